Source: an optimization exercise on an open RTL-to-GDS flow (aim: small area and a short achievable clock period). Production flows keep margins and buffers that such runs may drop.
At most, simulation tests tie the RTL to the original design; equivalence was not proved.
The runs stand in the order in which they began. Some may have run side by side, so a run need not build on the results above it, and the first need not be the original design.
The series may have gaps, and a smaller design here may also do less where the tests do not look.
Only the layout flow was run in runs 2 to 4, 10 to 16, 18 to 20, 26, 28 and 32; the RTL was not checked for function there.
Power figures rest on the tool's default switching activity, not on a simulated workload.

### design/flow/design.v
`default_nettype none
package fp32_fmt_pkg;
  localparam int block_size_lp = 32;
  localparam int fp_width_lp = 32;
  localparam int exp_width_lp = 8;
  localparam int frac_width_lp = 23;
  typedef union packed {
    logic [fp_width_lp-1:0] raw;
    struct packed {
      logic                     sign;
      logic [exp_width_lp-1:0]  exp;
      logic [frac_width_lp-1:0] frac;
    } fields;
  } fp32_word_u;
endpackage
`default_nettype wire
`default_nettype none
package bfp_code_pkg;
  localparam int mag_width_lp = 5;
  localparam int code_width_lp = mag_width_lp + 1;
  localparam int shift_width_lp = $clog2(mag_width_lp + 1);
  localparam int latency_lp = 3;
endpackage
`default_nettype wire
`timescale 1ns/10ps
`default_nettype none
import fp32_fmt_pkg::*;
import bfp_code_pkg::*;
module bfp_exp_decode
(
  input  logic                    clk,
  input  logic                    reset_i,
  input  logic                    in_valid_i,
  input  logic [block_size_lp-1:0][fp_width_lp-1:0]   block_i,
  output logic                    valid_o,
  output logic [block_size_lp-1:0]                    sign_o,
  output logic [block_size_lp-1:0][exp_width_lp-1:0]  exp_o,
  output logic [block_size_lp-1:0][mag_width_lp-1:0]  sig_o,
  output logic [exp_width_lp-1:0] max_exp_o
);
  function automatic logic [exp_width_lp-1:0] exp_max(
    input logic [exp_width_lp-1:0] a,
    input logic [exp_width_lp-1:0] b
  );
    exp_max = (a >= b) ? a : b;
  endfunction
  logic [block_size_lp-1:0][exp_width_lp-1:0]  lvl0;
  logic [block_size_lp/2-1:0][exp_width_lp-1:0]  lvl1;
  logic [block_size_lp/4-1:0][exp_width_lp-1:0]  lvl2;
  logic [block_size_lp/8-1:0][exp_width_lp-1:0]  lvl3;
  logic [block_size_lp/16-1:0][exp_width_lp-1:0]  lvl4;
  logic [exp_width_lp-1:0] max_exp;
  logic [block_size_lp-1:0][mag_width_lp-1:0]  sig;
  logic [block_size_lp-1:0]                    sign;
  for (genvar i = 0; i < block_size_lp; i++) begin : g_field
    fp32_fmt_pkg::fp32_word_u word;
    assign word    = block_i[i];
    assign sign[i] = word.fields.sign;
    assign lvl0[i] = word.fields.exp;
    assign sig[i]  = {|word.fields.exp,
                      word.fields.frac[frac_width_lp-1 -: mag_width_lp-1]};
  end
  for (genvar k = 0; k < block_size_lp/2; k++) begin : g_lvl1
    assign lvl1[k] = exp_max(lvl0[2*k], lvl0[2*k+1]);
  end
  for (genvar k = 0; k < block_size_lp/4; k++) begin : g_lvl2
    assign lvl2[k] = exp_max(lvl1[2*k], lvl1[2*k+1]);
  end
  for (genvar k = 0; k < block_size_lp/8; k++) begin : g_lvl3
    assign lvl3[k] = exp_max(lvl2[2*k], lvl2[2*k+1]);
  end
  for (genvar k = 0; k < block_size_lp/16; k++) begin : g_lvl4
    assign lvl4[k] = exp_max(lvl3[2*k], lvl3[2*k+1]);
  end
  assign max_exp = exp_max(lvl4[0], lvl4[1]);
  always_ff @(posedge clk) begin
    if (reset_i) begin
      valid_o <= 1'b0;
    end else begin
      valid_o <= in_valid_i;
    end
  end
  always_ff @(posedge clk) begin
    max_exp_o <= max_exp;
    for (int i = 0; i < block_size_lp; i++) begin
      sign_o[i] <= sign[i];
      exp_o[i]  <= lvl0[i];
      sig_o[i]  <= sig[i];
    end
  end
endmodule
`default_nettype wire
`timescale 1ns/10ps
`default_nettype none
import fp32_fmt_pkg::*;
import bfp_code_pkg::*;
module bfp_align_execute
(
  input  logic                    clk,
  input  logic                    reset_i,
  input  logic                    valid_i,
  input  logic [block_size_lp-1:0]                    sign_i,
  input  logic [block_size_lp-1:0][exp_width_lp-1:0]  exp_i,
  input  logic [block_size_lp-1:0][mag_width_lp-1:0]  sig_i,
  input  logic [exp_width_lp-1:0] max_exp_i,
  output logic                    valid_o,
  output logic [block_size_lp-1:0]                    sign_o,
  output logic [block_size_lp-1:0][mag_width_lp-1:0]  mag_o,
  output logic [exp_width_lp-1:0] shared_exp_o
);
  logic [block_size_lp-1:0][exp_width_lp-1:0]    diff;
  logic [block_size_lp-1:0][shift_width_lp-1:0]  shamt;
  logic [block_size_lp-1:0][mag_width_lp-1:0]    mag;
  always_comb begin
    for (int i = 0; i < block_size_lp; i++) begin
      diff[i] = max_exp_i - exp_i[i];
      if (diff[i] >= exp_width_lp'(mag_width_lp)) begin
        shamt[i] = shift_width_lp'(mag_width_lp);
      end else begin
        shamt[i] = diff[i][shift_width_lp-1:0];
      end
      if (exp_i[i] == '0) begin
        mag[i] = '0;
      end else begin
        mag[i] = sig_i[i] >> shamt[i];
      end
    end
  end
  always_ff @(posedge clk) begin
    if (reset_i) begin
      valid_o <= 1'b0;
    end else begin
      valid_o <= valid_i;
    end
  end
  always_ff @(posedge clk) begin
    shared_exp_o <= max_exp_i;
    for (int i = 0; i < block_size_lp; i++) begin
      sign_o[i] <= sign_i[i];
      mag_o[i]  <= mag[i];
    end
  end
endmodule
`default_nettype wire
`timescale 1ns/10ps
`default_nettype none
import fp32_fmt_pkg::*;
import bfp_code_pkg::*;
module bfp_code_result
(
  input  logic                     clk,
  input  logic                     reset_i,
  input  logic                     valid_i,
  input  logic [block_size_lp-1:0]                     sign_i,
  input  logic [block_size_lp-1:0][mag_width_lp-1:0]   mag_i,
  input  logic [exp_width_lp-1:0]  shared_exp_i,
  output logic                     out_valid_o,
  output logic [exp_width_lp-1:0]  shared_exp_o,
  output logic [block_size_lp-1:0][code_width_lp-1:0]  codes_o
);
  logic [block_size_lp-1:0][code_width_lp-1:0]  code;
  always_comb begin
    for (int i = 0; i < block_size_lp; i++) begin
      code[i] = {sign_i[i], mag_i[i]};
    end
  end
  always_ff @(posedge clk) begin
    if (reset_i) begin
      out_valid_o  <= 1'b0;
      shared_exp_o <= '0;
      for (int i = 0; i < block_size_lp; i++) begin
        codes_o[i] <= '0;
      end
    end else begin
      out_valid_o <= valid_i;
      if (valid_i) begin
        shared_exp_o <= shared_exp_i;
        for (int i = 0; i < block_size_lp; i++) begin
          codes_o[i] <= code[i];
        end
      end
    end
  end
endmodule
`default_nettype wire
`timescale 1ns/10ps
`default_nettype none
import fp32_fmt_pkg::*;
import bfp_code_pkg::*;
module bfp_quant_top
(
  input  logic                     clk,
  input  logic                     reset_i,
  input  logic                     in_valid_i,
  input  logic [block_size_lp*fp_width_lp-1:0]   block_i,
  output logic                                   out_valid_o,
  output logic [exp_width_lp-1:0]                shared_exp_o,
  output logic [block_size_lp*code_width_lp-1:0] codes_o
);
  logic                    dec_valid;
  logic [block_size_lp-1:0]                    dec_sign;
  logic [block_size_lp-1:0][exp_width_lp-1:0]  dec_exp;
  logic [block_size_lp-1:0][mag_width_lp-1:0]  dec_sig;
  logic [exp_width_lp-1:0] dec_max_exp;
  logic                    exe_valid;
  logic [block_size_lp-1:0]                    exe_sign;
  logic [block_size_lp-1:0][mag_width_lp-1:0]  exe_mag;
  logic [exp_width_lp-1:0] exe_shared_exp;
  logic [block_size_lp-1:0][code_width_lp-1:0]  codes;
  for (genvar i = 0; i < block_size_lp; i++) begin : g_word
    assign codes_o[i*code_width_lp +: code_width_lp] = codes[i];
  end
  bfp_exp_decode u_decode (
    .clk        (clk),
    .reset_i    (reset_i),
    .in_valid_i (in_valid_i),
    .block_i    (block_i),
    .valid_o    (dec_valid),
    .sign_o     (dec_sign),
    .exp_o      (dec_exp),
    .sig_o      (dec_sig),
    .max_exp_o  (dec_max_exp)
  );
  bfp_align_execute u_execute (
    .clk          (clk),
    .reset_i      (reset_i),
    .valid_i      (dec_valid),
    .sign_i       (dec_sign),
    .exp_i        (dec_exp),
    .sig_i        (dec_sig),
    .max_exp_i    (dec_max_exp),
    .valid_o      (exe_valid),
    .sign_o       (exe_sign),
    .mag_o        (exe_mag),
    .shared_exp_o (exe_shared_exp)
  );
  bfp_code_result u_result (
    .clk          (clk),
    .reset_i      (reset_i),
    .valid_i      (exe_valid),
    .sign_i       (exe_sign),
    .mag_i        (exe_mag),
    .shared_exp_i (exe_shared_exp),
    .out_valid_o  (out_valid_o),
    .shared_exp_o (shared_exp_o),
    .codes_o      (codes)
  );
endmodule
`default_nettype wire
### design/flow/run.sh
#!/bin/bash
# synth_recipe.tcl (not shown) runs the flow's synth.tcl, then flattens the netlist and writes it again
# the make line also repeats each setting of config.mk as NAME=value (left out here)
make -C /OpenROAD-flow-scripts/flow DESIGN_CONFIG=/design/flow/config.mk WORK_HOME=/design/flow/orfs CLKGATE_MAP_FILE= SYNTH_SCRIPT=/design/flow/synth_recipe.tcl finish
### design/flow/config.mk
export PLATFORM = sky130hd
export DESIGN_NAME = bfp_quant_top
export DESIGN_NICKNAME = bfp_quant_top
export VERILOG_FILES = /design/flow/design.v
export SDC_FILE = /design/flow/constraint.sdc
export NUM_CORES = 4
export LEC_CHECK = 0
export CAP_MARGIN = 20
export CORE_AREA = 5 5 445 445
export DIE_AREA = 0 0 450 450
export SLEW_MARGIN = 20
### design/flow/constraint.sdc
create_clock -name core_clock -period 10.0 [get_ports {clk}]
set_input_delay 2.0000 -clock core_clock [delete_from_list [all_inputs] [get_ports {clk}]]
set_output_delay 2.0000 -clock core_clock [all_outputs]
set_load 0.01 [all_outputs]
==> results of run 1 <==
[worst paths after layout]
| check | from | to | cells after the start |
|---|---|---|---|
| worst min-delay path | u_decode.sign_o[25] | u_execute.sign_o[25] | 0 |
| worst min register to register | u_decode.sign_o[25] | u_execute.sign_o[25] | 0 |
| worst max register to register | u_decode.max_exp_o[0] | u_execute.mag_o[96] | 12 |
| worst max-delay path | block_i[121] | u_decode.max_exp_o[7] | 47 |
[logic make-up (layout without fill, tap and decap cells)]
kind of cell    count (synthesis)  in the layout  synth area share, %
simple gates                 1218           1218                 13.3
compound gates                925            925                 14.5
flops                         859            859                 38.8
buf+inv                       671           2040                 5.79
fa+ha+maj                     499            499                 14.6
mux                           480            480                 11.7
xor+xnor                       65             65                 1.30
other cells                     0             27                    0
[state kept, by name, summed over array words and instances (netlist names)]
signal / cells
u_decode.exp_o: 256
u_decode.sig_o: 160
u_result.shared_exp_o: 8
u_execute.shared_exp_o: 8
u_result.codes_o: 192
u_execute.valid_o: 1
u_result.out_valid_o: 1
u_decode.max_exp_o: 8
u_decode.valid_o: 1
u_execute.mag_o: 160
u_decode.sign_o: 32
u_execute.sign_o: 32
[area by class of cell]
| cell class | count | area [µm²] |
|---|---|---|
| diodes | 27 | 67.6 |
| well taps | 2526 | 3160 |
| fillers | 19754 | 130000 |
| clock inverters | 49 | 584 |
| flip-flops and latches | 859 | 17200 |
| clock buffers | 130 | 2730 |
| repair buffers | 1279 | 11400 |
| inverters | 582 | 2180 |
| multi-input cells | 3187 | 25300 |
[worst max-delay path, delay by kind of cell]
family | cells | cell delay (ns)
AOI/OAI and AO/OA | 25 | 4.15
adders and majority gates | 5 | 1.29
buffers and inverters | 7 | 1.09
muxes | 3 | 0.69
and+or+nand+nor | 7 | 0.97
[repair_timing]
action,in CTS,in global routing
pin swaps,6,54
setup buffers,2,22
resized for setup,18,190
setup endpoints to repair,8,8
[power by group through the flow]
stage	sequential (W)	clock [W]	combinational (W)
finish	0.00394	0.00369	0.00727
global route	0.00396	0.00393	0.00806
CTS	0.00395	0.00380	0.00709
detailed placement	0.00402	0	0.00699
global placement	0.00402	0	0.00679
floorplan	0.00389	0	0.00443
[layer usage]
metal / routed length, µm / vias up / part of all wire [%] / track usage, %
li1: - / 19250 / - / -
met1: 68400 / 18382 / 41 / 18.0
met2: 78200 / 955 / 47 / 27.0
met3: 10800 / 305 / 6.5 / 4.42
met4: 8860 / 12 / 5.3 / 7.52
met5: 88 / - / 0.053 / 0
[placed cells by master, fill, tap and decap left out, types with 56 or more instances in the layout]
master,synthesis,layout
dfxtp_1,859,851
buf_4,3,646
inv_1,582,577
clkdlybuf4s50_1,0,569
ha_1,466,456
nor2_1,422,413
mux2i_1,404,377
nand2_1,238,235
a21oi_1,198,168
o21ai_0,170,155
nor4_1,132,131
clkbuf_16,0,100
nor2b_1,91,90
o21a_1,89,88
nor3_1,78,77
a211o_1,69,69
a211oi_1,60,58
a21o_1,56,56
[per-stage QoR]
stage | cell area [µm²] | setup TNS [ns] | setup slack, ns
finish | 62600 | 0 | 0.368
detailed placement | 58200 | -8.44 | -1.09
global route | 62600 | -0.349 | -0.0696
floorplan | 44400 | 0 | 0.0486
global placement | 58200 | -7.58 | -0.977
CTS | 61600 | 0 | 0.0149
==> reports/metrics.cfg, run 1 <==
[floorplanning]
rows=161
dieArea_um2=203000
core_area_um2=193000
die_h_um=450
start_util_pct=23.0
ios=1228
fp.dieW_um=450

[routing]
drc_errors=0
vias_per_cell=4.50
first_pass_iters=7
vias=38904
drt_iter0_drc=1757
ant_nets=0
finalWirelength_um=166000
wl_per_cell_um=19.2

[global_route]
grt_util_all_layers_pct=15.7
antenna_found_initial=51
grt-ovfl-total=0
grt_pass1_wl_um=243000
grt_max_degree=89
grt_pass1_vias=39538

[job]
max-cap-violations=0

[synthesis]
syn_area_um2=44300
synthMostInstantiatedCell=dfxtp_1
yosys.cell_types.count=94
synth-async-reset-ratio_pct=0
synth.avg_cell_area_um2=9.40
synth_top_area_cell=dfxtp_1
ys_seq_area_share_pct=38.8
postSynthCellCount=4717
yosys.area.top_type_share_pct=38.8
ys_top_cells_by_area=dfxtp_1 (39%), ha_1 (13%), mux2i_1 (9.1%)
synth_commonest_cells=dfxtp_1 (859), inv_1 (582), ha_1 (466)
postSynthNetCount=6242
synth_warnings=3
ys_ff_latch=859
synth_edf_count=0
ys.flop_type=dfxtp_1

[setup_path]
crit_arrival_ns=10.24
cp_slowest_stage_delay_ns=0.55
path_class=in2reg
endpoint_kind=register
r2r_slack_ns=5.21
slowest_stage=clkdlybuf4s50_1
crit_top_cell=a21o_1
crit_required_ns=10.60
cp-start-kind=input pin
cp_max_fo=7

[sta]
final_hold_viol_count=0
max_freq_ghz=0.104
fin_crit_sh_pct=96.3
holdWs_ns=0.326
maxSlewViolCount=0
slew_headroom_pct=36.9
finalSetupViolCount=0
tightest_slew_ns=0.947
period_minus_slack_ns=9.63
fin_skew_ns=0.0236

[min_path]
min_path_type=reg2reg

[power_and_ir_drop]
power_frac_clock_pct=24.8
p_leak_nw=27.6
p_total_w=0.0149
comb_power_share_pct=48.8
seqPwrFrac_pct=26.4
switching_share_pct=38.2
power_switching_w=0.00569
peakVddDrop_mv=0.190
powerDensity_nw_per_um2=238
p_int_w=0.00920

[placement]
gp_congestion=0.863
dp.cells=8409
numPortBuffers=619
dp_hpwl_um=134000

[clock_tree]
cts_buffer_depth=3
clk_pin_slew_worst_paths_ns=0.06
cts_root_buffer=clkbuf_16
cts_hold_buffers=0
cts_sinks=859
clk_latency_ns=0.70
cts_buffers=97
cts_tree=done
cts-htree-levels=3

[layout]
instances_no_fill=8639
fin_nets=7531
fin_util_pct=32.5
drive_gt1_share_pct=17.6
area_delta_synth_final_pct=41.1

[status]
status=timing/DRC/antenna clean

==> inputs of run 2 (changes only) <==
==> design/flow/design.v (replaced) <==
`default_nettype none
package fp32_fmt_pkg;
  localparam int block_size_lp = 32;
  localparam int fp_width_lp = 32;
  localparam int exp_width_lp = 8;
  localparam int frac_width_lp = 23;
  typedef union packed {
    logic [fp_width_lp-1:0] raw;
    struct packed {
      logic                     sign;
      logic [exp_width_lp-1:0]  exp;
      logic [frac_width_lp-1:0] frac;
    } fields;
  } fp32_word_u;
endpackage
`default_nettype wire
`default_nettype none
package bfp_code_pkg;
  localparam int mag_width_lp = 5;
  localparam int code_width_lp = mag_width_lp + 1;
  localparam int shift_width_lp = $clog2(mag_width_lp + 1);
  localparam int latency_lp = 1;
endpackage
`default_nettype wire
`timescale 1ns/10ps
`default_nettype none
import fp32_fmt_pkg::*;
import bfp_code_pkg::*;
module bfp_exp_decode
(
  input  logic [block_size_lp-1:0][exp_width_lp-1:0]  exp_i,
  output logic [exp_width_lp-1:0]                     max_exp_o
);
  always_comb begin
    max_exp_o = '0;
    for (int i = 0; i < block_size_lp; i++) begin
      if (exp_i[i] > max_exp_o) max_exp_o = exp_i[i];
    end
  end
endmodule
`default_nettype wire
`timescale 1ns/10ps
`default_nettype none
import fp32_fmt_pkg::*;
import bfp_code_pkg::*;
module bfp_align_execute
(
  input  logic [exp_width_lp-1:0]   exp_i,
  input  logic [mag_width_lp-2:0]   frac_i,
  input  logic [exp_width_lp-1:0]   max_exp_i,
  output logic [mag_width_lp-1:0]   mag_o
);
  logic [exp_width_lp-1:0] diff;
  always_comb begin
    diff = max_exp_i - exp_i;
    if (exp_i == '0 || diff >= exp_width_lp'(mag_width_lp)) begin
      mag_o = '0;
    end else begin
      mag_o = {1'b1, frac_i} >> diff[shift_width_lp-1:0];
    end
  end
endmodule
`default_nettype wire
`timescale 1ns/10ps
`default_nettype none
import fp32_fmt_pkg::*;
import bfp_code_pkg::*;
module bfp_code_result
(
  input  logic                     clk,
  input  logic                     reset_i,
  input  logic                     valid_i,
  input  logic [exp_width_lp-1:0]  shared_exp_i,
  input  logic [block_size_lp*code_width_lp-1:0]  codes_i,
  output logic                     out_valid_o,
  output logic [exp_width_lp-1:0]  shared_exp_o,
  output logic [block_size_lp*code_width_lp-1:0]  codes_o
);
  always_ff @(posedge clk) begin
    if (reset_i) begin
      out_valid_o  <= 1'b0;
      shared_exp_o <= '0;
      codes_o      <= '0;
    end else begin
      out_valid_o <= valid_i;
      if (valid_i) begin
        shared_exp_o <= shared_exp_i;
        codes_o      <= codes_i;
      end
    end
  end
endmodule
`default_nettype wire
`timescale 1ns/10ps
`default_nettype none
import fp32_fmt_pkg::*;
import bfp_code_pkg::*;
module bfp_quant_top
(
  input  logic                     clk,
  input  logic                     reset_i,
  input  logic                     in_valid_i,
  input  logic [block_size_lp*fp_width_lp-1:0]   block_i,
  output logic                                   out_valid_o,
  output logic [exp_width_lp-1:0]                shared_exp_o,
  output logic [block_size_lp*code_width_lp-1:0] codes_o
);
  logic [block_size_lp-1:0][exp_width_lp-1:0]   exps;
  logic [exp_width_lp-1:0]                      max_exp;
  logic [block_size_lp*code_width_lp-1:0]       codes;
  for (genvar i = 0; i < block_size_lp; i++) begin : g_word
    logic [mag_width_lp-1:0] mag;
    assign exps[i] = block_i[fp_width_lp*i + frac_width_lp +: exp_width_lp];
    bfp_align_execute u_align (
      .exp_i     (exps[i]),
      .frac_i    (block_i[fp_width_lp*i + frac_width_lp - mag_width_lp + 1 +: mag_width_lp - 1]),
      .max_exp_i (max_exp),
      .mag_o     (mag)
    );
    assign codes[code_width_lp*i +: code_width_lp] = {block_i[fp_width_lp*i + fp_width_lp - 1], mag};
  end
  bfp_exp_decode u_decode (
    .exp_i     (exps),
    .max_exp_o (max_exp)
  );
  bfp_code_result u_result (
    .clk          (clk),
    .reset_i      (reset_i),
    .valid_i      (in_valid_i),
    .shared_exp_i (max_exp),
    .codes_i      (codes),
    .out_valid_o  (out_valid_o),
    .shared_exp_o (shared_exp_o),
    .codes_o      (codes_o)
  );
endmodule
`default_nettype wire
==> reports/metrics.cfg, run 2 <==
[sta]
rsz0062_at_grt=true
finalSetupViolCount=168  ; was 0
setup_slack_ns=-45.90  ; was 0.368 ns
period_minus_slack_ns=55.90  ; was 9.63 ns
tightest_slew_ns=0.996  ; was 0.947 ns
maxSlewViolCount=0  ; unchanged
fin_skew_ns=0  ; was 0.0236 ns
fin_crit_sh_pct=559  ; was 96.3%
max_freq_ghz=0.0179  ; was 0.104 GHz
slew_headroom_pct=33.6  ; was 36.9%
final_hold_viol_count=0  ; unchanged

[placement]
dp_hpwl_um=150000  ; was 134,000 µm
numPortBuffers=619  ; unchanged
gp_congestion=0.940  ; was 0.863
dp.cells=8343  ; was 8,409

[routing]
vias=38902  ; was 38,904
vias_per_cell=4.46  ; was 4.50
first_pass_iters=5  ; was 7
wl_per_cell_um=20.8  ; was 19.2 µm
finalWirelength_um=181000  ; was 166,000 µm
drt_iter0_drc=2107  ; was 1,757
drc_errors=0  ; unchanged
ant_nets=0  ; unchanged

[global_route]
grt_util_all_layers_pct=16.7  ; was 15.7%
antenna_found_initial=45  ; was 51
grt_max_degree=81  ; was 89
grt_pass1_wl_um=257000  ; was 243,000 µm
grt-ovfl-total=0  ; unchanged
grt_pass1_vias=39736  ; was 39,538

[setup_path]
crit_required_ns=10.54  ; was 10.60 ns
cp_slowest_stage_delay_ns=0.49  ; was 0.55 ns
crit_arrival_ns=56.44  ; was 10.24 ns
path_class=in2reg  ; unchanged
cp-start-kind=input pin  ; unchanged
cp_max_fo=8  ; was 7
slowest_stage=or4b_4  ; was clkdlybuf4s50_1
crit_top_cell=buf_4  ; was a21o_1
endpoint_kind=register  ; unchanged

[synthesis]
yosys.cell_types.count=106  ; was 94
postSynthCellCount=3934  ; was 4,717
ys_seq_area_share_pct=13.5  ; was 38.8%
postSynthNetCount=5410  ; was 6,242
ys_top_cells_by_area=ha_1 (17%), dfxtp_1 (13%), inv_1 (6.1%)  ; was dfxtp_1 (39%), ha_1 (13%), mux2i_1 (9.1%)
synth.avg_cell_area_um2=7.60  ; was 9.40 µm²
yosys.area.top_type_share_pct=17.4  ; was 38.8%
synth-async-reset-ratio_pct=0  ; unchanged
syn_area_um2=29900  ; was 44,300 µm²
synthMostInstantiatedCell=inv_1  ; was dfxtp_1
synth_commonest_cells=inv_1 (483), ha_1 (417), a21oi_1 (308)  ; was dfxtp_1 (859), inv_1 (582), ha_1 (466)
synth_edf_count=0  ; unchanged
ys.flop_type=dfxtp_1  ; unchanged
ys_ff_latch=201  ; was 859
synth_warnings=3  ; unchanged
synth_top_area_cell=ha_1  ; was dfxtp_1

[clock_tree]
cts-htree-levels=1  ; was 3
clk_pin_slew_worst_paths_ns=0.06  ; about the same
cts_tree=done  ; unchanged
cts_sinks=201  ; was 859
clk_latency_ns=0.63  ; was 0.70 ns
cts_root_buffer=clkbuf_16  ; unchanged
cts_buffers=29  ; was 97
cts_buffer_depth=3  ; unchanged

[layout]
area_delta_synth_final_pct=90.2  ; was 41.1%
largest_reg_flops=192  ; was 256
n_fill_cell=20265  ; was 19,754
instances_no_fill=8717  ; was 8,639
layout_commonest_cell=buf_4  ; was dfxtp_1
layout_common_cells=buf_4 (1,574), clkdlybuf4s50_1 (602), inv_1 (431), ha_1 (319), nand2_1 (261)  ; was dfxtp_1 (851), buf_4 (646), inv_1 (577), clkdlybuf4s50_1 (569), ha_1 (456)
drive_gt1_share_pct=39.7  ; was 17.6%
fin_nets=7620  ; was 7,531
reg_top3=u_result.codes_o x192, u_result.shared_exp_o x8, u_result.out_valid_o x1  ; was u_decode.exp_o x256, u_result.codes_o x192
top_register=u_result.codes_o  ; was u_decode.exp_o

[floorplanning]
start_util_pct=15.5  ; was 23.0%
fp.dieW_um=450  ; unchanged
ios=1228  ; unchanged
core_area_um2=193000  ; unchanged
die_h_um=450  ; unchanged
rows=161  ; unchanged
dieArea_um2=203000  ; unchanged

[status]
so.violations=negative setup slack
status=complete, but fails checks  ; was timing/DRC/antenna clean

[job]
max-cap-violations=0  ; unchanged

[min_path]
min_path_type=reg2reg  ; unchanged

-- run 2: path summary, 6_finish.rpt --
check / startpoint / endpoint / slack [ns] / depth (start not counted)
worst max-delay path: block_i[24] / u_result.codes_o[106] / -45.90 / 322
worst min-delay path: u_result.codes_o[67] / u_result.codes_o[67] / 0.44 / 2
worst max register to register: u_result.codes_o[191] / u_result.codes_o[191] / 9.27 / 2
worst min register to register: u_result.codes_o[67] / u_result.codes_o[67] / 0.44 / 2
-- run 2: final cells by class --
cell class,instances,area [µm²],share of cell area [%]
Multi-Input combinational cell,3158,27700,48.6
Timing Repair Buffer,2269,19100,33.5
Sequential cell,201,4020,7.07
Tap cell,2526,3160,5.56
Inverter,485,1840,3.24
Clock buffer,32,757,1.33
Clock inverter,22,308,0.541
Antenna cell,24,60.1,0.106
-- run 2: what timing repair did --
item | in CTS | in global routing
setup endpoints to repair | 168 | 168
hold buffers | 0 | 0
pin swaps | 280 | 229
gates cloned | 10 | 1
gates resized for setup | 476 | 318
setup buffers | 218 | 80
-- run 2: kinds of logic after synthesis --
| family | synth area share, % |
|---|---|
| buffers and inverters | 7.40 |
| flip-flops | 13.5 |
| adder cells (fa/ha/maj) | 19.9 |
| XOR/XNOR | 7.91 |
| multiplexers | 7.02 |
| AND/OR/NAND/NOR | 16.5 |
| AO/OA/AOI/OAI | 27.8 |
-- run 2: routing by layer --
metal  track usage (%)  vias up  wire [µm]
met5                 0        -        147
met4              10.3       24      13900
met3              3.74      354      10800
met2              28.9      997      85700
met1              18.6    18721      70700
li1                  -    18806          -
-- run 2: through the flow --
stage | setup TNS (ns) | area [µm²] | hold WS (ns) | worst slack, ns | utilization [%]
finish | -7639.70 | 56900 | 0.443 | -45.90 | 29.5
global route | -8078.29 | 56900 | 0.466 | -48.48 | 29.5
CTS | -7520.15 | 54700 | 0.448 | -45.03 | 28.4
detailed placement | -8207.57 | 50200 | 0.438 | -49.24 | 26.1
global placement | -7913.32 | 50200 | 0.438 | -47.54 | 26.1
floorplan | -7762.76 | 30900 | 0.469 | -46.96 | -
-- run 2: worst max-delay path: cells and delay by family --
kind / cells / cell delay, ns
compound gates: 120 / 20.96
xor+xnor: 2 / 0.20
fa+ha+maj: 32 / 7.81
mux: 27 / 6.89
buf+inv: 64 / 7.41
simple gates: 77 / 11.02
Power of run 2 is not shown: default switching activity piles up to over one toggle a cycle in this logic, so the estimate is an artifact.
==> inputs of run 3 (changes only) <==
--- a/design/flow/design.v
+++ b/design/flow/design.v
@@ -31,12 +31,42 @@
   input  logic [block_size_lp-1:0][exp_width_lp-1:0]  exp_i,
   output logic [exp_width_lp-1:0]                     max_exp_o
 );
-  always_comb begin
-    max_exp_o = '0;
-    for (int i = 0; i < block_size_lp; i++) begin
-      if (exp_i[i] > max_exp_o) max_exp_o = exp_i[i];
+  function automatic logic exp_ge(
+    input logic [exp_width_lp-1:0] a,
+    input logic [exp_width_lp-1:0] b
+  );
+    logic ge;
+    ge = 1'b1;
+    for (int k = 0; k < exp_width_lp; k++) begin
+      ge = (a[k] & ~b[k]) | (~(~a[k] & b[k]) & ge);
     end
+    exp_ge = ge;
+  endfunction
+  function automatic logic [exp_width_lp-1:0] exp_max(
+    input logic [exp_width_lp-1:0] a,
+    input logic [exp_width_lp-1:0] b
+  );
+    exp_max = exp_ge(a, b) ? a : b;
+  endfunction
+  logic [31:0][exp_width_lp-1:0] lvl0;
+  logic [15:0][exp_width_lp-1:0] lvl1;
+  logic [7:0][exp_width_lp-1:0]  lvl2;
+  logic [3:0][exp_width_lp-1:0]  lvl3;
+  logic [1:0][exp_width_lp-1:0]  lvl4;
+  assign lvl0 = exp_i;
+  for (genvar k = 0; k < 16; k++) begin : g_lvl1
+    assign lvl1[k] = exp_max(lvl0[2*k], lvl0[2*k+1]);
   end
+  for (genvar k = 0; k < 8; k++) begin : g_lvl2
+    assign lvl2[k] = exp_max(lvl1[2*k], lvl1[2*k+1]);
+  end
+  for (genvar k = 0; k < 4; k++) begin : g_lvl3
+    assign lvl3[k] = exp_max(lvl2[2*k], lvl2[2*k+1]);
+  end
+  for (genvar k = 0; k < 2; k++) begin : g_lvl4
+    assign lvl4[k] = exp_max(lvl3[2*k], lvl3[2*k+1]);
+  end
+  assign max_exp_o = exp_max(lvl4[0], lvl4[1]);
 endmodule
 `default_nettype wire
 `timescale 1ns/10ps
@@ -48,16 +78,22 @@
   input  logic [exp_width_lp-1:0]   exp_i,
   input  logic [mag_width_lp-2:0]   frac_i,
   input  logic [exp_width_lp-1:0]   max_exp_i,
+  input  logic [exp_width_lp-4:0]   max_hi_m1_i,
   output logic [mag_width_lp-1:0]   mag_o
 );
-  logic [exp_width_lp-1:0] diff;
+  logic [2:0] t;
+  logic       bw0, bw1, bw2;
+  logic       hi_ok, live;
   always_comb begin
-    diff = max_exp_i - exp_i;
-    if (exp_i == '0 || diff >= exp_width_lp'(mag_width_lp)) begin
-      mag_o = '0;
-    end else begin
-      mag_o = {1'b1, frac_i} >> diff[shift_width_lp-1:0];
-    end
+    t[0] = max_exp_i[0] ^ exp_i[0];
+    bw0  = ~max_exp_i[0] & exp_i[0];
+    t[1] = max_exp_i[1] ^ exp_i[1] ^ bw0;
+    bw1  = (~max_exp_i[1] & exp_i[1]) | (~(max_exp_i[1] ^ exp_i[1]) & bw0);
+    t[2] = max_exp_i[2] ^ exp_i[2] ^ bw1;
+    bw2  = (~max_exp_i[2] & exp_i[2]) | (~(max_exp_i[2] ^ exp_i[2]) & bw1);
+    hi_ok = bw2 ? (exp_i[7:3] == max_hi_m1_i) : (exp_i[7:3] == max_exp_i[7:3]);
+    live  = (|exp_i) & hi_ok & (~t[2] | ~(t[1] | t[0]));
+    mag_o = live ? ({1'b1, frac_i} >> t) : '0;
   end
 endmodule
 `default_nettype wire
@@ -108,6 +144,8 @@
   logic [block_size_lp-1:0][exp_width_lp-1:0]   exps;
   logic [exp_width_lp-1:0]                      max_exp;
   logic [block_size_lp*code_width_lp-1:0]       codes;
+  logic [exp_width_lp-4:0]                      max_hi_m1;
+  assign max_hi_m1 = max_exp[exp_width_lp-1:3] - 1'b1;
   for (genvar i = 0; i < block_size_lp; i++) begin : g_word
     logic [mag_width_lp-1:0] mag;
     assign exps[i] = block_i[fp_width_lp*i + frac_width_lp +: exp_width_lp];
@@ -115,6 +153,7 @@
       .exp_i     (exps[i]),
       .frac_i    (block_i[fp_width_lp*i + frac_width_lp - mag_width_lp + 1 +: mag_width_lp - 1]),
       .max_exp_i (max_exp),
+      .max_hi_m1_i (max_hi_m1),
       .mag_o     (mag)
     );
     assign codes[code_width_lp*i +: code_width_lp] = {block_i[fp_width_lp*i + fp_width_lp - 1], mag};
==> reports/metrics.cfg, run 3 <==
[routing]
drt_iter0_drc=1919  ; was 2,107
wl_per_cell_um=21.8  ; was 20.8 µm
drc_errors=0  ; unchanged
vias=32089  ; was 38,902
finalWirelength_um=162000  ; was 181,000 µm
first_pass_iters=8  ; was 5
vias_per_cell=4.31  ; was 4.46
ant_nets=0  ; unchanged

[setup_path]
slowest_stage=clkdlybuf4s50_1  ; was or4b_4
endpoint_kind=register  ; unchanged
r2r_slack_ns=9.26  ; was 9.27 ns
path_class=in2reg  ; unchanged
critPathTopFamily=compound AO/OA/AOI/OAI gates  ; unchanged
r2r_end=u_result.codes_o[90]  ; was u_result.codes_o[191]
crit_top_cell=buf_4  ; unchanged
rr_worst_depth=2  ; unchanged
cp_max_fo=8  ; unchanged
cp_slowest_stage_delay_ns=0.53  ; was 0.49 ns
crit_arrival_ns=11.15  ; was 56.44 ns
crit_buf_inv=13  ; was 64
crit_required_ns=10.59  ; was 10.54 ns
cp-start-kind=input pin  ; unchanged
rr_startpoint=u_result.codes_o[90]  ; was u_result.codes_o[191]

[min_path]
min_from=u_result.codes_o[49]  ; was u_result.codes_o[67]
min_path_cells=2  ; unchanged
min_path_type=reg2reg  ; unchanged
holdPathEnd=u_result.codes_o[49]  ; was u_result.codes_o[67]

[global_route]
grt_max_degree=160  ; was 81
grt_util_all_layers_pct=14.9  ; was 16.7%
grt_pass1_vias=31774  ; was 39,736
grt_pass1_wl_um=222000  ; was 257,000 µm
antenna_found_initial=61  ; was 45
grt-ovfl-total=0  ; unchanged

[clock_tree]
clk_latency_ns=0.65  ; was 0.63 ns
cts_root_buffer=clkbuf_16  ; unchanged
clk_pin_slew_worst_paths_ns=0.06  ; about the same
cts-htree-levels=1  ; unchanged
cts_sinks=201  ; unchanged
cts_tree=done  ; unchanged
cts_buffer_depth=3  ; unchanged
cts_hold_buffers=0  ; unchanged
cts_buffers=30  ; was 29

[layout]
fin_nets=5988  ; was 7,620
final_area_um2=45900  ; was 56,900 µm²
drive_gt1_share_pct=35.6  ; was 39.7%
reg_top3=u_result.codes_o x192, u_result.shared_exp_o x8, u_result.out_valid_o x1  ; unchanged
n_fill_cell=20957  ; was 20,265
area_delta_synth_final_pct=88.0  ; was 90.2%
largest_reg_flops=192  ; unchanged
fin_util_pct=23.8  ; was 29.5%
layout_common_cells=buf_4 (1,082), clkdlybuf4s50_1 (561), nand2_1 (388), nor2_1 (203), dfxtp_1 (201)  ; was buf_4 (1,574), clkdlybuf4s50_1 (602), inv_1 (431), ha_1 (319), nand2_1 (261)
layout_commonest_cell=buf_4  ; unchanged
top_register=u_result.codes_o  ; unchanged

[job]
max-cap-violations=0  ; unchanged

[synthesis]
synth.avg_cell_area_um2=7.61  ; was 7.60 µm²
ys_top_cells_by_area=dfxtp_1 (16%), mux2i_1 (8.0%), nand2_1 (6.3%)  ; was ha_1 (17%), dfxtp_1 (13%), inv_1 (6.1%)
synth_edf_count=0  ; unchanged
yosys.area.top_type_share_pct=16.5  ; was 17.4%
synth_top_area_cell=dfxtp_1  ; was ha_1
synth_warnings=3  ; unchanged
ys_seq_area_share_pct=16.5  ; was 13.5%
synth_commonest_cells=nand2_1 (407), nor2_1 (212), dfxtp_1 (201)  ; was inv_1 (483), ha_1 (417), a21oi_1 (308)
ys_ff_latch=201  ; unchanged
postSynthCellCount=3205  ; was 3,934
postSynthNetCount=4329  ; was 5,410
ys.flop_type=dfxtp_1  ; unchanged
syn_area_um2=24400  ; was 29,900 µm²
yosys.cell_types.count=115  ; was 106
synthMostInstantiatedCell=nand2_1  ; was inv_1
synth-async-reset-ratio_pct=0  ; unchanged

[sta]
rsz0062_at_grt=true  ; unchanged
max_freq_ghz=0.0947  ; was 0.0179 GHz
fin_crit_sh_pct=106  ; was 559%
holdWs_ns=0.450  ; was 0.443 ns
slew_headroom_pct=28.5  ; was 33.6%
final_hold_viol_count=0  ; unchanged
tightest_slew_ns=1.07  ; was 0.996 ns
setup_slack_ns=-0.560  ; was -45.90 ns
maxSlewViolCount=0  ; unchanged
fin_skew_ns=0  ; unchanged
period_minus_slack_ns=10.56  ; was 55.90 ns
finalSetupViolCount=160  ; was 168

[placement]
placed_cell_area_um2=41500  ; was 50,200 µm²
dp_hpwl_um=135000  ; was 150,000 µm
gp_congestion=0.934  ; was 0.940
numPortBuffers=619  ; unchanged

[floorplanning]
ios=1228  ; unchanged
start_util_pct=12.7  ; was 15.5%
die_h_um=450  ; unchanged
dieArea_um2=203000  ; unchanged
fp.dieW_um=450  ; unchanged
rows=161  ; unchanged
core_area_um2=193000  ; unchanged

[status]
status=complete, but fails checks  ; unchanged
so.violations=negative setup slack  ; unchanged

==> run 3: cell count changes in the layout (fill, tap and decap cells not counted), moves of 83 or more <==
cell	before	now
buf_4	1574	1082
inv_1	431	145
a21o_1	177	23
ha_1	319	9
a21oi_2	116	33
nand2_1	261	388
==> run 3: per-stage QoR <==
| step | instances | setup WS [ns] | TNS [ns] |
|---|---|---|---|
| CTS | 7364 | -0.443 | -30.99 |
| finish | 7441 | -0.560 | -53.06 |
| floorplan | 3205 | -0.942 | -86.73 |
| global placement | 7252 | -1.83 | -258.65 |
| detailed placement | 7252 | -1.91 | -264.63 |
| global route | 7433 | -0.892 | -104.44 |
==> run 3: logic make-up (layout without fill, tap and decap cells) <==
group | count (synthesis) | count (layout) | share of synthesized area, %
AND/OR/NAND/NOR | 1144 | 1144 | 23.1
buffers and inverters | 313 | 1995 | 5.22
AO/OA/AOI/OAI | 957 | 957 | 27.8
other | 0 | 28 | 0
adder cells (fa/ha/maj) | 137 | 137 | 8.62
flip-flops | 201 | 201 | 16.5
multiplexers | 252 | 252 | 10.8
XOR/XNOR | 201 | 201 | 7.95
==> run 3: layer usage <==
layer  routed length, µm  track usage (%)
met5                 179                0
met4                9370             7.38
met3               13900             5.14
met2               77000             25.3
met1               62000             16.6
==> run 3: how the worst max path moves through the flow <==
stage                 start               endpoint  slack, ns  cells after the start
2_1_floorplan  block_i[698]   u_result.codes_o[44]      -0.94                     34
3_3_place_gp   block_i[665]  u_result.codes_o[169]      -1.83                     41
3_5_place_dp   block_i[921]   u_result.codes_o[21]      -1.91                     40
4_1_cts        block_i[697]   u_result.codes_o[44]      -0.44                     39
5_1_grt        block_i[571]   u_result.codes_o[34]      -0.89                     43
6_report       block_i[858]   u_result.codes_o[34]      -0.56                     46
==> run 3: area by class of cell <==
| cell class | instances | area, µm² | share of cell area, % |
|---|---|---|---|
| multi-input combinational | 2691 | 21500 | 46.8 |
| timing repair buffer | 1783 | 15500 | 33.9 |
| sequential | 201 | 4020 | 8.77 |
| tap | 2526 | 3160 | 6.89 |
| clock buffer | 39 | 825 | 1.80 |
| inverter | 157 | 589 | 1.29 |
| clock inverter | 16 | 180 | 0.393 |
| antenna | 28 | 70.1 | 0.153 |
==> run 3: worst min-delay path, stage by stage, from the launching register on <==
cell and delay (ns):
dfxtp_1 0.31, nand2_1 0.05, o21ai_1 0.05
==> run 3: what timing repair did <==
item                                    4_1_cts  5_1_grt
resized for setup                           354      321
gates cloned                                  0        2
pin swaps                                   159      173
setup buffers                                57       51
endpoints found under the setup margin      160      160
Power of run 3 is left out for the same reason.
==> inputs of run 4 (changes only) <==
--- a/design/flow/design.v
+++ b/design/flow/design.v
@@ -29,44 +29,24 @@
 module bfp_exp_decode
 (
   input  logic [block_size_lp-1:0][exp_width_lp-1:0]  exp_i,
-  output logic [exp_width_lp-1:0]                     max_exp_o
+  output logic [exp_width_lp-1:0]                     max_exp_o,
+  output logic [block_size_lp-1:0]                    hi_eq_o
 );
-  function automatic logic exp_ge(
-    input logic [exp_width_lp-1:0] a,
-    input logic [exp_width_lp-1:0] b
-  );
-    logic ge;
-    ge = 1'b1;
+  logic [exp_width_lp:0][block_size_lp-1:0] run;
+  logic [exp_width_lp-1:0][block_size_lp-1:0] bits;
+  always_comb begin
     for (int k = 0; k < exp_width_lp; k++) begin
-      ge = (a[k] & ~b[k]) | (~(~a[k] & b[k]) & ge);
+      for (int i = 0; i < block_size_lp; i++) begin
+        bits[k][i] = exp_i[i][k];
+      end
     end
-    exp_ge = ge;
-  endfunction
-  function automatic logic [exp_width_lp-1:0] exp_max(
-    input logic [exp_width_lp-1:0] a,
-    input logic [exp_width_lp-1:0] b
-  );
-    exp_max = exp_ge(a, b) ? a : b;
-  endfunction
-  logic [31:0][exp_width_lp-1:0] lvl0;
-  logic [15:0][exp_width_lp-1:0] lvl1;
-  logic [7:0][exp_width_lp-1:0]  lvl2;
-  logic [3:0][exp_width_lp-1:0]  lvl3;
-  logic [1:0][exp_width_lp-1:0]  lvl4;
-  assign lvl0 = exp_i;
-  for (genvar k = 0; k < 16; k++) begin : g_lvl1
-    assign lvl1[k] = exp_max(lvl0[2*k], lvl0[2*k+1]);
+    run[exp_width_lp] = '1;
+    for (int k = exp_width_lp - 1; k >= 0; k--) begin
+      max_exp_o[k] = |(run[k+1] & bits[k]);
+      run[k] = run[k+1] & (bits[k] | {block_size_lp{~max_exp_o[k]}});
+    end
   end
-  for (genvar k = 0; k < 8; k++) begin : g_lvl2
-    assign lvl2[k] = exp_max(lvl1[2*k], lvl1[2*k+1]);
-  end
-  for (genvar k = 0; k < 4; k++) begin : g_lvl3
-    assign lvl3[k] = exp_max(lvl2[2*k], lvl2[2*k+1]);
-  end
-  for (genvar k = 0; k < 2; k++) begin : g_lvl4
-    assign lvl4[k] = exp_max(lvl3[2*k], lvl3[2*k+1]);
-  end
-  assign max_exp_o = exp_max(lvl4[0], lvl4[1]);
+  assign hi_eq_o = run[3];
 endmodule
 `default_nettype wire
 `timescale 1ns/10ps
@@ -79,6 +59,7 @@
   input  logic [mag_width_lp-2:0]   frac_i,
   input  logic [exp_width_lp-1:0]   max_exp_i,
   input  logic [exp_width_lp-4:0]   max_hi_m1_i,
+  input  logic                      hi_eq_i,
   output logic [mag_width_lp-1:0]   mag_o
 );
   logic [2:0] t;
@@ -91,7 +72,7 @@
     bw1  = (~max_exp_i[1] & exp_i[1]) | (~(max_exp_i[1] ^ exp_i[1]) & bw0);
     t[2] = max_exp_i[2] ^ exp_i[2] ^ bw1;
     bw2  = (~max_exp_i[2] & exp_i[2]) | (~(max_exp_i[2] ^ exp_i[2]) & bw1);
-    hi_ok = bw2 ? (exp_i[7:3] == max_hi_m1_i) : (exp_i[7:3] == max_exp_i[7:3]);
+    hi_ok = bw2 ? (exp_i[7:3] == max_hi_m1_i) : hi_eq_i;
     live  = (|exp_i) & hi_ok & (~t[2] | ~(t[1] | t[0]));
     mag_o = live ? ({1'b1, frac_i} >> t) : '0;
   end
@@ -145,6 +126,7 @@
   logic [exp_width_lp-1:0]                      max_exp;
   logic [block_size_lp*code_width_lp-1:0]       codes;
   logic [exp_width_lp-4:0]                      max_hi_m1;
+  logic [block_size_lp-1:0]                     hi_eq;
   assign max_hi_m1 = max_exp[exp_width_lp-1:3] - 1'b1;
   for (genvar i = 0; i < block_size_lp; i++) begin : g_word
     logic [mag_width_lp-1:0] mag;
@@ -154,13 +136,15 @@
       .frac_i    (block_i[fp_width_lp*i + frac_width_lp - mag_width_lp + 1 +: mag_width_lp - 1]),
       .max_exp_i (max_exp),
       .max_hi_m1_i (max_hi_m1),
+      .hi_eq_i   (hi_eq[i]),
       .mag_o     (mag)
     );
     assign codes[code_width_lp*i +: code_width_lp] = {block_i[fp_width_lp*i + fp_width_lp - 1], mag};
   end
   bfp_exp_decode u_decode (
     .exp_i     (exps),
-    .max_exp_o (max_exp)
+    .max_exp_o (max_exp),
+    .hi_eq_o   (hi_eq)
   );
   bfp_code_result u_result (
     .clk          (clk),
==> reports/metrics.cfg, run 4 <==
[synthesis]
ys_ff_latch=201  ; unchanged
synth-async-reset-ratio_pct=0  ; unchanged
muxShareOfSynthArea_pct=3.16  ; was 10.8%
yosys.cell_types.count=77  ; was 115
synth_warnings=3  ; unchanged
postSynthNetCount=3545  ; was 4,329
synth-simple-area-share_pct=19.3  ; was 23.1%
yosys.area.top_type_share_pct=21.6  ; was 16.5%
synth_compound_area_share_pct=27.1  ; was 27.8%
synth_comb_area_leader=compound AO/OA/AOI/OAI gates  ; unchanged
synthXorXnorAreaFrac_pct=6.15  ; was 7.95%
synth_commonest_cells=inv_1 (239), dfxtp_1 (201), nor2_1 (173)  ; was nand2_1 (407), nor2_1 (212), dfxtp_1 (201)
synthAdderAreaFrac_pct=15.5  ; was 8.62%
ys.flop_type=dfxtp_1  ; unchanged
synthMostInstantiatedCell=inv_1  ; was nand2_1
syn_area_um2=18600  ; was 24,400 µm²
postSynthCellCount=2325  ; was 3,205
synth_top_area_cell=dfxtp_1  ; unchanged
ys_seq_area_share_pct=21.6  ; was 16.5%
synth.avg_cell_area_um2=8.02  ; was 7.61 µm²
ys_top_cells_by_area=dfxtp_1 (22%), ha_1 (8.7%), fa_1 (6.9%)  ; was dfxtp_1 (16%), mux2i_1 (8.0%), nand2_1 (6.3%)
synth_edf_count=0  ; unchanged

[clock_tree]
cts_sinks=201  ; unchanged
cts_buffers=28  ; was 30
cts_hold_buffers=0  ; unchanged
cts-htree-levels=1  ; unchanged
clk_pin_slew_worst_paths_ns=0.06  ; about the same
clk_latency_ns=0.60  ; was 0.65 ns
cts_buffer_depth=3  ; unchanged
cts_root_buffer=clkbuf_16  ; unchanged
cts_tree=done  ; unchanged

[sta]
holdWs_ns=0.447  ; was 0.450 ns
setup_slack_ns=-3.53  ; was -0.560 ns
tightest_slew_ns=0.780  ; was 1.07 ns
fin_skew_ns=0  ; unchanged
rsz0062_at_grt=true  ; unchanged
maxSlewViolCount=0  ; unchanged
final_hold_viol_count=0  ; unchanged
finalSetupViolCount=162  ; was 160
tns_ns=-522.05  ; was -53.06 ns
max_freq_ghz=0.0739  ; was 0.0947 GHz
slew_headroom_pct=47.4  ; was 28.5%
fin_crit_sh_pct=135  ; was 106%
period_minus_slack_ns=13.53  ; was 10.56 ns

[layout]
largest_reg_flops=192  ; unchanged
instances_no_fill=6181  ; was 7,441
area_delta_synth_final_pct=106  ; was 88.0%
layout_common_cells=clkdlybuf4s50_1 (585), buf_4 (558), inv_1 (219), dfxtp_1 (201), nor2_1 (150)  ; was buf_4 (1,082), clkdlybuf4s50_1 (561), nand2_1 (388), nor2_1 (203), dfxtp_1 (201)
layout_commonest_cell=clkdlybuf4s50_1  ; was buf_4
final_area_um2=38400  ; was 45,900 µm²
top_register=u_result.codes_o  ; unchanged
fin_nets=4779  ; was 5,988
reg_top3=u_result.codes_o x192, u_result.shared_exp_o x8, u_result.out_valid_o x1  ; unchanged
drive_gt1_share_pct=36.5  ; was 35.6%

[routing]
first_pass_iters=8  ; unchanged
finalWirelength_um=179000  ; was 162,000 µm
drt_iter0_drc=1937  ; was 1,919
vias=25755  ; was 32,089
ant_nets=0  ; unchanged
wl_per_cell_um=28.9  ; was 21.8 µm
drc_errors=0  ; unchanged
vias_per_cell=4.17  ; was 4.31

[floorplanning]
ios=1228  ; unchanged
start_util_pct=9.68  ; was 12.7%
die_h_um=450  ; unchanged
rows=161  ; unchanged
fp.dieW_um=450  ; unchanged
dieArea_um2=203000  ; unchanged
core_area_um2=193000  ; unchanged

[global_route]
grt_max_degree=137  ; was 160
antenna_found_initial=182  ; was 61
grt_util_all_layers_pct=16.7  ; was 14.9%
grt_pass1_vias=25967  ; was 31,774
grt-ovfl-total=0  ; unchanged
grt_pass1_wl_um=232000  ; was 222,000 µm

[placement]
gp_congestion=1.04  ; was 0.934
placed_cell_area_um2=32900  ; was 41,500 µm²
dp.cells=5952  ; was 7,252
numPortBuffers=619  ; unchanged
dp_hpwl_um=153000  ; was 135,000 µm

[setup_path]
cp_slowest_stage_delay_ns=0.54  ; was 0.53 ns
critPathTopFamily=simple AND/OR/NAND/NOR gates  ; was compound AO/OA/AOI/OAI gates
rr_startpoint=u_result.shared_exp_o[1]  ; was u_result.codes_o[90]
path_class=in2reg  ; unchanged
slowest_stage=a311oi_1  ; was clkdlybuf4s50_1
crit_buf_inv=27  ; was 13
crit_required_ns=10.50  ; was 10.59 ns
cp_max_fo=7  ; was 8
endpoint_kind=register  ; unchanged
cp-start-kind=input pin  ; unchanged
crit_top_cell=buf_12  ; was buf_4
crit_path_start=block_i[574]  ; was block_i[858]
crit_arrival_ns=14.03  ; was 11.15 ns
r2r_slack_ns=8.95  ; was 9.26 ns

[power_and_ir_drop]
p_leak_nw=14.4
peakVddDrop_mv=0.139
powerDensity_nw_per_um2=154

[min_path]
min_from=u_result.codes_o[183]  ; was u_result.codes_o[49]
min_path_type=reg2reg  ; unchanged

[status]
status=complete, but fails checks  ; unchanged
so.violations=negative setup slack  ; unchanged

[job]
max-cap-violations=0  ; unchanged

[run 4: cells by family (layout without fill, tap and decap cells)]
kind of cell / Yosys count / count (layout)
buf+inv: 336 / 1592
compound gates: 739 / 739
xor+xnor: 130 / 130
other cells: 0 / 74
mux: 58 / 58
simple gates: 668 / 668
fa+ha+maj: 193 / 193
flops: 201 / 201
[run 4: power breakdown]
group	switching, W	internal, W
Clock	0.000459	0.000608
Sequential	0.0000124	0.000822
Combinational	0.00206	0.00195
Total	0.00253	0.00338
[run 4: path summary, 6_finish.rpt]
check / endpoint / cells after the start
hold / removal: u_result.codes_o[183] / 2
setup reg to reg: u_result.shared_exp_o[1] / 2
hold reg to reg: u_result.codes_o[183] / 2
setup / recovery: u_result.codes_o[58] / 66
[run 4: layout make-up]
class,instances,area [µm²]
Timing Repair Buffer,1301,12300
Antenna cell,74,185
Inverter,239,911
Clock inverter,15,126
Sequential cell,201,4020
Clock buffer,37,826
Fill cell,21228,154000
Tap cell,2526,3160
Multi-Input combinational cell,1788,16900
[run 4: stage by stage]
stage | util [%] | power, W | setup slack (ns)
6_report | 20.0 | 0.00591 | -3.53
5_1_grt | 19.9 | 0.00623 | -3.63
4_1_cts | 19.3 | 0.00560 | -3.09
3_5_place_dp | 17.1 | 0.00395 | -6.10
3_3_place_gp | 17.1 | 0.00392 | -6.75
2_1_floorplan | - | 0.00239 | -2.61
[run 4: layer usage]
| metal | share of wire, % | vias to the layer above | GRT usage (%) |
|---|---|---|---|
| li1 | - | 11177 | - |
| met1 | 33 | 12415 | 16.1 |
| met2 | 45 | 1458 | 27.0 |
| met3 | 11 | 647 | 7.64 |
| met4 | 10 | 58 | 14.3 |
| met5 | 0.23 | - | 0 |
[run 4: worst min-delay path: cells and delay by family, from the launching register on]
family,cells,cell delay (ns)
AOI/OAI and AO/OA,1,0.05
DFF,1,0.31
and+or+nand+nor,1,0.05
[run 4: repair_timing]
| item | 4_1_cts | 5_1_grt |
|---|---|---|
| setup buffers | 69 | 42 |
| resized for setup | 605 | 221 |
| hold endpoints to repair | 0 | 0 |
| pin swaps | 177 | 152 |
| cloned | 11 | 0 |
| endpoints found under the setup margin | 162 | 162 |
==> inputs of run 5 (changes only) <==
==> design/flow/design.v (replaced) <==
`default_nettype none
package fp32_fmt_pkg;
  localparam int block_size_lp = 32;
  localparam int fp_width_lp = 32;
  localparam int exp_width_lp = 8;
  localparam int frac_width_lp = 23;
  typedef union packed {
    logic [fp_width_lp-1:0] raw;
    struct packed {
      logic                     sign;
      logic [exp_width_lp-1:0]  exp;
      logic [frac_width_lp-1:0] frac;
    } fields;
  } fp32_word_u;
endpackage
`default_nettype wire
`default_nettype none
package bfp_code_pkg;
  localparam int mag_width_lp = 5;
  localparam int code_width_lp = mag_width_lp + 1;
  localparam int shift_width_lp = $clog2(mag_width_lp + 1);
  localparam int latency_lp = 1;
  localparam int group_size_lp = 8;
  localparam int group_num_lp  = 32 / group_size_lp;
endpackage
`default_nettype wire
`timescale 1ns/10ps
`default_nettype none
import fp32_fmt_pkg::*;
import bfp_code_pkg::*;
module bfp_exp_decode
(
  input  logic [group_size_lp-1:0][fp_width_lp-1:0]   word_i,
  output logic [exp_width_lp-1:0]                     max_exp_o,
  output logic [group_size_lp-1:0]                    sign_o,
  output logic [group_size_lp-1:0][mag_width_lp-1:0]  mag_o
);
  function automatic logic exp_ge(input logic [7:0] a, input logic [7:0] b);
    logic ge;
    ge = 1'b1;
    for (int k = 0; k < 8; k++) begin
      ge = (a[k] & ~b[k]) | (~(~a[k] & b[k]) & ge);
    end
    exp_ge = ge;
  endfunction
  function automatic logic [7:0] exp_max(input logic [7:0] a, input logic [7:0] b);
    exp_max = exp_ge(a, b) ? a : b;
  endfunction
  function automatic logic [3:0] exp_dist(
    input logic [7:0] mx,
    input logic [4:0] mx_hi_m1,
    input logic [7:0] e
  );
    logic [2:0] t;
    logic       b0, b1, b2, hi_ok;
    t[0]  = mx[0] ^ e[0];
    b0    = ~mx[0] & e[0];
    t[1]  = mx[1] ^ e[1] ^ b0;
    b1    = (~mx[1] & e[1]) | (~(mx[1] ^ e[1]) & b0);
    t[2]  = mx[2] ^ e[2] ^ b1;
    b2    = (~mx[2] & e[2]) | (~(mx[2] ^ e[2]) & b1);
    hi_ok = b2 ? (e[7:3] == mx_hi_m1) : (e[7:3] == mx[7:3]);
    exp_dist = {hi_ok & (~t[2] | ~(t[1] | t[0])), t};
  endfunction
  logic [2*group_size_lp-1:1][exp_width_lp-1:0] node;
  logic [4:0] hi_m1;
  for (genvar i = 0; i < group_size_lp; i++) begin : g_leaf
    assign node[group_size_lp + i] = word_i[i][30:23];
  end
  for (genvar k = 1; k < group_size_lp; k++) begin : g_node
    assign node[k] = exp_max(node[2*k], node[2*k+1]);
  end
  assign max_exp_o = node[1];
  assign hi_m1     = node[1][7:3] - 1'b1;
  for (genvar i = 0; i < group_size_lp; i++) begin : g_elem
    logic [3:0] dst;
    assign dst      = exp_dist(node[1], hi_m1, word_i[i][30:23]);
    assign sign_o[i] = word_i[i][31];
    bfp_align_execute u_shift (
      .mag_i   ({1'b1, word_i[i][22:19]}),
      .live_i  (dst[3] & |word_i[i][30:23]),
      .shamt_i (dst[2:0]),
      .mag_o   (mag_o[i])
    );
  end
endmodule
`default_nettype wire
`timescale 1ns/10ps
`default_nettype none
import fp32_fmt_pkg::*;
import bfp_code_pkg::*;
module bfp_align_execute
(
  input  logic [mag_width_lp-1:0]   mag_i,
  input  logic                      live_i,
  input  logic [2:0]                shamt_i,
  output logic [mag_width_lp-1:0]   mag_o
);
  assign mag_o = live_i ? (mag_i >> shamt_i) : '0;
endmodule
`default_nettype wire
`timescale 1ns/10ps
`default_nettype none
import fp32_fmt_pkg::*;
import bfp_code_pkg::*;
module bfp_code_result
(
  input  logic [group_num_lp-1:0][exp_width_lp-1:0]  grp_exp_i,
  input  logic [block_size_lp-1:0][mag_width_lp-1:0] grp_mag_i,
  output logic [exp_width_lp-1:0]                    shared_exp_o,
  output logic [block_size_lp-1:0][mag_width_lp-1:0] mag_o
);
  function automatic logic exp_ge(input logic [7:0] a, input logic [7:0] b);
    logic ge;
    ge = 1'b1;
    for (int k = 0; k < 8; k++) begin
      ge = (a[k] & ~b[k]) | (~(~a[k] & b[k]) & ge);
    end
    exp_ge = ge;
  endfunction
  function automatic logic [7:0] exp_max(input logic [7:0] a, input logic [7:0] b);
    exp_max = exp_ge(a, b) ? a : b;
  endfunction
  function automatic logic [3:0] exp_dist(
    input logic [7:0] mx,
    input logic [4:0] mx_hi_m1,
    input logic [7:0] e
  );
    logic [2:0] t;
    logic       b0, b1, b2, hi_ok;
    t[0]  = mx[0] ^ e[0];
    b0    = ~mx[0] & e[0];
    t[1]  = mx[1] ^ e[1] ^ b0;
    b1    = (~mx[1] & e[1]) | (~(mx[1] ^ e[1]) & b0);
    t[2]  = mx[2] ^ e[2] ^ b1;
    b2    = (~mx[2] & e[2]) | (~(mx[2] ^ e[2]) & b1);
    hi_ok = b2 ? (e[7:3] == mx_hi_m1) : (e[7:3] == mx[7:3]);
    exp_dist = {hi_ok & (~t[2] | ~(t[1] | t[0])), t};
  endfunction
  logic [2*group_num_lp-1:1][exp_width_lp-1:0] node;
  logic [4:0] hi_m1;
  for (genvar g = 0; g < group_num_lp; g++) begin : g_leaf
    assign node[group_num_lp + g] = grp_exp_i[g];
  end
  for (genvar k = 1; k < group_num_lp; k++) begin : g_node
    assign node[k] = exp_max(node[2*k], node[2*k+1]);
  end
  assign shared_exp_o = node[1];
  assign hi_m1        = node[1][7:3] - 1'b1;
  for (genvar g = 0; g < group_num_lp; g++) begin : g_grp
    logic [3:0] dst;
    assign dst = exp_dist(node[1], hi_m1, grp_exp_i[g]);
    for (genvar j = 0; j < group_size_lp; j++) begin : g_elem
      bfp_align_execute u_shift (
        .mag_i   (grp_mag_i[g*group_size_lp + j]),
        .live_i  (dst[3]),
        .shamt_i (dst[2:0]),
        .mag_o   (mag_o[g*group_size_lp + j])
      );
    end
  end
endmodule
`default_nettype wire
`timescale 1ns/10ps
`default_nettype none
import fp32_fmt_pkg::*;
import bfp_code_pkg::*;
module bfp_quant_top
(
  input  logic                     clk,
  input  logic                     reset_i,
  input  logic                     in_valid_i,
  input  logic [block_size_lp*fp_width_lp-1:0]   block_i,
  output logic                                   out_valid_o,
  output logic [exp_width_lp-1:0]                shared_exp_o,
  output logic [block_size_lp*code_width_lp-1:0] codes_o
);
  logic [group_num_lp-1:0][exp_width_lp-1:0]  grp_exp_n, grp_exp_r;
  logic [block_size_lp-1:0][mag_width_lp-1:0] grp_mag_n, grp_mag_r;
  logic [block_size_lp-1:0]                   sign_n, sign_r;
  logic [block_size_lp-1:0][mag_width_lp-1:0] mag;
  for (genvar g = 0; g < group_num_lp; g++) begin : g_grp
    bfp_exp_decode u_group (
      .word_i    (block_i[g*group_size_lp*fp_width_lp +: group_size_lp*fp_width_lp]),
      .max_exp_o (grp_exp_n[g]),
      .sign_o    (sign_n[g*group_size_lp +: group_size_lp]),
      .mag_o     (grp_mag_n[g*group_size_lp +: group_size_lp])
    );
  end
  always_ff @(posedge clk) begin
    if (reset_i) begin
      out_valid_o <= 1'b0;
      grp_exp_r   <= '0;
      grp_mag_r   <= '0;
      sign_r      <= '0;
    end else begin
      out_valid_o <= in_valid_i;
      if (in_valid_i) begin
        grp_exp_r <= grp_exp_n;
        grp_mag_r <= grp_mag_n;
        sign_r    <= sign_n;
      end
    end
  end
  bfp_code_result u_merge (
    .grp_exp_i    (grp_exp_r),
    .grp_mag_i    (grp_mag_r),
    .shared_exp_o (shared_exp_o),
    .mag_o        (mag)
  );
  for (genvar i = 0; i < block_size_lp; i++) begin : g_word
    assign codes_o[i*code_width_lp +: code_width_lp] = {sign_r[i], mag[i]};
  end
endmodule
`default_nettype wire
--- a/design/flow/config.mk
+++ b/design/flow/config.mk
@@ -6,6 +6,6 @@
 export NUM_CORES = 4
 export LEC_CHECK = 0
 export CAP_MARGIN = 20
-export CORE_AREA = 5 5 445 445
-export DIE_AREA = 0 0 450 450
+export CORE_MARGIN = 2
+export CORE_UTILIZATION = 40
 export SLEW_MARGIN = 20
==> reports/metrics.cfg, run 5 <==
[synthesis]
muxShareOfSynthArea_pct=12.7  ; was 3.16%
ys_seq_area_share_pct=14.9  ; was 21.6%
synth-async-reset-ratio_pct=0  ; unchanged
synth_compound_area_share_pct=29.5  ; was 27.1%
synth_warnings=3  ; unchanged
synth_top_area_cell=dfxtp_1  ; unchanged
synthXorXnorAreaFrac_pct=6.50  ; was 6.15%
postSynthNetCount=5250  ; was 3,545
syn_area_um2=30200  ; was 18,600 µm²
synthAdderAreaFrac_pct=7.76  ; was 15.5%
yosys.area.top_type_share_pct=14.9  ; was 21.6%
synth_commonest_cells=nand2_1 (480), nor2_1 (275), o21ai_0 (274)  ; was inv_1 (239), dfxtp_1 (201), nor2_1 (173)
synth_comb_area_leader=compound AO/OA/AOI/OAI gates  ; unchanged
yosys.cell_types.count=119  ; was 77
synthMostInstantiatedCell=nand2_1  ; was inv_1
synth_edf_count=0  ; unchanged
synth-simple-area-share_pct=23.0  ; was 19.3%
ys.flop_type=dfxtp_1  ; unchanged
ys_top_cells_by_area=dfxtp_1 (15%), mux2i_1 (8.9%), nand2_1 (6.0%)  ; was dfxtp_1 (22%), ha_1 (8.7%), fa_1 (6.9%)
ys_ff_latch=225  ; was 201
synth.avg_cell_area_um2=7.36  ; was 8.02 µm²
postSynthCellCount=4110  ; was 2,325

[floorplanning]
fp.dieW_um=279  ; was 450 µm
die_h_um=279  ; was 450 µm
rows=100  ; was 161
start_util_pct=40.5  ; was 9.68%

[status]
lastStage=3_2_place_iop
status=stopped before the end  ; was complete, but fails checks
error=[ERROR PPL-0024] Number of IO pins (1228) exceeds maximum number of available positions (1004). Increase the die perimeter from 1115.88um to 1670.08um.

-- run 5: changes by cell type after synthesis, moves of 78 or more --
| cell | delta |
|---|---|
| mux2i_1 | +219 |
| mux2_2 | +84 |
| o22ai_1 | -78 |
| nor3_1 | +96 |
| a21oi_1 | +143 |
| nand2_1 | +387 |
| o21ai_0 | +139 |
| clkbuf_1 | +130 |
| ha_1 | -88 |
| nor2_1 | +102 |
-- run 5: cells by family after synthesis --
group,after synthesis
and+or+nand+nor,1433
AOI/OAI and AO/OA,1277
buffers and inverters,442
muxes,368
DFF,225
xor gates and xnor gates,214
adders and majority gates,151
==> inputs of run 6 (changes only) <==
--- a/design/flow/config.mk
+++ b/design/flow/config.mk
@@ -8,4 +8,5 @@
 export CAP_MARGIN = 20
 export CORE_MARGIN = 2
 export CORE_UTILIZATION = 40
+export SETUP_SLACK_MARGIN = 4
 export SLEW_MARGIN = 20
==> reports/metrics.cfg, run 6 <==
[synthesis]
synth_commonest_cells=nand2_1 (480), nor2_1 (275), o21ai_0 (274)  ; unchanged
synth_edf_count=0  ; unchanged
syn_area_um2=30200  ; unchanged
yosys.area.top_type_share_pct=14.9  ; unchanged
synthMostInstantiatedCell=nand2_1  ; unchanged
postSynthNetCount=5250  ; unchanged
postSynthCellCount=4110  ; unchanged
ys.flop_type=dfxtp_1  ; unchanged
ys_seq_area_share_pct=14.9  ; unchanged
synth_top_area_cell=dfxtp_1  ; unchanged
ys_ff_latch=225  ; unchanged
ys_top_cells_by_area=dfxtp_1 (15%), mux2i_1 (8.9%), nand2_1 (6.0%)  ; unchanged
synth_warnings=3  ; unchanged
synth-async-reset-ratio_pct=0  ; unchanged
synth.avg_cell_area_um2=7.36  ; unchanged
yosys.cell_types.count=119  ; unchanged

[floorplanning]
fp.dieW_um=279  ; unchanged
start_util_pct=40.5  ; unchanged
rows=100  ; unchanged
die_h_um=279  ; unchanged

[status]
error=[ERROR PPL-0024] Number of IO pins (1228) exceeds maximum number of available positions (1004). Increase the die perimeter from 1115.88um to 1670.08um.  ; unchanged
lastStage=3_2_place_iop  ; unchanged
status=stopped before the end  ; unchanged

==> run 6: cell counts after synthesis <==
Identical to the previous run, type by type.
==> run 6: kinds of logic after synthesis <==
group / Yosys count / synth area share [%]
flops: 225 / 14.9
simple gates: 1433 / 23.0
buf+inv: 442 / 5.73
mux: 368 / 12.7
fa+ha+maj: 151 / 7.76
compound gates: 1277 / 29.5
xor+xnor: 214 / 6.50
==> inputs of run 7 (changes only) <==
--- a/design/flow/config.mk
+++ b/design/flow/config.mk
@@ -6,7 +6,7 @@
 export NUM_CORES = 4
 export LEC_CHECK = 0
 export CAP_MARGIN = 20
-export CORE_MARGIN = 2
-export CORE_UTILIZATION = 40
-export SETUP_SLACK_MARGIN = 4
+export CORE_AREA = 5 5 415 415
+export DIE_AREA = 0 0 420 420
+export SETUP_SLACK_MARGIN = 2
 export SLEW_MARGIN = 20
==> reports/metrics.cfg, run 7 <==
[synthesis]
yosys.cell_types.count=119  ; unchanged
synth_warnings=3  ; unchanged
ys_ff_latch=225  ; unchanged
synth_top_area_cell=dfxtp_1  ; unchanged
synth_commonest_cells=nand2_1 (480), nor2_1 (275), o21ai_0 (274)  ; unchanged
postSynthNetCount=5250  ; unchanged
ys_seq_area_share_pct=14.9  ; unchanged
synthMostInstantiatedCell=nand2_1  ; unchanged
syn_area_um2=30200  ; unchanged
ys.flop_type=dfxtp_1  ; unchanged
synth-async-reset-ratio_pct=0  ; unchanged
ys_top_cells_by_area=dfxtp_1 (15%), mux2i_1 (8.9%), nand2_1 (6.0%)  ; unchanged
yosys.area.top_type_share_pct=14.9  ; unchanged
synth_edf_count=0  ; unchanged
synth.avg_cell_area_um2=7.36  ; unchanged
postSynthCellCount=4110  ; unchanged

[layout]
n_fill_cell=17847
top_register=grp_mag_r
reg_top3=grp_mag_r x160, grp_exp_r x32, sign_r x32
drive_gt1_share_pct=27.5
fin_nets=6036
layout_common_cells=nand2_1 (462), buf_4 (327), nor2_1 (255), a21oi_1 (228), o21ai_0 (228)
area_delta_synth_final_pct=54.1
layout_commonest_cell=nand2_1
largest_reg_flops=160

[min_path]
min_path_cells=2
min_path_type=reg2reg
holdPathEnd=grp_mag_r[0]
min_from=grp_mag_r[0]

[setup_path]
r2r_slack_ns=9.11
slowest_stage=fa_2
crit_path_start=grp_exp_r[16]
crit_required_ns=8.00
rr_startpoint=grp_exp_r[4]
rr_worst_depth=2
endpoint_kind=primary output
cp_max_fo=7
crit_arrival_ns=7.15
r2r_end=grp_exp_r[4]
path_class=reg2out
cp_slowest_stage_delay_ns=0.43
cp-start-kind=register

[sta]
tightest_slew_ns=1.09
fin_skew_ns=0
fin_crit_sh_pct=91.5
setup_slack_ns=0.855
slew_headroom_pct=27.3
tns_ns=0
final_hold_viol_count=0
period_minus_slack_ns=9.15
maxSlewViolCount=0
max_freq_ghz=0.109
rsz0062_at_grt=true
finalSetupViolCount=0

[routing]
drt_iter0_drc=3809
wl_per_cell_um=24.1
vias=37040
finalWirelength_um=172000
vias_per_cell=5.19
drc_errors=0
ant_nets=0
first_pass_iters=8

[global_route]
grt_pass1_wl_um=238000
grt.met1_usage_pct=22.4
grt-ovfl-total=0
use_met2_pct=31.0
grt_max_degree=78
grt_util_all_layers_pct=17.9
grt_pass1_vias=34294
grt.busiest_layer=met2
antenna_found_initial=43
met3_usage_pct=2.03

[clock_tree]
clk_latency_ns=0.60
clk_pin_slew_worst_paths_ns=0.06
cts_tree=done
cts-htree-levels=1
cts_sinks=225
cts_buffers=31
cts_buffer_depth=3
cts_root_buffer=clkbuf_16
cts_hold_buffers=0

[floorplanning]
rows=150  ; was 100
ios=1228
start_util_pct=18.1  ; was 40.5%
core_area_um2=167000
dieArea_um2=176000
die_h_um=420  ; was 279 µm
fp.dieW_um=420  ; was 279 µm

[placement]
gp_congestion=0.957
dp_hpwl_um=135000
pre_cts_ws_ns=0.121
numPortBuffers=619

[job]
max-cap-violations=0

[power_and_ir_drop]
peakVddDrop_mv=0.213
p_total_w=0.0135
powerDensity_nw_per_um2=289
p_leak_nw=19.0

[status]
status=timing/DRC/antenna clean  ; was stopped before the end

## run 7: cell counts after synthesis
No cell type changed its count.
## run 7: layer usage
| layer | share of wire, % | wire, µm | vias up |
|---|---|---|---|
| li1 | - | - | 16877 |
| met1 | 39 | 67900 | 18012 |
| met2 | 49 | 83800 | 1767 |
| met3 | 6.6 | 11400 | 372 |
| met4 | 5.2 | 9020 | 12 |
| met5 | 0.037 | 63 | - |
## run 7: kinds of logic after synthesis
family / count (synthesis) / share of synthesized area (%)
adders and majority gates: 151 / 7.76
muxes: 368 / 12.7
DFF: 225 / 14.9
AOI/OAI and AO/OA: 1277 / 29.5
and+or+nand+nor: 1433 / 23.0
xor gates and xnor gates: 214 / 6.50
buffers and inverters: 442 / 5.73
## run 7: area by class of cell
cell class	count	area [µm²]	share of cell area [%]
diodes	8	20.0	0.0430
clock buffers	43	881	1.89
clock inverters	12	269	0.577
inverters	212	813	1.75
multi-input cells	3455	28300	60.6
flip-flops and latches	225	4520	9.69
well taps	2204	2760	5.92
repair buffers	971	9090	19.5
## run 7: how the worst max path moves through the flow
stage | end | slack, ns
after floorplan | grp_mag_r[156] | 1.81
after global placement | codes_o[91] | 0.18
after detailed placement | codes_o[85] | 0.12
after CTS | codes_o[43] | 0.77
after global routing | codes_o[109] | 0.60
final | codes_o[55] | 0.85
## run 7: timing repair
item                       4_1_cts  5_1_grt
gates cloned                    11        6
setup buffers                   60      142
pin swaps                       81      164
resized for setup              679      935
setup endpoints to repair      320      320
## run 7: report_power, final
| group | switching (W) | leakage (nW) | internal (W) | total, W |
|---|---|---|---|---|
| Sequential | 0.0000810 | 1.83 | 0.000953 | 0.00103 |
| Combinational | 0.00684 | 16.6 | 0.00431 | 0.0111 |
| Clock | 0.000477 | 0.554 | 0.000814 | 0.00129 |
| Total | 0.00739 | 19.0 | 0.00608 | 0.0135 |
## run 7: critical path, delay by kind of cell (launching register included)
family	cells	cell delay (ns)
adders and majority gates	7	2.23
DFF	1	0.35
muxes	2	0.62
and+or+nand+nor	4	0.60
AOI/OAI and AO/OA	9	1.59
buffers and inverters	7	1.14
## run 7: stage by stage
| stage | util (%) | hold WS, ns | area, µm² | instances |
|---|---|---|---|---|
| floorplan | - | 0.420 | 31900 | 4110 |
| global placement | 24.5 | 0.443 | 40900 | 6847 |
| detailed placement | 24.5 | 0.444 | 40900 | 6847 |
| CTS | 25.8 | 0.457 | 43200 | 6973 |
| global route | 27.9 | 0.482 | 46600 | 7130 |
| finish | 27.9 | 0.457 | 46600 | 7130 |
==> inputs of run 8 (changes only) <==
--- a/design/flow/config.mk
+++ b/design/flow/config.mk
@@ -6,7 +6,7 @@
 export NUM_CORES = 4
 export LEC_CHECK = 0
 export CAP_MARGIN = 20
-export CORE_AREA = 5 5 415 415
-export DIE_AREA = 0 0 420 420
-export SETUP_SLACK_MARGIN = 2
+export CORE_AREA = 5 5 445 445
+export DIE_AREA = 0 0 450 450
+export SETUP_SLACK_MARGIN = 4
 export SLEW_MARGIN = 20
==> reports/metrics.cfg, run 8 <==
[status]
status=timing/DRC/antenna clean  ; unchanged

[sta]
slew_headroom_pct=28.5  ; was 27.3%
final_hold_viol_count=0  ; unchanged
finalSetupViolCount=0  ; unchanged
max_freq_ghz=0.108  ; was 0.109 GHz
tns_ns=0  ; unchanged
fin_skew_ns=0  ; unchanged
fin_crit_sh_pct=93.0  ; was 91.5%
period_minus_slack_ns=9.30  ; was 9.15 ns
maxSlewViolCount=0  ; unchanged
rsz0062_at_grt=true  ; unchanged
tightest_slew_ns=1.07  ; was 1.09 ns

[floorplanning]
start_util_pct=15.7  ; was 18.1%
dieArea_um2=203000  ; was 176,000 µm²
fp.dieW_um=450  ; was 420 µm
core_area_um2=193000  ; was 167,000 µm²
rows=161  ; was 150
ios=1228  ; unchanged
die_h_um=450  ; was 420 µm

[setup_path]
path_class=reg2out  ; unchanged
slowest_stage=a222oi_1  ; was fa_2
crit_arrival_ns=7.30  ; was 7.15 ns
cp_max_fo=6  ; was 7
endpoint_kind=primary output  ; unchanged
crit_required_ns=8.00  ; about the same
critPathTopFamily=adder cells  ; unchanged
rr_worst_depth=3  ; was 2
cp-start-kind=register  ; unchanged
crit_buf_inv=6  ; was 7
cp_slowest_stage_delay_ns=0.45  ; was 0.43 ns
path_depth=27  ; was 29
crit_top_cell=maj3_2

[clock_tree]
cts_tree=done  ; unchanged
cts_buffer_depth=3  ; unchanged
cts_sinks=225  ; unchanged
cts_buffers=35  ; was 31
cts_root_buffer=clkbuf_16  ; unchanged
cts-htree-levels=2  ; was 1
clk_pin_slew_worst_paths_ns=0.06  ; about the same
clk_latency_ns=0.59  ; was 0.60 ns

[global_route]
grt_pass1_vias=34075  ; was 34,294
grt-ovfl-total=0  ; unchanged
grt_util_all_layers_pct=16.3  ; was 17.9%
antenna_found_initial=89  ; was 43
grt_max_degree=89  ; was 78
grt_pass1_wl_um=246000  ; was 238,000 µm

[min_path]
min_path_cells=2  ; unchanged
min_path_type=reg2reg  ; unchanged

[placement]
numPortBuffers=619  ; unchanged
gp_congestion=0.949  ; was 0.957
dp_hpwl_um=143000  ; was 135,000 µm

[synthesis]
synth.avg_cell_area_um2=7.36  ; unchanged
ys_seq_area_share_pct=14.9  ; unchanged
ys_top_cells_by_area=dfxtp_1 (15%), mux2i_1 (8.9%), nand2_1 (6.0%)  ; unchanged
synth_top_area_cell=dfxtp_1  ; unchanged
yosys.cell_types.count=119  ; unchanged
synth_commonest_cells=nand2_1 (480), nor2_1 (275), o21ai_0 (274)  ; unchanged
synth-async-reset-ratio_pct=0  ; unchanged
synthMostInstantiatedCell=nand2_1  ; unchanged
synth_warnings=3  ; unchanged
yosys.area.top_type_share_pct=14.9  ; unchanged
ys_ff_latch=225  ; unchanged
ys.flop_type=dfxtp_1  ; unchanged
synth_edf_count=0  ; unchanged
postSynthNetCount=5250  ; unchanged
syn_area_um2=30200  ; unchanged
postSynthCellCount=4110  ; unchanged

[routing]
vias=37470  ; was 37,040
finalWirelength_um=182000  ; was 172,000 µm
vias_per_cell=4.90  ; was 5.19
wl_per_cell_um=23.8  ; was 24.1 µm
drt_iter0_drc=3303  ; was 3,809
drc_errors=0  ; unchanged
ant_nets=0  ; unchanged
first_pass_iters=6  ; was 8

[power_and_ir_drop]
power_frac_clock_pct=8.7  ; was 9.6%
powerDensity_nw_per_um2=300  ; was 289 nW/µm²
p_int_w=0.00713  ; was 0.00608 W
switching_share_pct=53.6  ; was 54.9%
p_leak_nw=20.6  ; was 19.0 nW
p_total_w=0.0154  ; was 0.0135 W
peakVddDrop_mv=0.300  ; was 0.213 mV
comb_power_share_pct=84.7  ; was 82.7%
seqPwrFrac_pct=6.7  ; was 7.7%
power_switching_w=0.00823  ; was 0.00739 W

[job]
max-cap-violations=0  ; unchanged

[layout]
layout_commonest_cell=nand2_1  ; unchanged
layout_common_cells=nand2_1 (440), buf_4 (367), nor2_1 (249), dfxtp_1 (221), mux2i_1 (220)  ; was nand2_1 (462), buf_4 (327), nor2_1 (255), a21oi_1 (228), o21ai_0 (228)
area_delta_synth_final_pct=69.2  ; was 54.1%
reg_top3=grp_mag_r x160, grp_exp_r x32, sign_r x32  ; unchanged
fin_util_pct=26.6  ; was 27.9%
largest_reg_flops=160  ; unchanged
top_register=grp_mag_r  ; unchanged
fin_nets=6187  ; was 6,036
drive_gt1_share_pct=35.9  ; was 27.5%

run 8: cell count changes in the layout (fill, tap and decap cells not counted), sizes merged, moves of 2 or more:
cell           delta
buf             +193
bufinv            -3
clkbuf           +25
clkdlybuf4s15     -2
clkdlybuf4s50    -25
clkinv           +11
clkinvlp          +3
diode            +42
dlymetal6s2s     -46
inv               +3
or3               -2
run 8: cells by family after synthesis:
group	Yosys count	share of synthesized area [%]
AO/OA/AOI/OAI	1277	29.5
AND/OR/NAND/NOR	1433	23.0
XOR/XNOR	214	6.50
multiplexers	368	12.7
adder cells (fa/ha/maj)	151	7.76
flip-flops	225	14.9
buffers and inverters	442	5.73
run 8: layer usage:
metal	track usage (%)	up-vias	share of wire, %
li1	-	17241	-
met1	19.7	18117	39
met2	25.8	1602	45
met3	4.58	456	8.7
met4	9.27	54	7.0
met5	0	-	0.19
run 8: worst reg2reg max path, delay by kind of cell, from the launching register on:
kind | cells | cell delay [ns]
DFF | 1 | 0.39
and+or+nand+nor | 1 | 0.25
buffers and inverters | 1 | 0.11
AOI/OAI and AO/OA | 1 | 0.13
run 8: final cells by class:
| type | count | area, µm² |
|---|---|---|
| multi-input combinational | 3451 | 30500 |
| clock inverter | 26 | 320 |
| sequential | 225 | 4510 |
| clock buffer | 37 | 893 |
| inverter | 212 | 840 |
| tap | 2526 | 3160 |
| antenna | 50 | 125 |
| timing repair buffer | 1122 | 10800 |
| fill | 20415 | 141000 |
run 8: path summary, 6_finish.rpt:
kind | end | startpoint | slack [ns]
max | codes_o[145] | grp_exp_r[16] | 0.70
min | grp_mag_r[25] | grp_mag_r[25] | 0.45
max reg2reg | grp_mag_r[36] | grp_mag_r[36] | 9.09
min reg2reg | grp_mag_r[25] | grp_mag_r[25] | 0.45
run 8: repair_timing:
action | 4_1_cts | 5_1_grt
setup buffers | 56 | 354
gates resized for setup | 506 | 1401
hold buffers | 0 | 0
endpoints found under the setup margin | 355 | 355
pin swaps | 41 | 410
gates cloned | 8 | 4
run 8: per-stage QoR:
stage	std cells	area (µm²)	worst slack [ns]	hold slack (ns)
2_1_floorplan	4110	34000	1.81	0.420
3_3_place_gp	7114	42700	0.361	0.447
3_5_place_dp	7114	42700	0.223	0.442
4_1_cts	7241	44800	0.441	0.451
5_1_grt	7626	51100	0.396	0.485
6_report	7649	51200	0.703	0.454
run 8: power groups by stage:
| stage | registers, W | clock network, W | logic, W |
|---|---|---|---|
| 2_1_floorplan | 0.00102 | 0 | 0.00745 |
| 3_3_place_gp | 0.00104 | 0 | 0.00993 |
| 3_5_place_dp | 0.00104 | 0 | 0.0101 |
| 4_1_cts | 0.00102 | 0.00137 | 0.0107 |
| 5_1_grt | 0.00103 | 0.00140 | 0.0138 |
| 6_report | 0.00102 | 0.00133 | 0.0130 |
==> inputs of run 9 (changes only) <==
--- a/design/flow/config.mk
+++ b/design/flow/config.mk
@@ -8,5 +8,4 @@
 export CAP_MARGIN = 20
 export CORE_AREA = 5 5 445 445
 export DIE_AREA = 0 0 450 450
-export SETUP_SLACK_MARGIN = 4
 export SLEW_MARGIN = 20
==> reports/metrics.cfg, run 9 <==
[synthesis]
ys.flop_type=dfxtp_1  ; unchanged
postSynthNetCount=5250  ; unchanged
syn_area_um2=30200  ; unchanged
yosys.cell_types.count=119  ; unchanged
synthMostInstantiatedCell=nand2_1  ; unchanged
postSynthCellCount=4110  ; unchanged
ys_seq_area_share_pct=14.9  ; unchanged
synth_edf_count=0  ; unchanged
ys_top_cells_by_area=dfxtp_1 (15%), mux2i_1 (8.9%), nand2_1 (6.0%)  ; unchanged
yosys.area.top_type_share_pct=14.9  ; unchanged
synth_top_area_cell=dfxtp_1  ; unchanged
synth-async-reset-ratio_pct=0  ; unchanged
synth.avg_cell_area_um2=7.36  ; unchanged
ys_ff_latch=225  ; unchanged
synth_warnings=3  ; unchanged
synth_commonest_cells=nand2_1 (480), nor2_1 (275), o21ai_0 (274)  ; unchanged

[setup_path]
crit_required_ns=8.00  ; about the same
critPathTopFamily=adder cells  ; unchanged
crit_buf_inv=4  ; was 6
endpoint_kind=primary output  ; unchanged
crit_arrival_ns=7.88  ; was 7.30 ns
slowest_stage=clkdlybuf4s50_1  ; was a222oi_1
cp-start-kind=register  ; unchanged
cp_slowest_stage_delay_ns=0.53  ; was 0.45 ns
path_class=reg2out  ; unchanged
crit_top_cell=maj3_2  ; unchanged
cp_max_fo=40  ; was 6

[job]
max-cap-violations=0  ; unchanged

[global_route]
grt.met1_usage_pct=20.2  ; was 19.7%
grt_util_all_layers_pct=16.5  ; was 16.3%
grt.busiest_layer=met2  ; unchanged
grt_pass1_vias=34056  ; was 34,075
grt-ovfl-total=0  ; unchanged
use_met2_pct=27.0  ; was 25.8%
antenna_found_initial=51  ; was 89
grt_pass1_wl_um=249000  ; was 246,000 µm
grt_max_degree=79  ; was 89
met3_usage_pct=4.39  ; was 4.58%

[sta]
fin_skew_ns=0  ; unchanged
rsz0062_at_grt=true  ; unchanged
final_hold_viol_count=0  ; unchanged
fin_crit_sh_pct=98.8  ; was 93.0%
tightest_slew_ns=1.03  ; was 1.07 ns
slew_headroom_pct=31.2  ; was 28.5%
period_minus_slack_ns=9.88  ; was 9.30 ns
finalSetupViolCount=0  ; unchanged
max_freq_ghz=0.101  ; was 0.108 GHz
maxSlewViolCount=0  ; unchanged

[layout]
n_fill_cell=21315  ; was 20,415
largest_reg_flops=160  ; unchanged
instances_no_fill=7331  ; was 7,649
area_delta_synth_final_pct=38.8  ; was 69.2%
fin_nets=5894  ; was 6,187
drive_gt1_share_pct=11.9  ; was 35.9%
layout_commonest_cell=clkdlybuf4s50_1  ; was nand2_1
final_area_um2=42000  ; was 51,200 µm²
top_register=grp_mag_r  ; unchanged
layout_common_cells=clkdlybuf4s50_1 (542), nand2_1 (480), nor2_1 (274), o21ai_0 (274), mux2i_1 (267)  ; was nand2_1 (440), buf_4 (367), nor2_1 (249), dfxtp_1 (221), mux2i_1 (220)
reg_top3=grp_mag_r x160, grp_exp_r x32, sign_r x32  ; unchanged

[placement]
numPortBuffers=619  ; unchanged
placed_cell_area_um2=40500  ; was 42,700 µm²
dp_hpwl_um=148000  ; was 143,000 µm
gp_congestion=0.957  ; was 0.949
dp.cells=7238  ; was 7,114

[floorplanning]
core_area_um2=193000  ; unchanged
die_h_um=450  ; unchanged
fp.dieW_um=450  ; unchanged
ios=1228  ; unchanged
dieArea_um2=203000  ; unchanged
rows=161  ; unchanged
start_util_pct=15.7  ; unchanged

[clock_tree]
cts_sinks=225  ; unchanged
clk_pin_slew_worst_paths_ns=0.06  ; about the same
cts_buffer_depth=3  ; unchanged
cts-htree-levels=2  ; unchanged
cts_buffers=34  ; was 35
clk_latency_ns=0.56  ; was 0.59 ns
cts_tree=done  ; unchanged
cts_root_buffer=clkbuf_16  ; unchanged
cts_hold_buffers=0  ; unchanged

[routing]
first_pass_iters=7  ; was 6
drc_errors=0  ; unchanged
ant_nets=0  ; unchanged
finalWirelength_um=176000  ; was 182,000 µm
vias_per_cell=4.86  ; was 4.90
vias=35623  ; was 37,470
drt_iter0_drc=3457  ; was 3,303
wl_per_cell_um=24.0  ; was 23.8 µm

[power_and_ir_drop]
peakVddDrop_mv=0.194  ; was 0.300 mV
powerDensity_nw_per_um2=272  ; was 300 nW/µm²
p_leak_nw=15.8  ; was 20.6 nW

[min_path]
min_path_type=reg2reg  ; unchanged

[status]
status=timing/DRC/antenna clean  ; unchanged

==> run 9: layer usage <==
| layer | vias up | wire [µm] |
|---|---|---|
| met3 | 248 | 14400 |
| met2 | 1405 | 80600 |
| met4 | 36 | 9230 |
| met1 | 17321 | 71800 |
| met5 | - | 228 |
| li1 | 16613 | - |
==> run 9: what timing repair did <==
item                       in CTS  in global routing
pin swaps                       4                  2
gates resized for setup        23                 46
cloned                          1                  0
setup buffers                   3                  2
setup endpoints to repair     143                119
==> run 9: worst register-to-register path, stage by stage (launching register included) <==
cell      delay (ns)
dfxtp_1         0.47
nor2_1          0.07
a211oi_1        0.23
==> run 9: final timing paths <==
| kind | endpoint | slack [ns] | startpoint | depth (start not counted) |
|---|---|---|---|---|
| hold reg to reg | grp_mag_r[70] | 0.46 | grp_mag_r[70] | 2 |
| hold / removal | grp_mag_r[70] | 0.46 | grp_mag_r[70] | 2 |
| setup reg to reg | grp_exp_r[11] | 9.14 | grp_exp_r[11] | 2 |
| setup / recovery | codes_o[13] | 0.12 | grp_exp_r[16] | 26 |
==> run 9: cells by family after synthesis <==
| group | count (synthesis) | synth area share (%) |
|---|---|---|
| AO/OA/AOI/OAI | 1277 | 29.5 |
| XOR/XNOR | 214 | 6.50 |
| adder cells (fa/ha/maj) | 151 | 7.76 |
| buffers and inverters | 442 | 5.73 |
| flip-flops | 225 | 14.9 |
| multiplexers | 368 | 12.7 |
| AND/OR/NAND/NOR | 1433 | 23.0 |
==> run 9: power breakdown <==
part	internal (W)	switching [W]	total [W]
combinational	0.00348	0.00569	0.00917
sequential	0.000952	0.0000636	0.00102
clock	0.000717	0.000535	0.00125
==> run 9: cell type report <==
| type | count | area [µm²] | area share, % |
|---|---|---|---|
| multi-input combinational | 3444 | 24200 | 57.7 |
| sequential | 225 | 4510 | 10.7 |
| inverter | 212 | 796 | 1.89 |
| clock buffer | 42 | 952 | 2.27 |
| clock inverter | 20 | 191 | 0.456 |
| tap | 2526 | 3160 | 7.53 |
| timing repair buffer | 837 | 8090 | 19.3 |
| antenna | 25 | 62.6 | 0.149 |
==> run 9: stage by stage <==
step           TNS [ns]  hold slack [ns]  setup slack, ns  util (%)  power [W]
6_report              0            0.461            0.118      21.8     0.0114
3_3_place_gp          0            0.447           0.0488      21.0    0.00989
2_1_floorplan         0            0.420             1.08         -    0.00692
3_5_place_dp          0            0.447           0.0611      21.0     0.0100
5_1_grt          -0.725            0.479           -0.114      21.8     0.0123
4_1_cts               0            0.460           0.0178      21.7     0.0114
==> inputs of run 10 (changes only) <==
==> design/flow/design.v (replaced) <==
`default_nettype none
package fp32_fmt_pkg;
  localparam int block_size_lp = 32;
  localparam int fp_width_lp = 32;
  localparam int exp_width_lp = 8;
  localparam int frac_width_lp = 23;
  typedef union packed {
    logic [fp_width_lp-1:0] raw;
    struct packed {
      logic                     sign;
      logic [exp_width_lp-1:0]  exp;
      logic [frac_width_lp-1:0] frac;
    } fields;
  } fp32_word_u;
endpackage
`default_nettype wire
`default_nettype none
package bfp_code_pkg;
  localparam int mag_width_lp = 5;
  localparam int code_width_lp = mag_width_lp + 1;
  localparam int shift_width_lp = $clog2(mag_width_lp + 1);
  localparam int latency_lp = 1;
  localparam int group_size_lp = 4;
  localparam int group_num_lp  = 32 / group_size_lp;
endpackage
`default_nettype wire
`timescale 1ns/10ps
`default_nettype none
import fp32_fmt_pkg::*;
import bfp_code_pkg::*;
module bfp_exp_decode
#(
  parameter int n_p = 8
)
(
  input  logic [n_p-1:0][exp_width_lp-1:0]  exp_i,
  output logic [exp_width_lp-1:0]           max_exp_o,
  output logic [n_p-1:0][3:0]               dist_o
);
  logic [4:0][n_p-1:0]              run;
  logic [exp_width_lp-1:0][n_p-1:0] bits;
  logic [4:0]                       hi_m1;
  logic [n_p-1:0]                   hi_eq;
  always_comb begin
    for (int k = 0; k < exp_width_lp; k++) begin
      for (int i = 0; i < n_p; i++) begin
        bits[k][i] = exp_i[i][k];
      end
    end
    run[4] = '1;
    for (int k = 3; k >= 0; k--) begin
      max_exp_o[2*k+1] = |(run[k+1] & bits[2*k+1]);
      max_exp_o[2*k]   = max_exp_o[2*k+1] ? |(run[k+1] & bits[2*k+1] & bits[2*k])
                                          : |(run[k+1] & bits[2*k]);
      run[k] = run[k+1] & (bits[2*k+1] | {n_p{~max_exp_o[2*k+1]}})
                        & (bits[2*k]   | {n_p{~max_exp_o[2*k]}});
    end
  end
  assign hi_eq = run[2] & ~(bits[3] ^ {n_p{max_exp_o[3]}});
  assign hi_m1 = max_exp_o[7:3] - 5'd1;
  for (genvar i = 0; i < n_p; i++) begin : g_dist
    logic [3:0] low;
    logic       hi_ok;
    assign low   = {1'b0, max_exp_o[2:0]} - {1'b0, exp_i[i][2:0]};
    assign hi_ok = low[3] ? (exp_i[i][7:3] == hi_m1) : hi_eq[i];
    assign dist_o[i] = {hi_ok & (~low[2] | (low[1:0] == 2'd0)), low[2:0]};
  end
endmodule
module bfp_exp_tree
#(
  parameter int n_p = 8
)
(
  input  logic [n_p-1:0][exp_width_lp-1:0]  exp_i,
  output logic [exp_width_lp-1:0]           max_exp_o,
  output logic [n_p-1:0][3:0]               dist_o
);
  function automatic logic exp_ge(input logic [7:0] a, input logic [7:0] b);
    logic [7:0] g0, p0;
    logic [3:0] g1, p1;
    logic [1:0] g2, p2;
    g0 = a & ~b;
    p0 = a | ~b;
    g0[0] = p0[0];
    for (int k = 0; k < 4; k++) begin
      g1[k] = g0[2*k+1] | (p0[2*k+1] & g0[2*k]);
      p1[k] = p0[2*k+1] & p0[2*k];
    end
    for (int k = 0; k < 2; k++) begin
      g2[k] = g1[2*k+1] | (p1[2*k+1] & g1[2*k]);
      p2[k] = p1[2*k+1] & p1[2*k];
    end
    exp_ge = g2[1] | (p2[1] & g2[0]);
  endfunction
  logic [2*n_p-1:1][exp_width_lp-1:0] node;
  logic [4:0]                         hi_m1;
  for (genvar i = 0; i < n_p; i++) begin : g_leaf
    assign node[n_p + i] = exp_i[i];
  end
  for (genvar k = 1; k < n_p; k++) begin : g_node
    assign node[k] = exp_ge(node[2*k], node[2*k+1]) ? node[2*k] : node[2*k+1];
  end
  assign max_exp_o = node[1];
  assign hi_m1     = max_exp_o[7:3] - 5'd1;
  for (genvar i = 0; i < n_p; i++) begin : g_dist
    logic [3:0] low;
    logic       hi_ok;
    assign low   = {1'b0, max_exp_o[2:0]} - {1'b0, exp_i[i][2:0]};
    assign hi_ok = low[3] ? (exp_i[i][7:3] == hi_m1) : (exp_i[i][7:3] == max_exp_o[7:3]);
    assign dist_o[i] = {hi_ok & (~low[2] | (low[1:0] == 2'd0)), low[2:0]};
  end
endmodule
`default_nettype wire
`timescale 1ns/10ps
`default_nettype none
import fp32_fmt_pkg::*;
import bfp_code_pkg::*;
module bfp_shift_decode
(
  input  logic [3:0]                dist_i,
  output logic [mag_width_lp-1:0]   sel_o
);
  for (genvar k = 0; k < mag_width_lp; k++) begin : g_sel
    assign sel_o[k] = dist_i[3] & (dist_i[2:0] == 3'(k));
  end
endmodule
module bfp_align_execute
(
  input  logic [mag_width_lp-1:0]   mag_i,
  input  logic [mag_width_lp-1:0]   sel_i,
  output logic [mag_width_lp-1:0]   mag_o
);
  always_comb begin
    mag_o = '0;
    for (int k = 0; k < mag_width_lp; k++) begin
      mag_o = mag_o | ({mag_width_lp{sel_i[k]}} & (mag_i >> k));
    end
  end
endmodule
`default_nettype wire
`timescale 1ns/10ps
`default_nettype none
import fp32_fmt_pkg::*;
import bfp_code_pkg::*;
module bfp_code_result
(
  input  logic [group_size_lp-1:0][fp_width_lp-1:0]   word_i,
  output logic [exp_width_lp-1:0]                     max_exp_o,
  output logic [group_size_lp-1:0]                    sign_o,
  output logic [group_size_lp-1:0][mag_width_lp-1:0]  mag_o
);
  logic [group_size_lp-1:0][exp_width_lp-1:0] exps;
  logic [group_size_lp-1:0][3:0]              dst;
  for (genvar i = 0; i < group_size_lp; i++) begin : g_exp
    assign exps[i] = word_i[i][30:23];
  end
  bfp_exp_decode #(.n_p(group_size_lp)) u_max (
    .exp_i     (exps),
    .max_exp_o (max_exp_o),
    .dist_o    (dst)
  );
  for (genvar i = 0; i < group_size_lp; i++) begin : g_elem
    logic [mag_width_lp-1:0] sel;
    assign sign_o[i] = word_i[i][31];
    bfp_shift_decode u_sel (
      .dist_i ({dst[i][3] & |exps[i], dst[i][2:0]}),
      .sel_o  (sel)
    );
    bfp_align_execute u_shift (
      .mag_i   ({1'b1, word_i[i][22:19]}),
      .sel_i   (sel),
      .mag_o   (mag_o[i])
    );
  end
endmodule
`default_nettype wire
`timescale 1ns/10ps
`default_nettype none
import fp32_fmt_pkg::*;
import bfp_code_pkg::*;
module bfp_quant_top
(
  input  logic                     clk,
  input  logic                     reset_i,
  input  logic                     in_valid_i,
  input  logic [block_size_lp*fp_width_lp-1:0]   block_i,
  output logic                                   out_valid_o,
  output logic [exp_width_lp-1:0]                shared_exp_o,
  output logic [block_size_lp*code_width_lp-1:0] codes_o
);
  logic [group_num_lp-1:0][exp_width_lp-1:0]  grp_exp_n, grp_exp_r;
  logic [block_size_lp-1:0][mag_width_lp-1:0] grp_mag_n, grp_mag_r;
  logic [block_size_lp-1:0]                   sign_n, sign_r;
  logic [group_num_lp-1:0][3:0]               grp_dst;
  logic [exp_width_lp-1:0]                    max_exp;
  logic                                       clear_r;
  for (genvar g = 0; g < group_num_lp; g++) begin : g_grp
    bfp_code_result u_group (
      .word_i    (block_i[g*group_size_lp*fp_width_lp +: group_size_lp*fp_width_lp]),
      .max_exp_o (grp_exp_n[g]),
      .sign_o    (sign_n[g*group_size_lp +: group_size_lp]),
      .mag_o     (grp_mag_n[g*group_size_lp +: group_size_lp])
    );
  end
  always_ff @(posedge clk) begin
    if (reset_i) begin
      out_valid_o <= 1'b0;
      clear_r     <= 1'b1;
    end else begin
      out_valid_o <= in_valid_i;
      if (in_valid_i) begin
        clear_r <= 1'b0;
      end
    end
  end
  always_ff @(posedge clk) begin
    if (in_valid_i) begin
      grp_exp_r <= grp_exp_n;
      grp_mag_r <= grp_mag_n;
      sign_r    <= sign_n;
    end
  end
  bfp_exp_tree #(.n_p(group_num_lp)) u_merge (
    .exp_i     (grp_exp_r),
    .max_exp_o (max_exp),
    .dist_o    (grp_dst)
  );
  assign shared_exp_o = clear_r ? '0 : max_exp;
  logic [group_num_lp-1:0][mag_width_lp-1:0] grp_sel;
  for (genvar g = 0; g < group_num_lp; g++) begin : g_sel
    bfp_shift_decode u_sel (
      .dist_i ({grp_dst[g][3] & ~clear_r, grp_dst[g][2:0]}),
      .sel_o  (grp_sel[g])
    );
  end
  for (genvar i = 0; i < block_size_lp; i++) begin : g_word
    logic [mag_width_lp-1:0] mag;
    bfp_align_execute u_shift (
      .mag_i   (grp_mag_r[i]),
      .sel_i   (grp_sel[i/group_size_lp]),
      .mag_o   (mag)
    );
    assign codes_o[i*code_width_lp +: code_width_lp] = {sign_r[i] & ~clear_r, mag};
  end
endmodule
`default_nettype wire
==> design/flow/flow/run.sh (new file) <==
#!/bin/bash
# The standard layout (standard.sh: standard synthesis, floorplan,
# placement, CTS, routing), with one change: the buffer that placement puts
# on every input and output port is sky130_fd_sc_hd__buf_1 instead of the
# cell buffer_ports picks by default (clkdlybuf4s50_1, a slow delay cell).
# Every port still gets its own buffer.
set -euo pipefail
export BUFFER_PORTS_ARGS="-buffer_cell sky130_fd_sc_hd__buf_1"
bash standard.sh > standard.log 2>&1
==> design/flow/standard.sh (new file) <==
#!/bin/bash
# synth_recipe.tcl (not shown) runs the flow's synth.tcl, then flattens the netlist and writes it again
# the make line also repeats each setting of config.mk as NAME=value (left out here)
make -C /OpenROAD-flow-scripts/flow DESIGN_CONFIG=/design/flow/config.mk WORK_HOME=/design/flow/orfs CLKGATE_MAP_FILE= SYNTH_SCRIPT=/design/flow/synth_recipe.tcl "${@:-finish}"
removed: design/flow/run.sh
==> reports/metrics.cfg, run 10 <==
[setup_path]
crit_required_ns=8.00  ; about the same
endpoint_kind=primary output  ; unchanged
cp-start-kind=register  ; unchanged
path_class=reg2out  ; unchanged
crit_arrival_ns=7.72  ; was 7.88 ns
cp_max_fo=16  ; was 40

[synthesis]
postSynthCellCount=3519  ; was 4,110
yosys.area.top_type_share_pct=26.3  ; was 14.9%
ys_top_cells_by_area=edfxtp_1 (26%), ha_1 (6.9%), mux2i_1 (5.0%)  ; was dfxtp_1 (15%), mux2i_1 (8.9%), nand2_1 (6.0%)
synth_commonest_cells=inv_1 (285), nor2_1 (284), nand2_1 (271)  ; was nand2_1 (480), nor2_1 (275), o21ai_0 (274)
synth_warnings=4  ; was 3
postSynthNetCount=4747  ; was 5,250
synth_top_area_cell=edfxtp_1  ; was dfxtp_1
syn_area_um2=29200  ; was 30,200 µm²
ys_seq_area_share_pct=26.4  ; was 14.9%
synth_edf_count=256  ; was 0
yosys.cell_types.count=97  ; was 119
synth.avg_cell_area_um2=8.30  ; was 7.36 µm²
ys.flop_type=edfxtp_1  ; was dfxtp_1
ys_ff_latch=258  ; was 225
synth-async-reset-ratio_pct=0  ; unchanged
synthMostInstantiatedCell=inv_1  ; was nand2_1

[power_and_ir_drop]
powerDensity_nw_per_um2=356  ; was 272 nW/µm²
peakVddDrop_mv=0.227  ; was 0.194 mV
p_leak_nw=14.0  ; was 15.8 nW

[routing]
first_pass_iters=6  ; was 7
wl_per_cell_um=21.4  ; was 24.0 µm
drc_errors=0  ; unchanged
ant_nets=0  ; unchanged
finalWirelength_um=144000  ; was 176,000 µm
vias_per_cell=4.56  ; was 4.86
vias=30671  ; was 35,623
drt_iter0_drc=2350  ; was 3,457

[layout]
fin_nets=5397  ; was 5,894
n_fill_cell=21603  ; was 21,315
final_area_um2=37500  ; was 42,000 µm²
drive_gt1_share_pct=10.8  ; was 11.9%
layout_commonest_cell=buf_1  ; was clkdlybuf4s50_1
instances_no_fill=6733  ; was 7,331
reg_top3=grp_mag_r x160, grp_exp_r x64, sign_r x32  ; was grp_mag_r x160, grp_exp_r x32, sign_r x32
area_delta_synth_final_pct=28.4  ; was 38.8%
layout_common_cells=buf_1 (565), inv_1 (284), nor2_1 (283), nand2_1 (268), edfxtp_1 (256)  ; was clkdlybuf4s50_1 (542), nand2_1 (480), nor2_1 (274), o21ai_0 (274), mux2i_1 (267)
top_register=grp_mag_r  ; unchanged
largest_reg_flops=160  ; unchanged

[sta]
max_freq_ghz=0.103  ; was 0.101 GHz
fin_crit_sh_pct=97.2  ; was 98.8%
finalSetupViolCount=0  ; unchanged
period_minus_slack_ns=9.72  ; was 9.88 ns
maxSlewViolCount=0  ; unchanged
slew_headroom_pct=32.1  ; was 31.2%
fin_skew_ns=0  ; unchanged
tightest_slew_ns=1.02  ; was 1.03 ns
final_hold_viol_count=0  ; unchanged

[placement]
placed_cell_area_um2=35200  ; was 40,500 µm²
dp_hpwl_um=121000  ; was 148,000 µm
gp_congestion=0.951  ; was 0.957
numPortBuffers=619  ; unchanged
dp.cells=6607  ; was 7,238

[global_route]
antenna_found_initial=49  ; was 51
grt_pass1_wl_um=205000  ; was 249,000 µm
grt-ovfl-total=0  ; unchanged
grt_max_degree=122  ; was 79
grt_util_all_layers_pct=13.4  ; was 16.5%
grt_pass1_vias=29917  ; was 34,056

[floorplanning]
ios=1228  ; unchanged
die_h_um=450  ; unchanged
start_util_pct=15.2  ; was 15.7%
fp.dieW_um=450  ; unchanged
dieArea_um2=203000  ; unchanged
core_area_um2=193000  ; unchanged
rows=161  ; unchanged

[job]
max-cap-violations=0  ; unchanged

[clock_tree]
cts_buffers=37  ; was 34
cts_buffer_depth=3  ; unchanged
clk_latency_ns=0.60  ; was 0.56 ns
clk_pin_slew_worst_paths_ns=0.06  ; about the same
cts_hold_buffers=0  ; unchanged
cts_root_buffer=clkbuf_16  ; unchanged
cts_sinks=258  ; was 225
cts_tree=done  ; unchanged
cts-htree-levels=2  ; unchanged

[status]
status=timing/DRC/antenna clean  ; unchanged

[min_path]
min_path_type=reg2reg  ; unchanged

run 10: changes by cell type after synthesis, sizes merged, moves of 101 or more:
cell	before	now
dfxtp	225	2
mux2i	276	145
nand2	482	271
o21ai	308	156
edfxtp	0	256
ha	41	161
clkbuf	191	90
run 10: critical path, cell delays in order (launching register included):
cell	delay (ns)
edfxtp_1	0.47
nand2b_4	0.18
maj3_2	0.33
a2111oi_4	0.35
nor2_4	0.14
mux2_4	0.36
a32oi_2	0.25
o211ai_2	0.17
o21a_4	0.28
a21o_4	0.25
mux2_4	0.33
a221oi_4	0.32
a21boi_4	0.12
a211oi_4	0.38
buf_6	0.21
nor3_1	0.07
a31o_4	0.32
ha_1	0.40
o21ai_1	0.18
nor2b_4	0.25
nand2_1	0.08
xnor2_1	0.15
xnor2_1	0.15
a211oi_2	0.30
nand4_1	0.12
buf_4	0.23
nor2_1	0.48
buf_4	0.23
run 10: path summary, 6_finish.rpt:
path / slack [ns] / cells after the start / start / end
max: 0.28 / 27 / grp_exp_r[0] / codes_o[60]
min: 1.18 / 2 / clear_r / clear_r
max reg2reg: 8.42 / 2 / clear_r / clear_r
min reg2reg: 1.18 / 2 / clear_r / clear_r
run 10: through the flow:
step	setup WS (ns)	hold WS (ns)	setup TNS [ns]	power (W)	utilization, %
floorplan	0.294	0.914	0	0.00818	-
finish	0.276	1.18	0	0.0133	19.5
detailed placement	-0.134	1.18	-1.13	0.0113	18.3
global placement	-0.0799	1.17	-0.326	0.0112	18.3
global route	-0.0714	1.28	-1.70	0.0144	19.5
CTS	-0.00982	1.21	-0.0129	0.0130	19.2
run 10: cell families after synthesis:
kind of cell | Yosys count | synth area share (%)
buffers and inverters | 434 | 5.67
multiplexers | 190 | 6.71
XOR/XNOR | 187 | 5.60
AND/OR/NAND/NOR | 1329 | 23.3
flip-flops | 258 | 26.4
adder cells (fa/ha/maj) | 207 | 9.84
AO/OA/AOI/OAI | 914 | 22.4
run 10: where the power goes:
part           internal [W]  switching [W]  leakage, nW
clock network      0.000786       0.000578        0.587
logic               0.00391        0.00664         10.9
registers           0.00133       0.000104         2.48
run 10: cell type report:
type / count / area (µm²) / share of cell area [%]
multi-input cells: 2828 / 20500 / 54.7
flip-flops and latches: 258 / 7730 / 20.6
repair buffers: 752 / 3760 / 10.0
well taps: 2526 / 3160 / 8.42
inverters: 292 / 1100 / 2.92
clock buffers: 44 / 972 / 2.59
clock inverters: 21 / 264 / 0.703
diodes: 12 / 30.0 / 0.0800
run 10: metal layers:
| layer | global-route usage (%) | routed length [µm] | up-vias |
|---|---|---|---|
| met1 | 16.6 | 60500 | 14801 |
| met4 | 4.60 | 5430 | 16 |
| li1 | - | - | 14450 |
| met5 | 0 | 113 | - |
| met3 | 2.64 | 9320 | 217 |
| met2 | 23.3 | 68800 | 1187 |
run 10: timing repair:
action                                  in CTS  in global routing
resized for setup                           57                 91
hold endpoints to repair                     0                  0
endpoints found under the setup margin     160                160
setup buffers                               22                 25
pin swaps                                    7                 24
cloned                                       1                  1
==> inputs of run 11 (changes only) <==
==> design/flow/run.sh (new file) <==
#!/bin/bash
# synth_recipe.tcl (not shown) runs the flow's synth.tcl, then flattens the netlist and writes it again
# the make line also repeats each setting of config.mk as NAME=value (left out here)
make -C /OpenROAD-flow-scripts/flow DESIGN_CONFIG=/design/flow/config.mk WORK_HOME=/design/flow/orfs CLKGATE_MAP_FILE= SYNTH_SCRIPT=/design/flow/synth_recipe.tcl finish
removed: design/flow/flow/run.sh
removed: design/flow/standard.sh
==> reports/metrics.cfg, run 11 <==
[min_path]
min_path_type=reg2reg  ; unchanged
min_path_cells=2  ; unchanged
holdPathEnd=clear_r  ; unchanged
min_from=clear_r  ; unchanged

[routing]
finalWirelength_um=147000  ; was 144,000 µm
vias_per_cell=4.52  ; was 4.56
dr_wl_met3_um=8440  ; was 9320 µm
top_layer_used=met5  ; unchanged
drc_errors=0  ; unchanged
drt_iter0_drc=2345  ; was 2,350
wl_met1_um=62500  ; was 60,500 µm
ant_nets=0  ; unchanged
met2_length_um=70900  ; was 68,800 µm
vias=30724  ; was 30,671
wl_per_cell_um=21.6  ; was 21.4 µm
first_pass_iters=5  ; was 6

[setup_path]
r2r_end=clear_r  ; unchanged
r2r_slack_ns=8.77  ; was 8.42 ns
crit_arrival_ns=7.74  ; was 7.72 ns
endpoint_kind=primary output  ; unchanged
crit_required_ns=8.00  ; about the same
cp-start-kind=register  ; unchanged
cp_slowest_stage_delay_ns=0.59  ; was 0.48 ns
rr_worst_depth=2  ; unchanged
cp_max_fo=9  ; was 16
rr_startpoint=clear_r  ; unchanged
crit_top_cell=buf_4
path_class=reg2out  ; unchanged
slowest_stage=clkdlybuf4s50_1  ; was nor2_1

[sta]
holdWs_ns=0.986  ; was 1.18 ns
slew_headroom_pct=28.1  ; was 32.1%
max_freq_ghz=0.103  ; about the same
fin_crit_sh_pct=97.4  ; was 97.2%
setup_slack_ns=0.260  ; was 0.276 ns
finalSetupViolCount=0  ; unchanged
period_minus_slack_ns=9.74  ; was 9.72 ns
maxSlewViolCount=0  ; unchanged
rsz0062_at_grt=true
tightest_slew_ns=1.08  ; was 1.02 ns
fin_skew_ns=0  ; unchanged
final_hold_viol_count=0  ; unchanged

[floorplanning]
die_h_um=450  ; unchanged
dieArea_um2=203000  ; unchanged
start_util_pct=15.2  ; unchanged
ios=1228  ; unchanged
core_area_um2=193000  ; unchanged
rows=161  ; unchanged
fp.dieW_um=450  ; unchanged

[global_route]
grt_pass1_vias=30454  ; was 29,917
grt_max_degree=74  ; was 122
grt_util_all_layers_pct=13.6  ; was 13.4%
antenna_found_initial=32  ; was 49
grt-ovfl-total=0  ; unchanged
grt_pass1_wl_um=208000  ; was 205,000 µm

[job]
max-cap-violations=0  ; unchanged

[synthesis]
synth_top_area_cell=edfxtp_1  ; unchanged
yosys.area.top_type_share_pct=26.3  ; unchanged
ys_ff_latch=258  ; unchanged
synth-async-reset-ratio_pct=0  ; unchanged
postSynthNetCount=4747  ; unchanged
synth_edf_count=256  ; unchanged
synthMostInstantiatedCell=inv_1  ; unchanged
ys.flop_type=edfxtp_1  ; unchanged
postSynthCellCount=3519  ; unchanged
ys_top_cells_by_area=edfxtp_1 (26%), ha_1 (6.9%), mux2i_1 (5.0%)  ; unchanged
syn_area_um2=29200  ; unchanged
yosys.cell_types.count=97  ; unchanged
ys_seq_area_share_pct=26.4  ; unchanged
synth_commonest_cells=inv_1 (285), nor2_1 (284), nand2_1 (271)  ; unchanged
synth.avg_cell_area_um2=8.30  ; unchanged
synth_warnings=4  ; unchanged

[power_and_ir_drop]
powerDensity_nw_per_um2=338  ; was 356 nW/µm²
peakVddDrop_mv=0.418  ; was 0.227 mV
p_leak_nw=16.7  ; was 14.0 nW

[clock_tree]
cts_buffer_depth=3  ; unchanged
cts_root_buffer=clkbuf_16  ; unchanged
cts_sinks=258  ; unchanged
cts_tree=done  ; unchanged
clk_pin_slew_worst_paths_ns=0.06  ; about the same
cts-htree-levels=2  ; unchanged
clk_latency_ns=0.60  ; about the same
cts_buffers=38  ; was 37

[placement]
numPortBuffers=619  ; unchanged
gp_congestion=0.931  ; was 0.951
pre_cts_ws_ns=-0.211  ; was -0.134 ns
dp_hpwl_um=122000  ; was 121,000 µm

[layout]
largest_reg_flops=160  ; unchanged
layout_common_cells=clkdlybuf4s50_1 (509), inv_1 (284), nor2_1 (281), nand2_1 (264), edfxtp_1 (256)  ; was buf_1 (565), inv_1 (284), nor2_1 (283), nand2_1 (268), edfxtp_1 (256)
fin_util_pct=21.8  ; was 19.5%
drive_gt1_share_pct=12.7  ; was 10.8%
area_delta_synth_final_pct=43.4  ; was 28.4%
top_register=grp_mag_r  ; unchanged
reg_top3=grp_mag_r x160, grp_exp_r x64, sign_r x32  ; unchanged
layout_commonest_cell=clkdlybuf4s50_1  ; was buf_1
fin_nets=5454  ; was 5,397

[status]
status=timing/DRC/antenna clean  ; unchanged

## run 11: cell counts after synthesis
No cell type changed its count.
## run 11: area by class of cell
cell class                      count  area (µm²)
Timing Repair Buffer              809        7960
Multi-Input combinational cell   2827       20600
Inverter                          292        1100
Fill cell                       20996      151000
Sequential cell                   258        7730
Clock inverter                     28         349
Clock buffer                       40         958
Antenna cell                       13        32.5
Tap cell                         2526        3160
## run 11: worst max-delay path by stage
stage | endpoint | from | cells past startpoint | slack [ns]
final | codes_o[129] | grp_exp_r[35] | 33 | 0.26
after global routing | codes_o[2] | grp_exp_r[38] | 35 | -0.09
after CTS | codes_o[121] | grp_exp_r[0] | 32 | -0.03
after detailed placement | codes_o[55] | grp_exp_r[38] | 26 | -0.21
after global placement | codes_o[55] | grp_exp_r[42] | 26 | -0.21
after floorplan | codes_o[73] | grp_exp_r[42] | 30 | 0.29
## run 11: critical path: cells and delay by family (launching register included)
| family | cells | cell delay [ns] |
|---|---|---|
| AO/OA/AOI/OAI | 12 | 2.44 |
| XOR/XNOR | 2 | 0.33 |
| adder cells (fa/ha/maj) | 2 | 0.65 |
| buffers and inverters | 9 | 1.84 |
| flip-flops | 1 | 0.45 |
| multiplexers | 1 | 0.39 |
| AND/OR/NAND/NOR | 7 | 1.03 |
## run 11: logic make-up (layout without fill, tap and decap cells)
logic type      after synthesis  in the layout  share of synthesized area [%]
xor+xnor                    187            187                           5.60
buf+inv                     434           1169                           5.67
flops                       258            258                           26.4
simple gates               1329           1329                           23.3
compound gates              914            914                           22.4
other cells                   0             13                              0
mux                         190            190                           6.71
fa+ha+maj                   207            207                           9.84
## run 11: stage by stage
stage | cells | area, µm² | TNS [ns] | power (W)
after CTS | 6761 | 41200 | -0.0543 | 0.0136
after global placement | 6666 | 39400 | -2.11 | 0.0116
after floorplan | 3519 | 29200 | 0 | 0.00818
after detailed placement | 6666 | 39400 | -1.94 | 0.0117
final | 6793 | 41900 | 0 | 0.0142
after global routing | 6782 | 41900 | -0.633 | 0.0152
## run 11: repair_timing
item / 4_1_cts / 5_1_grt
hold buffers: 0 / 0
setup buffers: 25 / 18
endpoints found under the hold margin: 0 / 0
pin swaps: 12 / 21
gates resized for setup: 96 / 167
setup endpoints to repair: 159 / 159
gates cloned: 2 / 2
## run 11: where the power goes
| part | internal, W | total, W | switching, W |
|---|---|---|---|
| sequential | 0.00133 | 0.00144 | 0.000115 |
| combinational | 0.00442 | 0.0113 | 0.00684 |
| clock | 0.000843 | 0.00145 | 0.000602 |
| total | 0.00660 | 0.0142 | 0.00755 |
## run 11: layer usage
| layer | global-route usage [%] | vias to the layer above |
|---|---|---|
| met5 | 0 | - |
| met4 | 3.86 | 14 |
| met3 | 2.44 | 212 |
| met2 | 23.9 | 1060 |
| met1 | 17.0 | 14890 |
| li1 | - | 14548 |
==> inputs of run 12 (changes only) <==
==> design/flow/flow/run.sh (new file) <==
#!/bin/bash
# The standard layout (standard.sh: standard synthesis, floorplan,
# placement, CTS, routing), with one change: the buffer that placement puts
# on every input and output port is sky130_fd_sc_hd__buf_1 instead of the
# cell buffer_ports picks by default (clkdlybuf4s50_1, a slow delay cell).
# Every port still gets its own buffer.
set -euo pipefail
export BUFFER_PORTS_ARGS="-buffer_cell sky130_fd_sc_hd__buf_1"
bash standard.sh > standard.log 2>&1
==> design/flow/standard.sh (new file) <==
#!/bin/bash
# synth_recipe.tcl (not shown) runs the flow's synth.tcl, then flattens the netlist and writes it again
# the make line also repeats each setting of config.mk as NAME=value (left out here)
make -C /OpenROAD-flow-scripts/flow DESIGN_CONFIG=/design/flow/config.mk WORK_HOME=/design/flow/orfs CLKGATE_MAP_FILE= SYNTH_SCRIPT=/design/flow/synth_recipe.tcl "${@:-finish}"
--- a/design/flow/config.mk
+++ b/design/flow/config.mk
@@ -5,6 +5,7 @@
 export SDC_FILE = /design/flow/constraint.sdc
 export NUM_CORES = 4
 export LEC_CHECK = 0
+export ABC_AREA = 1
 export CAP_MARGIN = 20
 export CORE_AREA = 5 5 445 445
 export DIE_AREA = 0 0 450 450
removed: design/flow/run.sh
==> reports/metrics.cfg, run 12 <==
[synthesis]
yosys.cell_types.count=61  ; was 97
ys.flop_type=edfxtp_1  ; unchanged
synth-async-reset-ratio_pct=0  ; unchanged
synth_warnings=4  ; unchanged
ys_top_cells_by_area=edfxtp_1 (25%), nand2_1 (13%), nand3_1 (10%)  ; was edfxtp_1 (26%), ha_1 (6.9%), mux2i_1 (5.0%)
syn_area_um2=30900  ; was 29,200 µm²
yosys.area.top_type_share_pct=24.8  ; was 26.3%
ys_ff_latch=258  ; unchanged
postSynthNetCount=5961  ; was 4,747
synthMostInstantiatedCell=nand2_1  ; was inv_1
synth_edf_count=256  ; unchanged
synth_top_area_cell=edfxtp_1  ; unchanged
ys_seq_area_share_pct=25.0  ; was 26.4%
synth_commonest_cells=nand2_1 (1,098), inv_1 (733), nand3_1 (644)  ; was inv_1 (285), nor2_1 (284), nand2_1 (271)
synth.avg_cell_area_um2=6.54  ; was 8.30 µm²
postSynthCellCount=4733  ; was 3,519

[layout]
layout_commonest_cell=nand2_1  ; was clkdlybuf4s50_1
drive_gt1_share_pct=5.15  ; was 12.7%
fin_nets=6575  ; was 5,454
top_register=grp_mag_r  ; unchanged
final_area_um2=37700  ; was 41,900 µm²
reg_top3=grp_mag_r x160, grp_exp_r x64, sign_r x32  ; unchanged
multi_input_area_um2=19800  ; was 20,600 µm²
area_delta_synth_final_pct=21.9  ; was 43.4%
n_fill_cell=21900  ; was 20,996
fin_util_pct=19.6  ; was 21.8%
largest_reg_flops=160  ; unchanged
seqCellArea_um2=7730  ; unchanged
layout_common_cells=nand2_1 (1,098), inv_1 (732), nand3_1 (643), buf_1 (614), nor2_1 (379)  ; was clkdlybuf4s50_1 (509), inv_1 (284), nor2_1 (281), nand2_1 (264), edfxtp_1 (256)

[global_route]
grt_pass1_vias=33512  ; was 30,454
antenna_found_initial=70  ; was 32
grt-ovfl-total=0  ; unchanged
grt_max_degree=126  ; was 74
grt_pass1_wl_um=230000  ; was 208,000 µm
grt_util_all_layers_pct=15.3  ; was 13.6%

[setup_path]
path_class=reg2out  ; unchanged
r2r_slack_ns=8.69  ; was 8.77 ns
crit_top_cell=nand2_1  ; was buf_4
crit_arrival_ns=7.34  ; was 7.74 ns
cp_max_fo=13  ; was 9
critPathTopFamily=simple AND/OR/NAND/NOR gates  ; was compound AO/OA/AOI/OAI gates
crit_buf_inv=6  ; was 9
cp-start-kind=register  ; unchanged
endpoint_kind=primary output  ; unchanged
crit_required_ns=8.00  ; about the same
slowest_stage=fa_1  ; was clkdlybuf4s50_1
cp_slowest_stage_delay_ns=0.67  ; was 0.59 ns

[clock_tree]
clk_pin_slew_worst_paths_ns=0.06  ; about the same
cts_root_buffer=clkbuf_16  ; unchanged
cts-htree-levels=2  ; unchanged
cts_buffer_depth=3  ; unchanged
cts_tree=done  ; unchanged
cts_buffers=37  ; was 38
clk_latency_ns=0.59  ; was 0.60 ns
cts_sinks=258  ; unchanged
cts_hold_buffers=0  ; unchanged

[routing]
drc_errors=0  ; unchanged
drt_iter0_drc=2879  ; was 2,345
ant_nets=0  ; unchanged
wl_per_cell_um=20.5  ; was 21.6 µm
vias=35868  ; was 30,724
vias_per_cell=4.52  ; about the same
finalWirelength_um=163000  ; was 147,000 µm
first_pass_iters=6  ; was 5

[sta]
max_freq_ghz=0.107  ; was 0.103 GHz
period_minus_slack_ns=9.34  ; was 9.74 ns
tns_ns=0  ; unchanged
slew_headroom_pct=27.7  ; was 28.1%
tightest_slew_ns=1.08  ; about the same
maxSlewViolCount=0  ; unchanged
final_hold_viol_count=0  ; unchanged
rsz0062_at_grt=false  ; was true
fin_skew_ns=0  ; unchanged
finalSetupViolCount=0  ; unchanged
fin_crit_sh_pct=93.4  ; was 97.4%

[placement]
numPortBuffers=619  ; unchanged
placed_cell_area_um2=36400  ; was 39,400 µm²
gp_congestion=0.949  ; was 0.931
dp_hpwl_um=140000  ; was 122,000 µm

[floorplanning]
core_area_um2=193000  ; unchanged
fp.dieW_um=450  ; unchanged
rows=161  ; unchanged
ios=1228  ; unchanged
die_h_um=450  ; unchanged
start_util_pct=16.1  ; was 15.2%
dieArea_um2=203000  ; unchanged

[power_and_ir_drop]
peakVddDrop_mv=0.371  ; was 0.418 mV
p_leak_nw=16.4  ; was 16.7 nW
powerDensity_nw_per_um2=341  ; was 338 nW/µm²

[min_path]
min_path_type=reg2reg  ; unchanged

[job]
max-cap-violations=0  ; unchanged

[status]
status=timing/DRC/antenna clean  ; unchanged

[run 12: power by group]
part | total (W) | switching, W | leakage (nW) | internal [W]
Combinational | 0.0100 | 0.00723 | 13.4 | 0.00280
Sequential | 0.00146 | 0.000126 | 2.48 | 0.00134
Clock | 0.00136 | 0.000570 | 0.579 | 0.000792
[run 12: layout make-up]
cell class,instances,share of cell area [%]
clock inverters,22,0.676
well taps,2526,8.38
diodes,36,0.239
inverters,744,7.41
flip-flops and latches,258,20.5
clock buffers,44,2.52
multi-input cells,3608,52.5
repair buffers,698,7.82
[run 12: worst paths after layout]
check,start,to,cells past startpoint
hold reg to reg,clear_r,clear_r,2
setup / recovery,grp_exp_r[55],codes_o[69],36
setup reg to reg,clear_r,clear_r,2
hold / removal,clear_r,clear_r,2
[run 12: kinds of logic after synthesis]
kind of cell | synth area share (%)
AO/OA/AOI/OAI | 9.96
AND/OR/NAND/NOR | 42.8
adder cells (fa/ha/maj) | 9.10
buffers and inverters | 11.2
flip-flops | 25.0
XOR/XNOR | 2.01
[run 12: what timing repair did]
action / 4_1_cts / 5_1_grt
endpoints found under the setup margin: 0 / 97
resized for setup: 0 / 12
setup buffers: 0 / 4
[run 12: metal layers]
layer  GRT usage (%)  share of wire (%)  vias to the layer above
met1            17.9                 40                    16685
met3            3.45                6.8                      282
li1                -                  -                    17552
met4            8.83                5.7                       18
met5               0              0.075                        -
met2            25.8                 48                     1331
[run 12: per-stage QoR]
stage | instances | total power, W | setup WS [ns] | hold WS, ns
final | 7936 | 0.0129 | 0.658 | 0.929
after detailed placement | 7829 | 0.0113 | 0.524 | 0.973
after global placement | 7829 | 0.0112 | 0.516 | 0.953
after floorplan | 4733 | 0.00821 | 2.23 | 0.597
after global routing | 7923 | 0.0140 | 0.0648 | 1.01
after CTS | 7895 | 0.0127 | 0.142 | 0.982
[run 12: worst min-delay path, cell delays in order, from the launching register on]
cell     delay (ns)
dfxtp_2        0.62
nor2_1         0.21
nor2_1         0.05
==> inputs of run 13 (changes only) <==
==> design/flow/flow/run.sh (replaced) <==
#!/bin/bash
# The standard layout (standard.sh: standard synthesis script,
# floorplan, placement, CTS, routing) with two changes:
# - synthesis leaves adders to abc: ADDER_MAP_FILE is empty, so Yosys's
#   extract_fa pass does not turn the small subtracts into half/full adder
#   cells (registers, names and flip-flop cells are unchanged);
# - the buffer that placement puts on every input and output port is
#   sky130_fd_sc_hd__buf_1 instead of the default delay cell
#   (clkdlybuf4s50_1). Every port still gets its own buffer.
# standard.sh writes each tool's log under orfs/logs; its own output goes
# to standard.log here.
set -euo pipefail
export ADDER_MAP_FILE=
export BUFFER_PORTS_ARGS="-buffer_cell sky130_fd_sc_hd__buf_1"
bash standard.sh > standard.log 2>&1
==> reports/metrics.cfg, run 13 <==
[layout]
drive_gt1_share_pct=5.08  ; was 5.15%
instances_no_fill=8815  ; was 7,936
largest_reg_flops=160  ; unchanged
area_delta_synth_final_pct=20.5  ; was 21.9%
n_fill_cell=22397  ; was 21,900
fin_nets=7254  ; was 6,575
top_register=grp_mag_r  ; unchanged
reg_top3=grp_mag_r x160, grp_exp_r x64, sign_r x32  ; unchanged
layout_commonest_cell=nand2_1  ; unchanged
layout_common_cells=nand2_1 (1,615), nand3_1 (921), inv_1 (899), nor2_1 (661), buf_1 (618)  ; was nand2_1 (1,098), inv_1 (732), nand3_1 (643), buf_1 (614), nor2_1 (379)

[sta]
tightest_slew_ns=0.954  ; was 1.08 ns
fin_skew_ns=0  ; unchanged
slew_headroom_pct=35.9  ; was 27.7%
tns_ns=0  ; unchanged
finalSetupViolCount=0  ; unchanged
period_minus_slack_ns=9.44  ; was 9.34 ns
maxSlewViolCount=0  ; unchanged
max_freq_ghz=0.106  ; was 0.107 GHz
final_hold_viol_count=0  ; unchanged
fin_crit_sh_pct=94.4  ; was 93.4%
rsz0062_at_grt=false  ; unchanged

[setup_path]
crit_end=codes_o[117]  ; was codes_o[69]
rr_startpoint=clear_r  ; unchanged
crit_required_ns=8.00  ; about the same
cp-start-kind=register  ; unchanged
endpoint_kind=primary output  ; unchanged
cp_slowest_stage_delay_ns=0.58  ; was 0.67 ns
rr_worst_depth=3  ; was 2
slowest_stage=edfxtp_1  ; was fa_1
path_class=reg2out  ; unchanged
cp_max_fo=30  ; was 13
r2r_slack_ns=8.59  ; was 8.69 ns
crit_arrival_ns=7.44  ; was 7.34 ns
r2r_end=clear_r  ; unchanged
crit_top_cell=nand2_1  ; unchanged
crit_path_start=grp_exp_r[39]  ; was grp_exp_r[55]

[power_and_ir_drop]
switching_share_pct=61.5  ; was 61.7%
peakVddDrop_mv=0.236  ; was 0.371 mV
p_int_w=0.00413  ; was 0.00492 W
powerDensity_nw_per_um2=275  ; was 341 nW/µm²
power_switching_w=0.00661  ; was 0.00793 W
p_leak_nw=18.9  ; was 16.4 nW
seqPwrFrac_pct=13.8  ; was 11.4%
power_frac_clock_pct=13.3  ; was 10.6%
comb_power_share_pct=72.8  ; was 78.0%

[global_route]
grt-ovfl-total=0  ; unchanged
grt_max_degree=87  ; was 126
antenna_found_initial=88  ; was 70
grt_util_all_layers_pct=15.0  ; was 15.3%
grt_pass1_wl_um=229000  ; was 230,000 µm
grt_pass1_vias=35151  ; was 33,512

[synthesis]
synth_commonest_cells=nand2_1 (1,615), nand3_1 (921), inv_1 (899)  ; was nand2_1 (1,098), inv_1 (733), nand3_1 (644)
synth_top_area_cell=edfxtp_1  ; unchanged
synth.avg_cell_area_um2=5.78  ; was 6.54 µm²
postSynthNetCount=6630  ; was 5,961
postSynthCellCount=5603  ; was 4,733
synth_edf_count=256  ; unchanged
syn_area_um2=32400  ; was 30,900 µm²
yosys.cell_types.count=50  ; was 61
synth_warnings=4  ; unchanged
synth-async-reset-ratio_pct=0  ; unchanged
synthMostInstantiatedCell=nand2_1  ; unchanged
ys_top_cells_by_area=edfxtp_1 (24%), nand2_1 (19%), nand3_1 (14%)  ; was edfxtp_1 (25%), nand2_1 (13%), nand3_1 (10%)
ys_seq_area_share_pct=23.9  ; was 25.0%
yosys.area.top_type_share_pct=23.7  ; was 24.8%
ys_ff_latch=258  ; unchanged
ys.flop_type=edfxtp_1  ; unchanged

[clock_tree]
cts_tree=done  ; unchanged
cts_hold_buffers=0  ; unchanged
cts_buffer_depth=3  ; unchanged
cts_resized=0  ; unchanged
cts_sinks=258  ; unchanged
cts_setup_buffers=0  ; unchanged
cts_buffers=38  ; was 37
clk_latency_ns=0.57  ; was 0.59 ns
cts_root_buffer=clkbuf_16  ; unchanged
cts-htree-levels=2  ; unchanged
clk_pin_slew_worst_paths_ns=0.06  ; about the same

[routing]
finalWirelength_um=160000  ; was 163,000 µm
drt_iter0_drc=3099  ; was 2,879
ant_nets=0  ; unchanged
first_pass_iters=6  ; unchanged
vias=38767  ; was 35,868
vias_per_cell=4.40  ; was 4.52
drc_errors=0  ; unchanged
wl_per_cell_um=18.1  ; was 20.5 µm

[floorplanning]
fp.dieW_um=450  ; unchanged
die_h_um=450  ; unchanged
rows=161  ; unchanged
start_util_pct=16.8  ; was 16.1%
dieArea_um2=203000  ; unchanged
ios=1228  ; unchanged
core_area_um2=193000  ; unchanged

[min_path]
min_path_type=reg2reg  ; unchanged

[job]
max-cap-violations=0  ; unchanged

[placement]
dp.cells=8713  ; was 7,829
dp_hpwl_um=136000  ; was 140,000 µm
gp_congestion=0.967  ; was 0.949
numPortBuffers=619  ; unchanged

[status]
status=timing/DRC/antenna clean  ; unchanged

==> run 13: changes by cell type after synthesis, moves of 35 or more <==
cell	delta
inv_2	+42
inv_1	+166
nand4_1	-90
nand3_1	+277
nand2_2	+47
clkbuf_1	-35
nor3_1	-39
fa_1	-40
nand2_1	+517
xor2_1	+50
ha_1	-161
nor2_1	+277
==> run 13: how the worst min path moves through the flow <==
stage            start  slack, ns      end  depth (start not counted)
3_5_place_dp   clear_r       1.03  clear_r                          3
3_3_place_gp   clear_r       1.02  clear_r                          3
4_1_cts        clear_r       1.04  clear_r                          3
5_1_grt        clear_r       1.07  clear_r                          3
2_1_floorplan  clear_r       0.60  clear_r                          3
6_report       clear_r        1.0  clear_r                          3
==> run 13: cells by family (layout without fill, tap and decap cells) <==
group,Yosys count,after routing,share of synthesized area (%)
compound gates,391,391,6.91
flops,258,258,23.9
buf+inv,1015,1666,12.3
other cells,0,35,0
xor+xnor,128,128,3.46
simple gates,3811,3811,53.4
==> run 13: final cells by class <==
type	instances	area, µm²	area share, %
multi-input combinational	4330	20700	53.0
sequential	258	7730	19.8
inverter	954	3580	9.17
tap	2526	3160	8.10
timing repair buffer	645	2530	6.49
clock buffer	47	1010	2.58
clock inverter	20	264	0.676
antenna	35	87.6	0.224
==> run 13: power by group through the flow <==
stage | sequential [W] | clock [W] | combinational, W
after global routing | 0.00150 | 0.00153 | 0.00862
after global placement | 0.00151 | 0 | 0.00774
after detailed placement | 0.00151 | 0 | 0.00775
after CTS | 0.00149 | 0.00150 | 0.00778
after floorplan | 0.00142 | 0 | 0.00537
final | 0.00148 | 0.00143 | 0.00782
==> run 13: critical path, delay by kind of cell, from the launching register on <==
| family | cells | cell delay [ns] |
|---|---|---|
| and+or+nand+nor | 24 | 4.00 |
| buffers and inverters | 5 | 1.09 |
| AOI/OAI and AO/OA | 4 | 1.09 |
| DFF | 1 | 0.58 |
==> run 13: routing by layer <==
metal	GRT usage, %	vias to the layer above	routed length, µm
met5	0	-	75
met4	7.64	12	8640
met3	3.21	318	13100
met2	25.1	1407	74100
met1	18.2	17269	63900
li1	-	19761	-
==> run 13: metrics by stage <==
stage	hold WS [ns]	power, W	util [%]	setup slack (ns)	instance area (µm²)
2_1_floorplan	0.597	0.00679	-	3.95	32400
3_3_place_gp	1.02	0.00925	19.6	1.13	37700
3_5_place_dp	1.03	0.00926	19.6	1.16	37700
4_1_cts	1.04	0.0108	20.2	0.432	38900
5_1_grt	1.07	0.0117	20.2	0.0444	39000
6_report	0.999	0.0107	20.3	0.558	39000
==> inputs of run 14 (changes only) <==
==> design/flow/design.v: back to that of run 4 <==
==> reports/metrics.cfg, run 14 <==
[setup_path]
path_class=in2reg  ; was reg2out
endpoint_kind=register  ; was primary output
crit_required_ns=10.57  ; was 8.00 ns
crit_path_start=block_i[382]  ; was grp_exp_r[39]
slowest_stage=nor2_4  ; was edfxtp_1
rr_startpoint=u_result.shared_exp_o[5]  ; was clear_r
crit_arrival_ns=10.62  ; was 7.44 ns
r2r_slack_ns=9.19  ; was 8.59 ns
crit_top_cell=nand2_4  ; was nand2_1
cp-start-kind=input pin  ; was register
cp_max_fo=8  ; was 30
cp_slowest_stage_delay_ns=0.23  ; was 0.58 ns
rr_worst_depth=4  ; was 3
crit_end=u_result.codes_o[15]  ; was codes_o[117]
r2r_end=u_result.shared_exp_o[5]  ; was clear_r

[global_route]
grt_max_degree=83  ; was 87
grt_util_all_layers_pct=15.9  ; was 15.0%
antenna_found_initial=212  ; was 88
grt_pass1_vias=29422  ; was 35,151
grt-ovfl-total=0  ; unchanged
grt_pass1_wl_um=226000  ; was 229,000 µm

[synthesis]
ys.flop_type=dfxtp_1  ; was edfxtp_1
synth_compound_area_share_pct=9.56  ; was 6.91%
synthMostInstantiatedCell=nand2_1  ; unchanged
synth_top_area_cell=nand2_1  ; was edfxtp_1
syn_area_um2=21400  ; was 32,400 µm²
ys_seq_area_share_pct=18.8  ; was 23.9%
postSynthCellCount=4225  ; was 5,603
synth_warnings=3  ; was 4
synth-async-reset-ratio_pct=0  ; unchanged
synthXorXnorAreaFrac_pct=3.96  ; was 3.46%
synthAdderAreaFrac_pct=0  ; unchanged
yosys.area.top_type_share_pct=32.2  ; was 23.7%
synth-simple-area-share_pct=53.9  ; was 53.4%
synth.avg_cell_area_um2=5.07  ; was 5.78 µm²
yosys.cell_types.count=27  ; was 50
postSynthNetCount=5252  ; was 6,630
ys_top_cells_by_area=nand2_1 (32%), dfxtp_1 (19%), nand3_1 (10%)  ; was edfxtp_1 (24%), nand2_1 (19%), nand3_1 (14%)
synth_edf_count=0  ; was 256
ys_ff_latch=201  ; was 258
synth_comb_area_leader=simple AND/OR/NAND/NOR gates  ; unchanged
muxShareOfSynthArea_pct=0  ; unchanged
synth_commonest_cells=nand2_1 (1,837), inv_1 (551), nand3_1 (436)  ; was nand2_1 (1,615), nand3_1 (921), inv_1 (899)

[min_path]
min_path_type=reg2reg  ; unchanged
min_path_cells=2  ; was 3

[layout]
reg_top3=u_result.codes_o x192, u_result.shared_exp_o x8, u_result.out_valid_o x1  ; was grp_mag_r x160, grp_exp_r x64, sign_r x32
area_delta_synth_final_pct=75.3  ; was 20.5%
fin_nets=6574  ; was 7,254
largest_reg_flops=192  ; was 160
drive_gt1_share_pct=28.5  ; was 5.08%
final_area_um2=37600  ; was 39,000 µm²
layout_common_cells=nand2_1 (1,480), buf_4 (691), buf_1 (590), inv_1 (539), nand3_1 (342)  ; was nand2_1 (1,615), nand3_1 (921), inv_1 (899), nor2_1 (661), buf_1 (618)
instances_no_fill=8170  ; was 8,815
top_register=u_result.codes_o  ; was grp_mag_r
layout_commonest_cell=nand2_1  ; unchanged

[sta]
rsz0062_at_grt=true  ; was false
tightest_slew_ns=1.02  ; was 0.954 ns
tns_ns=-0.480  ; was 0 ns
period_minus_slack_ns=10.05  ; was 9.44 ns
final_hold_viol_count=0  ; unchanged
max_freq_ghz=0.0995  ; was 0.106 GHz
fin_skew_ns=0  ; unchanged
finalSetupViolCount=22  ; was 0
setup_slack_ns=-0.0470  ; was 0.558 ns
fin_crit_sh_pct=100  ; was 94.4%
maxSlewViolCount=0  ; unchanged
slew_headroom_pct=31.9  ; was 35.9%

[placement]
dp.cells=7973  ; was 8,713
dp_hpwl_um=147000  ; was 136,000 µm
pre_cts_ws_ns=-2.13  ; was 1.16 ns
placed_cell_area_um2=32100  ; was 37,700 µm²
numPortBuffers=619  ; unchanged
gp_congestion=0.934  ; was 0.967

[floorplanning]
fp.dieW_um=450  ; unchanged
start_util_pct=11.1  ; was 16.8%
core_area_um2=193000  ; unchanged
dieArea_um2=203000  ; unchanged
die_h_um=450  ; unchanged
rows=161  ; unchanged
ios=1228  ; unchanged

[power_and_ir_drop]
powerDensity_nw_per_um2=159  ; was 275 nW/µm²
p_total_w=0.00596  ; was 0.0107 W
p_leak_nw=18.7  ; was 18.9 nW
peakVddDrop_mv=0.138  ; was 0.236 mV

[routing]
wl_per_cell_um=21.6  ; was 18.1 µm
vias=32319  ; was 38,767
drc_errors=0  ; unchanged
first_pass_iters=5  ; was 6
ant_nets=0  ; unchanged
drt_iter0_drc=1895  ; was 3,099
finalWirelength_um=177000  ; was 160,000 µm
vias_per_cell=3.96  ; was 4.40

[clock_tree]
cts-htree-levels=1  ; was 2
cts_buffers=28  ; was 38
cts_hold_buffers=0  ; unchanged
cts_buffer_depth=3  ; unchanged
cts_sinks=201  ; was 258
clk_pin_slew_worst_paths_ns=0.06  ; about the same
cts_root_buffer=clkbuf_16  ; unchanged
cts_tree=done  ; unchanged
clk_latency_ns=0.64  ; was 0.57 ns

[status]
so.violations=negative setup slack
status=complete, but fails checks  ; was timing/DRC/antenna clean

[job]
max-cap-violations=0  ; unchanged

==> run 14: layout make-up <==
class | count | area, µm²
diodes | 79 | 198
clock buffers | 39 | 823
clock inverters | 9 | 113
fillers | 22314 | 155000
inverters | 627 | 2390
multi-input cells | 3276 | 17400
flip-flops and latches | 201 | 4020
well taps | 2526 | 3160
repair buffers | 1413 | 9470
==> run 14: timing repair <==
item,CTS,global route
pin swaps,9,183
setup buffers,14,44
gates resized for setup,134,824
setup endpoints to repair,161,161
gates cloned,5,17
==> run 14: metal layers <==
layer  vias to the layer above  wire length [µm]  track usage [%]
met2                      1235             88700             28.6
li1                      15956                 -                -
met1                     14555             58100             15.1
met3                       553             16800             6.35
met5                         -               131                0
met4                        20             12900             10.1
==> run 14: critical path: cells and delay by family <==
kind,cells,cell delay [ns]
AOI/OAI and AO/OA,2,0.16
buffers and inverters,18,2.78
and+or+nand+nor,59,5.62
==> run 14: where the power goes <==
| part | internal, W | switching [W] | total (W) | leakage [nW] |
|---|---|---|---|---|
| Sequential | 0.000867 | 0.0000338 | 0.000901 | 1.63 |
| Combinational | 0.00164 | 0.00235 | 0.00398 | 16.6 |
| Clock | 0.000620 | 0.000455 | 0.00108 | 0.453 |
==> run 14: kinds of logic (layout without fill, tap and decap cells) <==
family / Yosys count / count (layout)
simple gates: 2812 / 2812
buf+inv: 748 / 2088
compound gates: 367 / 367
flops: 201 / 201
xor+xnor: 97 / 97
other cells: 0 / 79
==> run 14: metrics by stage <==
step           utilization, %  hold slack, ns
2_1_floorplan               -           0.490
3_3_place_gp             16.7           0.452
3_5_place_dp             16.7           0.454
4_1_cts                  17.6           0.463
5_1_grt                  19.5           0.479
6_report                 19.5           0.463
==> run 14: worst min-delay path by stage <==
| stage | from | end | slack (ns) |
|---|---|---|---|
| after floorplan | u_result.codes_o[0] | u_result.codes_o[0] | 0.49 |
| after global placement | u_result.codes_o[55] | u_result.codes_o[55] | 0.45 |
| after detailed placement | u_result.codes_o[142] | u_result.codes_o[142] | 0.45 |
| after CTS | u_result.codes_o[142] | u_result.codes_o[142] | 0.46 |
| after global routing | u_result.codes_o[61] | u_result.codes_o[61] | 0.48 |
| final | u_result.codes_o[114] | u_result.codes_o[114] | 0.46 |
==> inputs of run 15 (changes only) <==
==> design/flow/design.v (replaced) <==
`default_nettype none
package fp32_fmt_pkg;
  localparam int block_size_lp = 32;
  localparam int fp_width_lp = 32;
  localparam int exp_width_lp = 8;
  localparam int frac_width_lp = 23;
  typedef union packed {
    logic [fp_width_lp-1:0] raw;
    struct packed {
      logic                     sign;
      logic [exp_width_lp-1:0]  exp;
      logic [frac_width_lp-1:0] frac;
    } fields;
  } fp32_word_u;
endpackage
`default_nettype wire
`default_nettype none
package bfp_code_pkg;
  localparam int mag_width_lp = 5;
  localparam int code_width_lp = mag_width_lp + 1;
  localparam int shift_width_lp = $clog2(mag_width_lp + 1);
  localparam int latency_lp = 1;
  localparam int group_size_lp = 8;
  localparam int group_num_lp  = 32 / group_size_lp;
endpackage
`default_nettype wire
`timescale 1ns/10ps
`default_nettype none
import fp32_fmt_pkg::*;
import bfp_code_pkg::*;
module bfp_exp_decode
#(
  parameter int n_p = 8
)
(
  input  logic [n_p-1:0][exp_width_lp-1:0]  exp_i,
  output logic [exp_width_lp-1:0]           max_exp_o,
  output logic [n_p-1:0][3:0]               dist_o
);
  logic [4:0][n_p-1:0]              run;
  logic [exp_width_lp-1:0][n_p-1:0] bits;
  logic [4:0]                       hi_m1;
  logic [n_p-1:0]                   hi_eq;
  always_comb begin
    for (int k = 0; k < exp_width_lp; k++) begin
      for (int i = 0; i < n_p; i++) begin
        bits[k][i] = exp_i[i][k];
      end
    end
    run[4] = '1;
    for (int k = 3; k >= 0; k--) begin
      max_exp_o[2*k+1] = |(run[k+1] & bits[2*k+1]);
      max_exp_o[2*k]   = max_exp_o[2*k+1] ? |(run[k+1] & bits[2*k+1] & bits[2*k])
                                          : |(run[k+1] & bits[2*k]);
      run[k] = run[k+1] & (bits[2*k+1] | {n_p{~max_exp_o[2*k+1]}})
                        & (bits[2*k]   | {n_p{~max_exp_o[2*k]}});
    end
  end
  assign hi_eq = run[2] & ~(bits[3] ^ {n_p{max_exp_o[3]}});
  assign hi_m1 = max_exp_o[7:3] - 5'd1;
  for (genvar i = 0; i < n_p; i++) begin : g_dist
    logic [3:0] low;
    logic       hi_ok;
    assign low   = {1'b0, max_exp_o[2:0]} - {1'b0, exp_i[i][2:0]};
    assign hi_ok = low[3] ? (exp_i[i][7:3] == hi_m1) : hi_eq[i];
    assign dist_o[i] = {hi_ok & (~low[2] | (low[1:0] == 2'd0)), low[2:0]};
  end
endmodule
module bfp_exp_tree
#(
  parameter int n_p = 8
)
(
  input  logic [n_p-1:0][exp_width_lp-1:0]  exp_i,
  output logic [exp_width_lp-1:0]           max_exp_o,
  output logic [n_p-1:0][3:0]               dist_o
);
  function automatic logic exp_ge(input logic [7:0] a, input logic [7:0] b);
    logic [7:0] g0, p0;
    logic [3:0] g1, p1;
    logic [1:0] g2, p2;
    g0 = a & ~b;
    p0 = a | ~b;
    g0[0] = p0[0];
    for (int k = 0; k < 4; k++) begin
      g1[k] = g0[2*k+1] | (p0[2*k+1] & g0[2*k]);
      p1[k] = p0[2*k+1] & p0[2*k];
    end
    for (int k = 0; k < 2; k++) begin
      g2[k] = g1[2*k+1] | (p1[2*k+1] & g1[2*k]);
      p2[k] = p1[2*k+1] & p1[2*k];
    end
    exp_ge = g2[1] | (p2[1] & g2[0]);
  endfunction
  logic [2*n_p-1:1][exp_width_lp-1:0] node;
  logic [4:0]                         hi_m1;
  for (genvar i = 0; i < n_p; i++) begin : g_leaf
    assign node[n_p + i] = exp_i[i];
  end
  for (genvar k = 1; k < n_p; k++) begin : g_node
    assign node[k] = exp_ge(node[2*k], node[2*k+1]) ? node[2*k] : node[2*k+1];
  end
  assign max_exp_o = node[1];
  assign hi_m1     = max_exp_o[7:3] - 5'd1;
  for (genvar i = 0; i < n_p; i++) begin : g_dist
    logic [3:0] low;
    logic       hi_ok;
    assign low   = {1'b0, max_exp_o[2:0]} - {1'b0, exp_i[i][2:0]};
    assign hi_ok = low[3] ? (exp_i[i][7:3] == hi_m1) : (exp_i[i][7:3] == max_exp_o[7:3]);
    assign dist_o[i] = {hi_ok & (~low[2] | (low[1:0] == 2'd0)), low[2:0]};
  end
endmodule
`default_nettype wire
`timescale 1ns/10ps
`default_nettype none
import fp32_fmt_pkg::*;
import bfp_code_pkg::*;
module bfp_shift_decode
(
  input  logic [3:0]                dist_i,
  output logic [mag_width_lp-1:0]   sel_o
);
  for (genvar k = 0; k < mag_width_lp; k++) begin : g_sel
    assign sel_o[k] = dist_i[3] & (dist_i[2:0] == 3'(k));
  end
endmodule
module bfp_align_execute
(
  input  logic [mag_width_lp-1:0]   mag_i,
  input  logic [mag_width_lp-1:0]   sel_i,
  output logic [mag_width_lp-1:0]   mag_o
);
  always_comb begin
    mag_o = '0;
    for (int k = 0; k < mag_width_lp; k++) begin
      mag_o = mag_o | ({mag_width_lp{sel_i[k]}} & (mag_i >> k));
    end
  end
endmodule
`default_nettype wire
`timescale 1ns/10ps
`default_nettype none
import fp32_fmt_pkg::*;
import bfp_code_pkg::*;
module bfp_code_result
(
  input  logic [group_size_lp-1:0][fp_width_lp-1:0]   word_i,
  output logic [exp_width_lp-1:0]                     max_exp_o,
  output logic [group_size_lp-1:0]                    sign_o,
  output logic [group_size_lp-1:0][mag_width_lp-1:0]  mag_o
);
  logic [group_size_lp-1:0][exp_width_lp-1:0] exps;
  logic [group_size_lp-1:0][3:0]              dst;
  for (genvar i = 0; i < group_size_lp; i++) begin : g_exp
    assign exps[i] = word_i[i][30:23];
  end
  bfp_exp_decode #(.n_p(group_size_lp)) u_max (
    .exp_i     (exps),
    .max_exp_o (max_exp_o),
    .dist_o    (dst)
  );
  for (genvar i = 0; i < group_size_lp; i++) begin : g_elem
    logic [mag_width_lp-1:0] sel;
    assign sign_o[i] = word_i[i][31];
    bfp_shift_decode u_sel (
      .dist_i ({dst[i][3] & |exps[i], dst[i][2:0]}),
      .sel_o  (sel)
    );
    bfp_align_execute u_shift (
      .mag_i   ({1'b1, word_i[i][22:19]}),
      .sel_i   (sel),
      .mag_o   (mag_o[i])
    );
  end
endmodule
`default_nettype wire
`timescale 1ns/10ps
`default_nettype none
import fp32_fmt_pkg::*;
import bfp_code_pkg::*;
module bfp_quant_top
(
  input  logic                     clk,
  input  logic                     reset_i,
  input  logic                     in_valid_i,
  input  logic [block_size_lp*fp_width_lp-1:0]   block_i,
  output logic                                   out_valid_o,
  output logic [exp_width_lp-1:0]                shared_exp_o,
  output logic [block_size_lp*code_width_lp-1:0] codes_o
);
  logic [group_num_lp-1:0][exp_width_lp-1:0]  grp_exp_n, grp_exp_r;
  logic [block_size_lp-1:0][mag_width_lp-1:0] grp_mag_n, grp_mag_r;
  logic [block_size_lp-1:0]                   sign_n, sign_r;
  logic [group_num_lp-1:0][3:0]               grp_dst;
  logic [exp_width_lp-1:0]                    max_exp;
  logic                                       clear_r;
  for (genvar g = 0; g < group_num_lp; g++) begin : g_grp
    bfp_code_result u_group (
      .word_i    (block_i[g*group_size_lp*fp_width_lp +: group_size_lp*fp_width_lp]),
      .max_exp_o (grp_exp_n[g]),
      .sign_o    (sign_n[g*group_size_lp +: group_size_lp]),
      .mag_o     (grp_mag_n[g*group_size_lp +: group_size_lp])
    );
  end
  always_ff @(posedge clk) begin
    if (reset_i) begin
      out_valid_o <= 1'b0;
      clear_r     <= 1'b1;
    end else begin
      out_valid_o <= in_valid_i;
      if (in_valid_i) begin
        clear_r <= 1'b0;
      end
    end
  end
  always_ff @(posedge clk) begin
    if (in_valid_i) begin
      grp_exp_r <= grp_exp_n;
      grp_mag_r <= grp_mag_n;
      sign_r    <= sign_n;
    end
  end
  bfp_exp_tree #(.n_p(group_num_lp)) u_merge (
    .exp_i     (grp_exp_r),
    .max_exp_o (max_exp),
    .dist_o    (grp_dst)
  );
  assign shared_exp_o = clear_r ? '0 : max_exp;
  logic [group_num_lp-1:0][mag_width_lp-1:0] grp_sel;
  for (genvar g = 0; g < group_num_lp; g++) begin : g_sel
    bfp_shift_decode u_sel (
      .dist_i ({grp_dst[g][3] & ~clear_r, grp_dst[g][2:0]}),
      .sel_o  (grp_sel[g])
    );
  end
  for (genvar i = 0; i < block_size_lp; i++) begin : g_word
    logic [mag_width_lp-1:0] mag;
    bfp_align_execute u_shift (
      .mag_i   (grp_mag_r[i]),
      .sel_i   (grp_sel[i/group_size_lp]),
      .mag_o   (mag)
    );
    assign codes_o[i*code_width_lp +: code_width_lp] = {sign_r[i] & ~clear_r, mag};
  end
endmodule
`default_nettype wire
==> design/flow/flow/run.sh (replaced) <==
#!/bin/bash
# The standard layout (standard.sh: standard synthesis, floorplan,
# placement, CTS, routing), with one change: the buffer that placement puts
# on every input and output port is sky130_fd_sc_hd__buf_1 instead of the
# cell buffer_ports picks by default (clkdlybuf4s50_1, a slow delay cell).
# Every port still gets its own buffer.
set -euo pipefail
export BUFFER_PORTS_ARGS="-buffer_cell sky130_fd_sc_hd__buf_1"
bash standard.sh > standard.log 2>&1
==> reports/metrics.cfg, run 15 <==
[status]
status=timing/DRC/antenna clean  ; was complete, but fails checks

[routing]
vias=35471  ; was 32,319
drt_iter0_drc=3228  ; was 1,895
wl_per_cell_um=22.3  ; was 21.6 µm
drc_errors=0  ; unchanged
finalWirelength_um=171000  ; was 177,000 µm
vias_per_cell=4.62  ; was 3.96
ant_nets=0  ; unchanged
first_pass_iters=6  ; was 5

[clock_tree]
clk_pin_slew_worst_paths_ns=0.06  ; about the same
cts_resized=0  ; was 134
cts_buffers=35  ; was 28
clk_latency_ns=0.59  ; was 0.64 ns
cts_sinks=226  ; was 201
cts-htree-levels=2  ; was 1
cts_buffer_depth=3  ; unchanged
cts_tree=done  ; unchanged
cts_root_buffer=clkbuf_16  ; unchanged
cts_hold_buffers=0  ; unchanged
cts_setup_buffers=0  ; was 14

[synthesis]
syn_area_um2=29000  ; was 21,400 µm²
ys.flop_type=edfxtp_1  ; was dfxtp_1
synth.avg_cell_area_um2=6.50  ; was 5.07 µm²
synth_edf_count=224  ; was 0
postSynthNetCount=5671  ; was 5,252
yosys.cell_types.count=47  ; was 27
yosys.area.top_type_share_pct=23.2  ; was 32.2%
synth_top_area_cell=edfxtp_1  ; was nand2_1
ys_top_cells_by_area=edfxtp_1 (23%), nand4_1 (12%), nand2_1 (11%)  ; was nand2_1 (32%), dfxtp_1 (19%), nand3_1 (10%)
synthMostInstantiatedCell=nand2_1  ; unchanged
postSynthCellCount=4463  ; was 4,225
synth_warnings=4  ; was 3
synth-async-reset-ratio_pct=0  ; unchanged
ys_seq_area_share_pct=23.3  ; was 18.8%
synth_commonest_cells=nand2_1 (864), inv_1 (700), nand3_1 (625)  ; was nand2_1 (1,837), inv_1 (551), nand3_1 (436)
ys_ff_latch=226  ; was 201

[layout]
seqCellArea_um2=6770  ; was 4020 µm²
final_area_um2=36000  ; was 37,600 µm²
largest_reg_flops=160  ; was 192
layout_common_cells=nand2_1 (864), inv_1 (700), nand3_1 (624), buf_1 (614), nand4_1 (552)  ; was nand2_1 (1,480), buf_4 (691), buf_1 (590), inv_1 (539), nand3_1 (342)
area_delta_synth_final_pct=24.1  ; was 75.3%
reg_top3=grp_mag_r x160, grp_exp_r x32, sign_r x32  ; was u_result.codes_o x192, u_result.shared_exp_o x8, u_result.out_valid_o x1
drive_gt1_share_pct=6.95  ; was 28.5%
top_register=grp_mag_r  ; was u_result.codes_o
n_fill_cell=22111  ; was 22,314
multi_input_area_um2=19000  ; was 17,400 µm²
fin_nets=6306  ; was 6,574
layout_commonest_cell=nand2_1  ; unchanged

[sta]
fin_crit_sh_pct=92.5  ; was 100%
slew_headroom_pct=23.2  ; was 31.9%
period_minus_slack_ns=9.25  ; was 10.05 ns
final_hold_viol_count=0  ; unchanged
max_freq_ghz=0.108  ; was 0.0995 GHz
tightest_slew_ns=1.14  ; was 1.02 ns
finalSetupViolCount=0  ; was 22
tns_ns=0  ; was -0.480 ns
rsz0062_at_grt=false  ; was true
fin_skew_ns=0  ; unchanged
maxSlewViolCount=0  ; unchanged

[global_route]
grt_pass1_wl_um=238000  ; was 226,000 µm
antenna_found_initial=49  ; was 212
grt_pass1_vias=33405  ; was 29,422
grt_util_all_layers_pct=16.0  ; was 15.9%
grt_max_degree=131  ; was 83
grt-ovfl-total=0  ; unchanged

[placement]
numPortBuffers=619  ; unchanged
gp_congestion=0.958  ; was 0.934
dp_hpwl_um=147000  ; about the same
placed_cell_area_um2=34700  ; was 32,100 µm²

[setup_path]
r2r_end=clear_r  ; was u_result.shared_exp_o[5]
path_class=in2reg  ; unchanged
rr_startpoint=clear_r  ; was u_result.shared_exp_o[5]
r2r_slack_ns=8.99  ; was 9.19 ns
endpoint_kind=register  ; unchanged
slowest_stage=a21oi_1  ; was nor2_4
crit_required_ns=10.32  ; was 10.57 ns
cp_max_fo=12  ; was 8
cp-start-kind=input pin  ; unchanged
crit_arrival_ns=9.56  ; was 10.62 ns
rr_worst_depth=2  ; was 4
cp_slowest_stage_delay_ns=0.83  ; was 0.23 ns
crit_top_cell=nand2_1  ; was nand2_4

[min_path]
holdPathEnd=clear_r  ; was u_result.codes_o[114]
min_path_cells=2  ; unchanged
min_from=clear_r  ; was u_result.codes_o[114]
min_path_type=reg2reg  ; unchanged

[floorplanning]
dieArea_um2=203000  ; unchanged
start_util_pct=15.1  ; was 11.1%
ios=1228  ; unchanged
die_h_um=450  ; unchanged
rows=161  ; unchanged
fp.dieW_um=450  ; unchanged
core_area_um2=193000  ; unchanged

[power_and_ir_drop]
peakVddDrop_mv=0.265  ; was 0.138 mV
p_total_w=0.00791  ; was 0.00596 W
powerDensity_nw_per_um2=220  ; was 159 nW/µm²
p_leak_nw=15.7  ; was 18.7 nW

[job]
max-cap-violations=0  ; unchanged

==> run 15: changes by cell type after synthesis, sizes merged, moves of 134 or more <==
cell,change
dfxtp,-199
edfxtp,+224
ha,+145
nand2,-943
nand3,+188
nand4,+520
nor3,+134
==> run 15: worst max path at each step <==
stage                   from        endpoint  slack [ns]  cells past startpoint
2_1_floorplan   block_i[510]   grp_mag_r[42]        1.84                     39
6_report        block_i[957]  grp_mag_r[137]        0.75                     35
3_3_place_gp    block_i[446]   grp_mag_r[58]        0.06                     39
5_1_grt         block_i[957]  grp_mag_r[137]        0.10                     35
3_5_place_dp    block_i[957]  grp_mag_r[137]        0.30                     36
4_1_cts        grp_exp_r[23]    codes_o[128]        0.26                     31
==> run 15: cell type report <==
type                    instances  share of cell area, %
well taps                    2526                   8.78
inverters                     722                   7.53
multi-input cells            3397                   52.8
repair buffers                716                   8.60
clock buffers                  38                   2.46
clock inverters                26                  0.848
diodes                         34                  0.236
flip-flops and latches        226                   18.8
==> run 15: kinds of logic after synthesis <==
kind of cell	after synthesis	synth area share [%]
compound gates	312	6.34
xor+xnor	87	2.63
fa+ha+maj	181	8.74
buf+inv	840	11.5
flops	226	23.3
simple gates	2817	47.5
==> run 15: per-stage QoR <==
stage	utilization [%]	setup slack, ns	hold WS [ns]	instances
6_report	18.7	0.755	0.767	7685
5_1_grt	18.7	0.104	0.805	7673
4_1_cts	18.6	0.257	0.777	7651
3_5_place_dp	18.0	0.296	0.769	7587
3_3_place_gp	18.0	0.0598	0.763	7587
2_1_floorplan	-	1.84	0.597	4463
==> run 15: power by group <==
group | switching, W | internal, W
sequential | 0.0000901 | 0.00115
combinational | 0.00397 | 0.00141
clock | 0.000536 | 0.000762
total | 0.00459 | 0.00332
==> run 15: metal layers <==
layer  vias to the layer above  wire length [µm]  GRT usage (%)
met3                       305             10100           2.40
met4                        18             14000           11.3
li1                      16914                 -              -
met2                      1517             79800           27.0
met5                         -               117              0
met1                     16717             67000           18.7
==> run 15: worst max-delay path, delay by kind of cell <==
family                   cells  cell delay, ns
AO/OA/AOI/OAI                3            1.60
XOR/XNOR                     1            0.67
adder cells (fa/ha/maj)      3            0.94
buffers and inverters        5            0.59
AND/OR/NAND/NOR             23            3.73
==> inputs of run 16 (changes only) <==
==> design/flow/design.v (replaced) <==
`default_nettype none
package fp32_fmt_pkg;
  localparam int block_size_lp = 32;
  localparam int fp_width_lp = 32;
  localparam int exp_width_lp = 8;
  localparam int frac_width_lp = 23;
  typedef union packed {
    logic [fp_width_lp-1:0] raw;
    struct packed {
      logic                     sign;
      logic [exp_width_lp-1:0]  exp;
      logic [frac_width_lp-1:0] frac;
    } fields;
  } fp32_word_u;
endpackage
`default_nettype wire
`default_nettype none
package bfp_code_pkg;
  localparam int mag_width_lp = 5;
  localparam int code_width_lp = mag_width_lp + 1;
  localparam int shift_width_lp = $clog2(mag_width_lp + 1);
  localparam int latency_lp = 1;
endpackage
`default_nettype wire
`timescale 1ns/10ps
`default_nettype none
import fp32_fmt_pkg::*;
import bfp_code_pkg::*;
module bfp_exp_decode
#(
  parameter int n_p = 8
)
(
  input  logic [n_p-1:0][exp_width_lp-1:0]  exp_i,
  output logic [exp_width_lp-1:0]           max_exp_o,
  output logic [n_p-1:0][3:0]               dist_o
);
  localparam int n_step_lp = 3;
  function automatic int lo_c(input int s);
    lo_c = (s == 0) ? 5 : (s == 1) ? 2 : 0;
  endfunction
  function automatic int wd_c(input int s);
    wd_c = (s == 2) ? 2 : 3;
  endfunction
  logic [n_step_lp:0][n_p-1:0]      run;
  logic [exp_width_lp-1:0][n_p-1:0] bits;
  logic [4:0]                       hi_m1;
  logic [n_p-1:0]                   hi_eq;
  logic [n_p-1:0]                   term;
  logic [3:0]                       any;
  logic [1:0]                       up;
  always_comb begin
    for (int k = 0; k < exp_width_lp; k++) begin
      for (int i = 0; i < n_p; i++) begin
        bits[k][i] = exp_i[i][k];
      end
    end
    run[0] = '1;
    max_exp_o = '0;
    for (int s = 0; s < n_step_lp; s++) begin
      for (int j = wd_c(s) - 1; j >= 0; j--) begin
        for (int pat = 0; pat < 4; pat++) begin
          term = run[s] & bits[lo_c(s) + j];
          for (int q = 0; q < 2; q++) begin
            if (j + 1 + q < wd_c(s) && ((pat >> q) & 1) == 1) term = term & bits[lo_c(s) + j + 1 + q];
          end
          any[pat] = |term;
        end
        up = '0;
        for (int q = 0; q < 2; q++) begin
          if (j + 1 + q < wd_c(s)) up[q] = max_exp_o[lo_c(s) + j + 1 + q];
        end
        max_exp_o[lo_c(s) + j] = any[up];
      end
      run[s+1] = run[s];
      for (int j = 0; j < wd_c(s); j++) begin
        run[s+1] = run[s+1] & (bits[lo_c(s) + j] | {n_p{~max_exp_o[lo_c(s) + j]}});
      end
    end
  end
  assign hi_eq = run[1] & ~(bits[4] ^ {n_p{max_exp_o[4]}}) & ~(bits[3] ^ {n_p{max_exp_o[3]}});
  assign hi_m1 = max_exp_o[7:3] - 5'd1;
  for (genvar i = 0; i < n_p; i++) begin : g_dist
    logic [3:0] low;
    logic       hi_ok;
    assign low   = {1'b0, max_exp_o[2:0]} - {1'b0, exp_i[i][2:0]};
    assign hi_ok = low[3] ? (exp_i[i][7:3] == hi_m1) : hi_eq[i];
    assign dist_o[i] = {hi_ok & (~low[2] | (low[1:0] == 2'd0)), low[2:0]};
  end
endmodule
module bfp_exp_tree
#(
  parameter int n_p = 8
)
(
  input  logic [n_p-1:0][exp_width_lp-1:0]  exp_i,
  output logic [exp_width_lp-1:0]           max_exp_o,
  output logic [n_p-1:0][3:0]               dist_o
);
  function automatic logic exp_ge(input logic [7:0] a, input logic [7:0] b);
    logic [7:0] g0, p0;
    logic [3:0] g1, p1;
    logic [1:0] g2, p2;
    g0 = a & ~b;
    p0 = a | ~b;
    g0[0] = p0[0];
    for (int k = 0; k < 4; k++) begin
      g1[k] = g0[2*k+1] | (p0[2*k+1] & g0[2*k]);
      p1[k] = p0[2*k+1] & p0[2*k];
    end
    for (int k = 0; k < 2; k++) begin
      g2[k] = g1[2*k+1] | (p1[2*k+1] & g1[2*k]);
      p2[k] = p1[2*k+1] & p1[2*k];
    end
    exp_ge = g2[1] | (p2[1] & g2[0]);
  endfunction
  logic [2*n_p-1:1][exp_width_lp-1:0] node;
  logic [4:0]                         hi_m1;
  for (genvar i = 0; i < n_p; i++) begin : g_leaf
    assign node[n_p + i] = exp_i[i];
  end
  for (genvar k = 1; k < n_p; k++) begin : g_node
    assign node[k] = exp_ge(node[2*k], node[2*k+1]) ? node[2*k] : node[2*k+1];
  end
  assign max_exp_o = node[1];
  assign hi_m1     = max_exp_o[7:3] - 5'd1;
  for (genvar i = 0; i < n_p; i++) begin : g_dist
    logic [3:0] low;
    logic       hi_ok;
    assign low   = {1'b0, max_exp_o[2:0]} - {1'b0, exp_i[i][2:0]};
    assign hi_ok = low[3] ? (exp_i[i][7:3] == hi_m1) : (exp_i[i][7:3] == max_exp_o[7:3]);
    assign dist_o[i] = {hi_ok & (~low[2] | (low[1:0] == 2'd0)), low[2:0]};
  end
endmodule
`default_nettype wire
`timescale 1ns/10ps
`default_nettype none
import fp32_fmt_pkg::*;
import bfp_code_pkg::*;
module bfp_shift_decode
(
  input  logic [3:0]                dist_i,
  output logic [mag_width_lp-1:0]   sel_o
);
  for (genvar k = 0; k < mag_width_lp; k++) begin : g_sel
    assign sel_o[k] = dist_i[3] & (dist_i[2:0] == 3'(k));
  end
endmodule
module bfp_align_execute
(
  input  logic [mag_width_lp-1:0]   mag_i,
  input  logic [mag_width_lp-1:0]   sel_i,
  output logic [mag_width_lp-1:0]   mag_o
);
  always_comb begin
    mag_o = '0;
    for (int k = 0; k < mag_width_lp; k++) begin
      mag_o = mag_o | ({mag_width_lp{sel_i[k]}} & (mag_i >> k));
    end
  end
endmodule
`default_nettype wire
`timescale 1ns/10ps
`default_nettype none
import fp32_fmt_pkg::*;
import bfp_code_pkg::*;
module bfp_code_result
(
  input  logic                     clk,
  input  logic                     reset_i,
  input  logic                     valid_i,
  input  logic [exp_width_lp-1:0]  shared_exp_i,
  input  logic [block_size_lp*code_width_lp-1:0]  codes_i,
  output logic                     out_valid_o,
  output logic [exp_width_lp-1:0]  shared_exp_o,
  output logic [block_size_lp*code_width_lp-1:0]  codes_o
);
  always_ff @(posedge clk) begin
    if (reset_i) begin
      out_valid_o  <= 1'b0;
      shared_exp_o <= '0;
      codes_o      <= '0;
    end else begin
      out_valid_o <= valid_i;
      if (valid_i) begin
        shared_exp_o <= shared_exp_i;
        codes_o      <= codes_i;
      end
    end
  end
endmodule
`default_nettype wire
`timescale 1ns/10ps
`default_nettype none
import fp32_fmt_pkg::*;
import bfp_code_pkg::*;
module bfp_quant_top
(
  input  logic                     clk,
  input  logic                     reset_i,
  input  logic                     in_valid_i,
  input  logic [block_size_lp*fp_width_lp-1:0]   block_i,
  output logic                                   out_valid_o,
  output logic [exp_width_lp-1:0]                shared_exp_o,
  output logic [block_size_lp*code_width_lp-1:0] codes_o
);
  logic [block_size_lp-1:0][exp_width_lp-1:0]  exps;
  logic [block_size_lp-1:0][3:0]               dst;
  logic [exp_width_lp-1:0]                     max_exp;
  logic [block_size_lp*code_width_lp-1:0]      codes;
  for (genvar i = 0; i < block_size_lp; i++) begin : g_exp
    assign exps[i] = block_i[fp_width_lp*i + frac_width_lp +: exp_width_lp];
  end
  bfp_exp_decode #(.n_p(block_size_lp)) u_decode (
    .exp_i     (exps),
    .max_exp_o (max_exp),
    .dist_o    (dst)
  );
  for (genvar i = 0; i < block_size_lp; i++) begin : g_word
    logic [mag_width_lp-1:0] sel;
    logic [mag_width_lp-1:0] mag;
    bfp_shift_decode u_sel (
      .dist_i ({dst[i][3] & |exps[i], dst[i][2:0]}),
      .sel_o  (sel)
    );
    bfp_align_execute u_shift (
      .mag_i ({1'b1, block_i[fp_width_lp*i + frac_width_lp - mag_width_lp + 1 +: mag_width_lp - 1]}),
      .sel_i (sel),
      .mag_o (mag)
    );
    assign codes[code_width_lp*i +: code_width_lp] = {block_i[fp_width_lp*i + fp_width_lp - 1], mag};
  end
  bfp_code_result u_result (
    .clk          (clk),
    .reset_i      (reset_i),
    .valid_i      (in_valid_i),
    .shared_exp_i (max_exp),
    .codes_i      (codes),
    .out_valid_o  (out_valid_o),
    .shared_exp_o (shared_exp_o),
    .codes_o      (codes_o)
  );
endmodule
`default_nettype wire
==> design/flow/flow/run.sh (replaced) <==
#!/bin/bash
# The standard layout (standard.sh: standard synthesis script,
# floorplan, placement, CTS, routing) with two changes:
# - synthesis leaves adders to abc: ADDER_MAP_FILE is empty, so Yosys's
#   extract_fa pass does not turn the small subtracts into half/full adder
#   cells (registers, names and flip-flop cells are unchanged);
# - the buffer that placement puts on every input and output port is
#   sky130_fd_sc_hd__buf_1 instead of the default delay cell
#   (clkdlybuf4s50_1). Every port still gets its own buffer.
# standard.sh writes each tool's log under orfs/logs; its own output goes
# to standard.log here.
set -euo pipefail
export ADDER_MAP_FILE=
export BUFFER_PORTS_ARGS="-buffer_cell sky130_fd_sc_hd__buf_1"
bash standard.sh > standard.log 2>&1
==> reports/metrics.cfg, run 16 <==
[status]
status=timing/DRC/antenna clean  ; unchanged

[layout]
largest_reg_flops=192  ; was 160
area_delta_synth_final_pct=31.4  ; was 24.1%
drive_gt1_share_pct=8.34  ; was 6.95%
layout_commonest_cell=nand2_1  ; unchanged
fin_nets=6296  ; was 6,306
final_area_um2=32200  ; was 36,000 µm²
seqCellArea_um2=4020  ; was 6770 µm²
n_fill_cell=22889  ; was 22,111
reg_top3=u_result.codes_o x192, u_result.shared_exp_o x8, u_result.out_valid_o x1  ; was grp_mag_r x160, grp_exp_r x32, sign_r x32
multi_input_area_um2=17700  ; was 19,000 µm²
top_register=u_result.codes_o  ; was grp_mag_r
layout_common_cells=nand2_1 (1,138), nor2_1 (815), buf_1 (618), nand3_1 (563), inv_1 (454)  ; was nand2_1 (864), inv_1 (700), nand3_1 (624), buf_1 (614), nand4_1 (552)

[clock_tree]
cts_hold_buffers=0  ; unchanged
cts_root_buffer=clkbuf_16  ; unchanged
clk_pin_slew_worst_paths_ns=0.06  ; about the same
cts_setup_buffers=0  ; unchanged
cts_buffers=29  ; was 35
cts_tree=done  ; unchanged
cts-htree-levels=1  ; was 2
cts_buffer_depth=3  ; unchanged
cts_sinks=201  ; was 226
clk_latency_ns=0.63  ; was 0.59 ns
cts_resized=0  ; unchanged

[floorplanning]
rows=161  ; unchanged
dieArea_um2=203000  ; unchanged
core_area_um2=193000  ; unchanged
ios=1228  ; unchanged
fp.dieW_um=450  ; unchanged
die_h_um=450  ; unchanged
start_util_pct=12.7  ; was 15.1%

[synthesis]
syn_area_um2=24600  ; was 29,000 µm²
ys.flop_type=dfxtp_1  ; was edfxtp_1
yosys.cell_types.count=46  ; was 47
synth-async-reset-ratio_pct=0  ; unchanged
synth_top_area_cell=nand2_1  ; was edfxtp_1
synthMostInstantiatedCell=nand2_1  ; unchanged
synth_warnings=3  ; was 4
postSynthNetCount=5572  ; was 5,671
ys_seq_area_share_pct=16.4  ; was 23.3%
ys_ff_latch=201  ; was 226
ys_top_cells_by_area=nand2_1 (17%), dfxtp_1 (16%), nor2_1 (12%)  ; was edfxtp_1 (23%), nand4_1 (12%), nand2_1 (11%)
synth_edf_count=0  ; was 224
yosys.area.top_type_share_pct=17.4  ; was 23.2%
postSynthCellCount=4545  ; was 4,463
synth.avg_cell_area_um2=5.40  ; was 6.50 µm²
synth_commonest_cells=nand2_1 (1,139), nor2_1 (815), nand3_1 (563)  ; was nand2_1 (864), inv_1 (700), nand3_1 (625)

[sta]
rsz0062_at_grt=false  ; unchanged
slew_headroom_pct=38.4  ; was 23.2%
tightest_slew_ns=0.925  ; was 1.14 ns
period_minus_slack_ns=8.72  ; was 9.25 ns
tns_ns=0  ; unchanged
fin_crit_sh_pct=87.2  ; was 92.5%
maxSlewViolCount=0  ; unchanged
finalSetupViolCount=0  ; unchanged
fin_skew_ns=0  ; unchanged
max_freq_ghz=0.115  ; was 0.108 GHz
final_hold_viol_count=0  ; unchanged

[routing]
drc_errors=0  ; unchanged
vias_per_cell=4.42  ; was 4.62
wl_per_cell_um=23.1  ; was 22.3 µm
ant_nets=0  ; unchanged
first_pass_iters=6  ; unchanged
finalWirelength_um=183000  ; was 171,000 µm
drt_iter0_drc=3875  ; was 3,228
vias=34891  ; was 35,471

[setup_path]
path_class=in2reg  ; unchanged
slowest_stage=o21ai_0  ; was a21oi_1
cp_slowest_stage_delay_ns=0.64  ; was 0.83 ns
cp_max_fo=20  ; was 12
crit_arrival_ns=9.29  ; was 9.56 ns
crit_top_cell=nand2_1  ; unchanged
crit_required_ns=10.57  ; was 10.32 ns
cp-start-kind=input pin  ; unchanged
endpoint_kind=register  ; unchanged

[placement]
dp_hpwl_um=155000  ; was 147,000 µm
gp_congestion=1.01  ; was 0.958
numPortBuffers=619  ; unchanged
placed_cell_area_um2=31100  ; was 34,700 µm²

[power_and_ir_drop]
powerDensity_nw_per_um2=179  ; was 220 nW/µm²
peakVddDrop_mv=0.124  ; was 0.265 mV
p_leak_nw=14.6  ; was 15.7 nW

[job]
max-cap-violations=0  ; unchanged

[global_route]
grt_pass1_wl_um=244000  ; was 238,000 µm
grt_max_degree=116  ; was 131
grt-ovfl-total=0  ; unchanged
grt_pass1_vias=31272  ; was 33,405
grt_util_all_layers_pct=17.0  ; was 16.0%
antenna_found_initial=234  ; was 49

[min_path]
min_path_type=reg2reg  ; unchanged

## run 16: changes by cell type in the layout (fill, tap and decap cells not counted), moves of 60 or more
cell and change:
nand4_1 -323, nor3_1 -96, or2_2 -60, inv_1 -246, buf_4 +139, o21ai_0 +255, nand3_1 -61, ha_1 -145
edfxtp_1 -224, nand2_1 +274, dfxtp_1 +200, nor2_1 +456
## run 16: area by class of cell
class	count	area share, %
flip-flops and latches	201	12.5
clock buffers	35	2.38
inverters	503	5.88
multi-input cells	3664	54.8
diodes	80	0.621
repair buffers	870	13.6
clock inverters	17	0.493
well taps	2526	9.80
## run 16: cell families (layout without fill, tap and decap cells)
| group | count (synthesis) | after routing | share of synthesized area (%) |
|---|---|---|---|
| other | 0 | 80 | 0 |
| buffers and inverters | 680 | 1425 | 11.7 |
| XOR/XNOR | 140 | 140 | 5.70 |
| AO/OA/AOI/OAI | 537 | 537 | 11.9 |
| flip-flops | 201 | 201 | 16.4 |
| AND/OR/NAND/NOR | 2987 | 2987 | 54.3 |
## run 16: power by group
part	internal, W	leakage (nW)	switching (W)
clock network	0.000579	0.458	0.000471
logic	0.00126	12.5	0.00256
registers	0.000878	1.66	0.0000380
## run 16: stage by stage
stage	total power [W]	util [%]	std cells	hold WS (ns)	setup slack, ns
6_report	0.00579	16.7	7896	0.472	1.28
5_1_grt	0.00624	16.7	7863	0.495	1.02
4_1_cts	0.00580	16.6	7816	0.477	1.70
3_5_place_dp	0.00471	16.2	7764	0.463	1.05
3_3_place_gp	0.00470	16.2	7764	0.456	0.988
2_1_floorplan	0.00324	-	4545	0.484	3.63
## run 16: critical path: cells and delay by family
kind | cells | cell delay (ns)
AO/OA/AOI/OAI | 2 | 0.73
buffers and inverters | 6 | 1.63
AND/OR/NAND/NOR | 31 | 4.84
## run 16: metal layers
layer  vias up  GRT usage [%]  wire length [µm]
li1      16519              -                 -
met3       588           6.10             18800
met4        60           10.5             13900
met5         -              0               408
met1     15813           18.2             65600
met2      1911           28.4             84100
## run 16: worst paths after layout
path                         start               endpoint  slack [ns]  depth (start not counted)
min           u_result.codes_o[82]   u_result.codes_o[82]        0.47                          2
max                   block_i[862]   u_result.codes_o[31]        1.28                         39
min reg2reg   u_result.codes_o[82]   u_result.codes_o[82]        0.47                          2
max reg2reg  u_result.codes_o[141]  u_result.codes_o[141]        9.27                          2
==> inputs of run 17 (changes only) <==
--- a/design/flow/design.v
+++ b/design/flow/design.v
@@ -35,50 +35,26 @@
   output logic [exp_width_lp-1:0]           max_exp_o,
   output logic [n_p-1:0][3:0]               dist_o
 );
-  localparam int n_step_lp = 3;
-  function automatic int lo_c(input int s);
-    lo_c = (s == 0) ? 5 : (s == 1) ? 2 : 0;
-  endfunction
-  function automatic int wd_c(input int s);
-    wd_c = (s == 2) ? 2 : 3;
-  endfunction
-  logic [n_step_lp:0][n_p-1:0]      run;
+  logic [4:0][n_p-1:0]              run;
   logic [exp_width_lp-1:0][n_p-1:0] bits;
   logic [4:0]                       hi_m1;
   logic [n_p-1:0]                   hi_eq;
-  logic [n_p-1:0]                   term;
-  logic [3:0]                       any;
-  logic [1:0]                       up;
   always_comb begin
     for (int k = 0; k < exp_width_lp; k++) begin
       for (int i = 0; i < n_p; i++) begin
         bits[k][i] = exp_i[i][k];
       end
     end
-    run[0] = '1;
-    max_exp_o = '0;
-    for (int s = 0; s < n_step_lp; s++) begin
-      for (int j = wd_c(s) - 1; j >= 0; j--) begin
-        for (int pat = 0; pat < 4; pat++) begin
-          term = run[s] & bits[lo_c(s) + j];
-          for (int q = 0; q < 2; q++) begin
-            if (j + 1 + q < wd_c(s) && ((pat >> q) & 1) == 1) term = term & bits[lo_c(s) + j + 1 + q];
-          end
-          any[pat] = |term;
-        end
-        up = '0;
-        for (int q = 0; q < 2; q++) begin
-          if (j + 1 + q < wd_c(s)) up[q] = max_exp_o[lo_c(s) + j + 1 + q];
-        end
-        max_exp_o[lo_c(s) + j] = any[up];
-      end
-      run[s+1] = run[s];
-      for (int j = 0; j < wd_c(s); j++) begin
-        run[s+1] = run[s+1] & (bits[lo_c(s) + j] | {n_p{~max_exp_o[lo_c(s) + j]}});
-      end
-    end
-  end
-  assign hi_eq = run[1] & ~(bits[4] ^ {n_p{max_exp_o[4]}}) & ~(bits[3] ^ {n_p{max_exp_o[3]}});
+    run[4] = '1;
+    for (int k = 3; k >= 0; k--) begin
+      max_exp_o[2*k+1] = |(run[k+1] & bits[2*k+1]);
+      max_exp_o[2*k]   = max_exp_o[2*k+1] ? |(run[k+1] & bits[2*k+1] & bits[2*k])
+                                          : |(run[k+1] & bits[2*k]);
+      run[k] = run[k+1] & (bits[2*k+1] | {n_p{~max_exp_o[2*k+1]}})
+                        & (bits[2*k]   | {n_p{~max_exp_o[2*k]}});
+    end
+  end
+  assign hi_eq = run[2] & ~(bits[3] ^ {n_p{max_exp_o[3]}});
   assign hi_m1 = max_exp_o[7:3] - 5'd1;
   for (genvar i = 0; i < n_p; i++) begin : g_dist
     logic [3:0] low;
==> reports/metrics.cfg, run 17 <==
[synthesis]
ys_seq_area_share_pct=17.2  ; was 16.4%
synth-simple-area-share_pct=56.6  ; was 54.3%
ys_ff_latch=201  ; unchanged
postSynthNetCount=5302  ; was 5,572
ys.flop_type=dfxtp_1  ; unchanged
synthAdderAreaFrac_pct=0  ; unchanged
yosys.cell_types.count=34  ; was 46
synth_top_area_cell=dfxtp_1  ; was nand2_1
ys_top_cells_by_area=dfxtp_1 (17%), nand2_1 (17%), nand3_1 (12%)  ; was nand2_1 (17%), dfxtp_1 (16%), nor2_1 (12%)
synth_compound_area_share_pct=11.8  ; was 11.9%
synth-async-reset-ratio_pct=0  ; unchanged
muxShareOfSynthArea_pct=0  ; unchanged
syn_area_um2=23300  ; was 24,600 µm²
synth.avg_cell_area_um2=5.46  ; was 5.40 µm²
synthXorXnorAreaFrac_pct=3.68  ; was 5.70%
yosys.area.top_type_share_pct=17.2  ; was 17.4%
synthMostInstantiatedCell=nand2_1  ; unchanged
synth_warnings=3  ; unchanged
synth_commonest_cells=nand2_1 (1,068), nor2_1 (623), nand3_1 (577)  ; was nand2_1 (1,139), nor2_1 (815), nand3_1 (563)
synth_comb_area_leader=simple AND/OR/NAND/NOR gates  ; unchanged
postSynthCellCount=4275  ; was 4,545
synth_edf_count=0  ; unchanged

[floorplanning]
core_area_um2=193000  ; unchanged
fp.dieW_um=450  ; unchanged
rows=161  ; unchanged
start_util_pct=12.1  ; was 12.7%
dieArea_um2=203000  ; unchanged
ios=1228  ; unchanged
die_h_um=450  ; unchanged

[clock_tree]
cts_buffers=28  ; was 29
cts_sinks=201  ; unchanged
cts_hold_buffers=0  ; unchanged
clk_pin_slew_worst_paths_ns=0.06  ; about the same
cts_buffer_depth=3  ; unchanged
clk_latency_ns=0.62  ; was 0.63 ns
cts_resized=0  ; unchanged
cts_tree=done  ; unchanged
cts_setup_buffers=0  ; unchanged
cts_root_buffer=clkbuf_16  ; unchanged
cts-htree-levels=1  ; unchanged

[power_and_ir_drop]
power_switching_w=0.00277  ; was 0.00307 W
powerDensity_nw_per_um2=169  ; was 179 nW/µm²
p_leak_nw=13.3  ; was 14.6 nW
switching_share_pct=54.8  ; was 53.1%
p_int_w=0.00228  ; was 0.00271 W
comb_power_share_pct=61.3  ; was 66.0%
peakVddDrop_mv=0.128  ; was 0.124 mV
seqPwrFrac_pct=18.0  ; was 15.8%
power_frac_clock_pct=20.7  ; was 18.2%

[sta]
fin_skew_ns=0  ; unchanged
rsz0062_at_grt=false  ; unchanged
slew_headroom_pct=37.5  ; was 38.4%
finalSetupViolCount=0  ; unchanged
final_hold_viol_count=0  ; unchanged
max_freq_ghz=0.104  ; was 0.115 GHz
tightest_slew_ns=0.936  ; was 0.925 ns
maxSlewViolCount=0  ; unchanged
tns_ns=0  ; unchanged
fin_crit_sh_pct=96.1  ; was 87.2%
period_minus_slack_ns=9.61  ; was 8.72 ns

[layout]
reg_top3=u_result.codes_o x192, u_result.shared_exp_o x8, u_result.out_valid_o x1  ; unchanged
layout_common_cells=nand2_1 (1,065), nor2_1 (622), buf_1 (618), nand3_1 (577), inv_1 (454)  ; was nand2_1 (1,138), nor2_1 (815), buf_1 (618), nand3_1 (563), inv_1 (454)
final_area_um2=30000  ; was 32,200 µm²
fin_nets=5890  ; was 6,296
layout_commonest_cell=nand2_1  ; unchanged
instances_no_fill=7486  ; was 7,896
drive_gt1_share_pct=6.45  ; was 8.34%
top_register=u_result.codes_o  ; unchanged
n_fill_cell=22873  ; was 22,889
area_delta_synth_final_pct=28.3  ; was 31.4%
largest_reg_flops=192  ; unchanged

[global_route]
grt_pass1_vias=28721  ; was 31,272
antenna_found_initial=204  ; was 234
grt_util_all_layers_pct=15.8  ; was 17.0%
grt-ovfl-total=0  ; unchanged
grt_pass1_wl_um=226000  ; was 244,000 µm
grt_max_degree=169  ; was 116

[placement]
placed_cell_area_um2=28800  ; was 31,100 µm²
gp_congestion=0.971  ; was 1.01
dp.cells=7359  ; was 7,764
numPortBuffers=619  ; unchanged
dp_hpwl_um=146000  ; was 155,000 µm

[setup_path]
slowest_stage=nor2_2  ; was o21ai_0
cp_slowest_stage_delay_ns=0.40  ; was 0.64 ns
endpoint_kind=register  ; unchanged
crit_arrival_ns=10.17  ; was 9.29 ns
rr_worst_depth=2  ; unchanged
cp_max_fo=33  ; was 20
crit_required_ns=10.56  ; was 10.57 ns
cp-start-kind=input pin  ; unchanged
path_class=in2reg  ; unchanged

[routing]
drc_errors=0  ; unchanged
wl_per_cell_um=22.6  ; was 23.1 µm
vias=32204  ; was 34,891
vias_per_cell=4.30  ; was 4.42
finalWirelength_um=170000  ; was 183,000 µm
ant_nets=0  ; unchanged
drt_iter0_drc=3186  ; was 3,875
first_pass_iters=8  ; was 6

[min_path]
min_path_type=reg2reg  ; unchanged
min_path_cells=2  ; unchanged

[status]
status=timing/DRC/antenna clean  ; unchanged

[job]
max-cap-violations=0  ; unchanged

==> run 17: final timing paths <==
check                           start  slack (ns)                        to
min reg2reg  u_result.shared_exp_o[3]        0.48  u_result.shared_exp_o[3]
min          u_result.shared_exp_o[3]        0.48  u_result.shared_exp_o[3]
max                      block_i[765]        0.39     u_result.codes_o[151]
max reg2reg       u_result.codes_o[3]        9.30       u_result.codes_o[3]
==> run 17: final cells by class <==
cell class	count	area, µm²	area share (%)
clock buffer	37	785	2.62
timing repair buffer	692	2960	9.89
tap	2526	3160	10.6
multi-input combinational	3456	16900	56.3
clock inverter	11	134	0.447
antenna	79	198	0.660
sequential	201	4020	13.4
inverter	484	1820	6.08
==> run 17: metal layers <==
metal	share of wire [%]	up-vias	GRT usage, %
met5	0.10	-	0
met4	7.2	28	11.6
met3	8.8	465	4.93
met2	49	1466	26.8
met1	35	14612	16.4
li1	-	15633	-
==> run 17: power by group through the flow <==
stage | combinational [W] | sequential [W] | clock (W)
5_1_grt | 0.00344 | 0.000918 | 0.00110
3_3_place_gp | 0.00304 | 0.000924 | 0
2_1_floorplan | 0.00201 | 0.000958 | 0
3_5_place_dp | 0.00306 | 0.000926 | 0
4_1_cts | 0.00307 | 0.000909 | 0.00108
6_report | 0.00310 | 0.000910 | 0.00104
==> run 17: per-stage QoR <==
step	hold slack [ns]	total power (W)	utilization [%]	setup WS, ns
finish	0.481	0.00505	15.6	0.395
global route	0.510	0.00546	15.5	0.164
CTS	0.482	0.00506	15.5	0.683
detailed placement	0.469	0.00398	15.0	0.0333
global placement	0.467	0.00397	15.0	0.0203
floorplan	0.516	0.00297	-	3.34
==> run 17: kinds of logic (layout without fill, tap and decap cells) <==
family | count (synthesis) | count (layout)
and+or+nand+nor | 2876 | 2876
DFF | 201 | 201
other | 0 | 79
AOI/OAI and AO/OA | 482 | 482
buffers and inverters | 618 | 1224
xor gates and xnor gates | 98 | 98
==> run 17: critical path, delay by kind of cell <==
family | cells | cell delay [ns]
simple gates | 35 | 5.85
buf+inv | 7 | 1.73
compound gates | 3 | 0.44
==> inputs of run 18 (changes only) <==
--- a/design/flow/design.v
+++ b/design/flow/design.v
@@ -152,16 +152,10 @@
   output logic [block_size_lp*code_width_lp-1:0]  codes_o
 );
   always_ff @(posedge clk) begin
-    if (reset_i) begin
-      out_valid_o  <= 1'b0;
-      shared_exp_o <= '0;
-      codes_o      <= '0;
-    end else begin
-      out_valid_o <= valid_i;
-      if (valid_i) begin
-        shared_exp_o <= shared_exp_i;
-        codes_o      <= codes_i;
-      end
+    out_valid_o <= valid_i & ~reset_i;
+    if (valid_i | reset_i) begin
+      shared_exp_o <= shared_exp_i;
+      codes_o      <= codes_i;
     end
   end
 endmodule
@@ -196,7 +190,7 @@
     logic [mag_width_lp-1:0] sel;
     logic [mag_width_lp-1:0] mag;
     bfp_shift_decode u_sel (
-      .dist_i ({dst[i][3] & |exps[i], dst[i][2:0]}),
+      .dist_i ({dst[i][3] & |exps[i] & ~reset_i, dst[i][2:0]}),
       .sel_o  (sel)
     );
     bfp_align_execute u_shift (
@@ -204,13 +198,13 @@
       .sel_i (sel),
       .mag_o (mag)
     );
-    assign codes[code_width_lp*i +: code_width_lp] = {block_i[fp_width_lp*i + fp_width_lp - 1], mag};
+    assign codes[code_width_lp*i +: code_width_lp] = {block_i[fp_width_lp*i + fp_width_lp - 1] & ~reset_i, mag};
   end
   bfp_code_result u_result (
     .clk          (clk),
     .reset_i      (reset_i),
     .valid_i      (in_valid_i),
-    .shared_exp_i (max_exp),
+    .shared_exp_i (max_exp & {exp_width_lp{~reset_i}}),
     .codes_i      (codes),
     .out_valid_o  (out_valid_o),
     .shared_exp_o (shared_exp_o),
--- a/design/flow/config.mk
+++ b/design/flow/config.mk
@@ -9,4 +9,5 @@
 export CAP_MARGIN = 20
 export CORE_AREA = 5 5 445 445
 export DIE_AREA = 0 0 450 450
+export PLACE_DENSITY = 0.85
 export SLEW_MARGIN = 20
==> reports/metrics.cfg, run 18 <==
[clock_tree]
cts_buffers=29  ; was 28
cts_tree=done  ; unchanged
cts_resized=0  ; unchanged
cts_sinks=201  ; unchanged
cts-htree-levels=1  ; unchanged
cts_hold_buffers=0  ; unchanged
clk_pin_slew_worst_paths_ns=0.06  ; about the same
cts_setup_buffers=0  ; unchanged
cts_root_buffer=clkbuf_16  ; unchanged
cts_buffer_depth=3  ; unchanged

[setup_path]
cp_slowest_stage_delay_ns=0.45  ; was 0.40 ns
path_class=in2reg  ; unchanged
slowest_stage=o21ai_0  ; was nor2_2
crit_required_ns=10.42  ; was 10.56 ns
crit_arrival_ns=10.02  ; was 10.17 ns
crit_top_cell=nand2_1
endpoint_kind=register  ; unchanged
cp_max_fo=35  ; was 33
cp-start-kind=input pin  ; unchanged

[global_route]
grt-ovfl-total=0  ; unchanged
grt_util_all_layers_pct=16.9  ; was 15.8%
antenna_found_initial=157  ; was 204
grt_max_degree=114  ; was 169
grt_pass1_wl_um=235000  ; was 226,000 µm
grt_pass1_vias=27947  ; was 28,721

[routing]
ant_nets=0  ; unchanged
first_pass_iters=8  ; unchanged
drt_iter0_drc=3158  ; was 3,186
vias_per_cell=4.19  ; was 4.30
wl_per_cell_um=24.8  ; was 22.6 µm
drc_errors=0  ; unchanged
finalWirelength_um=181000  ; was 170,000 µm
vias=30606  ; was 32,204

[synthesis]
synth-async-reset-ratio_pct=0  ; unchanged
synth_edf_count=200  ; was 0
yosys.area.top_type_share_pct=25.9  ; was 17.2%
syn_area_um2=23200  ; was 23,300 µm²
synth_top_area_cell=edfxtp_1  ; was dfxtp_1
postSynthNetCount=4869  ; was 5,302
ys_ff_latch=201  ; unchanged
synth.avg_cell_area_um2=6.03  ; was 5.46 µm²
synth_warnings=3  ; unchanged
ys_seq_area_share_pct=26.0  ; was 17.2%
yosys.cell_types.count=36  ; was 34
postSynthCellCount=3842  ; was 4,275
ys_top_cells_by_area=edfxtp_1 (26%), nand2_1 (16%), nand3_1 (11%)  ; was dfxtp_1 (17%), nand2_1 (17%), nand3_1 (12%)
synthMostInstantiatedCell=nand2_1  ; unchanged
synth_commonest_cells=nand2_1 (1,014), nor2_1 (539), inv_1 (532)  ; was nand2_1 (1,068), nor2_1 (623), nand3_1 (577)
ys.flop_type=edfxtp_1  ; was dfxtp_1

[sta]
setup_slack_ns=0.404  ; was 0.395 ns
rsz0062_at_grt=false  ; unchanged
fin_crit_sh_pct=96.0  ; was 96.1%
tightest_slew_ns=1.07  ; was 0.936 ns
finalSetupViolCount=0  ; unchanged
max_freq_ghz=0.104  ; about the same
final_hold_viol_count=0  ; unchanged
maxSlewViolCount=0  ; unchanged
period_minus_slack_ns=9.60  ; was 9.61 ns
tns_ns=0  ; unchanged
slew_headroom_pct=28.6  ; was 37.5%

[layout]
drive_gt1_share_pct=12.2  ; was 6.45%
fin_nets=5698  ; was 5,890
layout_commonest_cell=nand2_1  ; unchanged
final_area_um2=31600  ; was 30,000 µm²
layout_common_cells=nand2_1 (1,013), buf_1 (618), nor2_1 (538), inv_1 (531), nand3_1 (502)  ; was nand2_1 (1,065), nor2_1 (622), buf_1 (618), nand3_1 (577), inv_1 (454)
n_fill_cell=22334  ; was 22,873
instances_no_fill=7296  ; was 7,486
fin_util_pct=16.4  ; was 15.6%
largest_reg_flops=192  ; unchanged
reg_top3=u_result.codes_o x192, u_result.shared_exp_o x8, u_result.out_valid_o x1  ; unchanged
top_register=u_result.codes_o  ; unchanged
area_delta_synth_final_pct=36.2  ; was 28.3%

[floorplanning]
start_util_pct=12.0  ; was 12.1%
rows=161  ; unchanged
core_area_um2=193000  ; unchanged
ios=1228  ; unchanged
die_h_um=450  ; unchanged
fp.dieW_um=450  ; unchanged
dieArea_um2=203000  ; unchanged

[placement]
placed_cell_area_um2=30400  ; was 28,800 µm²
dp.cells=7166  ; was 7,359
dp_hpwl_um=159000  ; was 146,000 µm
pre_cts_ws_ns=0.161  ; was 0.0333 ns
numPortBuffers=619  ; unchanged
gp_congestion=1.05  ; was 0.971

[power_and_ir_drop]
p_leak_nw=15.0  ; was 13.3 nW
peakVddDrop_mv=0.134  ; was 0.128 mV
powerDensity_nw_per_um2=177  ; was 169 nW/µm²

[status]
status=timing/DRC/antenna clean  ; unchanged

[job]
max-cap-violations=0  ; unchanged

[min_path]
min_path_type=in2reg  ; was reg2reg

==> run 18: cell count changes in the layout (fill, tap and decap cells not counted), moves of 32 or more <==
cell / before / now
nand3_1: 577 / 502
nor2_1: 622 / 538
nor4_1: 32 / 86
o21ai_0: 264 / 17
edfxtp_1: 0 / 200
a31oi_1: 32 / 0
nand4_1: 309 / 251
buf_4: 66 / 227
nand2_1: 1065 / 1013
dfxtp_1: 201 / 1
inv_1: 454 / 531
inv_2: 20 / 114
==> run 18: per-stage QoR <==
| stage | hold slack [ns] | total power, W |
|---|---|---|
| 6_report | 1.58 | 0.00558 |
| 5_1_grt | 1.56 | 0.00598 |
| 4_1_cts | 1.53 | 0.00561 |
| 3_5_place_dp | 2.21 | 0.00446 |
| 3_3_place_gp | 2.21 | 0.00443 |
| 2_1_floorplan | 2.11 | 0.00296 |
==> run 18: final timing paths <==
kind	to	slack [ns]	startpoint	cells past startpoint
worst max-delay path	u_result.codes_o[183]	0.40	block_i[190]	42
worst min-delay path	u_result.out_valid_o	1.58	in_valid_i	3
==> run 18: cell type report <==
class	instances	area (µm²)	area share (%)
diodes	77	193	0.610
clock buffers	34	744	2.36
clock inverters	19	226	0.717
inverters	665	2500	7.91
multi-input cells	2908	14300	45.3
flip-flops and latches	201	6030	19.1
well taps	2526	3160	10.0
repair buffers	866	4430	14.0
==> run 18: power breakdown <==
group | internal (W) | leakage, nW | switching, W | total (W)
sequential | 0.00109 | 2.17 | 0.0000493 | 0.00114
combinational | 0.00104 | 12.4 | 0.00229 | 0.00333
clock | 0.000656 | 0.470 | 0.000459 | 0.00111
==> run 18: cell families (layout without fill, tap and decap cells) <==
| group | after synthesis | count (layout) | synth area share (%) |
|---|---|---|---|
| AOI/OAI and AO/OA | 195 | 195 | 5.00 |
| xor gates and xnor gates | 130 | 130 | 4.91 |
| other | 0 | 77 | 0 |
| DFF | 201 | 201 | 26.0 |
| buffers and inverters | 733 | 1584 | 12.6 |
| and+or+nand+nor | 2583 | 2583 | 51.5 |
==> run 18: per-layer routing <==
layer	wire, µm	track usage, %	up-vias
met5	104	0	-
met4	18900	16.3	16
met3	15600	4.65	565
met2	86800	28.5	1682
met1	59400	16.7	13951
li1	-	-	14392
==> run 18: critical path: cells and delay by family <==
| kind | cells | cell delay (ns) |
|---|---|---|
| AOI/OAI and AO/OA | 2 | 0.66 |
| buffers and inverters | 7 | 1.51 |
| and+or+nand+nor | 33 | 5.71 |
==> inputs of run 19 (changes only) <==
==> design/flow/design.v: back to that of run 16 <==
--- a/design/flow/config.mk
+++ b/design/flow/config.mk
@@ -9,5 +9,5 @@
 export CAP_MARGIN = 20
 export CORE_AREA = 5 5 445 445
 export DIE_AREA = 0 0 450 450
-export PLACE_DENSITY = 0.85
+export GPL_TIMING_DRIVEN = 0
 export SLEW_MARGIN = 20
==> reports/metrics.cfg, run 19 <==
[status]
status=timing/DRC/antenna clean  ; unchanged

[layout]
layout_commonest_cell=nand2_1  ; unchanged
multi_input_area_um2=17700  ; was 14,300 µm²
fin_util_pct=16.2  ; was 16.4%
drive_gt1_share_pct=5.77  ; was 12.2%
n_fill_cell=22952  ; was 22,334
seqCellArea_um2=4020  ; was 6030 µm²
area_delta_synth_final_pct=27.3  ; was 36.2%
reg_top3=u_result.codes_o x192, u_result.shared_exp_o x8, u_result.out_valid_o x1  ; unchanged
layout_common_cells=nand2_1 (1,139), nor2_1 (815), buf_1 (610), nand3_1 (563), inv_1 (455)  ; was nand2_1 (1,013), buf_1 (618), nor2_1 (538), inv_1 (531), nand3_1 (502)
largest_reg_flops=192  ; unchanged
instances_no_fill=7804  ; was 7,296
fin_nets=6202  ; was 5,698
top_register=u_result.codes_o  ; unchanged

[clock_tree]
cts-htree-levels=1  ; unchanged
clk_pin_slew_worst_paths_ns=0.06  ; about the same
cts_hold_buffers=0  ; unchanged
cts_buffer_depth=3  ; unchanged
cts_setup_buffers=0  ; unchanged
cts_tree=done  ; unchanged
cts_root_buffer=clkbuf_16  ; unchanged
clk_latency_ns=0.62
cts_resized=0  ; unchanged
cts_buffers=28  ; was 29
cts_sinks=201  ; unchanged

[setup_path]
path_class=in2reg  ; unchanged
crit_required_ns=10.57  ; was 10.42 ns
rr_worst_depth=2
rr_startpoint=u_result.codes_o[147]
cp-start-kind=input pin  ; unchanged
slowest_stage=a2111oi_1  ; was o21ai_0
crit_top_cell=nor2_1  ; was nand2_1
cp_max_fo=10  ; was 35
r2r_slack_ns=8.75
cp_slowest_stage_delay_ns=0.85  ; was 0.45 ns
endpoint_kind=register  ; unchanged
r2r_end=u_result.codes_o[147]
crit_arrival_ns=10.17  ; was 10.02 ns

[sta]
setup_slack_ns=0.399  ; was 0.404 ns
period_minus_slack_ns=9.60  ; about the same
final_hold_viol_count=0  ; unchanged
max_freq_ghz=0.104  ; about the same
slew_headroom_pct=14.3  ; was 28.6%
maxSlewViolCount=0  ; unchanged
rsz0062_at_grt=false  ; unchanged
fin_crit_sh_pct=96.0  ; about the same
fin_skew_ns=0
finalSetupViolCount=0  ; unchanged
tightest_slew_ns=1.29  ; was 1.07 ns

[synthesis]
synth_comb_area_leader=simple AND/OR/NAND/NOR gates  ; unchanged
synth_commonest_cells=nand2_1 (1,139), nor2_1 (815), nand3_1 (563)  ; was nand2_1 (1,014), nor2_1 (539), inv_1 (532)
synth_warnings=3  ; unchanged
synth.avg_cell_area_um2=5.40  ; was 6.03 µm²
synth-async-reset-ratio_pct=0  ; unchanged
muxShareOfSynthArea_pct=0  ; unchanged
synthAdderAreaFrac_pct=0  ; unchanged
ys.flop_type=dfxtp_1  ; was edfxtp_1
synth-simple-area-share_pct=54.3  ; was 51.5%
ys_seq_area_share_pct=16.4  ; was 26.0%
synth_top_area_cell=nand2_1  ; was edfxtp_1
synthXorXnorAreaFrac_pct=5.70  ; was 4.91%
postSynthCellCount=4545  ; was 3,842
synthMostInstantiatedCell=nand2_1  ; unchanged
yosys.area.top_type_share_pct=17.4  ; was 25.9%
postSynthNetCount=5572  ; was 4,869
synth_edf_count=0  ; was 200
syn_area_um2=24600  ; was 23,200 µm²
ys_ff_latch=201  ; unchanged
yosys.cell_types.count=46  ; was 36
synth_compound_area_share_pct=11.9  ; was 5.00%
ys_top_cells_by_area=nand2_1 (17%), dfxtp_1 (16%), nor2_1 (12%)  ; was edfxtp_1 (26%), nand2_1 (16%), nand3_1 (11%)

[floorplanning]
die_h_um=450  ; unchanged
fp.dieW_um=450  ; unchanged
start_util_pct=12.7  ; was 12.0%
rows=161  ; unchanged
core_area_um2=193000  ; unchanged
dieArea_um2=203000  ; unchanged
ios=1228  ; unchanged

[placement]
pre_cts_ws_ns=0.225  ; was 0.161 ns
numPortBuffers=598  ; was 619
dp_hpwl_um=180000  ; was 159,000 µm
gp_congestion=1.08  ; was 1.05
dp.cells=7671  ; was 7,166

[global_route]
grt_pass1_vias=31944  ; was 27,947
grt_max_degree=14  ; was 114
antenna_found_initial=238  ; was 157
grt-ovfl-total=0  ; unchanged
grt_util_all_layers_pct=19.6  ; was 16.9%
grt_pass1_wl_um=275000  ; was 235,000 µm

[job]
max-cap-violations=0  ; unchanged

[min_path]
min_path_type=reg2reg  ; was in2reg
holdPathEnd=u_result.codes_o[82]  ; was u_result.out_valid_o
min_from=u_result.codes_o[82]  ; was in_valid_i
min_path_cells=2  ; was 3

[power_and_ir_drop]
p_leak_nw=14.0  ; was 15.0 nW
p_int_w=0.00251  ; was 0.00278 W
power_switching_w=0.00323  ; was 0.00280 W
seqPwrFrac_pct=16.0  ; was 20.4%
powerDensity_nw_per_um2=184  ; was 177 nW/µm²
power_frac_clock_pct=20.4  ; was 20.0%
peakVddDrop_mv=0.120  ; was 0.134 mV
comb_power_share_pct=63.6  ; was 59.6%
switching_share_pct=56.3  ; was 50.2%

[routing]
finalWirelength_um=212000  ; was 181,000 µm
drc_errors=0  ; unchanged
wl_per_cell_um=27.1  ; was 24.8 µm
vias=36023  ; was 30,606
ant_nets=0  ; unchanged
vias_per_cell=4.62  ; was 4.19
first_pass_iters=7  ; was 8
drt_iter0_drc=4278  ; was 3,158

[run 19: worst max-delay path by stage]
stage,from,slack [ns],cells after the start,end
global route,block_i[894],0.43,38,u_result.codes_o[138]
detailed placement,block_i[158],0.23,35,u_result.codes_o[126]
global placement,block_i[158],-0.09,35,u_result.codes_o[126]
CTS,block_i[158],0.83,35,u_result.codes_o[127]
floorplan,block_i[190],3.63,44,u_result.codes_o[157]
finish,block_i[894],0.40,34,u_result.codes_o[127]
[run 19: worst max-delay path: cells and delay by family]
family          cells  cell delay [ns]
compound gates      2             1.10
buf+inv             8             2.96
simple gates       24             4.04
[run 19: logic make-up (layout without fill, tap and decap cells)]
kind of cell	Yosys count	count (layout)
DFF	201	201
buffers and inverters	680	1332
other	0	81
AOI/OAI and AO/OA	537	537
and+or+nand+nor	2987	2987
xor gates and xnor gates	140	140
[run 19: layout make-up]
cell class	instances	share of cell area [%]
clock inverter	18	0.833
inverter	503	6.05
clock buffer	34	2.51
tap	2526	10.1
antenna	81	0.649
buffer	177	3.16
multi-input combinational	3664	56.5
sequential	201	12.9
timing repair buffer	600	7.27
[run 19: stage by stage]
stage / power, W / area [µm²] / TNS, ns / hold WS (ns)
3_5_place_dp: 0.00448 / 30000 / 0 / 0.466
2_1_floorplan: 0.00324 / 24600 / 0 / 0.484
5_1_grt: 0.00612 / 31200 / 0 / 0.519
6_report: 0.00574 / 31300 / 0 / 0.474
4_1_cts: 0.00568 / 31000 / 0 / 0.478
3_3_place_gp: 0.00446 / 30000 / -0.284 / 0.464
[run 19: routing by layer]
metal | global-route usage (%) | routed length [µm] | vias up | share of wire [%]
li1 | - | - | 16356 | -
met1 | 21.5 | 75800 | 16541 | 36
met2 | 31.4 | 93100 | 2318 | 44
met3 | 7.05 | 23100 | 740 | 11
met4 | 14.1 | 19000 | 68 | 9.0
met5 | 0 | 449 | - | 0.21
[run 19: power by group through the flow]
stage	Sequential, W	Clock (W)	Combinational, W
6_report	0.000920	0.00117	0.00365
2_1_floorplan	0.000964	0	0.00227
3_5_place_dp	0.000934	0	0.00355
4_1_cts	0.000918	0.00120	0.00356
5_1_grt	0.000927	0.00122	0.00397
3_3_place_gp	0.000933	0	0.00353
==> inputs of run 20 (changes only) <==
--- a/design/flow/config.mk
+++ b/design/flow/config.mk
@@ -9,5 +9,5 @@
 export CAP_MARGIN = 20
 export CORE_AREA = 5 5 445 445
 export DIE_AREA = 0 0 450 450
-export GPL_TIMING_DRIVEN = 0
+export PLACE_DENSITY = 0.85
 export SLEW_MARGIN = 20
==> reports/metrics.cfg, run 20 <==
[layout]
fin_nets=6134  ; was 6,202
instances_no_fill=7746  ; was 7,804
top_register=u_result.codes_o  ; unchanged
layout_commonest_cell=nand2_1  ; unchanged
area_delta_synth_final_pct=26.1  ; was 27.3%
largest_reg_flops=192  ; unchanged
final_area_um2=30900  ; was 31,300 µm²
layout_common_cells=nand2_1 (1,139), nor2_1 (815), buf_1 (618), nand3_1 (563), inv_1 (454)  ; was nand2_1 (1,139), nor2_1 (815), buf_1 (610), nand3_1 (563), inv_1 (455)
reg_top3=u_result.codes_o x192, u_result.shared_exp_o x8, u_result.out_valid_o x1  ; unchanged
drive_gt1_share_pct=5.34  ; was 5.77%

[sta]
rsz0062_at_grt=false  ; unchanged
tns_ns=0  ; unchanged
max_freq_ghz=0.115  ; was 0.104 GHz
finalSetupViolCount=0  ; unchanged
maxSlewViolCount=0  ; unchanged
fin_skew_ns=0  ; unchanged
final_hold_viol_count=0  ; unchanged
period_minus_slack_ns=8.70  ; was 9.60 ns
fin_crit_sh_pct=87.0  ; was 96.0%
slew_headroom_pct=34.7  ; was 14.3%
tightest_slew_ns=0.955  ; was 1.29 ns

[setup_path]
crit_buf_inv=5  ; was 8
endpoint_kind=register  ; unchanged
slowest_stage=nor2_1  ; was a2111oi_1
cp_max_fo=33  ; was 10
path_class=in2reg  ; unchanged
crit_required_ns=10.54  ; was 10.57 ns
crit_arrival_ns=9.24  ; was 10.17 ns
cp_slowest_stage_delay_ns=0.52  ; was 0.85 ns
cp-start-kind=input pin  ; unchanged
critPathTopFamily=simple AND/OR/NAND/NOR gates  ; unchanged

[synthesis]
yosys.cell_types.count=46  ; unchanged
synth_top_area_cell=nand2_1  ; unchanged
ys_ff_latch=201  ; unchanged
yosys.area.top_type_share_pct=17.4  ; unchanged
synth_edf_count=0  ; unchanged
ys_seq_area_share_pct=16.4  ; unchanged
ys.flop_type=dfxtp_1  ; unchanged
ys_top_cells_by_area=nand2_1 (17%), dfxtp_1 (16%), nor2_1 (12%)  ; unchanged
syn_area_um2=24600  ; unchanged
synth.avg_cell_area_um2=5.40  ; unchanged
postSynthCellCount=4545  ; unchanged
synth-async-reset-ratio_pct=0  ; unchanged
postSynthNetCount=5572  ; unchanged
synth_commonest_cells=nand2_1 (1,139), nor2_1 (815), nand3_1 (563)  ; unchanged
synth_warnings=3  ; unchanged
synthMostInstantiatedCell=nand2_1  ; unchanged

[power_and_ir_drop]
powerDensity_nw_per_um2=173  ; was 184 nW/µm²
p_leak_nw=13.8  ; was 14.0 nW
p_total_w=0.00535  ; was 0.00574 W
peakVddDrop_mv=0.130  ; was 0.120 mV

[routing]
vias=34840  ; was 36,023
dr_wl_met3_um=19400  ; was 23,100 µm
vias_per_cell=4.50  ; was 4.62
ant_nets=0  ; unchanged
drt_iter0_drc=3946  ; was 4,278
finalWirelength_um=181000  ; was 212,000 µm
wl_per_cell_um=23.4  ; was 27.1 µm
met2_length_um=81600  ; was 93,100 µm
wl_met1_um=62000  ; was 75,800 µm
first_pass_iters=8  ; was 7
top_layer_used=met5  ; unchanged
drc_errors=0  ; unchanged

[clock_tree]
cts_resized=0  ; unchanged
cts_buffers=27  ; was 28
cts_hold_buffers=0  ; unchanged
clk_latency_ns=0.66  ; was 0.62 ns
cts_root_buffer=clkbuf_16  ; unchanged
clk_pin_slew_worst_paths_ns=0.06  ; about the same
cts_buffer_depth=3  ; unchanged
cts_tree=done  ; unchanged
cts-htree-levels=1  ; unchanged
cts_setup_buffers=0  ; unchanged
cts_sinks=201  ; unchanged

[global_route]
grt-ovfl-total=0  ; unchanged
grt_pass1_wl_um=242000  ; was 275,000 µm
grt_pass1_vias=30947  ; was 31,944
grt_max_degree=211  ; was 14
antenna_found_initial=239  ; was 238
grt_util_all_layers_pct=16.9  ; was 19.6%

[placement]
gp_congestion=1.07  ; was 1.08
dp_hpwl_um=154000  ; was 180,000 µm
dp.cells=7604  ; was 7,671
placed_cell_area_um2=29800  ; was 30,000 µm²
numPortBuffers=619  ; was 598

[floorplanning]
dieArea_um2=203000  ; unchanged
start_util_pct=12.7  ; unchanged
core_area_um2=193000  ; unchanged
fp.dieW_um=450  ; unchanged
die_h_um=450  ; unchanged
ios=1228  ; unchanged
rows=161  ; unchanged

[status]
status=timing/DRC/antenna clean  ; unchanged

[min_path]
min_path_type=reg2reg  ; unchanged

[job]
max-cap-violations=0  ; unchanged

-- run 20: cell counts after synthesis --
Identical to the previous run, type by type.
-- run 20: worst paths after layout --
check	from	endpoint	slack, ns	depth (start not counted)
max	block_i[894]	u_result.codes_o[67]	1.30	38
min	u_result.codes_o[82]	u_result.codes_o[82]	0.48	2
max reg2reg	u_result.codes_o[141]	u_result.codes_o[141]	9.24	2
min reg2reg	u_result.codes_o[82]	u_result.codes_o[82]	0.48	2
-- run 20: cell families after synthesis --
kind of cell    after synthesis  share of synthesized area, %
simple gates               2987                          54.3
buf+inv                     680                          11.7
xor+xnor                    140                          5.70
flops                       201                          16.4
compound gates              537                          11.9
-- run 20: cell type report --
| cell class | instances | area, µm² |
|---|---|---|
| Fill cell | 22644 | 162000 |
| Clock inverter | 11 | 140 |
| Inverter | 503 | 1900 |
| Multi-Input combinational cell | 3664 | 17700 |
| Clock buffer | 38 | 757 |
| Timing Repair Buffer | 710 | 3070 |
| Antenna cell | 93 | 233 |
| Tap cell | 2526 | 3160 |
| Sequential cell | 201 | 4020 |
-- run 20: where the power goes --
group	switching, W	leakage, nW	internal [W]	total (W)
clock	0.000457	0.433	0.000581	0.00104
sequential	0.0000395	1.66	0.000878	0.000917
combinational	0.00246	11.7	0.000942	0.00340
-- run 20: routing by layer --
metal	vias up	track usage (%)
li1	16213	-
met1	15564	17.6
met2	2246	27.8
met3	775	6.04
met4	42	13.1
met5	-	0
-- run 20: worst min-delay path, delay by kind of cell, from the launching register on --
family / cells / cell delay [ns]
AND/OR/NAND/NOR: 1 / 0.06
AO/OA/AOI/OAI: 1 / 0.06
flip-flops: 1 / 0.31
-- run 20: per-stage QoR --
stage | worst slack, ns | hold slack, ns | util, %
after global placement | 1.00 | 0.457 | 15.5
final | 1.30 | 0.482 | 16.1
after floorplan | 3.63 | 0.484 | -
after detailed placement | 0.966 | 0.472 | 15.5
after global routing | 0.950 | 0.514 | 16.0
after CTS | 1.59 | 0.485 | 15.9
==> inputs of run 21 (changes only) <==
--- a/design/flow/design.v
+++ b/design/flow/design.v
@@ -32,8 +32,9 @@
 )
 (
   input  logic [n_p-1:0][exp_width_lp-1:0]  exp_i,
+  input  logic [n_p-1:0]                    en_i,
   output logic [exp_width_lp-1:0]           max_exp_o,
-  output logic [n_p-1:0][3:0]               dist_o
+  output logic [n_p-1:0][mag_width_lp-1:0]  sel_o
 );
   localparam int n_step_lp = 3;
   function automatic int lo_c(input int s);
@@ -44,8 +45,6 @@
   endfunction
   logic [n_step_lp:0][n_p-1:0]      run;
   logic [exp_width_lp-1:0][n_p-1:0] bits;
-  logic [4:0]                       hi_m1;
-  logic [n_p-1:0]                   hi_eq;
   logic [n_p-1:0]                   term;
   logic [3:0]                       any;
   logic [1:0]                       up;
@@ -78,14 +77,42 @@
       end
     end
   end
-  assign hi_eq = run[1] & ~(bits[4] ^ {n_p{max_exp_o[4]}}) & ~(bits[3] ^ {n_p{max_exp_o[3]}});
-  assign hi_m1 = max_exp_o[7:3] - 5'd1;
-  for (genvar i = 0; i < n_p; i++) begin : g_dist
-    logic [3:0] low;
-    logic       hi_ok;
-    assign low   = {1'b0, max_exp_o[2:0]} - {1'b0, exp_i[i][2:0]};
-    assign hi_ok = low[3] ? (exp_i[i][7:3] == hi_m1) : hi_eq[i];
-    assign dist_o[i] = {hi_ok & (~low[2] | (low[1:0] == 2'd0)), low[2:0]};
+  logic [5:0] hi_m1;
+  logic [3:0] mx_lo;
+  for (genvar j = 0; j < 6; j++) begin : g_m1
+    if (j == 0) begin : g_b0
+      assign hi_m1[j] = ~max_exp_o[2];
+    end else begin : g_bj
+      assign hi_m1[j] = max_exp_o[2+j] ^ ~(|max_exp_o[2+j-1:2]);
+    end
+  end
+  for (genvar a = 0; a < 4; a++) begin : g_mx
+    assign mx_lo[a] = (max_exp_o[1:0] == 2'(a));
+  end
+  for (genvar i = 0; i < n_p; i++) begin : g_sel
+    logic [3:0] ex_lo;
+    logic [3:0] pos, neg;
+    logic       h0, h1;
+    for (genvar a = 0; a < 4; a++) begin : g_ex
+      assign ex_lo[a] = (exp_i[i][1:0] == 2'(a));
+    end
+    always_comb begin
+      pos = '0;
+      neg = '0;
+      for (int v = 0; v < 4; v++) begin
+        for (int b = 0; b + v < 4; b++) begin
+          pos[v] = pos[v] | (ex_lo[b] & mx_lo[b+v]);
+          neg[v] = neg[v] | (mx_lo[b] & ex_lo[b+v]);
+        end
+      end
+    end
+    assign h0 = run[2][i];
+    assign h1 = (exp_i[i][7:2] == hi_m1);
+    assign sel_o[i][0] = en_i[i] & h0 & pos[0];
+    assign sel_o[i][1] = en_i[i] & ((h0 & pos[1]) | (h1 & neg[3]));
+    assign sel_o[i][2] = en_i[i] & ((h0 & pos[2]) | (h1 & neg[2]));
+    assign sel_o[i][3] = en_i[i] & ((h0 & pos[3]) | (h1 & neg[1]));
+    assign sel_o[i][4] = en_i[i] & h1 & neg[0];
   end
 endmodule
 module bfp_exp_tree
@@ -205,27 +232,25 @@
   output logic [block_size_lp*code_width_lp-1:0] codes_o
 );
   logic [block_size_lp-1:0][exp_width_lp-1:0]  exps;
-  logic [block_size_lp-1:0][3:0]               dst;
+  logic [block_size_lp-1:0]                    nz;
+  logic [block_size_lp-1:0][mag_width_lp-1:0]  sel;
   logic [exp_width_lp-1:0]                     max_exp;
   logic [block_size_lp*code_width_lp-1:0]      codes;
   for (genvar i = 0; i < block_size_lp; i++) begin : g_exp
     assign exps[i] = block_i[fp_width_lp*i + frac_width_lp +: exp_width_lp];
+    assign nz[i]   = |exps[i];
   end
   bfp_exp_decode #(.n_p(block_size_lp)) u_decode (
     .exp_i     (exps),
+    .en_i      (nz),
     .max_exp_o (max_exp),
-    .dist_o    (dst)
+    .sel_o     (sel)
   );
   for (genvar i = 0; i < block_size_lp; i++) begin : g_word
-    logic [mag_width_lp-1:0] sel;
     logic [mag_width_lp-1:0] mag;
-    bfp_shift_decode u_sel (
-      .dist_i ({dst[i][3] & |exps[i], dst[i][2:0]}),
-      .sel_o  (sel)
-    );
     bfp_align_execute u_shift (
       .mag_i ({1'b1, block_i[fp_width_lp*i + frac_width_lp - mag_width_lp + 1 +: mag_width_lp - 1]}),
-      .sel_i (sel),
+      .sel_i (sel[i]),
       .mag_o (mag)
     );
     assign codes[code_width_lp*i +: code_width_lp] = {block_i[fp_width_lp*i + fp_width_lp - 1], mag};
--- a/design/flow/config.mk
+++ b/design/flow/config.mk
@@ -9,5 +9,5 @@
 export CAP_MARGIN = 20
 export CORE_AREA = 5 5 445 445
 export DIE_AREA = 0 0 450 450
-export PLACE_DENSITY = 0.85
+export PLACE_DENSITY = 0.95
 export SLEW_MARGIN = 20
==> reports/metrics.cfg, run 21 <==
[synthesis]
synth_top_area_cell=nand2_1  ; unchanged
yosys.area.top_type_share_pct=21.3  ; was 17.4%
postSynthCellCount=4742  ; was 4,545
postSynthNetCount=5769  ; was 5,572
synth.avg_cell_area_um2=5.23  ; was 5.40 µm²
synth-simple-area-share_pct=57.7  ; was 54.3%
ys_seq_area_share_pct=16.2  ; was 16.4%
synthMostInstantiatedCell=nand2_1  ; unchanged
yosys.cell_types.count=40  ; was 46
synth_commonest_cells=nand2_1 (1,410), nand3_1 (778), nor2_1 (738)  ; was nand2_1 (1,139), nor2_1 (815), nand3_1 (563)
ys_top_cells_by_area=nand2_1 (21%), dfxtp_1 (16%), nand3_1 (16%)  ; was nand2_1 (17%), dfxtp_1 (16%), nor2_1 (12%)
muxShareOfSynthArea_pct=0  ; unchanged
synth-async-reset-ratio_pct=0  ; unchanged
synth_edf_count=0  ; unchanged
ys.flop_type=dfxtp_1  ; unchanged
synth_comb_area_leader=simple AND/OR/NAND/NOR gates  ; unchanged
synth_warnings=3  ; unchanged
synth_compound_area_share_pct=10.3  ; was 11.9%
synthXorXnorAreaFrac_pct=4.45  ; was 5.70%
synthAdderAreaFrac_pct=0  ; unchanged
ys_ff_latch=201  ; unchanged
syn_area_um2=24800  ; was 24,600 µm²

[job]
max-cap-violations=0  ; unchanged

[sta]
period_minus_slack_ns=7.84  ; was 8.70 ns
tns_ns=0  ; unchanged
finalSetupViolCount=0  ; unchanged
slew_headroom_pct=30.6  ; was 34.7%
rsz0062_at_grt=false  ; unchanged
final_hold_viol_count=0  ; unchanged
fin_crit_sh_pct=78.4  ; was 87.0%
tightest_slew_ns=1.04  ; was 0.955 ns
setup_slack_ns=2.16  ; was 1.30 ns
maxSlewViolCount=0  ; unchanged
max_freq_ghz=0.128  ; was 0.115 GHz
fin_skew_ns=0  ; unchanged

[layout]
seqCellArea_um2=4020  ; unchanged
area_delta_synth_final_pct=35.0  ; was 26.1%
n_fill_cell=22426  ; was 22,644
reg_top3=u_result.codes_o x192, u_result.shared_exp_o x8, u_result.out_valid_o x1  ; unchanged
layout_common_cells=nand2_1 (1,409), nand3_1 (778), nor2_1 (737), buf_1 (617), inv_1 (433)  ; was nand2_1 (1,139), nor2_1 (815), buf_1 (618), nand3_1 (563), inv_1 (454)
drive_gt1_share_pct=8.94  ; was 5.34%
final_area_um2=33500  ; was 30,900 µm²
layout_commonest_cell=nand2_1  ; unchanged
largest_reg_flops=192  ; unchanged
fin_nets=6543  ; was 6,134
top_register=u_result.codes_o  ; unchanged
multi_input_area_um2=18000  ; was 17,700 µm²

[floorplanning]
rows=161  ; unchanged
ios=1228  ; unchanged
dieArea_um2=203000  ; unchanged
fp.dieW_um=450  ; unchanged
die_h_um=450  ; unchanged
core_area_um2=193000  ; unchanged
start_util_pct=12.9  ; was 12.7%

[routing]
first_pass_iters=7  ; was 8
wl_per_cell_um=24.8  ; was 23.4 µm
vias_per_cell=4.67  ; was 4.50
top_layer_used=met5  ; unchanged
finalWirelength_um=202000  ; was 181,000 µm
drc_errors=0  ; unchanged
drt_iter0_drc=5160  ; was 3,946
vias=38074  ; was 34,840
ant_nets=0  ; unchanged
wl_met1_um=64200  ; was 62,000 µm
dr_wl_met3_um=22700  ; was 19,400 µm
met2_length_um=90900  ; was 81,600 µm

[setup_path]
slowest_stage=nor2_4  ; was nor2_1
cp-start-kind=input pin  ; unchanged
endpoint_kind=register  ; unchanged
path_class=in2reg  ; unchanged
cp_slowest_stage_delay_ns=0.42  ; was 0.52 ns
crit_top_cell=nand2_1
crit_required_ns=10.48  ; was 10.54 ns
cp_max_fo=18  ; was 33
crit_arrival_ns=8.32  ; was 9.24 ns

[power_and_ir_drop]
powerDensity_nw_per_um2=121  ; was 173 nW/µm²
peakVddDrop_mv=0.111  ; was 0.130 mV
p_leak_nw=15.4  ; was 13.8 nW

[clock_tree]
cts_hold_buffers=0  ; unchanged
cts_root_buffer=clkbuf_16  ; unchanged
clk_pin_slew_worst_paths_ns=0.07  ; was 0.06 ns
cts_resized=0  ; unchanged
cts_tree=done  ; unchanged
cts-htree-levels=1  ; unchanged
cts_buffer_depth=3  ; unchanged
cts_buffers=26  ; was 27
clk_latency_ns=0.57  ; was 0.66 ns
cts_setup_buffers=0  ; unchanged
cts_sinks=201  ; unchanged

[global_route]
grt_util_all_layers_pct=18.9  ; was 16.9%
antenna_found_initial=231  ; was 239
grt_max_degree=115  ; was 211
grt-ovfl-total=0  ; unchanged
grt_pass1_wl_um=271000  ; was 242,000 µm
grt_pass1_vias=34627  ; was 30,947

[placement]
placed_cell_area_um2=32400  ; was 29,800 µm²
dp_hpwl_um=174000  ; was 154,000 µm
numPortBuffers=619  ; unchanged
gp_congestion=1.09  ; was 1.07
pre_cts_ws_ns=2.01  ; was 0.966 ns

[status]
status=timing/DRC/antenna clean  ; unchanged

[min_path]
min_path_type=reg2reg  ; unchanged

run 21: stage by stage:
step / utilization, % / std cells / power (W) / hold slack (ns)
after global placement: 16.8 / 8014 / 0.00295 / 0.463
after CTS: 17.3 / 8060 / 0.00401 / 0.489
final: 17.4 / 8155 / 0.00406 / 0.487
after detailed placement: 16.8 / 8014 / 0.00298 / 0.472
after global routing: 17.4 / 8125 / 0.00425 / 0.505
after floorplan: - / 4742 / 0.00197 / 0.516
run 21: power by group:
group          switching [W]  internal (W)  total (W)
sequential         0.0000257      0.000849   0.000875
clock               0.000424      0.000596    0.00102
combinational        0.00146      0.000711    0.00217
total                0.00191       0.00216    0.00406
run 21: kinds of logic after synthesis:
logic type / count (synthesis)
simple gates: 3247
buf+inv: 680
compound gates: 488
flops: 201
xor+xnor: 126
run 21: worst paths after layout:
check / start / to / slack (ns) / cells after the start
setup reg to reg: u_result.codes_o[84] / u_result.codes_o[84] / 9.18 / 2
hold reg to reg: u_result.codes_o[62] / u_result.codes_o[62] / 0.49 / 2
hold / removal: u_result.codes_o[62] / u_result.codes_o[62] / 0.49 / 2
setup / recovery: block_i[446] / u_result.codes_o[84] / 2.16 / 42
run 21: area by class of cell:
type | count | share of cell area, %
Inverter | 470 | 5.28
Antenna cell | 95 | 0.710
Sequential cell | 201 | 12.0
Clock buffer | 31 | 2.15
Clock inverter | 15 | 0.549
Tap cell | 2526 | 9.43
Multi-Input combinational cell | 3861 | 53.7
Timing Repair Buffer | 956 | 16.2
run 21: per-layer routing:
| metal | GRT usage [%] | vias to the layer above |
|---|---|---|
| li1 | - | 17118 |
| met3 | 6.10 | 926 |
| met4 | 17.8 | 50 |
| met5 | 0.0237 | - |
| met2 | 30.9 | 2907 |
| met1 | 18.9 | 17073 |
run 21: critical path: cells and delay by family:
| family | cells | cell delay (ns) |
|---|---|---|
| AND/OR/NAND/NOR | 29 | 4.24 |
| buffers and inverters | 11 | 1.70 |
| AO/OA/AOI/OAI | 1 | 0.20 |
| XOR/XNOR | 1 | 0.15 |
==> inputs of run 22 (changes only) <==
--- a/design/flow/config.mk
+++ b/design/flow/config.mk
@@ -9,5 +9,5 @@
 export CAP_MARGIN = 20
 export CORE_AREA = 5 5 445 445
 export DIE_AREA = 0 0 450 450
-export PLACE_DENSITY = 0.95
+export PLACE_DENSITY = 0.85
 export SLEW_MARGIN = 20
==> reports/metrics.cfg, run 22 <==
[status]
status=timing/DRC/antenna clean  ; unchanged

[layout]
top_register=u_result.codes_o  ; unchanged
area_delta_synth_final_pct=33.7  ; was 35.0%
layout_commonest_cell=nand2_1  ; unchanged
fin_nets=6529  ; was 6,543
drive_gt1_share_pct=8.72  ; was 8.94%
layout_common_cells=nand2_1 (1,409), nand3_1 (778), nor2_1 (737), buf_1 (617), inv_1 (433)  ; unchanged
reg_top3=u_result.codes_o x192, u_result.shared_exp_o x8, u_result.out_valid_o x1  ; unchanged
largest_reg_flops=192  ; unchanged

[placement]
dp_hpwl_um=170000  ; was 174,000 µm
gp_congestion=1.04  ; was 1.09
numPortBuffers=619  ; unchanged

[power_and_ir_drop]
p_leak_nw=15.2  ; was 15.4 nW
p_total_w=0.00398  ; was 0.00406 W
powerDensity_nw_per_um2=120  ; was 121 nW/µm²
peakVddDrop_mv=0.104  ; was 0.111 mV

[sta]
period_minus_slack_ns=8.04  ; was 7.84 ns
final_hold_viol_count=0  ; unchanged
slew_headroom_pct=35.6  ; was 30.6%
fin_crit_sh_pct=80.4  ; was 78.4%
finalSetupViolCount=0  ; unchanged
fin_skew_ns=0  ; unchanged
rsz0062_at_grt=false  ; unchanged
maxSlewViolCount=0  ; unchanged
max_freq_ghz=0.124  ; was 0.128 GHz
tightest_slew_ns=0.966  ; was 1.04 ns
tns_ns=0  ; unchanged

[clock_tree]
cts_tree=done  ; unchanged
cts_hold_buffers=0  ; unchanged
cts_buffers=25  ; was 26
clk_latency_ns=0.59  ; was 0.57 ns
cts_root_buffer=clkbuf_16  ; unchanged
cts_sinks=201  ; unchanged
cts_setup_buffers=0  ; unchanged
cts_buffer_depth=3  ; unchanged
clk_pin_slew_worst_paths_ns=0.06  ; was 0.07 ns
cts-htree-levels=1  ; unchanged
cts_resized=0  ; unchanged

[synthesis]
postSynthNetCount=5769  ; unchanged
yosys.cell_types.count=40  ; unchanged
synth_compound_area_share_pct=10.3  ; unchanged
postSynthCellCount=4742  ; unchanged
synth_comb_area_leader=simple AND/OR/NAND/NOR gates  ; unchanged
muxShareOfSynthArea_pct=0  ; unchanged
ys_seq_area_share_pct=16.2  ; unchanged
synth_commonest_cells=nand2_1 (1,410), nand3_1 (778), nor2_1 (738)  ; unchanged
yosys.area.top_type_share_pct=21.3  ; unchanged
synth-simple-area-share_pct=57.7  ; unchanged
synth_edf_count=0  ; unchanged
ys.flop_type=dfxtp_1  ; unchanged
synthMostInstantiatedCell=nand2_1  ; unchanged
synth_warnings=3  ; unchanged
synth-async-reset-ratio_pct=0  ; unchanged
syn_area_um2=24800  ; unchanged
synthAdderAreaFrac_pct=0  ; unchanged
ys_ff_latch=201  ; unchanged
synthXorXnorAreaFrac_pct=4.45  ; unchanged
synth.avg_cell_area_um2=5.23  ; unchanged
ys_top_cells_by_area=nand2_1 (21%), dfxtp_1 (16%), nand3_1 (16%)  ; unchanged
synth_top_area_cell=nand2_1  ; unchanged

[floorplanning]
start_util_pct=12.9  ; unchanged
core_area_um2=193000  ; unchanged
rows=161  ; unchanged
fp.dieW_um=450  ; unchanged
ios=1228  ; unchanged
dieArea_um2=203000  ; unchanged
die_h_um=450  ; unchanged

[setup_path]
rr_worst_depth=2  ; unchanged
crit_top_cell=nand2_1  ; unchanged
cp-start-kind=input pin  ; unchanged
slowest_stage=nor2_4  ; unchanged
path_class=in2reg  ; unchanged
rr_startpoint=u_result.codes_o[117]  ; was u_result.codes_o[84]
endpoint_kind=register  ; unchanged
r2r_slack_ns=9.16  ; was 9.18 ns
crit_required_ns=10.44  ; was 10.48 ns
cp_max_fo=35  ; was 18
crit_end=u_result.codes_o[181]  ; was u_result.codes_o[84]
r2r_end=u_result.codes_o[117]  ; was u_result.codes_o[84]
crit_arrival_ns=8.48  ; was 8.32 ns
crit_path_start=block_i[510]  ; was block_i[446]
cp_slowest_stage_delay_ns=0.49  ; was 0.42 ns

[global_route]
grt_max_degree=103  ; was 115
grt-ovfl-total=0  ; unchanged
grt_pass1_vias=34236  ; was 34,627
grt_pass1_wl_um=269000  ; was 271,000 µm
grt_util_all_layers_pct=18.7  ; was 18.9%
antenna_found_initial=185  ; was 231

[routing]
vias_per_cell=4.56  ; was 4.67
ant_nets=0  ; unchanged
wl_per_cell_um=24.6  ; was 24.8 µm
vias=37039  ; was 38,074
drt_iter0_drc=4187  ; was 5,160
finalWirelength_um=200000  ; was 202,000 µm
first_pass_iters=6  ; was 7
drc_errors=0  ; unchanged

[min_path]
min_path_type=reg2reg  ; unchanged

[job]
max-cap-violations=0  ; unchanged

==> run 22: cell counts after synthesis <==
Identical to the previous run, type by type.
==> run 22: logic make-up after synthesis <==
| group | count (synthesis) |
|---|---|
| AO/OA/AOI/OAI | 488 |
| flip-flops | 201 |
| buffers and inverters | 680 |
| XOR/XNOR | 126 |
| AND/OR/NAND/NOR | 3247 |
==> run 22: worst min-delay path by stage <==
stage,startpoint,slack [ns],endpoint,depth (start not counted)
final,u_result.shared_exp_o[4],0.48,u_result.shared_exp_o[4],2
after global routing,u_result.codes_o[74],0.51,u_result.codes_o[74],2
after CTS,u_result.shared_exp_o[4],0.48,u_result.shared_exp_o[4],2
after detailed placement,u_result.shared_exp_o[4],0.47,u_result.shared_exp_o[4],2
after global placement,u_result.shared_exp_o[0],0.46,u_result.shared_exp_o[0],2
after floorplan,u_result.codes_o[110],0.52,u_result.codes_o[110],2
==> run 22: stage by stage <==
| step | instance area (µm²) | hold slack [ns] | worst slack, ns | util (%) | std cells |
|---|---|---|---|---|---|
| global route | 33100 | 0.505 | 1.68 | 17.2 | 8089 |
| floorplan | 24800 | 0.516 | 4.21 | - | 4742 |
| CTS | 33000 | 0.485 | 2.22 | 17.1 | 8045 |
| finish | 33200 | 0.482 | 1.96 | 17.2 | 8118 |
| detailed placement | 32100 | 0.466 | 1.64 | 16.7 | 8001 |
| global placement | 32100 | 0.462 | 1.68 | 16.7 | 8001 |
==> run 22: critical path, delay by kind of cell <==
kind            cells  cell delay [ns]
buf+inv             7             1.64
simple gates       28             4.42
compound gates      2             0.34
==> run 22: area by class of cell <==
type | count | area (µm²)
clock inverter | 16 | 170
sequential | 201 | 4020
timing repair buffer | 943 | 5200
inverter | 470 | 1770
multi-input combinational | 3861 | 18000
tap | 2526 | 3160
clock buffer | 28 | 667
fill | 22532 | 159000
antenna | 73 | 183
==> run 22: power by group <==
| group | internal (W) | leakage, nW | switching, W | total [W] |
|---|---|---|---|---|
| sequential | 0.000849 | 1.66 | 0.0000259 | 0.000875 |
| combinational | 0.000680 | 13.2 | 0.00146 | 0.00214 |
| clock | 0.000538 | 0.402 | 0.000428 | 0.000966 |
==> run 22: layer usage <==
metal	GRT usage, %	part of all wire, %	routed length (µm)
met1	19.3	34	67600
met2	31.1	46	92000
met3	6.12	10	20900
met4	15.1	9.5	19100
met5	0.0237	0.24	488
==> inputs of run 23 (changes only) <==
--- a/design/flow/config.mk
+++ b/design/flow/config.mk
@@ -7,7 +7,7 @@
 export LEC_CHECK = 0
 export ABC_AREA = 1
 export CAP_MARGIN = 20
-export CORE_AREA = 5 5 445 445
-export DIE_AREA = 0 0 450 450
-export PLACE_DENSITY = 0.85
+export CORE_AREA = 5 5 415 415
+export DIE_AREA = 0 0 420 420
+export PLACE_DENSITY = 0.95
 export SLEW_MARGIN = 20
==> reports/metrics.cfg, run 23 <==
[power_and_ir_drop]
powerDensity_nw_per_um2=123  ; was 120 nW/µm²
p_leak_nw=15.1  ; was 15.2 nW
peakVddDrop_mv=0.108  ; was 0.104 mV

[setup_path]
crit_arrival_ns=8.50  ; was 8.48 ns
critPathTopFamily=simple AND/OR/NAND/NOR gates  ; unchanged
path_class=in2reg  ; unchanged
cp_max_fo=54  ; was 35
crit_buf_inv=6  ; was 7
cp_slowest_stage_delay_ns=0.56  ; was 0.49 ns
endpoint_kind=register  ; unchanged
crit_top_cell=nand2_1  ; unchanged
cp-start-kind=input pin  ; unchanged
crit_required_ns=10.50  ; was 10.44 ns
slowest_stage=nand2_2  ; was nor2_4

[layout]
layout_common_cells=nand2_1 (1,409), nand3_1 (778), nor2_1 (737), buf_1 (617), inv_1 (433)  ; unchanged
fin_nets=6509  ; was 6,529
final_area_um2=32700  ; was 33,200 µm²
area_delta_synth_final_pct=31.7  ; was 33.7%
layout_commonest_cell=nand2_1  ; unchanged
top_register=u_result.codes_o  ; unchanged
drive_gt1_share_pct=8.42  ; was 8.72%
reg_top3=u_result.codes_o x192, u_result.shared_exp_o x8, u_result.out_valid_o x1  ; unchanged
largest_reg_flops=192  ; unchanged

[synthesis]
ys.flop_type=dfxtp_1  ; unchanged
yosys.cell_types.count=40  ; unchanged
ys_seq_area_share_pct=16.2  ; unchanged
ys_ff_latch=201  ; unchanged
postSynthCellCount=4742  ; unchanged
synthMostInstantiatedCell=nand2_1  ; unchanged
postSynthNetCount=5769  ; unchanged
synth_edf_count=0  ; unchanged
synth_commonest_cells=nand2_1 (1,410), nand3_1 (778), nor2_1 (738)  ; unchanged
syn_area_um2=24800  ; unchanged
synth_warnings=3  ; unchanged
yosys.area.top_type_share_pct=21.3  ; unchanged
synth-async-reset-ratio_pct=0  ; unchanged
synth.avg_cell_area_um2=5.23  ; unchanged
ys_top_cells_by_area=nand2_1 (21%), dfxtp_1 (16%), nand3_1 (16%)  ; unchanged
synth_top_area_cell=nand2_1  ; unchanged

[global_route]
grt_util_all_layers_pct=20.8  ; was 18.7%
grt-ovfl-total=0  ; unchanged
grt_max_degree=122  ; was 103
grt_pass1_wl_um=259000  ; was 269,000 µm
antenna_found_initial=142  ; was 185
grt_pass1_vias=33786  ; was 34,236

[clock_tree]
cts_buffer_depth=3  ; unchanged
cts_sinks=201  ; unchanged
cts_setup_buffers=0  ; unchanged
cts-htree-levels=1  ; unchanged
cts_tree=done  ; unchanged
clk_latency_ns=0.57  ; was 0.59 ns
clk_pin_slew_worst_paths_ns=0.06  ; about the same
cts_root_buffer=clkbuf_16  ; unchanged
cts_buffers=25  ; unchanged
cts_hold_buffers=0  ; unchanged
cts_resized=0  ; unchanged

[sta]
max_freq_ghz=0.125  ; was 0.124 GHz
fin_crit_sh_pct=80.0  ; was 80.4%
fin_skew_ns=0  ; unchanged
tns_ns=0  ; unchanged
tightest_slew_ns=0.976  ; was 0.966 ns
period_minus_slack_ns=8.00  ; was 8.04 ns
slew_headroom_pct=35.0  ; was 35.6%
rsz0062_at_grt=false  ; unchanged
finalSetupViolCount=0  ; unchanged
maxSlewViolCount=0  ; unchanged
final_hold_viol_count=0  ; unchanged

[routing]
finalWirelength_um=195000  ; was 200,000 µm
vias=37374  ; was 37,039
drt_iter0_drc=4778  ; was 4,187
ant_nets=0  ; unchanged
wl_per_cell_um=25.0  ; was 24.6 µm
vias_per_cell=4.80  ; was 4.56
first_pass_iters=8  ; was 6
drc_errors=0  ; unchanged

[job]
max-cap-violations=0  ; unchanged

[status]
status=timing/DRC/antenna clean  ; unchanged

[floorplanning]
core_area_um2=167000  ; was 193,000 µm²
dieArea_um2=176000  ; was 203,000 µm²
start_util_pct=14.8  ; was 12.9%
rows=150  ; was 161
ios=1228  ; unchanged
fp.dieW_um=420  ; was 450 µm
die_h_um=420  ; was 450 µm

[placement]
dp_hpwl_um=165000  ; was 170,000 µm
placed_cell_area_um2=31600  ; was 32,100 µm²
numPortBuffers=619  ; unchanged
gp_congestion=1.09  ; was 1.04

[min_path]
min_path_type=reg2reg  ; unchanged

==> run 23: cell counts after synthesis <==
Identical to the previous run, type by type.
==> run 23: area by class of cell <==
type                       count  area [µm²]
fill                       19277      135000
multi-input combinational   3861       18000
timing repair buffer         923        5050
sequential                   201        4020
tap                         2204        2760
inverter                     470        1770
clock buffer                  28         667
clock inverter                18         211
antenna                       79         198
==> run 23: worst min-delay path: cells and delay by family, from the launching register on <==
kind            cells  cell delay, ns
buf+inv             1            0.05
compound gates      1            0.08
flops               1            0.33
==> run 23: where the power goes <==
part	switching, W	internal [W]
clock network	0.000432	0.000569
registers	0.0000256	0.000849
logic	0.00145	0.000706
==> run 23: final timing paths <==
check / from / to / slack, ns / cells after the start
max: block_i[510] / u_result.codes_o[61] / 2.00 / 36
min: u_result.codes_o[62] / u_result.codes_o[62] / 0.49 / 2
max reg2reg: u_result.codes_o[12] / u_result.codes_o[12] / 9.25 / 2
min reg2reg: u_result.codes_o[62] / u_result.codes_o[62] / 0.49 / 2
==> run 23: metrics by stage <==
stage / instances / hold slack (ns) / util, % / setup WS (ns) / total power (W)
after global routing: 7755 / 0.510 / 19.5 / 1.79 / 0.00420
after floorplan: 4742 / 0.516 / - / 4.21 / 0.00197
after detailed placement: 7659 / 0.473 / 18.9 / 1.80 / 0.00297
after global placement: 7659 / 0.463 / 18.9 / 1.79 / 0.00295
after CTS: 7705 / 0.490 / 19.4 / 2.40 / 0.00398
final: 7784 / 0.490 / 19.5 / 2.00 / 0.00403
==> run 23: cell families after synthesis <==
| logic type | Yosys count | synth area share (%) |
|---|---|---|
| flops | 201 | 16.2 |
| compound gates | 488 | 10.3 |
| simple gates | 3247 | 57.7 |
| buf+inv | 680 | 11.3 |
| xor+xnor | 126 | 4.45 |
==> run 23: layer usage <==
layer / wire length, µm / share of wire [%] / track usage [%] / vias up
met5: 424 / 0.22 / 0 / -
met4: 19800 / 10 / 17.4 / 68
met3: 21400 / 11 / 6.89 / 792
met2: 90500 / 46 / 34.7 / 2731
met1: 62800 / 32 / 21.1 / 16779
li1: - / - / - / 17004
==> inputs of run 24 (changes only) <==
--- a/design/flow/config.mk
+++ b/design/flow/config.mk
@@ -7,7 +7,8 @@
 export LEC_CHECK = 0
 export ABC_AREA = 1
 export CAP_MARGIN = 20
-export CORE_AREA = 5 5 415 415
-export DIE_AREA = 0 0 420 420
+export CORE_AREA = 5 5 445 445
+export DIE_AREA = 0 0 450 450
 export PLACE_DENSITY = 0.95
+export SETUP_SLACK_MARGIN = 5
 export SLEW_MARGIN = 20
==> reports/metrics.cfg, run 24 <==
[setup_path]
crit_arrival_ns=7.27  ; was 8.50 ns
slowest_stage=nor2_1  ; was nand2_2
path_class=in2reg  ; unchanged
endpoint_kind=register  ; unchanged
r2r_slack_ns=9.20  ; was 9.25 ns
cp_slowest_stage_delay_ns=0.31  ; was 0.56 ns
cp_max_fo=7  ; was 54
crit_required_ns=10.51  ; was 10.50 ns
cp-start-kind=input pin  ; unchanged
crit_buf_inv=11  ; was 6
critPathTopFamily=simple AND/OR/NAND/NOR gates  ; unchanged

[floorplanning]
rows=161  ; was 150
core_area_um2=193000  ; was 167,000 µm²
start_util_pct=12.9  ; was 14.8%
ios=1228  ; unchanged
fp.dieW_um=450  ; was 420 µm
dieArea_um2=203000  ; was 176,000 µm²
die_h_um=450  ; was 420 µm

[sta]
rsz0062_at_grt=true  ; was false
fin_skew_ns=0  ; unchanged
holdWs_ns=0.490  ; about the same
period_minus_slack_ns=6.75  ; was 8.00 ns
max_freq_ghz=0.148  ; was 0.125 GHz
finalSetupViolCount=0  ; unchanged
tightest_slew_ns=1.10  ; was 0.976 ns
tns_ns=0  ; unchanged
setup_slack_ns=3.25  ; was 2.00 ns
slew_headroom_pct=26.9  ; was 35.0%
maxSlewViolCount=0  ; unchanged
fin_crit_sh_pct=67.5  ; was 80.0%
final_hold_viol_count=0  ; unchanged

[global_route]
antenna_found_initial=219  ; was 142
grt_pass1_vias=36637  ; was 33,786
grt_pass1_wl_um=291000  ; was 259,000 µm
grt-ovfl-total=0  ; unchanged
grt_max_degree=182  ; was 122
grt_util_all_layers_pct=20.3  ; was 20.8%

[synthesis]
synth-async-reset-ratio_pct=0  ; unchanged
ys.flop_type=dfxtp_1  ; unchanged
yosys.area.top_type_share_pct=21.3  ; unchanged
postSynthCellCount=4742  ; unchanged
synth_warnings=3  ; unchanged
postSynthNetCount=5769  ; unchanged
ys_top_cells_by_area=nand2_1 (21%), dfxtp_1 (16%), nand3_1 (16%)  ; unchanged
ys_seq_area_share_pct=16.2  ; unchanged
syn_area_um2=24800  ; unchanged
ys_ff_latch=201  ; unchanged
synth.avg_cell_area_um2=5.23  ; unchanged
synth_commonest_cells=nand2_1 (1,410), nand3_1 (778), nor2_1 (738)  ; unchanged
yosys.cell_types.count=40  ; unchanged
synthMostInstantiatedCell=nand2_1  ; unchanged
synth_edf_count=0  ; unchanged
synth_top_area_cell=nand2_1  ; unchanged

[placement]
numPortBuffers=619  ; unchanged
gp_congestion=1.10  ; was 1.09
placed_cell_area_um2=31500  ; was 31,600 µm²
dp_hpwl_um=169000  ; was 165,000 µm
pre_cts_ws_ns=1.35  ; was 1.80 ns

[routing]
vias_per_cell=4.94  ; was 4.80
vias=40945  ; was 37,374
wl_per_cell_um=26.8  ; was 25.0 µm
ant_nets=0  ; unchanged
first_pass_iters=10  ; was 8
drt_iter0_drc=6085  ; was 4,778
drc_errors=0  ; unchanged
finalWirelength_um=222000  ; was 195,000 µm

[layout]
final_area_um2=39100  ; was 32,700 µm²
layout_commonest_cell=nand2_1  ; unchanged
n_fill_cell=21520  ; was 19,277
top_register=u_result.codes_o  ; unchanged
reg_top3=u_result.codes_o x192, u_result.shared_exp_o x8, u_result.out_valid_o x1  ; unchanged
layout_common_cells=nand2_1 (1,194), nor2_1 (632), nand3_1 (612), buf_1 (563), inv_1 (398)  ; was nand2_1 (1,409), nand3_1 (778), nor2_1 (737), buf_1 (617), inv_1 (433)
largest_reg_flops=192  ; unchanged
drive_gt1_share_pct=23.0  ; was 8.42%
area_delta_synth_final_pct=57.8  ; was 31.7%
fin_nets=6662  ; was 6,509

[job]
max-cap-violations=0  ; unchanged

[power_and_ir_drop]
p_total_w=0.00486  ; was 0.00403 W
peakVddDrop_mv=0.110  ; was 0.108 mV
powerDensity_nw_per_um2=124  ; was 123 nW/µm²
p_leak_nw=17.3  ; was 15.1 nW

[clock_tree]
cts_sinks=201  ; unchanged
clk_latency_ns=0.58  ; was 0.57 ns
cts-htree-levels=1  ; unchanged
clk_pin_slew_worst_paths_ns=0.06  ; about the same
cts_hold_buffers=0  ; unchanged
cts_buffer_depth=3  ; unchanged
cts_buffers=24  ; was 25
cts_tree=done  ; unchanged
cts_root_buffer=clkbuf_16  ; unchanged

[status]
status=timing/DRC/antenna clean  ; unchanged

[min_path]
min_path_type=reg2reg  ; unchanged

-- run 24: cell counts after synthesis --
Identical to the previous run, type by type.
-- run 24: what timing repair did --
| item | 4_1_cts | 5_1_grt |
|---|---|---|
| setup buffers | 137 | 42 |
| pin swaps | 181 | 193 |
| setup endpoints to repair | 165 | 164 |
| cloned | 41 | 4 |
| gates resized for setup | 698 | 344 |
| hold endpoints to repair | 0 | 0 |
-- run 24: area by class of cell --
type | instances | area, µm² | share of cell area (%)
antenna | 104 | 260 | 0.665
clock buffer | 30 | 653 | 1.67
timing repair buffer | 1068 | 7770 | 19.9
clock inverter | 13 | 144 | 0.368
tap | 2526 | 3160 | 8.07
multi-input combinational | 3870 | 21300 | 54.5
inverter | 470 | 1790 | 4.58
sequential | 201 | 4020 | 10.3
-- run 24: path summary, 6_finish.rpt --
kind	cells past startpoint	start	end
worst max-delay path	42	block_i[61]	u_result.codes_o[72]
worst min-delay path	2	u_result.shared_exp_o[3]	u_result.shared_exp_o[3]
worst min register to register	2	u_result.shared_exp_o[3]	u_result.shared_exp_o[3]
worst max register to register	2	u_result.codes_o[13]	u_result.codes_o[13]
-- run 24: cells by family after synthesis --
kind of cell | count (synthesis) | share of synthesized area [%]
and+or+nand+nor | 3247 | 57.7
buffers and inverters | 680 | 11.3
AOI/OAI and AO/OA | 488 | 10.3
DFF | 201 | 16.2
xor gates and xnor gates | 126 | 4.45
-- run 24: through the flow --
step / std cells / util (%)
after floorplan: 4742 / -
after global placement: 7911 / 16.4
after detailed placement: 7911 / 16.4
after CTS: 8132 / 19.3
after global routing: 8244 / 20.3
final: 8282 / 20.3
-- run 24: where the power goes --
part	total [W]	switching [W]	internal, W
sequential	0.000874	0.0000254	0.000849
combinational	0.00305	0.00189	0.00116
clock	0.000931	0.000412	0.000519
-- run 24: worst reg2reg max path: stages (launching register included) --
cell and delay (ns):
dfxtp_1 0.32, o21ai_0 0.23, nor2_1 0.12
-- run 24: routing by layer --
layer	GRT usage, %	part of all wire [%]	vias to the layer above
met5	0.0710	0.17	-
met4	20.5	13	62
li1	-	-	17424
met2	31.6	43	3688
met1	20.3	31	18404
met3	8.32	13	1367
==> inputs of run 25 (changes only) <==
--- a/design/flow/config.mk
+++ b/design/flow/config.mk
@@ -10,5 +10,5 @@
 export CORE_AREA = 5 5 445 445
 export DIE_AREA = 0 0 450 450
 export PLACE_DENSITY = 0.95
-export SETUP_SLACK_MARGIN = 5
+export SETUP_SLACK_MARGIN = 3
 export SLEW_MARGIN = 20
==> reports/metrics.cfg, run 25 <==
[setup_path]
crit_required_ns=10.49  ; was 10.51 ns
critPathTopFamily=simple AND/OR/NAND/NOR gates  ; unchanged
crit_buf_inv=10  ; was 11
cp_slowest_stage_delay_ns=0.26  ; was 0.31 ns
crit_arrival_ns=7.46  ; was 7.27 ns
endpoint_kind=register  ; unchanged
path_class=in2reg  ; unchanged
slowest_stage=nor2_2  ; was nor2_1
cp_max_fo=10  ; was 7
crit_top_cell=nand2_1
cp-start-kind=input pin  ; unchanged

[placement]
placed_cell_area_um2=32400  ; was 31,500 µm²
gp_congestion=1.09  ; was 1.10
pre_cts_ws_ns=2.01  ; was 1.35 ns
numPortBuffers=619  ; unchanged
dp.cells=8014  ; was 7,911
dp_hpwl_um=174000  ; was 169,000 µm

[synthesis]
synth_top_area_cell=nand2_1  ; unchanged
syn_area_um2=24800  ; unchanged
synth_commonest_cells=nand2_1 (1,410), nand3_1 (778), nor2_1 (738)  ; unchanged
muxShareOfSynthArea_pct=0  ; unchanged
synthMostInstantiatedCell=nand2_1  ; unchanged
synthXorXnorAreaFrac_pct=4.45  ; unchanged
synth.avg_cell_area_um2=5.23  ; unchanged
yosys.area.top_type_share_pct=21.3  ; unchanged
postSynthNetCount=5769  ; unchanged
ys_top_cells_by_area=nand2_1 (21%), dfxtp_1 (16%), nand3_1 (16%)  ; unchanged
ys.flop_type=dfxtp_1  ; unchanged
ys_seq_area_share_pct=16.2  ; unchanged
synth-simple-area-share_pct=57.7  ; unchanged
synth_edf_count=0  ; unchanged
synth-async-reset-ratio_pct=0  ; unchanged
synth_comb_area_leader=simple AND/OR/NAND/NOR gates  ; unchanged
synth_compound_area_share_pct=10.3  ; unchanged
synth_warnings=3  ; unchanged
yosys.cell_types.count=40  ; unchanged
synthAdderAreaFrac_pct=0  ; unchanged
ys_ff_latch=201  ; unchanged
postSynthCellCount=4742  ; unchanged

[routing]
ant_nets=0  ; unchanged
drc_errors=0  ; unchanged
drt_iter0_drc=4826  ; was 6,085
wl_per_cell_um=24.9  ; was 26.8 µm
finalWirelength_um=204000  ; was 222,000 µm
first_pass_iters=7  ; was 10
vias_per_cell=4.66  ; was 4.94
vias=38193  ; was 40,945

[floorplanning]
die_h_um=450  ; unchanged
start_util_pct=12.9  ; unchanged
ios=1228  ; unchanged
core_area_um2=193000  ; unchanged
dieArea_um2=203000  ; unchanged
fp.dieW_um=450  ; unchanged
rows=161  ; unchanged

[sta]
rsz0062_at_grt=true  ; unchanged
tns_ns=0  ; unchanged
period_minus_slack_ns=6.97  ; was 6.75 ns
maxSlewViolCount=0  ; unchanged
setup_slack_ns=3.03  ; was 3.25 ns
final_hold_viol_count=0  ; unchanged
finalSetupViolCount=0  ; unchanged
max_freq_ghz=0.144  ; was 0.148 GHz
fin_skew_ns=0  ; unchanged
fin_crit_sh_pct=69.7  ; was 67.5%
slew_headroom_pct=30.8  ; was 26.9%
tightest_slew_ns=1.04  ; was 1.10 ns

[global_route]
grt_pass1_vias=34703  ; was 36,637
grt_max_degree=115  ; was 182
grt_util_all_layers_pct=18.9  ; was 20.3%
grt_pass1_wl_um=271000  ; was 291,000 µm
antenna_found_initial=228  ; was 219
grt-ovfl-total=0  ; unchanged

[layout]
final_area_um2=34400  ; was 39,100 µm²
layout_commonest_cell=nand2_1  ; unchanged
area_delta_synth_final_pct=38.8  ; was 57.8%
reg_top3=u_result.codes_o x192, u_result.shared_exp_o x8, u_result.out_valid_o x1  ; unchanged
largest_reg_flops=192  ; unchanged
instances_no_fill=8195  ; was 8,282
n_fill_cell=22340  ; was 21,520
drive_gt1_share_pct=12.2  ; was 23.0%
layout_common_cells=nand2_1 (1,374), nand3_1 (761), nor2_1 (696), buf_1 (587), inv_1 (419)  ; was nand2_1 (1,194), nor2_1 (632), nand3_1 (612), buf_1 (563), inv_1 (398)
top_register=u_result.codes_o  ; unchanged
fin_util_pct=17.9  ; was 20.3%
fin_nets=6578  ; was 6,662

[clock_tree]
cts_sinks=201  ; unchanged
clk_pin_slew_worst_paths_ns=0.06  ; about the same
clk_latency_ns=0.57  ; was 0.58 ns
cts-htree-levels=1  ; unchanged
cts_buffers=26  ; was 24
cts_buffer_depth=3  ; unchanged
cts_root_buffer=clkbuf_16  ; unchanged
cts_hold_buffers=0  ; unchanged
cts_tree=done  ; unchanged

[power_and_ir_drop]
switching_share_pct=46.9  ; was 47.9%
p_leak_nw=15.8  ; was 17.3 nW
comb_power_share_pct=54.3  ; was 62.8%
power_frac_clock_pct=24.6  ; was 19.2%
peakVddDrop_mv=0.112  ; was 0.110 mV
powerDensity_nw_per_um2=121  ; was 124 nW/µm²
seqPwrFrac_pct=21.1  ; was 18.0%
power_switching_w=0.00194  ; was 0.00233 W
p_int_w=0.00221  ; was 0.00253 W

[min_path]
min_path_type=reg2reg  ; unchanged

[status]
status=timing/DRC/antenna clean  ; unchanged

[job]
max-cap-violations=0  ; unchanged

==> run 25: cell count changes in the layout (fill, tap and decap cells not counted), sizes merged <==
cell,delta
clkbuf,+23
bufinv,+1
diode,-4
buf,-95
inv,+4
clkinv,-3
bufbuf,-4
nand2,-9
==> run 25: timing repair <==
action	4_1_cts	5_1_grt
pin swaps	3	27
setup endpoints to repair	160	160
gates resized for setup	16	180
setup buffers	7	23
gates cloned	0	5
==> run 25: cell families (layout without fill, tap and decap cells) <==
| kind of cell | Yosys count | after routing |
|---|---|---|
| AND/OR/NAND/NOR | 3247 | 3247 |
| other | 0 | 100 |
| flip-flops | 201 | 201 |
| XOR/XNOR | 126 | 126 |
| AO/OA/AOI/OAI | 488 | 488 |
| buffers and inverters | 680 | 1507 |
==> run 25: stage by stage <==
step	hold slack, ns	total power [W]
finish	0.484	0.00415
global route	0.505	0.00433
CTS	0.489	0.00402
detailed placement	0.472	0.00298
global placement	0.463	0.00295
floorplan	0.516	0.00197
==> run 25: layout make-up <==
type / count / area [µm²] / area share, %
repair buffers: 991 / 5890 / 17.1
flip-flops and latches: 201 / 4020 / 11.7
well taps: 2526 / 3160 / 9.18
inverters: 470 / 1770 / 5.14
clock inverters: 15 / 184 / 0.534
diodes: 100 / 250 / 0.727
clock buffers: 31 / 721 / 2.09
multi-input cells: 3861 / 18400 / 53.5
==> run 25: final timing paths <==
| kind | slack [ns] | cells past startpoint | to | startpoint |
|---|---|---|---|---|
| worst max-delay path | 3.03 | 40 | u_result.codes_o[84] | block_i[61] |
| worst min register to register | 0.48 | 2 | u_result.codes_o[158] | u_result.codes_o[158] |
| worst min-delay path | 0.48 | 2 | u_result.codes_o[158] | u_result.codes_o[158] |
| worst max register to register | 9.19 | 2 | u_result.codes_o[84] | u_result.codes_o[84] |
==> run 25: worst min-delay path: stages, from the launching register on <==
cell and delay (ns):
dfxtp_1 0.33, o211ai_1 0.08, inv_1 0.05
==> run 25: per-layer routing <==
metal,global-route usage (%),wire [µm],up-vias
li1,-,-,17197
met3,5.95,23300,911
met1,19.0,64600,17118
met2,30.8,91400,2917
met4,18.2,24500,50
met5,0.0710,335,-
==> run 25: power groups by stage <==
stage,clock (W),combinational [W],sequential (W)
floorplan,0,0.00106,0.000910
global placement,0,0.00206,0.000887
detailed placement,0,0.00209,0.000890
CTS,0.00104,0.00210,0.000873
global route,0.00108,0.00238,0.000879
finish,0.00102,0.00225,0.000875
==> inputs of run 26 (changes only) <==
--- a/design/flow/design.v
+++ b/design/flow/design.v
@@ -36,47 +36,25 @@
   output logic [exp_width_lp-1:0]           max_exp_o,
   output logic [n_p-1:0][mag_width_lp-1:0]  sel_o
 );
-  localparam int n_step_lp = 3;
-  function automatic int lo_c(input int s);
-    lo_c = (s == 0) ? 5 : (s == 1) ? 2 : 0;
-  endfunction
-  function automatic int wd_c(input int s);
-    wd_c = (s == 2) ? 2 : 3;
-  endfunction
-  logic [n_step_lp:0][n_p-1:0]      run;
+  logic [4:0][n_p-1:0]              run_r4;
   logic [exp_width_lp-1:0][n_p-1:0] bits;
-  logic [n_p-1:0]                   term;
-  logic [3:0]                       any;
-  logic [1:0]                       up;
+  logic [n_p:0][n_p-1:0]            run;
   always_comb begin
     for (int k = 0; k < exp_width_lp; k++) begin
       for (int i = 0; i < n_p; i++) begin
         bits[k][i] = exp_i[i][k];
       end
     end
-    run[0] = '1;
-    max_exp_o = '0;
-    for (int s = 0; s < n_step_lp; s++) begin
-      for (int j = wd_c(s) - 1; j >= 0; j--) begin
-        for (int pat = 0; pat < 4; pat++) begin
-          term = run[s] & bits[lo_c(s) + j];
-          for (int q = 0; q < 2; q++) begin
-            if (j + 1 + q < wd_c(s) && ((pat >> q) & 1) == 1) term = term & bits[lo_c(s) + j + 1 + q];
-          end
-          any[pat] = |term;
-        end
-        up = '0;
-        for (int q = 0; q < 2; q++) begin
-          if (j + 1 + q < wd_c(s)) up[q] = max_exp_o[lo_c(s) + j + 1 + q];
-        end
-        max_exp_o[lo_c(s) + j] = any[up];
-      end
-      run[s+1] = run[s];
-      for (int j = 0; j < wd_c(s); j++) begin
-        run[s+1] = run[s+1] & (bits[lo_c(s) + j] | {n_p{~max_exp_o[lo_c(s) + j]}});
-      end
-    end
-  end
+    run_r4[4] = '1;
+    for (int k = 3; k >= 0; k--) begin
+      max_exp_o[2*k+1] = |(run_r4[k+1] & bits[2*k+1]);
+      max_exp_o[2*k]   = max_exp_o[2*k+1] ? |(run_r4[k+1] & bits[2*k+1] & bits[2*k])
+                                          : |(run_r4[k+1] & bits[2*k]);
+      run_r4[k] = run_r4[k+1] & (bits[2*k+1] | {n_p{~max_exp_o[2*k+1]}})
+                              & (bits[2*k]   | {n_p{~max_exp_o[2*k]}});
+    end
+  end
+  assign run[2] = run_r4[1];
   logic [5:0] hi_m1;
   logic [3:0] mx_lo;
   for (genvar j = 0; j < 6; j++) begin : g_m1
==> reports/metrics.cfg, run 26 <==
[sta]
fin_crit_sh_pct=75.4  ; was 69.7%
maxSlewViolCount=0  ; unchanged
finalSetupViolCount=0  ; unchanged
period_minus_slack_ns=7.54  ; was 6.97 ns
tns_ns=0  ; unchanged
fin_skew_ns=0  ; unchanged
rsz0062_at_grt=true  ; unchanged
max_freq_ghz=0.133  ; was 0.144 GHz
final_hold_viol_count=0  ; unchanged
tightest_slew_ns=1.11  ; was 1.04 ns
slew_headroom_pct=25.6  ; was 30.8%

[power_and_ir_drop]
peakVddDrop_mv=0.148  ; was 0.112 mV
powerDensity_nw_per_um2=126  ; was 121 nW/µm²
p_leak_nw=16.8  ; was 15.8 nW

[min_path]
min_path_type=reg2reg  ; unchanged
min_path_cells=2  ; unchanged
holdPathEnd=u_result.codes_o[14]  ; was u_result.codes_o[158]
min_from=u_result.codes_o[14]  ; was u_result.codes_o[158]

[setup_path]
cp-start-kind=input pin  ; unchanged
crit_required_ns=10.54  ; was 10.49 ns
slowest_stage=buf_12  ; was nor2_2
path_class=in2reg  ; unchanged
rr_startpoint=u_result.codes_o[160]  ; was u_result.codes_o[84]
crit_path_start=block_i[734]  ; was block_i[61]
endpoint_kind=register  ; unchanged
crit_top_cell=nand2_1  ; unchanged
cp_slowest_stage_delay_ns=0.22  ; was 0.26 ns
rr_worst_depth=2  ; unchanged
r2r_slack_ns=9.16  ; was 9.19 ns
crit_arrival_ns=8.08  ; was 7.46 ns
cp_max_fo=9  ; was 10
r2r_end=u_result.codes_o[160]  ; was u_result.codes_o[84]

[routing]
first_pass_iters=10  ; was 7
vias_per_cell=4.71  ; was 4.66
ant_nets=0  ; unchanged
vias=38283  ; was 38,193
wl_per_cell_um=26.1  ; was 24.9 µm
finalWirelength_um=212000  ; was 204,000 µm
drt_iter0_drc=5680  ; was 4,826
drc_errors=0  ; unchanged

[clock_tree]
cts_tree=done  ; unchanged
cts_hold_buffers=0  ; unchanged
cts_buffers=27  ; was 26
cts-htree-levels=1  ; unchanged
cts_buffer_depth=3  ; unchanged
cts_root_buffer=clkbuf_16  ; unchanged
cts_sinks=201  ; unchanged
clk_latency_ns=0.64  ; was 0.57 ns
clk_pin_slew_worst_paths_ns=0.06  ; about the same

[floorplanning]
dieArea_um2=203000  ; unchanged
ios=1228  ; unchanged
fp.dieW_um=450  ; unchanged
start_util_pct=12.1  ; was 12.9%
die_h_um=450  ; unchanged
rows=161  ; unchanged
core_area_um2=193000  ; unchanged

[synthesis]
ys.flop_type=dfxtp_1  ; unchanged
ys_ff_latch=201  ; unchanged
synth.avg_cell_area_um2=5.18  ; was 5.23 µm²
ys_seq_area_share_pct=17.3  ; was 16.2%
syn_area_um2=23200  ; was 24,800 µm²
ys_top_cells_by_area=nand2_1 (23%), dfxtp_1 (17%), nand3_1 (15%)  ; was nand2_1 (21%), dfxtp_1 (16%), nand3_1 (16%)
postSynthCellCount=4477  ; was 4,742
synth_edf_count=0  ; unchanged
synth_top_area_cell=nand2_1  ; unchanged
synth-async-reset-ratio_pct=0  ; unchanged
yosys.area.top_type_share_pct=23.5  ; was 21.3%
yosys.cell_types.count=38  ; was 40
synth_commonest_cells=nand2_1 (1,450), nand3_1 (691), nor2_1 (670)  ; was nand2_1 (1,410), nand3_1 (778), nor2_1 (738)
postSynthNetCount=5504  ; was 5,769
synth_warnings=3  ; unchanged
synthMostInstantiatedCell=nand2_1  ; unchanged

[global_route]
grt_util_all_layers_pct=19.2  ; was 18.9%
grt_max_degree=79  ; was 115
antenna_found_initial=224  ; was 228
grt_pass1_wl_um=272000  ; was 271,000 µm
grt-ovfl-total=0  ; unchanged
grt_pass1_vias=33793  ; was 34,703

[layout]
layout_common_cells=nand2_1 (1,201), buf_1 (590), nor2_1 (579), nand3_1 (570), inv_1 (399)  ; was nand2_1 (1,374), nand3_1 (761), nor2_1 (696), buf_1 (587), inv_1 (419)
fin_nets=6489  ; was 6,578
n_fill_cell=21921  ; was 22,340
reg_top3=u_result.codes_o x192, u_result.shared_exp_o x8, u_result.out_valid_o x1  ; unchanged
largest_reg_flops=192  ; unchanged
drive_gt1_share_pct=21.7  ; was 12.2%
layout_commonest_cell=nand2_1  ; unchanged
seqCellArea_um2=4020  ; unchanged
fin_util_pct=19.1  ; was 17.9%
top_register=u_result.codes_o  ; unchanged
multi_input_area_um2=19000  ; was 18,400 µm²
area_delta_synth_final_pct=58.8  ; was 38.8%

[placement]
dp_hpwl_um=174000  ; about the same
gp_congestion=1.10  ; was 1.09
numPortBuffers=619  ; unchanged

[job]
max-cap-violations=0  ; unchanged

[status]
status=timing/DRC/antenna clean  ; unchanged

==> run 26: changes by cell type in the layout (fill, tap and decap cells not counted), sizes merged, moves of 25 or more <==
cell,before,now
diode,100,128
inv,462,433
nor2,746,682
nand4,169,228
nand3,812,695
o21ai,261,206
xor2,123,98
nand2,1421,1472
buf,957,1121
==> run 26: per-stage QoR <==
step / hold slack, ns / instances / setup WS [ns] / area, µm² / total power [W]
global placement: 0.464 / 7847 / 1.15 / 31400 / 0.00288
global route: 0.501 / 8096 / 2.37 / 36800 / 0.00478
finish: 0.490 / 8136 / 2.46 / 36900 / 0.00463
detailed placement: 0.470 / 7847 / 1.18 / 31400 / 0.00290
CTS: 0.492 / 7945 / 2.78 / 33700 / 0.00417
floorplan: 0.516 / 4477 / 3.66 / 23200 / 0.00190
==> run 26: how the worst max path moves through the flow <==
stage,to,slack (ns)
floorplan,u_result.codes_o[62],3.66
global placement,u_result.codes_o[102],1.15
detailed placement,u_result.codes_o[102],1.18
CTS,u_result.codes_o[186],2.78
global route,u_result.codes_o[103],2.37
finish,u_result.codes_o[122],2.46
==> run 26: power breakdown <==
group	internal, W	total (W)	switching (W)
Sequential	0.000849	0.000875	0.0000260
Combinational	0.00107	0.00271	0.00165
Clock	0.000578	0.00105	0.000468
==> run 26: final cells by class <==
cell class	count	share of cell area, %
inverter	429	4.38
clock buffer	36	2.01
tap	2526	8.58
timing repair buffer	1145	21.1
clock inverter	13	0.431
antenna	128	0.869
sequential	201	10.9
multi-input combinational	3658	51.7
==> run 26: what timing repair did <==
| action | CTS | global route |
|---|---|---|
| setup buffers | 39 | 52 |
| pin swaps | 69 | 258 |
| gates cloned | 10 | 11 |
| resized for setup | 252 | 617 |
| endpoints found under the setup margin | 162 | 162 |
==> run 26: logic make-up after synthesis <==
kind of cell,share of synthesized area [%]
simple gates,58.3
buf+inv,10.9
compound gates,9.73
flops,17.3
xor+xnor,3.70
==> run 26: worst max-delay path: cells and delay by family <==
kind	cells	cell delay, ns
buf+inv	12	1.82
compound gates	2	0.16
simple gates	33	4.01
==> run 26: per-layer routing <==
layer	vias to the layer above	global-route usage, %	part of all wire, %
met4	50	20.0	13
li1	16751	-	-
met2	3200	31.0	45
met5	-	0.0237	0.16
met1	17150	18.5	30
met3	1132	6.83	12
==> inputs of run 27 (changes only) <==
--- a/design/flow/design.v
+++ b/design/flow/design.v
@@ -36,25 +36,47 @@
   output logic [exp_width_lp-1:0]           max_exp_o,
   output logic [n_p-1:0][mag_width_lp-1:0]  sel_o
 );
-  logic [4:0][n_p-1:0]              run_r4;
+  localparam int n_step_lp = 3;
+  function automatic int lo_c(input int s);
+    lo_c = (s == 0) ? 5 : (s == 1) ? 2 : 0;
+  endfunction
+  function automatic int wd_c(input int s);
+    wd_c = (s == 2) ? 2 : 3;
+  endfunction
+  logic [n_step_lp:0][n_p-1:0]      run;
   logic [exp_width_lp-1:0][n_p-1:0] bits;
-  logic [n_p:0][n_p-1:0]            run;
+  logic [n_p-1:0]                   term;
+  logic [3:0]                       any;
+  logic [1:0]                       up;
   always_comb begin
     for (int k = 0; k < exp_width_lp; k++) begin
       for (int i = 0; i < n_p; i++) begin
         bits[k][i] = exp_i[i][k];
       end
     end
-    run_r4[4] = '1;
-    for (int k = 3; k >= 0; k--) begin
-      max_exp_o[2*k+1] = |(run_r4[k+1] & bits[2*k+1]);
-      max_exp_o[2*k]   = max_exp_o[2*k+1] ? |(run_r4[k+1] & bits[2*k+1] & bits[2*k])
-                                          : |(run_r4[k+1] & bits[2*k]);
-      run_r4[k] = run_r4[k+1] & (bits[2*k+1] | {n_p{~max_exp_o[2*k+1]}})
-                              & (bits[2*k]   | {n_p{~max_exp_o[2*k]}});
-    end
-  end
-  assign run[2] = run_r4[1];
+    run[0] = '1;
+    max_exp_o = '0;
+    for (int s = 0; s < n_step_lp; s++) begin
+      for (int j = wd_c(s) - 1; j >= 0; j--) begin
+        for (int pat = 0; pat < 4; pat++) begin
+          term = run[s] & bits[lo_c(s) + j];
+          for (int q = 0; q < 2; q++) begin
+            if (j + 1 + q < wd_c(s) && ((pat >> q) & 1) == 1) term = term & bits[lo_c(s) + j + 1 + q];
+          end
+          any[pat] = |term;
+        end
+        up = '0;
+        for (int q = 0; q < 2; q++) begin
+          if (j + 1 + q < wd_c(s)) up[q] = max_exp_o[lo_c(s) + j + 1 + q];
+        end
+        max_exp_o[lo_c(s) + j] = any[up];
+      end
+      run[s+1] = run[s];
+      for (int j = 0; j < wd_c(s); j++) begin
+        run[s+1] = run[s+1] & (bits[lo_c(s) + j] | {n_p{~max_exp_o[lo_c(s) + j]}});
+      end
+    end
+  end
   logic [5:0] hi_m1;
   logic [3:0] mx_lo;
   for (genvar j = 0; j < 6; j++) begin : g_m1
@@ -93,64 +115,11 @@
     assign sel_o[i][4] = en_i[i] & h1 & neg[0];
   end
 endmodule
-module bfp_exp_tree
-#(
-  parameter int n_p = 8
-)
-(
-  input  logic [n_p-1:0][exp_width_lp-1:0]  exp_i,
-  output logic [exp_width_lp-1:0]           max_exp_o,
-  output logic [n_p-1:0][3:0]               dist_o
-);
-  function automatic logic exp_ge(input logic [7:0] a, input logic [7:0] b);
-    logic [7:0] g0, p0;
-    logic [3:0] g1, p1;
-    logic [1:0] g2, p2;
-    g0 = a & ~b;
-    p0 = a | ~b;
-    g0[0] = p0[0];
-    for (int k = 0; k < 4; k++) begin
-      g1[k] = g0[2*k+1] | (p0[2*k+1] & g0[2*k]);
-      p1[k] = p0[2*k+1] & p0[2*k];
-    end
-    for (int k = 0; k < 2; k++) begin
-      g2[k] = g1[2*k+1] | (p1[2*k+1] & g1[2*k]);
-      p2[k] = p1[2*k+1] & p1[2*k];
-    end
-    exp_ge = g2[1] | (p2[1] & g2[0]);
-  endfunction
-  logic [2*n_p-1:1][exp_width_lp-1:0] node;
-  logic [4:0]                         hi_m1;
-  for (genvar i = 0; i < n_p; i++) begin : g_leaf
-    assign node[n_p + i] = exp_i[i];
-  end
-  for (genvar k = 1; k < n_p; k++) begin : g_node
-    assign node[k] = exp_ge(node[2*k], node[2*k+1]) ? node[2*k] : node[2*k+1];
-  end
-  assign max_exp_o = node[1];
-  assign hi_m1     = max_exp_o[7:3] - 5'd1;
-  for (genvar i = 0; i < n_p; i++) begin : g_dist
-    logic [3:0] low;
-    logic       hi_ok;
-    assign low   = {1'b0, max_exp_o[2:0]} - {1'b0, exp_i[i][2:0]};
-    assign hi_ok = low[3] ? (exp_i[i][7:3] == hi_m1) : (exp_i[i][7:3] == max_exp_o[7:3]);
-    assign dist_o[i] = {hi_ok & (~low[2] | (low[1:0] == 2'd0)), low[2:0]};
-  end
-endmodule
-`default_nettype wire
-`timescale 1ns/10ps
-`default_nettype none
-import fp32_fmt_pkg::*;
-import bfp_code_pkg::*;
-module bfp_shift_decode
-(
-  input  logic [3:0]                dist_i,
-  output logic [mag_width_lp-1:0]   sel_o
-);
-  for (genvar k = 0; k < mag_width_lp; k++) begin : g_sel
-    assign sel_o[k] = dist_i[3] & (dist_i[2:0] == 3'(k));
-  end
-endmodule
+`default_nettype wire
+`timescale 1ns/10ps
+`default_nettype none
+import fp32_fmt_pkg::*;
+import bfp_code_pkg::*;
 module bfp_align_execute
 (
   input  logic [mag_width_lp-1:0]   mag_i,
--- a/design/flow/config.mk
+++ b/design/flow/config.mk
@@ -9,6 +9,6 @@
 export CAP_MARGIN = 20
 export CORE_AREA = 5 5 445 445
 export DIE_AREA = 0 0 450 450
-export PLACE_DENSITY = 0.95
+export PLACE_DENSITY = 0.85
 export SETUP_SLACK_MARGIN = 3
 export SLEW_MARGIN = 20
==> reports/metrics.cfg, run 27 <==
[synthesis]
ys_top_cells_by_area=nand2_1 (21%), dfxtp_1 (16%), nand3_1 (16%)  ; was nand2_1 (23%), dfxtp_1 (17%), nand3_1 (15%)
synth_top_area_cell=nand2_1  ; unchanged
ys_seq_area_share_pct=16.2  ; was 17.3%
synth.avg_cell_area_um2=5.23  ; was 5.18 µm²
syn_area_um2=24800  ; was 23,200 µm²
ys.flop_type=dfxtp_1  ; unchanged
synth_warnings=3  ; unchanged
postSynthCellCount=4742  ; was 4,477
synth_edf_count=0  ; unchanged
yosys.cell_types.count=40  ; was 38
synth_commonest_cells=nand2_1 (1,410), nand3_1 (778), nor2_1 (738)  ; was nand2_1 (1,450), nand3_1 (691), nor2_1 (670)
synth-async-reset-ratio_pct=0  ; unchanged
ys_ff_latch=201  ; unchanged
synthMostInstantiatedCell=nand2_1  ; unchanged
yosys.area.top_type_share_pct=21.3  ; was 23.5%
postSynthNetCount=5769  ; was 5,504

[layout]
layout_common_cells=nand2_1 (1,361), nand3_1 (752), nor2_1 (698), buf_1 (581), inv_1 (417)  ; was nand2_1 (1,201), buf_1 (590), nor2_1 (579), nand3_1 (570), inv_1 (399)
instances_no_fill=8152  ; was 8,136
fin_nets=6560  ; was 6,489
layout_commonest_cell=nand2_1  ; unchanged
drive_gt1_share_pct=12.5  ; was 21.7%
largest_reg_flops=192  ; unchanged
fin_util_pct=17.9  ; was 19.1%
reg_top3=u_result.codes_o x192, u_result.shared_exp_o x8, u_result.out_valid_o x1  ; unchanged
top_register=u_result.codes_o  ; unchanged
area_delta_synth_final_pct=38.7  ; was 58.8%

[power_and_ir_drop]
p_total_w=0.00414  ; was 0.00463 W
powerDensity_nw_per_um2=120  ; was 126 nW/µm²
peakVddDrop_mv=0.104  ; was 0.148 mV
p_leak_nw=15.8  ; was 16.8 nW

[global_route]
grt_util_all_layers_pct=18.7  ; was 19.2%
grt_pass1_vias=34201  ; was 33,793
grt.busiest_layer=met2  ; unchanged
grt-ovfl-total=0  ; unchanged
grt_pass1_wl_um=269000  ; was 272,000 µm
met3_usage_pct=6.22  ; was 6.83%
grt.met1_usage_pct=19.3  ; was 18.5%
grt_max_degree=103  ; was 79
antenna_found_initial=186  ; was 224
use_met2_pct=31.0  ; about the same

[setup_path]
crit_required_ns=10.52  ; was 10.54 ns
crit_top_cell=nand2_1  ; unchanged
cp_slowest_stage_delay_ns=0.31  ; was 0.22 ns
slowest_stage=nand3b_1  ; was buf_12
cp-start-kind=input pin  ; unchanged
endpoint_kind=register  ; unchanged
r2r_slack_ns=9.16  ; about the same
cp_max_fo=12  ; was 9
path_class=in2reg  ; unchanged
crit_arrival_ns=7.48  ; was 8.08 ns

[sta]
maxSlewViolCount=0  ; unchanged
tns_ns=0  ; unchanged
slew_headroom_pct=34.9  ; was 25.6%
fin_skew_ns=0  ; unchanged
fin_crit_sh_pct=69.6  ; was 75.4%
final_hold_viol_count=0  ; unchanged
holdWs_ns=0.482  ; was 0.490 ns
finalSetupViolCount=0  ; unchanged
tightest_slew_ns=0.976  ; was 1.11 ns
rsz0062_at_grt=true  ; unchanged
max_freq_ghz=0.144  ; was 0.133 GHz
period_minus_slack_ns=6.96  ; was 7.54 ns

[clock_tree]
clk_latency_ns=0.59  ; was 0.64 ns
clk_pin_slew_worst_paths_ns=0.07  ; was 0.06 ns
cts_root_buffer=clkbuf_16  ; unchanged
cts_sinks=201  ; unchanged
cts_hold_buffers=0  ; unchanged
cts_buffer_depth=3  ; unchanged
cts-htree-levels=1  ; unchanged
cts_tree=done  ; unchanged
cts_buffers=25  ; was 27

[floorplanning]
rows=161  ; unchanged
dieArea_um2=203000  ; unchanged
core_area_um2=193000  ; unchanged
ios=1228  ; unchanged
die_h_um=450  ; unchanged
fp.dieW_um=450  ; unchanged
start_util_pct=12.9  ; was 12.1%

[min_path]
min_path_type=reg2reg  ; unchanged

[routing]
drt_iter0_drc=4304  ; was 5,680
drc_errors=0  ; unchanged
vias_per_cell=4.59  ; was 4.71
ant_nets=0  ; unchanged
finalWirelength_um=203000  ; was 212,000 µm
first_pass_iters=7  ; was 10
wl_per_cell_um=24.9  ; was 26.1 µm
vias=37456  ; was 38,283

[placement]
numPortBuffers=619  ; unchanged
dp_hpwl_um=170000  ; was 174,000 µm
dp.cells=8001  ; was 7,847
gp_congestion=1.04  ; was 1.10

[job]
max-cap-violations=0  ; unchanged

[status]
status=timing/DRC/antenna clean  ; unchanged

-- run 27: final cells by class --
type                       count  area, µm²
fill                       22430     158000
multi-input combinational   3861      18500
timing repair buffer         974       5890
sequential                   201       4020
tap                         2526       3160
inverter                     470       1770
clock buffer                  28        667
antenna                       76        190
clock inverter                16        170
-- run 27: repair_timing --
action	CTS	global route
setup endpoints to repair	161	160
resized for setup	22	227
gates cloned	1	12
pin swaps	4	33
setup buffers	3	15
-- run 27: stage by stage --
step	instance area, µm²	worst slack [ns]
after floorplan	24800	4.21
after global placement	32100	1.68
after detailed placement	32100	1.64
after CTS	33100	2.96
after global routing	34300	2.87
final	34400	3.04
-- run 27: path summary, 6_finish.rpt --
path | startpoint | end | cells past startpoint
worst max register to register | u_result.codes_o[117] | u_result.codes_o[117] | 2
worst min register to register | u_result.shared_exp_o[4] | u_result.shared_exp_o[4] | 2
worst max-delay path | block_i[189] | u_result.codes_o[54] | 36
worst min-delay path | u_result.shared_exp_o[4] | u_result.shared_exp_o[4] | 2
-- run 27: cell families (layout without fill, tap and decap cells) --
| kind of cell | Yosys count | in the layout | share of synthesized area, % |
|---|---|---|---|
| AOI/OAI and AO/OA | 488 | 488 | 10.3 |
| xor gates and xnor gates | 126 | 126 | 4.45 |
| buffers and inverters | 680 | 1488 | 11.3 |
| DFF | 201 | 201 | 16.2 |
| other | 0 | 76 | 0 |
| and+or+nand+nor | 3247 | 3247 | 57.7 |
-- run 27: worst max-delay path, delay by kind of cell --
family	cells	cell delay, ns
and+or+nand+nor	25	3.64
buffers and inverters	8	1.25
AOI/OAI and AO/OA	2	0.43
xor gates and xnor gates	1	0.13
-- run 27: report_power, final --
group          switching (W)  internal, W  total [W]
Combinational        0.00152     0.000778    0.00230
Sequential         0.0000260     0.000849   0.000875
Clock               0.000428     0.000538   0.000966
Total                0.00197      0.00217    0.00414
-- run 27: layer usage --
layer / part of all wire, % / vias up
met4: 10 / 76
met5: 0.23 / -
met2: 45 / 2559
met3: 11 / 766
met1: 34 / 16940
li1: - / 17115
==> inputs of run 28 (changes only) <==
--- a/design/flow/design.v
+++ b/design/flow/design.v
@@ -36,18 +36,18 @@
   output logic [exp_width_lp-1:0]           max_exp_o,
   output logic [n_p-1:0][mag_width_lp-1:0]  sel_o
 );
-  localparam int n_step_lp = 3;
+  localparam int n_step_lp = 2;
   function automatic int lo_c(input int s);
-    lo_c = (s == 0) ? 5 : (s == 1) ? 2 : 0;
+    lo_c = (s == 0) ? 4 : 0;
   endfunction
   function automatic int wd_c(input int s);
-    wd_c = (s == 2) ? 2 : 3;
+    wd_c = 4;
   endfunction
   logic [n_step_lp:0][n_p-1:0]      run;
   logic [exp_width_lp-1:0][n_p-1:0] bits;
   logic [n_p-1:0]                   term;
-  logic [3:0]                       any;
-  logic [1:0]                       up;
+  logic [7:0]                       any;
+  logic [2:0]                       up;
   always_comb begin
     for (int k = 0; k < exp_width_lp; k++) begin
       for (int i = 0; i < n_p; i++) begin
@@ -58,15 +58,15 @@
     max_exp_o = '0;
     for (int s = 0; s < n_step_lp; s++) begin
       for (int j = wd_c(s) - 1; j >= 0; j--) begin
-        for (int pat = 0; pat < 4; pat++) begin
+        for (int pat = 0; pat < 8; pat++) begin
           term = run[s] & bits[lo_c(s) + j];
-          for (int q = 0; q < 2; q++) begin
+          for (int q = 0; q < 3; q++) begin
             if (j + 1 + q < wd_c(s) && ((pat >> q) & 1) == 1) term = term & bits[lo_c(s) + j + 1 + q];
           end
           any[pat] = |term;
         end
         up = '0;
-        for (int q = 0; q < 2; q++) begin
+        for (int q = 0; q < 3; q++) begin
           if (j + 1 + q < wd_c(s)) up[q] = max_exp_o[lo_c(s) + j + 1 + q];
         end
         max_exp_o[lo_c(s) + j] = any[up];
@@ -106,7 +106,7 @@
         end
       end
     end
-    assign h0 = run[2][i];
+    assign h0 = run[1][i] & (exp_i[i][3:2] == max_exp_o[3:2]);
     assign h1 = (exp_i[i][7:2] == hi_m1);
     assign sel_o[i][0] = en_i[i] & h0 & pos[0];
     assign sel_o[i][1] = en_i[i] & ((h0 & pos[1]) | (h1 & neg[3]));
--- a/design/flow/config.mk
+++ b/design/flow/config.mk
@@ -9,6 +9,6 @@
 export CAP_MARGIN = 20
 export CORE_AREA = 5 5 445 445
 export DIE_AREA = 0 0 450 450
-export PLACE_DENSITY = 0.85
+export PLACE_DENSITY = 0.95
 export SETUP_SLACK_MARGIN = 3
 export SLEW_MARGIN = 20
==> reports/metrics.cfg, run 28 <==
[status]
status=timing/DRC/antenna clean  ; unchanged

[job]
max-cap-violations=0  ; unchanged

[power_and_ir_drop]
seqPwrFrac_pct=16.8  ; was 21.1%
switching_share_pct=49.8  ; was 47.6%
powerDensity_nw_per_um2=135  ; was 120 nW/µm²
power_switching_w=0.00259  ; was 0.00197 W
comb_power_share_pct=63.3  ; was 55.5%
p_int_w=0.00261  ; was 0.00217 W
p_leak_nw=18.5  ; was 15.8 nW
peakVddDrop_mv=0.118  ; was 0.104 mV
p_total_w=0.00520  ; was 0.00414 W
power_frac_clock_pct=19.9  ; was 23.4%

[setup_path]
crit_arrival_ns=7.46  ; was 7.48 ns
crit_required_ns=10.41  ; was 10.52 ns
path_class=in2reg  ; unchanged
cp-start-kind=input pin  ; unchanged
cp_slowest_stage_delay_ns=0.31  ; about the same
critPathTopFamily=simple AND/OR/NAND/NOR gates  ; unchanged
crit_buf_inv=12  ; was 8
cp_max_fo=8  ; was 12
slowest_stage=nor3_2  ; was nand3b_1
endpoint_kind=register  ; unchanged

[floorplanning]
rows=161  ; unchanged
ios=1228  ; unchanged
fp.dieW_um=450  ; unchanged
core_area_um2=193000  ; unchanged
start_util_pct=13.8  ; was 12.9%
die_h_um=450  ; unchanged
dieArea_um2=203000  ; unchanged

[synthesis]
postSynthCellCount=5203  ; was 4,742
synth.avg_cell_area_um2=5.10  ; was 5.23 µm²
postSynthNetCount=6230  ; was 5,769
synth_comb_area_leader=simple AND/OR/NAND/NOR gates  ; unchanged
synthMostInstantiatedCell=nand2_1  ; unchanged
synthXorXnorAreaFrac_pct=4.54  ; was 4.45%
ys.flop_type=dfxtp_1  ; unchanged
synth_warnings=3  ; unchanged
ys_ff_latch=201  ; unchanged
muxShareOfSynthArea_pct=0  ; unchanged
synth_commonest_cells=nand2_1 (1,665), nor2_1 (779), nand3_1 (586)  ; was nand2_1 (1,410), nand3_1 (778), nor2_1 (738)
synth_compound_area_share_pct=12.6  ; was 10.3%
synth_edf_count=0  ; unchanged
synth_top_area_cell=nand2_1  ; unchanged
synth-async-reset-ratio_pct=0  ; unchanged
synthAdderAreaFrac_pct=0  ; unchanged
ys_seq_area_share_pct=15.2  ; was 16.2%
synth-simple-area-share_pct=55.4  ; was 57.7%
ys_top_cells_by_area=nand2_1 (24%), dfxtp_1 (15%), nand3_1 (11%)  ; was nand2_1 (21%), dfxtp_1 (16%), nand3_1 (16%)
yosys.cell_types.count=49  ; was 40
syn_area_um2=26500  ; was 24,800 µm²
yosys.area.top_type_share_pct=23.6  ; was 21.3%

[layout]
drive_gt1_share_pct=17.4  ; was 12.5%
instances_no_fill=8898  ; was 8,152
reg_top3=u_result.codes_o x192, u_result.shared_exp_o x8, u_result.out_valid_o x1  ; unchanged
top_register=u_result.codes_o  ; unchanged
largest_reg_flops=192  ; unchanged
layout_common_cells=nand2_1 (1,599), nor2_1 (710), buf_4 (573), buf_1 (544), nand3_1 (543)  ; was nand2_1 (1,361), nand3_1 (752), nor2_1 (698), buf_1 (581), inv_1 (417)
fin_nets=7284  ; was 6,560
area_delta_synth_final_pct=45.7  ; was 38.7%
layout_commonest_cell=nand2_1  ; unchanged

[global_route]
grt_pass1_vias=39280  ; was 34,201
grt_util_all_layers_pct=23.8  ; was 18.7%
grt_max_degree=104  ; was 103
grt_pass1_wl_um=334000  ; was 269,000 µm
grt-ovfl-total=0  ; unchanged
antenna_found_initial=210  ; was 186

[routing]
drt_iter0_drc=6020  ; was 4,304
drc_errors=0  ; unchanged
first_pass_iters=8  ; was 7
vias=43568  ; was 37,456
ant_nets=0  ; unchanged
vias_per_cell=4.90  ; was 4.59
wl_per_cell_um=28.9  ; was 24.9 µm
finalWirelength_um=257000  ; was 203,000 µm

[sta]
period_minus_slack_ns=7.05  ; was 6.96 ns
holdWs_ns=0.463  ; was 0.482 ns
maxSlewViolCount=0  ; unchanged
finalSetupViolCount=0  ; unchanged
rsz0062_at_grt=true  ; unchanged
max_freq_ghz=0.142  ; was 0.144 GHz
fin_skew_ns=0  ; unchanged
tns_ns=0  ; unchanged
tightest_slew_ns=1.17  ; was 0.976 ns
fin_crit_sh_pct=70.5  ; was 69.6%
final_hold_viol_count=0  ; unchanged
slew_headroom_pct=22.0  ; was 34.9%

[placement]
gp_congestion=1.10  ; was 1.04
numPortBuffers=619  ; unchanged
dp.cells=8690  ; was 8,001
dp_hpwl_um=221000  ; was 170,000 µm

[clock_tree]
cts_hold_buffers=0  ; unchanged
cts_sinks=201  ; unchanged
cts-htree-levels=1  ; unchanged
cts_buffers=26  ; was 25
cts_buffer_depth=3  ; unchanged
clk_latency_ns=0.56  ; was 0.59 ns
cts_root_buffer=clkbuf_16  ; unchanged
cts_tree=done  ; unchanged
clk_pin_slew_worst_paths_ns=0.06  ; was 0.07 ns

[min_path]
min_path_type=reg2reg  ; unchanged

[run 28: changes by cell type after synthesis, sizes merged, moves of 28 or more]
| cell | change |
|---|---|
| o22ai | +73 |
| clkbuf | +28 |
| nand4 | +44 |
| nand2 | +264 |
| inv | +128 |
| nor3 | +53 |
| nand3 | -223 |
| nor2 | +45 |
[run 28: layout make-up]
cell class / count / area [µm²]
Timing Repair Buffer: 1261 / 7830
Clock inverter: 15 / 195
Antenna cell: 95 / 238
Fill cell: 22529 / 154000
Clock buffer: 33 / 727
Tap cell: 2526 / 3160
Multi-Input combinational cell: 4178 / 20200
Sequential cell: 201 / 4020
Inverter: 589 / 2240
[run 28: stage by stage]
step | utilization, % | instance area [µm²] | worst slack (ns)
4_1_cts | 19.2 | 36900 | 3.00
5_1_grt | 20.0 | 38500 | 2.93
6_report | 20.1 | 38600 | 2.95
3_5_place_dp | 18.4 | 35500 | 1.45
3_3_place_gp | 18.4 | 35500 | 1.41
2_1_floorplan | - | 26500 | 4.09
[run 28: repair_timing]
action / CTS / global route
setup buffers: 14 / 45
pin swaps: 13 / 75
setup endpoints to repair: 160 / 160
gates cloned: 3 / 3
resized for setup: 115 / 328
[run 28: cells by family after synthesis]
logic type / count (synthesis)
AO/OA/AOI/OAI: 596
XOR/XNOR: 135
buffers and inverters: 825
flip-flops: 201
AND/OR/NAND/NOR: 3446
[run 28: path summary, 6_finish.rpt]
check / from / to / slack, ns / cells past startpoint
setup / recovery: block_i[829] / u_result.codes_o[111] / 2.95 / 41
hold / removal: u_result.codes_o[70] / u_result.codes_o[70] / 0.46 / 2
setup reg to reg: u_result.codes_o[48] / u_result.codes_o[48] / 9.08 / 2
hold reg to reg: u_result.codes_o[70] / u_result.codes_o[70] / 0.46 / 2
[run 28: power groups by stage]
stage	Sequential, W	Combinational, W	Clock (W)
after floorplan	0.000907	0.00130	0
after global placement	0.000889	0.00289	0
after detailed placement	0.000891	0.00290	0
after CTS	0.000874	0.00298	0.00105
after global routing	0.000880	0.00343	0.00108
final	0.000875	0.00329	0.00103
[run 28: tightest hold or removal path: stages, from the launching register on]
cell and delay, ns:
dfxtp_1 0.31, nand2_1 0.06, a21oi_1 0.05
[run 28: routing by layer]
layer / vias up / routed length (µm) / GRT usage [%]
li1: 19178 / - / -
met3: 999 / 26900 / 7.77
met1: 20173 / 88000 / 25.2
met2: 3162 / 116000 / 38.9
met5: - / 360 / 0
met4: 56 / 25900 / 18.8
==> inputs of run 29 (changes only) <==
--- a/design/flow/design.v
+++ b/design/flow/design.v
@@ -36,18 +36,18 @@
   output logic [exp_width_lp-1:0]           max_exp_o,
   output logic [n_p-1:0][mag_width_lp-1:0]  sel_o
 );
-  localparam int n_step_lp = 2;
+  localparam int n_step_lp = 3;
   function automatic int lo_c(input int s);
-    lo_c = (s == 0) ? 4 : 0;
+    lo_c = (s == 0) ? 5 : (s == 1) ? 2 : 0;
   endfunction
   function automatic int wd_c(input int s);
-    wd_c = 4;
+    wd_c = (s == 2) ? 2 : 3;
   endfunction
   logic [n_step_lp:0][n_p-1:0]      run;
   logic [exp_width_lp-1:0][n_p-1:0] bits;
   logic [n_p-1:0]                   term;
-  logic [7:0]                       any;
-  logic [2:0]                       up;
+  logic [3:0]                       any;
+  logic [1:0]                       up;
   always_comb begin
     for (int k = 0; k < exp_width_lp; k++) begin
       for (int i = 0; i < n_p; i++) begin
@@ -58,15 +58,15 @@
     max_exp_o = '0;
     for (int s = 0; s < n_step_lp; s++) begin
       for (int j = wd_c(s) - 1; j >= 0; j--) begin
-        for (int pat = 0; pat < 8; pat++) begin
+        for (int pat = 0; pat < 4; pat++) begin
           term = run[s] & bits[lo_c(s) + j];
-          for (int q = 0; q < 3; q++) begin
+          for (int q = 0; q < 2; q++) begin
             if (j + 1 + q < wd_c(s) && ((pat >> q) & 1) == 1) term = term & bits[lo_c(s) + j + 1 + q];
           end
           any[pat] = |term;
         end
         up = '0;
-        for (int q = 0; q < 3; q++) begin
+        for (int q = 0; q < 2; q++) begin
           if (j + 1 + q < wd_c(s)) up[q] = max_exp_o[lo_c(s) + j + 1 + q];
         end
         max_exp_o[lo_c(s) + j] = any[up];
@@ -106,7 +106,7 @@
         end
       end
     end
-    assign h0 = run[1][i] & (exp_i[i][3:2] == max_exp_o[3:2]);
+    assign h0 = run[2][i];
     assign h1 = (exp_i[i][7:2] == hi_m1);
     assign sel_o[i][0] = en_i[i] & h0 & pos[0];
     assign sel_o[i][1] = en_i[i] & ((h0 & pos[1]) | (h1 & neg[3]));
--- a/design/flow/config.mk
+++ b/design/flow/config.mk
@@ -9,6 +9,7 @@
 export CAP_MARGIN = 20
 export CORE_AREA = 5 5 445 445
 export DIE_AREA = 0 0 450 450
+export GPL_TIMING_DRIVEN = 0
 export PLACE_DENSITY = 0.95
 export SETUP_SLACK_MARGIN = 3
 export SLEW_MARGIN = 20
==> reports/metrics.cfg, run 29 <==
[synthesis]
synthAdderAreaFrac_pct=0  ; unchanged
ys_seq_area_share_pct=16.2  ; was 15.2%
yosys.area.top_type_share_pct=21.3  ; was 23.6%
synth_comb_area_leader=simple AND/OR/NAND/NOR gates  ; unchanged
synth_compound_area_share_pct=10.3  ; was 12.6%
synthMostInstantiatedCell=nand2_1  ; unchanged
synthXorXnorAreaFrac_pct=4.45  ; was 4.54%
ys.flop_type=dfxtp_1  ; unchanged
yosys.cell_types.count=40  ; was 49
muxShareOfSynthArea_pct=0  ; unchanged
synth-simple-area-share_pct=57.7  ; was 55.4%
synth-async-reset-ratio_pct=0  ; unchanged
synth_edf_count=0  ; unchanged
ys_ff_latch=201  ; unchanged
synth_top_area_cell=nand2_1  ; unchanged
synth_warnings=3  ; unchanged
synth.avg_cell_area_um2=5.23  ; was 5.10 µm²
synth_commonest_cells=nand2_1 (1,410), nand3_1 (778), nor2_1 (738)  ; was nand2_1 (1,665), nor2_1 (779), nand3_1 (586)
postSynthCellCount=4742  ; was 5,203
syn_area_um2=24800  ; was 26,500 µm²
postSynthNetCount=5769  ; was 6,230
ys_top_cells_by_area=nand2_1 (21%), dfxtp_1 (16%), nand3_1 (16%)  ; was nand2_1 (24%), dfxtp_1 (15%), nand3_1 (11%)

[routing]
drc_errors=0  ; unchanged
drt_iter0_drc=6106  ; was 6,020
ant_nets=0  ; unchanged
vias_per_cell=4.93  ; was 4.90
wl_per_cell_um=29.7  ; was 28.9 µm
finalWirelength_um=241000  ; was 257,000 µm
vias=40018  ; was 43,568
first_pass_iters=13  ; was 8

[global_route]
grt_util_all_layers_pct=22.2  ; was 23.8%
grt_max_degree=15  ; was 104
antenna_found_initial=211  ; was 210
grt_pass1_wl_um=311000  ; was 334,000 µm
grt-ovfl-total=0  ; unchanged
grt_pass1_vias=35831  ; was 39,280

[power_and_ir_drop]
p_leak_nw=15.1  ; was 18.5 nW
peakVddDrop_mv=0.109  ; was 0.118 mV
p_total_w=0.00431  ; was 0.00520 W
power_frac_clock_pct=21.2  ; was 19.9%
powerDensity_nw_per_um2=126  ; was 135 nW/µm²
power_switching_w=0.00229  ; was 0.00259 W
seqPwrFrac_pct=20.3  ; was 16.8%
comb_power_share_pct=58.4  ; was 63.3%
p_int_w=0.00202  ; was 0.00261 W
switching_share_pct=53.2  ; was 49.8%

[clock_tree]
cts_buffers=24  ; was 26
cts_root_buffer=clkbuf_16  ; unchanged
cts_sinks=201  ; unchanged
clk_latency_ns=0.60  ; was 0.56 ns
clk_pin_slew_worst_paths_ns=0.07  ; was 0.06 ns
cts_tree=done  ; unchanged
cts-htree-levels=1  ; unchanged
cts_buffer_depth=3  ; unchanged

[setup_path]
r2r_slack_ns=9.13  ; was 9.08 ns
crit_required_ns=10.51  ; was 10.41 ns
rr_startpoint=u_result.codes_o[69]  ; was u_result.codes_o[48]
crit_end=u_result.codes_o[168]  ; was u_result.codes_o[111]
path_class=in2reg  ; unchanged
slowest_stage=nor3b_4  ; was nor3_2
cp-start-kind=input pin  ; unchanged
crit_path_start=block_i[222]  ; was block_i[829]
cp_max_fo=10  ; was 8
cp_slowest_stage_delay_ns=0.34  ; was 0.31 ns
rr_worst_depth=2  ; unchanged
r2r_end=u_result.codes_o[69]  ; was u_result.codes_o[48]
crit_arrival_ns=7.55  ; was 7.46 ns
endpoint_kind=register  ; unchanged

[placement]
dp_hpwl_um=201000  ; was 221,000 µm
pre_cts_ws_ns=0.952  ; was 1.45 ns
gp_congestion=1.08  ; was 1.10
numPortBuffers=592  ; was 619

[sta]
max_freq_ghz=0.142  ; about the same
period_minus_slack_ns=7.04  ; was 7.05 ns
tns_ns=0  ; unchanged
finalSetupViolCount=0  ; unchanged
slew_headroom_pct=16.2  ; was 22.0%
fin_crit_sh_pct=70.4  ; was 70.5%
rsz0062_at_grt=true  ; unchanged
setup_slack_ns=2.96  ; was 2.95 ns
final_hold_viol_count=0  ; unchanged
tightest_slew_ns=1.26  ; was 1.17 ns
maxSlewViolCount=0  ; unchanged
fin_skew_ns=0  ; unchanged

[layout]
area_delta_synth_final_pct=38.0  ; was 45.7%
layout_common_cells=nand2_1 (1,351), nand3_1 (717), nor2_1 (667), buf_1 (577), inv_1 (411)  ; was nand2_1 (1,599), nor2_1 (710), buf_4 (573), buf_1 (544), nand3_1 (543)
fin_nets=6496  ; was 7,284
largest_reg_flops=192  ; unchanged
reg_top3=u_result.codes_o x192, u_result.shared_exp_o x8, u_result.out_valid_o x1  ; unchanged
layout_commonest_cell=nand2_1  ; unchanged
top_register=u_result.codes_o  ; unchanged
drive_gt1_share_pct=12.8  ; was 17.4%

[floorplanning]
die_h_um=450  ; unchanged
rows=161  ; unchanged
fp.dieW_um=450  ; unchanged
ios=1228  ; unchanged
core_area_um2=193000  ; unchanged
start_util_pct=12.9  ; was 13.8%
dieArea_um2=203000  ; unchanged

[min_path]
min_path_type=reg2reg  ; unchanged
min_path_cells=2  ; unchanged

[status]
status=timing/DRC/antenna clean  ; unchanged

[job]
max-cap-violations=0  ; unchanged

==> run 29: cell types whose count changed in the layout (fill, tap and decap cells not counted), sizes merged, moves of 44 or more <==
cell,before,now
nand2,1686,1422
nand4,213,169
buf,1228,797
o22ai,86,13
nor2,791,747
nand3,589,812
inv,584,461
clkbuf,65,142
nor3,74,21
==> run 29: cell families after synthesis <==
family                 Yosys count
AND/OR/NAND/NOR               3247
AO/OA/AOI/OAI                  488
flip-flops                     201
buffers and inverters          680
XOR/XNOR                       126
==> run 29: repair_timing <==
item / in CTS / in global routing
resized for setup: 264 / 357
cloned: 1 / 4
hold buffers: 0 / 0
pin swaps: 24 / 54
setup buffers: 36 / 68
setup endpoints to repair: 162 / 161
==> run 29: critical path: cells and delay by family <==
family	cells	cell delay [ns]
AND/OR/NAND/NOR	28	3.77
XOR/XNOR	1	0.16
buffers and inverters	6	1.28
AO/OA/AOI/OAI	1	0.27
==> run 29: worst min path at each step <==
stage / startpoint / end / slack, ns
2_1_floorplan: u_result.codes_o[110] / u_result.codes_o[110] / 0.52
3_3_place_gp: u_result.shared_exp_o[3] / u_result.shared_exp_o[3] / 0.46
3_5_place_dp: u_result.shared_exp_o[4] / u_result.shared_exp_o[4] / 0.47
4_1_cts: u_result.shared_exp_o[4] / u_result.shared_exp_o[4] / 0.49
5_1_grt: u_result.shared_exp_o[4] / u_result.shared_exp_o[4] / 0.52
6_report: u_result.codes_o[74] / u_result.codes_o[74] / 0.49
==> run 29: stage by stage <==
stage               std cells  instance area (µm²)  utilization [%]  hold WS (ns)
floorplan                4742                24800                -         0.516
global placement         7860                30200             15.7         0.464
detailed placement       7860                30200             15.7         0.469
CTS                      7940                32100             16.7         0.488
global route             8071                34100             17.7         0.516
finish                   8120                34200             17.8         0.488
==> run 29: power groups by stage <==
stage	sequential [W]	combinational, W	clock [W]
2_1_floorplan	0.000910	0.00106	0
3_3_place_gp	0.000889	0.00206	0
3_5_place_dp	0.000892	0.00205	0
4_1_cts	0.000875	0.00219	0.000914
5_1_grt	0.000880	0.00257	0.000942
6_report	0.000877	0.00252	0.000916
==> run 29: layer usage <==
| layer | GRT usage, % | vias to the layer above | wire length (µm) |
|---|---|---|---|
| met4 | 19.6 | 52 | 29100 |
| met3 | 7.81 | 1172 | 28000 |
| met2 | 35.3 | 3419 | 103000 |
| met5 | 0.0473 | - | 379 |
| li1 | - | 17040 | - |
| met1 | 23.2 | 18335 | 80000 |
==> run 29: cell type report <==
cell class | count | area, µm²
well taps | 2526 | 3160
inverters | 470 | 1790
diodes | 108 | 270
flip-flops and latches | 201 | 4020
multi-input cells | 3863 | 19500
fillers | 22538 | 158000
clock buffers | 30 | 673
plain buffers | 210 | 1550
clock inverters | 13 | 111
repair buffers | 699 | 3130
==> inputs of run 30 (changes only) <==
--- a/design/flow/config.mk
+++ b/design/flow/config.mk
@@ -9,7 +9,6 @@
 export CAP_MARGIN = 20
 export CORE_AREA = 5 5 445 445
 export DIE_AREA = 0 0 450 450
-export GPL_TIMING_DRIVEN = 0
-export PLACE_DENSITY = 0.95
-export SETUP_SLACK_MARGIN = 3
+export PLACE_DENSITY = 0.85
+export SETUP_SLACK_MARGIN = 3.5
 export SLEW_MARGIN = 20
==> reports/metrics.cfg, run 30 <==
[synthesis]
synth_top_area_cell=nand2_1  ; unchanged
synth-async-reset-ratio_pct=0  ; unchanged
postSynthNetCount=5769  ; unchanged
yosys.area.top_type_share_pct=21.3  ; unchanged
synth_edf_count=0  ; unchanged
syn_area_um2=24800  ; unchanged
synth_commonest_cells=nand2_1 (1,410), nand3_1 (778), nor2_1 (738)  ; unchanged
ys_top_cells_by_area=nand2_1 (21%), dfxtp_1 (16%), nand3_1 (16%)  ; unchanged
synthMostInstantiatedCell=nand2_1  ; unchanged
yosys.cell_types.count=40  ; unchanged
postSynthCellCount=4742  ; unchanged
synth_warnings=3  ; unchanged
ys_ff_latch=201  ; unchanged
ys.flop_type=dfxtp_1  ; unchanged
ys_seq_area_share_pct=16.2  ; unchanged
synth.avg_cell_area_um2=5.23  ; unchanged

[sta]
fin_skew_ns=0  ; unchanged
rsz0062_at_grt=true  ; unchanged
period_minus_slack_ns=6.87  ; was 7.04 ns
tightest_slew_ns=0.989  ; was 1.26 ns
fin_crit_sh_pct=68.7  ; was 70.4%
finalSetupViolCount=0  ; unchanged
setup_slack_ns=3.13  ; was 2.96 ns
final_hold_viol_count=0  ; unchanged
maxSlewViolCount=0  ; unchanged
tns_ns=0  ; unchanged
max_freq_ghz=0.146  ; was 0.142 GHz
slew_headroom_pct=34.1  ; was 16.2%

[floorplanning]
start_util_pct=12.9  ; unchanged
ios=1228  ; unchanged
dieArea_um2=203000  ; unchanged
fp.dieW_um=450  ; unchanged
rows=161  ; unchanged
core_area_um2=193000  ; unchanged
die_h_um=450  ; unchanged

[power_and_ir_drop]
powerDensity_nw_per_um2=127  ; was 126 nW/µm²
p_total_w=0.00488  ; was 0.00431 W
peakVddDrop_mv=0.104  ; was 0.109 mV
p_leak_nw=17.4  ; was 15.1 nW

[placement]
numPortBuffers=619  ; was 592
dp_hpwl_um=170000  ; was 201,000 µm
pre_cts_ws_ns=1.64  ; was 0.952 ns
gp_congestion=1.04  ; was 1.08
dp.cells=8001  ; was 7,860
placed_cell_area_um2=32100  ; was 30,200 µm²

[routing]
dr_wl_met3_um=24400  ; was 28,000 µm
wl_per_cell_um=26.1  ; was 29.7 µm
ant_nets=0  ; unchanged
drc_errors=0  ; unchanged
drt_iter0_drc=5057  ; was 6,106
vias_per_cell=4.81  ; was 4.93
first_pass_iters=14  ; was 13
met2_length_um=95900  ; was 103,000 µm
top_layer_used=met5  ; unchanged
wl_met1_um=71600  ; was 80,000 µm
finalWirelength_um=216000  ; was 241,000 µm
vias=39836  ; was 40,018

[status]
status=timing/DRC/antenna clean  ; unchanged

[global_route]
antenna_found_initial=176  ; was 211
grt-ovfl-total=0  ; unchanged
grt_util_all_layers_pct=19.0  ; was 22.2%
grt_max_degree=103  ; was 15
grt_pass1_vias=34706  ; was 35,831
grt_pass1_wl_um=274000  ; was 311,000 µm

[setup_path]
slowest_stage=nand3b_1  ; was nor3b_4
crit_top_cell=nand2_1
path_class=in2reg  ; unchanged
cp_slowest_stage_delay_ns=0.47  ; was 0.34 ns
crit_arrival_ns=7.39  ; was 7.55 ns
crit_required_ns=10.51  ; about the same
cp_max_fo=16  ; was 10
cp-start-kind=input pin  ; unchanged
endpoint_kind=register  ; unchanged

[layout]
instances_no_fill=8278  ; was 8,120
layout_common_cells=nand2_1 (1,191), nor2_1 (638), nand3_1 (628), buf_1 (551), inv_1 (398)  ; was nand2_1 (1,351), nand3_1 (717), nor2_1 (667), buf_1 (577), inv_1 (411)
final_area_um2=38600  ; was 34,200 µm²
drive_gt1_share_pct=22.4  ; was 12.8%
largest_reg_flops=192  ; unchanged
top_register=u_result.codes_o  ; unchanged
layout_commonest_cell=nand2_1  ; unchanged
reg_top3=u_result.codes_o x192, u_result.shared_exp_o x8, u_result.out_valid_o x1  ; unchanged
area_delta_synth_final_pct=55.5  ; was 38.0%
fin_nets=6685  ; was 6,496

[clock_tree]
cts_buffers=25  ; was 24
clk_latency_ns=0.58  ; was 0.60 ns
cts_buffer_depth=3  ; unchanged
cts-htree-levels=1  ; unchanged
cts_hold_buffers=0  ; unchanged
cts_tree=done  ; unchanged
clk_pin_slew_worst_paths_ns=0.07  ; about the same
cts_root_buffer=clkbuf_16  ; unchanged
cts_sinks=201  ; unchanged

[min_path]
min_path_type=reg2reg  ; unchanged

[job]
max-cap-violations=0  ; unchanged

==> run 30: worst max-delay path, delay by kind of cell <==
family	cells	cell delay, ns
simple gates	29	3.88
compound gates	2	0.26
buf+inv	8	1.20
==> run 30: worst paths after layout <==
path | slack (ns) | from | to | depth (start not counted)
hold / removal | 0.48 | u_result.shared_exp_o[4] | u_result.shared_exp_o[4] | 2
setup / recovery | 3.13 | block_i[61] | u_result.codes_o[84] | 39
setup reg to reg | 9.12 | u_result.codes_o[117] | u_result.codes_o[117] | 2
hold reg to reg | 0.48 | u_result.shared_exp_o[4] | u_result.shared_exp_o[4] | 2
==> run 30: logic make-up (layout without fill, tap and decap cells) <==
family                    Yosys count  count (layout)  share of synthesized area (%)
AOI/OAI and AO/OA                 488             488                           10.3
DFF                               201             201                           16.2
and+or+nand+nor                  3247            3247                           57.7
buffers and inverters             680            1613                           11.3
xor gates and xnor gates          126             126                           4.45
other                               0              77                              0
==> run 30: layer usage <==
metal | global-route usage (%) | up-vias
met5 | 0.0473 | -
met1 | 19.8 | 18079
met3 | 6.05 | 1113
li1 | - | 17411
met2 | 31.2 | 3159
met4 | 16.2 | 74
==> run 30: where the power goes <==
group / internal, W / switching [W] / leakage [nW]
registers: 0.000849 / 0.0000269 / 1.66
clock network: 0.000539 / 0.000430 / 0.402
logic: 0.00120 / 0.00184 / 15.4
total: 0.00258 / 0.00230 / 17.4
==> run 30: area by class of cell <==
type                       count  area [µm²]
sequential                   201        4020
fill                       21828      154000
clock buffer                  28         667
tap                         2526        3160
inverter                     470        1770
multi-input combinational   3861       20500
antenna                       77         193
clock inverter                16         170
timing repair buffer        1099        8060
==> run 30: metrics by stage <==
step / hold WS, ns / util [%]
after global placement: 0.462 / 16.7
after CTS: 0.485 / 18.0
after floorplan: 0.516 / -
after detailed placement: 0.466 / 16.7
final: 0.481 / 20.0
after global routing: 0.506 / 20.0
==> run 30: timing repair <==
item / CTS / global route
setup endpoints to repair: 162 / 162
pin swaps: 45 / 254
resized for setup: 282 / 711
setup buffers: 35 / 75
gates cloned: 12 / 34
==> inputs of run 31 (changes only) <==
--- a/design/flow/config.mk
+++ b/design/flow/config.mk
@@ -10,5 +10,5 @@
 export CORE_AREA = 5 5 445 445
 export DIE_AREA = 0 0 450 450
 export PLACE_DENSITY = 0.85
-export SETUP_SLACK_MARGIN = 3.5
+export SETUP_SLACK_MARGIN = 2.5
 export SLEW_MARGIN = 20
==> reports/metrics.cfg, run 31 <==
[min_path]
min_path_type=reg2reg  ; unchanged

[setup_path]
path_class=in2reg  ; unchanged
cp_slowest_stage_delay_ns=0.25  ; was 0.47 ns
slowest_stage=buf_6  ; was nand3b_1
endpoint_kind=register  ; unchanged
crit_top_cell=nand2_1  ; unchanged
cp-start-kind=input pin  ; unchanged
crit_arrival_ns=7.87  ; was 7.39 ns
cp_max_fo=30  ; was 16
crit_required_ns=10.50  ; was 10.51 ns

[floorplanning]
die_h_um=450  ; unchanged
rows=161  ; unchanged
fp.dieW_um=450  ; unchanged
dieArea_um2=203000  ; unchanged
core_area_um2=193000  ; unchanged
ios=1228  ; unchanged
start_util_pct=12.9  ; unchanged

[layout]
reg_top3=u_result.codes_o x192, u_result.shared_exp_o x8, u_result.out_valid_o x1  ; unchanged
fin_util_pct=17.3  ; was 20.0%
fin_nets=6539  ; was 6,685
largest_reg_flops=192  ; unchanged
top_register=u_result.codes_o  ; unchanged
instances_no_fill=8134  ; was 8,278
layout_common_cells=nand2_1 (1,407), nand3_1 (776), nor2_1 (722), buf_1 (615), inv_1 (432)  ; was nand2_1 (1,191), nor2_1 (638), nand3_1 (628), buf_1 (551), inv_1 (398)
area_delta_synth_final_pct=34.5  ; was 55.5%
layout_commonest_cell=nand2_1  ; unchanged
drive_gt1_share_pct=9.30  ; was 22.4%

[routing]
vias_per_cell=4.57  ; was 4.81
first_pass_iters=9  ; was 14
ant_nets=0  ; unchanged
wl_per_cell_um=24.6  ; was 26.1 µm
drt_iter0_drc=4312  ; was 5,057
drc_errors=0  ; unchanged
vias=37178  ; was 39,836
finalWirelength_um=200000  ; was 216,000 µm

[clock_tree]
cts_buffer_depth=3  ; unchanged
cts_sinks=201  ; unchanged
cts_tree=done  ; unchanged
clk_latency_ns=0.58  ; about the same
cts_root_buffer=clkbuf_16  ; unchanged
clk_pin_slew_worst_paths_ns=0.07  ; about the same
cts_hold_buffers=0  ; unchanged
cts_buffers=25  ; unchanged
cts-htree-levels=1  ; unchanged

[power_and_ir_drop]
power_frac_clock_pct=24.1  ; was 19.8%
p_leak_nw=15.3  ; was 17.4 nW
powerDensity_nw_per_um2=120  ; was 127 nW/µm²
switching_share_pct=47.9  ; was 47.1%
p_total_w=0.00400  ; was 0.00488 W
peakVddDrop_mv=0.104  ; unchanged
p_int_w=0.00208  ; was 0.00258 W
comb_power_share_pct=54.1  ; was 62.2%
power_switching_w=0.00192  ; was 0.00230 W
seqPwrFrac_pct=21.8  ; was 17.9%

[sta]
tns_ns=0  ; unchanged
setup_slack_ns=2.63  ; was 3.13 ns
slew_headroom_pct=34.8  ; was 34.1%
final_hold_viol_count=0  ; unchanged
finalSetupViolCount=0  ; unchanged
fin_skew_ns=0  ; unchanged
tightest_slew_ns=0.978  ; was 0.989 ns
max_freq_ghz=0.136  ; was 0.146 GHz
rsz0062_at_grt=true  ; unchanged
fin_crit_sh_pct=73.7  ; was 68.7%
period_minus_slack_ns=7.37  ; was 6.87 ns
maxSlewViolCount=0  ; unchanged

[synthesis]
postSynthNetCount=5769  ; unchanged
yosys.area.top_type_share_pct=21.3  ; unchanged
ys_ff_latch=201  ; unchanged
yosys.cell_types.count=40  ; unchanged
postSynthCellCount=4742  ; unchanged
synth_edf_count=0  ; unchanged
ys.flop_type=dfxtp_1  ; unchanged
synth_commonest_cells=nand2_1 (1,410), nand3_1 (778), nor2_1 (738)  ; unchanged
synth-async-reset-ratio_pct=0  ; unchanged
syn_area_um2=24800  ; unchanged
synth_top_area_cell=nand2_1  ; unchanged
synthMostInstantiatedCell=nand2_1  ; unchanged
synth.avg_cell_area_um2=5.23  ; unchanged
synth_warnings=3  ; unchanged
ys_seq_area_share_pct=16.2  ; unchanged
ys_top_cells_by_area=nand2_1 (21%), dfxtp_1 (16%), nand3_1 (16%)  ; unchanged

[placement]
dp_hpwl_um=170000  ; unchanged
pre_cts_ws_ns=1.64  ; unchanged
gp_congestion=1.04  ; unchanged
numPortBuffers=619  ; unchanged
dp.cells=8001  ; unchanged

[global_route]
grt_pass1_wl_um=269000  ; was 274,000 µm
grt_pass1_vias=34207  ; was 34,706
grt_util_all_layers_pct=18.7  ; was 19.0%
antenna_found_initial=185  ; was 176
grt_max_degree=103  ; unchanged
grt-ovfl-total=0  ; unchanged

[job]
max-cap-violations=0  ; unchanged

[status]
status=timing/DRC/antenna clean  ; unchanged

==> run 31: cell count changes in the layout (fill, tap and decap cells not counted), moves of 33 or more <==
| cell | before | now |
|---|---|---|
| inv_2 | 57 | 24 |
| nand2_1 | 1191 | 1407 |
| nand2_4 | 51 | 4 |
| inv_1 | 398 | 432 |
| nand2_2 | 176 | 10 |
| a21oi_2 | 41 | 4 |
| nor2_2 | 72 | 17 |
| nand3_2 | 157 | 36 |
| nor2_1 | 638 | 722 |
| a21oi_1 | 134 | 173 |
| nand3_1 | 628 | 776 |
| buf_1 | 551 | 615 |
| buf_6 | 85 | 3 |
==> run 31: critical path, delay by kind of cell <==
| family | cells | cell delay (ns) |
|---|---|---|
| AO/OA/AOI/OAI | 1 | 0.21 |
| buffers and inverters | 9 | 1.59 |
| AND/OR/NAND/NOR | 30 | 3.98 |
==> run 31: power groups by stage <==
stage / registers [W] / clock network (W) / logic, W
2_1_floorplan: 0.000910 / 0 / 0.00106
3_3_place_gp: 0.000889 / 0 / 0.00206
3_5_place_dp: 0.000890 / 0 / 0.00208
4_1_cts: 0.000873 / 0.000990 / 0.00209
5_1_grt: 0.000879 / 0.00102 / 0.00229
6_report: 0.000874 / 0.000965 / 0.00216
==> run 31: final cells by class <==
cell class                 instances  area, µm²
antenna                           79        198
clock buffer                      28        667
clock inverter                    16        170
fill                           22532     159000
inverter                         470       1770
multi-input combinational       3861      18000
sequential                       201       4020
tap                             2526       3160
timing repair buffer             953       5330
==> run 31: path summary, 6_finish.rpt <==
check,start,to,slack [ns],cells after the start
worst min-delay path,u_result.shared_exp_o[4],u_result.shared_exp_o[4],0.48,2
worst max-delay path,block_i[157],u_result.codes_o[122],2.63,40
worst max register to register,u_result.codes_o[117],u_result.codes_o[117],9.16,2
worst min register to register,u_result.shared_exp_o[4],u_result.shared_exp_o[4],0.48,2
==> run 31: through the flow <==
stage / hold slack [ns] / cell area, µm²
after floorplan: 0.516 / 24800
after global placement: 0.462 / 32100
after detailed placement: 0.466 / 32100
after CTS: 0.485 / 33000
after global routing: 0.505 / 33300
final: 0.482 / 33400
==> run 31: layer usage <==
metal,global-route usage [%],wire (µm),vias to the layer above,part of all wire (%)
met5,0.0237,483,-,0.24
met4,15.1,19600,78,9.8
met3,6.11,21100,762,11
met2,31.1,91800,2542,46
met1,19.3,67300,16710,34
li1,-,-,17086,-
==> run 31: cell families after synthesis <==
group                     Yosys count  synth area share, %
AOI/OAI and AO/OA                 488                 10.3
xor gates and xnor gates          126                 4.45
buffers and inverters             680                 11.3
DFF                               201                 16.2
and+or+nand+nor                  3247                 57.7
==> run 31: what timing repair did <==
action	4_1_cts	5_1_grt
cloned	0	1
hold endpoints to repair	0	0
resized for setup	1	31
pin swaps	1	5
setup buffers	1	8
endpoints found under the setup margin	58	144
==> inputs of run 32 (changes only) <==
==> design/flow/design.v: back to that of run 15 <==
--- a/design/flow/config.mk
+++ b/design/flow/config.mk
@@ -10,5 +10,5 @@
 export CORE_AREA = 5 5 445 445
 export DIE_AREA = 0 0 450 450
 export PLACE_DENSITY = 0.85
-export SETUP_SLACK_MARGIN = 2.5
+export SETUP_SLACK_MARGIN = 3
 export SLEW_MARGIN = 20
==> reports/metrics.cfg, run 32 <==
[placement]
dp_hpwl_um=141000  ; was 170,000 µm
numPortBuffers=619  ; unchanged
placed_cell_area_um2=35100  ; was 32,100 µm²
pre_cts_ws_ns=1.37  ; was 1.64 ns
gp_congestion=0.999  ; was 1.04
dp.cells=8096  ; was 8,001

[floorplanning]
ios=1228  ; unchanged
dieArea_um2=203000  ; unchanged
fp.dieW_um=450  ; unchanged
start_util_pct=15.5  ; was 12.9%
die_h_um=450  ; unchanged
core_area_um2=193000  ; unchanged
rows=161  ; unchanged

[layout]
final_area_um2=41000  ; was 33,400 µm²
fin_util_pct=21.3  ; was 17.3%
instances_no_fill=8423  ; was 8,134
layout_commonest_cell=nand2_1  ; unchanged
top_register=grp_mag_r  ; was u_result.codes_o
area_delta_synth_final_pct=37.4  ; was 34.5%
fin_nets=6841  ; was 6,539
n_fill_cell=21510  ; was 22,532
reg_top3=grp_mag_r x160, grp_exp_r x32, sign_r x32  ; was u_result.codes_o x192, u_result.shared_exp_o x8, u_result.out_valid_o x1
largest_reg_flops=160  ; was 192
drive_gt1_share_pct=18.6  ; was 9.30%
layout_common_cells=nand2_1 (1,357), nand3_1 (689), inv_1 (659), nor2_1 (486), buf_1 (469)  ; was nand2_1 (1,407), nand3_1 (776), nor2_1 (722), buf_1 (615), inv_1 (432)

[setup_path]
rr_worst_depth=3  ; was 2
crit_top_cell=buf_6  ; was nand2_1
crit_buf_inv=10  ; was 9
slowest_stage=edfxtp_1  ; was buf_6
cp-start-kind=register  ; was input pin
path_depth=34  ; was 40
crit_arrival_ns=5.62  ; was 7.87 ns
cp_slowest_stage_delay_ns=0.54  ; was 0.25 ns
path_class=reg2out  ; was in2reg
cp_max_fo=8  ; was 30
critPathTopFamily=simple AND/OR/NAND/NOR gates  ; unchanged
crit_required_ns=8.00  ; was 10.50 ns
endpoint_kind=primary output  ; was register

[synthesis]
synth-async-reset-ratio_pct=0  ; unchanged
synth_edf_count=224  ; was 0
synth_warnings=4  ; was 3
yosys.area.top_type_share_pct=22.5  ; was 21.3%
syn_area_um2=29900  ; was 24,800 µm²
ys_top_cells_by_area=edfxtp_1 (23%), nand2_1 (18%), nand3_1 (12%)  ; was nand2_1 (21%), dfxtp_1 (16%), nand3_1 (16%)
ys_ff_latch=226  ; was 201
postSynthNetCount=6033  ; was 5,769
ys_seq_area_share_pct=22.7  ; was 16.2%
synth_commonest_cells=nand2_1 (1,444), nand3_1 (737), inv_1 (696)  ; was nand2_1 (1,410), nand3_1 (778), nor2_1 (738)
yosys.cell_types.count=58  ; was 40
synth_top_area_cell=edfxtp_1  ; was nand2_1
synth.avg_cell_area_um2=5.97  ; was 5.23 µm²
postSynthCellCount=5006  ; was 4,742
ys.flop_type=edfxtp_1  ; was dfxtp_1
synthMostInstantiatedCell=nand2_1  ; unchanged

[routing]
ant_nets=0  ; unchanged
drc_errors=0  ; unchanged
vias_per_cell=4.68  ; was 4.57
wl_per_cell_um=20.6  ; was 24.6 µm
finalWirelength_um=174000  ; was 200,000 µm
drt_iter0_drc=4573  ; was 4,312
first_pass_iters=7  ; was 9
vias=39448  ; was 37,178

[global_route]
grt_pass1_vias=35080  ; was 34,207
grt_max_degree=66  ; was 103
grt_pass1_wl_um=239000  ; was 269,000 µm
grt_util_all_layers_pct=15.8  ; was 18.7%
antenna_found_initial=134  ; was 185
grt-ovfl-total=0  ; unchanged

[sta]
rsz0062_at_grt=true  ; unchanged
slew_headroom_pct=30.6  ; was 34.8%
tightest_slew_ns=1.03  ; was 0.978 ns
fin_skew_ns=0  ; unchanged
max_freq_ghz=0.131  ; was 0.136 GHz
maxSlewViolCount=0  ; unchanged
tns_ns=0  ; unchanged
period_minus_slack_ns=7.62  ; was 7.37 ns
fin_crit_sh_pct=76.2  ; was 73.7%
final_hold_viol_count=0  ; unchanged
finalSetupViolCount=0  ; unchanged
setup_slack_ns=2.38  ; was 2.63 ns

[power_and_ir_drop]
powerDensity_nw_per_um2=206  ; was 120 nW/µm²
p_leak_nw=18.8  ; was 15.3 nW
peakVddDrop_mv=0.141  ; was 0.104 mV

[clock_tree]
cts_root_buffer=clkbuf_16  ; unchanged
cts-htree-levels=1  ; unchanged
cts_buffer_depth=3  ; unchanged
cts_buffers=29  ; was 25
clk_pin_slew_worst_paths_ns=0.06  ; was 0.07 ns
cts_tree=done  ; unchanged
cts_sinks=226  ; was 201
clk_latency_ns=0.62  ; was 0.58 ns

[status]
status=timing/DRC/antenna clean  ; unchanged

[job]
max-cap-violations=0  ; unchanged

[min_path]
min_path_type=reg2reg  ; unchanged
min_path_cells=3  ; was 2

## run 32: cell types whose count changed in the layout (fill, tap and decap cells not counted), moves of 59 or more
cell and change:
buf_6 +101, o21ai_0 -173, a21oi_1 -105, nand4_1 +159
nor2_1 -236, buf_1 -146, inv_2 +59, inv_1 +227
buf_4 -135, edfxtp_1 +224, nand2_2 +113, nand3_1 -87
dfxtp_1 -199
## run 32: kinds of logic (layout without fill, tap and decap cells)
kind of cell    Yosys count  count (layout)  synth area share, %
flops                   226             226                 22.7
compound gates          325             325                 6.80
xor+xnor                134             134                 4.34
buf+inv                 851            1673                 11.4
other cells               0              62                    0
simple gates           3470            3477                 54.8
## run 32: timing repair
action | in CTS | in global routing
cloned | 18 | 5
setup buffers | 121 | 69
pin swaps | 108 | 92
endpoints found under the setup margin | 193 | 316
resized for setup | 521 | 353
hold buffers | 0 | 0
## run 32: worst reg2reg max path, delay by kind of cell (launching register included)
| kind | cells | cell delay [ns] |
|---|---|---|
| DFF | 1 | 0.30 |
| buffers and inverters | 1 | 0.41 |
| and+or+nand+nor | 2 | 0.21 |
## run 32: path summary, 6_finish.rpt
path / start / endpoint / slack (ns)
worst max-delay path: grp_exp_r[9] / codes_o[110] / 2.38
worst min-delay path: clear_r / clear_r / 0.80
worst max register to register: clear_r / clear_r / 9.03
worst min register to register: clear_r / clear_r / 0.80
## run 32: layout make-up
cell class	count	area, µm²	area share [%]
repair buffers	841	5290	12.9
well taps	2526	3160	7.70
multi-input cells	3936	21600	52.6
inverters	773	3040	7.42
diodes	62	155	0.378
repair inverters	7	57.6	0.140
clock buffers	34	744	1.81
flip-flops and latches	226	6770	16.5
clock inverters	18	246	0.601
## run 32: report_power, final
part	internal, W	switching, W
Combinational	0.00196	0.00396
Clock	0.000663	0.000467
Sequential	0.00126	0.000134
Total	0.00389	0.00456
## run 32: metal layers
metal / wire length [µm] / vias to the layer above / part of all wire [%] / global-route usage (%)
met2: 81500 / 2533 / 47 / 27.0
met1: 66100 / 17870 / 38 / 18.8
met4: 10100 / 28 / 5.8 / 7.32
met3: 15800 / 612 / 9.1 / 3.51
met5: 192 / - / 0.11 / 0
li1: - / 18405 / - / -
## run 32: metrics by stage
| step | power (W) | hold WS, ns |
|---|---|---|
| final | 0.00844 | 0.805 |
| after global routing | 0.00899 | 0.863 |
| after detailed placement | 0.00563 | 0.798 |
| after floorplan | 0.00435 | 0.597 |
| after global placement | 0.00557 | 0.798 |
| after CTS | 0.00786 | 0.804 |
==> inputs of run 33 (changes only) <==
==> design/flow/design.v: back to that of run 27 <==
--- a/design/flow/config.mk
+++ b/design/flow/config.mk
@@ -5,7 +5,7 @@
 export SDC_FILE = /design/flow/constraint.sdc
 export NUM_CORES = 4
 export LEC_CHECK = 0
-export ABC_AREA = 1
+export ABC_AREA = 0
 export CAP_MARGIN = 20
 export CORE_AREA = 5 5 445 445
 export DIE_AREA = 0 0 450 450
==> reports/metrics.cfg, run 33 <==
[status]
status=timing/DRC/antenna clean  ; unchanged

[routing]
drc_errors=0  ; unchanged
wl_per_cell_um=33.5  ; was 20.6 µm
finalWirelength_um=231000  ; was 174,000 µm
vias_per_cell=5.23  ; was 4.68
ant_nets=0  ; unchanged
first_pass_iters=9  ; was 7
drt_iter0_drc=6111  ; was 4,573
vias=36031  ; was 39,448

[setup_path]
cp_max_fo=7  ; was 8
cp_slowest_stage_delay_ns=0.75  ; was 0.54 ns
crit_arrival_ns=9.15  ; was 5.62 ns
rr_worst_depth=2  ; was 3
path_class=in2reg  ; was reg2out
cp-start-kind=input pin  ; was register
rr_startpoint=u_result.codes_o[163]  ; was clear_r
r2r_slack_ns=9.16  ; was 9.03 ns
crit_top_cell=buf_4  ; was buf_6
slowest_stage=a211oi_2  ; was edfxtp_1
r2r_end=u_result.codes_o[163]  ; was clear_r
crit_required_ns=10.48  ; was 8.00 ns
endpoint_kind=register  ; was primary output

[placement]
gp_congestion=1.06  ; was 0.999
numPortBuffers=619  ; unchanged
placed_cell_area_um2=30300  ; was 35,100 µm²
dp_hpwl_um=185000  ; was 141,000 µm

[synthesis]
synth.avg_cell_area_um2=6.79  ; was 5.97 µm²
synth-async-reset-ratio_pct=0  ; unchanged
synthMostInstantiatedCell=nor2_1  ; was nand2_1
postSynthCellCount=3318  ; was 5,006
syn_area_um2=22500  ; was 29,900 µm²
ys.flop_type=dfxtp_1  ; was edfxtp_1
synth_top_area_cell=dfxtp_1  ; was edfxtp_1
ys_top_cells_by_area=dfxtp_1 (18%), nor2_1 (6.9%), a211oi_1 (6.1%)  ; was edfxtp_1 (23%), nand2_1 (18%), nand3_1 (12%)
yosys.cell_types.count=91  ; was 58
synth_warnings=3  ; was 4
synth_edf_count=0  ; was 224
ys_ff_latch=201  ; was 226
synth_commonest_cells=nor2_1 (417), nand2_1 (256), a21oi_1 (238)  ; was nand2_1 (1,444), nand3_1 (737), inv_1 (696)
yosys.area.top_type_share_pct=17.9  ; was 22.5%
ys_seq_area_share_pct=17.9  ; was 22.7%
postSynthNetCount=4345  ; was 6,033

[sta]
rsz0062_at_grt=true  ; unchanged
tns_ns=0  ; unchanged
period_minus_slack_ns=8.66  ; was 7.62 ns
tightest_slew_ns=1.16  ; was 1.03 ns
max_freq_ghz=0.115  ; was 0.131 GHz
maxSlewViolCount=0  ; unchanged
fin_skew_ns=0  ; unchanged
holdWs_ns=0.463  ; was 0.805 ns
finalSetupViolCount=0  ; unchanged
final_hold_viol_count=0  ; unchanged
slew_headroom_pct=22.4  ; was 30.6%
fin_crit_sh_pct=86.6  ; was 76.2%

[power_and_ir_drop]
peakVddDrop_mv=0.124  ; was 0.141 mV
p_leak_nw=12.6  ; was 18.8 nW
powerDensity_nw_per_um2=129  ; was 206 nW/µm²

[layout]
final_area_um2=37800  ; was 41,000 µm²
layout_common_cells=buf_1 (529), buf_4 (433), nor2_1 (358), nand2_1 (246), dfxtp_1 (201)  ; was nand2_1 (1,357), nand3_1 (689), inv_1 (659), nor2_1 (486), buf_1 (469)
fin_nets=5260  ; was 6,841
drive_gt1_share_pct=30.4  ; was 18.6%
n_fill_cell=21498  ; was 21,510
layout_commonest_cell=buf_1  ; was nand2_1
top_register=u_result.codes_o  ; was grp_mag_r
area_delta_synth_final_pct=67.8  ; was 37.4%
largest_reg_flops=192  ; was 160
reg_top3=u_result.codes_o x192, u_result.shared_exp_o x8, u_result.out_valid_o x1  ; was grp_mag_r x160, grp_exp_r x32, sign_r x32

[floorplanning]
fp.dieW_um=450  ; unchanged
start_util_pct=11.7  ; was 15.5%
core_area_um2=193000  ; unchanged
rows=161  ; unchanged
die_h_um=450  ; unchanged
dieArea_um2=203000  ; unchanged
ios=1228  ; unchanged

[global_route]
grt_pass1_vias=32435  ; was 35,080
grt-ovfl-total=0  ; unchanged
grt_pass1_wl_um=295000  ; was 239,000 µm
antenna_found_initial=221  ; was 134
grt_util_all_layers_pct=21.0  ; was 15.8%
grt_max_degree=161  ; was 66

[clock_tree]
cts_buffers=27  ; was 29
cts_sinks=201  ; was 226
cts_buffer_depth=3  ; unchanged
clk_pin_slew_worst_paths_ns=0.08  ; was 0.06 ns
cts-htree-levels=1  ; unchanged
cts_root_buffer=clkbuf_16  ; unchanged
clk_latency_ns=0.60  ; was 0.62 ns
cts_hold_buffers=0  ; unchanged
cts_tree=done  ; unchanged

[min_path]
min_from=u_result.codes_o[40]  ; was clear_r
holdPathEnd=u_result.codes_o[40]  ; was clear_r
min_path_cells=2  ; was 3
min_path_type=reg2reg  ; unchanged

[job]
max-cap-violations=0  ; unchanged

## run 33: cell count changes after synthesis, sizes merged, moves of 146 or more
cell | before | now
a211oi | 2 | 186
a21oi | 92 | 238
clkbuf | 36 | 214
dfxtp | 2 | 201
edfxtp | 224 | 0
inv | 766 | 152
nand2 | 1544 | 258
nand3 | 770 | 154
nand4 | 321 | 67
nor2 | 620 | 420
## run 33: worst max-delay path by stage
| stage | depth (start not counted) | start | slack, ns | endpoint |
|---|---|---|---|---|
| floorplan | 28 | block_i[382] | 2.56 | u_result.codes_o[85] |
| global placement | 27 | block_i[1020] | 0.42 | u_result.codes_o[84] |
| detailed placement | 27 | block_i[925] | 0.45 | u_result.codes_o[84] |
| CTS | 31 | block_i[381] | 2.10 | u_result.codes_o[183] |
| global route | 34 | block_i[668] | 1.29 | u_result.codes_o[188] |
| finish | 31 | block_i[924] | 1.34 | u_result.codes_o[114] |
## run 33: kinds of logic (layout without fill, tap and decap cells)
logic type	after synthesis	count (layout)	share of synthesized area, %
simple gates	1303	1303	28.1
mux	79	79	4.85
compound gates	1167	1167	36.7
flops	201	201	17.9
buf+inv	469	1404	8.65
other cells	0	105	0
xor+xnor	99	99	3.85
## run 33: timing repair
item	CTS	global route
gates resized for setup	616	341
gates cloned	18	7
endpoints found under the setup margin	162	162
setup buffers	108	65
pin swaps	182	186
## run 33: worst max-delay path: cells and delay by family
family                 cells  cell delay [ns]
AO/OA/AOI/OAI              9             2.64
multiplexers               2             0.72
buffers and inverters     11             1.79
AND/OR/NAND/NOR            9             1.90
## run 33: layer usage
layer | vias up | track usage (%) | routed length (µm)
met5 | - | 0 | 390
met4 | 56 | 19.6 | 27900
met3 | 1298 | 8.39 | 29900
met2 | 3416 | 32.8 | 101000
met1 | 16553 | 21.6 | 72100
li1 | 14708 | - | -
## run 33: stage by stage
step	util (%)	cells	worst slack, ns	total power [W]
6_report	19.6	6884	1.34	0.00487
3_3_place_gp	15.7	6532	0.424	0.00280
2_1_floorplan	-	3318	2.56	0.00189
3_5_place_dp	15.7	6532	0.451	0.00281
4_1_cts	18.4	6707	2.10	0.00450
5_1_grt	19.6	6851	1.29	0.00498
## run 33: area by class of cell
class	instances	area, µm²	area share [%]
Inverter	152	573	1.52
Sequential cell	201	4020	10.6
Tap cell	2526	3160	8.36
Clock inverter	15	226	0.599
Antenna cell	105	263	0.695
Multi-Input combinational cell	2648	20100	53.0
Clock buffer	34	742	1.96
Timing Repair Buffer	1203	8770	23.2
## run 33: power by group
group | internal [W] | leakage, nW | switching [W]
combinational | 0.00121 | 10.5 | 0.00168
sequential | 0.000845 | 1.65 | 0.0000242
clock | 0.000656 | 0.467 | 0.000445
total | 0.00272 | 12.6 | 0.00215
==> inputs of run 34 (changes only) <==
==> design/flow/config.mk (replaced) <==
export PLATFORM = sky130hd
export DESIGN_NAME = bfp_quant_top
export DESIGN_NICKNAME = bfp_quant_top
export VERILOG_FILES = /design/flow/design.v
export SDC_FILE = /design/flow/constraint.sdc
export NUM_CORES = 4
export LEC_CHECK = 0
export ABC_AREA = 1
export CAP_MARGIN = 5
export CORE_AREA = 5 5 445 445
export DIE_AREA = 0 0 450 450
export PLACE_DENSITY = 0.85
export SETUP_SLACK_MARGIN = 3
export SLEW_MARGIN = 5
export TNS_END_PERCENT = 5
==> reports/metrics.cfg, run 34 <==
[clock_tree]
cts_root_buffer=clkbuf_16  ; unchanged
clk_latency_ns=0.59  ; was 0.60 ns
cts_tree=done  ; unchanged
cts_hold_buffers=0  ; unchanged
cts_sinks=201  ; unchanged
clk_pin_slew_worst_paths_ns=0.07  ; was 0.08 ns
cts-htree-levels=1  ; unchanged
cts_buffer_depth=3  ; unchanged
cts_buffers=25  ; was 27

[routing]
first_pass_iters=7  ; was 9
drc_errors=0  ; unchanged
ant_nets=0  ; unchanged
wl_per_cell_um=24.9  ; was 33.5 µm
vias=37552  ; was 36,031
vias_per_cell=4.61  ; was 5.23
dr_wl_met3_um=22000  ; was 29,900 µm
drt_iter0_drc=4093  ; was 6,111
met2_length_um=92300  ; was 101,000 µm
wl_met1_um=68000  ; was 72,100 µm
finalWirelength_um=203000  ; was 231,000 µm
top_layer_used=met5  ; unchanged

[synthesis]
synth-async-reset-ratio_pct=0  ; unchanged
muxShareOfSynthArea_pct=0  ; was 4.85%
yosys.cell_types.count=40  ; was 91
synth-simple-area-share_pct=57.7  ; was 28.1%
postSynthNetCount=5769  ; was 4,345
postSynthCellCount=4742  ; was 3,318
ys_top_cells_by_area=nand2_1 (21%), dfxtp_1 (16%), nand3_1 (16%)  ; was dfxtp_1 (18%), nor2_1 (6.9%), a211oi_1 (6.1%)
syn_area_um2=24800  ; was 22,500 µm²
synthMostInstantiatedCell=nand2_1  ; was nor2_1
synth_edf_count=0  ; unchanged
synthAdderAreaFrac_pct=0  ; unchanged
synth.avg_cell_area_um2=5.23  ; was 6.79 µm²
synth_comb_area_leader=simple AND/OR/NAND/NOR gates  ; was compound AO/OA/AOI/OAI gates
synth_top_area_cell=nand2_1  ; was dfxtp_1
ys_seq_area_share_pct=16.2  ; was 17.9%
synth_commonest_cells=nand2_1 (1,410), nand3_1 (778), nor2_1 (738)  ; was nor2_1 (417), nand2_1 (256), a21oi_1 (238)
synth_warnings=3  ; unchanged
synthXorXnorAreaFrac_pct=4.45  ; was 3.85%
synth_compound_area_share_pct=10.3  ; was 36.7%
ys.flop_type=dfxtp_1  ; unchanged
ys_ff_latch=201  ; unchanged
yosys.area.top_type_share_pct=21.3  ; was 17.9%

[setup_path]
slowest_stage=nand3b_1  ; was a211oi_2
endpoint_kind=register  ; unchanged
path_class=in2reg  ; unchanged
crit_required_ns=10.52  ; was 10.48 ns
crit_top_cell=nand2_1  ; was buf_4
cp-start-kind=input pin  ; unchanged
r2r_slack_ns=9.16  ; about the same
cp_slowest_stage_delay_ns=0.31  ; was 0.75 ns
cp_max_fo=12  ; was 7
crit_arrival_ns=7.46  ; was 9.15 ns

[sta]
tightest_slew_ns=0.986  ; was 1.16 ns
finalSetupViolCount=0  ; unchanged
tns_ns=0  ; unchanged
maxSlewViolCount=0  ; unchanged
slew_headroom_pct=34.2  ; was 22.4%
final_hold_viol_count=0  ; unchanged
fin_crit_sh_pct=69.4  ; was 86.6%
period_minus_slack_ns=6.94  ; was 8.66 ns
fin_skew_ns=0  ; unchanged
rsz0062_at_grt=true  ; unchanged
max_freq_ghz=0.144  ; was 0.115 GHz

[power_and_ir_drop]
p_leak_nw=15.8  ; was 12.6 nW
power_switching_w=0.00197  ; was 0.00215 W
switching_share_pct=47.7  ; was 44.2%
p_int_w=0.00216  ; was 0.00272 W
seqPwrFrac_pct=21.2  ; was 17.9%
comb_power_share_pct=55.5  ; was 59.5%
power_frac_clock_pct=23.3  ; was 22.6%
p_total_w=0.00413  ; was 0.00487 W
peakVddDrop_mv=0.104  ; was 0.124 mV
powerDensity_nw_per_um2=120  ; was 129 nW/µm²

[layout]
reg_top3=u_result.codes_o x192, u_result.shared_exp_o x8, u_result.out_valid_o x1  ; unchanged
top_register=u_result.codes_o  ; unchanged
n_fill_cell=22432  ; was 21,498
layout_commonest_cell=nand2_1  ; was buf_1
largest_reg_flops=192  ; unchanged
area_delta_synth_final_pct=38.6  ; was 67.8%
fin_nets=6560  ; was 5,260
multi_input_area_um2=18500  ; was 20,100 µm²
drive_gt1_share_pct=12.5  ; was 30.4%
seqCellArea_um2=4020  ; unchanged
layout_common_cells=nand2_1 (1,363), nand3_1 (752), nor2_1 (698), buf_1 (582), inv_1 (417)  ; was buf_1 (529), buf_4 (433), nor2_1 (358), nand2_1 (246), dfxtp_1 (201)

[global_route]
grt_pass1_vias=34201  ; was 32,435
grt_max_degree=103  ; was 161
grt-ovfl-total=0  ; unchanged
grt_pass1_wl_um=269000  ; was 295,000 µm
grt_util_all_layers_pct=18.7  ; was 21.0%
antenna_found_initial=186  ; was 221

[status]
status=timing/DRC/antenna clean  ; unchanged

[placement]
numPortBuffers=619  ; unchanged
gp_congestion=1.04  ; was 1.06
dp_hpwl_um=170000  ; was 185,000 µm

[job]
max-cap-violations=0  ; unchanged

[floorplanning]
start_util_pct=12.9  ; was 11.7%
core_area_um2=193000  ; unchanged
ios=1228  ; unchanged
rows=161  ; unchanged
die_h_um=450  ; unchanged
dieArea_um2=203000  ; unchanged
fp.dieW_um=450  ; unchanged

[min_path]
min_path_type=reg2reg  ; unchanged

-- run 34: cell type report --
cell class	count	area share, %
clock inverter	16	0.495
clock buffer	28	1.94
tap	2526	9.19
antenna	76	0.553
inverter	470	5.14
sequential	201	11.7
multi-input combinational	3861	53.9
timing repair buffer	974	17.1
-- run 34: power by group through the flow --
| stage | registers (W) | clock network [W] | logic, W |
|---|---|---|---|
| final | 0.000875 | 0.000965 | 0.00229 |
| after global routing | 0.000879 | 0.00102 | 0.00242 |
| after CTS | 0.000873 | 0.000990 | 0.00209 |
| after detailed placement | 0.000890 | 0 | 0.00208 |
| after global placement | 0.000889 | 0 | 0.00206 |
| after floorplan | 0.000910 | 0 | 0.00106 |
-- run 34: path summary, 6_finish.rpt --
| check | from | end | cells past startpoint |
|---|---|---|---|
| hold reg to reg | u_result.shared_exp_o[4] | u_result.shared_exp_o[4] | 2 |
| setup reg to reg | u_result.codes_o[117] | u_result.codes_o[117] | 2 |
| hold / removal | u_result.shared_exp_o[4] | u_result.shared_exp_o[4] | 2 |
| setup / recovery | block_i[189] | u_result.codes_o[54] | 36 |
-- run 34: timing repair --
item                       4_1_cts  5_1_grt
setup endpoints to repair      161      160
pin swaps                        3       34
gates resized for setup         22      222
setup buffers                    3       15
cloned                           1       12
-- run 34: kinds of logic after synthesis --
family	Yosys count
AOI/OAI and AO/OA	488
DFF	201
xor gates and xnor gates	126
buffers and inverters	680
and+or+nand+nor	3247
-- run 34: per-stage QoR --
step	hold WS (ns)	cells	setup slack [ns]	utilization (%)	area (µm²)
3_3_place_gp	0.462	8001	1.68	16.7	32100
3_5_place_dp	0.466	8001	1.64	16.7	32100
2_1_floorplan	0.516	4742	4.21	-	24800
4_1_cts	0.485	8049	2.96	17.2	33100
6_report	0.481	8152	3.06	17.9	34400
5_1_grt	0.505	8121	2.88	17.8	34300
-- run 34: metal layers --
metal,vias up,GRT usage (%)
li1,17129,-
met1,16999,19.3
met2,2576,31.0
met3,774,6.22
met4,74,15.2
met5,-,0
-- run 34: worst max-delay path: cells and delay by family --
| family | cells | cell delay, ns |
|---|---|---|
| buf+inv | 8 | 1.22 |
| xor+xnor | 1 | 0.13 |
| simple gates | 25 | 3.66 |
| compound gates | 2 | 0.43 |
==> inputs of run 35 (changes only) <==
--- a/design/flow/config.mk
+++ b/design/flow/config.mk
@@ -6,10 +6,10 @@
 export NUM_CORES = 4
 export LEC_CHECK = 0
 export ABC_AREA = 1
-export CAP_MARGIN = 5
+export CAP_MARGIN = 20
 export CORE_AREA = 5 5 445 445
 export DIE_AREA = 0 0 450 450
 export PLACE_DENSITY = 0.85
 export SETUP_SLACK_MARGIN = 3
-export SLEW_MARGIN = 5
+export SLEW_MARGIN = 20
 export TNS_END_PERCENT = 5
==> reports/metrics.cfg, run 35 <==
[status]
status=timing/DRC/antenna clean  ; unchanged

[routing]
vias_per_cell=4.61  ; unchanged
ant_nets=0  ; unchanged
finalWirelength_um=203000  ; unchanged
drc_errors=0  ; unchanged
vias=37552  ; unchanged
first_pass_iters=7  ; unchanged
drt_iter0_drc=4093  ; unchanged
wl_per_cell_um=24.9  ; unchanged

[synthesis]
synth_warnings=3  ; unchanged
syn_area_um2=24800  ; unchanged
synth.avg_cell_area_um2=5.23  ; unchanged
yosys.area.top_type_share_pct=21.3  ; unchanged
synth_commonest_cells=nand2_1 (1,410), nand3_1 (778), nor2_1 (738)  ; unchanged
ys_top_cells_by_area=nand2_1 (21%), dfxtp_1 (16%), nand3_1 (16%)  ; unchanged
synth_top_area_cell=nand2_1  ; unchanged
synth-async-reset-ratio_pct=0  ; unchanged
yosys.cell_types.count=40  ; unchanged
ys.flop_type=dfxtp_1  ; unchanged
postSynthNetCount=5769  ; unchanged
synth_edf_count=0  ; unchanged
synthMostInstantiatedCell=nand2_1  ; unchanged
ys_ff_latch=201  ; unchanged
ys_seq_area_share_pct=16.2  ; unchanged
postSynthCellCount=4742  ; unchanged

[sta]
fin_skew_ns=0  ; unchanged
final_hold_viol_count=0  ; unchanged
finalSetupViolCount=0  ; unchanged
holdWs_ns=0.481  ; unchanged
fin_crit_sh_pct=69.4  ; unchanged
tightest_slew_ns=0.986  ; unchanged
maxSlewViolCount=0  ; unchanged
slew_headroom_pct=34.2  ; unchanged
period_minus_slack_ns=6.94  ; unchanged
setup_slack_ns=3.06  ; unchanged
tns_ns=0  ; unchanged
max_freq_ghz=0.144  ; unchanged
rsz0062_at_grt=true  ; unchanged

[setup_path]
path_class=in2reg  ; unchanged
cp_slowest_stage_delay_ns=0.31  ; about the same
endpoint_kind=register  ; unchanged
rr_worst_depth=2  ; unchanged
cp-start-kind=input pin  ; unchanged
crit_end=u_result.codes_o[54]  ; unchanged
crit_top_cell=nand2_1  ; unchanged
r2r_end=u_result.codes_o[117]  ; unchanged
crit_arrival_ns=7.46  ; about the same
crit_required_ns=10.52  ; about the same
r2r_slack_ns=9.16  ; about the same
rr_startpoint=u_result.codes_o[117]  ; unchanged
slowest_stage=nand3b_1  ; unchanged
cp_max_fo=12  ; unchanged
crit_path_start=block_i[189]  ; unchanged

[global_route]
antenna_found_initial=186  ; unchanged
grt-ovfl-total=0  ; unchanged
grt_pass1_vias=34201  ; unchanged
grt_max_degree=103  ; unchanged
grt_util_all_layers_pct=18.7  ; unchanged
grt_pass1_wl_um=269000  ; unchanged

[layout]
top_register=u_result.codes_o  ; unchanged
fin_nets=6560  ; unchanged
layout_commonest_cell=nand2_1  ; unchanged
reg_top3=u_result.codes_o x192, u_result.shared_exp_o x8, u_result.out_valid_o x1  ; unchanged
drive_gt1_share_pct=12.5  ; unchanged
n_fill_cell=22432  ; unchanged
area_delta_synth_final_pct=38.6  ; unchanged
layout_common_cells=nand2_1 (1,363), nand3_1 (752), nor2_1 (698), buf_1 (582), inv_1 (417)  ; unchanged
largest_reg_flops=192  ; unchanged

[power_and_ir_drop]
powerDensity_nw_per_um2=120  ; unchanged
peakVddDrop_mv=0.104  ; unchanged
p_leak_nw=15.8  ; unchanged

[floorplanning]
die_h_um=450  ; unchanged
dieArea_um2=203000  ; unchanged
ios=1228  ; unchanged
rows=161  ; unchanged
start_util_pct=12.9  ; unchanged
core_area_um2=193000  ; unchanged
fp.dieW_um=450  ; unchanged

[clock_tree]
clk_latency_ns=0.59  ; about the same
cts_sinks=201  ; unchanged
cts-htree-levels=1  ; unchanged
cts_tree=done  ; unchanged
cts_buffers=25  ; unchanged
cts_hold_buffers=0  ; unchanged
clk_pin_slew_worst_paths_ns=0.07  ; about the same
cts_root_buffer=clkbuf_16  ; unchanged
cts_buffer_depth=3  ; unchanged

[placement]
gp_congestion=1.04  ; unchanged
pre_cts_ws_ns=1.64  ; unchanged
dp_hpwl_um=170000  ; unchanged
numPortBuffers=619  ; unchanged

[job]
max-cap-violations=0  ; unchanged

[min_path]
min_path_type=reg2reg  ; unchanged

==> run 35: logic make-up after synthesis <==
kind of cell,count (synthesis),synth area share [%]
DFF,201,16.2
xor gates and xnor gates,126,4.45
and+or+nand+nor,3247,57.7
buffers and inverters,680,11.3
AOI/OAI and AO/OA,488,10.3
==> run 35: layer usage <==
layer	share of wire, %	track usage, %
met5	0.23	0
met4	10	15.2
met3	11	6.22
met2	45	31.0
met1	33	19.3
==> run 35: worst max-delay path: cells and delay by family <==
family,cells,cell delay [ns]
compound gates,2,0.43
buf+inv,8,1.22
xor+xnor,1,0.13
simple gates,25,3.66
==> run 35: worst min path at each step <==
stage	from	end	slack, ns	cells after the start
2_1_floorplan	u_result.codes_o[110]	u_result.codes_o[110]	0.52	2
3_3_place_gp	u_result.shared_exp_o[0]	u_result.shared_exp_o[0]	0.46	2
3_5_place_dp	u_result.shared_exp_o[4]	u_result.shared_exp_o[4]	0.47	2
4_1_cts	u_result.shared_exp_o[4]	u_result.shared_exp_o[4]	0.48	2
5_1_grt	u_result.codes_o[74]	u_result.codes_o[74]	0.51	2
6_report	u_result.shared_exp_o[4]	u_result.shared_exp_o[4]	0.48	2
==> run 35: per-stage QoR <==
step	total power, W	utilization (%)	instances	instance area, µm²
after floorplan	0.00197	-	4742	24800
after global placement	0.00295	16.7	8001	32100
after detailed placement	0.00297	16.7	8001	32100
after CTS	0.00396	17.2	8049	33100
after global routing	0.00431	17.8	8121	34300
final	0.00413	17.9	8152	34400
==> run 35: final cells by class <==
| type | instances | area [µm²] | share of cell area (%) |
|---|---|---|---|
| multi-input combinational | 3861 | 18500 | 53.9 |
| antenna | 76 | 190 | 0.553 |
| inverter | 470 | 1770 | 5.14 |
| timing repair buffer | 974 | 5880 | 17.1 |
| sequential | 201 | 4020 | 11.7 |
| tap | 2526 | 3160 | 9.19 |
| clock buffer | 28 | 667 | 1.94 |
| clock inverter | 16 | 170 | 0.495 |
==> run 35: timing repair <==
action / 4_1_cts / 5_1_grt
gates resized for setup: 22 / 222
pin swaps: 3 / 34
endpoints found under the setup margin: 161 / 160
gates cloned: 1 / 12
setup buffers: 3 / 15
==> run 35: report_power, final <==
group          switching, W  internal [W]
registers         0.0000260      0.000849
clock network      0.000427      0.000538
logic               0.00152      0.000777
total               0.00197       0.00216

separate check: timing with driven ports:
The results above use ideal ports. As a check the final layouts listed here were re-extracted and re-timed, cells and wires unchanged. Step 1 (the two cells are an assumption about what drives the block):
set clk [get_ports {clk}]
set_driving_cell -lib_cell sky130_fd_sc_hd__clkbuf_16 $clk
set_driving_cell -lib_cell sky130_fd_sc_hd__buf_2 [delete_from_list [all_inputs] $clk]
Step 2 times the ports against the registers' clock, not the clock port: input delays grow and output delays shrink by t, the midpoint of the rising clock arrivals with the driver on. Slacks: ideal / step 1 / step 2; pairs: ideal / step 1.
| run | t (ns) | slack for setup (ns) | worst setup path after step 2 | worst data-port slew with drivers (ns) |
|---|---|---|---|---|
| run 1 | 0.766 | 0.368 / 0.306 / -0.459 | input to register | 0.22 |
| run 2 | 0.689 | -45.900 / -45.910 / -46.599 | input to register | 0.30 |
| run 3 | 0.712 | -0.560 / -0.612 / -1.324 | input to register | 0.27 |
| run 4 | 0.672 | -3.531 / -3.665 / -4.338 | input to register | 0.28 |
| run 7 | 0.655 | 0.855 / 0.795 / 1.349 | input to register | 0.20 |
| run 8 | 0.649 | 0.703 / 0.636 / 1.285 | register to output | 0.29 |
| run 9 | 0.637 | 0.118 / 0.059 / -0.142 | input to register | 0.27 |
| run 10 | 0.648 | 0.276 / 0.223 / 0.300 | input to register | 0.24 |
| run 11 | 0.653 | 0.260 / 0.203 / -0.052 | input to register | 0.24 |
| run 12 | 0.668 | 0.658 / 0.583 / 0.328 | input to register | 0.29 |
| run 13 | 0.658 | 0.558 / 0.485 / 1.143 | register to output | 0.30 |
| run 14 | 0.691 | -0.047 / -0.142 / -0.833 | input to register | 0.23 |
| run 15 | 0.646 | 0.755 / 0.796 / 0.150 | input to register | 0.33 |
| run 16 | 0.685 | 1.278 / 1.221 / 0.536 | input to register | 0.38 |
| run 17 | 0.700 | 0.395 / 0.435 / -0.265 | input to register | 0.23 |
| run 18 | 0.695 | 0.404 / 0.446 / -0.249 | input to register | 0.33 |
| run 19 | 0.671 | 0.399 / 0.347 / -0.324 | input to register | 0.27 |
| run 20 | 0.693 | 1.295 / 1.180 / 0.487 | input to register | 0.30 |
| run 21 | 0.621 | 2.159 / 2.131 / 1.510 | input to register | 0.28 |
| run 22 | 0.619 | 1.956 / 1.931 / 1.312 | input to register | 0.30 |
| run 23 | 0.616 | 2.001 / 1.982 / 1.366 | input to register | 0.29 |
| run 24 | 0.633 | 3.246 / 3.158 / 2.525 | input to register | 0.34 |
| run 25 | 0.623 | 3.034 / 2.951 / 2.327 | input to register | 0.31 |
| run 26 | 0.664 | 2.464 / 2.413 / 1.749 | input to register | 0.31 |
| run 27 | 0.619 | 3.042 / 2.981 / 2.362 | input to register | 0.28 |
| run 28 | 0.656 | 2.952 / 2.821 / 2.165 | input to register | 0.37 |
| run 29 | 0.641 | 2.961 / 2.880 / 2.239 | input to register | 0.32 |
| run 30 | 0.617 | 3.128 / 3.021 / 2.404 | input to register | 0.30 |
| run 31 | 0.616 | 2.633 / 2.618 / 2.002 | input to register | 0.27 |
| run 32 | 0.681 | 2.376 / 2.306 / 2.684 | input to register | 0.41 |
| run 33 | 0.642 | 1.336 / 1.294 / 0.652 | input to register | 0.27 |
| run 34 | 0.619 | 3.064 / 2.972 / 2.353 | input to register | 0.28 |
| run 35 | 0.619 | 3.064 / 2.972 / 2.353 | input to register | 0.28 |
Met with ideal ports but missed after step 2: setup timing in 6 of these runs. For run 1, which loses most, drivers alone change the setup slack by -0.062 ns; drivers and shift together by -0.827 ns.
